From an optimization exercise on the open Yosys and OpenROAD flow, aimed at small area, a short achievable clock period and few clock cycles; shortcuts taken in it are not production practice.
At most, simulation tests tie the RTL to the original design; equivalence was not proved.
Order is by start time. A run may have started before the one above it ended, and the first run may already hold edits.
Some runs may be left out. An edit can pass the tests and still lose a function that they never use.
The RTL of runs 3, 4, 6, 7 and 10 was laid out without a check of its function.
Power figures rest on the tool's default switching activity, not on a simulated workload.

==> flow/design.v <==
package kps_pkg;
  localparam int COORD_W        = 24;
  localparam int DIFF_W         = COORD_W + 1;
  localparam int PROD_W         = 2 * DIFF_W;
  localparam int DIST_W         = 52;
  localparam int MT_W           = 6;
  localparam int RESULT_LIMIT   = 32;
  localparam int IDX_OUT_W      = 5;
  localparam int CFG_IDX_W      = 2;
  localparam int CFG_DATA_W     = 24;
  localparam int MAX_POINTS_DEF = 32;
  typedef enum logic [CFG_IDX_W-1:0] {
    REG_MAX_TARGETS = 2'd0,
    REG_ORIGIN_X    = 2'd1,
    REG_ORIGIN_Y    = 2'd2,
    REG_ORIGIN_Z    = 2'd3
  } cfg_reg_t;
  typedef struct packed {
    logic load;
    logic sq;
    logic store;
    logic emit_init;
    logic scan_init;
    logic scan_step;
    logic emit_seq;
    logic emit_sel;
    logic clear;
  } kps_cmd_t;
  typedef struct packed {
    logic set_end;
    logic fits;
    logic none;
    logic scan_done;
    logic out_free;
    logic last_seq;
    logic last_sel;
  } kps_sts_t;
endpackage
import kps_pkg::*;
module kps_ctrl (
  input  logic              clk,
  input  logic              rst_n,
  input  logic              in_valid,
  output logic              in_ready,
  output kps_pkg::kps_cmd_t cmd,
  input  kps_pkg::kps_sts_t sts
);
  typedef enum logic [7:0] {
    S_IDLE   = 8'b0000_0001,
    S_SQ0    = 8'b0000_0010,
    S_SQ1    = 8'b0000_0100,
    S_SQ2    = 8'b0000_1000,
    S_STORE  = 8'b0001_0000,
    S_DECIDE = 8'b0010_0000,
    S_SEQ    = 8'b0100_0000,
    S_SCAN   = 8'b1000_0000
  } state_t;
  typedef enum logic {
    PH_SCAN = 1'b0,
    PH_PICK = 1'b1
  } phase_t;
  state_t state_r, state_nxt;
  phase_t phase_r, phase_nxt;
  always_ff @(posedge clk) begin
    if (!rst_n) begin
      state_r <= S_IDLE;
      phase_r <= PH_SCAN;
    end else begin
      state_r <= state_nxt;
      phase_r <= phase_nxt;
    end
  end
  always_comb begin
    state_nxt = state_r;
    phase_nxt = phase_r;
    cmd       = '0;
    in_ready  = 1'b0;
    unique case (state_r)
      S_IDLE: begin
        in_ready = 1'b1;
        if (in_valid) begin
          cmd.load  = 1'b1;
          state_nxt = S_SQ0;
        end
      end
      S_SQ0: begin
        cmd.sq    = 1'b1;
        state_nxt = S_SQ1;
      end
      S_SQ1: begin
        cmd.sq    = 1'b1;
        state_nxt = S_SQ2;
      end
      S_SQ2: begin
        cmd.sq    = 1'b1;
        state_nxt = S_STORE;
      end
      S_STORE: begin
        cmd.store = 1'b1;
        state_nxt = sts.set_end ? S_DECIDE : S_IDLE;
      end
      S_DECIDE: begin
        if (sts.fits) begin
          cmd.emit_init = 1'b1;
          state_nxt     = S_SEQ;
        end else if (sts.none) begin
          cmd.clear = 1'b1;
          state_nxt = S_IDLE;
        end else begin
          cmd.emit_init = 1'b1;
          cmd.scan_init = 1'b1;
          phase_nxt     = PH_SCAN;
          state_nxt     = S_SCAN;
        end
      end
      S_SEQ: begin
        if (sts.out_free) begin
          cmd.emit_seq = 1'b1;
          if (sts.last_seq) begin
            cmd.clear = 1'b1;
            state_nxt = S_IDLE;
          end
        end
      end
      S_SCAN: begin
        if (phase_r == PH_SCAN) begin
          cmd.scan_step = 1'b1;
          if (sts.scan_done) begin
            phase_nxt = PH_PICK;
          end
        end else if (sts.out_free) begin
          cmd.emit_sel = 1'b1;
          if (sts.last_sel) begin
            cmd.clear = 1'b1;
            state_nxt = S_IDLE;
          end else begin
            cmd.scan_init = 1'b1;
            phase_nxt     = PH_SCAN;
          end
        end
      end
      default: begin
        state_nxt = S_IDLE;
      end
    endcase
  end
endmodule
import kps_pkg::*;
module kps_datapath #(
  parameter int MAX_POINTS = kps_pkg::MAX_POINTS_DEF
) (
  input  logic                               clk,
  input  logic                               rst_n,
  input  logic                               cfg_wr_en,
  input  logic [kps_pkg::CFG_IDX_W-1:0]      cfg_index,
  input  logic [kps_pkg::CFG_DATA_W-1:0]     cfg_data,
  input  logic [kps_pkg::COORD_W-1:0]        point_x,
  input  logic [kps_pkg::COORD_W-1:0]        point_y,
  input  logic [kps_pkg::COORD_W-1:0]        point_z,
  input  logic                               set_end,
  input  kps_pkg::kps_cmd_t                  cmd,
  output kps_pkg::kps_sts_t                  sts,
  output logic                               out_valid,
  input  logic                               out_ready,
  output logic [kps_pkg::IDX_OUT_W-1:0]      target_index,
  output logic                               list_end,
  output logic                               dropped
);
  localparam int IDX_W = $clog2(MAX_POINTS);
  localparam int CNT_W = $clog2(MAX_POINTS + 1);
  localparam int CMP_W = (CNT_W > MT_W) ? CNT_W : MT_W;
  localparam logic [CNT_W-1:0] CNT_FULL  = CNT_W'(MAX_POINTS);
  localparam logic [MT_W-1:0]  LIMIT_CAP = MT_W'(RESULT_LIMIT);
  logic [MT_W-1:0]    max_targets_r;
  logic [COORD_W-1:0] origin_x_r, origin_y_r, origin_z_r;
  logic [DIFF_W-1:0]  diff_r [3];
  logic [PROD_W-1:0]  prod_r;
  logic [PROD_W-1:0]  sq_w;
  logic [DIFF_W-1:0]  dx_w, dy_w, dz_w;
  logic [DIFF_W-1:0]  abs_x_w, abs_y_w, abs_z_w;
  logic [DIST_W-1:0]  acc_r;
  logic               end_r;
  logic [DIST_W-1:0]  mem [MAX_POINTS];
  logic [DIST_W-1:0]  rd_data_r;
  logic [IDX_W-1:0]   rd_idx_r;
  logic               rd_vld_r;
  logic [CNT_W-1:0]   addr_r;
  logic [CNT_W-1:0]      cnt_r;
  logic                  ovf_r;
  logic [MAX_POINTS-1:0] mask_r;
  logic [CMP_W-1:0]      emit_r;
  logic                  found_r;
  logic [IDX_W-1:0]      best_r;
  logic [DIST_W-1:0]     best_d_r;
  logic                  out_valid_r;
  logic [IDX_OUT_W-1:0]  out_idx_r;
  logic                  out_last_r;
  logic                  out_drop_r;
  logic [MT_W-1:0]            lim_w;
  logic [CMP_W-1:0]           lim_x;
  logic [CMP_W-1:0]           cnt_x;
  logic [CMP_W-1:0]           emit_inc;
  logic                       full_w;
  logic [CMP_W+IDX_OUT_W-1:0] seq_wide;
  logic [IDX_W+IDX_OUT_W-1:0] sel_wide;
  logic                       better_w;
  always_ff @(posedge clk) begin
    if (!rst_n) begin
      max_targets_r <= MT_W'(1);
      origin_x_r    <= '0;
      origin_y_r    <= '0;
      origin_z_r    <= '0;
    end else if (cfg_wr_en) begin
      unique case (cfg_index)
        REG_MAX_TARGETS: max_targets_r <= cfg_data[MT_W-1:0];
        REG_ORIGIN_X:    origin_x_r    <= cfg_data[COORD_W-1:0];
        REG_ORIGIN_Y:    origin_y_r    <= cfg_data[COORD_W-1:0];
        REG_ORIGIN_Z:    origin_z_r    <= cfg_data[COORD_W-1:0];
        default: ;
      endcase
    end
  end
  assign dx_w    = {point_x[COORD_W-1], point_x} - {origin_x_r[COORD_W-1], origin_x_r};
  assign dy_w    = {point_y[COORD_W-1], point_y} - {origin_y_r[COORD_W-1], origin_y_r};
  assign dz_w    = {point_z[COORD_W-1], point_z} - {origin_z_r[COORD_W-1], origin_z_r};
  assign abs_x_w = dx_w[DIFF_W-1] ? (~dx_w + DIFF_W'(1)) : dx_w;
  assign abs_y_w = dy_w[DIFF_W-1] ? (~dy_w + DIFF_W'(1)) : dy_w;
  assign abs_z_w = dz_w[DIFF_W-1] ? (~dz_w + DIFF_W'(1)) : dz_w;
  assign sq_w = diff_r[0] * diff_r[0];
  always_ff @(posedge clk) begin
    if (cmd.load) begin
      diff_r[0] <= abs_x_w;
      diff_r[1] <= abs_y_w;
      diff_r[2] <= abs_z_w;
      prod_r    <= '0;
      acc_r     <= '0;
      end_r     <= set_end;
    end else if (cmd.sq) begin
      diff_r[0] <= diff_r[1];
      diff_r[1] <= diff_r[2];
      diff_r[2] <= '0;
      prod_r    <= sq_w;
      acc_r     <= acc_r + DIST_W'(prod_r);
    end
  end
  assign full_w = (cnt_r == CNT_FULL);
  always_ff @(posedge clk) begin
    if (cmd.store && !full_w) begin
      mem[cnt_r[IDX_W-1:0]] <= acc_r + DIST_W'(prod_r);
    end
    if (cmd.scan_step && (addr_r < cnt_r)) begin
      rd_data_r <= mem[addr_r[IDX_W-1:0]];
      rd_idx_r  <= addr_r[IDX_W-1:0];
    end
  end
  assign better_w = rd_vld_r && !mask_r[rd_idx_r] && (!found_r || (rd_data_r < best_d_r));
  always_ff @(posedge clk) begin
    if (!rst_n) begin
      rd_vld_r <= 1'b0;
      found_r  <= 1'b0;
      addr_r   <= '0;
    end else if (cmd.scan_init) begin
      rd_vld_r <= 1'b0;
      found_r  <= 1'b0;
      addr_r   <= '0;
    end else if (cmd.scan_step) begin
      rd_vld_r <= (addr_r < cnt_r);
      if (addr_r < cnt_r) begin
        addr_r <= addr_r + CNT_W'(1);
      end
      if (better_w) begin
        found_r <= 1'b1;
      end
    end
  end
  always_ff @(posedge clk) begin
    if (cmd.scan_step && better_w) begin
      best_r   <= rd_idx_r;
      best_d_r <= rd_data_r;
    end
  end
  assign lim_w    = (max_targets_r > LIMIT_CAP) ? LIMIT_CAP : max_targets_r;
  assign lim_x    = CMP_W'(lim_w);
  assign cnt_x    = CMP_W'(cnt_r);
  assign emit_inc = emit_r + CMP_W'(1);
  assign seq_wide = {{IDX_OUT_W{1'b0}}, emit_r};
  assign sel_wide = {{IDX_OUT_W{1'b0}}, best_r};
  always_ff @(posedge clk) begin
    if (!rst_n) begin
      cnt_r  <= '0;
      ovf_r  <= 1'b0;
      mask_r <= '0;
      emit_r <= '0;
    end else if (cmd.clear) begin
      cnt_r  <= '0;
      ovf_r  <= 1'b0;
      mask_r <= '0;
      emit_r <= '0;
    end else begin
      if (cmd.store) begin
        if (full_w) begin
          ovf_r <= 1'b1;
        end else begin
          cnt_r <= cnt_r + CNT_W'(1);
        end
      end
      if (cmd.emit_init) begin
        emit_r <= '0;
        mask_r <= '0;
      end else if (cmd.emit_seq || cmd.emit_sel) begin
        emit_r <= emit_inc;
      end
      if (cmd.emit_sel) begin
        mask_r[best_r] <= 1'b1;
      end
    end
  end
  always_ff @(posedge clk) begin
    if (!rst_n) begin
      out_valid_r <= 1'b0;
    end else if (cmd.emit_seq || cmd.emit_sel) begin
      out_valid_r <= 1'b1;
    end else if (out_ready) begin
      out_valid_r <= 1'b0;
    end
  end
  always_ff @(posedge clk) begin
    if (cmd.emit_seq) begin
      out_idx_r  <= seq_wide[IDX_OUT_W-1:0];
      out_last_r <= (emit_inc == cnt_x);
      out_drop_r <= ovf_r;
    end else if (cmd.emit_sel) begin
      out_idx_r  <= sel_wide[IDX_OUT_W-1:0];
      out_last_r <= (emit_inc == lim_x);
      out_drop_r <= ovf_r;
    end
  end
  assign out_valid    = out_valid_r;
  assign target_index = out_idx_r;
  assign list_end     = out_last_r;
  assign dropped      = out_drop_r;
  always_comb begin
    sts           = '0;
    sts.set_end   = end_r;
    sts.fits      = (cnt_x <= lim_x);
    sts.none      = (lim_w == '0);
    sts.scan_done = (addr_r == cnt_r) && !rd_vld_r;
    sts.out_free  = !out_valid_r || out_ready;
    sts.last_seq  = (emit_inc == cnt_x);
    sts.last_sel  = (emit_inc == lim_x);
  end
endmodule
import kps_pkg::*;
module k_nearest_point_select #(
  parameter int MAX_POINTS = kps_pkg::MAX_POINTS_DEF
) (
  input  logic                           clk,
  input  logic                           rst_n,
  input  logic                           cfg_wr_en,
  input  logic [kps_pkg::CFG_IDX_W-1:0]  cfg_index,
  input  logic [kps_pkg::CFG_DATA_W-1:0] cfg_data,
  input  logic                           in_valid,
  output logic                           in_ready,
  input  logic [kps_pkg::COORD_W-1:0]    in_point_x,
  input  logic [kps_pkg::COORD_W-1:0]    in_point_y,
  input  logic [kps_pkg::COORD_W-1:0]    in_point_z,
  input  logic                           in_set_end,
  output logic                           out_valid,
  input  logic                           out_ready,
  output logic [kps_pkg::IDX_OUT_W-1:0]  out_target_index,
  output logic                           out_list_end,
  output logic                           out_dropped
);
  kps_pkg::kps_cmd_t cmd;
  kps_pkg::kps_sts_t sts;
  kps_ctrl u_ctrl (
    .clk      (clk),
    .rst_n    (rst_n),
    .in_valid (in_valid),
    .in_ready (in_ready),
    .cmd      (cmd),
    .sts      (sts)
  );
  kps_datapath #(
    .MAX_POINTS (MAX_POINTS)
  ) u_datapath (
    .clk          (clk),
    .rst_n        (rst_n),
    .cfg_wr_en    (cfg_wr_en),
    .cfg_index    (cfg_index),
    .cfg_data     (cfg_data),
    .point_x      (in_point_x),
    .point_y      (in_point_y),
    .point_z      (in_point_z),
    .set_end      (in_set_end),
    .cmd          (cmd),
    .sts          (sts),
    .out_valid    (out_valid),
    .out_ready    (out_ready),
    .target_index (out_target_index),
    .list_end     (out_list_end),
    .dropped      (out_dropped)
  );
endmodule
==> flow/run.sh <==
#!/bin/bash
# synth_recipe.tcl (not shown) runs the flow's synth.tcl, then flattens the netlist and writes it again
# the make line also repeats each setting of config.mk as NAME=value (left out here)
make -C /OpenROAD-flow-scripts/flow DESIGN_CONFIG=/design/flow/config.mk WORK_HOME=/design/flow/orfs CLKGATE_MAP_FILE= SYNTH_SCRIPT=/design/flow/synth_recipe.tcl finish
==> flow/config.mk <==
export PLATFORM = sky130hd
export DESIGN_NAME = k_nearest_point_select
export DESIGN_NICKNAME = k_nearest_point_select
export VERILOG_FILES = /design/flow/design.v
export SDC_FILE = /design/flow/constraint.sdc
export NUM_CORES = 4
export LEC_CHECK = 0
export CAP_MARGIN = 20
export CORE_MARGIN = 2
export CORE_UTILIZATION = 40
export SLEW_MARGIN = 20
==> flow/constraint.sdc <==
create_clock -name core_clock -period 9.0 [get_ports {clk}]
set_input_delay 1.8000 -clock core_clock [delete_from_list [all_inputs] [get_ports {clk}]]
set_output_delay 1.8000 -clock core_clock [all_outputs]
set_load 0.01 [all_outputs]
==> results of run 1 <==
registers in the layout, indices dropped and copies added (netlist names), 5 cells and up:
| signal | flops |
|---|---|
| u_datapath.origin_x_r | 24 |
| u_datapath.acc_r | 52 |
| u_datapath.addr_r | 6 |
| u_datapath.origin_z_r | 24 |
| u_ctrl.state_r | 8 |
| u_datapath.rd_data_r | 52 |
| u_datapath.origin_y_r | 24 |
| u_datapath.max_targets_r | 6 |
| u_datapath.diff_r | 75 |
| u_datapath.out_idx_r | 5 |
| u_datapath.best_d_r | 52 |
| u_datapath.emit_r | 6 |
| u_datapath.best_r | 5 |
| u_datapath.rd_idx_r | 5 |
| u_datapath.mask_r | 32 |
| u_datapath.mem | 1664 |
| u_datapath.cnt_r | 6 |
| u_datapath.prod_r | 49 |
critical path, cell delays in order, from the launching register on:
cell	delay, ps
edfxtp_1	890
inv_1	290
nor2_1	270
inv_1	80
fa_1	490
inv_1	50
fa_1	480
fa_1	510
fa_1	570
fa_1	450
fa_1	500
inv_1	50
fa_1	480
inv_1	50
ha_1	330
a21oi_1	280
o21ai_0	210
a21oi_1	230
o21ai_0	200
o41ai_1	830
o41a_1	300
o21ai_1	170
a211o_1	300
o211ai_1	90
metrics by stage:
stage                     instances  hold slack [ps]  area, um^2
after floorplan                7360            409.1      107000
after global placement        10820            437.4      113200
after detailed placement      10820            440.4      113200
after CTS                     11220            412.1      120200
after global routing          11220            434.2      120300
final                         11220            425.2      120300
how the worst min path moves through the flow:
stage,start,to,slack (ps),depth (start not counted)
floorplan,u_datapath.ovf_r,u_datapath.out_drop_r,410,0
global placement,u_datapath.rd_data_r[13],u_datapath.best_d_r[13],440,0
detailed placement,u_datapath.rd_data_r[14],u_datapath.best_d_r[14],440,0
CTS,u_datapath.rd_data_r[51],u_datapath.best_d_r[51],410,0
global route,u_datapath.rd_data_r[49],u_datapath.best_d_r[49],430,0
finish,u_datapath.rd_data_r[51],u_datapath.best_d_r[51],430,0
final cells by class:
type | count | area share
Timing Repair Buffer | 268 | 0.01964
Inverter | 853 | 0.02663
Multi-Input combinational cell | 4069 | 0.3539
Clock buffer | 266 | 0.04605
Antenna cell | 1 | 0.00002081
Sequential cell | 2103 | 0.5051
Tap cell | 3533 | 0.03676
Clock inverter | 128 | 0.01181
placed cells by master (no fill, tap or decap), drive strengths merged, types with 47 or more instances in the layout:
cell,Yosys,final
clkbuf,272,266
and2,140,140
ha,379,379
o21ai,212,212
xor2,98,98
xnor2,129,129
buf,63,156
a21o,119,119
mux4,530,530
nor3,56,56
mux2,62,62
inv,852,860
edfxtp,1861,1861
clkdlybuf4s50,0,112
dfxtp,242,242
o21a,47,47
nand2,588,588
clkinv,1,95
fa,469,469
nor2,272,272
nand3,124,124
a21oi,262,262
cell families (layout without fill, tap and decap cells):
kind of cell	after synthesis	count (layout)	share of synthesized area
flops	2103	2103	0.5678
simple gates	1454	1454	0.06427
buf+inv	1188	1515	0.04170
compound gates	929	929	0.05561
fa+ha+maj	848	848	0.1321
mux	611	611	0.1199
xor+xnor	227	227	0.01859
other cells	0	1	0
metal layers:
| layer | global-route usage | part of all wire | up-vias |
|---|---|---|---|
| li1 | - | - | 27220 |
| met3 | 0.02830 | 0.064 | 312 |
| met4 | 0.04227 | 0.019 | 0 |
| met1 | 0.2812 | 0.43 | 32440 |
| met2 | 0.3252 | 0.48 | 2054 |
| met5 | 0 | 0 | - |
==> summary.md, run 1 <==
| Metric | Value |
|---|---|
| Result of the run | complete, no violations |
| Most area-consuming cells after synthesis | edfxtp_1 (52%), mux4_2 (11%), fa_1 (8.8%) |
| Per-cell routed wire length | around 24 um |
| DRC violations left | 0 |
| Max clock buf depth | 3 |
| Mean post-synth cell area | 14.53 um^2 |
| Syn nets | 8312 |
| Area growth from synthesis to layout | 12.43% |
| Horizontal die dimension | 521.1 um |
| Worst reg2reg startpoint | u_datapath.diff_r[0][17] |
| Post-layout nets | 8457 |
| Crit path launch | u_datapath.diff_r[0][17] |
| Normalized max-slew margin | 0.2140 |
| Count of clock tree sinks | 2103 |
| Slew Viols, Final | 0 |
| Number of buffer cells added on primary ports | 112 |
| Async set-reset flop share out of synthesis | 0 |
| # rows | 189 |
| Number of instances in the synthesized netlist | about 7400 |
| # Post-CTS Setup Buffers | 0 |
| Slew at the pin closest to its max-slew limit | ~1200 ps |
| CTS tree | built |
| Hold crit path type | reg2reg |
| Placement-stage worst setup slack | 942.8 ps |
| Sequential Area | 60750 um^2 |
| Post-route ant nets | 0 |
| Kind of end point of the critical path | flop |
| R2r setup slk | just over 800 ps |
| Count of flip-flops with a built-in enable after synthesis | approximately 1900 |
| Final weighted congestion in routability-driven placement | approximately 0.89 |
| Num CTS Buffers | 210 |
| Yosys reg bits | 2103 |
| Clock tree root driver cell | clkbuf_16 |
| Unrepaired setup endpoints after global routing | false |
| Count of routing violations after the opening detailed-route iteration | 5981 |
| IO Pins | 113 |
| Highest net fanout along the worst path | 18 |
| Share of the synthesized area in the top cell type | 0.5225 |
| Yosys warns | 3 |
| Vias post-DR | 62030 |
| Fmax achieved | 122.4 MHz |
| Die Span Y | 521.1 um |
| GRT Total Usage | 0.1982 |
| Shortest period the worst path allows | 8168 ps |
| Total negative setup slack | 0 ps |
| Portion of the clock cycle consumed by the worst path in the final layout | 0.9076 |
| Final core occ | 0.4528 |
| Setup violators final | 0 |
| Detailed-route wire length | 270.6 mm |
| Most frequently used flop master after synthesis | edfxtp_1 |
| Fraction of final layout cells sized beyond drive strength 1 | 0.1536 |
| Number of antenna violations at the first check in global routing | 4 |
| Slack of the critical path | 831.6 ps |
| H-tree levels | 4 |
| Starting utilization of the core area | 0.4028 |
| Placeable core region | 265600 um^2 |
| Top cell types by occurrence after synthesis | edfxtp_1 (1861), inv_1 (851), nand2_1 (588) |
| CTS hold repair buffers | 0 |
| Cell with the most instances after synthesis | edfxtp_1 |
| Fin Clk Skew | 93.13 ps |
| Placed wire-length estimate | roughly 170 mm |
| R2R depth | 23 |
| Sequential share of the synthesized area | 0.5678 |
| Total count of hold-check failures in the final report | 0 |
| DR vias/cell | about 5.5 |
| Wire length of the first global-routing pass | 404.1 mm |
| Post-synthesis cell type with the largest combined area | edfxtp_1 |
| Remaining Overflow, GRT | 0 |
| Syn Std Cell Area | 107000 um^2 |
| CP Class | reg2reg |
| Synth unique cells | 84 |
| Drt first pass iters | 5 |
| Number of filler instances in the final layout | 23280 |
| Termination of the worst setup path | u_datapath.prod_r[49] |
| Cells resized by post-CTS repair | 0 |
| Largest net degree at the start of global routing | 97 |
| Number of global-route vias before repair | 63150 |
| Total die area | 271600 um^2 |
| Endpoint of the most critical register-to-register path | u_datapath.prod_r[49] |
| Nature of the critical path startpoint | flop |
| Critical path data required time | a little under 10000 ps |
| Crit path DAT | 8920 ps |
| Worst-Skew Late Latency | approximately 900 ps |
| Reg clk slew, reported paths | 60 ps |
| Area of combinational cells with multiple inputs | between 40000 and 50000 um^2 |
| Max_cap viols | 0 |
Testbench counts, summed over its fixed seeds: cycles 79,845.
Power of run 1 is left out: the tool's default activity adds up to more than one toggle a clock period on the data nets, which glitch-free logic cannot reach.
## Run 2: large edit since run 1, in outline
flow/design.v: 404 -> 5966 lines; modules unchanged: 0
  kps_rank: new, 41 lines
  kps_dist: new, 5710 lines, shown in part
  k_nearest_point_select: edited, 51 -> 205 lines
  removed: kps_ctrl, kps_datapath
  code outside the modules changed too, not shown
==> module kps_rank as of run 2 <==
module kps_rank (
  input  logic                   clk,
  input  logic                   rst_n,
  input  logic                   v2,
  input  logic [J_W-1:0]         j2,
  input  logic [DIST_W-1:0]      d2,
  input  logic                   v3,
  input  logic [J_W-1:0]         j3,
  output logic [NPTS*IDX_W-1:0]  rank
);
  localparam int NS = NPTS - 1;    
  logic [DIST_W-1:0] dmem [NS];
  logic [NS-1:0]     lt_r, ge_r;
  logic [IDX_W-1:0]  rk [NPTS];
  logic [IDX_W-1:0]  pc;
  always_ff @(posedge clk) begin
    for (int i = 0; i < NS; i++) begin
      if (v2 && j2 == J_W'(i)) dmem[i] <= d2;
    end
  end
  always_ff @(posedge clk) begin
    for (int i = 0; i < NS; i++) begin
      lt_r[i] <= v2 && !j2[J_W-1] && (j2 > J_W'(i)) && (d2 < dmem[i]);
      ge_r[i] <= v2 && !j2[J_W-1] && (j2 > J_W'(i)) && !(d2 < dmem[i]);
    end
  end
  always_comb begin
    pc = '0;
    for (int i = 0; i < NS; i++) pc = pc + IDX_W'(ge_r[i]);
  end
  always_ff @(posedge clk) begin
    for (int i = 0; i < NS; i++) begin
      if (v3 && j3 == J_W'(i)) rk[i] <= pc;
      else if (lt_r[i]) rk[i] <= rk[i] + IDX_W'(1);
    end
    if (v3 && j3 == J_W'(NS)) rk[NS] <= pc;
  end
  always_comb begin
    for (int i = 0; i < NPTS; i++) rank[i*IDX_W +: IDX_W] = rk[i];
  end
endmodule
==> module kps_dist as of run 2, first 128 of 5710 lines <==
module kps_dist (
  input  logic        clk,
  input  logic [23:0] tx,
  input  logic [23:0] ty,
  input  logic [23:0] tz,
  input  logic        sx,
  input  logic        sy,
  input  logic        sz,
  output logic [49:0] d
);
  logic [190:0] r1_d, r1_q;
  logic [49:0] rowa, rowb;
  logic p1;
  logic p2;
  logic p3;
  logic p4;
  logic p5;
  logic p6;
  logic p7;
  logic p8;
  logic p9;
  logic p10;
  logic p11;
  logic p12;
  logic p13;
  logic p14;
  logic p15;
  logic p16;
  logic p17;
  logic p18;
  logic p19;
  logic p20;
  logic p21;
  logic p22;
  logic p23;
  logic p24;
  logic p25;
  logic p26;
  logic p27;
  logic p28;
  logic p29;
  logic p30;
  logic p31;
  logic p32;
  logic p33;
  logic p34;
  logic p35;
  logic p36;
  logic p37;
  logic p38;
  logic p39;
  logic p40;
  logic p41;
  logic p42;
  logic p43;
  logic p44;
  logic p45;
  logic p46;
  logic p47;
  logic p48;
  logic p49;
  logic p50;
  logic p51;
  logic p52;
  logic p53;
  logic p54;
  logic p55;
  logic p56;
  logic p57;
  logic p58;
  logic p59;
  logic p60;
  logic p61;
  logic p62;
  logic p63;
  logic p64;
  logic p65;
  logic p66;
  logic p67;
  logic p68;
  logic p69;
  logic p70;
  logic p71;
  logic p72;
  logic p73;
  logic p74;
  logic p75;
  logic p76;
  logic p77;
  logic p78;
  logic p79;
  logic p80;
  logic p81;
  logic p82;
  logic p83;
  logic p84;
  logic p85;
  logic p86;
  logic p87;
  logic p88;
  logic p89;
  logic p90;
  logic p91;
  logic p92;
  logic p93;
  logic p94;
  logic p95;
  logic p96;
  logic p97;
  logic p98;
  logic p99;
  logic p100;
  logic p101;
  logic p102;
  logic p103;
  logic p104;
  logic p105;
  logic p106;
  logic p107;
  logic p108;
  logic p109;
  logic p110;
  logic p111;
  logic p112;
  logic p113;
  logic p114;
  logic p115;
  logic p116;
==> module k_nearest_point_select as of run 2 <==
module k_nearest_point_select (
  input  logic        clk,
  input  logic        rst_n,
  input  logic        cfg_wr_en,
  input  logic [1:0]  cfg_index,
  input  logic [23:0] cfg_data,
  input  logic        in_valid,
  output logic        in_ready,
  input  logic [23:0] in_point_x,
  input  logic [23:0] in_point_y,
  input  logic [23:0] in_point_z,
  input  logic        in_set_end,
  output logic        out_valid,
  input  logic        out_ready,
  output logic [4:0]  out_target_index,
  output logic        out_list_end,
  output logic        out_dropped
);
  logic [MT_W-1:0]    maxt_r;
  logic [COORD_W-1:0] ox_r, oy_r, oz_r;
  always_ff @(posedge clk) begin
    if (!rst_n) begin
      maxt_r <= MT_W'(1);
      ox_r   <= '0;
      oy_r   <= '0;
      oz_r   <= '0;
    end else if (cfg_wr_en) begin
      case (cfg_index)
        2'd0:    maxt_r <= cfg_data[MT_W-1:0];
        2'd1:    ox_r   <= cfg_data;
        2'd2:    oy_r   <= cfg_data;
        default: oz_r   <= cfg_data;
      endcase
    end
  end
  logic           in_ready_r;
  logic [J_W-1:0] jcnt_r;       
  logic [1:0]     pend_r;       
  logic           acc;
  logic           cp;           
  logic           busy_r, busy_n;
  assign acc      = in_valid && in_ready_r;
  assign in_ready = in_ready_r;
  logic [J_W-1:0] jcnt_n;
  logic [1:0]     pend_n;
  always_comb begin
    jcnt_n = jcnt_r;
    if (acc) begin
      if (in_set_end)                jcnt_n = '0;
      else if (jcnt_r != J_W'(NPTS)) jcnt_n = jcnt_r + J_W'(1);
    end
    pend_n = pend_r + 2'(acc && in_set_end) - 2'(cp);
  end
  always_ff @(posedge clk) begin
    if (!rst_n) begin
      jcnt_r     <= '0;
      pend_r     <= '0;
      in_ready_r <= 1'b1;
    end else begin
      jcnt_r     <= jcnt_n;
      pend_r     <= pend_n;
      in_ready_r <= (jcnt_n != '0) || (pend_n == 2'd0) || (pend_n == 2'd1 && !busy_n);
    end
  end
  logic [24:0]        dx, dy, dz;
  logic [COORD_W-1:0] tx_r, ty_r, tz_r;
  logic               sx_r, sy_r, sz_r;
  logic               v0, v1, v2, v3;
  logic               l0, l1, l2, l3;
  logic [J_W-1:0]     j0, j1, j2, j3;
  assign dx = {in_point_x[23], in_point_x} - {ox_r[23], ox_r};
  assign dy = {in_point_y[23], in_point_y} - {oy_r[23], oy_r};
  assign dz = {in_point_z[23], in_point_z} - {oz_r[23], oz_r};
  always_ff @(posedge clk) begin
    tx_r <= dx[23:0] ^ {24{dx[24]}};
    ty_r <= dy[23:0] ^ {24{dy[24]}};
    tz_r <= dz[23:0] ^ {24{dz[24]}};
    sx_r <= dx[24];
    sy_r <= dy[24];
    sz_r <= dz[24];
    l0   <= in_set_end;
    j0   <= jcnt_r;
    l1   <= l0;
    j1   <= j0;
    l2   <= l1;
    j2   <= j1;
    l3   <= l2;
    j3   <= j2;
  end
  always_ff @(posedge clk) begin
    if (!rst_n) begin
      v0 <= 1'b0;
      v1 <= 1'b0;
      v2 <= 1'b0;
      v3 <= 1'b0;
    end else begin
      v0 <= acc;
      v1 <= v0;
      v2 <= v1;
      v3 <= v2;
    end
  end
  logic [DIST_W-1:0] d2;
  kps_dist u_dist (
    .clk (clk),
    .tx  (tx_r),
    .ty  (ty_r),
    .tz  (tz_r),
    .sx  (sx_r),
    .sy  (sy_r),
    .sz  (sz_r),
    .d   (d2)
  );
  logic [NPTS*IDX_W-1:0] rank;
  kps_rank u_rank (
    .clk   (clk),
    .rst_n (rst_n),
    .v2    (v2),
    .j2    (j2),
    .d2    (d2),
    .v3    (v3),
    .j3    (j3),
    .rank  (rank)
  );
  logic           held_r;
  logic [J_W-1:0] hm_r;         
  logic           hovf_r;
  always_ff @(posedge clk) begin
    if (!rst_n) begin
      held_r <= 1'b0;
    end else if (v3 && l3) begin
      held_r <= 1'b1;
    end else if (cp) begin
      held_r <= 1'b0;
    end
  end
  always_ff @(posedge clk) begin
    if (v3 && l3) begin
      hm_r   <= (j3 == J_W'(NPTS)) ? J_W'(NPTS) : j3 + J_W'(1);
      hovf_r <= (j3 == J_W'(NPTS));
    end
  end
  logic [NPTS*IDX_W-1:0] orank_r;
  logic                  seq_r;
  logic [J_W-1:0]        ocnt_r;    
  logic [J_W-1:0]        om_r;      
  logic                  oovf_r;
  logic [J_W-1:0]        r_r;       
  logic                  ov_r;
  logic [IDX_W-1:0]      oidx_r;
  logic                  olast_r;
  logic                  odrop_r;
  logic [J_W-1:0]   lim;
  logic             fits, none;
  logic             emit, emit_last;
  logic [IDX_W-1:0] sel;
  assign lim       = maxt_r[5] ? J_W'(NPTS) : maxt_r;
  assign fits      = hm_r <= lim;
  assign none      = (lim == '0);
  assign emit      = busy_r && (!ov_r || out_ready);
  assign emit_last = (r_r + J_W'(1) == ocnt_r);
  assign cp        = held_r && (!busy_r || (emit && emit_last));
  always_comb begin
    busy_n = busy_r;
    if (emit && emit_last) busy_n = 1'b0;
    if (cp) busy_n = fits || !none;
  end
  always_comb begin
    sel = '0;
    for (int i = 0; i < NPTS; i++) begin
      if (orank_r[i*IDX_W +: IDX_W] == r_r[IDX_W-1:0] && J_W'(i) < om_r) sel = sel | IDX_W'(i);
    end
  end
  always_ff @(posedge clk) begin
    if (!rst_n) begin
      busy_r <= 1'b0;
      ov_r   <= 1'b0;
    end else begin
      busy_r <= busy_n;
      if (emit) ov_r <= 1'b1;
      else if (out_ready) ov_r <= 1'b0;
    end
  end
  always_ff @(posedge clk) begin
    if (cp) begin
      orank_r <= rank;
      seq_r   <= fits;
      ocnt_r  <= fits ? hm_r : lim;
      om_r    <= hm_r;
      oovf_r  <= hovf_r;
      r_r     <= '0;
    end else if (emit) begin
      r_r     <= r_r + J_W'(1);
    end
    if (emit) begin
      oidx_r  <= seq_r ? r_r[IDX_W-1:0] : sel;
      olast_r <= emit_last;
      odrop_r <= oovf_r;
    end
  end
  assign out_valid        = ov_r;
  assign out_target_index = oidx_r;
  assign out_list_end     = olast_r;
  assign out_dropped      = odrop_r;
endmodule
==> summary.md, run 2 <==
| Metric | Value |
|---|---|
| Cells resized by post-CTS repair | 0 (unchanged) |
| Drt first pass iters | 7 (+2) |
| Cell family contributing the most delay on the critical path | adder cells |
| Routed met2 length | 173.3 mm (+32%) |
| Slew at the pin closest to its max-slew limit | 1223 ps (+47.19 ps) |
| Yosys reg bits | 2393 (+14%) |
| H-tree levels | 5 (+1) |
| Die Span Y | 612.8 um (+18%) |
| Mean post-synth cell area | 11.43 um^2 (-21%) |
| CTS tree | built |
| Most common cell after layout, fill and taps aside | inv_1 |
| GRT Total Usage | 0.2043 (+0.006061) |
| Top cell types by occurrence after synthesis | inv_1 (2440), edfxtp_1 (1888), ha_1 (1765) |
| Number of filler instances in the final layout | 34090 (+46%) |
| XOR/XNOR share of the synthesized area | 0.02794 (+0.009354) |
| Yosys warns | 5 (+2) |
| DRC violations left | 0 (unchanged) |
| CP Class | reg2reg |
| Share of the synthesized area in the top cell type | 0.3824 (-0.1401) |
| Crit path DAT | 6580 ps (-2340 ps) |
| Count of clock tree sinks | 2393 (+14%) |
| Final weighted congestion in routability-driven placement | 0.8508 (-4.6%) |
| CP most frequent cell | fa_1 |
| Crit path launch | u_rank.ge_r[1] |
| Slack of the critical path | 3150 ps (+2319 ps) |
| Portion of the clock cycle consumed by the worst path in the final layout | 0.6500 (-0.2576) |
| Cell with the most instances after synthesis | inv_1 |
| Per-cell routed wire length | 20.53 um (-15%) |
| Total negative setup slack | 0 ps (unchanged) |
| Remaining Overflow, GRT | 0 (unchanged) |
| Setup violators final | 0 (unchanged) |
| Count of flip-flops with a built-in enable after synthesis | 1888 (+1.5%) |
| Commonest non-fill, non-tap cells in the layout | inv_1 (2440), edfxtp_1 (1888), ha_1 (1765) |
| Worst reg2reg startpoint | u_rank.ge_r[1] |
| Shortest period the worst path allows | 5850 ps (-2319 ps) |
| Number of global-route vias before repair | 94560 (+50%) |
| Number of antenna violations at the first check in global routing | 18 (+14) |
| Max clock buf depth | 4 (+1) |
| Syn nets | 15710 (+89%) |
| IO Pins | 113 (unchanged) |
| Placeable core region | 368900 um^2 (+39%) |
| Result of the run | complete, no violations |
| Kind of end point of the critical path | flop |
| Critical Path Max Stage Delay | 550 ps (-340 ps) |
| Met1 Wirelength | 176.8 mm (+51%) |
| Syn Std Cell Area | 148300 um^2 (+39%) |
| Area growth from synthesis to layout | 11.87% |
| Normalized max-slew margin | 0.1768 (-0.03712) |
| # rows | 223 (+18%) |
| Number of gates on the worst path with buffers counted | 18 (-22%) |
| Sequential Area | 67020 um^2 (+10%) |
| Number of instances in the synthesized netlist | 12970 (+76%) |
| Area of combinational cells with multiple inputs | 71450 um^2 (+68%) |
| Fmax achieved | 171.0 MHz (+40%) |
| Critical Path, Cell by Cell | ha_1 > inv_1 > fa_1 > fa_1 > inv_1 > fa_1 > fa_1 > fa_1 > inv_1 > fa_1 > inv_1 > fa_1 > a21o_1 > a21oi_1 > xnor2_2 > buf_4 > nor2_1 > a21oi_1 |
| Max_cap viols | 0 (unchanged) |
| Sequential share of the synthesized area | 0.4506 (-0.1172) |
| Most area-consuming cells after synthesis | edfxtp_1 (38%), ha_1 (15%), fa_1 (12%) |
| Dominant combinational cell family by area after synthesis | adder cells |
| Wire length of the first global-routing pass | 586.7 mm (+45%) |
| Adder and majority cell fraction of the synthesized area | 0.2655 (+0.1334) |
| Highest layer used for signal routing | met4 |
| Nature of the critical path startpoint | flop |
| Total die area | 375500 um^2 (+38%) |
| Crit path buf inv count | 5 (unchanged) |
| Share of synthesized cell area in and, or, nand and nor gates | 0.09683 (+0.03256) |
| Detailed-route wire length | 379.8 mm (+40%) |
| Post-layout nets | 16040 (+90%) |
| Slew Viols, Final | 0 (unchanged) |
| Post-route ant nets | 0 (unchanged) |
| DR vias/cell | 5.067 (-8.3%) |
| Unrepaired setup endpoints after global routing | false |
| Horizontal die dimension | 612.8 um (+18%) |
| CTS hold repair buffers | 0 (unchanged) |
| Max FFs per register | 1550 (-6.9%) |
| Clock tree root driver cell | clkbuf_16 |
| Fraction of final layout cells sized beyond drive strength 1 | 0.06065 (-0.09299) |
| Placed wire-length estimate | 259.2 mm (+53%) |
| Async set-reset flop share out of synthesis | 0 (unchanged) |
| R2R depth | 18 (-22%) |
| Endpoint of the most critical register-to-register path | u_rank.rk[8][4] |
| Synth unique cells | 96 (+14%) |
| Post-synthesis cell type with the largest combined area | edfxtp_1 |
| Vias post-DR | 93730 (+51%) |
| Largest net degree at the start of global routing | 78 (-20%) |
| Most frequently used flop master after synthesis | edfxtp_1 |
| Detailed-routed wire length on met3 | 18.92 mm (+8.9%) |
| Termination of the worst setup path | u_rank.rk[8][4] |
| Critical path data required time | 9730 ps (-20 ps) |
| Hold crit path type | reg2reg |
| Fin Clk Skew | 61.59 ps (-31.55 ps) |
| Worst-Skew Late Latency | 910 ps (about the same) |
| Total count of hold-check failures in the final report | 0 (unchanged) |
| Reg clk slew, reported paths | 70 ps (about the same) |
| Starting utilization of the core area | 0.4019 (-0.0008162) |
| Number of buffer cells added on primary ports | 112 (unchanged) |
| # Post-CTS Setup Buffers | 0 (unchanged) |
| Area fraction in compound gates after synthesis | 0.08617 (+0.03056) |
| Placement-stage worst setup slack | 3142 ps (+2199 ps) |
| Num CTS Buffers | 281 (+34%) |
| Slowest stage cell on the critical path | fa_1 |
| Count of routing violations after the opening detailed-route iteration | 6611 (+11%) |
| R2r setup slk | 3150 ps (+2320 ps) |
| Multiplexer area fraction after synthesis | 0.003485 (-0.1165) |
| Highest net fanout along the worst path | 22 (+4) |
==> run 2: cell count changes after synthesis, sizes merged, moves of 134 or more <==
cell,before,now
and2,140,673
o21ai,212,405
nor2b,35,169
mux4,530,0
inv,852,2440
a21oi,262,552
xnor2,129,268
dfxtp,242,505
a21o,119,510
nand2b,35,173
nand4,46,280
fa,469,863
ha,379,1765
==> run 2: kinds of logic after synthesis <==
logic type / after synthesis
and+or+nand+nor: 2740
buffers and inverters: 2714
adders and majority gates: 2628
DFF: 2393
AOI/OAI and AO/OA: 1978
xor gates and xnor gates: 473
muxes: 48
==> run 2: through the flow <==
step	cells	util	hold WS (ps)	area (um^2)
after floorplan	12970	-	309.6	148300
after global placement	17980	0.4247	310.9	156700
after detailed placement	17980	0.4248	312.8	156700
after CTS	18490	0.4496	318.0	165800
after global routing	18490	0.4496	332.5	165800
final	18500	0.4496	309.9	165900
==> run 2: worst min-delay path by stage <==
| stage | endpoint | start | cells after the start |
|---|---|---|---|
| floorplan | j1[0] | j0[0] | 0 |
| global placement | j2[2] | j1[2] | 0 |
| detailed placement | l1 | l0 | 0 |
| CTS | j1[5] | j0[5] | 0 |
| global route | l1 | l0 | 0 |
| finish | j1[5] | j0[5] | 0 |
==> run 2: worst register-to-register path: cells and delay by family (launching register included) <==
kind                     cells  cell delay [ps]
adder cells (fa/ha/maj)      8             3670
buffers and inverters        5              730
AO/OA/AOI/OAI                3              540
XOR/XNOR                     1              350
flip-flops                   1              300
AND/OR/NAND/NOR              1              100
==> run 2: layout make-up <==
class	count	share of cell area
Sequential cell	2393	0.4041
Tap cell	4950	0.03734
Timing Repair Buffer	328	0.01726
Multi-Input combinational cell	7867	0.4308
Antenna cell	9	0.0001358
Clock inverter	140	0.009060
Inverter	2441	0.05524
Clock buffer	368	0.04612
==> run 2: per-layer routing <==
layer | vias up | GRT usage
met4 | 0 | 0.05679
met2 | 2080 | 0.3308
met1 | 46460 | 0.2882
met5 | - | 0
met3 | 559 | 0.02492
li1 | 44630 | -
Testbench counts for the RTL of run 2, summed over its fixed seeds: cycles 10,498.
Power of run 2 is not shown: the default activity estimate is doubtful for this run.
==> run 3: changes to the inputs <==
--- a/flow/design.v
+++ b/flow/design.v
@@ -13,40 +13,78 @@
   input  logic                   v2,
   input  logic [J_W-1:0]         j2,
   input  logic [DIST_W-1:0]      d2,
-  input  logic                   v3,
-  input  logic [J_W-1:0]         j3,
-  output logic [NPTS*IDX_W-1:0]  rank
+  input  logic                   v4,
+  input  logic [J_W-1:0]         j4,
+  output logic [NPTS*IDX_W-1:0]  rank,
+  output logic [IDX_W-1:0]       base
 );
-  localparam int NS = NPTS - 1;    
-  logic [DIST_W-1:0] dmem [NS];
-  logic [NS-1:0]     lt_r, ge_r;
+  localparam int NC = NPTS - 1;    
+  logic [DIST_W-1:0] dring [NPTS];
+  logic [NC-1:0]     lt_r, ge_r;
   logic [IDX_W-1:0]  rk [NPTS];
-  logic [IDX_W-1:0]  pc;
+  logic [3:0]        pc_r [4];
+  logic [IDX_W-1:0]  pcs;
+  logic [IDX_W-1:0]  base_r;
+  logic              wr2, first4, new4;
+  assign wr2    = v2 && !j2[J_W-1];
+  assign new4   = v4 && !j4[J_W-1];
+  assign first4 = v4 && (j4 == '0);
   always_ff @(posedge clk) begin
-    for (int i = 0; i < NS; i++) begin
-      if (v2 && j2 == J_W'(i)) dmem[i] <= d2;
+    dring[0] <= wr2 ? d2 : dring[NPTS-1];
+    for (int p = 1; p < NPTS; p++) dring[p] <= dring[p-1];
+  end
+  logic [NC-1:0] lt_c;
+  always_comb begin
+    logic [63:0] l, g;
+    for (int p = 0; p < NC; p++) begin
+      l = '0;
+      g = '0;
+      for (int k = 0; k < DIST_W; k++) begin
+        l[k] = !d2[k] && dring[p][k];
+        g[k] = d2[k] && !dring[p][k];
+      end
+      for (int w = 64; w > 1; w = w / 2) begin
+        for (int k = 0; k < w / 2; k++) begin
+          l[k] = l[2*k+1] || (!g[2*k+1] && l[2*k]);
+          g[k] = g[2*k+1] || (!l[2*k+1] && g[2*k]);
+        end
+      end
+      lt_c[p] = l[0];
     end
   end
   always_ff @(posedge clk) begin
-    for (int i = 0; i < NS; i++) begin
-      lt_r[i] <= v2 && !j2[J_W-1] && (j2 > J_W'(i)) && (d2 < dmem[i]);
-      ge_r[i] <= v2 && !j2[J_W-1] && (j2 > J_W'(i)) && !(d2 < dmem[i]);
+    for (int p = 0; p < NC; p++) begin
+      lt_r[p] <= wr2 && (j2 > J_W'(p)) && lt_c[p];
+      ge_r[p] <= wr2 && (j2 > J_W'(p)) && !lt_c[p];
     end
   end
-  always_comb begin
-    pc = '0;
-    for (int i = 0; i < NS; i++) pc = pc + IDX_W'(ge_r[i]);
+  always_ff @(posedge clk) begin
+    for (int g = 0; g < 4; g++) begin
+      logic [3:0] c;
+      c = '0;
+      for (int k = 8 * g; k < 8 * g + 8 && k < NC; k++) c = c + 4'(ge_r[k]);
+      pc_r[g] <= c;
+    end
   end
+  assign pcs = IDX_W'(pc_r[0]) + IDX_W'(pc_r[1]) + IDX_W'(pc_r[2]) + IDX_W'(pc_r[3]) + IDX_W'(lt_r[0]);
   always_ff @(posedge clk) begin
-    for (int i = 0; i < NS; i++) begin
-      if (v3 && j3 == J_W'(i)) rk[i] <= pc;
-      else if (lt_r[i]) rk[i] <= rk[i] + IDX_W'(1);
+    for (int q = 0; q < NPTS; q++) begin
+      logic [IDX_W-1:0] nx;
+      if (q == 0)      nx = rk[NPTS-1] + IDX_W'(lt_r[NC-1]);
+      else if (q == 1) nx = rk[0];
+      else             nx = rk[q-1] + IDX_W'(lt_r[q-2]);
+      if (q == 2 && new4) nx = pcs;
+      else if (first4)   nx = '1;
+      rk[q] <= nx;
     end
-    if (v3 && j3 == J_W'(NS)) rk[NS] <= pc;
+  end
+  always_ff @(posedge clk) begin
+    base_r <= new4 ? j4[IDX_W-1:0] + IDX_W'(2) : base_r + IDX_W'(1);
   end
   always_comb begin
-    for (int i = 0; i < NPTS; i++) rank[i*IDX_W +: IDX_W] = rk[i];
+    for (int q = 0; q < NPTS; q++) rank[q*IDX_W +: IDX_W] = rk[q];
   end
+  assign base = base_r;
 endmodule
 module kps_dist (
   input  logic        clk,
@@ -58,7 +96,7 @@
   input  logic        sz,
   output logic [49:0] d
 );
-  logic [190:0] r1_d, r1_q;
+  logic [279:0] r1_d, r1_q;
   logic [49:0] rowa, rowb;
   logic p1;
   logic p2;
@@ -5188,571 +5226,660 @@
   assign c2376 = c2124 & p296;
   assign s2377 = p298 ^ tx[23];
   assign c2378 = p298 & tx[23];
-  assign s2379 = tx[0] ^ sx ^ ty[0];
-  assign c2380 = (tx[0] & sx) | (tx[0] & ty[0]) | (sx & ty[0]);
-  assign s2381 = s2125 ^ s2127 ^ p347;
-  assign c2382 = (s2125 & s2127) | (s2125 & p347) | (s2127 & p347);
-  assign s2383 = c2126 ^ c2128 ^ s2129;
-  assign c2384 = (c2126 & c2128) | (c2126 & s2129) | (c2128 & s2129);
-  assign s2385 = p369 ^ p602;
-  assign c2386 = p369 & p602;
-  assign s2387 = c2130 ^ s2131 ^ s2133;
-  assign c2388 = (c2130 & s2131) | (c2130 & s2133) | (s2131 & s2133);
-  assign s2389 = p625 ^ tz[2] ^ p690;
-  assign c2390 = (p625 & tz[2]) | (p625 & p690) | (tz[2] & p690);
-  assign s2391 = c2132 ^ c2134 ^ s2135;
-  assign c2392 = (c2132 & c2134) | (c2132 & s2135) | (c2134 & s2135);
-  assign s2393 = s2137 ^ s2139 ^ p710;
-  assign c2394 = (s2137 & s2139) | (s2137 & p710) | (s2139 & p710);
-  assign s2395 = c2136 ^ c2138 ^ c2140;
-  assign c2396 = (c2136 & c2138) | (c2136 & c2140) | (c2138 & c2140);
-  assign s2397 = s2141 ^ s2143 ^ s2145;
-  assign c2398 = (s2141 & s2143) | (s2141 & s2145) | (s2143 & s2145);
-  assign s2399 = c2142 ^ c2144 ^ c2146;
-  assign c2400 = (c2142 & c2144) | (c2142 & c2146) | (c2144 & c2146);
-  assign s2401 = s2147 ^ s2149 ^ s2151;
-  assign c2402 = (s2147 & s2149) | (s2147 & s2151) | (s2149 & s2151);
-  assign s2403 = c2148 ^ c2150 ^ c2152;
-  assign c2404 = (c2148 & c2150) | (c2148 & c2152) | (c2150 & c2152);
-  assign s2405 = s2153 ^ s2155 ^ s2157;
-  assign c2406 = (s2153 & s2155) | (s2153 & s2157) | (s2155 & s2157);
-  assign s2407 = c2154 ^ c2156 ^ c2158;
-  assign c2408 = (c2154 & c2156) | (c2154 & c2158) | (c2156 & c2158);
-  assign s2409 = s2159 ^ s2161 ^ s2163;
-  assign c2410 = (s2159 & s2161) | (s2159 & s2163) | (s2161 & s2163);
-  assign s2411 = c2160 ^ c2162 ^ c2164;
-  assign c2412 = (c2160 & c2162) | (c2160 & c2164) | (c2162 & c2164);
-  assign s2413 = s2165 ^ s2167 ^ s2169;
-  assign c2414 = (s2165 & s2167) | (s2165 & s2169) | (s2167 & s2169);
-  assign s2415 = c2166 ^ c2168 ^ c2170;
-  assign c2416 = (c2166 & c2168) | (c2166 & c2170) | (c2168 & c2170);
-  assign s2417 = s2171 ^ s2173 ^ s2175;
-  assign c2418 = (s2171 & s2173) | (s2171 & s2175) | (s2173 & s2175);
-  assign s2419 = c2172 ^ c2174 ^ c2176;
-  assign c2420 = (c2172 & c2174) | (c2172 & c2176) | (c2174 & c2176);
-  assign s2421 = s2177 ^ s2179 ^ s2181;
-  assign c2422 = (s2177 & s2179) | (s2177 & s2181) | (s2179 & s2181);
-  assign s2423 = c2178 ^ c2180 ^ c2182;
-  assign c2424 = (c2178 & c2180) | (c2178 & c2182) | (c2180 & c2182);
-  assign s2425 = s2183 ^ s2185 ^ s2187;
-  assign c2426 = (s2183 & s2185) | (s2183 & s2187) | (s2185 & s2187);
-  assign s2427 = c2184 ^ c2186 ^ c2188;
-  assign c2428 = (c2184 & c2186) | (c2184 & c2188) | (c2186 & c2188);
-  assign s2429 = s2189 ^ s2191 ^ s2193;
-  assign c2430 = (s2189 & s2191) | (s2189 & s2193) | (s2191 & s2193);
-  assign s2431 = c2190 ^ c2192 ^ c2194;
-  assign c2432 = (c2190 & c2192) | (c2190 & c2194) | (c2192 & c2194);
-  assign s2433 = s2195 ^ s2197 ^ s2199;
-  assign c2434 = (s2195 & s2197) | (s2195 & s2199) | (s2197 & s2199);
-  assign s2435 = c2196 ^ c2198 ^ c2200;
-  assign c2436 = (c2196 & c2198) | (c2196 & c2200) | (c2198 & c2200);
-  assign s2437 = s2201 ^ s2203 ^ s2205;
-  assign c2438 = (s2201 & s2203) | (s2201 & s2205) | (s2203 & s2205);
-  assign s2439 = c2202 ^ c2204 ^ c2206;
-  assign c2440 = (c2202 & c2204) | (c2202 & c2206) | (c2204 & c2206);
-  assign s2441 = s2207 ^ s2209 ^ s2211;
-  assign c2442 = (s2207 & s2209) | (s2207 & s2211) | (s2209 & s2211);
-  assign s2443 = c2208 ^ c2210 ^ c2212;
-  assign c2444 = (c2208 & c2210) | (c2208 & c2212) | (c2210 & c2212);
-  assign s2445 = s2213 ^ s2215 ^ s2217;
-  assign c2446 = (s2213 & s2215) | (s2213 & s2217) | (s2215 & s2217);
-  assign s2447 = c2214 ^ c2216 ^ c2218;
-  assign c2448 = (c2214 & c2216) | (c2214 & c2218) | (c2216 & c2218);
-  assign s2449 = s2219 ^ s2221 ^ s2223;
-  assign c2450 = (s2219 & s2221) | (s2219 & s2223) | (s2221 & s2223);
-  assign s2451 = c2220 ^ c2222 ^ c2224;
-  assign c2452 = (c2220 & c2222) | (c2220 & c2224) | (c2222 & c2224);
-  assign s2453 = s2225 ^ s2227 ^ s2229;
-  assign c2454 = (s2225 & s2227) | (s2225 & s2229) | (s2227 & s2229);
-  assign s2455 = c2226 ^ c2228 ^ c2230;
-  assign c2456 = (c2226 & c2228) | (c2226 & c2230) | (c2228 & c2230);
-  assign s2457 = s2231 ^ s2233 ^ s2235;
-  assign c2458 = (s2231 & s2233) | (s2231 & s2235) | (s2233 & s2235);
-  assign s2459 = c2232 ^ c2234 ^ c2236;
-  assign c2460 = (c2232 & c2234) | (c2232 & c2236) | (c2234 & c2236);
-  assign s2461 = s2237 ^ s2239 ^ s2241;
-  assign c2462 = (s2237 & s2239) | (s2237 & s2241) | (s2239 & s2241);
-  assign s2463 = c2238 ^ c2240 ^ c2242;
-  assign c2464 = (c2238 & c2240) | (c2238 & c2242) | (c2240 & c2242);
-  assign s2465 = s2243 ^ s2245 ^ s2247;
-  assign c2466 = (s2243 & s2245) | (s2243 & s2247) | (s2245 & s2247);
-  assign s2467 = c2244 ^ c2246 ^ c2248;
-  assign c2468 = (c2244 & c2246) | (c2244 & c2248) | (c2246 & c2248);
-  assign s2469 = s2249 ^ s2251 ^ s2253;
-  assign c2470 = (s2249 & s2251) | (s2249 & s2253) | (s2251 & s2253);
-  assign s2471 = c2250 ^ c2252 ^ c2254;
-  assign c2472 = (c2250 & c2252) | (c2250 & c2254) | (c2252 & c2254);
-  assign s2473 = s2255 ^ s2257 ^ s2259;
-  assign c2474 = (s2255 & s2257) | (s2255 & s2259) | (s2257 & s2259);
-  assign s2475 = c2256 ^ c2258 ^ c2260;
-  assign c2476 = (c2256 & c2258) | (c2256 & c2260) | (c2258 & c2260);
-  assign s2477 = s2261 ^ s2263 ^ s2265;
-  assign c2478 = (s2261 & s2263) | (s2261 & s2265) | (s2263 & s2265);
-  assign s2479 = c2262 ^ c2264 ^ c2266;
-  assign c2480 = (c2262 & c2264) | (c2262 & c2266) | (c2264 & c2266);
-  assign s2481 = s2267 ^ s2269 ^ s2271;
-  assign c2482 = (s2267 & s2269) | (s2267 & s2271) | (s2269 & s2271);
-  assign s2483 = c2268 ^ c2270 ^ c2272;
-  assign c2484 = (c2268 & c2270) | (c2268 & c2272) | (c2270 & c2272);
-  assign s2485 = s2273 ^ s2275 ^ s2277;
-  assign c2486 = (s2273 & s2275) | (s2273 & s2277) | (s2275 & s2277);
-  assign s2487 = c2274 ^ c2276 ^ c2278;
-  assign c2488 = (c2274 & c2276) | (c2274 & c2278) | (c2276 & c2278);
-  assign s2489 = s2279 ^ s2281 ^ s2283;
-  assign c2490 = (s2279 & s2281) | (s2279 & s2283) | (s2281 & s2283);
-  assign s2491 = c2280 ^ c2282 ^ c2284;
-  assign c2492 = (c2280 & c2282) | (c2280 & c2284) | (c2282 & c2284);
-  assign s2493 = s2285 ^ s2287 ^ s2289;
-  assign c2494 = (s2285 & s2287) | (s2285 & s2289) | (s2287 & s2289);
-  assign s2495 = c2286 ^ c2288 ^ c2290;
-  assign c2496 = (c2286 & c2288) | (c2286 & c2290) | (c2288 & c2290);
-  assign s2497 = s2291 ^ s2293 ^ s2295;
-  assign c2498 = (s2291 & s2293) | (s2291 & s2295) | (s2293 & s2295);
-  assign s2499 = c2292 ^ c2294 ^ c2296;
-  assign c2500 = (c2292 & c2294) | (c2292 & c2296) | (c2294 & c2296);
-  assign s2501 = s2297 ^ s2299 ^ s2301;
-  assign c2502 = (s2297 & s2299) | (s2297 & s2301) | (s2299 & s2301);
-  assign s2503 = c2298 ^ c2300 ^ c2302;
-  assign c2504 = (c2298 & c2300) | (c2298 & c2302) | (c2300 & c2302);
-  assign s2505 = s2303 ^ s2305 ^ s2307;
-  assign c2506 = (s2303 & s2305) | (s2303 & s2307) | (s2305 & s2307);
-  assign s2507 = c2304 ^ c2306 ^ c2308;
-  assign c2508 = (c2304 & c2306) | (c2304 & c2308) | (c2306 & c2308);
-  assign s2509 = s2309 ^ s2311 ^ s2313;
-  assign c2510 = (s2309 & s2311) | (s2309 & s2313) | (s2311 & s2313);
-  assign s2511 = c2310 ^ c2312 ^ c2314;
-  assign c2512 = (c2310 & c2312) | (c2310 & c2314) | (c2312 & c2314);
-  assign s2513 = s2315 ^ s2317 ^ s2319;
-  assign c2514 = (s2315 & s2317) | (s2315 & s2319) | (s2317 & s2319);
-  assign s2515 = c2316 ^ c2318 ^ c2320;
-  assign c2516 = (c2316 & c2318) | (c2316 & c2320) | (c2318 & c2320);
-  assign s2517 = s2321 ^ s2323 ^ s2325;
-  assign c2518 = (s2321 & s2323) | (s2321 & s2325) | (s2323 & s2325);
-  assign s2519 = c2322 ^ c2324 ^ c2326;
-  assign c2520 = (c2322 & c2324) | (c2322 & c2326) | (c2324 & c2326);
-  assign s2521 = s2327 ^ s2329 ^ s2331;
-  assign c2522 = (s2327 & s2329) | (s2327 & s2331) | (s2329 & s2331);
-  assign s2523 = c2328 ^ c2330 ^ c2332;
-  assign c2524 = (c2328 & c2330) | (c2328 & c2332) | (c2330 & c2332);
-  assign s2525 = s2333 ^ s2335 ^ s2337;
-  assign c2526 = (s2333 & s2335) | (s2333 & s2337) | (s2335 & s2337);
-  assign s2527 = c2334 ^ c2336 ^ c2338;
-  assign c2528 = (c2334 & c2336) | (c2334 & c2338) | (c2336 & c2338);
-  assign s2529 = s2339 ^ s2341 ^ s2343;
-  assign c2530 = (s2339 & s2341) | (s2339 & s2343) | (s2341 & s2343);
-  assign s2531 = c2340 ^ c2342 ^ c2344;
-  assign c2532 = (c2340 & c2342) | (c2340 & c2344) | (c2342 & c2344);
-  assign s2533 = s2345 ^ s2347 ^ s2349;
-  assign c2534 = (s2345 & s2347) | (s2345 & s2349) | (s2347 & s2349);
-  assign s2535 = c2346 ^ c2348 ^ c2350;
-  assign c2536 = (c2346 & c2348) | (c2346 & c2350) | (c2348 & c2350);
-  assign s2537 = s2351 ^ s2353 ^ s2355;
-  assign c2538 = (s2351 & s2353) | (s2351 & s2355) | (s2353 & s2355);
-  assign s2539 = c2352 ^ c2354 ^ c2356;
-  assign c2540 = (c2352 & c2354) | (c2352 & c2356) | (c2354 & c2356);
-  assign s2541 = s2357 ^ s2359 ^ s2361;
-  assign c2542 = (s2357 & s2359) | (s2357 & s2361) | (s2359 & s2361);
-  assign s2543 = c2358 ^ c2360 ^ c2362;
-  assign c2544 = (c2358 & c2360) | (c2358 & c2362) | (c2360 & c2362);
-  assign s2545 = s2363 ^ s2365 ^ s2367;
-  assign c2546 = (s2363 & s2365) | (s2363 & s2367) | (s2365 & s2367);
-  assign s2547 = c2364 ^ c2366 ^ c2368;
-  assign c2548 = (c2364 & c2366) | (c2364 & c2368) | (c2366 & c2368);
-  assign s2549 = s2369 ^ s2371 ^ s2373;
-  assign c2550 = (s2369 & s2371) | (s2369 & s2373) | (s2371 & s2373);
-  assign s2551 = c2370 ^ c2372 ^ c2374;
-  assign c2552 = (c2370 & c2372) | (c2370 & c2374) | (c2372 & c2374);
-  assign s2553 = s2375 ^ p596 ^ p896;
-  assign c2554 = (s2375 & p596) | (s2375 & p896) | (p596 & p896);
-  assign s2555 = c2376 ^ s2377 ^ p598;
-  assign c2556 = (c2376 & s2377) | (c2376 & p598) | (s2377 & p598);
-  assign s2557 = ty[23] ^ p898 ^ tz[23];
-  assign c2558 = (ty[23] & p898) | (ty[23] & tz[23]) | (p898 & tz[23]);
-  assign r1_d[0] = s2379;
-  assign r1_d[1] = sy;
-  assign r1_d[2] = tz[0];
-  assign r1_d[3] = sz;
-  assign r1_d[4] = c2380;
-  assign r1_d[5] = p24;
-  assign r1_d[6] = p324;
-  assign r1_d[7] = p624;
-  assign r1_d[8] = s2381;
-  assign r1_d[9] = p601;
-  assign r1_d[10] = tz[1];
-  assign r1_d[11] = p647;
-  assign r1_d[12] = c2382;
-  assign r1_d[13] = s2383;
-  assign r1_d[14] = s2385;
-  assign r1_d[15] = p669;
-  assign r1_d[16] = c2384;
-  assign r1_d[17] = c2386;
-  assign r1_d[18] = s2387;
-  assign r1_d[19] = s2389;
-  assign r1_d[20] = c2388;
-  assign r1_d[21] = c2390;
-  assign r1_d[22] = s2391;
-  assign r1_d[23] = s2393;
-  assign r1_d[24] = c2392;
-  assign r1_d[25] = c2394;
-  assign r1_d[26] = s2395;
-  assign r1_d[27] = s2397;
-  assign r1_d[28] = c2396;
-  assign r1_d[29] = c2398;
-  assign r1_d[30] = s2399;
-  assign r1_d[31] = s2401;
-  assign r1_d[32] = c2400;
-  assign r1_d[33] = c2402;
-  assign r1_d[34] = s2403;
-  assign r1_d[35] = s2405;
-  assign r1_d[36] = c2404;
-  assign r1_d[37] = c2406;
-  assign r1_d[38] = s2407;
-  assign r1_d[39] = s2409;
-  assign r1_d[40] = c2408;
-  assign r1_d[41] = c2410;
-  assign r1_d[42] = s2411;
-  assign r1_d[43] = s2413;
-  assign r1_d[44] = c2412;
-  assign r1_d[45] = c2414;
-  assign r1_d[46] = s2415;
-  assign r1_d[47] = s2417;
-  assign r1_d[48] = c2416;
-  assign r1_d[49] = c2418;
-  assign r1_d[50] = s2419;
-  assign r1_d[51] = s2421;
-  assign r1_d[52] = c2420;
-  assign r1_d[53] = c2422;
-  assign r1_d[54] = s2423;
-  assign r1_d[55] = s2425;
-  assign r1_d[56] = c2424;
-  assign r1_d[57] = c2426;
-  assign r1_d[58] = s2427;
-  assign r1_d[59] = s2429;
-  assign r1_d[60] = c2428;
-  assign r1_d[61] = c2430;
-  assign r1_d[62] = s2431;
-  assign r1_d[63] = s2433;
-  assign r1_d[64] = c2432;
-  assign r1_d[65] = c2434;
-  assign r1_d[66] = s2435;
-  assign r1_d[67] = s2437;
-  assign r1_d[68] = c2436;
-  assign r1_d[69] = c2438;
-  assign r1_d[70] = s2439;
-  assign r1_d[71] = s2441;
-  assign r1_d[72] = c2440;
-  assign r1_d[73] = c2442;
-  assign r1_d[74] = s2443;
-  assign r1_d[75] = s2445;
-  assign r1_d[76] = c2444;
-  assign r1_d[77] = c2446;
-  assign r1_d[78] = s2447;
-  assign r1_d[79] = s2449;
-  assign r1_d[80] = c2448;
-  assign r1_d[81] = c2450;
-  assign r1_d[82] = s2451;
-  assign r1_d[83] = s2453;
-  assign r1_d[84] = c2452;
-  assign r1_d[85] = c2454;
-  assign r1_d[86] = s2455;
-  assign r1_d[87] = s2457;
-  assign r1_d[88] = c2456;
-  assign r1_d[89] = c2458;
-  assign r1_d[90] = s2459;
-  assign r1_d[91] = s2461;
-  assign r1_d[92] = c2460;
-  assign r1_d[93] = c2462;
-  assign r1_d[94] = s2463;
-  assign r1_d[95] = s2465;
-  assign r1_d[96] = c2464;
-  assign r1_d[97] = c2466;
-  assign r1_d[98] = s2467;
-  assign r1_d[99] = s2469;
-  assign r1_d[100] = c2468;
-  assign r1_d[101] = c2470;
-  assign r1_d[102] = s2471;
-  assign r1_d[103] = s2473;
-  assign r1_d[104] = c2472;
-  assign r1_d[105] = c2474;
-  assign r1_d[106] = s2475;
-  assign r1_d[107] = s2477;
-  assign r1_d[108] = c2476;
-  assign r1_d[109] = c2478;
-  assign r1_d[110] = s2479;
-  assign r1_d[111] = s2481;
-  assign r1_d[112] = c2480;
-  assign r1_d[113] = c2482;
-  assign r1_d[114] = s2483;
-  assign r1_d[115] = s2485;
-  assign r1_d[116] = c2484;
-  assign r1_d[117] = c2486;
-  assign r1_d[118] = s2487;
-  assign r1_d[119] = s2489;
-  assign r1_d[120] = c2488;
-  assign r1_d[121] = c2490;
-  assign r1_d[122] = s2491;
-  assign r1_d[123] = s2493;
-  assign r1_d[124] = c2492;
-  assign r1_d[125] = c2494;
-  assign r1_d[126] = s2495;
-  assign r1_d[127] = s2497;
-  assign r1_d[128] = c2496;
-  assign r1_d[129] = c2498;
-  assign r1_d[130] = s2499;
-  assign r1_d[131] = s2501;
-  assign r1_d[132] = c2500;
-  assign r1_d[133] = c2502;
-  assign r1_d[134] = s2503;
-  assign r1_d[135] = s2505;
-  assign r1_d[136] = c2504;
-  assign r1_d[137] = c2506;
-  assign r1_d[138] = s2507;
-  assign r1_d[139] = s2509;
-  assign r1_d[140] = c2508;
-  assign r1_d[141] = c2510;
-  assign r1_d[142] = s2511;
-  assign r1_d[143] = s2513;
-  assign r1_d[144] = c2512;
-  assign r1_d[145] = c2514;
-  assign r1_d[146] = s2515;
-  assign r1_d[147] = s2517;
-  assign r1_d[148] = c2516;
-  assign r1_d[149] = c2518;
-  assign r1_d[150] = s2519;
-  assign r1_d[151] = s2521;
-  assign r1_d[152] = c2520;
-  assign r1_d[153] = c2522;
-  assign r1_d[154] = s2523;
-  assign r1_d[155] = s2525;
-  assign r1_d[156] = c2524;
-  assign r1_d[157] = c2526;
-  assign r1_d[158] = s2527;
-  assign r1_d[159] = s2529;
-  assign r1_d[160] = c2528;
-  assign r1_d[161] = c2530;
-  assign r1_d[162] = s2531;
-  assign r1_d[163] = s2533;
-  assign r1_d[164] = c2532;
-  assign r1_d[165] = c2534;
-  assign r1_d[166] = s2535;
-  assign r1_d[167] = s2537;
-  assign r1_d[168] = c2536;
-  assign r1_d[169] = c2538;
-  assign r1_d[170] = s2539;
-  assign r1_d[171] = s2541;
-  assign r1_d[172] = c2540;
-  assign r1_d[173] = c2542;
-  assign r1_d[174] = s2543;
-  assign r1_d[175] = s2545;
-  assign r1_d[176] = c2544;
-  assign r1_d[177] = c2546;
-  assign r1_d[178] = s2547;
-  assign r1_d[179] = s2549;
-  assign r1_d[180] = c2548;
-  assign r1_d[181] = c2550;
-  assign r1_d[182] = s2551;
-  assign r1_d[183] = s2553;
-  assign r1_d[184] = c2552;
-  assign r1_d[185] = c2554;
-  assign r1_d[186] = s2555;
-  assign r1_d[187] = s2557;
-  assign r1_d[188] = c2556;
-  assign r1_d[189] = c2558;
-  assign r1_d[190] = c2378;
-  assign s2559 = r1_q[0] ^ r1_q[1];
-  assign c2560 = r1_q[0] & r1_q[1];
-  assign s2561 = r1_q[4] ^ r1_q[5] ^ r1_q[6];
-  assign c2562 = (r1_q[4] & r1_q[5]) | (r1_q[4] & r1_q[6]) | (r1_q[5] & r1_q[6]);
-  assign s2563 = r1_q[8] ^ r1_q[9] ^ r1_q[10];
-  assign c2564 = (r1_q[8] & r1_q[9]) | (r1_q[8] & r1_q[10]) | (r1_q[9] & r1_q[10]);
-  assign s2565 = r1_q[12] ^ r1_q[13] ^ r1_q[14];
-  assign c2566 = (r1_q[12] & r1_q[13]) | (r1_q[12] & r1_q[14]) | (r1_q[13] & r1_q[14]);
-  assign s2567 = r1_q[16] ^ r1_q[17] ^ r1_q[18];
-  assign c2568 = (r1_q[16] & r1_q[17]) | (r1_q[16] & r1_q[18]) | (r1_q[17] & r1_q[18]);
-  assign s2569 = r1_q[20] ^ r1_q[21] ^ r1_q[22];
-  assign c2570 = (r1_q[20] & r1_q[21]) | (r1_q[20] & r1_q[22]) | (r1_q[21] & r1_q[22]);
-  assign s2571 = r1_q[24] ^ r1_q[25] ^ r1_q[26];
-  assign c2572 = (r1_q[24] & r1_q[25]) | (r1_q[24] & r1_q[26]) | (r1_q[25] & r1_q[26]);
-  assign s2573 = r1_q[28] ^ r1_q[29] ^ r1_q[30];
-  assign c2574 = (r1_q[28] & r1_q[29]) | (r1_q[28] & r1_q[30]) | (r1_q[29] & r1_q[30]);
-  assign s2575 = r1_q[32] ^ r1_q[33] ^ r1_q[34];
-  assign c2576 = (r1_q[32] & r1_q[33]) | (r1_q[32] & r1_q[34]) | (r1_q[33] & r1_q[34]);
-  assign s2577 = r1_q[36] ^ r1_q[37] ^ r1_q[38];
-  assign c2578 = (r1_q[36] & r1_q[37]) | (r1_q[36] & r1_q[38]) | (r1_q[37] & r1_q[38]);
-  assign s2579 = r1_q[40] ^ r1_q[41] ^ r1_q[42];
-  assign c2580 = (r1_q[40] & r1_q[41]) | (r1_q[40] & r1_q[42]) | (r1_q[41] & r1_q[42]);
-  assign s2581 = r1_q[44] ^ r1_q[45] ^ r1_q[46];
-  assign c2582 = (r1_q[44] & r1_q[45]) | (r1_q[44] & r1_q[46]) | (r1_q[45] & r1_q[46]);
-  assign s2583 = r1_q[48] ^ r1_q[49] ^ r1_q[50];
-  assign c2584 = (r1_q[48] & r1_q[49]) | (r1_q[48] & r1_q[50]) | (r1_q[49] & r1_q[50]);
-  assign s2585 = r1_q[52] ^ r1_q[53] ^ r1_q[54];
-  assign c2586 = (r1_q[52] & r1_q[53]) | (r1_q[52] & r1_q[54]) | (r1_q[53] & r1_q[54]);
-  assign s2587 = r1_q[56] ^ r1_q[57] ^ r1_q[58];
-  assign c2588 = (r1_q[56] & r1_q[57]) | (r1_q[56] & r1_q[58]) | (r1_q[57] & r1_q[58]);
-  assign s2589 = r1_q[60] ^ r1_q[61] ^ r1_q[62];
-  assign c2590 = (r1_q[60] & r1_q[61]) | (r1_q[60] & r1_q[62]) | (r1_q[61] & r1_q[62]);
-  assign s2591 = r1_q[64] ^ r1_q[65] ^ r1_q[66];
-  assign c2592 = (r1_q[64] & r1_q[65]) | (r1_q[64] & r1_q[66]) | (r1_q[65] & r1_q[66]);
-  assign s2593 = r1_q[68] ^ r1_q[69] ^ r1_q[70];
-  assign c2594 = (r1_q[68] & r1_q[69]) | (r1_q[68] & r1_q[70]) | (r1_q[69] & r1_q[70]);
-  assign s2595 = r1_q[72] ^ r1_q[73] ^ r1_q[74];
-  assign c2596 = (r1_q[72] & r1_q[73]) | (r1_q[72] & r1_q[74]) | (r1_q[73] & r1_q[74]);
-  assign s2597 = r1_q[76] ^ r1_q[77] ^ r1_q[78];
-  assign c2598 = (r1_q[76] & r1_q[77]) | (r1_q[76] & r1_q[78]) | (r1_q[77] & r1_q[78]);
-  assign s2599 = r1_q[80] ^ r1_q[81] ^ r1_q[82];
-  assign c2600 = (r1_q[80] & r1_q[81]) | (r1_q[80] & r1_q[82]) | (r1_q[81] & r1_q[82]);
-  assign s2601 = r1_q[84] ^ r1_q[85] ^ r1_q[86];
-  assign c2602 = (r1_q[84] & r1_q[85]) | (r1_q[84] & r1_q[86]) | (r1_q[85] & r1_q[86]);
-  assign s2603 = r1_q[88] ^ r1_q[89] ^ r1_q[90];
-  assign c2604 = (r1_q[88] & r1_q[89]) | (r1_q[88] & r1_q[90]) | (r1_q[89] & r1_q[90]);
-  assign s2605 = r1_q[92] ^ r1_q[93] ^ r1_q[94];
-  assign c2606 = (r1_q[92] & r1_q[93]) | (r1_q[92] & r1_q[94]) | (r1_q[93] & r1_q[94]);
-  assign s2607 = r1_q[96] ^ r1_q[97] ^ r1_q[98];
-  assign c2608 = (r1_q[96] & r1_q[97]) | (r1_q[96] & r1_q[98]) | (r1_q[97] & r1_q[98]);
-  assign s2609 = r1_q[100] ^ r1_q[101] ^ r1_q[102];
-  assign c2610 = (r1_q[100] & r1_q[101]) | (r1_q[100] & r1_q[102]) | (r1_q[101] & r1_q[102]);
-  assign s2611 = r1_q[104] ^ r1_q[105] ^ r1_q[106];
-  assign c2612 = (r1_q[104] & r1_q[105]) | (r1_q[104] & r1_q[106]) | (r1_q[105] & r1_q[106]);
-  assign s2613 = r1_q[108] ^ r1_q[109] ^ r1_q[110];
-  assign c2614 = (r1_q[108] & r1_q[109]) | (r1_q[108] & r1_q[110]) | (r1_q[109] & r1_q[110]);
-  assign s2615 = r1_q[112] ^ r1_q[113] ^ r1_q[114];
-  assign c2616 = (r1_q[112] & r1_q[113]) | (r1_q[112] & r1_q[114]) | (r1_q[113] & r1_q[114]);
-  assign s2617 = r1_q[116] ^ r1_q[117] ^ r1_q[118];
-  assign c2618 = (r1_q[116] & r1_q[117]) | (r1_q[116] & r1_q[118]) | (r1_q[117] & r1_q[118]);
-  assign s2619 = r1_q[120] ^ r1_q[121] ^ r1_q[122];
-  assign c2620 = (r1_q[120] & r1_q[121]) | (r1_q[120] & r1_q[122]) | (r1_q[121] & r1_q[122]);
-  assign s2621 = r1_q[124] ^ r1_q[125] ^ r1_q[126];
-  assign c2622 = (r1_q[124] & r1_q[125]) | (r1_q[124] & r1_q[126]) | (r1_q[125] & r1_q[126]);
-  assign s2623 = r1_q[128] ^ r1_q[129] ^ r1_q[130];
-  assign c2624 = (r1_q[128] & r1_q[129]) | (r1_q[128] & r1_q[130]) | (r1_q[129] & r1_q[130]);
-  assign s2625 = r1_q[132] ^ r1_q[133] ^ r1_q[134];
-  assign c2626 = (r1_q[132] & r1_q[133]) | (r1_q[132] & r1_q[134]) | (r1_q[133] & r1_q[134]);
-  assign s2627 = r1_q[136] ^ r1_q[137] ^ r1_q[138];
-  assign c2628 = (r1_q[136] & r1_q[137]) | (r1_q[136] & r1_q[138]) | (r1_q[137] & r1_q[138]);
-  assign s2629 = r1_q[140] ^ r1_q[141] ^ r1_q[142];
-  assign c2630 = (r1_q[140] & r1_q[141]) | (r1_q[140] & r1_q[142]) | (r1_q[141] & r1_q[142]);
-  assign s2631 = r1_q[144] ^ r1_q[145] ^ r1_q[146];
-  assign c2632 = (r1_q[144] & r1_q[145]) | (r1_q[144] & r1_q[146]) | (r1_q[145] & r1_q[146]);
-  assign s2633 = r1_q[148] ^ r1_q[149] ^ r1_q[150];
-  assign c2634 = (r1_q[148] & r1_q[149]) | (r1_q[148] & r1_q[150]) | (r1_q[149] & r1_q[150]);
-  assign s2635 = r1_q[152] ^ r1_q[153] ^ r1_q[154];
-  assign c2636 = (r1_q[152] & r1_q[153]) | (r1_q[152] & r1_q[154]) | (r1_q[153] & r1_q[154]);
-  assign s2637 = r1_q[156] ^ r1_q[157] ^ r1_q[158];
-  assign c2638 = (r1_q[156] & r1_q[157]) | (r1_q[156] & r1_q[158]) | (r1_q[157] & r1_q[158]);
-  assign s2639 = r1_q[160] ^ r1_q[161] ^ r1_q[162];
-  assign c2640 = (r1_q[160] & r1_q[161]) | (r1_q[160] & r1_q[162]) | (r1_q[161] & r1_q[162]);
-  assign s2641 = r1_q[164] ^ r1_q[165] ^ r1_q[166];
-  assign c2642 = (r1_q[164] & r1_q[165]) | (r1_q[164] & r1_q[166]) | (r1_q[165] & r1_q[166]);
-  assign s2643 = r1_q[168] ^ r1_q[169] ^ r1_q[170];
-  assign c2644 = (r1_q[168] & r1_q[169]) | (r1_q[168] & r1_q[170]) | (r1_q[169] & r1_q[170]);
-  assign s2645 = r1_q[172] ^ r1_q[173] ^ r1_q[174];
-  assign c2646 = (r1_q[172] & r1_q[173]) | (r1_q[172] & r1_q[174]) | (r1_q[173] & r1_q[174]);
-  assign s2647 = r1_q[176] ^ r1_q[177] ^ r1_q[178];
-  assign c2648 = (r1_q[176] & r1_q[177]) | (r1_q[176] & r1_q[178]) | (r1_q[177] & r1_q[178]);
-  assign s2649 = r1_q[180] ^ r1_q[181] ^ r1_q[182];
-  assign c2650 = (r1_q[180] & r1_q[181]) | (r1_q[180] & r1_q[182]) | (r1_q[181] & r1_q[182]);
-  assign s2651 = r1_q[184] ^ r1_q[185] ^ r1_q[186];
-  assign c2652 = (r1_q[184] & r1_q[185]) | (r1_q[184] & r1_q[186]) | (r1_q[185] & r1_q[186]);
-  assign s2653 = r1_q[188] ^ r1_q[189];
-  assign c2654 = r1_q[188] & r1_q[189];
-  assign s2655 = s2559 ^ r1_q[2];
-  assign c2656 = s2559 & r1_q[2];
-  assign s2657 = c2560 ^ s2561 ^ r1_q[7];
-  assign c2658 = (c2560 & s2561) | (c2560 & r1_q[7]) | (s2561 & r1_q[7]);
-  assign s2659 = c2562 ^ s2563 ^ r1_q[11];
-  assign c2660 = (c2562 & s2563) | (c2562 & r1_q[11]) | (s2563 & r1_q[11]);
-  assign s2661 = c2564 ^ s2565 ^ r1_q[15];
-  assign c2662 = (c2564 & s2565) | (c2564 & r1_q[15]) | (s2565 & r1_q[15]);
-  assign s2663 = c2566 ^ s2567 ^ r1_q[19];
-  assign c2664 = (c2566 & s2567) | (c2566 & r1_q[19]) | (s2567 & r1_q[19]);
-  assign s2665 = c2568 ^ s2569 ^ r1_q[23];
-  assign c2666 = (c2568 & s2569) | (c2568 & r1_q[23]) | (s2569 & r1_q[23]);
-  assign s2667 = c2570 ^ s2571 ^ r1_q[27];
-  assign c2668 = (c2570 & s2571) | (c2570 & r1_q[27]) | (s2571 & r1_q[27]);
-  assign s2669 = c2572 ^ s2573 ^ r1_q[31];
-  assign c2670 = (c2572 & s2573) | (c2572 & r1_q[31]) | (s2573 & r1_q[31]);
-  assign s2671 = c2574 ^ s2575 ^ r1_q[35];
-  assign c2672 = (c2574 & s2575) | (c2574 & r1_q[35]) | (s2575 & r1_q[35]);
-  assign s2673 = c2576 ^ s2577 ^ r1_q[39];
-  assign c2674 = (c2576 & s2577) | (c2576 & r1_q[39]) | (s2577 & r1_q[39]);
-  assign s2675 = c2578 ^ s2579 ^ r1_q[43];
-  assign c2676 = (c2578 & s2579) | (c2578 & r1_q[43]) | (s2579 & r1_q[43]);
-  assign s2677 = c2580 ^ s2581 ^ r1_q[47];
-  assign c2678 = (c2580 & s2581) | (c2580 & r1_q[47]) | (s2581 & r1_q[47]);
-  assign s2679 = c2582 ^ s2583 ^ r1_q[51];
-  assign c2680 = (c2582 & s2583) | (c2582 & r1_q[51]) | (s2583 & r1_q[51]);
-  assign s2681 = c2584 ^ s2585 ^ r1_q[55];
-  assign c2682 = (c2584 & s2585) | (c2584 & r1_q[55]) | (s2585 & r1_q[55]);
-  assign s2683 = c2586 ^ s2587 ^ r1_q[59];
-  assign c2684 = (c2586 & s2587) | (c2586 & r1_q[59]) | (s2587 & r1_q[59]);
-  assign s2685 = c2588 ^ s2589 ^ r1_q[63];
-  assign c2686 = (c2588 & s2589) | (c2588 & r1_q[63]) | (s2589 & r1_q[63]);
-  assign s2687 = c2590 ^ s2591 ^ r1_q[67];
-  assign c2688 = (c2590 & s2591) | (c2590 & r1_q[67]) | (s2591 & r1_q[67]);
-  assign s2689 = c2592 ^ s2593 ^ r1_q[71];
-  assign c2690 = (c2592 & s2593) | (c2592 & r1_q[71]) | (s2593 & r1_q[71]);
-  assign s2691 = c2594 ^ s2595 ^ r1_q[75];
-  assign c2692 = (c2594 & s2595) | (c2594 & r1_q[75]) | (s2595 & r1_q[75]);
-  assign s2693 = c2596 ^ s2597 ^ r1_q[79];
-  assign c2694 = (c2596 & s2597) | (c2596 & r1_q[79]) | (s2597 & r1_q[79]);
-  assign s2695 = c2598 ^ s2599 ^ r1_q[83];
-  assign c2696 = (c2598 & s2599) | (c2598 & r1_q[83]) | (s2599 & r1_q[83]);
-  assign s2697 = c2600 ^ s2601 ^ r1_q[87];
-  assign c2698 = (c2600 & s2601) | (c2600 & r1_q[87]) | (s2601 & r1_q[87]);
-  assign s2699 = c2602 ^ s2603 ^ r1_q[91];
-  assign c2700 = (c2602 & s2603) | (c2602 & r1_q[91]) | (s2603 & r1_q[91]);
-  assign s2701 = c2604 ^ s2605 ^ r1_q[95];
-  assign c2702 = (c2604 & s2605) | (c2604 & r1_q[95]) | (s2605 & r1_q[95]);
-  assign s2703 = c2606 ^ s2607 ^ r1_q[99];
-  assign c2704 = (c2606 & s2607) | (c2606 & r1_q[99]) | (s2607 & r1_q[99]);
-  assign s2705 = c2608 ^ s2609 ^ r1_q[103];
-  assign c2706 = (c2608 & s2609) | (c2608 & r1_q[103]) | (s2609 & r1_q[103]);
-  assign s2707 = c2610 ^ s2611 ^ r1_q[107];
-  assign c2708 = (c2610 & s2611) | (c2610 & r1_q[107]) | (s2611 & r1_q[107]);
-  assign s2709 = c2612 ^ s2613 ^ r1_q[111];
-  assign c2710 = (c2612 & s2613) | (c2612 & r1_q[111]) | (s2613 & r1_q[111]);
-  assign s2711 = c2614 ^ s2615 ^ r1_q[115];
-  assign c2712 = (c2614 & s2615) | (c2614 & r1_q[115]) | (s2615 & r1_q[115]);
-  assign s2713 = c2616 ^ s2617 ^ r1_q[119];
-  assign c2714 = (c2616 & s2617) | (c2616 & r1_q[119]) | (s2617 & r1_q[119]);
-  assign s2715 = c2618 ^ s2619 ^ r1_q[123];
-  assign c2716 = (c2618 & s2619) | (c2618 & r1_q[123]) | (s2619 & r1_q[123]);
-  assign s2717 = c2620 ^ s2621 ^ r1_q[127];
-  assign c2718 = (c2620 & s2621) | (c2620 & r1_q[127]) | (s2621 & r1_q[127]);
-  assign s2719 = c2622 ^ s2623 ^ r1_q[131];
-  assign c2720 = (c2622 & s2623) | (c2622 & r1_q[131]) | (s2623 & r1_q[131]);
-  assign s2721 = c2624 ^ s2625 ^ r1_q[135];
-  assign c2722 = (c2624 & s2625) | (c2624 & r1_q[135]) | (s2625 & r1_q[135]);
-  assign s2723 = c2626 ^ s2627 ^ r1_q[139];
-  assign c2724 = (c2626 & s2627) | (c2626 & r1_q[139]) | (s2627 & r1_q[139]);
-  assign s2725 = c2628 ^ s2629 ^ r1_q[143];
-  assign c2726 = (c2628 & s2629) | (c2628 & r1_q[143]) | (s2629 & r1_q[143]);
-  assign s2727 = c2630 ^ s2631 ^ r1_q[147];
-  assign c2728 = (c2630 & s2631) | (c2630 & r1_q[147]) | (s2631 & r1_q[147]);
-  assign s2729 = c2632 ^ s2633 ^ r1_q[151];
-  assign c2730 = (c2632 & s2633) | (c2632 & r1_q[151]) | (s2633 & r1_q[151]);
-  assign s2731 = c2634 ^ s2635 ^ r1_q[155];
-  assign c2732 = (c2634 & s2635) | (c2634 & r1_q[155]) | (s2635 & r1_q[155]);
-  assign s2733 = c2636 ^ s2637 ^ r1_q[159];
-  assign c2734 = (c2636 & s2637) | (c2636 & r1_q[159]) | (s2637 & r1_q[159]);
-  assign s2735 = c2638 ^ s2639 ^ r1_q[163];
-  assign c2736 = (c2638 & s2639) | (c2638 & r1_q[163]) | (s2639 & r1_q[163]);
-  assign s2737 = c2640 ^ s2641 ^ r1_q[167];
-  assign c2738 = (c2640 & s2641) | (c2640 & r1_q[167]) | (s2641 & r1_q[167]);
-  assign s2739 = c2642 ^ s2643 ^ r1_q[171];
-  assign c2740 = (c2642 & s2643) | (c2642 & r1_q[171]) | (s2643 & r1_q[171]);
-  assign s2741 = c2644 ^ s2645 ^ r1_q[175];
-  assign c2742 = (c2644 & s2645) | (c2644 & r1_q[175]) | (s2645 & r1_q[175]);
-  assign s2743 = c2646 ^ s2647 ^ r1_q[179];
-  assign c2744 = (c2646 & s2647) | (c2646 & r1_q[179]) | (s2647 & r1_q[179]);
-  assign s2745 = c2648 ^ s2649 ^ r1_q[183];
-  assign c2746 = (c2648 & s2649) | (c2648 & r1_q[183]) | (s2649 & r1_q[183]);
-  assign s2747 = c2650 ^ s2651 ^ r1_q[187];
-  assign c2748 = (c2650 & s2651) | (c2650 & r1_q[187]) | (s2651 & r1_q[187]);
-  assign s2749 = c2652 ^ s2653 ^ r1_q[190];
-  assign c2750 = (c2652 & s2653) | (c2652 & r1_q[190]) | (s2653 & r1_q[190]);
+  assign r1_d[0] = tx[0];
+  assign r1_d[1] = sx;
+  assign r1_d[2] = ty[0];
+  assign r1_d[3] = sy;
+  assign r1_d[4] = tz[0];
+  assign r1_d[5] = sz;
+  assign r1_d[6] = p24;
+  assign r1_d[7] = p324;
+  assign r1_d[8] = p624;
+  assign r1_d[9] = s2125;
+  assign r1_d[10] = s2127;
+  assign r1_d[11] = p347;
+  assign r1_d[12] = p601;
+  assign r1_d[13] = tz[1];
+  assign r1_d[14] = p647;
+  assign r1_d[15] = c2126;
+  assign r1_d[16] = c2128;
+  assign r1_d[17] = s2129;
+  assign r1_d[18] = p369;
+  assign r1_d[19] = p602;
+  assign r1_d[20] = p669;
+  assign r1_d[21] = c2130;
+  assign r1_d[22] = s2131;
+  assign r1_d[23] = s2133;
+  assign r1_d[24] = p625;
+  assign r1_d[25] = tz[2];
+  assign r1_d[26] = p690;
+  assign r1_d[27] = c2132;
+  assign r1_d[28] = c2134;
+  assign r1_d[29] = s2135;
+  assign r1_d[30] = s2137;
+  assign r1_d[31] = s2139;
+  assign r1_d[32] = p710;
+  assign r1_d[33] = c2136;
+  assign r1_d[34] = c2138;
+  assign r1_d[35] = c2140;
+  assign r1_d[36] = s2141;
+  assign r1_d[37] = s2143;
+  assign r1_d[38] = s2145;
+  assign r1_d[39] = c2142;
+  assign r1_d[40] = c2144;
+  assign r1_d[41] = c2146;
+  assign r1_d[42] = s2147;
+  assign r1_d[43] = s2149;
+  assign r1_d[44] = s2151;
+  assign r1_d[45] = c2148;
+  assign r1_d[46] = c2150;
+  assign r1_d[47] = c2152;
+  assign r1_d[48] = s2153;
+  assign r1_d[49] = s2155;
+  assign r1_d[50] = s2157;
+  assign r1_d[51] = c2154;
+  assign r1_d[52] = c2156;
+  assign r1_d[53] = c2158;
+  assign r1_d[54] = s2159;
+  assign r1_d[55] = s2161;
+  assign r1_d[56] = s2163;
+  assign r1_d[57] = c2160;
+  assign r1_d[58] = c2162;
+  assign r1_d[59] = c2164;
+  assign r1_d[60] = s2165;
+  assign r1_d[61] = s2167;
+  assign r1_d[62] = s2169;
+  assign r1_d[63] = c2166;
+  assign r1_d[64] = c2168;
+  assign r1_d[65] = c2170;
+  assign r1_d[66] = s2171;
+  assign r1_d[67] = s2173;
+  assign r1_d[68] = s2175;
+  assign r1_d[69] = c2172;
+  assign r1_d[70] = c2174;
+  assign r1_d[71] = c2176;
+  assign r1_d[72] = s2177;
+  assign r1_d[73] = s2179;
+  assign r1_d[74] = s2181;
+  assign r1_d[75] = c2178;
+  assign r1_d[76] = c2180;
+  assign r1_d[77] = c2182;
+  assign r1_d[78] = s2183;
+  assign r1_d[79] = s2185;
+  assign r1_d[80] = s2187;
+  assign r1_d[81] = c2184;
+  assign r1_d[82] = c2186;
+  assign r1_d[83] = c2188;
+  assign r1_d[84] = s2189;
+  assign r1_d[85] = s2191;
+  assign r1_d[86] = s2193;
+  assign r1_d[87] = c2190;
+  assign r1_d[88] = c2192;
+  assign r1_d[89] = c2194;
+  assign r1_d[90] = s2195;
+  assign r1_d[91] = s2197;
+  assign r1_d[92] = s2199;
+  assign r1_d[93] = c2196;
+  assign r1_d[94] = c2198;
+  assign r1_d[95] = c2200;
+  assign r1_d[96] = s2201;
+  assign r1_d[97] = s2203;
+  assign r1_d[98] = s2205;
+  assign r1_d[99] = c2202;
+  assign r1_d[100] = c2204;
+  assign r1_d[101] = c2206;
+  assign r1_d[102] = s2207;
+  assign r1_d[103] = s2209;
+  assign r1_d[104] = s2211;
+  assign r1_d[105] = c2208;
+  assign r1_d[106] = c2210;
+  assign r1_d[107] = c2212;
+  assign r1_d[108] = s2213;
+  assign r1_d[109] = s2215;
+  assign r1_d[110] = s2217;
+  assign r1_d[111] = c2214;
+  assign r1_d[112] = c2216;
+  assign r1_d[113] = c2218;
+  assign r1_d[114] = s2219;
+  assign r1_d[115] = s2221;
+  assign r1_d[116] = s2223;
+  assign r1_d[117] = c2220;
+  assign r1_d[118] = c2222;
+  assign r1_d[119] = c2224;
+  assign r1_d[120] = s2225;
+  assign r1_d[121] = s2227;
+  assign r1_d[122] = s2229;
+  assign r1_d[123] = c2226;
+  assign r1_d[124] = c2228;
+  assign r1_d[125] = c2230;
+  assign r1_d[126] = s2231;
+  assign r1_d[127] = s2233;
+  assign r1_d[128] = s2235;
+  assign r1_d[129] = c2232;
+  assign r1_d[130] = c2234;
+  assign r1_d[131] = c2236;
+  assign r1_d[132] = s2237;
+  assign r1_d[133] = s2239;
+  assign r1_d[134] = s2241;
+  assign r1_d[135] = c2238;
+  assign r1_d[136] = c2240;
+  assign r1_d[137] = c2242;
+  assign r1_d[138] = s2243;
+  assign r1_d[139] = s2245;
+  assign r1_d[140] = s2247;
+  assign r1_d[141] = c2244;
+  assign r1_d[142] = c2246;
+  assign r1_d[143] = c2248;
+  assign r1_d[144] = s2249;
+  assign r1_d[145] = s2251;
+  assign r1_d[146] = s2253;
+  assign r1_d[147] = c2250;
+  assign r1_d[148] = c2252;
+  assign r1_d[149] = c2254;
+  assign r1_d[150] = s2255;
+  assign r1_d[151] = s2257;
+  assign r1_d[152] = s2259;
+  assign r1_d[153] = c2256;
+  assign r1_d[154] = c2258;
+  assign r1_d[155] = c2260;
+  assign r1_d[156] = s2261;
+  assign r1_d[157] = s2263;
+  assign r1_d[158] = s2265;
+  assign r1_d[159] = c2262;
+  assign r1_d[160] = c2264;
+  assign r1_d[161] = c2266;
+  assign r1_d[162] = s2267;
+  assign r1_d[163] = s2269;
+  assign r1_d[164] = s2271;
+  assign r1_d[165] = c2268;
+  assign r1_d[166] = c2270;
+  assign r1_d[167] = c2272;
+  assign r1_d[168] = s2273;
+  assign r1_d[169] = s2275;
+  assign r1_d[170] = s2277;
+  assign r1_d[171] = c2274;
+  assign r1_d[172] = c2276;
+  assign r1_d[173] = c2278;
+  assign r1_d[174] = s2279;
+  assign r1_d[175] = s2281;
+  assign r1_d[176] = s2283;
+  assign r1_d[177] = c2280;
+  assign r1_d[178] = c2282;
+  assign r1_d[179] = c2284;
+  assign r1_d[180] = s2285;
+  assign r1_d[181] = s2287;
+  assign r1_d[182] = s2289;
+  assign r1_d[183] = c2286;
+  assign r1_d[184] = c2288;
+  assign r1_d[185] = c2290;
+  assign r1_d[186] = s2291;
+  assign r1_d[187] = s2293;
+  assign r1_d[188] = s2295;
+  assign r1_d[189] = c2292;
+  assign r1_d[190] = c2294;
+  assign r1_d[191] = c2296;
+  assign r1_d[192] = s2297;
+  assign r1_d[193] = s2299;
+  assign r1_d[194] = s2301;
+  assign r1_d[195] = c2298;
+  assign r1_d[196] = c2300;
+  assign r1_d[197] = c2302;
+  assign r1_d[198] = s2303;
+  assign r1_d[199] = s2305;
+  assign r1_d[200] = s2307;
+  assign r1_d[201] = c2304;
+  assign r1_d[202] = c2306;
+  assign r1_d[203] = c2308;
+  assign r1_d[204] = s2309;
+  assign r1_d[205] = s2311;
+  assign r1_d[206] = s2313;
+  assign r1_d[207] = c2310;
+  assign r1_d[208] = c2312;
+  assign r1_d[209] = c2314;
+  assign r1_d[210] = s2315;
+  assign r1_d[211] = s2317;
+  assign r1_d[212] = s2319;
+  assign r1_d[213] = c2316;
+  assign r1_d[214] = c2318;
+  assign r1_d[215] = c2320;
+  assign r1_d[216] = s2321;
+  assign r1_d[217] = s2323;
+  assign r1_d[218] = s2325;
+  assign r1_d[219] = c2322;
+  assign r1_d[220] = c2324;
+  assign r1_d[221] = c2326;
+  assign r1_d[222] = s2327;
+  assign r1_d[223] = s2329;
+  assign r1_d[224] = s2331;
+  assign r1_d[225] = c2328;
+  assign r1_d[226] = c2330;
+  assign r1_d[227] = c2332;
+  assign r1_d[228] = s2333;
+  assign r1_d[229] = s2335;
+  assign r1_d[230] = s2337;
+  assign r1_d[231] = c2334;
+  assign r1_d[232] = c2336;
+  assign r1_d[233] = c2338;
+  assign r1_d[234] = s2339;
+  assign r1_d[235] = s2341;
+  assign r1_d[236] = s2343;
+  assign r1_d[237] = c2340;
+  assign r1_d[238] = c2342;
+  assign r1_d[239] = c2344;
+  assign r1_d[240] = s2345;
+  assign r1_d[241] = s2347;
+  assign r1_d[242] = s2349;
+  assign r1_d[243] = c2346;
+  assign r1_d[244] = c2348;
+  assign r1_d[245] = c2350;
+  assign r1_d[246] = s2351;
+  assign r1_d[247] = s2353;
+  assign r1_d[248] = s2355;
+  assign r1_d[249] = c2352;
+  assign r1_d[250] = c2354;
+  assign r1_d[251] = c2356;
+  assign r1_d[252] = s2357;
+  assign r1_d[253] = s2359;
+  assign r1_d[254] = s2361;
+  assign r1_d[255] = c2358;
+  assign r1_d[256] = c2360;
+  assign r1_d[257] = c2362;
+  assign r1_d[258] = s2363;
+  assign r1_d[259] = s2365;
+  assign r1_d[260] = s2367;
+  assign r1_d[261] = c2364;
+  assign r1_d[262] = c2366;
+  assign r1_d[263] = c2368;
+  assign r1_d[264] = s2369;
+  assign r1_d[265] = s2371;
+  assign r1_d[266] = s2373;
+  assign r1_d[267] = c2370;
+  assign r1_d[268] = c2372;
+  assign r1_d[269] = c2374;
+  assign r1_d[270] = s2375;
+  assign r1_d[271] = p596;
+  assign r1_d[272] = p896;
+  assign r1_d[273] = c2376;
+  assign r1_d[274] = s2377;
+  assign r1_d[275] = p598;
+  assign r1_d[276] = ty[23];
+  assign r1_d[277] = p898;
+  assign r1_d[278] = tz[23];
+  assign r1_d[279] = c2378;
+  assign s2379 = r1_q[0] ^ r1_q[1] ^ r1_q[2];
+  assign c2380 = (r1_q[0] & r1_q[1]) | (r1_q[0] & r1_q[2]) | (r1_q[1] & r1_q[2]);
+  assign s2381 = r1_q[9] ^ r1_q[10] ^ r1_q[11];
+  assign c2382 = (r1_q[9] & r1_q[10]) | (r1_q[9] & r1_q[11]) | (r1_q[10] & r1_q[11]);
+  assign s2383 = r1_q[15] ^ r1_q[16] ^ r1_q[17];
+  assign c2384 = (r1_q[15] & r1_q[16]) | (r1_q[15] & r1_q[17]) | (r1_q[16] & r1_q[17]);
+  assign s2385 = r1_q[18] ^ r1_q[19];
+  assign c2386 = r1_q[18] & r1_q[19];
+  assign s2387 = r1_q[21] ^ r1_q[22] ^ r1_q[23];
+  assign c2388 = (r1_q[21] & r1_q[22]) | (r1_q[21] & r1_q[23]) | (r1_q[22] & r1_q[23]);
+  assign s2389 = r1_q[24] ^ r1_q[25] ^ r1_q[26];
+  assign c2390 = (r1_q[24] & r1_q[25]) | (r1_q[24] & r1_q[26]) | (r1_q[25] & r1_q[26]);
+  assign s2391 = r1_q[27] ^ r1_q[28] ^ r1_q[29];
+  assign c2392 = (r1_q[27] & r1_q[28]) | (r1_q[27] & r1_q[29]) | (r1_q[28] & r1_q[29]);
+  assign s2393 = r1_q[30] ^ r1_q[31] ^ r1_q[32];
+  assign c2394 = (r1_q[30] & r1_q[31]) | (r1_q[30] & r1_q[32]) | (r1_q[31] & r1_q[32]);
+  assign s2395 = r1_q[33] ^ r1_q[34] ^ r1_q[35];
+  assign c2396 = (r1_q[33] & r1_q[34]) | (r1_q[33] & r1_q[35]) | (r1_q[34] & r1_q[35]);
+  assign s2397 = r1_q[36] ^ r1_q[37] ^ r1_q[38];
+  assign c2398 = (r1_q[36] & r1_q[37]) | (r1_q[36] & r1_q[38]) | (r1_q[37] & r1_q[38]);
+  assign s2399 = r1_q[39] ^ r1_q[40] ^ r1_q[41];
+  assign c2400 = (r1_q[39] & r1_q[40]) | (r1_q[39] & r1_q[41]) | (r1_q[40] & r1_q[41]);
+  assign s2401 = r1_q[42] ^ r1_q[43] ^ r1_q[44];
+  assign c2402 = (r1_q[42] & r1_q[43]) | (r1_q[42] & r1_q[44]) | (r1_q[43] & r1_q[44]);
+  assign s2403 = r1_q[45] ^ r1_q[46] ^ r1_q[47];
+  assign c2404 = (r1_q[45] & r1_q[46]) | (r1_q[45] & r1_q[47]) | (r1_q[46] & r1_q[47]);
+  assign s2405 = r1_q[48] ^ r1_q[49] ^ r1_q[50];
+  assign c2406 = (r1_q[48] & r1_q[49]) | (r1_q[48] & r1_q[50]) | (r1_q[49] & r1_q[50]);
+  assign s2407 = r1_q[51] ^ r1_q[52] ^ r1_q[53];
+  assign c2408 = (r1_q[51] & r1_q[52]) | (r1_q[51] & r1_q[53]) | (r1_q[52] & r1_q[53]);
+  assign s2409 = r1_q[54] ^ r1_q[55] ^ r1_q[56];
+  assign c2410 = (r1_q[54] & r1_q[55]) | (r1_q[54] & r1_q[56]) | (r1_q[55] & r1_q[56]);
+  assign s2411 = r1_q[57] ^ r1_q[58] ^ r1_q[59];
+  assign c2412 = (r1_q[57] & r1_q[58]) | (r1_q[57] & r1_q[59]) | (r1_q[58] & r1_q[59]);
+  assign s2413 = r1_q[60] ^ r1_q[61] ^ r1_q[62];
+  assign c2414 = (r1_q[60] & r1_q[61]) | (r1_q[60] & r1_q[62]) | (r1_q[61] & r1_q[62]);
+  assign s2415 = r1_q[63] ^ r1_q[64] ^ r1_q[65];
+  assign c2416 = (r1_q[63] & r1_q[64]) | (r1_q[63] & r1_q[65]) | (r1_q[64] & r1_q[65]);
+  assign s2417 = r1_q[66] ^ r1_q[67] ^ r1_q[68];
+  assign c2418 = (r1_q[66] & r1_q[67]) | (r1_q[66] & r1_q[68]) | (r1_q[67] & r1_q[68]);
+  assign s2419 = r1_q[69] ^ r1_q[70] ^ r1_q[71];
+  assign c2420 = (r1_q[69] & r1_q[70]) | (r1_q[69] & r1_q[71]) | (r1_q[70] & r1_q[71]);
+  assign s2421 = r1_q[72] ^ r1_q[73] ^ r1_q[74];
+  assign c2422 = (r1_q[72] & r1_q[73]) | (r1_q[72] & r1_q[74]) | (r1_q[73] & r1_q[74]);
+  assign s2423 = r1_q[75] ^ r1_q[76] ^ r1_q[77];
+  assign c2424 = (r1_q[75] & r1_q[76]) | (r1_q[75] & r1_q[77]) | (r1_q[76] & r1_q[77]);
+  assign s2425 = r1_q[78] ^ r1_q[79] ^ r1_q[80];
+  assign c2426 = (r1_q[78] & r1_q[79]) | (r1_q[78] & r1_q[80]) | (r1_q[79] & r1_q[80]);
+  assign s2427 = r1_q[81] ^ r1_q[82] ^ r1_q[83];
+  assign c2428 = (r1_q[81] & r1_q[82]) | (r1_q[81] & r1_q[83]) | (r1_q[82] & r1_q[83]);
+  assign s2429 = r1_q[84] ^ r1_q[85] ^ r1_q[86];
+  assign c2430 = (r1_q[84] & r1_q[85]) | (r1_q[84] & r1_q[86]) | (r1_q[85] & r1_q[86]);
+  assign s2431 = r1_q[87] ^ r1_q[88] ^ r1_q[89];
+  assign c2432 = (r1_q[87] & r1_q[88]) | (r1_q[87] & r1_q[89]) | (r1_q[88] & r1_q[89]);
+  assign s2433 = r1_q[90] ^ r1_q[91] ^ r1_q[92];
+  assign c2434 = (r1_q[90] & r1_q[91]) | (r1_q[90] & r1_q[92]) | (r1_q[91] & r1_q[92]);
+  assign s2435 = r1_q[93] ^ r1_q[94] ^ r1_q[95];
+  assign c2436 = (r1_q[93] & r1_q[94]) | (r1_q[93] & r1_q[95]) | (r1_q[94] & r1_q[95]);
+  assign s2437 = r1_q[96] ^ r1_q[97] ^ r1_q[98];
+  assign c2438 = (r1_q[96] & r1_q[97]) | (r1_q[96] & r1_q[98]) | (r1_q[97] & r1_q[98]);
+  assign s2439 = r1_q[99] ^ r1_q[100] ^ r1_q[101];
+  assign c2440 = (r1_q[99] & r1_q[100]) | (r1_q[99] & r1_q[101]) | (r1_q[100] & r1_q[101]);
+  assign s2441 = r1_q[102] ^ r1_q[103] ^ r1_q[104];
+  assign c2442 = (r1_q[102] & r1_q[103]) | (r1_q[102] & r1_q[104]) | (r1_q[103] & r1_q[104]);
+  assign s2443 = r1_q[105] ^ r1_q[106] ^ r1_q[107];
+  assign c2444 = (r1_q[105] & r1_q[106]) | (r1_q[105] & r1_q[107]) | (r1_q[106] & r1_q[107]);
+  assign s2445 = r1_q[108] ^ r1_q[109] ^ r1_q[110];
+  assign c2446 = (r1_q[108] & r1_q[109]) | (r1_q[108] & r1_q[110]) | (r1_q[109] & r1_q[110]);
+  assign s2447 = r1_q[111] ^ r1_q[112] ^ r1_q[113];
+  assign c2448 = (r1_q[111] & r1_q[112]) | (r1_q[111] & r1_q[113]) | (r1_q[112] & r1_q[113]);
+  assign s2449 = r1_q[114] ^ r1_q[115] ^ r1_q[116];
+  assign c2450 = (r1_q[114] & r1_q[115]) | (r1_q[114] & r1_q[116]) | (r1_q[115] & r1_q[116]);
+  assign s2451 = r1_q[117] ^ r1_q[118] ^ r1_q[119];
+  assign c2452 = (r1_q[117] & r1_q[118]) | (r1_q[117] & r1_q[119]) | (r1_q[118] & r1_q[119]);
+  assign s2453 = r1_q[120] ^ r1_q[121] ^ r1_q[122];
+  assign c2454 = (r1_q[120] & r1_q[121]) | (r1_q[120] & r1_q[122]) | (r1_q[121] & r1_q[122]);
+  assign s2455 = r1_q[123] ^ r1_q[124] ^ r1_q[125];
+  assign c2456 = (r1_q[123] & r1_q[124]) | (r1_q[123] & r1_q[125]) | (r1_q[124] & r1_q[125]);
+  assign s2457 = r1_q[126] ^ r1_q[127] ^ r1_q[128];
+  assign c2458 = (r1_q[126] & r1_q[127]) | (r1_q[126] & r1_q[128]) | (r1_q[127] & r1_q[128]);
+  assign s2459 = r1_q[129] ^ r1_q[130] ^ r1_q[131];
+  assign c2460 = (r1_q[129] & r1_q[130]) | (r1_q[129] & r1_q[131]) | (r1_q[130] & r1_q[131]);
+  assign s2461 = r1_q[132] ^ r1_q[133] ^ r1_q[134];
+  assign c2462 = (r1_q[132] & r1_q[133]) | (r1_q[132] & r1_q[134]) | (r1_q[133] & r1_q[134]);
+  assign s2463 = r1_q[135] ^ r1_q[136] ^ r1_q[137];
+  assign c2464 = (r1_q[135] & r1_q[136]) | (r1_q[135] & r1_q[137]) | (r1_q[136] & r1_q[137]);
+  assign s2465 = r1_q[138] ^ r1_q[139] ^ r1_q[140];
+  assign c2466 = (r1_q[138] & r1_q[139]) | (r1_q[138] & r1_q[140]) | (r1_q[139] & r1_q[140]);
+  assign s2467 = r1_q[141] ^ r1_q[142] ^ r1_q[143];
+  assign c2468 = (r1_q[141] & r1_q[142]) | (r1_q[141] & r1_q[143]) | (r1_q[142] & r1_q[143]);
+  assign s2469 = r1_q[144] ^ r1_q[145] ^ r1_q[146];
+  assign c2470 = (r1_q[144] & r1_q[145]) | (r1_q[144] & r1_q[146]) | (r1_q[145] & r1_q[146]);
+  assign s2471 = r1_q[147] ^ r1_q[148] ^ r1_q[149];
+  assign c2472 = (r1_q[147] & r1_q[148]) | (r1_q[147] & r1_q[149]) | (r1_q[148] & r1_q[149]);
+  assign s2473 = r1_q[150] ^ r1_q[151] ^ r1_q[152];
+  assign c2474 = (r1_q[150] & r1_q[151]) | (r1_q[150] & r1_q[152]) | (r1_q[151] & r1_q[152]);
+  assign s2475 = r1_q[153] ^ r1_q[154] ^ r1_q[155];
+  assign c2476 = (r1_q[153] & r1_q[154]) | (r1_q[153] & r1_q[155]) | (r1_q[154] & r1_q[155]);
+  assign s2477 = r1_q[156] ^ r1_q[157] ^ r1_q[158];
+  assign c2478 = (r1_q[156] & r1_q[157]) | (r1_q[156] & r1_q[158]) | (r1_q[157] & r1_q[158]);
+  assign s2479 = r1_q[159] ^ r1_q[160] ^ r1_q[161];
+  assign c2480 = (r1_q[159] & r1_q[160]) | (r1_q[159] & r1_q[161]) | (r1_q[160] & r1_q[161]);
+  assign s2481 = r1_q[162] ^ r1_q[163] ^ r1_q[164];
+  assign c2482 = (r1_q[162] & r1_q[163]) | (r1_q[162] & r1_q[164]) | (r1_q[163] & r1_q[164]);
+  assign s2483 = r1_q[165] ^ r1_q[166] ^ r1_q[167];
+  assign c2484 = (r1_q[165] & r1_q[166]) | (r1_q[165] & r1_q[167]) | (r1_q[166] & r1_q[167]);
+  assign s2485 = r1_q[168] ^ r1_q[169] ^ r1_q[170];
+  assign c2486 = (r1_q[168] & r1_q[169]) | (r1_q[168] & r1_q[170]) | (r1_q[169] & r1_q[170]);
+  assign s2487 = r1_q[171] ^ r1_q[172] ^ r1_q[173];
+  assign c2488 = (r1_q[171] & r1_q[172]) | (r1_q[171] & r1_q[173]) | (r1_q[172] & r1_q[173]);
+  assign s2489 = r1_q[174] ^ r1_q[175] ^ r1_q[176];
+  assign c2490 = (r1_q[174] & r1_q[175]) | (r1_q[174] & r1_q[176]) | (r1_q[175] & r1_q[176]);
+  assign s2491 = r1_q[177] ^ r1_q[178] ^ r1_q[179];
+  assign c2492 = (r1_q[177] & r1_q[178]) | (r1_q[177] & r1_q[179]) | (r1_q[178] & r1_q[179]);
+  assign s2493 = r1_q[180] ^ r1_q[181] ^ r1_q[182];
+  assign c2494 = (r1_q[180] & r1_q[181]) | (r1_q[180] & r1_q[182]) | (r1_q[181] & r1_q[182]);
+  assign s2495 = r1_q[183] ^ r1_q[184] ^ r1_q[185];
+  assign c2496 = (r1_q[183] & r1_q[184]) | (r1_q[183] & r1_q[185]) | (r1_q[184] & r1_q[185]);
+  assign s2497 = r1_q[186] ^ r1_q[187] ^ r1_q[188];
+  assign c2498 = (r1_q[186] & r1_q[187]) | (r1_q[186] & r1_q[188]) | (r1_q[187] & r1_q[188]);
+  assign s2499 = r1_q[189] ^ r1_q[190] ^ r1_q[191];
+  assign c2500 = (r1_q[189] & r1_q[190]) | (r1_q[189] & r1_q[191]) | (r1_q[190] & r1_q[191]);
+  assign s2501 = r1_q[192] ^ r1_q[193] ^ r1_q[194];
+  assign c2502 = (r1_q[192] & r1_q[193]) | (r1_q[192] & r1_q[194]) | (r1_q[193] & r1_q[194]);
+  assign s2503 = r1_q[195] ^ r1_q[196] ^ r1_q[197];
+  assign c2504 = (r1_q[195] & r1_q[196]) | (r1_q[195] & r1_q[197]) | (r1_q[196] & r1_q[197]);
+  assign s2505 = r1_q[198] ^ r1_q[199] ^ r1_q[200];
+  assign c2506 = (r1_q[198] & r1_q[199]) | (r1_q[198] & r1_q[200]) | (r1_q[199] & r1_q[200]);
+  assign s2507 = r1_q[201] ^ r1_q[202] ^ r1_q[203];
+  assign c2508 = (r1_q[201] & r1_q[202]) | (r1_q[201] & r1_q[203]) | (r1_q[202] & r1_q[203]);
+  assign s2509 = r1_q[204] ^ r1_q[205] ^ r1_q[206];
+  assign c2510 = (r1_q[204] & r1_q[205]) | (r1_q[204] & r1_q[206]) | (r1_q[205] & r1_q[206]);
+  assign s2511 = r1_q[207] ^ r1_q[208] ^ r1_q[209];
+  assign c2512 = (r1_q[207] & r1_q[208]) | (r1_q[207] & r1_q[209]) | (r1_q[208] & r1_q[209]);
+  assign s2513 = r1_q[210] ^ r1_q[211] ^ r1_q[212];
+  assign c2514 = (r1_q[210] & r1_q[211]) | (r1_q[210] & r1_q[212]) | (r1_q[211] & r1_q[212]);
+  assign s2515 = r1_q[213] ^ r1_q[214] ^ r1_q[215];
+  assign c2516 = (r1_q[213] & r1_q[214]) | (r1_q[213] & r1_q[215]) | (r1_q[214] & r1_q[215]);
+  assign s2517 = r1_q[216] ^ r1_q[217] ^ r1_q[218];
+  assign c2518 = (r1_q[216] & r1_q[217]) | (r1_q[216] & r1_q[218]) | (r1_q[217] & r1_q[218]);
+  assign s2519 = r1_q[219] ^ r1_q[220] ^ r1_q[221];
+  assign c2520 = (r1_q[219] & r1_q[220]) | (r1_q[219] & r1_q[221]) | (r1_q[220] & r1_q[221]);
+  assign s2521 = r1_q[222] ^ r1_q[223] ^ r1_q[224];
+  assign c2522 = (r1_q[222] & r1_q[223]) | (r1_q[222] & r1_q[224]) | (r1_q[223] & r1_q[224]);
+  assign s2523 = r1_q[225] ^ r1_q[226] ^ r1_q[227];
+  assign c2524 = (r1_q[225] & r1_q[226]) | (r1_q[225] & r1_q[227]) | (r1_q[226] & r1_q[227]);
+  assign s2525 = r1_q[228] ^ r1_q[229] ^ r1_q[230];
+  assign c2526 = (r1_q[228] & r1_q[229]) | (r1_q[228] & r1_q[230]) | (r1_q[229] & r1_q[230]);
+  assign s2527 = r1_q[231] ^ r1_q[232] ^ r1_q[233];
+  assign c2528 = (r1_q[231] & r1_q[232]) | (r1_q[231] & r1_q[233]) | (r1_q[232] & r1_q[233]);
+  assign s2529 = r1_q[234] ^ r1_q[235] ^ r1_q[236];
+  assign c2530 = (r1_q[234] & r1_q[235]) | (r1_q[234] & r1_q[236]) | (r1_q[235] & r1_q[236]);
+  assign s2531 = r1_q[237] ^ r1_q[238] ^ r1_q[239];
+  assign c2532 = (r1_q[237] & r1_q[238]) | (r1_q[237] & r1_q[239]) | (r1_q[238] & r1_q[239]);
+  assign s2533 = r1_q[240] ^ r1_q[241] ^ r1_q[242];
+  assign c2534 = (r1_q[240] & r1_q[241]) | (r1_q[240] & r1_q[242]) | (r1_q[241] & r1_q[242]);
+  assign s2535 = r1_q[243] ^ r1_q[244] ^ r1_q[245];
+  assign c2536 = (r1_q[243] & r1_q[244]) | (r1_q[243] & r1_q[245]) | (r1_q[244] & r1_q[245]);
+  assign s2537 = r1_q[246] ^ r1_q[247] ^ r1_q[248];
+  assign c2538 = (r1_q[246] & r1_q[247]) | (r1_q[246] & r1_q[248]) | (r1_q[247] & r1_q[248]);
+  assign s2539 = r1_q[249] ^ r1_q[250] ^ r1_q[251];
+  assign c2540 = (r1_q[249] & r1_q[250]) | (r1_q[249] & r1_q[251]) | (r1_q[250] & r1_q[251]);
+  assign s2541 = r1_q[252] ^ r1_q[253] ^ r1_q[254];
+  assign c2542 = (r1_q[252] & r1_q[253]) | (r1_q[252] & r1_q[254]) | (r1_q[253] & r1_q[254]);
+  assign s2543 = r1_q[255] ^ r1_q[256] ^ r1_q[257];
+  assign c2544 = (r1_q[255] & r1_q[256]) | (r1_q[255] & r1_q[257]) | (r1_q[256] & r1_q[257]);
+  assign s2545 = r1_q[258] ^ r1_q[259] ^ r1_q[260];
+  assign c2546 = (r1_q[258] & r1_q[259]) | (r1_q[258] & r1_q[260]) | (r1_q[259] & r1_q[260]);
+  assign s2547 = r1_q[261] ^ r1_q[262] ^ r1_q[263];
+  assign c2548 = (r1_q[261] & r1_q[262]) | (r1_q[261] & r1_q[263]) | (r1_q[262] & r1_q[263]);
+  assign s2549 = r1_q[264] ^ r1_q[265] ^ r1_q[266];
+  assign c2550 = (r1_q[264] & r1_q[265]) | (r1_q[264] & r1_q[266]) | (r1_q[265] & r1_q[266]);
+  assign s2551 = r1_q[267] ^ r1_q[268] ^ r1_q[269];
+  assign c2552 = (r1_q[267] & r1_q[268]) | (r1_q[267] & r1_q[269]) | (r1_q[268] & r1_q[269]);
+  assign s2553 = r1_q[270] ^ r1_q[271] ^ r1_q[272];
+  assign c2554 = (r1_q[270] & r1_q[271]) | (r1_q[270] & r1_q[272]) | (r1_q[271] & r1_q[272]);
+  assign s2555 = r1_q[273] ^ r1_q[274] ^ r1_q[275];
+  assign c2556 = (r1_q[273] & r1_q[274]) | (r1_q[273] & r1_q[275]) | (r1_q[274] & r1_q[275]);
+  assign s2557 = r1_q[276] ^ r1_q[277] ^ r1_q[278];
+  assign c2558 = (r1_q[276] & r1_q[277]) | (r1_q[276] & r1_q[278]) | (r1_q[277] & r1_q[278]);
+  assign s2559 = s2379 ^ r1_q[3];
+  assign c2560 = s2379 & r1_q[3];
+  assign s2561 = c2380 ^ r1_q[6] ^ r1_q[7];
+  assign c2562 = (c2380 & r1_q[6]) | (c2380 & r1_q[7]) | (r1_q[6] & r1_q[7]);
+  assign s2563 = s2381 ^ r1_q[12] ^ r1_q[13];
+  assign c2564 = (s2381 & r1_q[12]) | (s2381 & r1_q[13]) | (r1_q[12] & r1_q[13]);
+  assign s2565 = c2382 ^ s2383 ^ s2385;
+  assign c2566 = (c2382 & s2383) | (c2382 & s2385) | (s2383 & s2385);
+  assign s2567 = c2384 ^ c2386 ^ s2387;
+  assign c2568 = (c2384 & c2386) | (c2384 & s2387) | (c2386 & s2387);
+  assign s2569 = c2388 ^ c2390 ^ s2391;
+  assign c2570 = (c2388 & c2390) | (c2388 & s2391) | (c2390 & s2391);
+  assign s2571 = c2392 ^ c2394 ^ s2395;
+  assign c2572 = (c2392 & c2394) | (c2392 & s2395) | (c2394 & s2395);
+  assign s2573 = c2396 ^ c2398 ^ s2399;
+  assign c2574 = (c2396 & c2398) | (c2396 & s2399) | (c2398 & s2399);
+  assign s2575 = c2400 ^ c2402 ^ s2403;
+  assign c2576 = (c2400 & c2402) | (c2400 & s2403) | (c2402 & s2403);
+  assign s2577 = c2404 ^ c2406 ^ s2407;
+  assign c2578 = (c2404 & c2406) | (c2404 & s2407) | (c2406 & s2407);
+  assign s2579 = c2408 ^ c2410 ^ s2411;
+  assign c2580 = (c2408 & c2410) | (c2408 & s2411) | (c2410 & s2411);
+  assign s2581 = c2412 ^ c2414 ^ s2415;
+  assign c2582 = (c2412 & c2414) | (c2412 & s2415) | (c2414 & s2415);
+  assign s2583 = c2416 ^ c2418 ^ s2419;
+  assign c2584 = (c2416 & c2418) | (c2416 & s2419) | (c2418 & s2419);
+  assign s2585 = c2420 ^ c2422 ^ s2423;
+  assign c2586 = (c2420 & c2422) | (c2420 & s2423) | (c2422 & s2423);
+  assign s2587 = c2424 ^ c2426 ^ s2427;
+  assign c2588 = (c2424 & c2426) | (c2424 & s2427) | (c2426 & s2427);
+  assign s2589 = c2428 ^ c2430 ^ s2431;
+  assign c2590 = (c2428 & c2430) | (c2428 & s2431) | (c2430 & s2431);
+  assign s2591 = c2432 ^ c2434 ^ s2435;
+  assign c2592 = (c2432 & c2434) | (c2432 & s2435) | (c2434 & s2435);
+  assign s2593 = c2436 ^ c2438 ^ s2439;
+  assign c2594 = (c2436 & c2438) | (c2436 & s2439) | (c2438 & s2439);
+  assign s2595 = c2440 ^ c2442 ^ s2443;
+  assign c2596 = (c2440 & c2442) | (c2440 & s2443) | (c2442 & s2443);
+  assign s2597 = c2444 ^ c2446 ^ s2447;
+  assign c2598 = (c2444 & c2446) | (c2444 & s2447) | (c2446 & s2447);
+  assign s2599 = c2448 ^ c2450 ^ s2451;
+  assign c2600 = (c2448 & c2450) | (c2448 & s2451) | (c2450 & s2451);
+  assign s2601 = c2452 ^ c2454 ^ s2455;
+  assign c2602 = (c2452 & c2454) | (c2452 & s2455) | (c2454 & s2455);
+  assign s2603 = c2456 ^ c2458 ^ s2459;
+  assign c2604 = (c2456 & c2458) | (c2456 & s2459) | (c2458 & s2459);
+  assign s2605 = c2460 ^ c2462 ^ s2463;
+  assign c2606 = (c2460 & c2462) | (c2460 & s2463) | (c2462 & s2463);
+  assign s2607 = c2464 ^ c2466 ^ s2467;
+  assign c2608 = (c2464 & c2466) | (c2464 & s2467) | (c2466 & s2467);
+  assign s2609 = c2468 ^ c2470 ^ s2471;
+  assign c2610 = (c2468 & c2470) | (c2468 & s2471) | (c2470 & s2471);
+  assign s2611 = c2472 ^ c2474 ^ s2475;
+  assign c2612 = (c2472 & c2474) | (c2472 & s2475) | (c2474 & s2475);
+  assign s2613 = c2476 ^ c2478 ^ s2479;
+  assign c2614 = (c2476 & c2478) | (c2476 & s2479) | (c2478 & s2479);
+  assign s2615 = c2480 ^ c2482 ^ s2483;
+  assign c2616 = (c2480 & c2482) | (c2480 & s2483) | (c2482 & s2483);
+  assign s2617 = c2484 ^ c2486 ^ s2487;
+  assign c2618 = (c2484 & c2486) | (c2484 & s2487) | (c2486 & s2487);
+  assign s2619 = c2488 ^ c2490 ^ s2491;
+  assign c2620 = (c2488 & c2490) | (c2488 & s2491) | (c2490 & s2491);
+  assign s2621 = c2492 ^ c2494 ^ s2495;
+  assign c2622 = (c2492 & c2494) | (c2492 & s2495) | (c2494 & s2495);
+  assign s2623 = c2496 ^ c2498 ^ s2499;
+  assign c2624 = (c2496 & c2498) | (c2496 & s2499) | (c2498 & s2499);
+  assign s2625 = c2500 ^ c2502 ^ s2503;
+  assign c2626 = (c2500 & c2502) | (c2500 & s2503) | (c2502 & s2503);
+  assign s2627 = c2504 ^ c2506 ^ s2507;
+  assign c2628 = (c2504 & c2506) | (c2504 & s2507) | (c2506 & s2507);
+  assign s2629 = c2508 ^ c2510 ^ s2511;
+  assign c2630 = (c2508 & c2510) | (c2508 & s2511) | (c2510 & s2511);
+  assign s2631 = c2512 ^ c2514 ^ s2515;
+  assign c2632 = (c2512 & c2514) | (c2512 & s2515) | (c2514 & s2515);
+  assign s2633 = c2516 ^ c2518 ^ s2519;
+  assign c2634 = (c2516 & c2518) | (c2516 & s2519) | (c2518 & s2519);
+  assign s2635 = c2520 ^ c2522 ^ s2523;
+  assign c2636 = (c2520 & c2522) | (c2520 & s2523) | (c2522 & s2523);
+  assign s2637 = c2524 ^ c2526 ^ s2527;
+  assign c2638 = (c2524 & c2526) | (c2524 & s2527) | (c2526 & s2527);
+  assign s2639 = c2528 ^ c2530 ^ s2531;
+  assign c2640 = (c2528 & c2530) | (c2528 & s2531) | (c2530 & s2531);
+  assign s2641 = c2532 ^ c2534 ^ s2535;
+  assign c2642 = (c2532 & c2534) | (c2532 & s2535) | (c2534 & s2535);
+  assign s2643 = c2536 ^ c2538 ^ s2539;
+  assign c2644 = (c2536 & c2538) | (c2536 & s2539) | (c2538 & s2539);
+  assign s2645 = c2540 ^ c2542 ^ s2543;
+  assign c2646 = (c2540 & c2542) | (c2540 & s2543) | (c2542 & s2543);
+  assign s2647 = c2544 ^ c2546 ^ s2547;
+  assign c2648 = (c2544 & c2546) | (c2544 & s2547) | (c2546 & s2547);
+  assign s2649 = c2548 ^ c2550 ^ s2551;
+  assign c2650 = (c2548 & c2550) | (c2548 & s2551) | (c2550 & s2551);
+  assign s2651 = c2552 ^ c2554 ^ s2555;
+  assign c2652 = (c2552 & c2554) | (c2552 & s2555) | (c2554 & s2555);
+  assign s2653 = c2556 ^ c2558;
+  assign c2654 = c2556 & c2558;
+  assign s2655 = s2559 ^ r1_q[4];
+  assign c2656 = s2559 & r1_q[4];
+  assign s2657 = c2560 ^ s2561 ^ r1_q[8];
+  assign c2658 = (c2560 & s2561) | (c2560 & r1_q[8]) | (s2561 & r1_q[8]);
+  assign s2659 = c2562 ^ s2563 ^ r1_q[14];
+  assign c2660 = (c2562 & s2563) | (c2562 & r1_q[14]) | (s2563 & r1_q[14]);
+  assign s2661 = c2564 ^ s2565 ^ r1_q[20];
+  assign c2662 = (c2564 & s2565) | (c2564 & r1_q[20]) | (s2565 & r1_q[20]);
+  assign s2663 = c2566 ^ s2567 ^ s2389;
+  assign c2664 = (c2566 & s2567) | (c2566 & s2389) | (s2567 & s2389);
+  assign s2665 = c2568 ^ s2569 ^ s2393;
+  assign c2666 = (c2568 & s2569) | (c2568 & s2393) | (s2569 & s2393);
+  assign s2667 = c2570 ^ s2571 ^ s2397;
+  assign c2668 = (c2570 & s2571) | (c2570 & s2397) | (s2571 & s2397);
+  assign s2669 = c2572 ^ s2573 ^ s2401;
+  assign c2670 = (c2572 & s2573) | (c2572 & s2401) | (s2573 & s2401);
+  assign s2671 = c2574 ^ s2575 ^ s2405;
+  assign c2672 = (c2574 & s2575) | (c2574 & s2405) | (s2575 & s2405);
+  assign s2673 = c2576 ^ s2577 ^ s2409;
+  assign c2674 = (c2576 & s2577) | (c2576 & s2409) | (s2577 & s2409);
+  assign s2675 = c2578 ^ s2579 ^ s2413;
+  assign c2676 = (c2578 & s2579) | (c2578 & s2413) | (s2579 & s2413);
+  assign s2677 = c2580 ^ s2581 ^ s2417;
+  assign c2678 = (c2580 & s2581) | (c2580 & s2417) | (s2581 & s2417);
+  assign s2679 = c2582 ^ s2583 ^ s2421;
+  assign c2680 = (c2582 & s2583) | (c2582 & s2421) | (s2583 & s2421);
+  assign s2681 = c2584 ^ s2585 ^ s2425;
+  assign c2682 = (c2584 & s2585) | (c2584 & s2425) | (s2585 & s2425);
+  assign s2683 = c2586 ^ s2587 ^ s2429;
+  assign c2684 = (c2586 & s2587) | (c2586 & s2429) | (s2587 & s2429);
+  assign s2685 = c2588 ^ s2589 ^ s2433;
+  assign c2686 = (c2588 & s2589) | (c2588 & s2433) | (s2589 & s2433);
+  assign s2687 = c2590 ^ s2591 ^ s2437;
+  assign c2688 = (c2590 & s2591) | (c2590 & s2437) | (s2591 & s2437);
+  assign s2689 = c2592 ^ s2593 ^ s2441;
+  assign c2690 = (c2592 & s2593) | (c2592 & s2441) | (s2593 & s2441);
+  assign s2691 = c2594 ^ s2595 ^ s2445;
+  assign c2692 = (c2594 & s2595) | (c2594 & s2445) | (s2595 & s2445);
+  assign s2693 = c2596 ^ s2597 ^ s2449;
+  assign c2694 = (c2596 & s2597) | (c2596 & s2449) | (s2597 & s2449);
+  assign s2695 = c2598 ^ s2599 ^ s2453;
+  assign c2696 = (c2598 & s2599) | (c2598 & s2453) | (s2599 & s2453);
+  assign s2697 = c2600 ^ s2601 ^ s2457;
+  assign c2698 = (c2600 & s2601) | (c2600 & s2457) | (s2601 & s2457);
+  assign s2699 = c2602 ^ s2603 ^ s2461;
+  assign c2700 = (c2602 & s2603) | (c2602 & s2461) | (s2603 & s2461);
+  assign s2701 = c2604 ^ s2605 ^ s2465;
+  assign c2702 = (c2604 & s2605) | (c2604 & s2465) | (s2605 & s2465);
+  assign s2703 = c2606 ^ s2607 ^ s2469;
+  assign c2704 = (c2606 & s2607) | (c2606 & s2469) | (s2607 & s2469);
+  assign s2705 = c2608 ^ s2609 ^ s2473;
+  assign c2706 = (c2608 & s2609) | (c2608 & s2473) | (s2609 & s2473);
+  assign s2707 = c2610 ^ s2611 ^ s2477;
+  assign c2708 = (c2610 & s2611) | (c2610 & s2477) | (s2611 & s2477);
+  assign s2709 = c2612 ^ s2613 ^ s2481;
+  assign c2710 = (c2612 & s2613) | (c2612 & s2481) | (s2613 & s2481);
+  assign s2711 = c2614 ^ s2615 ^ s2485;
+  assign c2712 = (c2614 & s2615) | (c2614 & s2485) | (s2615 & s2485);
+  assign s2713 = c2616 ^ s2617 ^ s2489;
+  assign c2714 = (c2616 & s2617) | (c2616 & s2489) | (s2617 & s2489);
+  assign s2715 = c2618 ^ s2619 ^ s2493;
+  assign c2716 = (c2618 & s2619) | (c2618 & s2493) | (s2619 & s2493);
+  assign s2717 = c2620 ^ s2621 ^ s2497;
+  assign c2718 = (c2620 & s2621) | (c2620 & s2497) | (s2621 & s2497);
+  assign s2719 = c2622 ^ s2623 ^ s2501;
+  assign c2720 = (c2622 & s2623) | (c2622 & s2501) | (s2623 & s2501);
+  assign s2721 = c2624 ^ s2625 ^ s2505;
+  assign c2722 = (c2624 & s2625) | (c2624 & s2505) | (s2625 & s2505);
+  assign s2723 = c2626 ^ s2627 ^ s2509;
+  assign c2724 = (c2626 & s2627) | (c2626 & s2509) | (s2627 & s2509);
+  assign s2725 = c2628 ^ s2629 ^ s2513;
+  assign c2726 = (c2628 & s2629) | (c2628 & s2513) | (s2629 & s2513);
+  assign s2727 = c2630 ^ s2631 ^ s2517;
+  assign c2728 = (c2630 & s2631) | (c2630 & s2517) | (s2631 & s2517);
+  assign s2729 = c2632 ^ s2633 ^ s2521;
+  assign c2730 = (c2632 & s2633) | (c2632 & s2521) | (s2633 & s2521);
+  assign s2731 = c2634 ^ s2635 ^ s2525;
+  assign c2732 = (c2634 & s2635) | (c2634 & s2525) | (s2635 & s2525);
+  assign s2733 = c2636 ^ s2637 ^ s2529;
+  assign c2734 = (c2636 & s2637) | (c2636 & s2529) | (s2637 & s2529);
+  assign s2735 = c2638 ^ s2639 ^ s2533;
+  assign c2736 = (c2638 & s2639) | (c2638 & s2533) | (s2639 & s2533);
+  assign s2737 = c2640 ^ s2641 ^ s2537;
+  assign c2738 = (c2640 & s2641) | (c2640 & s2537) | (s2641 & s2537);
+  assign s2739 = c2642 ^ s2643 ^ s2541;
+  assign c2740 = (c2642 & s2643) | (c2642 & s2541) | (s2643 & s2541);
+  assign s2741 = c2644 ^ s2645 ^ s2545;
+  assign c2742 = (c2644 & s2645) | (c2644 & s2545) | (s2645 & s2545);
+  assign s2743 = c2646 ^ s2647 ^ s2549;
+  assign c2744 = (c2646 & s2647) | (c2646 & s2549) | (s2647 & s2549);
+  assign s2745 = c2648 ^ s2649 ^ s2553;
+  assign c2746 = (c2648 & s2649) | (c2648 & s2553) | (s2649 & s2553);
+  assign s2747 = c2650 ^ s2651 ^ s2557;
+  assign c2748 = (c2650 & s2651) | (c2650 & s2557) | (s2651 & s2557);
+  assign s2749 = c2652 ^ s2653 ^ r1_q[279];
+  assign c2750 = (c2652 & s2653) | (c2652 & r1_q[279]) | (s2653 & r1_q[279]);
   assign rowa = {1'b0, c2750, c2748, c2746, c2744, c2742, c2740, c2738, c2736, c2734, c2732, c2730, c2728, c2726, c2724, c2722, c2720, c2718, c2716, c2714, c2712, c2710, c2708, c2706, c2704, c2702, c2700, c2698, c2696, c2694, c2692, c2690, c2688, c2686, c2684, c2682, c2680, c2678, c2676, c2674, c2672, c2670, c2668, c2666, c2664, c2662, c2660, c2658, c2656, s2655};
-  assign rowb = {1'b0, c2654, s2749, s2747, s2745, s2743, s2741, s2739, s2737, s2735, s2733, s2731, s2729, s2727, s2725, s2723, s2721, s2719, s2717, s2715, s2713, s2711, s2709, s2707, s2705, s2703, s2701, s2699, s2697, s2695, s2693, s2691, s2689, s2687, s2685, s2683, s2681, s2679, s2677, s2675, s2673, s2671, s2669, s2667, s2665, s2663, s2661, s2659, s2657, r1_q[3]};
+  assign rowb = {1'b0, c2654, s2749, s2747, s2745, s2743, s2741, s2739, s2737, s2735, s2733, s2731, s2729, s2727, s2725, s2723, s2721, s2719, s2717, s2715, s2713, s2711, s2709, s2707, s2705, s2703, s2701, s2699, s2697, s2695, s2693, s2691, s2689, s2687, s2685, s2683, s2681, s2679, s2677, s2675, s2673, s2671, s2669, s2667, s2665, s2663, s2661, s2659, s2657, r1_q[5]};
   always_ff @(posedge clk) begin
     r1_q <= r1_d;
     d    <= rowa + rowb;
@@ -5796,39 +5923,93 @@
   end
   logic           in_ready_r;
   logic [J_W-1:0] jcnt_r;       
-  logic [1:0]     pend_r;       
+  logic [4:0]     ph_r;         
   logic           acc;
-  logic           cp;           
-  logic           busy_r, busy_n;
   assign acc      = in_valid && in_ready_r;
   assign in_ready = in_ready_r;
+  logic [J_W-1:0] lim;
+  logic [J_W-1:0] m_in;
+  logic           ovf_in, fits_in, none_in, lsel_in;
+  assign lim     = maxt_r[5] ? J_W'(NPTS) : maxt_r;
+  assign ovf_in  = (jcnt_r == J_W'(NPTS));
+  assign m_in    = ovf_in ? J_W'(NPTS) : jcnt_r + J_W'(1);
+  assign fits_in = (m_in <= lim);
+  assign none_in = !fits_in && (lim == '0);
+  assign lsel_in = in_set_end && !fits_in && !none_in;
+  logic [1:0]     qv_r;
+  logic [1:0]     qsel_r;
+  logic [J_W-1:0] qcnt_r [2];   
+  logic [1:0]     qovf_r;
+  logic           push, pop;
+  logic [1:0]     qv_n, qsel_n;
+  logic           busy_r, busy_n;
+  assign push = acc && in_set_end && !none_in;
+  always_comb begin
+    qv_n   = qv_r;
+    qsel_n = qsel_r;
+    if (pop) begin
+      qv_n   = {1'b0, qv_r[1]};
+      qsel_n = {1'b0, qsel_r[1]};
+    end
+    if (push) begin
+      if (qv_n[0]) begin
+        qv_n[1]   = 1'b1;
+        qsel_n[1] = !fits_in;
+      end else begin
+        qv_n[0]   = 1'b1;
+        qsel_n[0] = !fits_in;
+      end
+    end
+  end
+  always_ff @(posedge clk) begin
+    if (pop) begin
+      qcnt_r[0] <= qcnt_r[1];
+      qovf_r[0] <= qovf_r[1];
+    end
+    if (push) begin
+      if (qv_r[0] && !(pop && !qv_r[1])) begin
+        qcnt_r[1] <= fits_in ? m_in : lim;
+        qovf_r[1] <= ovf_in;
+      end else begin
+        qcnt_r[0] <= fits_in ? m_in : lim;
+        qovf_r[0] <= ovf_in;
+      end
+    end
+  end
   logic [J_W-1:0] jcnt_n;
-  logic [1:0]     pend_n;
+  logic [4:0]     ph_n;
+  logic           ok_first;
   always_comb begin
     jcnt_n = jcnt_r;
+    ph_n   = acc ? (jcnt_r == '0 ? 5'd0 : ph_r) : ph_r + 5'd1;
     if (acc) begin
-      if (in_set_end)                jcnt_n = '0;
-      else if (jcnt_r != J_W'(NPTS)) jcnt_n = jcnt_r + J_W'(1);
+      if (in_set_end)       jcnt_n = '0;
+      else if (!ovf_in)     jcnt_n = jcnt_r + J_W'(1);
     end
-    pend_n = pend_r + 2'(acc && in_set_end) - 2'(cp);
+    ok_first = !qv_n[0] || (!qv_n[1] && (!qsel_n[0] || !busy_n));
   end
   always_ff @(posedge clk) begin
     if (!rst_n) begin
       jcnt_r     <= '0;
-      pend_r     <= '0;
+      qv_r       <= '0;
+      ph_r       <= '0;
       in_ready_r <= 1'b1;
     end else begin
       jcnt_r     <= jcnt_n;
-      pend_r     <= pend_n;
-      in_ready_r <= (jcnt_n != '0) || (pend_n == 2'd0) || (pend_n == 2'd1 && !busy_n);
+      qv_r       <= qv_n;
+      ph_r       <= ph_n;
+      in_ready_r <= (jcnt_n == '0) ? ok_first : (jcnt_n[J_W-1] || ph_n == 5'd0);
     end
   end
+  always_ff @(posedge clk) begin
+    qsel_r <= qsel_n;
+  end
   logic [24:0]        dx, dy, dz;
   logic [COORD_W-1:0] tx_r, ty_r, tz_r;
   logic               sx_r, sy_r, sz_r;
-  logic               v0, v1, v2, v3;
-  logic               l0, l1, l2, l3;
-  logic [J_W-1:0]     j0, j1, j2, j3;
+  logic               v0, v1, v2, v3, v4;
+  logic               l0, l1, l2, l3, l4;
+  logic [J_W-1:0]     j0, j1, j2, j3, j4;
   assign dx = {in_point_x[23], in_point_x} - {ox_r[23], ox_r};
   assign dy = {in_point_y[23], in_point_y} - {oy_r[23], oy_r};
   assign dz = {in_point_z[23], in_point_z} - {oz_r[23], oz_r};
@@ -5839,7 +6020,7 @@
     sx_r <= dx[24];
     sy_r <= dy[24];
     sz_r <= dz[24];
-    l0   <= in_set_end;
+    l0   <= lsel_in;
     j0   <= jcnt_r;
     l1   <= l0;
     j1   <= j0;
@@ -5847,6 +6028,8 @@
     j2   <= j1;
     l3   <= l2;
     j3   <= j2;
+    l4   <= l3;
+    j4   <= j3;
   end
   always_ff @(posedge clk) begin
     if (!rst_n) begin
@@ -5854,11 +6037,13 @@
       v1 <= 1'b0;
       v2 <= 1'b0;
       v3 <= 1'b0;
+      v4 <= 1'b0;
     end else begin
       v0 <= acc;
       v1 <= v0;
       v2 <= v1;
       v3 <= v2;
+      v4 <= v3;
     end
   end
   logic [DIST_W-1:0] d2;
@@ -5873,87 +6058,86 @@
     .d   (d2)
   );
   logic [NPTS*IDX_W-1:0] rank;
+  logic [IDX_W-1:0]      base;
   kps_rank u_rank (
     .clk   (clk),
     .rst_n (rst_n),
     .v2    (v2),
     .j2    (j2),
     .d2    (d2),
-    .v3    (v3),
-    .j3    (j3),
-    .rank  (rank)
+    .v4    (v4),
+    .j4    (j4),
+    .rank  (rank),
+    .base  (base)
   );
-  logic           held_r;
-  logic [J_W-1:0] hm_r;         
-  logic           hovf_r;
+  logic held_r;
   always_ff @(posedge clk) begin
     if (!rst_n) begin
       held_r <= 1'b0;
-    end else if (v3 && l3) begin
+    end else if (v4 && l4) begin
       held_r <= 1'b1;
-    end else if (cp) begin
+    end else if (pop && qsel_r[0]) begin
       held_r <= 1'b0;
     end
   end
-  always_ff @(posedge clk) begin
-    if (v3 && l3) begin
-      hm_r   <= (j3 == J_W'(NPTS)) ? J_W'(NPTS) : j3 + J_W'(1);
-      hovf_r <= (j3 == J_W'(NPTS));
-    end
-  end
   logic [NPTS*IDX_W-1:0] orank_r;
   logic                  seq_r;
   logic [J_W-1:0]        ocnt_r;    
-  logic [J_W-1:0]        om_r;      
+  logic [IDX_W-1:0]      obase_r;   
   logic                  oovf_r;
   logic [J_W-1:0]        r_r;       
   logic                  ov_r;
   logic [IDX_W-1:0]      oidx_r;
   logic                  olast_r;
   logic                  odrop_r;
-  logic [J_W-1:0]   lim;
-  logic             fits, none;
-  logic             emit, emit_last;
-  logic [IDX_W-1:0] sel;
-  assign lim       = maxt_r[5] ? J_W'(NPTS) : maxt_r;
-  assign fits      = hm_r <= lim;
-  assign none      = (lim == '0);
-  assign emit      = busy_r && (!ov_r || out_ready);
+  logic             out_free, emit, emit_last, first;
+  logic [IDX_W-1:0] selp, selp0, sel, sel0;
+  assign out_free  = !ov_r || out_ready;
+  assign emit      = busy_r && out_free;
   assign emit_last = (r_r + J_W'(1) == ocnt_r);
-  assign cp        = held_r && (!busy_r || (emit && emit_last));
+  assign pop       = qv_r[0] && (qsel_r[0] ? held_r : 1'b1) && (!busy_r || (emit && emit_last));
+  assign first     = pop && !busy_r && out_free;    
   always_comb begin
     busy_n = busy_r;
     if (emit && emit_last) busy_n = 1'b0;
-    if (cp) busy_n = fits || !none;
+    if (pop) busy_n = !(first && qcnt_r[0] == J_W'(1));
   end
   always_comb begin
-    sel = '0;
-    for (int i = 0; i < NPTS; i++) begin
-      if (orank_r[i*IDX_W +: IDX_W] == r_r[IDX_W-1:0] && J_W'(i) < om_r) sel = sel | IDX_W'(i);
+    selp  = '0;
+    selp0 = '0;
+    for (int p = 0; p < NPTS; p++) begin
+      if (orank_r[p*IDX_W +: IDX_W] == r_r[IDX_W-1:0]) selp  = selp  | IDX_W'(p);
+      if (rank[p*IDX_W +: IDX_W] == '0)             selp0 = selp0 | IDX_W'(p);
     end
   end
+  assign sel  = obase_r - selp;
+  assign sel0 = base - selp0;
   always_ff @(posedge clk) begin
     if (!rst_n) begin
       busy_r <= 1'b0;
       ov_r   <= 1'b0;
     end else begin
       busy_r <= busy_n;
-      if (emit) ov_r <= 1'b1;
+      if (emit || first) ov_r <= 1'b1;
       else if (out_ready) ov_r <= 1'b0;
     end
   end
   always_ff @(posedge clk) begin
-    if (cp) begin
+    if (pop) begin
       orank_r <= rank;
-      seq_r   <= fits;
-      ocnt_r  <= fits ? hm_r : lim;
-      om_r    <= hm_r;
-      oovf_r  <= hovf_r;
-      r_r     <= '0;
+      seq_r   <= !qsel_r[0];
+      ocnt_r  <= qcnt_r[0];
+      obase_r <= base;
+      oovf_r  <= qovf_r[0];
+      r_r     <= first ? J_W'(1) : J_W'(0);
     end else if (emit) begin
       r_r     <= r_r + J_W'(1);
     end
-    if (emit) begin
+    if (first) begin
+      oidx_r  <= qsel_r[0] ? sel0 : '0;
+      olast_r <= (qcnt_r[0] == J_W'(1));
+      odrop_r <= qovf_r[0];
+    end else if (emit) begin
       oidx_r  <= seq_r ? r_r[IDX_W-1:0] : sel;
       olast_r <= emit_last;
       odrop_r <= oovf_r;
--- a/flow/config.mk
+++ b/flow/config.mk
@@ -5,7 +5,9 @@
 export SDC_FILE = /design/flow/constraint.sdc
 export NUM_CORES = 4
 export LEC_CHECK = 0
+export ABC_CLOCK_PERIOD_IN_PS = 4000
 export CAP_MARGIN = 20
 export CORE_MARGIN = 2
-export CORE_UTILIZATION = 40
+export CORE_UTILIZATION = 50
+export SETUP_SLACK_MARGIN = 5.0
 export SLEW_MARGIN = 20
==> summary.md, run 3 <==
| Metric | Value |
|---|---|
| Reg clk slew, reported paths | 60 ps (about the same) |
| Fraction of final layout cells sized beyond drive strength 1 | 0.09605 (+0.03540) |
| DR vias/cell | 5.440 (+7.4%) |
| Kind of end point of the critical path | flop |
| Sequential Area | 53660 um^2 (-20%) |
| Count of clock tree sinks | 2579 (+7.8%) |
| Area of combinational cells with multiple inputs | 70220 um^2 (-1.7%) |
| Number of instances in the synthesized netlist | 12530 (-3.4%) |
| Cell family contributing the most delay on the critical path | compound AO/OA/AOI/OAI gates |
| Crit path buf inv count | 3 (-2) |
| Portion of the clock cycle consumed by the worst path in the final layout | 0.5129 (-0.1371) |
| Number of global-route vias before repair | 90030 (-4.8%) |
| Nature of the critical path startpoint | flop |
| CP most frequent cell | a21o_1 |
| Die Span Y | 510.9 um (-17%) |
| Top cell types by occurrence after synthesis | dfxtp_1 (2391), maj3_1 (1323), inv_1 (1298) |
| Most common cell after layout, fill and taps aside | dfxtp_1 |
| Mean post-synth cell area | 10.25 um^2 (-10%) |
| Critical path data required time | 9810 ps (+80 ps) |
| Syn nets | 13790 (-12%) |
| Worst-Skew Late Latency | 950 ps (+40 ps) |
| Placed wire-length estimate | 261.2 mm (+0.78%) |
| Fin Clk Skew | 87.87 ps (+26.29 ps) |
| Detailed-route wire length | 366.2 mm (-3.6%) |
| Commonest non-fill, non-tap cells in the layout | dfxtp_1 (2328), maj3_1 (1290), inv_1 (1274) |
| Normalized max-slew margin | 0.2750 (+0.09812) |
| Num CTS Buffers | 295 (+5.0%) |
| Crit path DAT | 5420 ps (-1160 ps) |
| Cell Area, Placed | 133100 um^2 (-15%) |
| Critical Path Max Stage Delay | 610 ps (+60 ps) |
| # rows | 186 (-17%) |
| Count of routing violations after the opening detailed-route iteration | 5732 (-13%) |
| Wire length of the first global-routing pass | 553.9 mm (-5.6%) |
| Vias post-DR | 88230 (-5.9%) |
| Slew at the pin closest to its max-slew limit | 1088 ps (-135.9 ps) |
| Placeable core region | 256200 um^2 (-31%) |
| Horizontal die dimension | 510.9 um (-17%) |
| Number of filler instances in the final layout | 21780 (-36%) |
| Count of flip-flops with a built-in enable after synthesis | 188 (-90%) |
| Max_cap viols | 0 (unchanged) |
| GRT Total Usage | 0.2759 (+0.07156) |
| Unrepaired setup endpoints after global routing | true |
| CTS tree | built |
| Starting utilization of the core area | 0.5013 (+0.09940) |
| Result of the run | complete, no violations |
| Largest net degree at the start of global routing | 101 (+29%) |
| Synth unique cells | 91 (-5.2%) |
| Hold crit path type | reg2reg |
| Syn Std Cell Area | 128500 um^2 (-13%) |
| Async set-reset flop share out of synthesis | 0 (unchanged) |
| Final design instance area without fill | 146400 um^2 (-12%) |
| Share of the synthesized area in the top cell type | 0.3726 (-0.009778) |
| Total negative setup slack | 0 ps (unchanged) |
| Remaining Overflow, GRT | 0 (unchanged) |
| Max FFs per register | 1600 (+3.2%) |
| Slowest stage cell on the critical path | fa_1 |
| Fmax achieved | 216.6 MHz (+27%) |
| Shortest period the worst path allows | 4616 ps (-1234 ps) |
| H-tree levels | 5 (unchanged) |
| Number of buffer cells added on primary ports | 112 (unchanged) |
| Cell with the most instances after synthesis | dfxtp_1 |
| Highest net fanout along the worst path | 5 (-77%) |
| Per-cell routed wire length | 22.58 um (+10%) |
| Sequential share of the synthesized area | 0.4166 (-0.03402) |
| Setup violators final | 0 (unchanged) |
| Yosys reg bits | 2579 (+7.8%) |
| IO Pins | 113 (unchanged) |
| Area growth from synthesis to layout | 13.96% |
| Slew Viols, Final | 0 (unchanged) |
| Post-layout nets | 13870 (-14%) |
| Total die area | 261000 um^2 (-31%) |
| Yosys warns | 7 (+2) |
| Total count of hold-check failures in the final report | 0 (unchanged) |
| CP Class | reg2reg |
| Most area-consuming cells after synthesis | dfxtp_1 (37%), fa_1 (14%), maj3_1 (10%) |
| Max clock buf depth | 4 (unchanged) |
| Clock tree root driver cell | clkbuf_16 |
| Final weighted congestion in routability-driven placement | 0.8820 (+3.7%) |
| DRC violations left | 0 (unchanged) |
| Critical Path, Cell by Cell | inv_1 > fa_2 > fa_1 > inv_1 > fa_1 > ha_4 > nand2_2 > o21ai_1 > a21o_1 > a21o_1 > a21o_1 > a21o_1 > a22o_4 > a21o_4 > a221oi_4 > buf_6 > o21bai_4 > a221o_1 |
| Post-synthesis cell type with the largest combined area | dfxtp_1 |
| Most frequently used flop master after synthesis | dfxtp_1 |
| Post-route ant nets | 0 (unchanged) |
| Drt first pass iters | 6 (-1) |
| Number of antenna violations at the first check in global routing | 16 (-2) |
[run 3: layout make-up]
| class | instances | area share |
|---|---|---|
| diodes | 8 | 0.0001367 |
| clock buffers | 410 | 0.05792 |
| clock inverters | 100 | 0.009094 |
| inverters | 1317 | 0.03433 |
| multi-input cells | 8069 | 0.4797 |
| flip-flops and latches | 2579 | 0.3665 |
| well taps | 3384 | 0.02892 |
| repair buffers | 352 | 0.02339 |
[run 3: cells by family (layout without fill, tap and decap cells)]
family | Yosys count | count (layout) | synth area share
buffers and inverters | 1884 | 2179 | 0.05613
XOR/XNOR | 489 | 489 | 0.03334
multiplexers | 14 | 18 | 0.001140
adder cells (fa/ha/maj) | 2513 | 2513 | 0.2694
flip-flops | 2579 | 2579 | 0.4166
other | 0 | 8 | 0
AND/OR/NAND/NOR | 3261 | 3261 | 0.1367
AO/OA/AOI/OAI | 1788 | 1788 | 0.08676
[run 3: worst reg2reg max path, cell delays in order, from the launching register on]
cell and delay (ps):
dfxtp_1 300, inv_1 50, fa_2 470, fa_1 520
inv_1 60, fa_1 610, ha_4 250, nand2_2 110
o21ai_1 100, a21o_1 170, a21o_1 150, a21o_1 150
a21o_1 180, a22o_4 290, a21o_4 270, a221oi_4 310
buf_6 160, o21bai_4 60, a221o_1 300
[run 3: final timing paths]
path	startpoint	depth (start not counted)	end	slack, ps
max reg2reg	u_dist.r1_q[99]	18	u_dist.d[49]	4380
min reg2reg	u_rank.dring[10][24]	0	u_rank.dring[11][24]	320
max	u_dist.r1_q[99]	18	u_dist.d[49]	4380
min	u_rank.dring[10][24]	0	u_rank.dring[11][24]	320
[run 3: routing by layer]
| metal | wire length, um | part of all wire | track usage |
|---|---|---|---|
| met1 | 162800 | 0.44 | 0.3750 |
| met2 | 168500 | 0.46 | 0.4454 |
| met3 | 22120 | 0.060 | 0.04571 |
| met4 | 12880 | 0.035 | 0.09532 |
| met5 | 0 | 0 | 0 |
[run 3: repair_timing]
item                                    CTS  global route
cloned                                    4             3
resized for setup                       325           300
pin swaps                               117           198
setup buffers                            56            40
hold buffers                              0             0
endpoints found under the setup margin  341           197
[run 3: through the flow]
step           hold slack (ps)  utilization  std cells  setup WS [ps]
2_1_floorplan            309.6            -      12530           4423
3_3_place_gp             311.9       0.5192      15600           3197
3_5_place_dp             312.1       0.5193      15600           3229
4_1_cts                  320.0       0.5651      16170           4345
5_1_grt                  317.4       0.5713      16210           4242
6_report                 315.3       0.5714      16220           4384
Power of run 3 is not shown: the default activity estimate is doubtful for this run.
==> run 4: changes to the inputs <==
--- a/flow/config.mk
+++ b/flow/config.mk
@@ -5,9 +5,8 @@
 export SDC_FILE = /design/flow/constraint.sdc
 export NUM_CORES = 4
 export LEC_CHECK = 0
-export ABC_CLOCK_PERIOD_IN_PS = 4000
 export CAP_MARGIN = 20
 export CORE_MARGIN = 2
 export CORE_UTILIZATION = 50
-export SETUP_SLACK_MARGIN = 5.0
+export SETUP_SLACK_MARGIN = 4.0
 export SLEW_MARGIN = 20
==> summary.md, run 4 <==
| Metric | Value |
|---|---|
| Detailed-route wire length | 356.3 mm (-2.7%) |
| # rows | 186 (unchanged) |
| Count of routing violations after the opening detailed-route iteration | 6173 (+7.7%) |
| Yosys reg bits | 2579 (unchanged) |
| Dominant combinational cell family by area after synthesis | adder cells |
| Shortest period the worst path allows | 4888 ps (+271.9 ps) |
| Most area-consuming cells after synthesis | dfxtp_1 (37%), fa_1 (14%), maj3_1 (10%) |
| Per-cell routed wire length | 22.06 um (-2.3%) |
| Largest net degree at the start of global routing | 101 (unchanged) |
| Number of buffer cells added on primary ports | 112 (unchanged) |
| Crit path launch | u_dist.d[1] |
| Fraction of final layout cells sized beyond drive strength 1 | 0.06444 (-0.03161) |
| Total count of hold-check failures in the final report | 0 (unchanged) |
| Yosys warns | 7 (unchanged) |
| Reg clk slew, reported paths | 60 ps (about the same) |
| Synth unique cells | 91 (unchanged) |
| H-tree levels | 5 (unchanged) |
| Remaining Overflow, GRT | 0 (unchanged) |
| Slew at the pin closest to its max-slew limit | 1246 ps (+158.4 ps) |
| Syn Std Cell Area | 128500 um^2 (unchanged) |
| Worst reg2reg startpoint | u_dist.d[1] |
| Max FFs per register | 1600 (unchanged) |
| Setup violators final | 0 (unchanged) |
| Drt first pass iters | 6 (unchanged) |
| Top cell types by occurrence after synthesis | dfxtp_1 (2391), maj3_1 (1323), inv_1 (1298) |
| Normalized max-slew margin | 0.1606 (-0.1144) |
| Num CTS Buffers | 297 (+0.68%) |
| R2r setup slk | 4110 ps (-270 ps) |
| Placeable core region | 256200 um^2 (unchanged) |
| Nature of the critical path startpoint | flop |
| GRT Total Usage | 0.2699 (-0.005916) |
| Count of flip-flops with a built-in enable after synthesis | 188 (unchanged) |
| Portion of the clock cycle consumed by the worst path in the final layout | 0.5431 (+0.03021) |
| Max_cap viols | 0 (unchanged) |
| Multiplexer area fraction after synthesis | 0.001140 (unchanged) |
| IO Pins | 113 (unchanged) |
| Number of antenna violations at the first check in global routing | 18 (+2) |
| Crit path DAT | 5760 ps (+340 ps) |
| Most frequently used flop master after synthesis | dfxtp_1 |
| Final weighted congestion in routability-driven placement | 0.8738 (-0.93%) |
| Count of clock tree sinks | 2579 (unchanged) |
| Cell with the most instances after synthesis | dfxtp_1 |
| Adder and majority cell fraction of the synthesized area | 0.2694 (unchanged) |
| Worst hold path stage count | 0 (unchanged) |
| Result of the run | complete, no violations |
| Area fraction in compound gates after synthesis | 0.08676 (unchanged) |
| Area growth from synthesis to layout | 11.31% |
| Number of global-route vias before repair | 89650 (-0.42%) |
| DR vias/cell | 5.434 (-0.12%) |
| Hold crit path type | reg2reg |
| Vias post-DR | 87780 (-0.52%) |
| Most common cell after layout, fill and taps aside | dfxtp_1 |
| Syn nets | 13790 (unchanged) |
| Total die area | 261000 um^2 (unchanged) |
| Highest net fanout along the worst path | 10 (+5) |
| Die Span Y | 510.9 um (unchanged) |
| Destination of the worst hold path | j4[1] |
| Wire length of the first global-routing pass | 544.8 mm (-1.6%) |
| Horizontal die dimension | 510.9 um (unchanged) |
| Fmax achieved | 204.6 MHz (-5.6%) |
| Post-synthesis cell type with the largest combined area | dfxtp_1 |
| Max clock buf depth | 4 (unchanged) |
| CP Class | reg2reg |
| DRC violations left | 0 (unchanged) |
| Sequential share of the synthesized area | 0.4166 (unchanged) |
| Total negative setup slack | 0 ps (unchanged) |
| Critical path data required time | 9880 ps (+70 ps) |
| Post-layout nets | 13800 (-0.52%) |
| Worst-Skew Late Latency | 960 ps (about the same) |
| Mean post-synth cell area | 10.25 um^2 (unchanged) |
| Share of the synthesized area in the top cell type | 0.3726 (unchanged) |
| CTS tree | built |
| Endpoint of the most critical register-to-register path | u_rank.ge_r[17] |
| Unrepaired setup endpoints after global routing | true |
| R2R depth | 13 (-5) |
| XOR/XNOR share of the synthesized area | 0.03334 (unchanged) |
| Hold path startpoint | j3[1] |
| Placed wire-length estimate | 259.3 mm (-0.73%) |
| Fin Clk Skew | 86.82 ps (-1.052 ps) |
| Post-route ant nets | 0 (unchanged) |
| Slew Viols, Final | 0 (unchanged) |
| Share of synthesized cell area in and, or, nand and nor gates | 0.1367 (unchanged) |
| Number of instances in the synthesized netlist | 12530 (unchanged) |
| Starting utilization of the core area | 0.5013 (unchanged) |
| Async set-reset flop share out of synthesis | 0 (unchanged) |
| Clock tree root driver cell | clkbuf_16 |
| Commonest non-fill, non-tap cells in the layout | dfxtp_1 (2352), maj3_1 (1323), inv_1 (1288) |
| Kind of end point of the critical path | flop |
-- run 4: cell counts after synthesis --
Identical to the previous run, type by type.
-- run 4: layer usage --
layer,track usage,vias up,wire (um)
li1,-,41130,-
met1,0.3705,43610,161100
met2,0.4309,2414,161300
met3,0.04681,623,21280
met4,0.09147,2,12660
met5,0,-,13
-- run 4: worst max-delay path, stage by stage (launching register included) --
cell        delay, ps
dfxtp_1           410
clkinvlp_4        190
buf_4             210
maj3_1            390
maj3_1            370
maj3_1            370
maj3_1            410
a21oi_1           160
o21a_1            260
nor3_1            190
o31ai_1           890
o21ai_0           480
a22oi_1           310
nor2b_1           160
-- run 4: worst max-delay path by stage --
stage          slack (ps)              end  cells after the start
6_report             4110  u_rank.ge_r[17]                     13
5_1_grt              3980     u_dist.d[46]                     18
4_1_cts              3970     u_dist.d[46]                     18
3_5_place_dp         2920         ty_r[22]                     17
3_3_place_gp         2880         ty_r[22]                     17
2_1_floorplan        4010          tz_r[0]                     18
-- run 4: repair_timing --
action | CTS | global route
resized for setup | 30 | 26
endpoints found under the setup margin | 71 | 69
cloned | 1 | 0
pin swaps | 2 | 7
hold buffers | 0 | 0
setup buffers | 1 | 8
-- run 4: logic make-up after synthesis --
family / count (synthesis)
multiplexers: 14
AO/OA/AOI/OAI: 1788
buffers and inverters: 1884
XOR/XNOR: 489
flip-flops: 2579
adder cells (fa/ha/maj): 2513
AND/OR/NAND/NOR: 3261
-- run 4: cell type report --
| type | count | area, um^2 |
|---|---|---|
| diodes | 13 | 32.53 |
| clock buffers | 427 | 8741 |
| clock inverters | 87 | 978.4 |
| fillers | 22000 | 113200 |
| inverters | 1317 | 4961 |
| multi-input cells | 8066 | 68080 |
| flip-flops and latches | 2579 | 53560 |
| well taps | 3384 | 4234 |
| repair buffers | 281 | 2409 |
-- run 4: through the flow --
stage	cell area [um^2]	cells	util	hold WS [ps]	setup WS, ps
after floorplan	128500	12530	-	309.6	4012
after global placement	132900	15620	0.5185	311.3	2877
after detailed placement	132900	15620	0.5187	313.5	2922
after CTS	142800	16130	0.5573	300.9	3972
after global routing	143000	16150	0.5580	318.7	3975
final	143000	16150	0.5581	304.6	4112
Power of run 4 is not shown: the default activity estimate is doubtful for this run.
==> run 5: too many edits to list; what changed since run 4 <==
flow/design.v: 6150 -> 6065 lines; modules unchanged: 0
  kps_rank: edited, 79 -> 74 lines
  kps_dist: edited, 5799 -> 5723 lines, shown in part
  k_nearest_point_select: edited, 262 -> 258 lines
==> module kps_rank as of run 5 <==
module kps_rank (
  input  logic                   clk,
  input  logic                   rst_n,
  input  logic                   v2,
  input  logic [J_W-1:0]         j2,
  input  logic [DIST_W-1:0]      d2,
  input  logic                   v4,
  input  logic [J_W-1:0]         j4,
  output logic [NPTS*IDX_W-1:0]  rank_n,    
  output logic [IDX_W-1:0]       base_n,
  output logic [IDX_W-1:0]       min_n      
);
  localparam int NC = NPTS - 1;    
  logic [DIST_W-1:0] dring [NPTS];    
  logic [NC-1:0]     lt_r, ge_r;
  logic [IDX_W-1:0]  rk [NPTS];
  logic [3:0]        pc_r [4];
  logic [IDX_W-1:0]  pcs;
  logic [IDX_W-1:0]  base_r;
  logic              wr2, first4, new4;
  logic              ismin_r;
  logic [IDX_W-1:0]  min_r;
  logic [IDX_W-1:0]  rk_n [NPTS];
  assign wr2    = v2 && !j2[J_W-1];
  assign new4   = v4 && !j4[J_W-1];
  assign first4 = v4 && (j4 == '0);
  always_ff @(posedge clk) begin
    dring[0] <= wr2 ? ~d2 : dring[NPTS-1];
    for (int p = 1; p < NPTS; p++) dring[p] <= dring[p-1];
  end
  logic [NC-1:0] lt_c;
  always_comb begin
    for (int p = 0; p < NC; p++) lt_c[p] = d2 < ~dring[p];
  end
  always_ff @(posedge clk) begin
    for (int p = 0; p < NC; p++) begin
      lt_r[p] <= wr2 && (j2 > J_W'(p)) && lt_c[p];
      ge_r[p] <= wr2 && (j2 > J_W'(p)) && !lt_c[p];
    end
  end
  always_ff @(posedge clk) begin
    for (int g = 0; g < 4; g++) begin
      logic [3:0] c;
      c = '0;
      for (int k = 8 * g; k < 8 * g + 8 && k < NC; k++) c = c + 4'(ge_r[k]);
      pc_r[g] <= c;
    end
    ismin_r <= (ge_r == '0);
  end
  assign min_n = (new4 && ismin_r) ? j4[IDX_W-1:0] : min_r;
  always_ff @(posedge clk) begin
    min_r <= min_n;
  end
  assign pcs = IDX_W'(pc_r[0]) + IDX_W'(pc_r[1]) + IDX_W'(pc_r[2]) + IDX_W'(pc_r[3]) + IDX_W'(lt_r[0]);
  always_comb begin
    for (int q = 0; q < NPTS; q++) begin
      logic [IDX_W-1:0] nx;
      if (q == 0)      nx = rk[NPTS-1] + IDX_W'(lt_r[NC-1]);
      else if (q == 1) nx = rk[0];
      else             nx = rk[q-1] + IDX_W'(lt_r[q-2]);
      if (q == 2 && new4) nx = pcs;
      else if (first4)   nx = '1;
      rk_n[q] = nx;
    end
  end
  assign base_n = new4 ? j4[IDX_W-1:0] + IDX_W'(2) : base_r + IDX_W'(1);
  always_ff @(posedge clk) begin
    for (int q = 0; q < NPTS; q++) rk[q] <= rk_n[q];
    base_r <= base_n;
  end
  always_comb begin
    for (int q = 0; q < NPTS; q++) rank_n[q*IDX_W +: IDX_W] = rk_n[q];
  end
endmodule
==> module kps_dist, changes in run 5, first 83 of 6100 lines <==
@@ -1,15 +1,12 @@
 module kps_dist (
   input  logic        clk,
-  input  logic [23:0] tx,
-  input  logic [23:0] ty,
-  input  logic [23:0] tz,
-  input  logic        sx,
-  input  logic        sy,
-  input  logic        sz,
+  input  logic [24:0] dx,
+  input  logic [24:0] dy,
+  input  logic [24:0] dz,
   output logic [49:0] d
 );
-  logic [279:0] r1_d, r1_q;
-  logic [49:0] rowa, rowb;
+  logic [284:0] r1_d, r1_q;
+  logic [49:0] rowa, rowb, ra_r, rb_r;
   logic p1;
   logic p2;
   logic p3;
@@ -2720,3080 +2717,3007 @@
   logic c2708;
   logic s2709;
   logic c2710;
-  logic s2711;
-  logic c2712;
-  logic s2713;
-  logic c2714;
-  logic s2715;
-  logic c2716;
-  logic s2717;
-  logic c2718;
-  logic s2719;
-  logic c2720;
-  logic s2721;
-  logic c2722;
-  logic s2723;
-  logic c2724;
-  logic s2725;
-  logic c2726;
-  logic s2727;
-  logic c2728;
-  logic s2729;
-  logic c2730;
-  logic s2731;
-  logic c2732;
-  logic s2733;
-  logic c2734;
-  logic s2735;
-  logic c2736;
-  logic s2737;
-  logic c2738;
-  logic s2739;
-  logic c2740;
-  logic s2741;
-  logic c2742;
-  logic s2743;
-  logic c2744;
-  logic s2745;
-  logic c2746;
-  logic s2747;
-  logic c2748;
-  logic s2749;
-  logic c2750;
-  assign p1 = tx[0] & tx[1];
-  assign p2 = tx[0] & tx[2];
-  assign p3 = tx[0] & tx[3];
-  assign p4 = tx[0] & tx[4];
-  assign p5 = tx[0] & tx[5];
-  assign p6 = tx[0] & tx[6];
-  assign p7 = tx[0] & tx[7];
-  assign p8 = tx[0] & tx[8];
-  assign p9 = tx[0] & tx[9];
-  assign p10 = tx[0] & tx[10];
-  assign p11 = tx[0] & tx[11];
-  assign p12 = tx[0] & tx[12];
-  assign p13 = tx[0] & tx[13];
-  assign p14 = tx[0] & tx[14];
-  assign p15 = tx[0] & tx[15];
-  assign p16 = tx[0] & tx[16];
-  assign p17 = tx[0] & tx[17];
-  assign p18 = tx[0] & tx[18];
==> module k_nearest_point_select, changes in run 5 <==
@@ -117,27 +117,25 @@
     qsel_r <= qsel_n;
   end
   logic [24:0]        dx, dy, dz;
-  logic [COORD_W-1:0] tx_r, ty_r, tz_r;
-  logic               sx_r, sy_r, sz_r;
-  logic               v0, v1, v2, v3, v4;
-  logic               l0, l1, l2, l3, l4;
-  logic [J_W-1:0]     j0, j1, j2, j3, j4;
+  logic [24:0]        dx_r, dy_r, dz_r;
+  logic               v0, v1, v2, v2b, v3, v4;
+  logic               l0, l1, l2, l2b, l3, l4;
+  logic [J_W-1:0]     j0, j1, j2, j2b, j3, j4;
   assign dx = {in_point_x[23], in_point_x} - {ox_r[23], ox_r};
   assign dy = {in_point_y[23], in_point_y} - {oy_r[23], oy_r};
   assign dz = {in_point_z[23], in_point_z} - {oz_r[23], oz_r};
   always_ff @(posedge clk) begin
-    tx_r <= dx[23:0] ^ {24{dx[24]}};
-    ty_r <= dy[23:0] ^ {24{dy[24]}};
-    tz_r <= dz[23:0] ^ {24{dz[24]}};
-    sx_r <= dx[24];
-    sy_r <= dy[24];
-    sz_r <= dz[24];
+    dx_r <= dx;
+    dy_r <= dy;
+    dz_r <= dz;
     l0   <= lsel_in;
     j0   <= jcnt_r;
     l1   <= l0;
     j1   <= j0;
-    l2   <= l1;
-    j2   <= j1;
+    l2b  <= l1;
+    j2b  <= j1;
+    l2   <= l2b;
+    j2   <= j2b;
     l3   <= l2;
     j3   <= j2;
     l4   <= l3;
@@ -147,13 +145,15 @@
     if (!rst_n) begin
       v0 <= 1'b0;
       v1 <= 1'b0;
+      v2b <= 1'b0;
       v2 <= 1'b0;
       v3 <= 1'b0;
       v4 <= 1'b0;
     end else begin
       v0 <= acc;
       v1 <= v0;
-      v2 <= v1;
+      v2b <= v1;
+      v2 <= v2b;
       v3 <= v2;
       v4 <= v3;
     end
@@ -161,16 +161,14 @@
   logic [DIST_W-1:0] d2;
   kps_dist u_dist (
     .clk (clk),
-    .tx  (tx_r),
-    .ty  (ty_r),
-    .tz  (tz_r),
-    .sx  (sx_r),
-    .sy  (sy_r),
-    .sz  (sz_r),
+    .dx  (dx_r),
+    .dy  (dy_r),
+    .dz  (dz_r),
     .d   (d2)
   );
-  logic [NPTS*IDX_W-1:0] rank;
-  logic [IDX_W-1:0]      base;
+  logic [NPTS*IDX_W-1:0] rank_n;
+  logic [IDX_W-1:0]      base_n;
+  logic [IDX_W-1:0]      min_n;
   kps_rank u_rank (
     .clk   (clk),
     .rst_n (rst_n),
@@ -179,17 +177,18 @@
     .d2    (d2),
     .v4    (v4),
     .j4    (j4),
-    .rank  (rank),
-    .base  (base)
+    .rank_n (rank_n),
+    .base_n (base_n),
+    .min_n  (min_n)
   );
   logic held_r;
   always_ff @(posedge clk) begin
     if (!rst_n) begin
+      held_r <= 1'b0;
+    end else if (pop && qsel_r[0]) begin
       held_r <= 1'b0;
     end else if (v4 && l4) begin
       held_r <= 1'b1;
-    end else if (pop && qsel_r[0]) begin
-      held_r <= 1'b0;
     end
   end
   logic [NPTS*IDX_W-1:0] orank_r;
@@ -203,11 +202,11 @@
   logic                  olast_r;
   logic                  odrop_r;
   logic             out_free, emit, emit_last, first;
-  logic [IDX_W-1:0] selp, selp0, sel, sel0;
+  logic [IDX_W-1:0] selp, sel;
   assign out_free  = !ov_r || out_ready;
   assign emit      = busy_r && out_free;
   assign emit_last = (r_r + J_W'(1) == ocnt_r);
-  assign pop       = qv_r[0] && (qsel_r[0] ? held_r : 1'b1) && (!busy_r || (emit && emit_last));
+  assign pop       = qv_r[0] && (qsel_r[0] ? (held_r || (v4 && l4)) : 1'b1) && (!busy_r || (emit && emit_last));
   assign first     = pop && !busy_r && out_free;    
   always_comb begin
     busy_n = busy_r;
@@ -215,15 +214,12 @@
     if (pop) busy_n = !(first && qcnt_r[0] == J_W'(1));
   end
   always_comb begin
-    selp  = '0;
-    selp0 = '0;
+    selp = '0;
     for (int p = 0; p < NPTS; p++) begin
-      if (orank_r[p*IDX_W +: IDX_W] == r_r[IDX_W-1:0]) selp  = selp  | IDX_W'(p);
-      if (rank[p*IDX_W +: IDX_W] == '0)             selp0 = selp0 | IDX_W'(p);
-    end
-  end
-  assign sel  = obase_r - selp;
-  assign sel0 = base - selp0;
+      if (orank_r[p*IDX_W +: IDX_W] == r_r[IDX_W-1:0]) selp = selp | IDX_W'(p);
+    end
+  end
+  assign sel = obase_r - selp;
   always_ff @(posedge clk) begin
     if (!rst_n) begin
       busy_r <= 1'b0;
@@ -236,17 +232,17 @@
   end
   always_ff @(posedge clk) begin
     if (pop) begin
-      orank_r <= rank;
+      orank_r <= rank_n;
       seq_r   <= !qsel_r[0];
       ocnt_r  <= qcnt_r[0];
-      obase_r <= base;
+      obase_r <= base_n;
       oovf_r  <= qovf_r[0];
       r_r     <= first ? J_W'(1) : J_W'(0);
     end else if (emit) begin
       r_r     <= r_r + J_W'(1);
     end
     if (first) begin
-      oidx_r  <= qsel_r[0] ? sel0 : '0;
+      oidx_r  <= qsel_r[0] ? min_n : '0;
       olast_r <= (qcnt_r[0] == J_W'(1));
       odrop_r <= qovf_r[0];
     end else if (emit) begin
--- a/flow/config.mk
+++ b/flow/config.mk
@@ -8,5 +8,5 @@
 export CAP_MARGIN = 20
 export CORE_MARGIN = 2
 export CORE_UTILIZATION = 50
-export SETUP_SLACK_MARGIN = 4.0
+export SETUP_SLACK_MARGIN = 5.0
 export SLEW_MARGIN = 20
==> summary.md, run 5 <==
| Metric | Value |
|---|---|
| Result of the run | complete, no violations |
| Yosys reg bits | 2695 (+4.5%) |
| Sequential share of the synthesized area | 0.4259 (+0.009292) |
| Sequential Area | 55880 um^2 (+4.3%) |
| DR vias/cell | 5.337 (-1.8%) |
| Slew Viols, Final | 0 (unchanged) |
| Kind of end point of the critical path | flop |
| Slew at the pin closest to its max-slew limit | 1138 ps (-107.8 ps) |
| Most frequently used flop master after synthesis | dfxtp_1 |
| Critical path data required time | 9600 ps (-280 ps) |
| Syn nets | 14490 (+5.1%) |
| Most area-consuming cells after synthesis | dfxtp_1 (38%), ha_1 (17%), fa_1 (13%) |
| Count of clock tree sinks | 2695 (+4.5%) |
| Setup violators final | 0 (unchanged) |
| Worst hold path stage count | 0 (unchanged) |
| Highest net fanout along the worst path | 15 (+5) |
| CP Class | reg2reg |
| Area of combinational cells with multiple inputs | 70380 um^2 (+3.4%) |
| GRT Total Usage | 0.2475 (-0.02246) |
| Fmax achieved | 255.2 MHz (+25%) |
| Total count of hold-check failures in the final report | 0 (unchanged) |
| Slack of the critical path | 5081 ps (+969.1 ps) |
| Most common cell after layout, fill and taps aside | dfxtp_1 |
| Remaining Overflow, GRT | 0 (unchanged) |
| Fraction of final layout cells sized beyond drive strength 1 | 0.05973 (-0.004706) |
| Reg clk slew, reported paths | 60 ps (about the same) |
| Cell with the most instances after synthesis | dfxtp_1 |
| Placed wire-length estimate | 238.9 mm (-7.9%) |
| Shortest period the worst path allows | 3919 ps (-969.1 ps) |
| Final design instance area without fill | 147200 um^2 (+3.0%) |
| Max_cap viols | 0 (unchanged) |
| Placed insts | 15230 (-2.5%) |
| Post-synthesis cell type with the largest combined area | dfxtp_1 |
| Worst reg2reg startpoint | r_r[3] |
| Total negative setup slack | 0 ps (unchanged) |
| IO Pins | 113 (unchanged) |
| Count of flip-flops with a built-in enable after synthesis | 188 (unchanged) |
| Async set-reset flop share out of synthesis | 0 (unchanged) |
| Commonest non-fill, non-tap cells in the layout | dfxtp_1 (2472), ha_1 (1779), inv_1 (1096) |
| Hold crit path type | reg2reg |
| Switching Fraction | 0.3833 |
| H-tree levels | 5 (unchanged) |
| Drt first pass iters | 5 (-1) |
| Termination of the worst setup path | oidx_r[4] |
| IR Drop Worst-Case VDD | 251.0 uV |
| Cell Area, Placed | 136800 um^2 (+3.0%) |
| Seq pwr share | 0.309 |
| Placeable core region | 260200 um^2 (+1.5%) |
| Final core occ | 0.5659 (+0.007813) |
| Count of routing violations after the opening detailed-route iteration | 4415 (-28%) |
| Leakage power summed over all cells | slightly below 0.07 uW |
| Number of buffer cells added on primary ports | 112 (unchanged) |
| DRC violations left | 0 (unchanged) |
| Post-layout nets | 14810 (+7.3%) |
| Final weighted congestion in routability-driven placement | 0.8836 (+1.1%) |
| Number of antenna violations at the first check in global routing | 7 (-11) |
| CTS tree | built |
| Area growth from synthesis to layout | 12.30% |
| Portion of the clock cycle consumed by the worst path in the final layout | 0.4354 (-0.1077) |
| Crit path DAT | 4520 ps (-1240 ps) |
| Nature of the critical path startpoint | flop |
| Vias post-DR | 84190 (-4.1%) |
| Post-route ant nets | 0 (unchanged) |
| Number of instances in the synthesized netlist | 11740 (-6.3%) |
| R2R depth | 12 (-1) |
| Largest net degree at the start of global routing | 102 (+0.99%) |
| Net load switching power | 18370 uW |
| Worst-Skew Late Latency | 870 ps (-90 ps) |
| Total die area | 266300 um^2 (+2.0%) |
| Max clock buf depth | 4 (unchanged) |
| Number of global-route vias before repair | 90080 (+0.48%) |
| Number of filler instances in the final layout | 21910 (-0.44%) |
| R2r setup slk | 5080 ps (+970 ps) |
| Endpoint of the most critical register-to-register path | oidx_r[4] |
| Num CTS Buffers | 296 (-0.34%) |
| Unrepaired setup endpoints after global routing | false |
| Normalized max-slew margin | 0.2342 (+0.07367) |
| Wire length of the first global-routing pass | 512.2 mm (-6.0%) |
| Crit path launch | r_r[3] |
| Max FFs per register | 1600 (unchanged) |
| Share of total power in combinational logic | 0.434 |
| Die Span Y | 516.1 um (+1.0%) |
| Share of the synthesized area in the top cell type | 0.3828 (+0.01018) |
| Yosys warns | 8 (+1) |
| Per-cell routed wire length | 20.94 um (-5.1%) |
| Mean post-synth cell area | 11.17 um^2 (+9.0%) |
| Synth unique cells | 82 (-9.9%) |
| Non-filler cells in the finished layout | 15770 (-2.4%) |
| Placement-stage worst setup slack | 4013 ps (+1091 ps) |
| Starting utilization of the core area | 0.5039 (+0.002572) |
| Horizontal die dimension | 516.1 um (+1.0%) |
| Detailed-route wire length | 330.2 mm (-7.3%) |
| Power per standard cell area | 325.5 nW/um^2 |
| Top cell types by occurrence after synthesis | dfxtp_1 (2507), ha_1 (1782), inv_1 (1097) |
| Fin Clk Skew | 85.80 ps (-1.018 ps) |
| Clock tree root driver cell | clkbuf_16 |
| # rows | 187 (+0.54%) |
| Internal power consumption | 29560 uW |
| Syn Std Cell Area | 131100 um^2 (+2.1%) |
| Clock power share | 0.256 |
-- run 5: final cells by class --
cell class,count,share of cell area
Sequential cell,2695,0.3795
Tap cell,3496,0.02971
Clock inverter,103,0.008702
Antenna cell,6,0.0001020
Inverter,1099,0.02810
Multi-Input combinational cell,7682,0.4780
Clock buffer,415,0.05833
Timing Repair Buffer,278,0.01747
-- run 5: power groups by stage --
stage          sequential, uW  combinational (uW)  clock [uW]
2_1_floorplan           15400               12900           0
3_3_place_gp            15000               20000           0
3_5_place_dp            15100               20800           0
4_1_cts                 14800               20900       12500
5_1_grt                 15000               23900       13000
6_report                14800               20800       12300
-- run 5: metal layers --
metal	wire length, um	vias to the layer above	global-route usage
met3	14860	686	0.03281
met5	0	-	0
met2	151400	1868	0.4060
li1	-	40300	-
met4	13170	0	0.09363
met1	150800	41340	0.3328
-- run 5: logic make-up (layout without fill, tap and decap cells) --
| group | after synthesis | count (layout) | synth area share |
|---|---|---|---|
| XOR/XNOR | 423 | 423 | 0.02826 |
| buffers and inverters | 1359 | 1895 | 0.03909 |
| AND/OR/NAND/NOR | 2730 | 2730 | 0.1108 |
| flip-flops | 2695 | 2695 | 0.4259 |
| AO/OA/AOI/OAI | 1857 | 1857 | 0.09144 |
| other | 0 | 6 | 0 |
| adder cells (fa/ha/maj) | 2653 | 2653 | 0.3031 |
| multiplexers | 19 | 19 | 0.001537 |
-- run 5: how the worst min path moves through the flow --
stage,from,end
finish,u_rank.dring[12][17],u_rank.dring[13][17]
global route,u_rank.dring[8][16],u_rank.dring[9][16]
CTS,u_rank.dring[12][17],u_rank.dring[13][17]
detailed placement,j2b[2],j2[2]
global placement,j3[0],j4[0]
floorplan,j0[0],j1[0]
-- run 5: worst max-delay path: stages, from the launching register on --
cell and delay, ps:
edfxtp_1 430, buf_4 200, bufbuf_16 320, xnor2_1 140, nand3_1 110, o31a_1 300
nand2_1 180, or4_1 560, nor4_1 870, xnor2_1 200, nor2_1 80, a21oi_2 170
o21ai_1 90
-- run 5: per-stage QoR --
step / total power [uW] / hold WS, ps
floorplan: 28360 / 309.6
global placement: 35010 / 310.2
detailed placement: 35840 / 312.1
CTS: 48260 / 298.2
global route: 51860 / 314.7
finish: 47930 / 301.9
-- run 5: repair_timing --
item,CTS,global route
setup endpoints to repair,209,168
gates cloned,3,2
setup buffers,4,10
pin swaps,1,15
hold buffers,0,0
resized for setup,35,33
Testbench counts for the RTL of run 5, summed over its fixed seeds: cycles 10,254.
## Run 6: large edit since run 5, in outline
flow/design.v: 6065 -> 6188 lines; modules unchanged: 2
  kps_dist: edited, 5723 -> 5846 lines, shown in part
==> module kps_dist, changes in run 6, first 41 of 1588 lines <==
@@ -5,7 +5,7 @@
   input  logic [24:0] dz,
   output logic [49:0] d
 );
-  logic [284:0] r1_d, r1_q;
+  logic [407:0] r1_d, r1_q;
   logic [49:0] rowa, rowb, ra_r, rb_r;
   logic p1;
   logic p2;
@@ -4801,256 +4801,6 @@
   assign c2082 = (dx[22] & p590) | (dx[22] & p593) | (p590 & p593);
   assign s2083 = p595 ^ dy[22] ^ p890;
   assign c2084 = (p595 & dy[22]) | (p595 & p890) | (dy[22] & p890);
-  assign s2085 = p3 ^ p25 ^ dx[2];
-  assign c2086 = (p3 & p25) | (p3 & dx[2]) | (p25 & dx[2]);
-  assign s2087 = p303 ^ p325;
-  assign c2088 = p303 & p325;
-  assign s2089 = p4 ^ p26 ^ p304;
-  assign c2090 = (p4 & p26) | (p4 & p304) | (p26 & p304);
-  assign s2091 = s1789 ^ s1791 ^ p327;
-  assign c2092 = (s1789 & s1791) | (s1789 & p327) | (s1791 & p327);
-  assign s2093 = p348 ^ dy[3] ^ p605;
-  assign c2094 = (p348 & dy[3]) | (p348 & p605) | (dy[3] & p605);
-  assign s2095 = c1790 ^ c1792 ^ s1793;
-  assign c2096 = (c1790 & c1792) | (c1790 & s1793) | (c1792 & s1793);
-  assign s2097 = p306 ^ p328 ^ p349;
-  assign c2098 = (p306 & p328) | (p306 & p349) | (p328 & p349);
-  assign s2099 = p606 ^ p628;
-  assign c2100 = p606 & p628;
-  assign s2101 = c1794 ^ s1795 ^ s1797;
-  assign c2102 = (c1794 & s1795) | (c1794 & s1797) | (s1795 & s1797);
-  assign s2103 = s1799 ^ p607 ^ p629;
-  assign c2104 = (s1799 & p607) | (s1799 & p629) | (p607 & p629);
-  assign s2105 = p650 ^ p670 ^ dz[4];
-  assign c2106 = (p650 & p670) | (p650 & dz[4]) | (p670 & dz[4]);
-  assign s2107 = c1796 ^ c1798 ^ c1800;
-  assign c2108 = (c1796 & c1798) | (c1796 & c1800) | (c1798 & c1800);
-  assign s2109 = s1801 ^ s1803 ^ s1805;
-  assign c2110 = (s1801 & s1803) | (s1801 & s1805) | (s1803 & s1805);
-  assign s2111 = s1807 ^ p651 ^ p671;
-  assign c2112 = (s1807 & p651) | (s1807 & p671) | (p651 & p671);
==> summary.md, run 6 <==
| Metric | Value |
|---|---|
| Result of the run | complete, no violations |
| Count of clock tree sinks | 2817 (+4.5%) |
| Post-layout nets | 14930 (+0.84%) |
| Fmax achieved | 250.5 MHz (-1.8%) |
| H-tree levels | 5 (unchanged) |
| Non-filler cells in the finished layout | 15980 (+1.3%) |
| Cell Area, Placed | 139800 um^2 (+2.1%) |
| Switching Fraction | 0.3980 (+0.01472) |
| Syn nets | 14620 (+0.88%) |
| Vias post-DR | 88290 (+4.9%) |
| Max_cap viols | 0 (unchanged) |
| DRC violations left | 0 (unchanged) |
| Share of total power in combinational logic | 0.433 (about the same) |
| Fin Clk Skew | 70.37 ps (-15.44 ps) |
| Sequential share of the synthesized area | 0.4346 (+0.008753) |
| Count of flip-flops with a built-in enable after synthesis | 188 (unchanged) |
| Syn Std Cell Area | 134100 um^2 (+2.3%) |
| Area growth from synthesis to layout | 12.31% (about the same) |
| Placeable core region | 267400 um^2 (+2.8%) |
| Final design instance area without fill | 150600 um^2 (+2.3%) |
| Total count of hold-check failures in the final report | 0 (unchanged) |
| Post-synthesis cell type with the largest combined area | dfxtp_1 |
| IO Pins | 113 (unchanged) |
| Horizontal die dimension | 521.9 um (+1.1%) |
| Slew at the pin closest to its max-slew limit | 1401 ps (+263.0 ps) |
| Commonest non-fill, non-tap cells in the layout | dfxtp_1 (2548), ha_1 (1775), inv_1 (995) |
| Yosys warns | 8 (unchanged) |
| Async set-reset flop share out of synthesis | 0 (unchanged) |
| Normalized max-slew margin | 0.05730 (-0.1769) |
| Seq pwr share | 0.314 (+0.005) |
| Number of filler instances in the final layout | 22510 (+2.7%) |
| Reg clk slew, reported paths | 60 ps (about the same) |
| CP Class | reg2reg |
| CTS hold repair buffers | 0 (unchanged) |
| XOR/XNOR share of the synthesized area | 0.02702 (-0.001234) |
| Number of instances in the synthesized netlist | 11860 (+1.1%) |
| Area fraction in compound gates after synthesis | 0.09906 (+0.007617) |
| Net load switching power | 20120 uW (+9.6%) |
| Number of global-route vias before repair | 93950 (+4.3%) |
| Placed insts | 15390 (+1.0%) |
| Wire length of the first global-routing pass | 567.8 mm (+11%) |
| R2r setup slk | 5010 ps (-70 ps) |
| Portion of the clock cycle consumed by the worst path in the final layout | 0.4436 (+0.008203) |
| Number of antenna violations at the first check in global routing | 33 (+26) |
| Highest net fanout along the worst path | 5 (-10) |
| Dominant combinational cell family by area after synthesis | adder cells |
| Share of synthesized cell area in and, or, nand and nor gates | 0.1044 (-0.006343) |
| Setup violators final | 0 (unchanged) |
| Worst-Skew Late Latency | 930 ps (+60 ps) |
| Synth unique cells | 98 (+20%) |
| Mean post-synth cell area | 11.30 um^2 (+1.2%) |
| Placed wire-length estimate | 267.2 mm (+12%) |
| Remaining Overflow, GRT | 0 (unchanged) |
| Nature of the critical path startpoint | flop |
| Multiplexer area fraction after synthesis | 0.001577 (+0.00004051) |
| Placement-stage worst setup slack | 3915 ps (-98.31 ps) |
| Hold crit path type | reg2reg |
| Post-route ant nets | 0 (unchanged) |
| Clock tree root driver cell | clkbuf_16 |
| Most area-consuming cells after synthesis | dfxtp_1 (39%), ha_1 (17%), fa_1 (13%) |
| Slew Viols, Final | 0 (unchanged) |
| Area of combinational cells with multiple inputs | 71190 um^2 (+1.2%) |
| CTS tree | built |
| Most common cell after layout, fill and taps aside | dfxtp_1 |
| Largest net degree at the start of global routing | 108 (+5.9%) |
| Sequential Area | 58380 um^2 (+4.5%) |
| Total negative setup slack | 0 ps (unchanged) |
| Shortest period the worst path allows | 3993 ps (+73.83 ps) |
| Max clock buf depth | 4 (unchanged) |
| Crit path DAT | 4660 ps (+140 ps) |
| Leakage power summed over all cells | 0.07241 uW (+5.5%) |
| Unrepaired setup endpoints after global routing | true |
| Slack of the critical path | 5007 ps (-73.83 ps) |
| Cell with the most instances after synthesis | dfxtp_1 |
| Final weighted congestion in routability-driven placement | 0.9031 (+2.2%) |
| Die Span Y | 521.9 um (+1.1%) |
| Count of routing violations after the opening detailed-route iteration | 5617 (+27%) |
| Yosys reg bits | 2817 (+4.5%) |
| Power per standard cell area | 335.8 nW/um^2 (+3.2%) |
| Adder and majority cell fraction of the synthesized area | 0.2969 (-0.006173) |
| Top cell types by occurrence after synthesis | dfxtp_1 (2629), ha_1 (1776), inv_1 (996) |
| Total die area | 272300 um^2 (+2.3%) |
| IR Drop Worst-Case VDD | 240.4 uV (-4.2%) |
| Hold WS | 308.8 ps (+6.962 ps) |
| Number of buffer cells added on primary ports | 112 (unchanged) |
| Per-cell routed wire length | 23.43 um (+12%) |
| GRT Total Usage | 0.2746 (+0.02708) |
| Num CTS Buffers | 307 (+3.7%) |
| Critical path data required time | 9670 ps (+70 ps) |
| Drt first pass iters | 5 (unchanged) |
| Internal power consumption | 30440 uW (+3.0%) |
| Max FFs per register | 1600 (unchanged) |
| Detailed-route wire length | 374.3 mm (+13%) |
| Fraction of final layout cells sized beyond drive strength 1 | 0.06673 (+0.006996) |
| DR vias/cell | 5.526 (+3.5%) |
| Clock power share | 0.253 (-0.003) |
| Kind of end point of the critical path | flop |
| Share of the synthesized area in the top cell type | 0.3925 (+0.009710) |
| Most frequently used flop master after synthesis | dfxtp_1 |
| Starting utilization of the core area | 0.5014 (-0.002549) |
| # rows | 190 (+1.6%) |
-- run 6: cell count changes after synthesis, sizes merged, moves of 16 or more --
cell | previous run | this run
nor3 | 99 | 139
nor2b | 271 | 134
nand4 | 275 | 256
nand2b | 259 | 156
nor2 | 238 | 254
a21o | 429 | 638
o21ai | 397 | 332
inv | 1099 | 998
a21boi | 83 | 12
nand2 | 680 | 736
a21oi | 486 | 534
nor4 | 23 | 40
dfxtp | 2507 | 2629
-- run 6: timing repair --
action                     CTS  global route
resized for setup           30            20
setup endpoints to repair   95            92
setup buffers               10            16
pin swaps                    4            12
cloned                       3             2
-- run 6: path summary, 6_finish.rpt --
check	start	to	cells past startpoint
max reg2reg	u_dist.rb_r[0]	u_dist.d[44]	11
min reg2reg	u_rank.dring[4][34]	u_rank.dring[5][34]	0
max	u_dist.rb_r[0]	u_dist.d[44]	11
min	u_rank.dring[4][34]	u_rank.dring[5][34]	0
-- run 6: routing by layer --
layer,global-route usage,part of all wire
met1,0.3604,0.44
met2,0.4508,0.46
met3,0.04053,0.053
met4,0.1195,0.048
met5,0,0.00021
-- run 6: through the flow --
step           power, uW    util
4_1_cts            50920  0.5619
6_report           50570  0.5631
5_1_grt            54390  0.5630
2_1_floorplan      29300       -
3_5_place_dp       37980  0.5226
3_3_place_gp       37200  0.5222
-- run 6: logic make-up after synthesis --
logic type / after synthesis
fa+ha+maj: 2655
xor+xnor: 408
compound gates: 2012
buf+inv: 1277
flops: 2817
mux: 20
simple gates: 2673
-- run 6: area by class of cell --
class	instances	share of cell area
multi-input combinational	7768	0.4728
sequential	2817	0.3877
clock buffer	430	0.05831
antenna	18	0.0002991
inverter	999	0.02498
tap	3552	0.02951
clock inverter	113	0.009430
timing repair buffer	282	0.01704
-- run 6: critical path, cell delays in order, from the launching register on --
cell and delay, ps:
dfxtp_1 310, ha_1 180, ha_1 220, a211oi_1 120
o21a_1 210, o21ai_1 360, nand4_1 270, a21oi_2 450
a41oi_4 280, a31oi_4 340, o41ai_2 110, xnor2_1 900
-- run 6: power by group through the flow --
| stage | Clock [uW] | Combinational (uW) | Sequential (uW) |
|---|---|---|---|
| after detailed placement | 0 | 21800 | 16100 |
| after global placement | 0 | 21100 | 16100 |
| after floorplan | 0 | 13100 | 16200 |
| final | 12800 | 21900 | 15900 |
| after global routing | 13500 | 24900 | 16000 |
| after CTS | 13000 | 22000 | 15900 |
==> run 7: too many edits to list; what changed since run 6 <==
flow/design.v: 6188 -> 6080 lines; modules unchanged: 1
  kps_rank: edited, 74 -> 89 lines
  kps_dist: edited, 5846 -> 5723 lines, shown in part
==> module kps_rank, changes in run 7 <==
@@ -30,7 +30,22 @@
   end
   logic [NC-1:0] lt_c;
   always_comb begin
-    for (int p = 0; p < NC; p++) lt_c[p] = d2 < ~dring[p];
+    logic [63:0] l, g;
+    for (int p = 0; p < NC; p++) begin
+      l = '0;
+      g = '0;
+      for (int k = 0; k < DIST_W; k++) begin
+        l[k] = !d2[k] && !dring[p][k];
+        g[k] = d2[k] && dring[p][k];
+      end
+      for (int w = 64; w > 1; w = w / 2) begin
+        for (int k = 0; k < w / 2; k++) begin
+          l[k] = l[2*k+1] || (!g[2*k+1] && l[2*k]);
+          g[k] = g[2*k+1] || (!l[2*k+1] && g[2*k]);
+        end
+      end
+      lt_c[p] = l[0];
+    end
   end
   always_ff @(posedge clk) begin
     for (int p = 0; p < NC; p++) begin
==> module kps_dist, changes in run 7, first 41 of 1588 lines <==
@@ -5,7 +5,7 @@
   input  logic [24:0] dz,
   output logic [49:0] d
 );
-  logic [407:0] r1_d, r1_q;
+  logic [284:0] r1_d, r1_q;
   logic [49:0] rowa, rowb, ra_r, rb_r;
   logic p1;
   logic p2;
@@ -4801,6 +4801,256 @@
   assign c2082 = (dx[22] & p590) | (dx[22] & p593) | (p590 & p593);
   assign s2083 = p595 ^ dy[22] ^ p890;
   assign c2084 = (p595 & dy[22]) | (p595 & p890) | (dy[22] & p890);
+  assign s2085 = p3 ^ p25 ^ dx[2];
+  assign c2086 = (p3 & p25) | (p3 & dx[2]) | (p25 & dx[2]);
+  assign s2087 = p303 ^ p325;
+  assign c2088 = p303 & p325;
+  assign s2089 = p4 ^ p26 ^ p304;
+  assign c2090 = (p4 & p26) | (p4 & p304) | (p26 & p304);
+  assign s2091 = s1789 ^ s1791 ^ p327;
+  assign c2092 = (s1789 & s1791) | (s1789 & p327) | (s1791 & p327);
+  assign s2093 = p348 ^ dy[3] ^ p605;
+  assign c2094 = (p348 & dy[3]) | (p348 & p605) | (dy[3] & p605);
+  assign s2095 = c1790 ^ c1792 ^ s1793;
+  assign c2096 = (c1790 & c1792) | (c1790 & s1793) | (c1792 & s1793);
+  assign s2097 = p306 ^ p328 ^ p349;
+  assign c2098 = (p306 & p328) | (p306 & p349) | (p328 & p349);
+  assign s2099 = p606 ^ p628;
+  assign c2100 = p606 & p628;
+  assign s2101 = c1794 ^ s1795 ^ s1797;
+  assign c2102 = (c1794 & s1795) | (c1794 & s1797) | (s1795 & s1797);
+  assign s2103 = s1799 ^ p607 ^ p629;
+  assign c2104 = (s1799 & p607) | (s1799 & p629) | (p607 & p629);
+  assign s2105 = p650 ^ p670 ^ dz[4];
+  assign c2106 = (p650 & p670) | (p650 & dz[4]) | (p670 & dz[4]);
+  assign s2107 = c1796 ^ c1798 ^ c1800;
+  assign c2108 = (c1796 & c1798) | (c1796 & c1800) | (c1798 & c1800);
+  assign s2109 = s1801 ^ s1803 ^ s1805;
+  assign c2110 = (s1801 & s1803) | (s1801 & s1805) | (s1803 & s1805);
+  assign s2111 = s1807 ^ p651 ^ p671;
+  assign c2112 = (s1807 & p651) | (s1807 & p671) | (p651 & p671);
==> summary.md, run 7 <==
| Metric | Value |
|---|---|
| Result of the run | complete, no violations |
| Most frequently used flop master after synthesis | dfxtp_1 |
| Clock tree root driver cell | clkbuf_16 |
| Total count of hold-check failures in the final report | 0 (unchanged) |
| Non-filler cells in the finished layout | 16440 (+2.9%) |
| Die Span Y | 510.1 um (-2.3%) |
| Syn Std Cell Area | 128100 um^2 (-4.5%) |
| Number of buffer cells added on primary ports | 112 (unchanged) |
| Wire length of the first global-routing pass | 561.0 mm (-1.2%) |
| Post-route ant nets | 0 (unchanged) |
| Shortest period the worst path allows | 3961 ps (-32.06 ps) |
| Slowest stage cell on the critical path | dfxtp_2 |
| Placed insts | 15890 (+3.2%) |
| Most area-consuming cells after synthesis | dfxtp_1 (39%), fa_1 (14%), maj3_1 (4.8%) |
| Max clock buf depth | 4 (unchanged) |
| Nature of the critical path startpoint | flop |
| Number of instances in the synthesized netlist | 12960 (+9.3%) |
| CP most frequent cell | fa_1 |
| Post-synthesis cell type with the largest combined area | dfxtp_1 |
| Starting utilization of the core area | 0.5034 (+0.002001) |
| Total die area | 260200 um^2 (-4.5%) |
| R2r setup slk | 5040 ps (+30 ps) |
| Drt first pass iters | 8 (+3) |
| DR vias/cell | 5.758 (+4.2%) |
| Yosys warns | 8 (unchanged) |
| Max_cap viols | 0 (unchanged) |
| Portion of the clock cycle consumed by the worst path in the final layout | 0.4401 (-0.003562) |
| Number of global-route vias before repair | 93870 (-0.088%) |
| Cell with the most instances after synthesis | dfxtp_1 |
| Mean post-synth cell area | 9.880 um^2 (-13%) |
| Number of antenna violations at the first check in global routing | 9 (-73%) |
| Reg clk slew, reported paths | 60 ps (about the same) |
| Worst-Skew Late Latency | 950 ps (+20 ps) |
| DRC violations left | 0 (unchanged) |
| Sequential share of the synthesized area | 0.4359 (+0.001260) |
| Normalized max-slew margin | 0.1771 (+0.1198) |
| Syn nets | 14200 (-2.9%) |
| Horizontal die dimension | 510.1 um (-2.3%) |
| CP Class | reg2reg |
| Crit path DAT | 4710 ps (+50 ps) |
| Power per standard cell area | 343.0 nW/um^2 (+2.1%) |
| Critical Path, Cell by Cell | and2_1 > fa_1 > fa_1 > inv_1 > fa_1 > inv_1 > fa_1 > fa_1 |
| Async set-reset flop share out of synthesis | 0 (unchanged) |
| Slew Viols, Final | 0 (unchanged) |
| Vias post-DR | 94640 (+7.2%) |
| Critical Path Max Stage Delay | 930 ps (+30 ps) |
| Final weighted congestion in routability-driven placement | 0.8992 (-0.43%) |
| Unrepaired setup endpoints after global routing | true |
| Remaining Overflow, GRT | 0 (unchanged) |
| Placed wire-length estimate | 264.3 mm (-1.1%) |
| CTS tree | built |
| Final design instance area without fill | 142800 um^2 (-5.2%) |
| Num CTS Buffers | 306 (-0.33%) |
| Slew at the pin closest to its max-slew limit | 1221 ps (-179.7 ps) |
| Detailed-route wire length | 368.4 mm (-1.6%) |
| Most common cell after layout, fill and taps aside | dfxtp_1 |
| # rows | 185 (-2.6%) |
| CTS hold repair buffers | 0 (unchanged) |
| Critical path data required time | 9750 ps (+80 ps) |
| Post-layout nets | 14080 (-5.7%) |
| Hold WS | 320.6 ps (+11.74 ps) |
| Max FFs per register | 1600 (unchanged) |
| Area growth from synthesis to layout | 11.50% |
| Hold crit path type | reg2reg |
| Setup violators final | 0 (unchanged) |
| Largest net degree at the start of global routing | 116 (+7.4%) |
| Top cell types by occurrence after synthesis | dfxtp_1 (2506), inv_1 (1144), nand2_1 (1077) |
| Count of flip-flops with a built-in enable after synthesis | 188 (unchanged) |
| H-tree levels | 5 (unchanged) |
| Count of routing violations after the opening detailed-route iteration | 7091 (+26%) |
| IO Pins | 113 (unchanged) |
| Highest net fanout along the worst path | 25 (+20) |
| IR Drop Worst-Case VDD | 268.2 uV (+12%) |
| Per-cell routed wire length | 22.41 um (-4.3%) |
| Count of clock tree sinks | 2694 (-4.4%) |
| Leakage power summed over all cells | 0.05682 uW (-22%) |
| Total negative setup slack | 0 ps (unchanged) |
| Synth unique cells | 86 (-12%) |
| Fin Clk Skew | 78.08 ps (+7.712 ps) |
| Number of filler instances in the final layout | 22030 (-2.1%) |
| Yosys reg bits | 2694 (-4.4%) |
| Placeable core region | 254400 um^2 (-4.9%) |
| Kind of end point of the critical path | flop |
| Share of the synthesized area in the top cell type | 0.3918 (-0.0007246) |
| Fraction of final layout cells sized beyond drive strength 1 | 0.06646 (-0.0002684) |
| GRT Total Usage | 0.2793 (+0.004695) |
| Fmax achieved | 252.5 MHz (+0.81%) |
| Cell Area, Placed | 132100 um^2 (-5.5%) |
| Commonest non-fill, non-tap cells in the layout | dfxtp_1 (2414), inv_1 (1139), nand2_1 (1076) |
run 7: area by class of cell:
type                       count  area (um^2)  area share
clock inverter                95         1129    0.007905
sequential                  2694        56000      0.3923
antenna                        9        22.52   0.0001577
inverter                    1146         4347     0.03044
clock buffer                 429         8891     0.06227
multi-input combinational   8429        65640      0.4598
timing repair inverter         1        8.758  0.00006134
timing repair buffer         267         2521     0.01766
tap                         3366         4212     0.02950
run 7: through the flow:
| step | util | power [uW] | setup WS [ps] |
|---|---|---|---|
| 2_1_floorplan | - | 29470 | 4811 |
| 3_3_place_gp | 0.5191 | 35980 | 3795 |
| 3_5_place_dp | 0.5192 | 36660 | 3702 |
| 4_1_cts | 0.5596 | 49230 | 5003 |
| 5_1_grt | 0.5612 | 52540 | 4853 |
| 6_report | 0.5612 | 48970 | 5039 |
run 7: cell families (layout without fill, tap and decap cells):
kind of cell	Yosys count	after routing	share of synthesized area
multiplexers	17	17	0.001417
XOR/XNOR	414	414	0.02832
flip-flops	2694	2694	0.4359
AO/OA/AOI/OAI	3153	3153	0.1534
AND/OR/NAND/NOR	3080	3080	0.1148
other	0	9	0
adder cells (fa/ha/maj)	1765	1765	0.2113
buffers and inverters	1838	1938	0.05497
run 7: what timing repair did:
item	4_1_cts	5_1_grt
gates resized for setup	54	79
gates cloned	0	1
pin swaps	4	13
setup endpoints to repair	114	127
setup buffers	7	9
endpoints found under the hold margin	0	0
run 7: worst paths after layout:
kind,start,end,cells past startpoint
setup / recovery,dy_r[7],u_dist.r1_q[173],8
hold / removal,u_rank.dring[25][0],u_rank.dring[26][0],0
setup reg to reg,dy_r[7],u_dist.r1_q[173],8
hold reg to reg,u_rank.dring[25][0],u_rank.dring[26][0],0
run 7: power breakdown:
part / total (uW) / internal (uW) / switching [uW] / leakage (uW)
Clock: 12400 / 7500 / 4940 / 0.00492
Combinational: 20700 / 8080 / 12600 / 0.0298
Sequential: 15900 / 14000 / 1930 / 0.0221
run 7: per-layer routing:
metal	wire length (um)	vias up	part of all wire	GRT usage
met5	0	-	0	0
met4	18530	0	0.050	0.1292
met3	22850	871	0.062	0.04663
met2	172600	3133	0.47	0.4635
met1	154500	46750	0.42	0.3560
li1	-	43890	-	-
run 7: worst max-delay path, delay by kind of cell (launching register included):
kind          cells  cell delay, ps
fa+ha+maj         5            2460
flops             1             930
simple gates      1             260
buf+inv           2             110
==> run 8: changes to the inputs <==
--- a/flow/design.v
+++ b/flow/design.v
@@ -39,22 +39,7 @@
   end
   logic [NC-1:0] lt_c;
   always_comb begin
-    logic [63:0] l, g;
-    for (int p = 0; p < NC; p++) begin
-      l = '0;
-      g = '0;
-      for (int k = 0; k < DIST_W; k++) begin
-        l[k] = !d2[k] && !dring[p][k];
-        g[k] = d2[k] && dring[p][k];
-      end
-      for (int w = 64; w > 1; w = w / 2) begin
-        for (int k = 0; k < w / 2; k++) begin
-          l[k] = l[2*k+1] || (!g[2*k+1] && l[2*k]);
-          g[k] = g[2*k+1] || (!l[2*k+1] && g[2*k]);
-        end
-      end
-      lt_c[p] = l[0];
-    end
+    for (int p = 0; p < NC; p++) lt_c[p] = d2 < ~dring[p];
   end
   always_ff @(posedge clk) begin
     for (int p = 0; p < NC; p++) begin
--- a/flow/config.mk
+++ b/flow/config.mk
@@ -8,5 +8,7 @@
 export CAP_MARGIN = 20
 export CORE_MARGIN = 2
 export CORE_UTILIZATION = 50
+export CTS_CLUSTER_DIAMETER = 100
+export CTS_CLUSTER_SIZE = 30
 export SETUP_SLACK_MARGIN = 5.0
 export SLEW_MARGIN = 20
==> summary.md, run 8 <==
| Metric | Value |
|---|---|
| Termination of the worst setup path | dy_r[20] |
| Post-layout nets | 14630 (+3.9%) |
| Max FFs per register | 1600 (unchanged) |
| Total count of hold-check failures in the final report | 0 (unchanged) |
| GRT Total Usage | 0.2424 (-0.03689) |
| Shortest period the worst path allows | 3909 ps (-51.16 ps) |
| Clock power share | 0.157 (-0.097) |
| Syn Std Cell Area | 131100 um^2 (+2.4%) |
| Most common cell after layout, fill and taps aside | dfxtp_1 |
| CTS hold repair buffers | 0 (unchanged) |
| Power per standard cell area | 299.2 nW/um^2 (-13%) |
| Synth unique cells | 82 (-4.7%) |
| Fraction of final layout cells sized beyond drive strength 1 | 0.03711 (-0.02935) |
| Placed wire-length estimate | 238.9 mm (-9.6%) |
| Worst-Skew Late Latency | 830 ps (-120 ps) |
| CTS tree | built |
| Per-cell routed wire length | 20.97 um (-6.4%) |
| R2R depth | 13 (+5) |
| Mean post-synth cell area | 11.17 um^2 (+13%) |
| Share of total power in combinational logic | 0.492 (+0.070) |
| Detailed-route wire length | 323.8 mm (-12%) |
| Net load switching power | 17450 uW (-10%) |
| Number of antenna violations at the first check in global routing | 7 (-2) |
| Hold crit path type | reg2reg |
| IO Pins | 113 (unchanged) |
| Max_cap viols | 0 (unchanged) |
| Total power of the final layout | 42210 uW (-14%) |
| Count of clock tree sinks | 2695 (+0.037%) |
| Placement-stage worst setup slack | 4013 ps (+310.9 ps) |
| Switching Fraction | 0.4135 (+0.01648) |
| Critical Path Max Stage Delay | 410 ps (-520 ps) |
| Slowest stage cell on the critical path | a311o_1 |
| Sequential share of the synthesized area | 0.4259 (-0.01001) |
| Most area-consuming cells after synthesis | dfxtp_1 (38%), ha_1 (17%), fa_1 (13%) |
| Num CTS Buffers | 115 (-62%) |
| R2r setup slk | 5100 ps (+60 ps) |
| IR Drop Worst-Case VDD | 245.7 uV (-8.4%) |
| Async set-reset flop share out of synthesis | 0 (unchanged) |
| Slack of the critical path | 5091 ps (+51.16 ps) |
| Nature of the critical path startpoint | input pin |
| Internal power consumption | 24760 uW (-16%) |
| Max clock buf depth | 3 (-1) |
| Post-route ant nets | 0 (unchanged) |
| Number of global-route vias before repair | 87990 (-6.3%) |
| CP most frequent cell | a21oi_1 |
| Remaining Overflow, GRT | 0 (unchanged) |
| Yosys reg bits | 2695 (+0.037%) |
| Number of buffer cells added on primary ports | 112 (unchanged) |
| Unrepaired setup endpoints after global routing | true |
| Final weighted congestion in routability-driven placement | 0.8836 (-1.7%) |
| Seq pwr share | 0.351 (+0.027) |
| Portion of the clock cycle consumed by the worst path in the final layout | 0.4344 (-0.005684) |
| Most frequently used flop master after synthesis | dfxtp_1 |
| Reg clk slew, reported paths | 120 ps (+60 ps) |
| H-tree levels | 3 (-2) |
| Non-filler cells in the finished layout | 15440 (-6.1%) |
| Setup violators final | 0 (unchanged) |
| Result of the run | complete, no violations |
| Die Span Y | 516.1 um (+1.2%) |
| Starting utilization of the core area | 0.5039 (+0.0005477) |
| Placed insts | 15230 (-4.1%) |
| Largest net degree at the start of global routing | 102 (-12%) |
| Fin Clk Skew | 56.31 ps (-21.77 ps) |
| Kind of end point of the critical path | flop |
| Cell with the most instances after synthesis | dfxtp_1 |
| CP Class | in2reg |
| Hold path startpoint | j3[2] |
| Critical path data required time | 9750 ps (about the same) |
| Worst reg2reg startpoint | r_r[0] |
| Share of the synthesized area in the top cell type | 0.3828 (-0.008985) |
| Worst hold path stage count | 0 (unchanged) |
| Wire length of the first global-routing pass | 501.8 mm (-11%) |
| Clock tree root driver cell | clkbuf_16 |
| Slew at the pin closest to its max-slew limit | 1119 ps (-102.1 ps) |
| DRC violations left | 0 (unchanged) |
| Post-synthesis cell type with the largest combined area | dfxtp_1 |
| Commonest non-fill, non-tap cells in the layout | dfxtp_1 (2472), ha_1 (1779), inv_1 (1096) |
| Normalized max-slew margin | 0.2469 (+0.06982) |
| Count of flip-flops with a built-in enable after synthesis | 188 (unchanged) |
| Area growth from synthesis to layout | 7.615% |
| Top cell types by occurrence after synthesis | dfxtp_1 (2507), ha_1 (1782), inv_1 (1097) |
| Syn nets | 14490 (+2.1%) |
| Count of routing violations after the opening detailed-route iteration | 4442 (-37%) |
| Fmax achieved | 255.8 MHz (+1.3%) |
| Vias post-DR | 82820 (-12%) |
| Endpoint of the most critical register-to-register path | oidx_r[4] |
| Total die area | 266300 um^2 (+2.4%) |
| DR vias/cell | 5.365 (-6.8%) |
| Slew Viols, Final | 0 (unchanged) |
| Yosys warns | 8 (unchanged) |
| Highest net fanout along the worst path | 3 (-88%) |
| Horizontal die dimension | 516.1 um (+1.2%) |
| Crit path DAT | 4660 ps (-50 ps) |
| Leakage power summed over all cells | 0.06558 uW (+15%) |
| Drt first pass iters | 5 (-3) |
| # rows | 187 (+1.1%) |
| Total negative setup slack | 0 ps (unchanged) |
| Placeable core region | 260200 um^2 (+2.3%) |
| Critical Path, Cell by Cell | clkdlybuf4s50_1 > inv_1 > ha_1 > fa_1 > nor2b_1 > o21ai_1 > a21boi_2 > o21a_1 > a311o_1 > a21oi_1 > a21oi_2 > buf_4 > a21o_1 > a21oi_1 > xnor2_1 |
| Number of instances in the synthesized netlist | 11740 (-9.5%) |
| Crit path launch | in_point_y[0] |
[run 8: area by class of cell]
| type | instances | area, um^2 |
|---|---|---|
| tap | 3496 | 4374 |
| clock buffer | 138 | 3045 |
| inverter | 1099 | 4138 |
| clock inverter | 45 | 725.7 |
| multi-input combinational | 7682 | 70380 |
| sequential | 2695 | 55880 |
| timing repair buffer | 279 | 2540 |
| fill | 22470 | 119100 |
| antenna | 3 | 7.507 |
[run 8: worst max-delay path: cells and delay by family]
kind                     cells  cell delay (ps)
adder cells (fa/ha/maj)      2              400
XOR/XNOR                     1              140
AND/OR/NAND/NOR              1               60
buffers and inverters        3              610
AO/OA/AOI/OAI                8             1640
[run 8: repair_timing]
item                                    4_1_cts  5_1_grt
endpoints found under the setup margin      212      177
gates cloned                                  0        4
resized for setup                            30       41
pin swaps                                     3       18
endpoints found under the hold margin         0        0
setup buffers                                 1       15
[run 8: power groups by stage]
stage	Clock (uW)	Combinational, uW	Sequential [uW]
finish	6640	20800	14800
global route	7230	23900	14900
CTS	6840	20900	14800
detailed placement	0	20800	15100
global placement	0	20000	15000
floorplan	0	12900	15400
[run 8: worst min-delay path by stage]
stage                         endpoint
global placement                 j4[0]
CTS                              j4[2]
detailed placement               j2[2]
finish                           j4[2]
floorplan                        j1[0]
global route        u_rank.dring[8][0]
[run 8: per-stage QoR]
step | cell area [um^2] | util | hold slack, ps
2_1_floorplan | 131200 | - | 309.6
3_3_place_gp | 136800 | 0.5258 | 310.2
3_5_place_dp | 136800 | 0.5259 | 312.1
4_1_cts | 140700 | 0.5408 | 314.6
5_1_grt | 141100 | 0.5423 | 319.0
6_report | 141100 | 0.5423 | 317.8
[run 8: routing by layer]
layer / GRT usage / part of all wire / wire length, um / vias up
met5: 0 / 0 / 0 / -
met4: 0.08807 / 0.039 / 12690 / 0
met3: 0.02231 / 0.039 / 12730 / 544
met2: 0.4014 / 0.46 / 148700 / 1709
met1: 0.3306 / 0.46 / 149700 / 40790
li1: - / - / - / 39780
[run 8: cell families (layout without fill, tap and decap cells)]
kind of cell | count (synthesis) | in the layout | share of synthesized area
compound gates | 1857 | 1857 | 0.09144
xor+xnor | 423 | 423 | 0.02826
fa+ha+maj | 2653 | 2653 | 0.3031
buf+inv | 1359 | 1561 | 0.03909
flops | 2695 | 2695 | 0.4259
mux | 19 | 19 | 0.001537
other cells | 0 | 3 | 0
simple gates | 2730 | 2730 | 0.1108
Testbench counts for the RTL of run 8, summed over its fixed seeds: cycles 10,254.
==> run 9: changes to the inputs <==
--- a/flow/config.mk
+++ b/flow/config.mk
@@ -8,7 +8,7 @@
 export CAP_MARGIN = 20
 export CORE_MARGIN = 2
 export CORE_UTILIZATION = 50
-export CTS_CLUSTER_DIAMETER = 100
-export CTS_CLUSTER_SIZE = 30
+export CTS_CLUSTER_DIAMETER = 80
+export CTS_CLUSTER_SIZE = 22
 export SETUP_SLACK_MARGIN = 5.0
 export SLEW_MARGIN = 20
==> summary.md, run 9 <==
| Metric | Value |
|---|---|
| Result of the run | complete, no violations |
| Worst-Skew Late Latency | 850 ps (+20 ps) |
| Post-synthesis cell type with the largest combined area | dfxtp_1 |
| Num CTS Buffers | 158 (+37%) |
| Yosys reg bits | 2695 (unchanged) |
| Most frequently used flop master after synthesis | dfxtp_1 |
| Synth unique cells | 82 (unchanged) |
| Total count of hold-check failures in the final report | 0 (unchanged) |
| Vias post-DR | 83200 (+0.46%) |
| Area growth from synthesis to layout | 8.452% |
| Placed wire-length estimate | 238.9 mm (unchanged) |
| Total die area | 266300 um^2 (unchanged) |
| Reg clk slew, reported paths | 90 ps (-30 ps) |
| H-tree levels | 4 (+1) |
| Clock tree root driver cell | clkbuf_16 |
| Met3 usage | 0.02703 (+0.004719) |
| Shortest period the worst path allows | 3906 ps (-3.120 ps) |
| Setup violators final | 0 (unchanged) |
| Crit path DAT | 4680 ps (+20 ps) |
| Met2 capacity usage during global routing | 0.4021 (+0.0007355) |
| Syn Std Cell Area | 131100 um^2 (unchanged) |
| Remaining Overflow, GRT | 0 (unchanged) |
| Number of global-route vias before repair | 88700 (+0.81%) |
| Met1 layer usage reported by global route | 0.3308 (about the same) |
| Final core occ | 0.5465 (+0.004218) |
| Mean post-synth cell area | 11.17 um^2 (unchanged) |
| Slew at the pin closest to its max-slew limit | 1122 ps (+2.536 ps) |
| Number of instances in the synthesized netlist | 11740 (unchanged) |
| Fin Clk Skew | 33.85 ps (-22.46 ps) |
| Async set-reset flop share out of synthesis | 0 (unchanged) |
| Most common cell after layout, fill and taps aside | dfxtp_1 |
| XOR/XNOR share of the synthesized area | 0.02826 (unchanged) |
| Critical Path Max Stage Delay | 440 ps (+30 ps) |
| Syn nets | 14490 (unchanged) |
| GRT Total Usage | 0.2442 (+0.001883) |
| Die Span Y | 516.1 um (unchanged) |
| Number of filler instances in the final layout | 22360 (-0.50%) |
| Largest net degree at the start of global routing | 102 (unchanged) |
| Cell with the most instances after synthesis | dfxtp_1 |
| CTS hold repair buffers | 0 (unchanged) |
| Final weighted congestion in routability-driven placement | 0.8836 (unchanged) |
| CP most frequent cell | a41oi_1 |
| Highest net fanout along the worst path | 3 (unchanged) |
| DRC violations left | 0 (unchanged) |
| CP Class | in2reg |
| Yosys warns | 8 (unchanged) |
| IO Pins | 113 (unchanged) |
| IR Drop Worst-Case VDD | 241.6 uV (-1.7%) |
| Commonest non-fill, non-tap cells in the layout | dfxtp_1 (2472), ha_1 (1779), inv_1 (1096) |
| Detailed-route wire length | 325.6 mm (+0.55%) |
| Drt first pass iters | 5 (unchanged) |
| Most area-consuming cells after synthesis | dfxtp_1 (38%), ha_1 (17%), fa_1 (13%) |
| Normalized max-slew margin | 0.2452 (-0.001706) |
| Hold crit path type | reg2reg |
| Kind of end point of the critical path | flop |
| Power per standard cell area | 304.3 nW/um^2 (+1.7%) |
| Share of synthesized cell area in and, or, nand and nor gates | 0.1108 (unchanged) |
| Number of antenna violations at the first check in global routing | 5 (-2) |
| Share of the synthesized area in the top cell type | 0.3828 (unchanged) |
| Multiplexer area fraction after synthesis | 0.001536 (unchanged) |
| Top cell types by occurrence after synthesis | dfxtp_1 (2507), ha_1 (1782), inv_1 (1097) |
| Area fraction in compound gates after synthesis | 0.09144 (unchanged) |
| Unrepaired setup endpoints after global routing | true |
| Adder and majority cell fraction of the synthesized area | 0.3031 (unchanged) |
| Count of clock tree sinks | 2695 (unchanged) |
| # rows | 187 (unchanged) |
| Count of routing violations after the opening detailed-route iteration | 4362 (-1.8%) |
| Max clock buf depth | 3 (unchanged) |
| Nature of the critical path startpoint | input pin |
| Number of buffer cells added on primary ports | 112 (unchanged) |
| Horizontal die dimension | 516.1 um (unchanged) |
| Critical path data required time | 9770 ps (+20 ps) |
| Critical Path, Cell by Cell | clkdlybuf4s50_1 > ha_1 > nor2b_1 > o21a_1 > o21ai_2 > a31oi_1 > o221ai_2 > o21bai_1 > a41oi_1 > nand2b_1 > a21o_1 > a41oi_1 > xnor2_1 |
| Placeable core region | 260200 um^2 (unchanged) |
| Slew Viols, Final | 0 (unchanged) |
| Per-cell routed wire length | 21.02 um (+0.20%) |
| Portion of the clock cycle consumed by the worst path in the final layout | 0.4340 (about the same) |
| Post-route ant nets | 0 (unchanged) |
| Dominant combinational cell family by area after synthesis | adder cells |
| Post-layout nets | 14670 (+0.28%) |
| Leakage power summed over all cells | 0.06616 uW (+0.89%) |
| Most congested layer reported by global routing | met2 |
| Fraction of final layout cells sized beyond drive strength 1 | 0.04128 (+0.004169) |
| DR vias/cell | 5.371 (about the same) |
| Max_cap viols | 0 (unchanged) |
| Fmax achieved | 256.0 MHz (about the same) |
| Total negative setup slack | 0 ps (unchanged) |
| Starting utilization of the core area | 0.5039 (unchanged) |
| CTS tree | built |
| Count of flip-flops with a built-in enable after synthesis | 188 (unchanged) |
| Wire length of the first global-routing pass | 504.6 mm (+0.55%) |
| Max FFs per register | 1600 (unchanged) |
| Sequential share of the synthesized area | 0.4259 (unchanged) |
| Slowest stage cell on the critical path | clkdlybuf4s50_1 |
run 9: cell count changes in the layout (fill, tap and decap cells not counted), moves of 2 or more:
cell        change
clkinv_2        +6
clkinv_8        +3
inv_6           +4
buf_4           -2
clkbuf_8        +2
clkinv_16       -6
clkbuf_16      +46
buf_6           +2
clkinv_4        +3
clkinvlp_4      -2
inv_8           -2
run 9: final timing paths:
kind,startpoint,endpoint,slack (ps),cells past startpoint
worst min-delay path,j3[2],j4[2],320,0
worst min register to register,j3[2],j4[2],320,0
worst max register to register,u_dist.d[23],u_rank.ge_r[21],5100,11
worst max-delay path,in_point_x[1],dx_r[23],5090,13
run 9: power by group:
| group | switching [uW] | leakage, uW | internal [uW] |
|---|---|---|---|
| combinational | 12500 | 0.0417 | 8230 |
| clock | 4200 | 0.00238 | 3510 |
| sequential | 899 | 0.0221 | 13900 |
| total | 17600 | 0.0662 | 25600 |
run 9: through the flow:
| step | setup slack, ps | std cells | instance area, um^2 | total power, uW | hold slack [ps] |
|---|---|---|---|---|---|
| 4_1_cts | 4765 | 15470 | 141800 | 43570 | 321.0 |
| 2_1_floorplan | 4998 | 11740 | 131200 | 28360 | 309.6 |
| 6_report | 5094 | 15490 | 142200 | 43270 | 318.5 |
| 3_3_place_gp | 4002 | 15230 | 136800 | 35010 | 310.2 |
| 5_1_grt | 4898 | 15490 | 142200 | 47130 | 328.3 |
| 3_5_place_dp | 4013 | 15230 | 136800 | 35840 | 312.1 |
run 9: metal layers:
layer / vias up / wire length, um / part of all wire
li1: 39880 / - / -
met1: 40970 / 149600 / 0.46
met2: 1774 / 150100 / 0.46
met3: 574 / 13230 / 0.041
met4: 0 / 12650 / 0.039
met5: - / 0 / 0
run 9: logic make-up (layout without fill, tap and decap cells):
group / count (synthesis) / count (layout)
adder cells (fa/ha/maj): 2653 / 2653
buffers and inverters: 1359 / 1615
other: 0 / 4
AO/OA/AOI/OAI: 1857 / 1857
XOR/XNOR: 423 / 423
multiplexers: 19 / 19
flip-flops: 2695 / 2695
AND/OR/NAND/NOR: 2730 / 2730
run 9: cell type report:
type	count	area (um^2)	area share
antenna	4	10.01	0.00007040
clock buffer	187	4238	0.02980
clock inverter	52	654.4	0.004602
inverter	1099	4138	0.02910
multi-input combinational	7682	70380	0.4949
sequential	2695	55880	0.3930
tap	3496	4374	0.03076
timing repair buffer	277	2522	0.01774
run 9: repair_timing:
action                                  4_1_cts  5_1_grt
resized for setup                            30       37
cloned                                        0        4
pin swaps                                     1       14
endpoints found under the setup margin      214      172
setup buffers                                 0       14
run 9: worst max-delay path, delay by kind of cell:
family	cells	cell delay [ps]
adders and majority gates	1	300
buffers and inverters	1	440
and+or+nand+nor	2	260
xor gates and xnor gates	1	150
AOI/OAI and AO/OA	8	1720
==> run 10: changes to the inputs <==
--- a/flow/design.v
+++ b/flow/design.v
@@ -39,7 +39,22 @@
   end
   logic [NC-1:0] lt_c;
   always_comb begin
-    for (int p = 0; p < NC; p++) lt_c[p] = d2 < ~dring[p];
+    logic [63:0] l, g;
+    for (int p = 0; p < NC; p++) begin
+      l = '0;
+      g = '0;
+      for (int k = 0; k < DIST_W; k++) begin
+        l[k] = !d2[k] && !dring[p][k];
+        g[k] = d2[k] && dring[p][k];
+      end
+      for (int w = 64; w > 1; w = w / 2) begin
+        for (int k = 0; k < w / 2; k++) begin
+          l[k] = l[2*k+1] || (!g[2*k+1] && l[2*k]);
+          g[k] = g[2*k+1] || (!l[2*k+1] && g[2*k]);
+        end
+      end
+      lt_c[p] = l[0];
+    end
   end
   always_ff @(posedge clk) begin
     for (int p = 0; p < NC; p++) begin
--- a/flow/config.mk
+++ b/flow/config.mk
@@ -8,7 +8,7 @@
 export CAP_MARGIN = 20
 export CORE_MARGIN = 2
 export CORE_UTILIZATION = 50
-export CTS_CLUSTER_DIAMETER = 80
-export CTS_CLUSTER_SIZE = 22
+export CTS_CLUSTER_DIAMETER = 90
+export CTS_CLUSTER_SIZE = 26
 export SETUP_SLACK_MARGIN = 5.0
 export SLEW_MARGIN = 20
==> summary.md, run 10 <==
| Metric | Value |
|---|---|
| Number of global-route vias before repair | 91920 (+3.6%) |
| Yosys warns | 8 (unchanged) |
| Clock tree root driver cell | clkbuf_16 |
| Mean post-synth cell area | 9.880 um^2 (-12%) |
| Cell with the most instances after synthesis | dfxtp_1 |
| Syn nets | 14200 (-2.0%) |
| Share of the synthesized area in the top cell type | 0.3918 (+0.008985) |
| Net load switching power | 18640 uW (+5.7%) |
| Kind of end point of the critical path | flop |
| Number of antenna violations at the first check in global routing | 12 (+7) |
| CP most frequent cell | fa_1 |
| Number of buffer cells added on primary ports | 112 (unchanged) |
| Hold WS | 330.8 ps (+12.32 ps) |
| Vias post-DR | 93290 (+12%) |
| Fraction of final layout cells sized beyond drive strength 1 | 0.04656 (+0.005285) |
| Synth unique cells | 86 (+4.9%) |
| # rows | 185 (-1.1%) |
| Hold crit path type | reg2reg |
| IO Pins | 113 (unchanged) |
| Drt first pass iters | 7 (+2) |
| Wire length of the first global-routing pass | 553.4 mm (+9.7%) |
| Worst hold path stage count | 0 (unchanged) |
| Syn Std Cell Area | 128100 um^2 (-2.3%) |
| Cell family contributing the most delay on the critical path | adder cells |
| Worst-Skew Late Latency | 850 ps (about the same) |
| Post-synthesis cell type with the largest combined area | dfxtp_1 |
| Count of routing violations after the opening detailed-route iteration | 7182 (+65%) |
| Detailed-route wire length | 364.2 mm (+12%) |
| Slew at the pin closest to its max-slew limit | 1150 ps (+28.25 ps) |
| Most common cell after layout, fill and taps aside | dfxtp_1 |
| Unrepaired setup endpoints after global routing | true |
| Leakage power summed over all cells | 0.05399 uW (-18%) |
| Die Span Y | 510.1 um (-1.2%) |
| Placeable core region | 254400 um^2 (-2.2%) |
| Most area-consuming cells after synthesis | dfxtp_1 (39%), fa_1 (14%), maj3_1 (4.8%) |
| Crit path buf inv count | 2 (+1) |
| Max_cap viols | 0 (unchanged) |
| Number of instances in the synthesized netlist | 12960 (+10%) |
| Share of total power in combinational logic | 0.474 (-0.006) |
| Setup violators final | 0 (unchanged) |
| GRT Total Usage | 0.2756 (+0.03140) |
| DR vias/cell | 5.784 (+7.7%) |
| Crit path DAT | 4650 ps (-30 ps) |
| Top cell types by occurrence after synthesis | dfxtp_1 (2506), inv_1 (1144), nand2_1 (1077) |
| IR Drop Worst-Case VDD | 258.7 uV (+7.1%) |
| Critical Path Max Stage Delay | 930 ps (+490 ps) |
| Nature of the critical path startpoint | flop |
| Switching Fraction | 0.4263 (+0.01897) |
| Power per standard cell area | 318.8 nW/um^2 (+4.7%) |
| Per-cell routed wire length | 22.58 um (+7.5%) |
| Post-layout nets | 13910 (-5.2%) |
| Slew Viols, Final | 0 (unchanged) |
| Max clock buf depth | 3 (unchanged) |
| Starting utilization of the core area | 0.5034 (-0.0005477) |
| Fmax achieved | 252.5 MHz (-1.4%) |
| Commonest non-fill, non-tap cells in the layout | dfxtp_1 (2414), inv_1 (1139), nand2_1 (1076) |
| CP Class | reg2reg |
| Count of flip-flops with a built-in enable after synthesis | 188 (unchanged) |
| Largest net degree at the start of global routing | 116 (+14%) |
| Seq pwr share | 0.362 (+0.020) |
| Internal power consumption | 25080 uW (-2.2%) |
| R2R depth | 8 (-3) |
| Portion of the clock cycle consumed by the worst path in the final layout | 0.4401 (+0.006054) |
| Post-route ant nets | 0 (unchanged) |
| Critical path data required time | 9690 ps (-80 ps) |
| H-tree levels | 4 (unchanged) |
| Area growth from synthesis to layout | 7.115% |
| Sequential share of the synthesized area | 0.4359 (+0.01001) |
| Remaining Overflow, GRT | 0 (unchanged) |
| Total count of hold-check failures in the final report | 0 (unchanged) |
| Clock power share | 0.164 (-0.014) |
| Normalized max-slew margin | 0.2252 (-0.02004) |
| Total die area | 260200 um^2 (-2.3%) |
| Slowest stage cell on the critical path | dfxtp_2 |
| Fin Clk Skew | 44.33 ps (+10.48 ps) |
| Number of gates on the worst path with buffers counted | 8 (-5) |
| Final weighted congestion in routability-driven placement | 0.8992 (+1.8%) |
| Reg clk slew, reported paths | 100 ps (about the same) |
| CTS tree | built |
| DRC violations left | 0 (unchanged) |
| Result of the run | complete, no violations |
| Count of clock tree sinks | 2694 (-0.037%) |
| Async set-reset flop share out of synthesis | 0 (unchanged) |
| Horizontal die dimension | 510.1 um (-1.2%) |
| Highest net fanout along the worst path | 26 (+23) |
| Shortest period the worst path allows | 3961 ps (+54.49 ps) |
| Max FFs per register | 1600 (unchanged) |
| Placed wire-length estimate | 264.3 mm (+11%) |
| Total negative setup slack | 0 ps (unchanged) |
| Yosys reg bits | 2694 (-0.037%) |
| Most frequently used flop master after synthesis | dfxtp_1 |
| Num CTS Buffers | 134 (-15%) |
| Critical Path, Cell by Cell | and2_1 > fa_1 > inv_1 > fa_1 > fa_1 > inv_1 > fa_1 > fa_1 |
==> run 10: changes by cell type after synthesis, moves of 379 or more <==
cell / before / now
a31oi_1: 37 / 536
ha_1: 1782 / 260
maj3_1: 0 / 620
nand2_1: 680 / 1077
nor2_1: 238 / 617
o21ai_0: 306 / 743
o31ai_1: 26 / 443
==> run 10: path summary, 6_finish.rpt <==
kind            start  slack (ps)                to
max          dy_r[11]        5040  u_dist.r1_q[143]
min             j1[4]         330            j2b[4]
max reg2reg  dy_r[11]        5040  u_dist.r1_q[143]
min reg2reg     j1[4]         330            j2b[4]
==> run 10: layout make-up <==
type / count / area [um^2]
repair inverters: 1 / 8.758
well taps: 3366 / 4212
clock buffers: 173 / 3592
diodes: 5 / 12.51
multi-input cells: 8429 / 65720
repair buffers: 272 / 2625
flip-flops and latches: 2694 / 56010
fillers: 22550 / 117200
inverters: 1146 / 4347
clock inverters: 42 / 640.6
==> run 10: stage by stage <==
stage / power, uW / area, um^2 / std cells / utilization / worst slack, ps
5_1_grt: 47230 / 137200 / 16120 / 0.5391 / 4941
3_3_place_gp: 35980 / 132100 / 15890 / 0.5191 / 3795
6_report: 43720 / 137200 / 16130 / 0.5392 / 5039
2_1_floorplan: 29470 / 128200 / 12960 / - / 4811
4_1_cts: 43890 / 136600 / 16110 / 0.5370 / 4985
3_5_place_dp: 36660 / 132100 / 15890 / 0.5192 / 3702
==> run 10: logic make-up after synthesis <==
logic type,Yosys count,synth area share
muxes,17,0.001417
DFF,2694,0.4359
AOI/OAI and AO/OA,3153,0.1534
and+or+nand+nor,3080,0.1148
xor gates and xnor gates,414,0.02832
adders and majority gates,1765,0.2113
buffers and inverters,1838,0.05497
==> run 10: power groups by stage <==
stage	sequential [uW]	clock, uW	combinational, uW
after global placement	16100	0	19900
final	15800	7150	20700
after floorplan	14700	0	14800
after CTS	15900	7320	20700
after detailed placement	16200	0	20500
after global routing	16000	7730	23500
==> run 10: timing repair <==
item	CTS	global route
setup buffers	7	14
setup endpoints to repair	120	135
hold buffers	0	0
gates resized for setup	63	93
cloned	0	1
pin swaps	10	16
==> run 10: metal layers <==
layer / up-vias / track usage / part of all wire
li1: 43370 / - / -
met1: 46330 / 0.3575 / 0.42
met3: 722 / 0.03881 / 0.057
met2: 2867 / 0.4598 / 0.47
met4: 8 / 0.1187 / 0.048
met5: - / 0 / 0.00013
==> run 11: changes to the inputs <==
--- a/flow/design.v
+++ b/flow/design.v
@@ -17,10 +17,14 @@
   input  logic [J_W-1:0]         j4,
   output logic [NPTS*IDX_W-1:0]  rank_n,    
   output logic [IDX_W-1:0]       base_n,
-  output logic [IDX_W-1:0]       min_n      
+  output logic [IDX_W-1:0]       min_n,     
+  output logic [IDX_W-1:0]       min2_n,    
+  output logic                   ismin3     
 );
   localparam int NC = NPTS - 1;    
   logic [DIST_W-1:0] dring [NPTS];    
+  logic [NC-1:0]     ltc_r;      
+  logic [J_W-1:0]    nv_r;       
   logic [NC-1:0]     lt_r, ge_r;
   logic [IDX_W-1:0]  rk [NPTS];
   logic [3:0]        pc_r [4];
@@ -28,7 +32,7 @@
   logic [IDX_W-1:0]  base_r;
   logic              wr2, first4, new4;
   logic              ismin_r;
-  logic [IDX_W-1:0]  min_r;
+  logic [IDX_W-1:0]  min_r, min2_r;
   logic [IDX_W-1:0]  rk_n [NPTS];
   assign wr2    = v2 && !j2[J_W-1];
   assign new4   = v4 && !j4[J_W-1];
@@ -57,9 +61,13 @@
     end
   end
   always_ff @(posedge clk) begin
+    ltc_r <= lt_c;
+    nv_r  <= wr2 ? j2 : '0;
+  end
+  always_comb begin
     for (int p = 0; p < NC; p++) begin
-      lt_r[p] <= wr2 && (j2 > J_W'(p)) && lt_c[p];
-      ge_r[p] <= wr2 && (j2 > J_W'(p)) && !lt_c[p];
+      lt_r[p] = (nv_r > J_W'(p)) && ltc_r[p];
+      ge_r[p] = (nv_r > J_W'(p)) && !ltc_r[p];
     end
   end
   always_ff @(posedge clk) begin
@@ -71,9 +79,18 @@
     end
     ismin_r <= (ge_r == '0);
   end
-  assign min_n = (new4 && ismin_r) ? j4[IDX_W-1:0] : min_r;
+  assign ismin3 = (ge_r == '0);
+  assign min_n  = (new4 && ismin_r) ? j4[IDX_W-1:0] : min_r;
+  always_comb begin
+    min2_n = min2_r;
+    if (new4) begin
+      if (ismin_r)                                                          min2_n = min_r;
+      else if (IDX_W'(pc_r[0]) + IDX_W'(pc_r[1]) + IDX_W'(pc_r[2]) + IDX_W'(pc_r[3]) == IDX_W'(1)) min2_n = j4[IDX_W-1:0];
+    end
+  end
   always_ff @(posedge clk) begin
-    min_r <= min_n;
+    min_r  <= min_n;
+    min2_r <= min2_n;
   end
   assign pcs = IDX_W'(pc_r[0]) + IDX_W'(pc_r[1]) + IDX_W'(pc_r[2]) + IDX_W'(pc_r[3]) + IDX_W'(lt_r[0]);
   always_comb begin
@@ -5991,6 +6008,8 @@
   logic [NPTS*IDX_W-1:0] rank_n;
   logic [IDX_W-1:0]      base_n;
   logic [IDX_W-1:0]      min_n;
+  logic [IDX_W-1:0]      min2_n;
+  logic                  ismin3;
   kps_rank u_rank (
     .clk   (clk),
     .rst_n (rst_n),
@@ -6001,16 +6020,20 @@
     .j4    (j4),
     .rank_n (rank_n),
     .base_n (base_n),
-    .min_n  (min_n)
+    .min_n  (min_n),
+    .min2_n (min2_n),
+    .ismin3 (ismin3)
   );
   logic held_r;
+  logic early, early_r;    
   always_ff @(posedge clk) begin
     if (!rst_n) begin
-      held_r <= 1'b0;
-    end else if (pop && qsel_r[0]) begin
-      held_r <= 1'b0;
-    end else if (v4 && l4) begin
-      held_r <= 1'b1;
+      held_r  <= 1'b0;
+      early_r <= 1'b0;
+    end else begin
+      early_r <= early;
+      if (pop && qsel_r[0]) held_r <= 1'b0;
+      else if (v4 && l4 && !early_r) held_r <= 1'b1;
     end
   end
   logic [NPTS*IDX_W-1:0] orank_r;
@@ -6028,7 +6051,10 @@
   assign out_free  = !ov_r || out_ready;
   assign emit      = busy_r && out_free;
   assign emit_last = (r_r + J_W'(1) == ocnt_r);
-  assign pop       = qv_r[0] && (qsel_r[0] ? (held_r || (v4 && l4)) : 1'b1) && (!busy_r || (emit && emit_last));
+  assign early     = qv_r[0] && qsel_r[0] && !held_r && v3 && l3 && !busy_r && out_free;
+  assign pop       = early ||
+                     (qv_r[0] && (qsel_r[0] ? (held_r || (v4 && l4 && !early_r)) : 1'b1) &&
+                      (!busy_r || (emit && emit_last)));
   assign first     = pop && !busy_r && out_free;    
   always_comb begin
     busy_n = busy_r;
@@ -6041,7 +6067,7 @@
       if (orank_r[p*IDX_W +: IDX_W] == r_r[IDX_W-1:0]) selp = selp | IDX_W'(p);
     end
   end
-  assign sel = obase_r - selp;
+  assign sel = (early_r && r_r == J_W'(1)) ? min2_n : obase_r - selp;
   always_ff @(posedge clk) begin
     if (!rst_n) begin
       busy_r <= 1'b0;
@@ -6053,18 +6079,20 @@
     end
   end
   always_ff @(posedge clk) begin
-    if (pop) begin
+    if (pop || early_r) begin
       orank_r <= rank_n;
+      obase_r <= base_n;
+    end
+    if (pop) begin
       seq_r   <= !qsel_r[0];
       ocnt_r  <= qcnt_r[0];
-      obase_r <= base_n;
       oovf_r  <= qovf_r[0];
       r_r     <= first ? J_W'(1) : J_W'(0);
     end else if (emit) begin
       r_r     <= r_r + J_W'(1);
     end
     if (first) begin
-      oidx_r  <= qsel_r[0] ? min_n : '0;
+      oidx_r  <= !qsel_r[0] ? '0 : early ? ((ismin3 && !j3[J_W-1]) ? j3[IDX_W-1:0] : min_n) : min_n;
       olast_r <= (qcnt_r[0] == J_W'(1));
       odrop_r <= qovf_r[0];
     end else if (emit) begin
--- a/flow/config.mk
+++ b/flow/config.mk
@@ -8,7 +8,7 @@
 export CAP_MARGIN = 20
 export CORE_MARGIN = 2
 export CORE_UTILIZATION = 50
-export CTS_CLUSTER_DIAMETER = 90
-export CTS_CLUSTER_SIZE = 26
+export CTS_CLUSTER_DIAMETER = 85
+export CTS_CLUSTER_SIZE = 24
 export SETUP_SLACK_MARGIN = 5.0
 export SLEW_MARGIN = 20
==> summary.md, run 11 <==
| Metric | Value |
|---|---|
| Post-layout nets | 13800 (-0.80%) |
| CP Class | reg2reg |
| Destination of the worst hold path | j2b[2] |
| Final weighted congestion in routability-driven placement | 0.8961 (-0.34%) |
| Normalized max-slew margin | 0.2397 (+0.01452) |
| Sequential share of the synthesized area | 0.4343 (-0.001523) |
| Num CTS Buffers | 140 (+4.5%) |
| Most common cell after layout, fill and taps aside | dfxtp_1 |
| Endpoint of the most critical register-to-register path | u_rank.ltc_r[23] |
| Syn nets | 14050 (-1.0%) |
| Number of filler instances in the final layout | 22290 (-1.2%) |
| Max_cap viols | 0 (unchanged) |
| Worst-Skew Late Latency | 840 ps (about the same) |
| Reg clk slew, reported paths | 100 ps (about the same) |
| Remaining Overflow, GRT | 0 (unchanged) |
| Largest net degree at the start of global routing | 102 (-12%) |
| Power per standard cell area | 336.3 nW/um^2 (+5.5%) |
| Unrepaired setup endpoints after global routing | true |
| Total die area | 259300 um^2 (-0.33%) |
| Hold path startpoint | j1[2] |
| GRT Total Usage | 0.2615 (-0.01410) |
| Max clock buf depth | 3 (unchanged) |
| Portion of the clock cycle consumed by the worst path in the final layout | 0.4435 (+0.003447) |
| Async set-reset flop share out of synthesis | 0 (unchanged) |
| Nature of the critical path startpoint | flop |
| Placed wire-length estimate | 245.3 mm (-7.2%) |
| Fmax achieved | 250.5 MHz (-0.78%) |
| Commonest non-fill, non-tap cells in the layout | dfxtp_1 (2408), inv_1 (1104), nand2_1 (1030) |
| Total power of the final layout | 46030 uW (+5.3%) |
| R2r setup slk | 5010 ps (-30 ps) |
| Number of buffer cells added on primary ports | 112 (unchanged) |
| Shortest period the worst path allows | 3992 ps (+31.02 ps) |
| Slew at the pin closest to its max-slew limit | 1131 ps (-19.29 ps) |
| R2R depth | 8 (unchanged) |
| Top cell types by occurrence after synthesis | dfxtp_1 (2487), inv_1 (1107), nand2_1 (1034) |
| Clock tree root driver cell | clkbuf_16 |
| Worst reg2reg startpoint | u_dist.d[41] |
| CTS tree | built |
| DRC violations left | 0 (unchanged) |
| Post-route ant nets | 0 (unchanged) |
| Fraction of final layout cells sized beyond drive strength 1 | 0.04733 (+0.0007624) |
| Synth unique cells | 83 (-3.5%) |
| Vias post-DR | 90940 (-2.5%) |
| Critical path data required time | 9640 ps (-50 ps) |
| Yosys warns | 8 (unchanged) |
| Count of clock tree sinks | 2675 (-0.71%) |
| Count of routing violations after the opening detailed-route iteration | 6624 (-7.8%) |
| Syn Std Cell Area | 127600 um^2 (-0.33%) |
| Yosys reg bits | 2675 (-0.71%) |
| DR vias/cell | 5.678 (-1.8%) |
| Share of the synthesized area in the top cell type | 0.3901 (-0.001671) |
| Detailed-route wire length | 344.0 mm (-5.5%) |
| Kind of end point of the critical path | flop |
| Setup violators final | 0 (unchanged) |
| Wire length of the first global-routing pass | 530.8 mm (-4.1%) |
| Cell with the most instances after synthesis | dfxtp_1 |
| Drt first pass iters | 5 (-2) |
| Starting utilization of the core area | 0.5026 (-0.0007625) |
| Max FFs per register | 1600 (unchanged) |
| # rows | 185 (unchanged) |
| Hold crit path type | reg2reg |
| Total count of hold-check failures in the final report | 0 (unchanged) |
| Number of antenna violations at the first check in global routing | 29 (+17) |
| Crit path DAT | 4630 ps (-20 ps) |
| Number of instances in the synthesized netlist | 12810 (-1.2%) |
| Mean post-synth cell area | 9.962 um^2 (+0.83%) |
| Most area-consuming cells after synthesis | dfxtp_1 (39%), fa_1 (14%), maj3_1 (5.8%) |
| Highest net fanout along the worst path | 63 (+140%) |
| Slew Viols, Final | 0 (unchanged) |
| Worst hold path stage count | 0 (unchanged) |
| Fin Clk Skew | 38.44 ps (-5.887 ps) |
| IO Pins | 113 (unchanged) |
| H-tree levels | 4 (unchanged) |
| CTS hold repair buffers | 0 (unchanged) |
| Per-cell routed wire length | 21.48 um (-4.9%) |
| Most frequently used flop master after synthesis | dfxtp_1 |
| Count of flip-flops with a built-in enable after synthesis | 188 (unchanged) |
| IR Drop Worst-Case VDD | 280.0 uV (+8.2%) |
| Result of the run | complete, no violations |
| Leakage power summed over all cells | 0.05435 uW (+0.66%) |
| Area growth from synthesis to layout | 7.264% |
| Horizontal die dimension | 509.2 um (-0.17%) |
| Die Span Y | 509.2 um (-0.17%) |
| Post-synthesis cell type with the largest combined area | dfxtp_1 |
| Number of global-route vias before repair | 89550 (-2.6%) |
| Placeable core region | 253900 um^2 (-0.18%) |
| Total negative setup slack | 0 ps (unchanged) |
==> run 11: how the worst max path moves through the flow <==
stage                                  from          endpoint  slack [ps]  cells after the start
after global routing      u_rank.pc_r[3][1]         oidx_r[3]        4920                     15
after CTS                     in_point_z[1]          dz_r[22]        5000                     14
after global placement        in_point_z[0]          dz_r[22]        3460                     15
after floorplan               in_point_z[0]          dz_r[22]        4720                     14
final                          u_dist.d[41]  u_rank.ltc_r[23]        5010                      8
after detailed placement      in_point_z[0]          dz_r[22]        3450                     15
==> run 11: what timing repair did <==
action | 4_1_cts | 5_1_grt
endpoints found under the hold margin | 0 | 0
setup endpoints to repair | 142 | 132
gates cloned | 0 | 2
pin swaps | 13 | 26
gates resized for setup | 52 | 90
setup buffers | 5 | 22
==> run 11: final cells by class <==
| type | count | area (um^2) | share of cell area |
|---|---|---|---|
| inverters | 1110 | 4182 | 0.03055 |
| multi-input cells | 8347 | 65950 | 0.4817 |
| well taps | 3366 | 4212 | 0.03076 |
| diodes | 14 | 35.03 | 0.0002559 |
| clock inverters | 40 | 538.0 | 0.003930 |
| flip-flops and latches | 2675 | 55570 | 0.4059 |
| repair buffers | 290 | 2654 | 0.01939 |
| clock buffers | 174 | 3757 | 0.02745 |
==> run 11: power by group <==
group          switching [uW]  leakage [uW]  internal, uW
registers                1920        0.0220         14400
logic                   13700        0.0302          8860
clock network            4070       0.00208          3120
==> run 11: critical path, stage by stage, from the launching register on <==
cell and delay [ps]:
dfxtp_2 320, buf_4 310, a31oi_1 260, nor2_1 60
maj3_1 360, maj3_1 360, a211oi_1 750, o221ai_1 300
o31ai_1 1000
==> run 11: layer usage <==
| layer | track usage | share of wire |
|---|---|---|
| met1 | 0.3666 | 0.46 |
| met2 | 0.4151 | 0.45 |
| met3 | 0.04062 | 0.061 |
| met4 | 0.08329 | 0.034 |
| met5 | 0 | 0.00030 |
==> run 11: kinds of logic after synthesis <==
| logic type | share of synthesized area |
|---|---|
| flip-flops | 0.4343 |
| multiplexers | 0.002069 |
| adder cells (fa/ha/maj) | 0.2210 |
| AO/OA/AOI/OAI | 0.1501 |
| AND/OR/NAND/NOR | 0.1105 |
| other | 0.00002938 |
| buffers and inverters | 0.05306 |
| XOR/XNOR | 0.02903 |
==> run 11: metrics by stage <==
step	cells	hold slack, ps	instance area [um^2]	utilization	setup slack [ps]
3_5_place_dp	15760	312.1	131800	0.5191	3447
3_3_place_gp	15760	310.3	131800	0.5190	3456
4_1_cts	15980	332.4	136300	0.5369	5001
5_1_grt	16010	334.9	136900	0.5390	4921
6_report	16020	330.1	136900	0.5391	5008
2_1_floorplan	12810	309.6	127800	-	4717
Testbench counts for the RTL of run 11, summed over its fixed seeds: cycles 10,086.
==> run 12: changes to the inputs <==
--- a/flow/config.mk
+++ b/flow/config.mk
@@ -7,7 +7,7 @@
 export LEC_CHECK = 0
 export CAP_MARGIN = 20
 export CORE_MARGIN = 2
-export CORE_UTILIZATION = 50
+export CORE_UTILIZATION = 62
 export CTS_CLUSTER_DIAMETER = 85
 export CTS_CLUSTER_SIZE = 24
 export SETUP_SLACK_MARGIN = 5.0
==> summary.md, run 12 <==
| Metric | Value |
|---|---|
| Post-route ant nets | 0 (unchanged) |
| Most area-consuming cells after synthesis | dfxtp_1 (39%), fa_1 (14%), maj3_1 (5.8%) |
| Critical path data required time | 9780 ps (+140 ps) |
| Cell with the most instances after synthesis | dfxtp_1 |
| Die Span Y | 457.7 um (-10%) |
| Post-layout nets | 13800 (-0.022%) |
| Count of routing violations after the opening detailed-route iteration | 7566 (+14%) |
| Sequential share of the synthesized area | 0.4343 (unchanged) |
| Number of buffer cells added on primary ports | 112 (unchanged) |
| Power per standard cell area | 329.7 nW/um^2 (-1.9%) |
| Cell family contributing the most delay on the critical path | compound AO/OA/AOI/OAI gates |
| Share of the synthesized area in the top cell type | 0.3901 (unchanged) |
| CTS tree | built |
| Non-filler cells in the finished layout | 15330 (-4.3%) |
| Drt first pass iters | 6 (+1) |
| Result of the run | complete, no violations |
| Slew Viols, Final | 0 (unchanged) |
| Normalized max-slew margin | 0.2947 (+0.05504) |
| Leakage power summed over all cells | 0.05431 uW (about the same) |
| Synth unique cells | 83 (unchanged) |
| Max FFs per register | 1600 (unchanged) |
| Horizontal die dimension | 457.7 um (-10%) |
| Placement-stage worst setup slack | 3783 ps (+335.4 ps) |
| DR vias/cell | 5.952 (+4.8%) |
| Critical Path, Cell by Cell | clkdlybuf4s50_1 > ha_1 > nor2b_1 > o21ai_1 > a21boi_1 > nor2_1 > o21bai_1 > a21oi_2 > o211a_4 > a31oi_4 > a211o_1 > a2111oi_2 > mux2_4 |
| Number of filler instances in the final layout | 16220 (-27%) |
| Mean post-synth cell area | 9.962 um^2 (unchanged) |
| Remaining Overflow, GRT | 0 (unchanged) |
| Syn nets | 14050 (unchanged) |
| IO Pins | 113 (unchanged) |
| Yosys reg bits | 2675 (unchanged) |
| Unrepaired setup endpoints after global routing | true |
| Slack of the critical path | 5054 ps (+45.47 ps) |
| Kind of end point of the critical path | flop |
| Shortest period the worst path allows | 3946 ps (-45.47 ps) |
| Commonest non-fill, non-tap cells in the layout | dfxtp_1 (2414), inv_1 (1104), nand2_1 (1032) |
| Total die area | 209500 um^2 (-19%) |
| Num CTS Buffers | 137 (-2.1%) |
| Area growth from synthesis to layout | 6.396% |
| Fin Clk Skew | 35.63 ps (-2.809 ps) |
| Clock tree root driver cell | clkbuf_16 |
| Most frequently used flop master after synthesis | dfxtp_1 |
| CTS hold repair buffers | 0 (unchanged) |
| Number of antenna violations at the first check in global routing | 18 (-38%) |
| Syn Std Cell Area | 127600 um^2 (unchanged) |
| # rows | 166 (-10%) |
| Async set-reset flop share out of synthesis | 0 (unchanged) |
| Placeable core region | 204600 um^2 (-19%) |
| Number of global-route vias before repair | 89170 (-0.42%) |
| H-tree levels | 4 (unchanged) |
| Highest net fanout along the worst path | 3 (-95%) |
| Count of flip-flops with a built-in enable after synthesis | 188 (unchanged) |
| Slew at the pin closest to its max-slew limit | 1058 ps (-72.89 ps) |
| Hold crit path type | reg2reg |
| Max_cap viols | 0 (unchanged) |
| Total count of hold-check failures in the final report | 0 (unchanged) |
| Most common cell after layout, fill and taps aside | dfxtp_1 |
| Count of clock tree sinks | 2675 (unchanged) |
| Critical Path Max Stage Delay | 400 ps (-600 ps) |
| Fraction of final layout cells sized beyond drive strength 1 | 0.04548 (-0.001842) |
| Starting utilization of the core area | 0.6238 (+0.1212) |
| Crit path DAT | 4720 ps (+90 ps) |
| Nature of the critical path startpoint | input pin |
| Largest net degree at the start of global routing | 100 (-2.0%) |
| Number of instances in the synthesized netlist | 12810 (unchanged) |
| Placed wire-length estimate | 238.0 mm (-3.0%) |
| Detailed-route wire length | 331.5 mm (-3.6%) |
| Total negative setup slack | 0 ps (unchanged) |
| Per-cell routed wire length | 21.63 um (+0.70%) |
| Crit path buf inv count | 1 (unchanged) |
| Yosys warns | 8 (unchanged) |
| Reg clk slew, reported paths | 90 ps (about the same) |
| Slowest stage cell on the critical path | clkdlybuf4s50_1 |
| Portion of the clock cycle consumed by the worst path in the final layout | 0.4385 (-0.005052) |
| CP Class | in2reg |
| Final weighted congestion in routability-driven placement | 0.9157 (+2.2%) |
| Wire length of the first global-routing pass | 510.4 mm (-3.8%) |
| DRC violations left | 0 (unchanged) |
| Setup violators final | 0 (unchanged) |
| Post-synthesis cell type with the largest combined area | dfxtp_1 |
| Worst-Skew Late Latency | 850 ps (about the same) |
| IR Drop Worst-Case VDD | 239.5 uV (-14%) |
| Max clock buf depth | 3 (unchanged) |
| GRT Total Usage | 0.3119 (+0.05036) |
| Placed insts | 15080 (-4.3%) |
| Top cell types by occurrence after synthesis | dfxtp_1 (2487), inv_1 (1107), nand2_1 (1034) |
| Vias post-DR | 91220 (+0.31%) |
| Fmax achieved | 253.4 MHz (+1.2%) |
-- run 12: cell counts after synthesis --
No cell type changed its count.
-- run 12: layer usage --
metal,share of wire,vias up,routed length [um],GRT usage
met2,0.47,2822,155500,0.5111
met3,0.054,737,17810,0.03935
met4,0.049,12,16090,0.1475
li1,-,42980,-,-
met1,0.43,44670,142000,0.4124
met5,0.00023,-,75,0
-- run 12: final cells by class --
| class | count | area (um^2) | area share |
|---|---|---|---|
| Inverter | 1110 | 4182 | 0.03079 |
| Multi-Input combinational cell | 8346 | 65960 | 0.4857 |
| Tap cell | 2688 | 3363 | 0.02477 |
| Timing Repair Buffer | 291 | 2614 | 0.01925 |
| Antenna cell | 18 | 45.04 | 0.0003317 |
| Clock buffer | 170 | 3730 | 0.02747 |
| Clock inverter | 28 | 340.3 | 0.002506 |
| Sequential cell | 2675 | 55560 | 0.4091 |
-- run 12: stage by stage --
step	hold slack [ps]	util	area [um^2]	total power [uW]
finish	329.1	0.6637	135800	44770
global route	337.3	0.6637	135800	48230
CTS	332.2	0.6608	135200	44850
detailed placement	312.1	0.6399	130900	37900
global placement	309.8	0.6398	130900	37060
floorplan	309.6	-	127800	30630
-- run 12: logic make-up after synthesis --
logic type,count (synthesis),share of synthesized area
AO/OA/AOI/OAI,3078,0.1501
AND/OR/NAND/NOR,2939,0.1105
flip-flops,2675,0.4343
adder cells (fa/ha/maj),1880,0.2210
buffers and inverters,1790,0.05306
XOR/XNOR,423,0.02903
multiplexers,25,0.002069
other,1,0.00002938
-- run 12: path summary, 6_finish.rpt --
path | slack, ps | depth (start not counted) | from | end
hold reg to reg | 330 | 0 | j2b[1] | j2[1]
setup reg to reg | 5080 | 8 | dy_r[15] | u_dist.r1_q[143]
hold / removal | 330 | 0 | j2b[1] | j2[1]
setup / recovery | 5050 | 13 | in_point_x[2] | dx_r[24]
-- run 12: timing repair --
| action | in CTS | in global routing |
|---|---|---|
| hold endpoints to repair | 0 | 0 |
| pin swaps | 6 | 41 |
| setup buffers | 7 | 26 |
| gates cloned | 0 | 2 |
| endpoints found under the setup margin | 93 | 127 |
| resized for setup | 31 | 84 |
-- run 12: power by group --
part	total [uW]	switching, uW	internal (uW)
logic	21500	13000	8510
clock network	6920	3890	3030
registers	16300	1950	14400
## Run 13: large edit since run 12, in outline
flow/design.v: 6108 -> 5987 lines; modules unchanged: 2
  kps_dist: edited, 5723 -> 5602 lines, shown in part
==> module kps_dist as of run 13, first 129 of 5602 lines <==
module kps_dist (
  input  logic        clk,
  input  logic [24:0] dx,
  input  logic [24:0] dy,
  input  logic [24:0] dz,
  output logic [49:0] d
);
  logic [167:0] r1_d, r1_q;
  logic [49:0] rowa, rowb, ra_r, rb_r;
  logic p1;
  logic p2;
  logic p3;
  logic p4;
  logic p5;
  logic p6;
  logic p7;
  logic p8;
  logic p9;
  logic p10;
  logic p11;
  logic p12;
  logic p13;
  logic p14;
  logic p15;
  logic p16;
  logic p17;
  logic p18;
  logic p19;
  logic p20;
  logic p21;
  logic p22;
  logic p23;
  logic p24;
  logic p25;
  logic p26;
  logic p27;
  logic p28;
  logic p29;
  logic p30;
  logic p31;
  logic p32;
  logic p33;
  logic p34;
  logic p35;
  logic p36;
  logic p37;
  logic p38;
  logic p39;
  logic p40;
  logic p41;
  logic p42;
  logic p43;
  logic p44;
  logic p45;
  logic p46;
  logic p47;
  logic p48;
  logic p49;
  logic p50;
  logic p51;
  logic p52;
  logic p53;
  logic p54;
  logic p55;
  logic p56;
  logic p57;
  logic p58;
  logic p59;
  logic p60;
  logic p61;
  logic p62;
  logic p63;
  logic p64;
  logic p65;
  logic p66;
  logic p67;
  logic p68;
  logic p69;
  logic p70;
  logic p71;
  logic p72;
  logic p73;
  logic p74;
  logic p75;
  logic p76;
  logic p77;
  logic p78;
  logic p79;
  logic p80;
  logic p81;
  logic p82;
  logic p83;
  logic p84;
  logic p85;
  logic p86;
  logic p87;
  logic p88;
  logic p89;
  logic p90;
  logic p91;
  logic p92;
  logic p93;
  logic p94;
  logic p95;
  logic p96;
  logic p97;
  logic p98;
  logic p99;
  logic p100;
  logic p101;
  logic p102;
  logic p103;
  logic p104;
  logic p105;
  logic p106;
  logic p107;
  logic p108;
  logic p109;
  logic p110;
  logic p111;
  logic p112;
  logic p113;
  logic p114;
  logic p115;
  logic p116;
  logic p117;
  logic p118;
  logic p119;
  logic p120;
--- a/flow/config.mk
+++ b/flow/config.mk
@@ -7,7 +7,7 @@
 export LEC_CHECK = 0
 export CAP_MARGIN = 20
 export CORE_MARGIN = 2
-export CORE_UTILIZATION = 62
+export CORE_UTILIZATION = 50
 export CTS_CLUSTER_DIAMETER = 85
 export CTS_CLUSTER_SIZE = 24
 export SETUP_SLACK_MARGIN = 5.0
==> summary.md, run 13 <==
| Metric | Value |
|---|---|
| Seq pwr share | 0.343 (-0.022) |
| Starting utilization of the core area | 0.5041 (-0.1198) |
| R2r setup slk | 4990 ps (-90 ps) |
| CP Class | reg2reg |
| Internal power consumption | 25620 uW (-1.2%) |
| Slew Viols, Final | 0 (unchanged) |
| Count of clock tree sinks | 2555 (-4.5%) |
| Endpoint of the most critical register-to-register path | oidx_r[4] |
| Share of total power in combinational logic | 0.506 (+0.025) |
| Count of routing violations after the opening detailed-route iteration | 6342 (-16%) |
| Max FFs per register | 1600 (unchanged) |
| Total die area | 255200 um^2 (+22%) |
| # rows | 183 (+10%) |
| Yosys reg bits | 2555 (-4.5%) |
| Mean post-synth cell area | 9.886 um^2 (-0.76%) |
| Number of global-route vias before repair | 88470 (-0.79%) |
| Fmax achieved | 249.4 MHz (-1.6%) |
| Slew at the pin closest to its max-slew limit | 1021 ps (-36.97 ps) |
| Area growth from synthesis to layout | 6.685% |
| Vias post-DR | 88840 (-2.6%) |
| Slowest stage cell on the critical path | buf_6 |
| Leakage power summed over all cells | 0.05294 uW (-2.5%) |
| Slack of the critical path | 4990 ps (-63.37 ps) |
| Yosys warns | 8 (unchanged) |
| Drt first pass iters | 6 (unchanged) |
| Number of buffer cells added on primary ports | 112 (unchanged) |
| Total count of hold-check failures in the final report | 0 (unchanged) |
| Largest net degree at the start of global routing | 102 (+2.0%) |
| Kind of end point of the critical path | flop |
| Async set-reset flop share out of synthesis | 0 (unchanged) |
| Syn nets | 13930 (-0.82%) |
| Number of antenna violations at the first check in global routing | 4 (-14) |
| Worst reg2reg startpoint | r_r[4] |
| Final weighted congestion in routability-driven placement | 0.8988 (-1.8%) |
| Highest net fanout along the worst path | 35 (+32) |
| Remaining Overflow, GRT | 0 (unchanged) |
| Switching Fraction | 0.4226 (+0.001680) |
| DRC violations left | 0 (unchanged) |
| Placed wire-length estimate | 229.3 mm (-3.6%) |
| Share of the synthesized area in the top cell type | 0.3774 (-0.01275) |
| Worst hold path stage count | 0 (unchanged) |
| Crit path launch | r_r[4] |
| Final core occ | 0.5378 (-0.1260) |
| Post-layout nets | 13640 (-1.2%) |
| Termination of the worst setup path | oidx_r[4] |
| H-tree levels | 4 (unchanged) |
| Fraction of final layout cells sized beyond drive strength 1 | 0.04507 (-0.0004152) |
| Unrepaired setup endpoints after global routing | true |
| Total negative setup slack | 0 ps (unchanged) |
| Critical Path, Cell by Cell | buf_6 > xor2_1 > nor3_1 > nand3_1 > o31ai_1 > a311oi_1 > nand4_1 > ha_1 > fa_1 > inv_1 > a21o_1 > a21oi_1 > xor2_1 > xnor2_1 > a211oi_1 > a21oi_1 > o22ai_1 |
| Top cell types by occurrence after synthesis | dfxtp_1 (2367), inv_1 (1063), nand2_1 (1044) |
| Power per standard cell area | 331.2 nW/um^2 (+0.46%) |
| Most frequently used flop master after synthesis | dfxtp_1 |
| Commonest non-fill, non-tap cells in the layout | dfxtp_1 (2295), inv_1 (1061), nand2_1 (1043) |
| Wire length of the first global-routing pass | 507.0 mm (-0.68%) |
| Most common cell after layout, fill and taps aside | dfxtp_1 |
| Result of the run | complete, no violations |
| IR Drop Worst-Case VDD | 304.5 uV (+27%) |
| Fin Clk Skew | 34.99 ps (-0.6404 ps) |
| Critical path data required time | 9540 ps (-240 ps) |
| Hold crit path type | reg2reg |
| Worst-Skew Late Latency | 830 ps (-20 ps) |
| Post-route ant nets | 0 (unchanged) |
| Placement-stage worst setup slack | 3640 ps (-142.5 ps) |
| Num CTS Buffers | 132 (-3.6%) |
| Max clock buf depth | 3 (unchanged) |
| Sequential share of the synthesized area | 0.4223 (-0.01203) |
| Crit path DAT | 4550 ps (-170 ps) |
| Die Span Y | 505.1 um (+10%) |
| DR vias/cell | 5.621 (-5.6%) |
| Per-cell routed wire length | 20.59 um (-4.8%) |
| CTS tree | built |
| Syn Std Cell Area | 125600 um^2 (-1.6%) |
| Post-synthesis cell type with the largest combined area | dfxtp_1 |
| Setup violators final | 0 (unchanged) |
| Nature of the critical path startpoint | flop |
| Count of flip-flops with a built-in enable after synthesis | 188 (unchanged) |
| IO Pins | 113 (unchanged) |
| Portion of the clock cycle consumed by the worst path in the final layout | 0.4455 (+0.007041) |
| Placeable core region | 249100 um^2 (+22%) |
| Reg clk slew, reported paths | 90 ps (about the same) |
| Detailed-route wire length | 325.4 mm (-1.9%) |
| Shortest period the worst path allows | 4010 ps (+63.37 ps) |
| Synth unique cells | 86 (+3.6%) |
| Clock power share | 0.151 (-0.004) |
| Max_cap viols | 0 (unchanged) |
| Clock tree root driver cell | clkbuf_16 |
| Cell with the most instances after synthesis | dfxtp_1 |
| Net load switching power | 18750 uW (-0.50%) |
| R2R depth | 17 (+9) |
| Horizontal die dimension | 505.1 um (+10%) |
| Normalized max-slew margin | 0.3122 (+0.01745) |
| Most area-consuming cells after synthesis | dfxtp_1 (38%), fa_1 (14%), maj3_1 (6.3%) |
| Number of instances in the synthesized netlist | 12700 (-0.85%) |
| Critical Path Max Stage Delay | 450 ps (+50 ps) |
| GRT Total Usage | 0.2509 (-0.06095) |
## run 13: cell count changes after synthesis, moves of 44 or more
| cell | change |
|---|---|
| dfxtp_1 | -120 |
| maj3_1 | +58 |
| a21oi_1 | -95 |
| nor2_1 | +60 |
| a21boi_0 | +71 |
| inv_1 | -44 |
| o21ai_0 | -48 |
## run 13: worst max-delay path: cells and delay by family (launching register included)
family                     cells  cell delay, ps
adders and majority gates      2             700
xor gates and xnor gates       3             610
AOI/OAI and AO/OA              7            1040
and+or+nand+nor                3             470
DFF                            1             360
buffers and inverters          2             520
## run 13: cell type report
| type | count | area [um^2] |
|---|---|---|
| Multi-Input combinational cell | 8392 | 66310 |
| Timing Repair Buffer | 257 | 2281 |
| Clock inverter | 35 | 372.9 |
| Tap cell | 3330 | 4167 |
| Sequential cell | 2555 | 53170 |
| Antenna cell | 4 | 10.01 |
| Inverter | 1066 | 4023 |
| Clock buffer | 165 | 3637 |
| Fill cell | 22340 | 115200 |
## run 13: kinds of logic (layout without fill, tap and decap cells)
kind of cell | Yosys count | count (layout) | synth area share
AND/OR/NAND/NOR | 3048 | 3049 | 0.1165
AO/OA/AOI/OAI | 2927 | 2927 | 0.1461
flip-flops | 2555 | 2555 | 0.4223
adder cells (fa/ha/maj) | 1961 | 1961 | 0.2302
buffers and inverters | 1756 | 1523 | 0.05302
XOR/XNOR | 435 | 435 | 0.03034
multiplexers | 19 | 19 | 0.001554
other | 1 | 5 | 0.00002986
## run 13: worst min-delay path by stage
stage | from | end | slack, ps
global route | j2b[3] | j2[3] | 330
global placement | l1 | l2b | 310
floorplan | j0[0] | j1[0] | 310
CTS | j2b[4] | j2[4] | 320
finish | j2b[4] | j2[4] | 320
detailed placement | u_dist.ra_r[0] | u_dist.d[0] | 310
## run 13: timing repair
| item | in CTS | in global routing |
|---|---|---|
| gates cloned | 0 | 1 |
| pin swaps | 8 | 28 |
| gates resized for setup | 25 | 71 |
| endpoints found under the setup margin | 94 | 127 |
| hold buffers | 0 | 0 |
| setup buffers | 4 | 8 |
## run 13: layer usage
layer  vias up  share of wire  GRT usage
li1      42410              -          -
met1     43480           0.45     0.3399
met2      2292           0.45     0.4022
met3       653          0.048    0.03284
met4         2          0.048     0.1107
met5         -       0.000037          0
## run 13: power by group through the flow
stage          Clock [uW]  Combinational, uW  Sequential, uW
2_1_floorplan           0              16100           14600
3_3_place_gp            0              21800           15400
3_5_place_dp            0              22400           15500
6_report             6690              22500           15200
5_1_grt              7320              25600           15400
4_1_cts              6910              22500           15200
## run 13: through the flow
stage / hold slack, ps / instances / cell area, um^2 / total power (uW)
CTS: 315.1 / 15790 / 133600 / 44640
floorplan: 309.6 / 12700 / 125700 / 30700
global placement: 310.7 / 15590 / 129500 / 37190
finish: 323.9 / 15800 / 134000 / 44370
global route: 329.2 / 15800 / 134000 / 48350
detailed placement: 312.0 / 15590 / 129500 / 37900
Testbench counts for the RTL of run 13, summed over its fixed seeds: cycles 10,086.
==> run 14: changes to the inputs <==
--- a/flow/config.mk
+++ b/flow/config.mk
@@ -7,7 +7,7 @@
 export LEC_CHECK = 0
 export CAP_MARGIN = 20
 export CORE_MARGIN = 2
-export CORE_UTILIZATION = 50
+export CORE_UTILIZATION = 62
 export CTS_CLUSTER_DIAMETER = 85
 export CTS_CLUSTER_SIZE = 24
 export SETUP_SLACK_MARGIN = 5.0
==> summary.md, run 14 <==
| Metric | Value |
|---|---|
| Kind of end point of the critical path | flop |
| Yosys warns | 8 (unchanged) |
| Worst-Skew Late Latency | 830 ps (about the same) |
| R2r setup slk | 5020 ps (+30 ps) |
| Fmax achieved | 251.4 MHz (+0.82%) |
| Post-layout nets | 13660 (+0.18%) |
| Number of antenna violations at the first check in global routing | 22 (+18) |
| Area of combinational cells with multiple inputs | 66440 um^2 (+0.20%) |
| CP Class | reg2reg |
| Setup violators final | 0 (unchanged) |
| Slew at the pin closest to its max-slew limit | 1232 ps (+210.8 ps) |
| Total die area | 206200 um^2 (-19%) |
| Normalized max-slew margin | 0.1702 (-0.1420) |
| Num CTS Buffers | 134 (+1.5%) |
| Portion of the clock cycle consumed by the worst path in the final layout | 0.4419 (-0.003613) |
| Syn nets | 13930 (unchanged) |
| Worst reg2reg startpoint | dz_r[18] |
| Hold WS | 315.7 ps (-8.250 ps) |
| Total power of the final layout | 46140 uW (+4.0%) |
| Fraction of final layout cells sized beyond drive strength 1 | 0.04797 (+0.002906) |
| Starting utilization of the core area | 0.6226 (+0.1185) |
| Drt first pass iters | 6 (unchanged) |
| Max clock buf depth | 3 (unchanged) |
| Async set-reset flop share out of synthesis | 0 (unchanged) |
| Critical path data required time | 9660 ps (+120 ps) |
| Number of buffer cells added on primary ports | 112 (unchanged) |
| Remaining Overflow, GRT | 0 (unchanged) |
| Routed met2 length | 152.9 mm (+3.7%) |
| Crit path launch | dz_r[18] |
| Slew Viols, Final | 0 (unchanged) |
| Sequential Area | 53170 um^2 (unchanged) |
| Max_cap viols | 0 (unchanged) |
| Cell with the most instances after synthesis | dfxtp_1 |
| Mean post-synth cell area | 9.886 um^2 (unchanged) |
| Highest layer used for signal routing | met5 |
| Leakage power summed over all cells | 0.05309 uW (+0.28%) |
| Final weighted congestion in routability-driven placement | 0.9114 (+1.4%) |
| Endpoint of the most critical register-to-register path | u_dist.r1_q[109] |
| Wire length of the first global-routing pass | 523.5 mm (+3.3%) |
| Most area-consuming cells after synthesis | dfxtp_1 (38%), fa_1 (14%), maj3_1 (6.3%) |
| Most common cell after layout, fill and taps aside | dfxtp_1 |
| DRC violations left | 0 (unchanged) |
| DR vias/cell | 6.043 (+7.5%) |
| Hold crit path type | reg2reg |
| Vias post-DR | 91670 (+3.2%) |
| IO Pins | 113 (unchanged) |
| Largest net degree at the start of global routing | 117 (+15%) |
| Reg clk slew, reported paths | 90 ps (about the same) |
| Synth unique cells | 86 (unchanged) |
| Number of global-route vias before repair | 89290 (+0.93%) |
| Top cell types by occurrence after synthesis | dfxtp_1 (2367), inv_1 (1063), nand2_1 (1044) |
| Highest net fanout along the worst path | 26 (-26%) |
| Yosys reg bits | 2555 (unchanged) |
| Clock tree root driver cell | clkbuf_16 |
| Commonest non-fill, non-tap cells in the layout | dfxtp_1 (2295), inv_1 (1060), nand2_1 (1043) |
| Met1 Wirelength | 148.0 mm (+1.0%) |
| Placeable core region | 201700 um^2 (-19%) |
| Unrepaired setup endpoints after global routing | true |
| Most frequently used flop master after synthesis | dfxtp_1 |
| Fin Clk Skew | 47.81 ps (+12.82 ps) |
| Post-synthesis cell type with the largest combined area | dfxtp_1 |
| Total count of hold-check failures in the final report | 0 (unchanged) |
| Share of the synthesized area in the top cell type | 0.3774 (unchanged) |
| # rows | 165 (-9.8%) |
| Die Span Y | 454.0 um (-10%) |
| Sequential share of the synthesized area | 0.4223 (unchanged) |
| H-tree levels | 4 (unchanged) |
| Count of routing violations after the opening detailed-route iteration | 7933 (+25%) |
| Crit path DAT | 4640 ps (+90 ps) |
| Placed wire-length estimate | 242.7 mm (+5.8%) |
| Syn Std Cell Area | 125600 um^2 (unchanged) |
| Termination of the worst setup path | u_dist.r1_q[109] |
| Post-route ant nets | 0 (unchanged) |
| IR Drop Worst-Case VDD | 326.7 uV (+7.3%) |
| Detailed-routed wire length on met3 | 28.02 mm (+78%) |
| Total negative setup slack | 0 ps (unchanged) |
| R2R depth | 9 (-8) |
| Shortest period the worst path allows | 3977 ps (-32.52 ps) |
| Count of flip-flops with a built-in enable after synthesis | 188 (unchanged) |
| CTS tree | built |
| GRT Total Usage | 0.3264 (+0.07549) |
| Horizontal die dimension | 454.0 um (-10%) |
| Number of filler instances in the final layout | 15980 (-28%) |
| Power per standard cell area | 345.6 nW/um^2 (+4.3%) |
| Per-cell routed wire length | 22.50 um (+9.3%) |
| Max FFs per register | 1600 (unchanged) |
| Result of the run | complete, no violations |
| Count of clock tree sinks | 2555 (unchanged) |
| Nature of the critical path startpoint | flop |
| Detailed-route wire length | 341.3 mm (+4.9%) |
| Area growth from synthesis to layout | 6.319% |
| Number of instances in the synthesized netlist | 12700 (unchanged) |
[run 14: logic make-up after synthesis]
| logic type | Yosys count | share of synthesized area |
|---|---|---|
| and+or+nand+nor | 3048 | 0.1165 |
| AOI/OAI and AO/OA | 2927 | 0.1461 |
| DFF | 2555 | 0.4223 |
| adders and majority gates | 1961 | 0.2302 |
| buffers and inverters | 1756 | 0.05302 |
| xor gates and xnor gates | 435 | 0.03034 |
| muxes | 19 | 0.001554 |
| other | 1 | 0.00002986 |
[run 14: stage by stage]
step,util,std cells,cell area [um^2],setup slack (ps)
6_report,0.6619,15170,133500,5023
2_1_floorplan,-,12700,125700,4804
3_5_place_dp,0.6382,14940,128700,3697
5_1_grt,0.6618,15160,133500,4885
4_1_cts,0.6594,15140,133000,5001
3_3_place_gp,0.6382,14940,128700,3803
[run 14: worst max-delay path, stage by stage (launching register included)]
cell and delay, ps:
dfxtp_2 960, nand2_1 170, fa_1 470, fa_1 540, inv_1 50, fa_1 500
inv_1 50, fa_1 520, inv_1 80, fa_1 470
[run 14: layer usage]
metal	up-vias	track usage
met5	-	0
met4	10	0.1057
met2	3487	0.5105
li1	42430	-
met1	45040	0.4551
met3	712	0.06589
[run 14: layout make-up]
| type | instances | area share |
|---|---|---|
| clock buffers | 165 | 0.02709 |
| clock inverters | 28 | 0.003111 |
| multi-input cells | 8392 | 0.4977 |
| repair buffers | 280 | 0.01845 |
| flip-flops and latches | 2555 | 0.3982 |
| inverters | 1066 | 0.03016 |
| well taps | 2672 | 0.02504 |
| diodes | 12 | 0.0002249 |
[run 14: how the worst min path moves through the flow]
stage	from	endpoint	slack [ps]	cells after the start
finish	j2b[4]	j2[4]	320	0
global route	j2b[4]	j2[4]	330	0
CTS	j2b[4]	j2[4]	320	0
detailed placement	j0[0]	j1[0]	310	0
global placement	j1[4]	j2b[4]	310	0
floorplan	j0[0]	j1[0]	310	0
[run 14: where the power goes]
group	internal (uW)	switching [uW]	leakage [uW]
Clock	2960	3790	0.00196
Combinational	9440	14400	0.0301
Sequential	13700	1770	0.0211
[run 14: what timing repair did]
item | CTS | global route
pin swaps | 5 | 44
resized for setup | 41 | 85
setup buffers | 12 | 14
hold buffers | 0 | 0
gates cloned | 1 | 0
setup endpoints to repair | 112 | 117
==> run 15: changes to the inputs <==
--- a/flow/design.v
+++ b/flow/design.v
@@ -5806,6 +5806,20 @@
       end
     end
   end
+  logic [1:0]     qv_c, qsel_c;    
+  always_comb begin
+    qv_c   = qv_r;
+    qsel_c = qsel_r;
+    if (push) begin
+      if (qv_r[0]) begin
+        qv_c[1]   = 1'b1;
+        qsel_c[1] = !fits_in;
+      end else begin
+        qv_c[0]   = 1'b1;
+        qsel_c[0] = !fits_in;
+      end
+    end
+  end
   logic [J_W-1:0] jcnt_n;
   logic [4:0]     ph_n;
   logic           ok_first;
@@ -5816,7 +5830,7 @@
       if (in_set_end)       jcnt_n = '0;
       else if (!ovf_in)     jcnt_n = jcnt_r + J_W'(1);
     end
-    ok_first = !qv_n[0] || (!qv_n[1] && (!qsel_n[0] || !busy_n));
+    ok_first = !qv_c[0] || (!qv_c[1] && (!qsel_c[0] || !busy_r));
   end
   always_ff @(posedge clk) begin
     if (!rst_n) begin
==> summary.md, run 15 <==
| Metric | Value |
|---|---|
| Horizontal die dimension | 453.4 um (-0.14%) |
| Final core occ | 0.6634 (+0.001532) |
| Fin Clk Skew | 38.24 ps (-9.569 ps) |
| Placeable core region | 200300 um^2 (-0.71%) |
| Setup violators final | 0 (unchanged) |
| Sequential share of the synthesized area | 0.4235 (+0.001190) |
| Number of antenna violations at the first check in global routing | 15 (-32%) |
| CTS tree | built |
| Shortest period the worst path allows | 4026 ps (+48.66 ps) |
| Cell family contributing the most delay on the critical path | compound AO/OA/AOI/OAI gates |
| Worst hold path stage count | 0 (unchanged) |
| Num CTS Buffers | 133 (-0.75%) |
| Die Span Y | 453.4 um (-0.14%) |
| Number of filler instances in the final layout | 15830 (-0.92%) |
| Adder and majority cell fraction of the synthesized area | 0.2288 (-0.001420) |
| Syn nets | 13940 (+0.029%) |
| Yosys warns | 8 (unchanged) |
| Crit path DAT | 4770 ps (+130 ps) |
| Final weighted congestion in routability-driven placement | 0.9120 (about the same) |
| Total die area | 205600 um^2 (-0.28%) |
| Number of global-route vias before repair | 91120 (+2.0%) |
| Unrepaired setup endpoints after global routing | true |
| Max_cap viols | 0 (unchanged) |
| H-tree levels | 4 (unchanged) |
| DRC violations left | 0 (unchanged) |
| Slowest stage cell on the critical path | dfxtp_2 |
| GRT Total Usage | 0.3335 (+0.007103) |
| Hold crit path type | reg2reg |
| Most common cell after layout, fill and taps aside | dfxtp_1 |
| Total power of the final layout | 44960 uW (-2.6%) |
| Number of buffer cells added on primary ports | 112 (unchanged) |
| Post-layout nets | 13660 (-0.037%) |
| Total negative setup slack | 0 ps (unchanged) |
| Vias post-DR | 92030 (+0.39%) |
| Largest net degree at the start of global routing | 92 (-21%) |
| Top cell types by occurrence after synthesis | dfxtp_1 (2367), inv_1 (1079), nand2_1 (1041) |
| Commonest non-fill, non-tap cells in the layout | dfxtp_1 (2285), inv_1 (1076), nand2_1 (1039) |
| Critical path data required time | 9750 ps (+90 ps) |
| Slew Viols, Final | 0 (unchanged) |
| Per-cell routed wire length | 22.85 um (+1.6%) |
| Critical Path, Cell by Cell | buf_4 > a31oi_1 > nor2_1 > maj3_1 > maj3_1 > a211oi_2 > o21ai_0 > a21oi_1 > o21ai_0 > o21ai_0 > a32o_1 |
| Post-route ant nets | 0 (unchanged) |
| Total count of hold-check failures in the final report | 0 (unchanged) |
| Number of instances in the synthesized netlist | 12710 (+0.031%) |
| # rows | 164 (-0.61%) |
| Sequential Area | 53180 um^2 (about the same) |
| XOR/XNOR share of the synthesized area | 0.02966 (-0.0006839) |
| Post-synthesis cell type with the largest combined area | dfxtp_1 |
| Max clock buf depth | 3 (unchanged) |
| Count of flip-flops with a built-in enable after synthesis | 188 (unchanged) |
| Count of routing violations after the opening detailed-route iteration | 7373 (-7.1%) |
| Portion of the clock cycle consumed by the worst path in the final layout | 0.4473 (+0.005407) |
| Max FFs per register | 1600 (unchanged) |
| Nature of the critical path startpoint | flop |
| Yosys reg bits | 2555 (unchanged) |
| Cell with the most instances after synthesis | dfxtp_1 |
| Most frequently used flop master after synthesis | dfxtp_1 |
| Worst-Skew Late Latency | 840 ps (about the same) |
| Share of the synthesized area in the top cell type | 0.3784 (+0.001063) |
| Placed wire-length estimate | 248.6 mm (+2.4%) |
| Mean post-synth cell area | 9.855 um^2 (-0.31%) |
| IR Drop Worst-Case VDD | 282.4 uV (-14%) |
| Slew at the pin closest to its max-slew limit | 1277 ps (+45.04 ps) |
| R2R depth | 11 (+2) |
| Result of the run | complete, no violations |
| Syn Std Cell Area | 125200 um^2 (-0.28%) |
| Highest net fanout along the worst path | 48 (+85%) |
| Critical Path Max Stage Delay | 480 ps (-480 ps) |
| Synth unique cells | 92 (+7.0%) |
| Async set-reset flop share out of synthesis | 0 (unchanged) |
| Dominant combinational cell family by area after synthesis | adder cells |
| Wire length of the first global-routing pass | 532.6 mm (+1.7%) |
| IO Pins | 113 (unchanged) |
| Drt first pass iters | 5 (-1) |
| Leakage power summed over all cells | 0.05267 uW (-0.79%) |
| Clock tree root driver cell | clkbuf_16 |
| Power per standard cell area | 338.4 nW/um^2 (-2.1%) |
| Most area-consuming cells after synthesis | dfxtp_1 (38%), fa_1 (14%), maj3_1 (6.1%) |
| Share of synthesized cell area in and, or, nand and nor gates | 0.1160 (-0.0004212) |
| Detailed-route wire length | 346.3 mm (+1.5%) |
| CP Class | reg2reg |
| Starting utilization of the core area | 0.6252 (+0.002676) |
| Crit path buf inv count | 1 (-2) |
| Multiplexer area fraction after synthesis | 0.001908 (+0.0003541) |
| Number of gates on the worst path with buffers counted | 11 (+2) |
| Area growth from synthesis to layout | 6.109% |
| Area fraction in compound gates after synthesis | 0.1467 (+0.0005615) |
| Reg clk slew, reported paths | 90 ps (about the same) |
| Count of clock tree sinks | 2555 (unchanged) |
| CP most frequent cell | o21ai_0 |
| Kind of end point of the critical path | flop |
| DR vias/cell | 6.073 (+0.50%) |
| Remaining Overflow, GRT | 0 (unchanged) |
| Fraction of final layout cells sized beyond drive strength 1 | 0.04622 (-0.001755) |
| Fmax achieved | 248.4 MHz (-1.2%) |
| Area of combinational cells with multiple inputs | 65870 um^2 (-0.86%) |
| Normalized max-slew margin | 0.1448 (-0.02532) |
| Hold WS | 319.0 ps (+3.286 ps) |
-- run 15: power breakdown --
group          internal [uW]  leakage (uW)  total [uW]  switching [uW]
Clock                   2930       0.00195        6800            3870
Sequential             13700        0.0211       15600            1890
Combinational           8960        0.0297       22600           13600
-- run 15: path summary, 6_finish.rpt --
kind,from,endpoint,slack [ps]
setup / recovery,u_dist.d[21],u_rank.ltc_r[17],4970
hold / removal,u_dist.ra_r[0],u_dist.d[0],320
setup reg to reg,u_dist.d[21],u_rank.ltc_r[17],4970
hold reg to reg,u_dist.ra_r[0],u_dist.d[0],320
-- run 15: what timing repair did --
item                                    4_1_cts  5_1_grt
cloned                                        1        2
endpoints found under the setup margin      137      160
pin swaps                                     1       25
hold buffers                                  0        0
setup buffers                                 5        4
resized for setup                            35       78
-- run 15: cells by family after synthesis --
family / Yosys count
compound gates: 2961
xor+xnor: 424
simple gates: 3043
mux: 22
buf+inv: 1765
flops: 2555
fa+ha+maj: 1935
other cells: 1
-- run 15: metal layers --
| layer | vias up | GRT usage | wire length (um) |
|---|---|---|---|
| li1 | 42510 | - | - |
| met1 | 45490 | 0.4521 | 147700 |
| met2 | 3299 | 0.5377 | 158700 |
| met3 | 731 | 0.05729 | 26270 |
| met4 | 6 | 0.1236 | 13620 |
| met5 | - | 0 | 27 |
-- run 15: metrics by stage --
step	instance area [um^2]	std cells	setup slack, ps
global route	132800	15140	4929
finish	132900	15150	4974
detailed placement	128300	14930	4048
floorplan	125300	12710	5001
global placement	128300	14930	4075
CTS	132500	15130	5002
-- run 15: area by class of cell --
cell class	instances	area share
Timing Repair Buffer	264	0.01770
Timing Repair inverter	1	0.00005650
Tap cell	2656	0.02501
Clock buffer	163	0.02645
Multi-Input combinational cell	8388	0.4957
Antenna cell	13	0.0002448
Sequential cell	2555	0.4003
Inverter	1081	0.03060
Clock inverter	32	0.003917
Testbench counts for the RTL of run 15, summed over its fixed seeds: cycles 10,101.
==> run 16: changes to the inputs <==
--- a/flow/config.mk
+++ b/flow/config.mk
@@ -7,7 +7,7 @@
 export LEC_CHECK = 0
 export CAP_MARGIN = 20
 export CORE_MARGIN = 2
-export CORE_UTILIZATION = 62
+export CORE_UTILIZATION = 56
 export CTS_CLUSTER_DIAMETER = 85
 export CTS_CLUSTER_SIZE = 24
 export SETUP_SLACK_MARGIN = 5.0
==> summary.md, run 16 <==
| Metric | Value |
|---|---|
| Reg clk slew, reported paths | 90 ps (about the same) |
| Clock tree root driver cell | clkbuf_16 |
| Cell Area, Placed | 128700 um^2 (+0.29%) |
| Result of the run | complete, no violations |
| Horizontal die dimension | 476.9 um (+5.2%) |
| Dominant combinational cell family by area after synthesis | adder cells |
| Total negative setup slack | 0 ps (unchanged) |
| Largest net degree at the start of global routing | 92 (unchanged) |
| IO Pins | 113 (unchanged) |
| Slowest stage cell on the critical path | dfxtp_2 |
| Number of buffer cells added on primary ports | 112 (unchanged) |
| Detailed-route wire length | 351.8 mm (+1.6%) |
| GRT Total Usage | 0.3034 (-0.03014) |
| Sequential share of the synthesized area | 0.4235 (unchanged) |
| Total die area | 227400 um^2 (+11%) |
| Placeable core region | 222300 um^2 (+11%) |
| CP most frequent cell | fa_1 |
| Most congested layer reported by global routing | met2 |
| # rows | 173 (+5.5%) |
| Critical Path, Cell by Cell | and2_1 > ha_1 > xor2_1 > fa_1 > inv_1 > fa_1 > fa_1 > inv_1 > fa_1 |
| XOR/XNOR share of the synthesized area | 0.02966 (unchanged) |
| Most common cell after layout, fill and taps aside | dfxtp_1 |
| Area fraction in compound gates after synthesis | 0.1467 (unchanged) |
| Most frequently used flop master after synthesis | dfxtp_1 |
| Adder and majority cell fraction of the synthesized area | 0.2288 (unchanged) |
| Final weighted congestion in routability-driven placement | 0.8845 (-3.0%) |
| Highest net fanout along the worst path | 26 (-46%) |
| Fin Clk Skew | 43.86 ps (+5.620 ps) |
| Share of the synthesized area in the top cell type | 0.3784 (unchanged) |
| Die Span Y | 476.9 um (+5.2%) |
| Count of routing violations after the opening detailed-route iteration | 7612 (+3.2%) |
| Power per standard cell area | 336.5 nW/um^2 (-0.55%) |
| Post-synthesis cell type with the largest combined area | dfxtp_1 |
| Starting utilization of the core area | 0.5633 (-0.06196) |
| Syn Std Cell Area | 125200 um^2 (unchanged) |
| H-tree levels | 4 (unchanged) |
| Mean post-synth cell area | 9.855 um^2 (unchanged) |
| Yosys warns | 8 (unchanged) |
| Number of antenna violations at the first check in global routing | 29 (+14) |
| Post-layout nets | 13660 (+0.059%) |
| Critical Path Max Stage Delay | 970 ps (+490 ps) |
| Fraction of final layout cells sized beyond drive strength 1 | 0.04873 (+0.002509) |
| Area growth from synthesis to layout | 6.597% |
| Cell with the most instances after synthesis | dfxtp_1 |
| Fmax achieved | 250.7 MHz (+0.92%) |
| Normalized max-slew margin | 0.3220 (+0.1772) |
| DR vias/cell | 5.902 (-2.8%) |
| Syn nets | 13940 (unchanged) |
| Vias post-DR | 91440 (-0.64%) |
| DRC violations left | 0 (unchanged) |
| Shortest period the worst path allows | 3989 ps (-36.57 ps) |
| Nature of the critical path startpoint | flop |
| Async set-reset flop share out of synthesis | 0 (unchanged) |
| CP Class | reg2reg |
| Drt first pass iters | 6 (+1) |
| Count of clock tree sinks | 2555 (unchanged) |
| Slew Viols, Final | 0 (unchanged) |
| IR Drop Worst-Case VDD | 516.9 uV (+83%) |
| Top cell types by occurrence after synthesis | dfxtp_1 (2367), inv_1 (1079), nand2_1 (1041) |
| Share of synthesized cell area in and, or, nand and nor gates | 0.1160 (unchanged) |
| Placed wire-length estimate | 251.7 mm (+1.3%) |
| Multiplexer area fraction after synthesis | 0.001908 (unchanged) |
| Crit path DAT | 4650 ps (-120 ps) |
| Post-route ant nets | 0 (unchanged) |
| Num CTS Buffers | 134 (+0.75%) |
| Count of flip-flops with a built-in enable after synthesis | 188 (unchanged) |
| Synth unique cells | 92 (unchanged) |
| Critical path data required time | 9660 ps (-90 ps) |
| Kind of end point of the critical path | flop |
| Per-cell routed wire length | 22.71 um (-0.62%) |
| Met1 layer usage reported by global route | 0.4115 (-0.04067) |
| Final design instance area without fill | 133500 um^2 (+0.46%) |
| Worst-Skew Late Latency | 820 ps (-20 ps) |
| Number of instances in the synthesized netlist | 12710 (unchanged) |
| Wire length of the first global-routing pass | 538.1 mm (+1.0%) |
| Max clock buf depth | 3 (unchanged) |
| Number of filler instances in the final layout | 18970 (+20%) |
| Max FFs per register | 1600 (unchanged) |
| Most area-consuming cells after synthesis | dfxtp_1 (38%), fa_1 (14%), maj3_1 (6.1%) |
| Setup violators final | 0 (unchanged) |
| Unrepaired setup endpoints after global routing | true |
| Yosys reg bits | 2555 (unchanged) |
| Slew at the pin closest to its max-slew limit | 1017 ps (-259.8 ps) |
| Hold crit path type | reg2reg |
| Remaining Overflow, GRT | 0 (unchanged) |
| R2r setup slk | 5010 ps (+40 ps) |
| Max_cap viols | 0 (unchanged) |
| Met2 capacity usage during global routing | 0.4972 (-0.04043) |
| Total count of hold-check failures in the final report | 0 (unchanged) |
| Portion of the clock cycle consumed by the worst path in the final layout | 0.4433 (-0.004063) |
| Commonest non-fill, non-tap cells in the layout | dfxtp_1 (2277), inv_1 (1074), nand2_1 (1039) |
| Leakage power summed over all cells | 0.05275 uW (+0.15%) |
| Number of global-route vias before repair | 89640 (-1.6%) |
| CTS hold repair buffers | 0 (unchanged) |
| Met3 usage | 0.04966 (-0.007635) |
| CTS tree | built |
## run 16: cell counts after synthesis
Identical to the previous run, type by type.
## run 16: critical path, delay by kind of cell (launching register included)
family / cells / cell delay, ps
buffers and inverters: 2 / 180
adders and majority gates: 5 / 2190
and+or+nand+nor: 1 / 310
xor gates and xnor gates: 1 / 170
DFF: 1 / 970
## run 16: cells by family (layout without fill, tap and decap cells)
kind of cell | count (synthesis) | after routing
other | 1 | 20
buffers and inverters | 1765 | 1556
flip-flops | 2555 | 2555
AO/OA/AOI/OAI | 2961 | 2961
AND/OR/NAND/NOR | 3043 | 3044
adder cells (fa/ha/maj) | 1935 | 1935
multiplexers | 22 | 22
XOR/XNOR | 424 | 424
## run 16: through the flow
| stage | total power (uW) | worst slack, ps | utilization | hold WS (ps) | cells |
|---|---|---|---|---|---|
| 2_1_floorplan | 30410 | 5001 | - | 309.6 | 12710 |
| 3_3_place_gp | 37500 | 3634 | 0.5787 | 309.6 | 15250 |
| 3_5_place_dp | 38170 | 3591 | 0.5788 | 312.0 | 15250 |
| 4_1_cts | 45070 | 5003 | 0.5983 | 306.4 | 15460 |
| 5_1_grt | 48560 | 4941 | 0.6003 | 307.5 | 15480 |
| 6_report | 44920 | 5011 | 0.6004 | 303.0 | 15490 |
## run 16: worst paths after layout
kind,from,end,cells past startpoint
worst max register to register,dz_r[15],u_dist.r1_q[109],9
worst min register to register,u_dist.r1_q[10],u_dist.rb_r[7],0
worst min-delay path,u_dist.r1_q[10],u_dist.rb_r[7],0
worst max-delay path,dz_r[15],u_dist.r1_q[109],9
## run 16: area by class of cell
class | count | area (um^2) | area share
Antenna cell | 19 | 47.55 | 0.0003562
Clock buffer | 171 | 3660 | 0.02742
Clock inverter | 31 | 405.4 | 0.003037
Inverter | 1081 | 4073 | 0.03051
Multi-Input combinational cell | 8387 | 65910 | 0.4938
Sequential cell | 2555 | 53220 | 0.3987
Tap cell | 2975 | 3722 | 0.02789
Timing Repair Buffer | 271 | 2426 | 0.01818
Timing Repair inverter | 2 | 12.51 | 0.00009374
## run 16: metal layers
metal | up-vias | share of wire
met4 | 8 | 0.030
li1 | 42510 | -
met3 | 568 | 0.070
met1 | 45290 | 0.43
met2 | 3063 | 0.47
met5 | - | 0.00013
## run 16: report_power, final
group          switching [uW]  total (uW)  internal [uW]  leakage (uW)
registers                1880       15600          13700        0.0211
logic                   13600       22500           8940        0.0297
clock network            3800        6820           3020       0.00199
total                   19200       44900          25700        0.0528
## run 16: timing repair
item / in CTS / in global routing
pin swaps: 3 / 27
setup endpoints to repair: 276 / 150
cloned: 3 / 0
setup buffers: 12 / 11
resized for setup: 45 / 101

==> static timing again, ports no longer ideal <==
No port has a modelled driver above. Below, the same layouts with a new extraction and two added sets of constraints.
Step 1 (the two cells are an assumption about what drives the block):
set clk [get_ports {clk}]
set_driving_cell -lib_cell sky130_fd_sc_hd__clkbuf_16 $clk
set_driving_cell -lib_cell sky130_fd_sc_hd__buf_2 [delete_from_list [all_inputs] $clk]
Step 2 also shifts input and output timing later by t, the mid clock arrival at the registers, as if the neighbouring blocks saw the same clock.
Slacks: ideal / step 1 / step 2; pairs: ideal / step 1.
run	shift t [ns]	slack for setup (ns)	worst setup path at the end	worst slew at a driven data input, ns	cell pins on the clock port's net
run 1	0.933	0.832 / 0.832 / 0.832	register to register	0.06	1
run 2	1.006	3.150 / 3.150 / 3.150	register to register	0.16	1
run 3	1.006	4.384 / 4.384 / 4.151	input to register	0.07	1
run 4	1.009	4.112 / 4.112 / 3.266	input to register	0.07	1
run 5	0.926	5.081 / 5.081 / 4.266	input to register	0.06	1
run 6	0.983	5.007 / 5.007 / 4.221	input to register	0.10	1
run 7	1.004	5.039 / 5.039 / 4.207	input to register	0.15	1
run 8	0.901	5.091 / 5.100 / 4.269	input to register	0.06	1
run 9	0.932	5.094 / 5.095 / 4.236	input to register	0.06	1
run 10	0.918	5.039 / 5.039 / 4.232	input to register	0.14	1
run 11	0.914	5.008 / 5.008 / 4.210	input to register	0.10	1
run 12	0.917	5.054 / 5.082 / 4.198	input to register	0.07	1
run 13	0.911	4.990 / 4.990 / 4.125	input to register	0.06	1
run 14	0.894	5.023 / 4.982 / 4.088	input to register	0.20	1
run 15	0.917	4.974 / 4.974 / 4.253	input to register	0.06	1
run 16	0.897	5.011 / 5.011 / 4.212	input to register	0.09	1
After both steps setup and hold are still met in every run listed. For run 14, which loses most, drivers alone change the setup slack by -0.041 ns; drivers and shift together by -0.935 ns.
